Source: an optimization exercise on an open RTL-to-GDS flow (aim: small area, a short achievable clock period and few clock cycles per item). Production flows keep margins and buffers that such runs may drop. In this exercise RTL edits were held to simulation tests only and were not proved equivalent to the original. Order is by start time. A run may have started before the one above it ended, and the first run may already hold edits. Not every run is shown, and edits may drop behaviour that the tests do not exercise. Power figures rest on the tool's default switching activity, not on a simulated workload.

## design/flow/run.sh

```bash
#!/bin/bash
# synth_recipe.tcl (not shown) runs the flow's synth.tcl, then flattens the netlist and writes it again
# the make line also repeats each setting of config.mk as NAME=value (left out here)
make -C /OpenROAD-flow-scripts/flow DESIGN_CONFIG=/design/flow/config.mk WORK_HOME=/design/flow/orfs CLKGATE_MAP_FILE= SYNTH_SCRIPT=/design/flow/synth_recipe.tcl finish
```

## design/flow/config.mk

```make
export PLATFORM = sky130hd
export DESIGN_NAME = command_frame_receiver
export DESIGN_NICKNAME = command_frame_receiver
export VERILOG_FILES = /design/flow/design.v
export SDC_FILE = /design/flow/constraint.sdc
export NUM_CORES = 4
export LEC_CHECK = 0
export CAP_MARGIN = 20
export CORE_MARGIN = 2
export CORE_UTILIZATION = 40
export SLEW_MARGIN = 20
```

## design/flow/constraint.sdc

```tcl
create_clock -name core_clock -period 4.0 [get_ports {clock}]
set_input_delay 0.8000 -clock core_clock [delete_from_list [all_inputs] [get_ports {clock}]]
set_output_delay 0.8000 -clock core_clock [all_outputs]
set_load 0.01 [all_outputs]
```

## design/flow/design.v

```verilog
package cfr_pkg;
   localparam int BYTE_W = 8;
   localparam int LEN_W  = 7;
   localparam int SUM_W  = 16;
   localparam int CSR_W  = 3;
   localparam logic [CSR_W-1:0] CSR_STRICT_CHECKSUM = 3'd0;
   localparam logic [CSR_W-1:0] CSR_HEADER_FIRST    = 3'd1;
   localparam logic [CSR_W-1:0] CSR_HEADER_SECOND   = 3'd2;
   localparam logic [CSR_W-1:0] CSR_TRAILER_FIRST   = 3'd3;
   localparam logic [CSR_W-1:0] CSR_TRAILER_SECOND  = 3'd4;
   localparam logic [BYTE_W-1:0] HEADER_FIRST_RST   = 8'hFE;
   localparam logic [BYTE_W-1:0] HEADER_SECOND_RST  = 8'hEF;
   localparam logic [BYTE_W-1:0] TRAILER_FIRST_RST  = 8'h0D;
   localparam logic [BYTE_W-1:0] TRAILER_SECOND_RST = 8'h0A;
   typedef enum logic [10:0] {
      PH_HDR0  = 11'b000_0000_0001,
      PH_HDR1  = 11'b000_0000_0010,
      PH_CMD   = 11'b000_0000_0100,
      PH_LENH  = 11'b000_0000_1000,
      PH_LENL  = 11'b000_0001_0000,
      PH_DATA  = 11'b000_0010_0000,
      PH_SUMH  = 11'b000_0100_0000,
      PH_SUML  = 11'b000_1000_0000,
      PH_TRL0  = 11'b001_0000_0000,
      PH_TRL1  = 11'b010_0000_0000,
      PH_DRAIN = 11'b100_0000_0000
   } phase_type;
   typedef struct packed {
      logic              strict_checksum;
      logic [BYTE_W-1:0] header_first;
      logic [BYTE_W-1:0] header_second;
      logic [BYTE_W-1:0] trailer_first;
      logic [BYTE_W-1:0] trailer_second;
   } cfg_type;
   typedef struct packed {
      logic             load;
      logic [BYTE_W-1:0] command;
      logic [LEN_W-1:0] length;
      logic             byte_valid;
      logic             last;
      logic [SUM_W-1:0] received_sum;
      logic [SUM_W-1:0] computed_sum;
      logic             sum_match;
   } rsp_load_type;
endpackage
import cfr_pkg::*;
module cfr_payload_ram #(
   parameter int DEPTH,
   parameter int ADDR_W
) (
   input  logic                       clock,
   input  logic                       wr_en,
   input  logic [ADDR_W-1:0]          wr_addr,
   input  logic [cfr_pkg::BYTE_W-1:0] wr_data,
   input  logic                       rd_en,
   input  logic [ADDR_W-1:0]          rd_addr,
   output logic [cfr_pkg::BYTE_W-1:0] rd_data
);
   logic [BYTE_W-1:0] mem_ff [DEPTH];
   logic [BYTE_W-1:0] rd_data_ff;
   always_ff @(posedge clock) begin
      if (wr_en) begin
         mem_ff[wr_addr] <= wr_data;
      end
   end
   always_ff @(posedge clock) begin
      if (rd_en) begin
         rd_data_ff <= mem_ff[rd_addr];
      end
   end
   assign rd_data = rd_data_ff;
endmodule
import cfr_pkg::*;
module cfr_frame_parser #(
   parameter int MAX_PAYLOAD,
   parameter int ADDR_W
) (
   input  logic                         clock,
   input  logic                         reset,
   input  cfr_pkg::cfg_type             cfg,
   input  logic                         req_valid,
   input  logic [cfr_pkg::BYTE_W-1:0]   req_rx_byte,
   output logic                         req_ready,
   input  logic                         rsp_free,
   output logic                         ram_we,
   output logic [ADDR_W-1:0]            ram_waddr,
   output logic [cfr_pkg::BYTE_W-1:0]   ram_wdata,
   output logic                         ram_re,
   output logic [ADDR_W-1:0]            ram_raddr,
   output cfr_pkg::rsp_load_type        rsp_load
);
   localparam logic [BYTE_W-1:0] MAX_LEN = BYTE_W'(MAX_PAYLOAD);
   cfr_pkg::phase_type         phase_ff, phase_in;
   logic [BYTE_W-1:0] command_ff, command_in;
   logic              len_hi_nz_ff, len_hi_nz_in;
   logic [LEN_W-1:0]  length_ff, length_in;
   logic [LEN_W-1:0]  byte_idx_ff, byte_idx_in;
   logic [SUM_W-1:0]  rx_sum_ff, rx_sum_in;
   logic [SUM_W-1:0]  run_sum_ff, run_sum_in;
   logic [LEN_W-1:0]  drain_idx_ff, drain_idx_in;
   logic              rd_pend_ff, rd_pend_in;
   logic              rd_last_ff, rd_last_in;
   logic              accept;
   logic              sum_match;
   logic [LEN_W-1:0]  byte_idx_inc;
   logic [LEN_W-1:0]  drain_idx_inc;
   assign accept        = req_valid && req_ready;
   assign sum_match     = (rx_sum_ff == run_sum_ff);
   assign byte_idx_inc  = byte_idx_ff + LEN_W'(1);
   assign drain_idx_inc = drain_idx_ff + LEN_W'(1);
   assign req_ready = (phase_ff != PH_DRAIN) && !((phase_ff == PH_TRL1) && !rsp_free);
   always_comb begin
      phase_in     = phase_ff;
      command_in   = command_ff;
      len_hi_nz_in = len_hi_nz_ff;
      length_in    = length_ff;
      byte_idx_in  = byte_idx_ff;
      rx_sum_in    = rx_sum_ff;
      run_sum_in   = run_sum_ff;
      drain_idx_in = drain_idx_ff;
      rd_pend_in   = 1'b0;
      rd_last_in   = rd_last_ff;
      ram_we       = 1'b0;
      ram_waddr    = byte_idx_ff[ADDR_W-1:0];
      ram_wdata    = req_rx_byte;
      ram_re       = 1'b0;
      ram_raddr    = drain_idx_ff[ADDR_W-1:0];
      rsp_load              = '0;
      rsp_load.command      = command_ff;
      rsp_load.length       = length_ff;
      rsp_load.received_sum = rx_sum_ff;
      rsp_load.computed_sum = run_sum_ff;
      rsp_load.sum_match    = sum_match;
      if (rd_pend_ff) begin
         rsp_load.load       = 1'b1;
         rsp_load.byte_valid = 1'b1;
         rsp_load.last       = rd_last_ff;
      end
      case (phase_ff)
         PH_HDR0: begin
            if (accept && (req_rx_byte == cfg.header_first)) begin
               phase_in = PH_HDR1;
            end
         end
         PH_HDR1: begin
            if (accept) begin
               if (req_rx_byte == cfg.header_second) begin
                  phase_in = PH_CMD;
               end else if (req_rx_byte != cfg.header_first) begin
                  phase_in = PH_HDR0;
               end
            end
         end
         PH_CMD: begin
            if (accept) begin
               command_in = req_rx_byte;
               phase_in   = PH_LENH;
            end
         end
         PH_LENH: begin
            if (accept) begin
               len_hi_nz_in = (req_rx_byte != '0);
               phase_in     = PH_LENL;
            end
         end
         PH_LENL: begin
            if (accept) begin
               length_in   = req_rx_byte[LEN_W-1:0];
               byte_idx_in = '0;
               run_sum_in  = '0;
               if (len_hi_nz_ff || (req_rx_byte > MAX_LEN)) begin
                  phase_in = PH_HDR0;
               end else if (req_rx_byte == '0) begin
                  phase_in = PH_SUMH;
               end else begin
                  phase_in = PH_DATA;
               end
            end
         end
         PH_DATA: begin
            if (accept) begin
               ram_we      = 1'b1;
               run_sum_in  = run_sum_ff + {{(SUM_W-BYTE_W){1'b0}}, req_rx_byte};
               byte_idx_in = byte_idx_inc;
               if (byte_idx_inc >= length_ff) begin
                  phase_in = PH_SUMH;
               end
            end
         end
         PH_SUMH: begin
            if (accept) begin
               rx_sum_in = {req_rx_byte, rx_sum_ff[BYTE_W-1:0]};
               phase_in  = PH_SUML;
            end
         end
         PH_SUML: begin
            if (accept) begin
               rx_sum_in = {rx_sum_ff[SUM_W-1:BYTE_W], req_rx_byte};
               phase_in  = PH_TRL0;
            end
         end
         PH_TRL0: begin
            if (accept) begin
               phase_in = (req_rx_byte == cfg.trailer_first) ? PH_TRL1 : PH_HDR0;
            end
         end
         PH_TRL1: begin
            if (accept) begin
               phase_in = PH_HDR0;
               if ((req_rx_byte == cfg.trailer_second) &&
                   (!cfg.strict_checksum || sum_match)) begin
                  if (length_ff == '0) begin
                     rsp_load.load       = 1'b1;
                     rsp_load.byte_valid = 1'b0;
                     rsp_load.last       = 1'b1;
                  end else begin
                     drain_idx_in = '0;
                     phase_in     = PH_DRAIN;
                  end
               end
            end
         end
         PH_DRAIN: begin
            if (rsp_free && !rd_pend_ff) begin
               ram_re       = 1'b1;
               rd_pend_in   = 1'b1;
               rd_last_in   = (drain_idx_inc == length_ff);
               drain_idx_in = drain_idx_inc;
               if (drain_idx_inc == length_ff) begin
                  phase_in = PH_HDR0;
               end
            end
         end
         default: begin
            phase_in = PH_HDR0;
         end
      endcase
   end
   always_ff @(posedge clock) begin
      if (reset) begin
         phase_ff   <= PH_HDR0;
         rd_pend_ff <= 1'b0;
      end else begin
         phase_ff   <= phase_in;
         rd_pend_ff <= rd_pend_in;
      end
   end
   always_ff @(posedge clock) begin
      command_ff   <= command_in;
      len_hi_nz_ff <= len_hi_nz_in;
      length_ff    <= length_in;
      byte_idx_ff  <= byte_idx_in;
      rx_sum_ff    <= rx_sum_in;
      run_sum_ff   <= run_sum_in;
      drain_idx_ff <= drain_idx_in;
      rd_last_ff   <= rd_last_in;
   end
endmodule
import cfr_pkg::*;
module command_frame_receiver #(
   parameter int MAX_PAYLOAD = 64
) (
   input  logic                       clock,
   input  logic                       reset,
   input  logic                       req_valid,
   output logic                       req_ready,
   input  logic [cfr_pkg::BYTE_W-1:0] req_rx_byte,
   output logic                       rsp_valid,
   input  logic                       rsp_ready,
   output logic [cfr_pkg::BYTE_W-1:0] rsp_frame_command,
   output logic [cfr_pkg::LEN_W-1:0]  rsp_frame_length,
   output logic [cfr_pkg::BYTE_W-1:0] rsp_payload_byte,
   output logic                       rsp_byte_valid,
   output logic                       rsp_last,
   output logic [cfr_pkg::SUM_W-1:0]  rsp_received_sum,
   output logic [cfr_pkg::SUM_W-1:0]  rsp_computed_sum,
   output logic                       rsp_sum_match,
   input  logic                       csr_we,
   input  logic [cfr_pkg::CSR_W-1:0]  csr_index,
   input  logic [cfr_pkg::BYTE_W-1:0] csr_wdata
);
   localparam int ADDR_W = (MAX_PAYLOAD > 1) ? $clog2(MAX_PAYLOAD) : 1;
   cfr_pkg::cfg_type           cfg_ff;
   cfr_pkg::rsp_load_type      rsp_load;
   logic              rsp_free;
   logic              ram_we;
   logic [ADDR_W-1:0] ram_waddr;
   logic [BYTE_W-1:0] ram_wdata;
   logic              ram_re;
   logic [ADDR_W-1:0] ram_raddr;
   logic [BYTE_W-1:0] ram_rdata;
   logic              rsp_valid_ff;
   logic [BYTE_W-1:0] command_ff;
   logic [LEN_W-1:0]  length_ff;
   logic [BYTE_W-1:0] payload_ff;
   logic              byte_valid_ff;
   logic              last_ff;
   logic [SUM_W-1:0]  received_sum_ff;
   logic [SUM_W-1:0]  computed_sum_ff;
   logic              sum_match_ff;
   always_ff @(posedge clock) begin
      if (reset) begin
         cfg_ff.strict_checksum <= 1'b0;
         cfg_ff.header_first    <= HEADER_FIRST_RST;
         cfg_ff.header_second   <= HEADER_SECOND_RST;
         cfg_ff.trailer_first   <= TRAILER_FIRST_RST;
         cfg_ff.trailer_second  <= TRAILER_SECOND_RST;
      end else if (csr_we) begin
         case (csr_index)
            CSR_STRICT_CHECKSUM: cfg_ff.strict_checksum <= csr_wdata[0];
            CSR_HEADER_FIRST:    cfg_ff.header_first    <= csr_wdata;
            CSR_HEADER_SECOND:   cfg_ff.header_second   <= csr_wdata;
            CSR_TRAILER_FIRST:   cfg_ff.trailer_first   <= csr_wdata;
            CSR_TRAILER_SECOND:  cfg_ff.trailer_second  <= csr_wdata;
            default: begin
            end
         endcase
      end
   end
   cfr_frame_parser #(
      .MAX_PAYLOAD (MAX_PAYLOAD),
      .ADDR_W      (ADDR_W)
   ) u_parser (
      .clock       (clock),
      .reset       (reset),
      .cfg         (cfg_ff),
      .req_valid   (req_valid),
      .req_rx_byte (req_rx_byte),
      .req_ready   (req_ready),
      .rsp_free    (rsp_free),
      .ram_we      (ram_we),
      .ram_waddr   (ram_waddr),
      .ram_wdata   (ram_wdata),
      .ram_re      (ram_re),
      .ram_raddr   (ram_raddr),
      .rsp_load    (rsp_load)
   );
   cfr_payload_ram #(
      .DEPTH  (MAX_PAYLOAD),
      .ADDR_W (ADDR_W)
   ) u_ram (
      .clock   (clock),
      .wr_en   (ram_we),
      .wr_addr (ram_waddr),
      .wr_data (ram_wdata),
      .rd_en   (ram_re),
      .rd_addr (ram_raddr),
      .rd_data (ram_rdata)
   );
   assign rsp_free = !rsp_valid_ff || rsp_ready;
   always_ff @(posedge clock) begin
      if (reset) begin
         rsp_valid_ff <= 1'b0;
      end else if (rsp_load.load) begin
         rsp_valid_ff <= 1'b1;
      end else if (rsp_ready) begin
         rsp_valid_ff <= 1'b0;
      end
   end
   always_ff @(posedge clock) begin
      if (rsp_load.load) begin
         command_ff      <= rsp_load.command;
         length_ff       <= rsp_load.length;
         payload_ff      <= rsp_load.byte_valid ? ram_rdata : '0;
         byte_valid_ff   <= rsp_load.byte_valid;
         last_ff         <= rsp_load.last;
         received_sum_ff <= rsp_load.received_sum;
         computed_sum_ff <= rsp_load.computed_sum;
         sum_match_ff    <= rsp_load.sum_match;
      end
   end
   assign rsp_valid         = rsp_valid_ff;
   assign rsp_frame_command = command_ff;
   assign rsp_frame_length  = length_ff;
   assign rsp_payload_byte  = payload_ff;
   assign rsp_byte_valid    = byte_valid_ff;
   assign rsp_last          = last_ff;
   assign rsp_received_sum  = received_sum_ff;
   assign rsp_computed_sum  = computed_sum_ff;
   assign rsp_sum_match     = sum_match_ff;
endmodule
```

==> results of run 1 <==
synthesized netlist by cell type, types with 7 or more instances:
master | instances | area, um2
sky130_fd_sc_hd__nand3b_1 | 17 | 128
sky130_fd_sc_hd__and2_1 | 17 | 106
sky130_fd_sc_hd__a21oi_1 | 32 | 160
sky130_fd_sc_hd__nor2_1 | 110 | 413
sky130_fd_sc_hd__buf_4 | 9 | 67.6
sky130_fd_sc_hd__buf_1 | 9 | 33.8
sky130_fd_sc_hd__inv_1 | 16 | 60.1
sky130_fd_sc_hd__clkbuf_1 | 51 | 191
sky130_fd_sc_hd__or3_1 | 7 | 43.8
sky130_fd_sc_hd__dfxtp_1 | 46 | 921
sky130_fd_sc_hd__edfxtp_1 | 641 | 19200
sky130_fd_sc_hd__nand4_1 | 15 | 93.8
sky130_fd_sc_hd__xor2_1 | 40 | 350
sky130_fd_sc_hd__a211o_1 | 8 | 70.1
sky130_fd_sc_hd__nor2b_1 | 26 | 163
sky130_fd_sc_hd__xnor2_1 | 32 | 280
sky130_fd_sc_hd__nor4_1 | 13 | 81.3
sky130_fd_sc_hd__nor3_1 | 13 | 65.1
sky130_fd_sc_hd__and3_1 | 17 | 106
sky130_fd_sc_hd__mux4_2 | 168 | 3780
sky130_fd_sc_hd__o21ai_0 | 9 | 45.0
sky130_fd_sc_hd__buf_2 | 9 | 45.0
sky130_fd_sc_hd__nand3_1 | 17 | 85.1
sky130_fd_sc_hd__nand2_1 | 71 | 267
sky130_fd_sc_hd__ha_1 | 17 | 213
per-stage QoR:
stage	util [%]	instances
2_1_floorplan	-	1470
5_1_grt	47.3	2589
3_5_place_dp	43.8	2457
6_report	47.3	2591
3_3_place_gp	43.8	2457
4_1_cts	47.3	2589
state kept, by name, indices dropped and copies added (netlist names), 7 cells and up:
name                   cells
length_ff                  7
cfg_ff                    33
u_parser.byte_idx_ff       7
received_sum_ff           16
computed_sum_ff           16
command_ff                 8
u_ram.mem_ff             512
u_parser.phase_ff         11
u_parser.rx_sum_ff        16
u_parser.drain_idx_ff      7
u_parser.command_ff        8
u_ram.rd_data_ff           8
payload_ff                 8
u_parser.length_ff         7
u_parser.run_sum_ff       16
power by group:
group | leakage [nW] | internal, mW | switching, mW
Combinational | 2.99 | 0.171 | 0.344
Clock | 1.19 | 4.03 | 2.75
Sequential | 6.13 | 7.86 | 0.0338
Total | 10.3 | 12.1 | 3.12
logic make-up (layout without fill, tap and decap cells):
kind of cell             after synthesis  in the layout  synth area share (%)
buffers and inverters                 96            333                  1.52
multiplexers                         173            173                  13.9
flip-flops                           687            687                  73.1
other                                  0              2                     0
adder cells (fa/ha/maj)               18             18                 0.843
AO/OA/AOI/OAI                         71             71                  1.63
XOR/XNOR                              76             76                  2.61
AND/OR/NAND/NOR                      349            349                  6.45
worst max-delay path by stage:
stage / to / slack [ps] / from
floorplan: byte_valid_ff / 210 / req_rx_byte[6]
global placement: u_ram.mem_ff[44][7] / 550 / rsp_ready
detailed placement: u_ram.mem_ff[7][5] / 560 / rsp_ready
CTS: req_ready / 510 / u_parser.phase_ff[8]
global route: req_ready / 290 / u_parser.phase_ff[8]
finish: req_ready / 530 / u_parser.phase_ff[8]
final cells by class:
cell class,count,share of cell area (%)
antenna,2,0.0154
clock buffer,87,5.93
clock inverter,45,1.53
inverter,16,0.185
multi-input combinational,687,21.7
sequential,687,62.2
tap,882,3.41
timing repair buffer,185,4.98
placed cells by master, fill, tap and decap left out, types with 11 or more instances in the layout:
cell | Yosys | layout
sky130_fd_sc_hd__nor2b_1 | 26 | 26
sky130_fd_sc_hd__clkinv_1 | 0 | 15
sky130_fd_sc_hd__nor2_1 | 110 | 110
sky130_fd_sc_hd__nor4_1 | 13 | 12
sky130_fd_sc_hd__mux4_2 | 168 | 168
sky130_fd_sc_hd__nand4_1 | 15 | 15
sky130_fd_sc_hd__clkbuf_16 | 0 | 74
sky130_fd_sc_hd__nand3b_1 | 17 | 17
sky130_fd_sc_hd__buf_4 | 9 | 97
sky130_fd_sc_hd__dfxtp_1 | 46 | 46
sky130_fd_sc_hd__clkdlybuf4s50_1 | 0 | 74
sky130_fd_sc_hd__nand3_1 | 17 | 17
sky130_fd_sc_hd__ha_1 | 17 | 17
sky130_fd_sc_hd__clkinv_2 | 0 | 13
sky130_fd_sc_hd__xor2_1 | 40 | 40
sky130_fd_sc_hd__a21oi_1 | 32 | 31
sky130_fd_sc_hd__xnor2_1 | 32 | 32
sky130_fd_sc_hd__and3_1 | 17 | 17
sky130_fd_sc_hd__and2_1 | 17 | 17
sky130_fd_sc_hd__nand2_1 | 71 | 70
sky130_fd_sc_hd__clkbuf_1 | 51 | 11
sky130_fd_sc_hd__nor3_1 | 13 | 12
sky130_fd_sc_hd__edfxtp_1 | 641 | 641
sky130_fd_sc_hd__inv_1 | 16 | 16
metal layers:
| metal | global-route usage [%] | part of all wire, % | vias to the layer above |
|---|---|---|---|
| met1 | 27.0 | 44 | 7549 |
| met2 | 29.5 | 47 | 505 |
| met3 | 3.56 | 6.1 | 110 |
| met4 | 5.07 | 2.4 | 2 |
| met5 | 0 | 0.018 | - |
| li1 | - | - | 6207 |
==> impl_metrics.prom, run 1 <==
# TYPE chip_impl_metric gauge
chip_impl_info{name="status",value="timing/DRC/antenna clean"} 1
chip_impl_info{name="worstHoldStart",value="u_parser.command_ff[4]"} 1
chip_impl_metric{name="number_of_buffers_and_inverters_on_the_critical_path",unit=""} 1
chip_impl_metric{name="multiInputGateArea",unit="um2"} 7040
chip_impl_metric{name="post-cts-setup-buffer-count",unit=""} 0
chip_impl_metric{name="core_region_area",unit="um2"} 68500
chip_impl_metric{name="width_of_the_die",unit="um"} 267
chip_impl_info{name="tritoncts",value="built"} 1
chip_impl_metric{name="timing_hold_violations_final",unit=""} 0
chip_impl_metric{name="max_slew_margin",unit="%"} 35.0
chip_impl_metric{name="area_growth_syn_to_layout",unit="%"} 17.4
chip_impl_metric{name="cellLeakagePower",unit="nW"} 10.3
chip_impl_metric{name="syn_area",unit="um2"} 27600
chip_impl_metric{name="die_height",unit="um"} 267
chip_impl_metric{name="placement.cell_area",unit="um2"} 30000
chip_impl_metric{name="port_buffers",unit=""} 83
chip_impl_metric{name="ys_seq_elements",unit=""} 687
chip_impl_metric{name="totalNegativeSetupSlack",unit="ps"} 0
chip_impl_info{name="hold-path-endpoint",value="command_ff[4]"} 1
chip_impl_metric{name="cap_viol_max_count",unit=""} 0
chip_impl_info{name="worst_r2r_endpoint",value="u_ram.mem_ff[4][0]"} 1
chip_impl_metric{name="clock_latency",unit="ps"} 620
chip_impl_metric{name="drt_pre_antenna_iters",unit=""} 6
chip_impl_metric{name="floorplan.io_pins",unit=""} 84
chip_impl_metric{name="regToRegSetupSlack",unit="ps"} 740
chip_impl_metric{name="routed_wire_length_per_instance",unit="um"} 25.2
chip_impl_metric{name="max_freq",unit="MHz"} 288
chip_impl_metric{name="post_route_cells_drive_above_1_share",unit="%"} 23.4
chip_impl_metric{name="r2r_cells",unit=""} 6
chip_impl_metric{name="finalInstanceArea",unit="um2"} 32400
chip_impl_info{name="slowest_stage",value="sky130_fd_sc_hd__nor3_2"} 1
chip_impl_metric{name="gr-usage-all-layers",unit="%"} 18.8
chip_impl_metric{name="cts-root-to-sink-buffers",unit=""} 3
chip_impl_metric{name="critical_path.max_stage_delay",unit="ps"} 500
chip_impl_info{name="worstSetupEndpointType",value="output pin"} 1
chip_impl_metric{name="syn-num-nets",unit=""} 1512
chip_impl_metric{name="grt_first_pass_wirelength",unit="um"} 97400
chip_impl_metric{name="wl",unit="um"} 65300
chip_impl_metric{name="final_critical_path_setup_slack",unit="ps"} 528
chip_impl_metric{name="post-layout-total-power",unit="mW"} 15.2
chip_impl_info{name="min_path_type",value="flip-flop to flip-flop"} 1
chip_impl_metric{name="via_count",unit=""} 14400
chip_impl_metric{name="crit_cells",unit=""} 5
chip_impl_metric{name="avgSynthCellArea",unit="um2"} 18.8
chip_impl_metric{name="synth-edff-count",unit=""} 641
chip_impl_metric{name="cp_data_required_time",unit="ps"} 3200
chip_impl_metric{name="grt_start_max_net_pins",unit=""} 81
chip_impl_metric{name="worst_setup_hold_path_clk_slew",unit="ps"} 60
chip_impl_metric{name="pre_cts_ws",unit="ps"} 556
chip_impl_metric{name="cts-resized-gates",unit=""} 0
chip_impl_metric{name="maxSlewViolCount",unit=""} 0
chip_impl_metric{name="holdWs",unit="ps"} 418
chip_impl_metric{name="nFillCells",unit=""} 5683
chip_impl_metric{name="worst_ir_drop_vdd",unit="V"} 0.000263
chip_impl_metric{name="setup-violations-final",unit=""} 0
chip_impl_metric{name="numCtsBuffers",unit=""} 72
chip_impl_metric{name="cts_sinks",unit=""} 687
chip_impl_metric{name="ant_nets",unit=""} 0
chip_impl_metric{name="cts_htree_levels",unit=""} 3
chip_impl_metric{name="gpl.final_weighted_congestion",unit=""} 0.828
chip_impl_info{name="rsz0062_at_grt",value="no"} 1
chip_impl_metric{name="fin_skew",unit="ps"} 18.9
chip_impl_info{name="cp_cell_sequence",value="nor3_2 -> nand3_1 -> nor2b_1 -> nor2_1 -> clkdlybuf4s50_1"} 1
chip_impl_info{name="critical_path_class",value="flip-flop to output pin"} 1
chip_impl_metric{name="cts_hold_buffers",unit=""} 0
chip_impl_info{name="cts_root_buf",value="sky130_fd_sc_hd__clkbuf_16"} 1
chip_impl_metric{name="hpwlAfterDp",unit="um"} 43100
chip_impl_metric{name="nets",unit=""} 1691
chip_impl_info{name="start_kind",value="flip-flop"} 1
chip_impl_metric{name="first_global_vias",unit=""} 14600
chip_impl_metric{name="drtIter0Drc",unit=""} 1472
chip_impl_metric{name="synth.yosys.warnings",unit=""} 3
chip_impl_metric{name="critical_path_arrival",unit="ps"} 2670
chip_impl_info{name="timing.critical_path.max_delay_family",value="simple AND/OR/NAND/NOR gates"} 1
chip_impl_metric{name="initial_core_util",unit="%"} 40.3
chip_impl_metric{name="worstHoldPathCells",unit=""} 0
chip_impl_metric{name="placement_rows",unit=""} 96
chip_impl_metric{name="seq_area_frac_synth",unit="%"} 73.1
chip_impl_metric{name="synthesis.instances",unit=""} 1470
chip_impl_metric{name="grt_remaining_overflow",unit=""} 0
chip_impl_metric{name="final.min_clock_period",unit="ps"} 3470
chip_impl_metric{name="routed_via_density",unit=""} 5.55
chip_impl_metric{name="antenna_found_initial",unit=""} 8
chip_impl_metric{name="power_density",unit="nW/um2"} 468
chip_impl_info{name="launch_instance_of_the_worst_register_to_register_path",value="u_parser.phase_ff[8]"} 1
chip_impl_metric{name="design.die.area",unit="um2"} 71100
chip_impl_metric{name="critPathMaxFanout",unit=""} 9
chip_impl_info{name="synth_flop_cell",value="sky130_fd_sc_hd__edfxtp_1"} 1
chip_impl_metric{name="detail_route.drc_violations",unit=""} 0
chip_impl_metric{name="min_period_over_period",unit="%"} 86.8
chip_impl_metric{name="postSynth.asyncResetShare",unit="%"} 0
chip_impl_metric{name="area.sequential",unit="um2"} 20200
chip_impl_metric{name="tightest_slew",unit="ps"} 970
chip_impl_metric{name="yosys.cell_types.count",unit=""} 55
Testbench counts, summed over its fixed seeds: cycles 34,571, beats 10,307.
==> run 2: changes to the inputs <==
==> design/flow/design.v (replaced) <==
package cfr_pkg;
   localparam int BYTE_W = 8;
   localparam int LEN_W  = 7;
   localparam int SUM_W  = 16;
   localparam int CSR_W  = 3;
   localparam logic [CSR_W-1:0] CSR_STRICT_CHECKSUM = 3'd0;
   localparam logic [CSR_W-1:0] CSR_HEADER_FIRST    = 3'd1;
   localparam logic [CSR_W-1:0] CSR_HEADER_SECOND   = 3'd2;
   localparam logic [CSR_W-1:0] CSR_TRAILER_FIRST   = 3'd3;
   localparam logic [CSR_W-1:0] CSR_TRAILER_SECOND  = 3'd4;
   localparam logic [BYTE_W-1:0] HEADER_FIRST_RST   = 8'hFE;
   localparam logic [BYTE_W-1:0] HEADER_SECOND_RST  = 8'hEF;
   localparam logic [BYTE_W-1:0] TRAILER_FIRST_RST  = 8'h0D;
   localparam logic [BYTE_W-1:0] TRAILER_SECOND_RST = 8'h0A;
   typedef enum logic [9:0] {
      PH_HDR0  = 10'b00_0000_0001,
      PH_HDR1  = 10'b00_0000_0010,
      PH_CMD   = 10'b00_0000_0100,
      PH_LENH  = 10'b00_0000_1000,
      PH_LENL  = 10'b00_0001_0000,
      PH_DATA  = 10'b00_0010_0000,
      PH_SUMH  = 10'b00_0100_0000,
      PH_SUML  = 10'b00_1000_0000,
      PH_TRL0  = 10'b01_0000_0000,
      PH_TRL1  = 10'b10_0000_0000
   } phase_type;
   typedef struct packed {
      logic              strict_checksum;
      logic [BYTE_W-1:0] header_first;
      logic [BYTE_W-1:0] header_second;
      logic [BYTE_W-1:0] trailer_first;
      logic [BYTE_W-1:0] trailer_second;
   } cfg_type;
endpackage
import cfr_pkg::*;
module cfr_payload_ram #(
   parameter int DEPTH  = 64,
   parameter int ADDR_W = 6
) (
   input  logic                       clock,
   input  logic                       wr_en,
   input  logic [ADDR_W-1:0]          wr_addr,
   input  logic [cfr_pkg::BYTE_W-1:0] wr_data,
   input  logic [ADDR_W-1:0]          rd_addr,
   output logic [cfr_pkg::BYTE_W-1:0] rd_data
);
   logic [BYTE_W-1:0] mem_ff [DEPTH];
   always_ff @(posedge clock) begin
      if (wr_en) begin
         mem_ff[wr_addr] <= wr_data;
      end
   end
   assign rd_data = mem_ff[rd_addr];
endmodule
import cfr_pkg::*;
module cfr_frame_parser #(
   parameter int MAX_PAYLOAD = 64,
   parameter int ADDR_W      = 6
) (
   input  logic                         clock,
   input  logic                         reset,
   input  cfr_pkg::cfg_type             cfg,
   input  logic                         req_valid,
   input  logic [cfr_pkg::BYTE_W-1:0]   req_rx_byte,
   output logic                         req_ready,
   output logic                         ram_we,
   output logic [ADDR_W-1:0]            ram_waddr,
   output logic [cfr_pkg::BYTE_W-1:0]   ram_wdata,
   input  logic [ADDR_W:0]              rd_ptr,
   output logic                         pend,
   input  logic                         pend_take,
   output logic [cfr_pkg::BYTE_W-1:0]   frm_command,
   output logic [cfr_pkg::LEN_W-1:0]    frm_length,
   output logic [cfr_pkg::SUM_W-1:0]    frm_received_sum,
   output logic [cfr_pkg::SUM_W-1:0]    frm_computed_sum,
   output logic                         frm_sum_match
);
   localparam logic [BYTE_W-1:0] MAX_LEN = BYTE_W'(MAX_PAYLOAD);
   cfr_pkg::phase_type phase_ff, phase_in;
   logic [BYTE_W-1:0] command_ff;
   logic              len_hi_nz_ff;
   logic [LEN_W-1:0]  length_ff;
   logic [LEN_W-1:0]  byte_idx_ff;
   logic [SUM_W-1:0]  rx_sum_ff;
   logic [SUM_W-1:0]  run_sum_ff;
   logic              sum_match_ff;
   logic              pend_ff;
   logic [ADDR_W:0]   wr_ptr_ff;
   logic [ADDR_W:0]   tail_ff;
   logic              accept;
   logic              store_full;
   logic              commit;
   logic              rollback;
   logic [LEN_W-1:0]  byte_idx_inc;
   assign store_full = (wr_ptr_ff[ADDR_W-1:0] == rd_ptr[ADDR_W-1:0]) &&
                       (wr_ptr_ff[ADDR_W] != rd_ptr[ADDR_W]);
   assign req_ready = !(pend_ff && (phase_ff == PH_CMD)) &&
                      !((phase_ff == PH_DATA) && store_full);
   assign accept       = req_valid && req_ready;
   assign byte_idx_inc = byte_idx_ff + LEN_W'(1);
   assign ram_we    = accept && (phase_ff == PH_DATA);
   assign ram_waddr = wr_ptr_ff[ADDR_W-1:0];
   assign ram_wdata = req_rx_byte;
   always_comb begin
      phase_in = phase_ff;
      commit   = 1'b0;
      rollback = 1'b0;
      if (accept) begin
         case (phase_ff)
            PH_HDR0: begin
               if (req_rx_byte == cfg.header_first) phase_in = PH_HDR1;
            end
            PH_HDR1: begin
               if (req_rx_byte == cfg.header_second) phase_in = PH_CMD;
               else if (req_rx_byte != cfg.header_first) phase_in = PH_HDR0;
            end
            PH_CMD:  phase_in = PH_LENH;
            PH_LENH: phase_in = PH_LENL;
            PH_LENL: begin
               if (len_hi_nz_ff || (req_rx_byte > MAX_LEN)) phase_in = PH_HDR0;
               else if (req_rx_byte == '0) phase_in = PH_SUMH;
               else phase_in = PH_DATA;
            end
            PH_DATA: begin
               if (byte_idx_inc == length_ff) phase_in = PH_SUMH;
            end
            PH_SUMH: phase_in = PH_SUML;
            PH_SUML: phase_in = PH_TRL0;
            PH_TRL0: begin
               if (req_rx_byte == cfg.trailer_first) begin
                  phase_in = PH_TRL1;
               end else begin
                  phase_in = PH_HDR0;
                  rollback = 1'b1;
               end
            end
            PH_TRL1: begin
               phase_in = PH_HDR0;
               if ((req_rx_byte == cfg.trailer_second) &&
                   (!cfg.strict_checksum || sum_match_ff)) begin
                  commit = 1'b1;
               end else begin
                  rollback = 1'b1;
               end
            end
            default: phase_in = PH_HDR0;
         endcase
      end
   end
   always_ff @(posedge clock) begin
      if (reset) begin
         phase_ff  <= PH_HDR0;
         pend_ff   <= 1'b0;
         wr_ptr_ff <= '0;
         tail_ff   <= '0;
      end else begin
         phase_ff <= phase_in;
         if (commit) begin
            pend_ff <= 1'b1;
         end else if (pend_take) begin
            pend_ff <= 1'b0;
         end
         if (rollback) begin
            wr_ptr_ff <= tail_ff;
         end else if (ram_we) begin
            wr_ptr_ff <= wr_ptr_ff + (ADDR_W+1)'(1);
         end
         if (commit) begin
            tail_ff <= wr_ptr_ff;
         end
      end
   end
   always_ff @(posedge clock) begin
      if (accept && (phase_ff == PH_CMD)) begin
         command_ff <= req_rx_byte;
      end
      if (accept && (phase_ff == PH_LENH)) begin
         len_hi_nz_ff <= (req_rx_byte != '0);
      end
      if (accept && (phase_ff == PH_LENL)) begin
         length_ff   <= req_rx_byte[LEN_W-1:0];
         byte_idx_ff <= '0;
         run_sum_ff  <= '0;
      end else if (ram_we) begin
         byte_idx_ff <= byte_idx_inc;
         run_sum_ff  <= run_sum_ff + {{(SUM_W-BYTE_W){1'b0}}, req_rx_byte};
      end
      if (accept && (phase_ff == PH_SUMH)) begin
         rx_sum_ff[SUM_W-1:BYTE_W] <= req_rx_byte;
      end
      if (accept && (phase_ff == PH_SUML)) begin
         rx_sum_ff[BYTE_W-1:0] <= req_rx_byte;
      end
      sum_match_ff <= (rx_sum_ff == run_sum_ff);
   end
   assign pend             = pend_ff;
   assign frm_command      = command_ff;
   assign frm_length       = length_ff;
   assign frm_received_sum = rx_sum_ff;
   assign frm_computed_sum = run_sum_ff;
   assign frm_sum_match    = sum_match_ff;
endmodule
import cfr_pkg::*;
module command_frame_receiver #(
   parameter int MAX_PAYLOAD = 64
) (
   input  logic                       clock,
   input  logic                       reset,
   input  logic                       req_valid,
   output logic                       req_ready,
   input  logic [cfr_pkg::BYTE_W-1:0] req_rx_byte,
   output logic                       rsp_valid,
   input  logic                       rsp_ready,
   output logic [cfr_pkg::BYTE_W-1:0] rsp_frame_command,
   output logic [cfr_pkg::LEN_W-1:0]  rsp_frame_length,
   output logic [cfr_pkg::BYTE_W-1:0] rsp_payload_byte,
   output logic                       rsp_byte_valid,
   output logic                       rsp_last,
   output logic [cfr_pkg::SUM_W-1:0]  rsp_received_sum,
   output logic [cfr_pkg::SUM_W-1:0]  rsp_computed_sum,
   output logic                       rsp_sum_match,
   input  logic                       csr_we,
   input  logic [cfr_pkg::CSR_W-1:0]  csr_index,
   input  logic [cfr_pkg::BYTE_W-1:0] csr_wdata
);
   localparam int ADDR_W = (MAX_PAYLOAD > 1) ? $clog2(MAX_PAYLOAD) : 1;
   cfr_pkg::cfg_type  cfg_ff;
   logic              ram_we;
   logic [ADDR_W-1:0] ram_waddr;
   logic [BYTE_W-1:0] ram_wdata;
   logic [BYTE_W-1:0] ram_rdata;
   logic              pend;
   logic              pend_take;
   logic [BYTE_W-1:0] frm_command;
   logic [LEN_W-1:0]  frm_length;
   logic [SUM_W-1:0]  frm_received_sum;
   logic [SUM_W-1:0]  frm_computed_sum;
   logic              frm_sum_match;
   logic [ADDR_W:0]   rd_ptr_ff;
   logic [ADDR_W-1:0] rem_ff;
   logic              rsp_valid_ff;
   logic [BYTE_W-1:0] command_ff;
   logic [LEN_W-1:0]  length_ff;
   logic [BYTE_W-1:0] payload_ff;
   logic              byte_valid_ff;
   logic              last_ff;
   logic [SUM_W-1:0]  received_sum_ff;
   logic [SUM_W-1:0]  computed_sum_ff;
   logic              sum_match_ff;
   logic              next_beat;
   logic              frm_empty;
   always_ff @(posedge clock) begin
      if (reset) begin
         cfg_ff.strict_checksum <= 1'b0;
         cfg_ff.header_first    <= HEADER_FIRST_RST;
         cfg_ff.header_second   <= HEADER_SECOND_RST;
         cfg_ff.trailer_first   <= TRAILER_FIRST_RST;
         cfg_ff.trailer_second  <= TRAILER_SECOND_RST;
      end else if (csr_we) begin
         case (csr_index)
            CSR_STRICT_CHECKSUM: cfg_ff.strict_checksum <= csr_wdata[0];
            CSR_HEADER_FIRST:    cfg_ff.header_first    <= csr_wdata;
            CSR_HEADER_SECOND:   cfg_ff.header_second   <= csr_wdata;
            CSR_TRAILER_FIRST:   cfg_ff.trailer_first   <= csr_wdata;
            CSR_TRAILER_SECOND:  cfg_ff.trailer_second  <= csr_wdata;
            default: begin
            end
         endcase
      end
   end
   cfr_frame_parser #(
      .MAX_PAYLOAD (MAX_PAYLOAD),
      .ADDR_W      (ADDR_W)
   ) u_parser (
      .clock            (clock),
      .reset            (reset),
      .cfg              (cfg_ff),
      .req_valid        (req_valid),
      .req_rx_byte      (req_rx_byte),
      .req_ready        (req_ready),
      .ram_we           (ram_we),
      .ram_waddr        (ram_waddr),
      .ram_wdata        (ram_wdata),
      .rd_ptr           (rd_ptr_ff),
      .pend             (pend),
      .pend_take        (pend_take),
      .frm_command      (frm_command),
      .frm_length       (frm_length),
      .frm_received_sum (frm_received_sum),
      .frm_computed_sum (frm_computed_sum),
      .frm_sum_match    (frm_sum_match)
   );
   cfr_payload_ram #(
      .DEPTH  (MAX_PAYLOAD),
      .ADDR_W (ADDR_W)
   ) u_ram (
      .clock   (clock),
      .wr_en   (ram_we),
      .wr_addr (ram_waddr),
      .wr_data (ram_wdata),
      .rd_addr (rd_ptr_ff[ADDR_W-1:0]),
      .rd_data (ram_rdata)
   );
   assign pend_take = pend && (!rsp_valid_ff || (rsp_ready && last_ff));
   assign next_beat = rsp_valid_ff && rsp_ready && !last_ff;
   assign frm_empty = (frm_length == '0);
   always_ff @(posedge clock) begin
      if (reset) begin
         rsp_valid_ff <= 1'b0;
         rd_ptr_ff    <= '0;
      end else begin
         if (pend_take) begin
            rsp_valid_ff <= 1'b1;
         end else if (rsp_ready && last_ff) begin
            rsp_valid_ff <= 1'b0;
         end
         if (next_beat || (pend_take && !frm_empty)) begin
            rd_ptr_ff <= rd_ptr_ff + (ADDR_W+1)'(1);
         end
      end
   end
   always_ff @(posedge clock) begin
      if (pend_take) begin
         command_ff      <= frm_command;
         length_ff       <= frm_length;
         payload_ff      <= frm_empty ? '0 : ram_rdata;
         byte_valid_ff   <= !frm_empty;
         last_ff         <= (frm_length <= LEN_W'(1));
         rem_ff          <= ADDR_W'(frm_length - LEN_W'(1));
         received_sum_ff <= frm_received_sum;
         computed_sum_ff <= frm_computed_sum;
         sum_match_ff    <= frm_sum_match;
      end else if (next_beat) begin
         payload_ff      <= ram_rdata;
         last_ff         <= (rem_ff == ADDR_W'(1));
         rem_ff          <= rem_ff - ADDR_W'(1);
      end
   end
   assign rsp_valid         = rsp_valid_ff;
   assign rsp_frame_command = command_ff;
   assign rsp_frame_length  = length_ff;
   assign rsp_payload_byte  = payload_ff;
   assign rsp_byte_valid    = byte_valid_ff;
   assign rsp_last          = last_ff;
   assign rsp_received_sum  = received_sum_ff;
   assign rsp_computed_sum  = computed_sum_ff;
   assign rsp_sum_match     = sum_match_ff;
endmodule
==> impl_metrics.prom, run 2 <==
# TYPE chip_impl_metric gauge
chip_impl_metric{name="maxSlewViolCount",unit=""} 0
chip_impl_metric{name="synth.yosys.warnings",unit=""} 3
chip_impl_metric{name="setup-violations-final",unit=""} 0
chip_impl_info{name="largest_registers",value="u_ram.mem_ff: 512 flops, cfg_ff: 33 flops"} 1
chip_impl_metric{name="totalNegativeSetupSlack",unit="ps"} 0
chip_impl_metric{name="first_global_vias",unit=""} 15100
chip_impl_metric{name="numCtsBuffers",unit=""} 72
chip_impl_info{name="slowest_stage",value="sky130_fd_sc_hd__clkdlybuf4s50_1"} 1
chip_impl_metric{name="post_route_cells_drive_above_1_share",unit="%"} 20.3
chip_impl_info{name="netlist_top_cells_area",value="sky130_fd_sc_hd__edfxtp_1 65%, sky130_fd_sc_hd__mux4_2 13%, sky130_fd_sc_hd__dfxtp_1 6.8%"} 1
chip_impl_metric{name="core_region_area",unit="um2"} 69900
chip_impl_metric{name="cts-root-to-sink-buffers",unit=""} 3
chip_impl_metric{name="gr-usage-all-layers",unit="%"} 17.9
chip_impl_info{name="start_kind",value="flip-flop"} 1
chip_impl_metric{name="synth.top_cell.area_share",unit="%"} 64.7
chip_impl_metric{name="synthesis.instances",unit=""} 1622
chip_impl_info{name="layout.cells.most_common",value="sky130_fd_sc_hd__edfxtp_1"} 1
chip_impl_info{name="synth_flop_cell",value="sky130_fd_sc_hd__edfxtp_1"} 1
chip_impl_metric{name="floorplan.io_pins",unit=""} 84
chip_impl_metric{name="regToRegSetupSlack",unit="ps"} 970
chip_impl_info{name="synth_top_cells_by_count",value="608 x sky130_fd_sc_hd__edfxtp_1, 158 x sky130_fd_sc_hd__mux4_2, 130 x sky130_fd_sc_hd__nor2_1, 104 x sky130_fd_sc_hd__nand2_1, 96 x sky130_fd_sc_hd__dfxtp_1"} 1
chip_impl_metric{name="wl",unit="um"} 64600
chip_impl_metric{name="post-cts-setup-buffer-count",unit=""} 0
chip_impl_metric{name="min_period_over_period",unit="%"} 91.2
chip_impl_metric{name="yosys.cell_types.count",unit=""} 65
chip_impl_metric{name="grt_first_pass_wirelength",unit="um"} 97900
chip_impl_info{name="worstSetupEndpointType",value="output pin"} 1
chip_impl_metric{name="ant_nets",unit=""} 0
chip_impl_info{name="count_leader_synth",value="sky130_fd_sc_hd__edfxtp_1"} 1
chip_impl_metric{name="power_density",unit="nW/um2"} 462
chip_impl_metric{name="largest_register_ffs",unit=""} 512
chip_impl_metric{name="worst_setup_hold_path_clk_slew",unit="ps"} 60
chip_impl_info{name="critical_path_class",value="flip-flop to output pin"} 1
chip_impl_metric{name="via_count",unit=""} 14800
chip_impl_metric{name="tightest_slew",unit="ps"} 922
chip_impl_metric{name="syn_area",unit="um2"} 28200
chip_impl_metric{name="clock_latency",unit="ps"} 610
chip_impl_metric{name="synth-edff-count",unit=""} 608
chip_impl_metric{name="syn-num-nets",unit=""} 1663
chip_impl_metric{name="placement_rows",unit=""} 97
chip_impl_metric{name="detail_route.drc_violations",unit=""} 0
chip_impl_metric{name="width_of_the_die",unit="um"} 270
chip_impl_metric{name="post-layout-total-power",unit="mW"} 15.1
chip_impl_metric{name="hpwlAfterDp",unit="um"} 41400
chip_impl_metric{name="worst_ir_drop_vdd",unit="V"} 0.000322
chip_impl_metric{name="cap_viol_max_count",unit=""} 0
chip_impl_info{name="yosysTopAreaCell",value="sky130_fd_sc_hd__edfxtp_1"} 1
chip_impl_info{name="final_cell_mix",value="608 x sky130_fd_sc_hd__edfxtp_1, 158 x sky130_fd_sc_hd__mux4_2, 129 x sky130_fd_sc_hd__nor2_1"} 1
chip_impl_metric{name="critical_path_arrival",unit="ps"} 2850
chip_impl_metric{name="critPathMaxFanout",unit=""} 8
chip_impl_info{name="rsz0062_at_grt",value="no"} 1
chip_impl_metric{name="initial_core_util",unit="%"} 40.3
chip_impl_metric{name="design.die.area",unit="um2"} 72700
chip_impl_metric{name="routed_via_density",unit=""} 5.40
chip_impl_metric{name="postSynth.asyncResetShare",unit="%"} 0
chip_impl_metric{name="timing_hold_violations_final",unit=""} 0
chip_impl_metric{name="avgSynthCellArea",unit="um2"} 17.4
chip_impl_metric{name="final_antenna_diode_count",unit=""} 0
chip_impl_metric{name="ys_seq_elements",unit=""} 704
chip_impl_metric{name="area.sequential",unit="um2"} 20200
chip_impl_metric{name="die_height",unit="um"} 270
chip_impl_info{name="cp_cell_sequence",value="nor4_2 -> nand3_1 -> or3b_2 -> nor2_1 -> a31oi_1 -> clkdlybuf4s50_1"} 1
chip_impl_metric{name="number_of_buffers_and_inverters_on_the_critical_path",unit=""} 1
chip_impl_metric{name="max_slew_margin",unit="%"} 38.5
chip_impl_info{name="status",value="timing/DRC/antenna clean"} 1
chip_impl_metric{name="cp_data_required_time",unit="ps"} 3200
chip_impl_metric{name="final.min_clock_period",unit="ps"} 3650
chip_impl_metric{name="gpl.final_weighted_congestion",unit=""} 0.846
chip_impl_metric{name="routed_wire_length_per_instance",unit="um"} 23.5
chip_impl_metric{name="grt_start_max_net_pins",unit=""} 69
chip_impl_metric{name="area_growth_syn_to_layout",unit="%"} 16.2
chip_impl_metric{name="cts_sinks",unit=""} 704
chip_impl_metric{name="drtIter0Drc",unit=""} 1199
chip_impl_metric{name="multiInputGateArea",unit="um2"} 7600
chip_impl_info{name="min_path_type",value="flip-flop to flip-flop"} 1
chip_impl_metric{name="nets",unit=""} 1795
chip_impl_metric{name="cellLeakagePower",unit="nW"} 10.3
chip_impl_metric{name="antenna_found_initial",unit=""} 5
chip_impl_metric{name="grt_remaining_overflow",unit=""} 0
chip_impl_metric{name="seq_area_frac_synth",unit="%"} 71.5
chip_impl_metric{name="nFillCells",unit=""} 5961
chip_impl_metric{name="drt_pre_antenna_iters",unit=""} 5
chip_impl_metric{name="fin_skew",unit="ps"} 24.7
chip_impl_info{name="regMostFlops",value="u_ram.mem_ff"} 1
chip_impl_info{name="timing.critical_path.max_delay_family",value="simple AND/OR/NAND/NOR gates"} 1
chip_impl_info{name="tritoncts",value="built"} 1
chip_impl_metric{name="max_freq",unit="MHz"} 274
chip_impl_metric{name="cts_htree_levels",unit=""} 3
chip_impl_metric{name="port_buffers",unit=""} 83
chip_impl_info{name="cts_root_buf",value="sky130_fd_sc_hd__clkbuf_16"} 1
chip_impl_metric{name="critical_path.max_stage_delay",unit="ps"} 540
## run 2: metrics by stage
step                util [%]  std cells  setup slack, ps  instance area [um2]  hold slack, ps
global route            46.9       2749              206                32800             427
detailed placement      43.5       2620              643                30400             406
CTS                     46.9       2749              127                32800             421
global placement        43.5       2620              688                30400             403
floorplan                  -       1622             1210                28200             400
finish                  46.9       2749              353                32800             420
## run 2: logic make-up after synthesis
logic type	Yosys count	share of synthesized area (%)
flops	704	71.5
mux	186	13.6
fa+ha+maj	17	0.781
xor+xnor	96	2.98
compound gates	120	2.71
buf+inv	106	1.56
simple gates	393	6.82
## run 2: routing by layer
metal  global-route usage [%]  share of wire, %  vias up
li1                         -                 -     6623
met1                     24.6                42     7591
met2                     28.9                48      519
met3                     3.44               6.8       97
met4                     6.13               2.6        2
met5                        0             0.020        -
## run 2: cell type report
| type | instances | area share [%] |
|---|---|---|
| Clock buffer | 89 | 6.11 |
| Clock inverter | 40 | 1.17 |
| Inverter | 15 | 0.172 |
| Multi-Input combinational cell | 812 | 23.2 |
| Sequential cell | 704 | 61.6 |
| Tap cell | 940 | 3.59 |
| Timing Repair Buffer | 149 | 4.16 |
## run 2: report_power, final
part | leakage (nW) | internal (mW) | switching (mW)
logic | 2.89 | 0.119 | 0.263
clock network | 1.17 | 4.01 | 2.74
registers | 6.26 | 7.98 | 0.0351
## run 2: path summary, 6_finish.rpt
check                                            start            endpoint  cells after the start
worst max-delay path              u_parser.phase_ff[0]           req_ready                      6
worst min-delay path            u_parser.command_ff[2]       command_ff[2]                      0
worst max register to register    u_parser.phase_ff[0]  u_ram.mem_ff[9][1]                      6
worst min register to register  u_parser.command_ff[2]       command_ff[2]                      0
## run 2: timing repair
action	4_1_cts	5_1_grt
resized for setup	0	1
setup endpoints to repair	0	1
hold buffers	0	0
Testbench counts for the RTL of run 2, summed over its fixed seeds: cycles 16,935, beats 10,307.
==> run 3: changes to the inputs <==
--- a/design/flow/design.v
+++ b/design/flow/design.v
@@ -69,2 +69,3 @@
    input  logic [ADDR_W:0]              rd_ptr,
+   input  logic                         rd_adv,
    output logic                         pend,
@@ -90,3 +91,9 @@
    logic              accept;
-   logic              store_full;
+   logic              req_ready_ff;
+   logic              req_ready_in;
+   logic              pend_in;
+   logic              full_in;
+   logic [ADDR_W:0]   used;
+   logic              used_64;
+   logic              used_63;
    logic              commit;
@@ -94,6 +101,9 @@
    logic [LEN_W-1:0]  byte_idx_inc;
-   assign store_full = (wr_ptr_ff[ADDR_W-1:0] == rd_ptr[ADDR_W-1:0]) &&
-                       (wr_ptr_ff[ADDR_W] != rd_ptr[ADDR_W]);
-   assign req_ready = !(pend_ff && (phase_ff == PH_CMD)) &&
-                      !((phase_ff == PH_DATA) && store_full);
+   assign used    = wr_ptr_ff - rd_ptr;
+   assign used_64 = (used == (ADDR_W+1)'(MAX_PAYLOAD));
+   assign used_63 = (used == (ADDR_W+1)'(MAX_PAYLOAD - 1));
+   assign req_ready = req_ready_ff;
+   assign full_in   = ram_we ? (rd_adv ? used_64 : used_63) : (!rd_adv && used_64);
+   assign pend_in   = commit || (pend_ff && !pend_take);
+   assign req_ready_in = !(pend_in && phase_in[2]) && !(phase_in[5] && full_in);
    assign accept       = req_valid && req_ready;
@@ -151,13 +161,11 @@
       if (reset) begin
-         phase_ff  <= PH_HDR0;
-         pend_ff   <= 1'b0;
-         wr_ptr_ff <= '0;
-         tail_ff   <= '0;
+         phase_ff     <= PH_HDR0;
+         pend_ff      <= 1'b0;
+         req_ready_ff <= 1'b1;
+         wr_ptr_ff    <= '0;
+         tail_ff      <= '0;
       end else begin
-         phase_ff <= phase_in;
-         if (commit) begin
-            pend_ff <= 1'b1;
-         end else if (pend_take) begin
-            pend_ff <= 1'b0;
-         end
+         phase_ff     <= phase_in;
+         pend_ff      <= pend_in;
+         req_ready_ff <= req_ready_in;
          if (rollback) begin
@@ -250,3 +258,11 @@
    logic              next_beat;
+   logic              rd_adv;
    logic              frm_empty;
+   logic              slot_take;
+   logic              slot_valid_ff;
+   logic [BYTE_W-1:0] slot_command_ff;
+   logic [LEN_W-1:0]  slot_length_ff;
+   logic [SUM_W-1:0]  slot_received_sum_ff;
+   logic [SUM_W-1:0]  slot_computed_sum_ff;
+   logic              slot_sum_match_ff;
    always_ff @(posedge clock) begin
@@ -284,2 +300,3 @@
       .rd_ptr           (rd_ptr_ff),
+      .rd_adv           (rd_adv),
       .pend             (pend),
@@ -303,5 +320,25 @@
    );
-   assign pend_take = pend && (!rsp_valid_ff || (rsp_ready && last_ff));
+   assign slot_take = slot_valid_ff && (!rsp_valid_ff || (rsp_ready && last_ff));
+   assign pend_take = pend && (!slot_valid_ff || slot_take);
    assign next_beat = rsp_valid_ff && rsp_ready && !last_ff;
-   assign frm_empty = (frm_length == '0);
+   assign frm_empty = (slot_length_ff == '0);
+   assign rd_adv    = next_beat || (slot_take && !frm_empty);
+   always_ff @(posedge clock) begin
+      if (reset) begin
+         slot_valid_ff <= 1'b0;
+      end else if (pend_take) begin
+         slot_valid_ff <= 1'b1;
+      end else if (slot_take) begin
+         slot_valid_ff <= 1'b0;
+      end
+   end
+   always_ff @(posedge clock) begin
+      if (pend_take) begin
+         slot_command_ff      <= frm_command;
+         slot_length_ff       <= frm_length;
+         slot_received_sum_ff <= frm_received_sum;
+         slot_computed_sum_ff <= frm_computed_sum;
+         slot_sum_match_ff    <= frm_sum_match;
+      end
+   end
    always_ff @(posedge clock) begin
@@ -311,3 +348,3 @@
       end else begin
-         if (pend_take) begin
+         if (slot_take) begin
             rsp_valid_ff <= 1'b1;
@@ -316,3 +353,3 @@
          end
-         if (next_beat || (pend_take && !frm_empty)) begin
+         if (rd_adv) begin
             rd_ptr_ff <= rd_ptr_ff + (ADDR_W+1)'(1);
@@ -322,12 +359,12 @@
    always_ff @(posedge clock) begin
-      if (pend_take) begin
-         command_ff      <= frm_command;
-         length_ff       <= frm_length;
+      if (slot_take) begin
+         command_ff      <= slot_command_ff;
+         length_ff       <= slot_length_ff;
          payload_ff      <= frm_empty ? '0 : ram_rdata;
          byte_valid_ff   <= !frm_empty;
-         last_ff         <= (frm_length <= LEN_W'(1));
-         rem_ff          <= ADDR_W'(frm_length - LEN_W'(1));
-         received_sum_ff <= frm_received_sum;
-         computed_sum_ff <= frm_computed_sum;
-         sum_match_ff    <= frm_sum_match;
+         last_ff         <= (slot_length_ff <= LEN_W'(1));
+         rem_ff          <= ADDR_W'(slot_length_ff - LEN_W'(1));
+         received_sum_ff <= slot_received_sum_ff;
+         computed_sum_ff <= slot_computed_sum_ff;
+         sum_match_ff    <= slot_sum_match_ff;
       end else if (next_beat) begin
==> impl_metrics.prom, run 3 <==
# TYPE chip_impl_metric gauge
chip_impl_metric{name="global_route.usage.met1",unit="%"} 26.1
chip_impl_metric{name="cellLeakagePower",unit="nW"} 11.0
chip_impl_metric{name="antenna_found_initial",unit=""} 2
chip_impl_metric{name="maxSlewViolCount",unit=""} 0
chip_impl_metric{name="groute.layer.met2.usage",unit="%"} 28.8
chip_impl_metric{name="gpl.final_weighted_congestion",unit=""} 0.833
chip_impl_info{name="count_leader_synth",value="sky130_fd_sc_hd__edfxtp_1"} 1
chip_impl_metric{name="grt_remaining_overflow",unit=""} 0
chip_impl_metric{name="design.die.area",unit="um2"} 77000
chip_impl_metric{name="die_height",unit="um"} 277
chip_impl_metric{name="max_slew_margin",unit="%"} 26.3
chip_impl_metric{name="drt_pre_antenna_iters",unit=""} 5
chip_impl_info{name="largest_registers",value="u_ram.mem_ff: 512 flops, cfg_ff: 33 flops"} 1
chip_impl_info{name="yosysTopAreaCell",value="sky130_fd_sc_hd__edfxtp_1"} 1
chip_impl_info{name="min_path_type",value="flip-flop to flip-flop"} 1
chip_impl_metric{name="ant_nets",unit=""} 0
chip_impl_metric{name="placement_rows",unit=""} 100
chip_impl_metric{name="first_global_vias",unit=""} 15900
chip_impl_metric{name="cts_sinks",unit=""} 754
chip_impl_info{name="start_kind",value="flip-flop"} 1
chip_impl_metric{name="power_switching_share",unit="%"} 20.9
chip_impl_metric{name="power_density",unit="nW/um2"} 472
chip_impl_metric{name="floorplan.io_pins",unit=""} 84
chip_impl_metric{name="totalNegativeSetupSlack",unit="ps"} 0
chip_impl_info{name="final_cell_mix",value="656 x sky130_fd_sc_hd__edfxtp_1, 160 x sky130_fd_sc_hd__mux4_2, 137 x sky130_fd_sc_hd__nor2_1"} 1
chip_impl_metric{name="timing_hold_violations_final",unit=""} 0
chip_impl_metric{name="synth.top_cell.area_share",unit="%"} 65.9
chip_impl_metric{name="numCtsBuffers",unit=""} 75
chip_impl_metric{name="min_period_over_period",unit="%"} 74.5
chip_impl_metric{name="grt_first_pass_wirelength",unit="um"} 104000
chip_impl_metric{name="grt_start_max_net_pins",unit=""} 68
chip_impl_metric{name="holdWs",unit="ps"} 419
chip_impl_metric{name="comb_power_share",unit="%"} 3.9
chip_impl_info{name="rsz0062_at_grt",value="no"} 1
chip_impl_metric{name="post-cts-setup-buffer-count",unit=""} 0
chip_impl_metric{name="synth-edff-count",unit=""} 656
chip_impl_metric{name="synth.yosys.warnings",unit=""} 3
chip_impl_metric{name="setup-violations-final",unit=""} 0
chip_impl_info{name="synth_flop_cell",value="sky130_fd_sc_hd__edfxtp_1"} 1
chip_impl_metric{name="hpwlAfterDp",unit="um"} 44300
chip_impl_metric{name="yosys.cell_types.count",unit=""} 70
chip_impl_info{name="layout.cells.most_common",value="sky130_fd_sc_hd__edfxtp_1"} 1
chip_impl_metric{name="cap_viol_max_count",unit=""} 0
chip_impl_metric{name="core_region_area",unit="um2"} 74200
chip_impl_metric{name="power_report.internal_total",unit="mW"} 13.0
chip_impl_metric{name="area.sequential",unit="um2"} 21700
chip_impl_metric{name="cts_hold_buffers",unit=""} 0
chip_impl_info{name="critical_path_class",value="flip-flop to flip-flop"} 1
chip_impl_info{name="tritoncts",value="built"} 1
chip_impl_info{name="status",value="timing/DRC/antenna clean"} 1
chip_impl_metric{name="synthesis.instances",unit=""} 1694
chip_impl_metric{name="post_route_cells_drive_above_1_share",unit="%"} 20.9
chip_impl_metric{name="clock_latency",unit="ps"} 620
chip_impl_info{name="regMostFlops",value="u_ram.mem_ff"} 1
chip_impl_metric{name="tightest_slew",unit="ps"} 1110
chip_impl_metric{name="net-switching-power",unit="mW"} 3.45
chip_impl_metric{name="cts-root-to-sink-buffers",unit=""} 3
chip_impl_metric{name="routed_wire_length_per_instance",unit="um"} 23.8
chip_impl_info{name="netlist_top_cells_area",value="sky130_fd_sc_hd__edfxtp_1 66%, sky130_fd_sc_hd__mux4_2 12%, sky130_fd_sc_hd__dfxtp_1 6.6%"} 1
chip_impl_metric{name="width_of_the_die",unit="um"} 277
chip_impl_metric{name="cts_htree_levels",unit=""} 3
chip_impl_metric{name="area_growth_syn_to_layout",unit="%"} 16.7
chip_impl_metric{name="syn-num-nets",unit=""} 1742
chip_impl_metric{name="gr-usage-all-layers",unit="%"} 18.1
chip_impl_metric{name="wl",unit="um"} 68900
chip_impl_info{name="cts_root_buf",value="sky130_fd_sc_hd__clkbuf_16"} 1
chip_impl_metric{name="drtIter0Drc",unit=""} 1530
chip_impl_metric{name="seq_area_frac_synth",unit="%"} 72.4
chip_impl_metric{name="share_clk_of_total_power",unit="%"} 43.2
chip_impl_metric{name="ys_seq_elements",unit=""} 754
chip_impl_metric{name="fin_skew",unit="ps"} 23.6
chip_impl_metric{name="final.min_clock_period",unit="ps"} 2980
chip_impl_metric{name="detail_route.drc_violations",unit=""} 0
chip_impl_metric{name="avgSynthCellArea",unit="um2"} 17.7
chip_impl_metric{name="cts-resized-gates",unit=""} 0
chip_impl_metric{name="postSynth.asyncResetShare",unit="%"} 0
chip_impl_info{name="synth_top_cells_by_count",value="656 x sky130_fd_sc_hd__edfxtp_1, 160 x sky130_fd_sc_hd__mux4_2, 137 x sky130_fd_sc_hd__nor2_1, 98 x sky130_fd_sc_hd__dfxtp_1, 94 x sky130_fd_sc_hd__nand2_1"} 1
chip_impl_metric{name="grt.met3_usage",unit="%"} 2.49
chip_impl_metric{name="port_buffers",unit=""} 83
chip_impl_metric{name="cp_data_required_time",unit="ps"} 4290
chip_impl_metric{name="worst_ir_drop_vdd",unit="V"} 0.000282
chip_impl_metric{name="critical_path_arrival",unit="ps"} 3270
chip_impl_metric{name="routed_via_density",unit=""} 5.43
chip_impl_metric{name="syn_area",unit="um2"} 29900
chip_impl_metric{name="max_freq",unit="MHz"} 336
chip_impl_metric{name="multiInputGateArea",unit="um2"} 7830
chip_impl_info{name="worstSetupEndpointType",value="flip-flop"} 1
chip_impl_metric{name="largest_register_ffs",unit=""} 512
chip_impl_info{name="gr-max-usage-layer",value="met2"} 1
chip_impl_metric{name="critPathMaxFanout",unit=""} 40
chip_impl_metric{name="via_count",unit=""} 15700
chip_impl_metric{name="initial_core_util",unit="%"} 40.3
chip_impl_metric{name="sequentialPowerShare",unit="%"} 52.9
chip_impl_metric{name="nFillCells",unit=""} 6222
chip_impl_metric{name="worst_setup_hold_path_clk_slew",unit="ps"} 60
chip_impl_metric{name="nets",unit=""} 1919
[run 3: cell count changes in the layout (fill, tap and decap cells not counted), moves of 9 or more]
cell	previous run	this run
sky130_fd_sc_hd__nor2_2	9	0
sky130_fd_sc_hd__xor2_1	47	34
sky130_fd_sc_hd__buf_4	63	98
sky130_fd_sc_hd__nand2_1	104	94
sky130_fd_sc_hd__edfxtp_1	608	656
sky130_fd_sc_hd__xnor2_1	49	58
[run 3: final timing paths]
path / endpoint / slack [ps] / cells past startpoint / start
setup / recovery: payload_ff[4] / 1020 / 5 / flip-flop
hold / removal: slot_command_ff[6] / 420 / 0 / u_parser.command_ff[6]
setup reg to reg: payload_ff[4] / 1020 / 5 / flip-flop
hold reg to reg: slot_command_ff[6] / 420 / 0 / u_parser.command_ff[6]
[run 3: layout make-up]
| type | count | area share [%] |
|---|---|---|
| flip-flops and latches | 754 | 62.1 |
| multi-input cells | 833 | 22.4 |
| clock buffers | 85 | 5.72 |
| repair buffers | 184 | 4.62 |
| well taps | 969 | 3.47 |
| clock inverters | 49 | 1.41 |
| inverters | 23 | 0.247 |
| diodes | 1 | 0.00717 |
[run 3: routing by layer]
layer / wire (um) / share of wire, % / vias to the layer above
met5: 0 / 0 / -
met1: 30500 / 44 / 8163
li1: - / - / 7021
met4: 1420 / 2.1 / 0
met3: 3890 / 5.6 / 83
met2: 33100 / 48 / 469
[run 3: stage by stage]
step | std cells | utilization [%] | setup slack [ps] | total power, mW | cell area (um2)
2_1_floorplan | 1694 | - | 236 | 9.24 | 29900
3_3_place_gp | 2763 | 43.7 | 592 | 9.51 | 32400
3_5_place_dp | 2763 | 43.7 | 583 | 9.52 | 32400
4_1_cts | 2897 | 47.0 | 1010 | 16.6 | 34900
5_1_grt | 2898 | 47.0 | 792 | 17.0 | 34900
6_report | 2898 | 47.0 | 1020 | 16.5 | 34900
[run 3: power groups by stage]
stage,clock network (mW),logic [mW],registers [mW]
final,7.12,0.647,8.71
after global routing,7.58,0.726,8.71
after CTS,7.26,0.650,8.71
after detailed placement,0,0.646,8.87
after global placement,0,0.635,8.87
after floorplan,0,0.408,8.83
[run 3: cell families (layout without fill, tap and decap cells)]
logic type,count (synthesis),after routing,synth area share (%)
compound gates,137,137,2.90
xor+xnor,92,92,2.69
buf+inv,107,341,1.47
simple gates,394,394,6.54
other cells,0,1,0
mux,186,186,12.9
flops,754,754,72.4
fa+ha+maj,24,24,1.05
[run 3: worst max-delay path: stages, from the launching register on]
cell	delay (ps)
sky130_fd_sc_hd__dfxtp_4	590
sky130_fd_sc_hd__buf_12	350
sky130_fd_sc_hd__mux4_2	580
sky130_fd_sc_hd__mux4_2	530
sky130_fd_sc_hd__mux2i_1	360
sky130_fd_sc_hd__o22ai_1	180
Testbench counts for the RTL of run 3, summed over its fixed seeds: cycles 15,046, beats 10,307.
==> run 4: changes to the inputs <==
--- a/design/flow/config.mk
+++ b/design/flow/config.mk
@@ -7,2 +7,3 @@
 export LEC_CHECK = 0
+export ABC_CLOCK_PERIOD_IN_PS = 2000
 export CAP_MARGIN = 20
@@ -10,2 +11,3 @@
 export CORE_UTILIZATION = 40
+export SETUP_SLACK_MARGIN = 1.8
 export SLEW_MARGIN = 20
==> impl_metrics.prom, run 4 <==
# TYPE chip_impl_metric gauge
chip_impl_info{name="status",value="timing/DRC/antenna clean"} 1
chip_impl_metric{name="numCtsBuffers",unit=""} 76
chip_impl_metric{name="syn-num-nets",unit=""} 1742
chip_impl_metric{name="cts_htree_levels",unit=""} 3
chip_impl_metric{name="syn_area",unit="um2"} 29900
chip_impl_metric{name="antenna_found_initial",unit=""} 0
chip_impl_metric{name="detail_route.drc_violations",unit=""} 0
chip_impl_metric{name="wl",unit="um"} 74800
chip_impl_metric{name="largest_register_ffs",unit=""} 512
chip_impl_metric{name="post_route_cells_drive_above_1_share",unit="%"} 35.6
chip_impl_metric{name="cp_data_required_time",unit="ps"} 4330
chip_impl_metric{name="avgSynthCellArea",unit="um2"} 17.7
chip_impl_info{name="slowest_stage",value="sky130_fd_sc_hd__mux4_2"} 1
chip_impl_info{name="min_path_type",value="flip-flop to flip-flop"} 1
chip_impl_metric{name="core_region_area",unit="um2"} 74200
chip_impl_metric{name="worst_ir_drop_vdd",unit="V"} 0.000306
chip_impl_info{name="cts_root_buf",value="sky130_fd_sc_hd__clkbuf_16"} 1
chip_impl_metric{name="drt_pre_antenna_iters",unit=""} 7
chip_impl_info{name="start_kind",value="flip-flop"} 1
chip_impl_info{name="largest_registers",value="u_ram.mem_ff: 512 flops, cfg_ff: 33 flops"} 1
chip_impl_info{name="yosysTopAreaCell",value="sky130_fd_sc_hd__edfxtp_1"} 1
chip_impl_metric{name="min_period_over_period",unit="%"} 63.8
chip_impl_metric{name="yosys.cell_types.count",unit=""} 70
chip_impl_metric{name="cellLeakagePower",unit="nW"} 12.4
chip_impl_metric{name="port_buffers",unit=""} 83
chip_impl_metric{name="post-layout-total-power",unit="mW"} 16.9
chip_impl_metric{name="fin_skew",unit="ps"} 26.0
chip_impl_metric{name="gpl.final_weighted_congestion",unit=""} 0.800
chip_impl_info{name="synth_top_cells_by_count",value="656 x sky130_fd_sc_hd__edfxtp_1, 160 x sky130_fd_sc_hd__mux4_2, 137 x sky130_fd_sc_hd__nor2_1, 98 x sky130_fd_sc_hd__dfxtp_1, 94 x sky130_fd_sc_hd__nand2_1"} 1
chip_impl_metric{name="clock_latency",unit="ps"} 630
chip_impl_metric{name="final_critical_path_setup_slack",unit="ps"} 1450
chip_impl_metric{name="drtIter0Drc",unit=""} 1486
chip_impl_info{name="final_cell_mix",value="656 x sky130_fd_sc_hd__edfxtp_1, 160 x sky130_fd_sc_hd__mux4_2, 88 x sky130_fd_sc_hd__buf_4"} 1
chip_impl_metric{name="grt.met3_usage",unit="%"} 2.75
chip_impl_metric{name="max_slew_margin",unit="%"} 26.5
chip_impl_info{name="worstHoldStart",value="slot_computed_sum_ff[8]"} 1
chip_impl_metric{name="worst_setup_hold_path_clk_slew",unit="ps"} 70
chip_impl_metric{name="critPathMaxFanout",unit=""} 4
chip_impl_metric{name="pre_cts_ws",unit="ps"} 645
chip_impl_metric{name="power_density",unit="nW/um2"} 438
chip_impl_metric{name="timing_hold_violations_final",unit=""} 0
chip_impl_info{name="netlist_top_cells_area",value="sky130_fd_sc_hd__edfxtp_1 66%, sky130_fd_sc_hd__mux4_2 12%, sky130_fd_sc_hd__dfxtp_1 6.6%"} 1
chip_impl_metric{name="hpwlAfterDp",unit="um"} 45300
chip_impl_info{name="synth_flop_cell",value="sky130_fd_sc_hd__edfxtp_1"} 1
chip_impl_metric{name="design.die.area",unit="um2"} 77000
chip_impl_info{name="cp_cell_sequence",value="buf_4 -> buf_12 -> buf_16 -> buf_4 -> mux4_2 -> mux4_2 -> mux2i_4 -> o22ai_2"} 1
chip_impl_metric{name="via_count",unit=""} 16600
chip_impl_metric{name="grt_start_max_net_pins",unit=""} 57
chip_impl_metric{name="area.sequential",unit="um2"} 21700
chip_impl_metric{name="area_growth_syn_to_layout",unit="%"} 29.0
chip_impl_metric{name="floorplan.io_pins",unit=""} 84
chip_impl_metric{name="nets",unit=""} 2041
chip_impl_metric{name="synth.yosys.warnings",unit=""} 3
chip_impl_metric{name="grt_remaining_overflow",unit=""} 0
chip_impl_metric{name="max_freq",unit="MHz"} 392
chip_impl_metric{name="critical_path.max_stage_delay",unit="ps"} 550
chip_impl_info{name="count_leader_synth",value="sky130_fd_sc_hd__edfxtp_1"} 1
chip_impl_metric{name="groute.layer.met2.usage",unit="%"} 32.8
chip_impl_info{name="gr-max-usage-layer",value="met2"} 1
chip_impl_metric{name="width_of_the_die",unit="um"} 277
chip_impl_info{name="rsz0062_at_grt",value="yes"} 1
chip_impl_metric{name="post-route-util",unit="%"} 52.0
chip_impl_metric{name="multiInputGateArea",unit="um2"} 9200
chip_impl_metric{name="synth.top_cell.area_share",unit="%"} 65.9
chip_impl_metric{name="nFillCells",unit=""} 5782
chip_impl_metric{name="seq_area_frac_synth",unit="%"} 72.4
chip_impl_metric{name="synth-edff-count",unit=""} 656
chip_impl_metric{name="cts_sinks",unit=""} 754
chip_impl_metric{name="placement_rows",unit=""} 100
chip_impl_metric{name="die_height",unit="um"} 277
chip_impl_metric{name="cap_viol_max_count",unit=""} 0
chip_impl_metric{name="initial_core_util",unit="%"} 40.3
chip_impl_metric{name="setup-violations-final",unit=""} 0
chip_impl_info{name="regMostFlops",value="u_ram.mem_ff"} 1
chip_impl_metric{name="critical_path_arrival",unit="ps"} 2890
chip_impl_metric{name="routed_via_density",unit=""} 5.49
chip_impl_metric{name="final.min_clock_period",unit="ps"} 2550
chip_impl_metric{name="grt_first_pass_wirelength",unit="um"} 110000
chip_impl_metric{name="routed_wire_length_per_instance",unit="um"} 24.8
chip_impl_metric{name="synthesis.instances",unit=""} 1694
chip_impl_metric{name="cts-root-to-sink-buffers",unit=""} 3
chip_impl_metric{name="ant_nets",unit=""} 0
chip_impl_info{name="tritoncts",value="built"} 1
chip_impl_metric{name="final_antenna_diode_count",unit=""} 0
chip_impl_metric{name="gr-usage-all-layers",unit="%"} 19.4
chip_impl_info{name="layout.cells.most_common",value="sky130_fd_sc_hd__edfxtp_1"} 1
chip_impl_metric{name="tightest_slew",unit="ps"} 1100
chip_impl_metric{name="postSynth.asyncResetShare",unit="%"} 0
chip_impl_metric{name="maxSlewViolCount",unit=""} 0
chip_impl_metric{name="ys_seq_elements",unit=""} 754
chip_impl_metric{name="totalNegativeSetupSlack",unit="ps"} 0
chip_impl_metric{name="global_route.usage.met1",unit="%"} 25.9
chip_impl_info{name="critical_path_class",value="flip-flop to flip-flop"} 1
chip_impl_metric{name="first_global_vias",unit=""} 16900
chip_impl_info{name="worstSetupEndpointType",value="flip-flop"} 1
-- run 4: cell counts after synthesis --
Identical to the previous run, type by type.
-- run 4: worst paths after layout --
path         depth (start not counted)  slack (ps)                 end
min reg2reg                          0         420  computed_sum_ff[8]
min                                  0         420  computed_sum_ff[8]
max reg2reg                          8        1450       payload_ff[1]
max                                  8        1450       payload_ff[1]
-- run 4: power breakdown --
group	internal [mW]	total (mW)	switching [mW]
sequential	8.60	8.72	0.116
combinational	0.427	0.964	0.538
clock	4.24	7.20	2.97
-- run 4: cell type report --
class	count	area share, %
Timing Repair Buffer	305	9.87
Inverter	23	0.234
Clock inverter	47	1.38
Clock buffer	91	5.18
Multi-Input combinational cell	833	23.9
Tap cell	969	3.14
Sequential cell	754	56.3
-- run 4: kinds of logic after synthesis --
kind of cell | Yosys count | synth area share, %
AO/OA/AOI/OAI | 137 | 2.90
XOR/XNOR | 92 | 2.69
multiplexers | 186 | 12.9
flip-flops | 754 | 72.4
buffers and inverters | 107 | 1.47
adder cells (fa/ha/maj) | 24 | 1.05
AND/OR/NAND/NOR | 394 | 6.54
-- run 4: through the flow --
step	cells	hold slack (ps)	cell area, um2
2_1_floorplan	1694	400	30600
3_3_place_gp	2717	403	32700
3_5_place_dp	2717	405	32700
4_1_cts	2977	418	37600
5_1_grt	3022	421	38600
6_report	3022	415	38600
-- run 4: per-layer routing --
layer / up-vias / wire [um]
li1: 7273 / -
met1: 8691 / 30200
met2: 520 / 38500
met3: 106 / 4210
met4: 0 / 1900
met5: - / 0
-- run 4: repair_timing --
| item | in CTS | in global routing |
|---|---|---|
| resized for setup | 242 | 140 |
| cloned | 11 | 0 |
| pin swaps | 81 | 107 |
| hold buffers | 0 | 0 |
| setup buffers | 111 | 44 |
| setup endpoints to repair | 710 | 635 |
-- run 4: worst max-delay path, delay by kind of cell (launching register included) --
| family | cells | cell delay [ps] |
|---|---|---|
| flops | 1 | 400 |
| mux | 3 | 1280 |
| compound gates | 1 | 80 |
| buf+inv | 4 | 490 |
==> run 5: changes to the inputs <==
--- a/design/flow/design.v
+++ b/design/flow/design.v
@@ -37,11 +37,14 @@
    parameter int DEPTH  = 64,
-   parameter int ADDR_W = 6
+   parameter int ADDR_W = 6,
+   parameter int BANKS  = 4,
+   parameter int BANK_W = 2
 ) (
-   input  logic                       clock,
-   input  logic                       wr_en,
-   input  logic [ADDR_W-1:0]          wr_addr,
-   input  logic [cfr_pkg::BYTE_W-1:0] wr_data,
-   input  logic [ADDR_W-1:0]          rd_addr,
-   output logic [cfr_pkg::BYTE_W-1:0] rd_data
+   input  logic                                    clock,
+   input  logic                                    wr_en,
+   input  logic [ADDR_W-1:0]                       wr_addr,
+   input  logic [cfr_pkg::BYTE_W-1:0]              wr_data,
+   input  logic [BANKS-1:0][ADDR_W-BANK_W-1:0]     rd_row,
+   output logic [BANKS-1:0][cfr_pkg::BYTE_W-1:0]   rd_data
 );
+   localparam int ROWS = DEPTH / BANKS;
    logic [BYTE_W-1:0] mem_ff [DEPTH];
@@ -52,3 +55,7 @@
    end
-   assign rd_data = mem_ff[rd_addr];
+   always_ff @(posedge clock) begin
+      for (int b = 0; b < BANKS; b++) begin
+         rd_data[b] <= mem_ff[{rd_row[b], BANK_W'(b)}];
+      end
+   end
 endmodule
@@ -83,3 +90,5 @@
    logic [LEN_W-1:0]  length_ff;
-   logic [LEN_W-1:0]  byte_idx_ff;
+   logic [LEN_W-1:0]  left_ff;
+   logic              data_last_ff;
+   logic              wr_adv;
    logic [SUM_W-1:0]  rx_sum_ff;
@@ -100,3 +109,2 @@
    logic              rollback;
-   logic [LEN_W-1:0]  byte_idx_inc;
    assign used    = wr_ptr_ff - rd_ptr;
@@ -105,8 +113,8 @@
    assign req_ready = req_ready_ff;
-   assign full_in   = ram_we ? (rd_adv ? used_64 : used_63) : (!rd_adv && used_64);
+   assign full_in   = wr_adv ? (rd_adv ? used_64 : used_63) : (!rd_adv && used_64);
    assign pend_in   = commit || (pend_ff && !pend_take);
    assign req_ready_in = !(pend_in && phase_in[2]) && !(phase_in[5] && full_in);
-   assign accept       = req_valid && req_ready;
-   assign byte_idx_inc = byte_idx_ff + LEN_W'(1);
-   assign ram_we    = accept && (phase_ff == PH_DATA);
+   assign accept = req_valid && req_ready;
+   assign wr_adv = accept && (phase_ff == PH_DATA);
+   assign ram_we    = (phase_ff == PH_DATA) && req_ready_ff;
    assign ram_waddr = wr_ptr_ff[ADDR_W-1:0];
@@ -134,3 +142,3 @@
             PH_DATA: begin
-               if (byte_idx_inc == length_ff) phase_in = PH_SUMH;
+               if (data_last_ff) phase_in = PH_SUMH;
             end
@@ -172,3 +180,3 @@
             wr_ptr_ff <= tail_ff;
-         end else if (ram_we) begin
+         end else if (wr_adv) begin
             wr_ptr_ff <= wr_ptr_ff + (ADDR_W+1)'(1);
@@ -188,8 +196,10 @@
       if (accept && (phase_ff == PH_LENL)) begin
-         length_ff   <= req_rx_byte[LEN_W-1:0];
-         byte_idx_ff <= '0;
-         run_sum_ff  <= '0;
-      end else if (ram_we) begin
-         byte_idx_ff <= byte_idx_inc;
-         run_sum_ff  <= run_sum_ff + {{(SUM_W-BYTE_W){1'b0}}, req_rx_byte};
+         length_ff    <= req_rx_byte[LEN_W-1:0];
+         left_ff      <= req_rx_byte[LEN_W-1:0];
+         data_last_ff <= (req_rx_byte == BYTE_W'(1));
+         run_sum_ff   <= '0;
+      end else if (wr_adv) begin
+         left_ff      <= left_ff - LEN_W'(1);
+         data_last_ff <= (left_ff == LEN_W'(2));
+         run_sum_ff   <= run_sum_ff + {{(SUM_W-BYTE_W){1'b0}}, req_rx_byte};
       end
@@ -234,2 +244,5 @@
    localparam int ADDR_W = (MAX_PAYLOAD > 1) ? $clog2(MAX_PAYLOAD) : 1;
+   localparam int BANKS  = 4;
+   localparam int BANK_W = 2;
+   localparam int ROW_W  = ADDR_W - BANK_W;
    cfr_pkg::cfg_type  cfg_ff;
@@ -238,2 +251,4 @@
    logic [BYTE_W-1:0] ram_wdata;
+   logic [BANKS-1:0][ROW_W-1:0]  bank_row_ff;
+   logic [BANKS-1:0][BYTE_W-1:0] bank_rdata;
    logic [BYTE_W-1:0] ram_rdata;
@@ -311,3 +326,5 @@
       .DEPTH  (MAX_PAYLOAD),
-      .ADDR_W (ADDR_W)
+      .ADDR_W (ADDR_W),
+      .BANKS  (BANKS),
+      .BANK_W (BANK_W)
    ) u_ram (
@@ -317,5 +334,13 @@
       .wr_data (ram_wdata),
-      .rd_addr (rd_ptr_ff[ADDR_W-1:0]),
-      .rd_data (ram_rdata)
+      .rd_row  (bank_row_ff),
+      .rd_data (bank_rdata)
    );
+   assign ram_rdata = bank_rdata[rd_ptr_ff[BANK_W-1:0]];
+   always_ff @(posedge clock) begin
+      if (reset) begin
+         bank_row_ff <= '0;
+      end else if (rd_adv) begin
+         bank_row_ff[rd_ptr_ff[BANK_W-1:0]] <= bank_row_ff[rd_ptr_ff[BANK_W-1:0]] + ROW_W'(1);
+      end
+   end
    assign slot_take = slot_valid_ff && (!rsp_valid_ff || (rsp_ready && last_ff));
--- a/design/flow/config.mk
+++ b/design/flow/config.mk
@@ -7,3 +7,2 @@
 export LEC_CHECK = 0
-export ABC_CLOCK_PERIOD_IN_PS = 2000
 export CAP_MARGIN = 20
@@ -11,3 +10,2 @@
 export CORE_UTILIZATION = 40
-export SETUP_SLACK_MARGIN = 1.8
 export SLEW_MARGIN = 20
==> impl_metrics.prom, run 5 <==
# TYPE chip_impl_metric gauge
chip_impl_info{name="status",value="timing/DRC/antenna clean"} 1
chip_impl_metric{name="ys_seq_elements",unit=""} 797
chip_impl_metric{name="floorplan.io_pins",unit=""} 84
chip_impl_metric{name="r2r_cells",unit=""} 7
chip_impl_metric{name="drtIter0Drc",unit=""} 1510
chip_impl_info{name="tritoncts",value="built"} 1
chip_impl_metric{name="setup-violations-final",unit=""} 0
chip_impl_metric{name="grt_start_max_net_pins",unit=""} 64
chip_impl_info{name="start_kind",value="flip-flop"} 1
chip_impl_metric{name="syn-num-nets",unit=""} 1834
chip_impl_info{name="synth_top_cells_by_count",value="664 x sky130_fd_sc_hd__edfxtp_1, 172 x sky130_fd_sc_hd__mux4_2, 172 x sky130_fd_sc_hd__nor2_1, 133 x sky130_fd_sc_hd__dfxtp_1, 98 x sky130_fd_sc_hd__nand2_1"} 1
chip_impl_info{name="largest_registers",value="u_ram.mem_ff: 512 flops, cfg_ff: 33 flops, u_ram.rd_data: 32 flops"} 1
chip_impl_info{name="layout.cells.most_common",value="sky130_fd_sc_hd__edfxtp_1"} 1
chip_impl_metric{name="routed_wire_length_per_instance",unit="um"} 22.9
chip_impl_metric{name="timing_hold_violations_final",unit=""} 0
chip_impl_info{name="cp_cell_sequence",value="nor4_4 -> nand2_1 -> nor3_2 -> nand2_1 -> nor2_1 -> nand2_1 -> nor2_1"} 1
chip_impl_metric{name="worstHoldPathCells",unit=""} 0
chip_impl_metric{name="syn_area",unit="um2"} 31200
chip_impl_info{name="min_path_type",value="flip-flop to flip-flop"} 1
chip_impl_metric{name="critPathMaxFanout",unit=""} 8
chip_impl_metric{name="power_density",unit="nW/um2"} 471
chip_impl_metric{name="cp_data_required_time",unit="ps"} 4240
chip_impl_metric{name="worst_setup_hold_path_clk_slew",unit="ps"} 60
chip_impl_metric{name="synth-edff-count",unit=""} 664
chip_impl_metric{name="die_height",unit="um"} 283
chip_impl_info{name="worstSetupEndpointType",value="flip-flop"} 1
chip_impl_metric{name="antenna_found_initial",unit=""} 8
chip_impl_metric{name="post-cts-setup-buffer-count",unit=""} 0
chip_impl_metric{name="critical_path_arrival",unit="ps"} 3330
chip_impl_metric{name="cts_sinks",unit=""} 797
chip_impl_info{name="slowest_stage",value="sky130_fd_sc_hd__nor2_1"} 1
chip_impl_info{name="regMostFlops",value="u_ram.mem_ff"} 1
chip_impl_metric{name="cts-resized-gates",unit=""} 0
chip_impl_metric{name="gr-usage-all-layers",unit="%"} 17.5
chip_impl_metric{name="ant_nets",unit=""} 0
chip_impl_metric{name="routed_via_density",unit=""} 5.28
chip_impl_metric{name="post_route_cells_drive_above_1_share",unit="%"} 20.2
chip_impl_metric{name="grt.met3_usage",unit="%"} 3.53
chip_impl_metric{name="cts_htree_levels",unit=""} 3
chip_impl_metric{name="cts_hold_buffers",unit=""} 0
chip_impl_metric{name="grt_remaining_overflow",unit=""} 0
chip_impl_metric{name="width_of_the_die",unit="um"} 283
chip_impl_metric{name="min_period_over_period",unit="%"} 77.3
chip_impl_metric{name="number_of_buffers_and_inverters_on_the_critical_path",unit=""} 0
chip_impl_metric{name="initial_core_util",unit="%"} 40.3
chip_impl_info{name="cts_root_buf",value="sky130_fd_sc_hd__clkbuf_16"} 1
chip_impl_metric{name="crit_cells",unit=""} 7
chip_impl_metric{name="critical_path.max_stage_delay",unit="ps"} 740
chip_impl_info{name="critical_path_class",value="flip-flop to flip-flop"} 1
chip_impl_metric{name="area_growth_syn_to_layout",unit="%"} 16.0
chip_impl_metric{name="avgSynthCellArea",unit="um2"} 17.5
chip_impl_metric{name="placement_rows",unit=""} 102
chip_impl_metric{name="fin_skew",unit="ps"} 24.1
chip_impl_info{name="crit_path_frequent_cell",value="sky130_fd_sc_hd__nand2_1"} 1
chip_impl_metric{name="pre_cts_ws",unit="ps"} 838
chip_impl_metric{name="cap_viol_max_count",unit=""} 0
chip_impl_info{name="synth_flop_cell",value="sky130_fd_sc_hd__edfxtp_1"} 1
chip_impl_metric{name="synth.yosys.warnings",unit=""} 3
chip_impl_metric{name="port_buffers",unit=""} 83
chip_impl_info{name="final_cell_mix",value="664 x sky130_fd_sc_hd__edfxtp_1, 172 x sky130_fd_sc_hd__nor2_1, 172 x sky130_fd_sc_hd__mux4_2"} 1
chip_impl_metric{name="via_count",unit=""} 16100
chip_impl_metric{name="max_freq",unit="MHz"} 323
chip_impl_metric{name="max_slew_margin",unit="%"} 32.1
chip_impl_metric{name="maxSlewViolCount",unit=""} 0
chip_impl_metric{name="tightest_slew",unit="ps"} 1020
chip_impl_metric{name="cts-root-to-sink-buffers",unit=""} 3
chip_impl_metric{name="seq_area_frac_synth",unit="%"} 72.5
chip_impl_info{name="rsz0062_at_grt",value="no"} 1
chip_impl_metric{name="largest_register_ffs",unit=""} 512
chip_impl_info{name="netlist_top_cells_area",value="sky130_fd_sc_hd__edfxtp_1 64%, sky130_fd_sc_hd__mux4_2 12%, sky130_fd_sc_hd__dfxtp_1 8.5%"} 1
chip_impl_metric{name="worst_ir_drop_vdd",unit="V"} 0.000278
chip_impl_metric{name="postSynth.asyncResetShare",unit="%"} 0
chip_impl_metric{name="nets",unit=""} 1993
chip_impl_info{name="timing.critical_path.max_delay_family",value="simple AND/OR/NAND/NOR gates"} 1
chip_impl_metric{name="final.min_clock_period",unit="ps"} 3090
chip_impl_info{name="gr-max-usage-layer",value="met2"} 1
chip_impl_metric{name="groute.layer.met2.usage",unit="%"} 29.0
chip_impl_metric{name="drt_pre_antenna_iters",unit=""} 5
chip_impl_metric{name="gpl.final_weighted_congestion",unit=""} 0.847
chip_impl_metric{name="synth.top_cell.area_share",unit="%"} 63.9
chip_impl_metric{name="holdWs",unit="ps"} 413
chip_impl_metric{name="hpwlAfterDp",unit="um"} 45400
chip_impl_metric{name="global_route.usage.met1",unit="%"} 23.4
chip_impl_metric{name="yosys.cell_types.count",unit=""} 60
chip_impl_metric{name="grt_first_pass_wirelength",unit="um"} 105000
chip_impl_metric{name="numCtsBuffers",unit=""} 81
chip_impl_metric{name="final_critical_path_setup_slack",unit="ps"} 907
chip_impl_metric{name="clock_latency",unit="ps"} 640
chip_impl_metric{name="cellLeakagePower",unit="nW"} 11.5
chip_impl_info{name="yosysTopAreaCell",value="sky130_fd_sc_hd__edfxtp_1"} 1
chip_impl_info{name="count_leader_synth",value="sky130_fd_sc_hd__edfxtp_1"} 1
chip_impl_metric{name="wl",unit="um"} 69900
chip_impl_metric{name="totalNegativeSetupSlack",unit="ps"} 0
chip_impl_metric{name="first_global_vias",unit=""} 16500
chip_impl_metric{name="synthesis.instances",unit=""} 1781
chip_impl_metric{name="core_region_area",unit="um2"} 77300
chip_impl_metric{name="detail_route.drc_violations",unit=""} 0
chip_impl_metric{name="design.die.area",unit="um2"} 80200
run 5: kinds of logic after synthesis:
kind of cell / after synthesis / synth area share, %
XOR/XNOR: 96 / 2.70
flip-flops: 797 / 72.5
AO/OA/AOI/OAI: 113 / 2.28
multiplexers: 186 / 12.9
buffers and inverters: 115 / 1.51
AND/OR/NAND/NOR: 445 / 6.98
adder cells (fa/ha/maj): 29 / 1.21
run 5: stage by stage:
stage	total power, mW	utilization, %	cell area, um2	instances
finish	17.1	46.8	36200	3049
CTS	17.2	46.8	36200	3047
floorplan	9.56	-	31200	1781
global route	17.6	46.8	36200	3047
detailed placement	9.80	43.4	33500	2897
global placement	9.79	43.4	33500	2897
run 5: path summary, 6_finish.rpt:
check	from	slack, ps	end
setup / recovery	u_parser.phase_ff[9]	910	u_ram.mem_ff[19][3]
hold / removal	slot_computed_sum_ff[1]	410	computed_sum_ff[1]
setup reg to reg	u_parser.phase_ff[9]	910	u_ram.mem_ff[19][3]
hold reg to reg	slot_computed_sum_ff[1]	410	computed_sum_ff[1]
run 5: final cells by class:
class,instances,area [um2]
Multi-Input combinational cell,869,8140
Fill cell,6500,41200
Clock inverter,48,444
Tap cell,1040,1300
Sequential cell,797,22600
Antenna cell,2,5.00
Clock buffer,102,2190
Inverter,27,101
Timing Repair Buffer,164,1390
run 5: where the power goes:
part | switching [mW] | total [mW] | internal [mW]
logic | 0.342 | 0.541 | 0.199
registers | 0.0698 | 9.08 | 9.01
clock network | 3.12 | 7.43 | 4.30
total | 3.54 | 17.1 | 13.5
run 5: routing by layer:
| layer | share of wire, % | vias to the layer above |
|---|---|---|
| met5 | 0.011 | - |
| met4 | 2.5 | 2 |
| met3 | 6.4 | 98 |
| met2 | 49 | 475 |
| met1 | 42 | 8286 |
| li1 | - | 7236 |
Testbench counts for the RTL of run 5, summed over its fixed seeds: cycles 15,046, beats 10,307.
==> run 6: changes to the inputs <==
--- a/design/flow/config.mk
+++ b/design/flow/config.mk
@@ -7,2 +7,3 @@
 export LEC_CHECK = 0
+export ABC_CLOCK_PERIOD_IN_PS = 2000
 export CAP_MARGIN = 20
@@ -10,2 +11,3 @@
 export CORE_UTILIZATION = 40
+export SETUP_SLACK_MARGIN = 2.0
 export SLEW_MARGIN = 20
==> impl_metrics.prom, run 6 <==
# TYPE chip_impl_metric gauge
chip_impl_metric{name="port_buffers",unit=""} 83
chip_impl_metric{name="net-switching-power",unit="mW"} 3.67
chip_impl_metric{name="ys_seq_elements",unit=""} 797
chip_impl_metric{name="cp_data_required_time",unit="ps"} 4340
chip_impl_info{name="regMostFlops",value="u_ram.mem_ff"} 1
chip_impl_metric{name="cts_hold_buffers",unit=""} 0
chip_impl_metric{name="post-layout-total-power",unit="mW"} 17.8
chip_impl_metric{name="via_count",unit=""} 16800
chip_impl_info{name="worstSetupEndpointType",value="flip-flop"} 1
chip_impl_metric{name="max_slew_margin",unit="%"} 37.8
chip_impl_info{name="count_leader_synth",value="sky130_fd_sc_hd__edfxtp_1"} 1
chip_impl_metric{name="post_synth_fa_ha_maj_area_fraction",unit="%"} 1.21
chip_impl_metric{name="ant_nets",unit=""} 0
chip_impl_metric{name="seq_area_frac_synth",unit="%"} 72.5
chip_impl_metric{name="avgSynthCellArea",unit="um2"} 17.5
chip_impl_metric{name="muxShareOfSynthArea",unit="%"} 12.9
chip_impl_metric{name="drtIter0Drc",unit=""} 1447
chip_impl_metric{name="min_period_over_period",unit="%"} 57.1
chip_impl_metric{name="routed_wire_length_per_instance",unit="um"} 22.8
chip_impl_metric{name="share_clk_of_total_power",unit="%"} 45.1
chip_impl_info{name="worstHoldStart",value="u_parser.length_ff[3]"} 1
chip_impl_metric{name="initial_core_util",unit="%"} 40.3
chip_impl_metric{name="syn-num-nets",unit=""} 1834
chip_impl_metric{name="final_antenna_diode_count",unit=""} 0
chip_impl_metric{name="totalNegativeSetupSlack",unit="ps"} 0
chip_impl_info{name="tritoncts",value="built"} 1
chip_impl_info{name="status",value="timing/DRC/antenna clean"} 1
chip_impl_metric{name="post_route_cells_drive_above_1_share",unit="%"} 37.1
chip_impl_info{name="cts_root_buf",value="sky130_fd_sc_hd__clkbuf_16"} 1
chip_impl_metric{name="power_switching_share",unit="%"} 20.6
chip_impl_metric{name="yosys.cell_types.count",unit=""} 60
chip_impl_metric{name="timing_hold_violations_final",unit=""} 0
chip_impl_metric{name="holdWs",unit="ps"} 415
chip_impl_metric{name="syn_area",unit="um2"} 31200
chip_impl_metric{name="worst_ir_drop_vdd",unit="V"} 0.000374
chip_impl_metric{name="regToRegSetupSlack",unit="ps"} 1720
chip_impl_metric{name="cellLeakagePower",unit="nW"} 12.7
chip_impl_metric{name="first_global_vias",unit=""} 17500
chip_impl_metric{name="routed_via_density",unit=""} 5.32
chip_impl_info{name="layout.cells.most_common",value="sky130_fd_sc_hd__edfxtp_1"} 1
chip_impl_metric{name="cts-root-to-sink-buffers",unit=""} 3
chip_impl_metric{name="area_growth_syn_to_layout",unit="%"} 26.9
chip_impl_info{name="critical_path_class",value="flip-flop to flip-flop"} 1
chip_impl_metric{name="grt_remaining_overflow",unit=""} 0
chip_impl_metric{name="gr-usage-all-layers",unit="%"} 17.9
chip_impl_metric{name="maxSlewViolCount",unit=""} 0
chip_impl_metric{name="worst_setup_hold_path_clk_slew",unit="ps"} 60
chip_impl_metric{name="placement_rows",unit=""} 102
chip_impl_metric{name="synth-simple-area-share",unit="%"} 6.98
chip_impl_info{name="start_kind",value="flip-flop"} 1
chip_impl_metric{name="nets",unit=""} 2104
chip_impl_metric{name="cts_sinks",unit=""} 797
chip_impl_metric{name="largest_register_ffs",unit=""} 512
chip_impl_info{name="largest_family_of_logic_cells_by_synthesized_area",value="multiplexers"} 1
chip_impl_metric{name="clock_latency",unit="ps"} 640
chip_impl_metric{name="worstHoldPathCells",unit=""} 0
chip_impl_metric{name="antenna_found_initial",unit=""} 3
chip_impl_metric{name="cts_htree_levels",unit=""} 3
chip_impl_info{name="netlist_top_cells_area",value="sky130_fd_sc_hd__edfxtp_1 64%, sky130_fd_sc_hd__mux4_2 12%, sky130_fd_sc_hd__dfxtp_1 8.5%"} 1
chip_impl_metric{name="r2r_cells",unit=""} 8
chip_impl_info{name="synth_top_cells_by_count",value="664 x sky130_fd_sc_hd__edfxtp_1, 172 x sky130_fd_sc_hd__mux4_2, 172 x sky130_fd_sc_hd__nor2_1, 133 x sky130_fd_sc_hd__dfxtp_1, 98 x sky130_fd_sc_hd__nand2_1"} 1
chip_impl_metric{name="sequentialPowerShare",unit="%"} 51.0
chip_impl_metric{name="width_of_the_die",unit="um"} 283
chip_impl_metric{name="drt_pre_antenna_iters",unit=""} 5
chip_impl_info{name="worst_r2r_endpoint",value="u_ram.mem_ff[54][3]"} 1
chip_impl_metric{name="synth.top_cell.area_share",unit="%"} 63.9
chip_impl_metric{name="synth.yosys.warnings",unit=""} 3
chip_impl_metric{name="comb_power_share",unit="%"} 3.9
chip_impl_info{name="rsz0062_at_grt",value="yes"} 1
chip_impl_metric{name="synthesis.instances",unit=""} 1781
chip_impl_metric{name="max_freq",unit="MHz"} 438
chip_impl_metric{name="wl",unit="um"} 72100
chip_impl_info{name="synth_flop_cell",value="sky130_fd_sc_hd__edfxtp_1"} 1
chip_impl_info{name="min_path_type",value="flip-flop to flip-flop"} 1
chip_impl_metric{name="grt_start_max_net_pins",unit=""} 66
chip_impl_info{name="final_cell_mix",value="664 x sky130_fd_sc_hd__edfxtp_1, 172 x sky130_fd_sc_hd__mux4_2, 105 x sky130_fd_sc_hd__dfxtp_1"} 1
chip_impl_metric{name="grt_first_pass_wirelength",unit="um"} 108000
chip_impl_info{name="yosysTopAreaCell",value="sky130_fd_sc_hd__edfxtp_1"} 1
chip_impl_metric{name="critical_path_arrival",unit="ps"} 2620
chip_impl_metric{name="fin_skew",unit="ps"} 23.9
chip_impl_metric{name="final.min_clock_period",unit="ps"} 2280
chip_impl_metric{name="synth_compound_area_share",unit="%"} 2.28
chip_impl_info{name="largest_registers",value="u_ram.mem_ff: 512 flops, cfg_ff: 33 flops, u_ram.rd_data: 32 flops"} 1
chip_impl_metric{name="floorplan.io_pins",unit=""} 84
chip_impl_metric{name="numCtsBuffers",unit=""} 83
chip_impl_metric{name="hpwlAfterDp",unit="um"} 44900
chip_impl_metric{name="setup-violations-final",unit=""} 0
chip_impl_info{name="launch_instance_of_the_worst_register_to_register_path",value="u_parser.phase_ff[4]"} 1
chip_impl_metric{name="power_report.internal_total",unit="mW"} 14.1
chip_impl_metric{name="core_region_area",unit="um2"} 77300
chip_impl_metric{name="detail_route.drc_violations",unit=""} 0
chip_impl_metric{name="yosys.area_share.xor_xnor",unit="%"} 2.70
chip_impl_metric{name="die_height",unit="um"} 283
chip_impl_metric{name="gpl.final_weighted_congestion",unit=""} 0.827
chip_impl_info{name="hold-path-endpoint",value="slot_length_ff[3]"} 1
chip_impl_metric{name="design.die.area",unit="um2"} 80200
chip_impl_metric{name="synth-edff-count",unit=""} 664
chip_impl_metric{name="critPathMaxFanout",unit=""} 8
chip_impl_metric{name="power_density",unit="nW/um2"} 449
chip_impl_metric{name="postSynth.asyncResetShare",unit="%"} 0
chip_impl_metric{name="cap_viol_max_count",unit=""} 0
chip_impl_metric{name="tightest_slew",unit="ps"} 934
run 6: changes by cell type in the layout (fill, tap and decap cells not counted), moves of 12 or more:
cell / change
sky130_fd_sc_hd__buf_12: +77
sky130_fd_sc_hd__buf_2: +51
sky130_fd_sc_hd__buf_6: +38
sky130_fd_sc_hd__clkdlybuf4s50_1: -61
sky130_fd_sc_hd__dfxtp_1: -24
sky130_fd_sc_hd__dfxtp_4: +13
sky130_fd_sc_hd__nand2_1: -17
sky130_fd_sc_hd__nand3_1: -12
sky130_fd_sc_hd__nor2_1: -80
sky130_fd_sc_hd__nor2_4: +74
run 6: logic make-up (layout without fill, tap and decap cells):
family	after synthesis	count (layout)
simple gates	445	445
mux	186	186
compound gates	113	113
buf+inv	115	454
fa+ha+maj	29	29
flops	797	797
xor+xnor	96	96
run 6: layout make-up:
type,instances,area [um2]
fill,6206,37800
sequential,797,22700
multi-input combinational,869,9430
timing repair buffer,273,3180
clock buffer,111,2310
tap,1040,1300
clock inverter,43,574
inverter,27,114
run 6: critical path: stages (launching register included):
cell and delay [ps]:
sky130_fd_sc_hd__dfxtp_2 370, sky130_fd_sc_hd__nor3_2 330, sky130_fd_sc_hd__nand2_2 130, sky130_fd_sc_hd__nor3_4 190, sky130_fd_sc_hd__and3_4 330, sky130_fd_sc_hd__buf_12 130, sky130_fd_sc_hd__nand2_8 140, sky130_fd_sc_hd__nor2_4 190
sky130_fd_sc_hd__buf_12 160
run 6: metrics by stage:
| stage | std cells | utilization, % | area [um2] | worst slack (ps) |
|---|---|---|---|---|
| 5_1_grt | 3160 | 51.2 | 39600 | 1660 |
| 3_3_place_gp | 2849 | 43.9 | 33900 | 842 |
| 2_1_floorplan | 1781 | - | 32100 | 1450 |
| 3_5_place_dp | 2849 | 43.9 | 33900 | 728 |
| 6_report | 3160 | 51.2 | 39600 | 1720 |
| 4_1_cts | 3126 | 50.1 | 38700 | 1720 |
run 6: how the worst max path moves through the flow:
stage / cells after the start / endpoint / from
final: 8 / u_ram.mem_ff[54][3] / u_parser.phase_ff[4]
after global routing: 8 / u_ram.mem_ff[54][5] / u_parser.phase_ff[3]
after CTS: 10 / u_ram.mem_ff[31][0] / u_parser.phase_ff[0]
after detailed placement: 9 / u_parser.wr_ptr_ff[5] / req_rx_byte[0]
after global placement: 9 / u_parser.wr_ptr_ff[5] / req_rx_byte[0]
after floorplan: 8 / u_parser.run_sum_ff[11] / req_rx_byte[1]
run 6: power by group through the flow:
| stage | Combinational (mW) | Clock (mW) | Sequential, mW |
|---|---|---|---|
| finish | 0.689 | 8.02 | 9.08 |
| global route | 0.759 | 8.54 | 9.08 |
| CTS | 0.620 | 8.19 | 9.08 |
| detailed placement | 0.558 | 0 | 9.26 |
| global placement | 0.537 | 0 | 9.26 |
| floorplan | 0.359 | 0 | 9.23 |
run 6: what timing repair did:
action,4_1_cts,5_1_grt
pin swaps,78,106
resized for setup,360,116
setup buffers,121,34
cloned,2,0
setup endpoints to repair,749,671
run 6: layer usage:
metal	global-route usage, %	vias to the layer above	wire (um)
met5	0	-	13
met4	5.86	2	2150
met3	3.27	122	3650
met2	29.8	441	35800
met1	23.8	8749	30500
li1	-	7483	-
==> run 7: changes to the inputs <==
--- a/design/flow/design.v
+++ b/design/flow/design.v
@@ -14,14 +14,13 @@
    localparam logic [BYTE_W-1:0] TRAILER_SECOND_RST = 8'h0A;
-   typedef enum logic [9:0] {
-      PH_HDR0  = 10'b00_0000_0001,
-      PH_HDR1  = 10'b00_0000_0010,
-      PH_CMD   = 10'b00_0000_0100,
-      PH_LENH  = 10'b00_0000_1000,
-      PH_LENL  = 10'b00_0001_0000,
-      PH_DATA  = 10'b00_0010_0000,
-      PH_SUMH  = 10'b00_0100_0000,
-      PH_SUML  = 10'b00_1000_0000,
-      PH_TRL0  = 10'b01_0000_0000,
-      PH_TRL1  = 10'b10_0000_0000
-   } phase_type;
+   localparam int PHASES = 10;
+   localparam int P_HDR0 = 0;
+   localparam int P_HDR1 = 1;
+   localparam int P_CMD  = 2;
+   localparam int P_LENH = 3;
+   localparam int P_LENL = 4;
+   localparam int P_DATA = 5;
+   localparam int P_SUMH = 6;
+   localparam int P_SUML = 7;
+   localparam int P_TRL0 = 8;
+   localparam int P_TRL1 = 9;
    typedef struct packed {
@@ -38,2 +37,4 @@
    parameter int ADDR_W = 6,
+   parameter int LO_N   = 8,
+   parameter int HI_N   = 8,
    parameter int BANKS  = 4,
@@ -43,3 +44,4 @@
    input  logic                                    wr_en,
-   input  logic [ADDR_W-1:0]                       wr_addr,
+   input  logic [LO_N-1:0]                         wr_sel_lo,
+   input  logic [HI_N-1:0]                         wr_sel_hi,
    input  logic [cfr_pkg::BYTE_W-1:0]              wr_data,
@@ -48,7 +50,8 @@
 );
-   localparam int ROWS = DEPTH / BANKS;
    logic [BYTE_W-1:0] mem_ff [DEPTH];
    always_ff @(posedge clock) begin
-      if (wr_en) begin
-         mem_ff[wr_addr] <= wr_data;
+      for (int a = 0; a < DEPTH; a++) begin
+         if (wr_en && wr_sel_hi[a / LO_N] && wr_sel_lo[a % LO_N]) begin
+            mem_ff[a] <= wr_data;
+         end
       end
@@ -64,3 +67,6 @@
    parameter int MAX_PAYLOAD = 64,
-   parameter int ADDR_W      = 6
+   parameter int ADDR_W      = 6,
+   parameter int LO_W        = 3,
+   parameter int LO_N        = 8,
+   parameter int HI_N        = 8
 ) (
@@ -73,3 +79,4 @@
    output logic                         ram_we,
-   output logic [ADDR_W-1:0]            ram_waddr,
+   output logic [LO_N-1:0]              ram_wsel_lo,
+   output logic [HI_N-1:0]              ram_wsel_hi,
    output logic [cfr_pkg::BYTE_W-1:0]   ram_wdata,
@@ -86,3 +93,3 @@
    localparam logic [BYTE_W-1:0] MAX_LEN = BYTE_W'(MAX_PAYLOAD);
-   cfr_pkg::phase_type phase_ff, phase_in;
+   logic [PHASES-1:0] phase_ff, phase_in;
    logic [BYTE_W-1:0] command_ff;
@@ -92,3 +99,2 @@
    logic              data_last_ff;
-   logic              wr_adv;
    logic [SUM_W-1:0]  rx_sum_ff;
@@ -96,9 +102,15 @@
    logic              sum_match_ff;
-   logic              pend_ff;
+   logic              pend_ff, pend_in;
+   logic              req_ready_ff, req_ready_in;
+   logic              wen_ff;
    logic [ADDR_W:0]   wr_ptr_ff;
    logic [ADDR_W:0]   tail_ff;
+   logic [LO_N-1:0]   wsel_lo_ff;
+   logic [HI_N-1:0]   wsel_hi_ff;
+   logic [LO_N-1:0]   tail_lo;
+   logic [HI_N-1:0]   tail_hi;
    logic              accept;
-   logic              req_ready_ff;
-   logic              req_ready_in;
-   logic              pend_in;
+   logic              wr_adv;
+   logic              commit;
+   logic              rollback;
    logic              full_in;
@@ -107,4 +119,43 @@
    logic              used_63;
-   logic              commit;
-   logic              rollback;
+   logic              eq_h1, eq_h2, eq_t1, eq_t2;
+   logic              len_ok, len_zero;
+   logic              good_end;
+   assign accept = req_valid && req_ready_ff;
+   assign wr_adv = accept && phase_ff[P_DATA];
+   assign eq_h1    = (req_rx_byte == cfg.header_first);
+   assign eq_h2    = (req_rx_byte == cfg.header_second);
+   assign eq_t1    = (req_rx_byte == cfg.trailer_first);
+   assign eq_t2    = (req_rx_byte == cfg.trailer_second);
+   assign len_ok   = !len_hi_nz_ff && (req_rx_byte <= MAX_LEN);
+   assign len_zero = (req_rx_byte == '0);
+   assign good_end = eq_t2 && (!cfg.strict_checksum || sum_match_ff);
+   always_comb begin
+      phase_in[P_HDR0] = (phase_ff[P_HDR0] && !(accept && eq_h1)) ||
+                         (phase_ff[P_HDR1] && accept && !eq_h2 && !eq_h1) ||
+                         (phase_ff[P_LENL] && accept && !len_ok) ||
+                         (phase_ff[P_TRL0] && accept && !eq_t1) ||
+                         (phase_ff[P_TRL1] && accept);
+      phase_in[P_HDR1] = (phase_ff[P_HDR0] && accept && eq_h1) ||
+                         (phase_ff[P_HDR1] && !(accept && (eq_h2 || !eq_h1)));
+      phase_in[P_CMD]  = (phase_ff[P_HDR1] && accept && eq_h2) ||
+                         (phase_ff[P_CMD] && !accept);
+      phase_in[P_LENH] = (phase_ff[P_CMD] && accept) ||
+                         (phase_ff[P_LENH] && !accept);
+      phase_in[P_LENL] = (phase_ff[P_LENH] && accept) ||
+                         (phase_ff[P_LENL] && !accept);
+      phase_in[P_DATA] = (phase_ff[P_LENL] && accept && len_ok && !len_zero) ||
+                         (phase_ff[P_DATA] && !(accept && data_last_ff));
+      phase_in[P_SUMH] = (phase_ff[P_LENL] && accept && len_ok && len_zero) ||
+                         (phase_ff[P_DATA] && accept && data_last_ff) ||
+                         (phase_ff[P_SUMH] && !accept);
+      phase_in[P_SUML] = (phase_ff[P_SUMH] && accept) ||
+                         (phase_ff[P_SUML] && !accept);
+      phase_in[P_TRL0] = (phase_ff[P_SUML] && accept) ||
+                         (phase_ff[P_TRL0] && !accept);
+      phase_in[P_TRL1] = (phase_ff[P_TRL0] && accept && eq_t1) ||
+                         (phase_ff[P_TRL1] && !accept);
+   end
+   assign commit   = phase_ff[P_TRL1] && accept && good_end;
+   assign rollback = (phase_ff[P_TRL0] && accept && !eq_t1) ||
+                     (phase_ff[P_TRL1] && accept && !good_end);
    assign used    = wr_ptr_ff - rd_ptr;
@@ -112,56 +163,15 @@
    assign used_63 = (used == (ADDR_W+1)'(MAX_PAYLOAD - 1));
-   assign req_ready = req_ready_ff;
-   assign full_in   = wr_adv ? (rd_adv ? used_64 : used_63) : (!rd_adv && used_64);
-   assign pend_in   = commit || (pend_ff && !pend_take);
-   assign req_ready_in = !(pend_in && phase_in[2]) && !(phase_in[5] && full_in);
-   assign accept = req_valid && req_ready;
-   assign wr_adv = accept && (phase_ff == PH_DATA);
-   assign ram_we    = (phase_ff == PH_DATA) && req_ready_ff;
-   assign ram_waddr = wr_ptr_ff[ADDR_W-1:0];
-   assign ram_wdata = req_rx_byte;
+   assign full_in      = wr_adv ? (rd_adv ? used_64 : used_63) : (!rd_adv && used_64);
+   assign pend_in      = commit || (pend_ff && !pend_take);
+   assign req_ready_in = !(pend_in && phase_in[P_CMD]) && !(phase_in[P_DATA] && full_in);
+   assign req_ready    = req_ready_ff;
+   assign ram_we      = wen_ff;
+   assign ram_wsel_lo = wsel_lo_ff;
+   assign ram_wsel_hi = wsel_hi_ff;
+   assign ram_wdata   = req_rx_byte;
    always_comb begin
-      phase_in = phase_ff;
-      commit   = 1'b0;
-      rollback = 1'b0;
-      if (accept) begin
-         case (phase_ff)
-            PH_HDR0: begin
-               if (req_rx_byte == cfg.header_first) phase_in = PH_HDR1;
-            end
-            PH_HDR1: begin
-               if (req_rx_byte == cfg.header_second) phase_in = PH_CMD;
-               else if (req_rx_byte != cfg.header_first) phase_in = PH_HDR0;
-            end
-            PH_CMD:  phase_in = PH_LENH;
-            PH_LENH: phase_in = PH_LENL;
-            PH_LENL: begin
-               if (len_hi_nz_ff || (req_rx_byte > MAX_LEN)) phase_in = PH_HDR0;
-               else if (req_rx_byte == '0) phase_in = PH_SUMH;
-               else phase_in = PH_DATA;
-            end
-            PH_DATA: begin
-               if (data_last_ff) phase_in = PH_SUMH;
-            end
-            PH_SUMH: phase_in = PH_SUML;
-            PH_SUML: phase_in = PH_TRL0;
-            PH_TRL0: begin
-               if (req_rx_byte == cfg.trailer_first) begin
-                  phase_in = PH_TRL1;
-               end else begin
-                  phase_in = PH_HDR0;
-                  rollback = 1'b1;
-               end
-            end
-            PH_TRL1: begin
-               phase_in = PH_HDR0;
-               if ((req_rx_byte == cfg.trailer_second) &&
-                   (!cfg.strict_checksum || sum_match_ff)) begin
-                  commit = 1'b1;
-               end else begin
-                  rollback = 1'b1;
-               end
-            end
-            default: phase_in = PH_HDR0;
-         endcase
-      end
+      tail_lo = '0;
+      tail_hi = '0;
+      tail_lo[tail_ff[LO_W-1:0]]      = 1'b1;
+      tail_hi[tail_ff[ADDR_W-1:LO_W]] = 1'b1;
    end
@@ -169,7 +179,10 @@
       if (reset) begin
-         phase_ff     <= PH_HDR0;
+         phase_ff     <= PHASES'(1) << P_HDR0;
          pend_ff      <= 1'b0;
          req_ready_ff <= 1'b1;
+         wen_ff       <= 1'b0;
          wr_ptr_ff    <= '0;
          tail_ff      <= '0;
+         wsel_lo_ff   <= LO_N'(1);
+         wsel_hi_ff   <= HI_N'(1);
       end else begin
@@ -178,6 +191,13 @@
          req_ready_ff <= req_ready_in;
+         wen_ff       <= phase_in[P_DATA] && req_ready_in;
          if (rollback) begin
-            wr_ptr_ff <= tail_ff;
+            wr_ptr_ff  <= tail_ff;
+            wsel_lo_ff <= tail_lo;
+            wsel_hi_ff <= tail_hi;
          end else if (wr_adv) begin
-            wr_ptr_ff <= wr_ptr_ff + (ADDR_W+1)'(1);
+            wr_ptr_ff  <= wr_ptr_ff + (ADDR_W+1)'(1);
+            wsel_lo_ff <= {wsel_lo_ff[LO_N-2:0], wsel_lo_ff[LO_N-1]};
+            if (wsel_lo_ff[LO_N-1]) begin
+               wsel_hi_ff <= {wsel_hi_ff[HI_N-2:0], wsel_hi_ff[HI_N-1]};
+            end
          end
@@ -189,9 +209,9 @@
    always_ff @(posedge clock) begin
-      if (accept && (phase_ff == PH_CMD)) begin
+      if (accept && phase_ff[P_CMD]) begin
          command_ff <= req_rx_byte;
       end
-      if (accept && (phase_ff == PH_LENH)) begin
+      if (accept && phase_ff[P_LENH]) begin
          len_hi_nz_ff <= (req_rx_byte != '0);
       end
-      if (accept && (phase_ff == PH_LENL)) begin
+      if (accept && phase_ff[P_LENL]) begin
          length_ff    <= req_rx_byte[LEN_W-1:0];
@@ -205,6 +225,6 @@
       end
-      if (accept && (phase_ff == PH_SUMH)) begin
+      if (accept && phase_ff[P_SUMH]) begin
          rx_sum_ff[SUM_W-1:BYTE_W] <= req_rx_byte;
       end
-      if (accept && (phase_ff == PH_SUML)) begin
+      if (accept && phase_ff[P_SUML]) begin
          rx_sum_ff[BYTE_W-1:0] <= req_rx_byte;
@@ -249,3 +269,4 @@
    logic              ram_we;
-   logic [ADDR_W-1:0] ram_waddr;
+   logic [7:0]        ram_wsel_lo;
+   logic [7:0]        ram_wsel_hi;
    logic [BYTE_W-1:0] ram_wdata;
@@ -312,3 +333,4 @@
       .ram_we           (ram_we),
-      .ram_waddr        (ram_waddr),
+      .ram_wsel_lo      (ram_wsel_lo),
+      .ram_wsel_hi      (ram_wsel_hi),
       .ram_wdata        (ram_wdata),
@@ -332,3 +354,4 @@
       .wr_en   (ram_we),
-      .wr_addr (ram_waddr),
+      .wr_sel_lo (ram_wsel_lo),
+      .wr_sel_hi (ram_wsel_hi),
       .wr_data (ram_wdata),
==> impl_metrics.prom, run 7 <==
# TYPE chip_impl_metric gauge
chip_impl_metric{name="cellLeakagePower",unit="nW"} 13.0
chip_impl_info{name="netlist_top_cells_area",value="sky130_fd_sc_hd__edfxtp_1 60%, sky130_fd_sc_hd__dfxtp_1 9.1%, sky130_fd_sc_hd__nand2_1 2.2%"} 1
chip_impl_metric{name="syn-num-nets",unit=""} 2454
chip_impl_metric{name="gpl.final_weighted_congestion",unit=""} 0.842
chip_impl_info{name="largest_registers",value="u_ram.mem_ff: 512 flops, cfg_ff: 33 flops, u_ram.rd_data: 32 flops"} 1
chip_impl_info{name="min_path_type",value="input port to flip-flop"} 1
chip_impl_metric{name="width_of_the_die",unit="um"} 291
chip_impl_metric{name="critical_path.max_stage_delay",unit="ps"} 440
chip_impl_metric{name="grt_start_max_net_pins",unit=""} 105
chip_impl_metric{name="design.die.area",unit="um2"} 84900
chip_impl_metric{name="synth-edff-count",unit=""} 664
chip_impl_metric{name="nets",unit=""} 2623
chip_impl_info{name="synth_top_cells_by_count",value="664 x sky130_fd_sc_hd__edfxtp_1, 195 x sky130_fd_sc_hd__nand2_1, 150 x sky130_fd_sc_hd__dfxtp_1, 145 x sky130_fd_sc_hd__nor2_1, 139 x sky130_fd_sc_hd__a21oi_1"} 1
chip_impl_metric{name="first_global_vias",unit=""} 20900
chip_impl_metric{name="yosys.cell_types.count",unit=""} 80
chip_impl_metric{name="cap_viol_max_count",unit=""} 0
chip_impl_metric{name="largest_register_ffs",unit=""} 512
chip_impl_metric{name="drtIter0Drc",unit=""} 2184
chip_impl_metric{name="power_report.internal_total",unit="mW"} 13.7
chip_impl_info{name="critical_path_class",value="flip-flop to flip-flop"} 1
chip_impl_metric{name="detail_route.drc_violations",unit=""} 0
chip_impl_metric{name="setup-violations-final",unit=""} 0
chip_impl_metric{name="grt_first_pass_wirelength",unit="um"} 133000
chip_impl_info{name="rsz0062_at_grt",value="yes"} 1
chip_impl_metric{name="cts_sinks",unit=""} 814
chip_impl_metric{name="avgSynthCellArea",unit="um2"} 13.8
chip_impl_metric{name="nFillCells",unit=""} 7097
chip_impl_metric{name="dp_cells",unit=""} 3466
chip_impl_info{name="launch_instance_of_the_worst_register_to_register_path",value="u_parser.wr_ptr_ff[0]"} 1
chip_impl_metric{name="synthesis.instances",unit=""} 2394
chip_impl_metric{name="regToRegSetupSlack",unit="ps"} 1670
chip_impl_metric{name="numCtsBuffers",unit=""} 83
chip_impl_metric{name="syn_area",unit="um2"} 33000
chip_impl_info{name="regMostFlops",value="u_ram.mem_ff"} 1
chip_impl_metric{name="fin_skew",unit="ps"} 26.4
chip_impl_metric{name="final.min_clock_period",unit="ps"} 2330
chip_impl_info{name="tritoncts",value="built"} 1
chip_impl_metric{name="r2r_cells",unit=""} 10
chip_impl_metric{name="multiInputGateArea",unit="um2"} 10100
chip_impl_metric{name="critPathMaxFanout",unit=""} 3
chip_impl_info{name="worst_r2r_endpoint",value="u_parser.wen_ff"} 1
chip_impl_metric{name="placement_rows",unit=""} 105
chip_impl_metric{name="routed_wire_length_per_instance",unit="um"} 24.4
chip_impl_info{name="worstSetupEndpointType",value="flip-flop"} 1
chip_impl_metric{name="clock_latency",unit="ps"} 650
chip_impl_metric{name="final_antenna_diode_count",unit=""} 0
chip_impl_metric{name="cts-root-to-sink-buffers",unit=""} 3
chip_impl_metric{name="min_period_over_period",unit="%"} 58.2
chip_impl_metric{name="cts_htree_levels",unit=""} 3
chip_impl_metric{name="ant_nets",unit=""} 0
chip_impl_metric{name="worst_setup_hold_path_clk_slew",unit="ps"} 60
chip_impl_metric{name="critical_path_arrival",unit="ps"} 2860
chip_impl_metric{name="maxSlewViolCount",unit=""} 0
chip_impl_info{name="final_cell_mix",value="664 x sky130_fd_sc_hd__edfxtp_1, 192 x sky130_fd_sc_hd__nand2_1, 136 x sky130_fd_sc_hd__nor2_1"} 1
chip_impl_info{name="yosysTopAreaCell",value="sky130_fd_sc_hd__edfxtp_1"} 1
chip_impl_metric{name="seq_area_frac_synth",unit="%"} 69.4
chip_impl_metric{name="area_growth_syn_to_layout",unit="%"} 18.6
chip_impl_metric{name="gr-usage-all-layers",unit="%"} 20.7
chip_impl_metric{name="worst_ir_drop_vdd",unit="V"} 0.000359
chip_impl_metric{name="net-switching-power",unit="mW"} 3.47
chip_impl_metric{name="initial_core_util",unit="%"} 40.3
chip_impl_info{name="cts_root_buf",value="sky130_fd_sc_hd__clkbuf_16"} 1
chip_impl_metric{name="worstHoldPathCells",unit=""} 1
chip_impl_metric{name="routed_via_density",unit=""} 5.71
chip_impl_info{name="hold-path-endpoint",value="u_ram.mem_ff[23][4]"} 1
chip_impl_metric{name="share_clk_of_total_power",unit="%"} 45.0
chip_impl_info{name="slowest_stage",value="sky130_fd_sc_hd__or4_4"} 1
chip_impl_metric{name="sequentialPowerShare",unit="%"} 53.2
chip_impl_metric{name="totalNegativeSetupSlack",unit="ps"} 0
chip_impl_info{name="start_kind",value="flip-flop"} 1
chip_impl_metric{name="drt_pre_antenna_iters",unit=""} 6
chip_impl_metric{name="cp_data_required_time",unit="ps"} 4530
chip_impl_metric{name="comb_power_share",unit="%"} 1.8
chip_impl_metric{name="layoutNonFillerInstCount",unit=""} 3703
chip_impl_metric{name="ys_seq_elements",unit=""} 814
chip_impl_metric{name="synth.top_cell.area_share",unit="%"} 60.3
chip_impl_metric{name="tightest_slew",unit="ps"} 987
chip_impl_metric{name="wl",unit="um"} 90400
chip_impl_metric{name="timing_hold_violations_final",unit=""} 0
chip_impl_metric{name="via_count",unit=""} 21100
chip_impl_metric{name="hpwlAfterDp",unit="um"} 54700
chip_impl_metric{name="synth.yosys.warnings",unit=""} 4
chip_impl_metric{name="port_buffers",unit=""} 83
chip_impl_metric{name="post_route_cells_drive_above_1_share",unit="%"} 20.2
chip_impl_metric{name="power_switching_share",unit="%"} 20.2
chip_impl_metric{name="power_density",unit="nW/um2"} 438
chip_impl_info{name="status",value="timing/DRC/antenna clean"} 1
chip_impl_metric{name="die_height",unit="um"} 291
chip_impl_info{name="synth_flop_cell",value="sky130_fd_sc_hd__edfxtp_1"} 1
chip_impl_metric{name="max_freq",unit="MHz"} 429
chip_impl_metric{name="area.sequential",unit="um2"} 23000
chip_impl_metric{name="max_slew_margin",unit="%"} 34.2
chip_impl_metric{name="core_region_area",unit="um2"} 82000
chip_impl_info{name="count_leader_synth",value="sky130_fd_sc_hd__edfxtp_1"} 1
chip_impl_metric{name="postSynth.asyncResetShare",unit="%"} 0
chip_impl_info{name="cp_cell_sequence",value="inv_4 -> ha_4 -> inv_2 -> fa_2 -> a211oi_4 -> nor2_1 -> xnor2_1 -> or4_4 -> o22ai_4 -> and3b_1"} 1
chip_impl_metric{name="grt_remaining_overflow",unit=""} 0
chip_impl_metric{name="antenna_found_initial",unit=""} 2
chip_impl_metric{name="floorplan.io_pins",unit=""} 84
chip_impl_info{name="layout.cells.most_common",value="sky130_fd_sc_hd__edfxtp_1"} 1
chip_impl_info{name="worstHoldStart",value="req_rx_byte[4]"} 1
-- run 7: cell types whose count changed after synthesis, sizes merged, moves of 27 or more --
cell,previous run,this run
a21oi,46,139
a22oi,7,54
and3,5,77
clkbuf,50,82
inv,26,56
mux2,0,27
mux2i,14,60
mux4,172,27
nand2,98,195
nand3,30,67
nor2,173,145
nor2b,23,52
o21ai,24,74
-- run 7: kinds of logic after synthesis --
logic type / count (synthesis) / share of synthesized area (%)
AO/OA/AOI/OAI: 477 / 9.71
multiplexers: 114 / 4.58
adder cells (fa/ha/maj): 36 / 1.41
AND/OR/NAND/NOR: 673 / 10.2
buffers and inverters: 187 / 2.25
XOR/XNOR: 93 / 2.46
flip-flops: 814 / 69.4
-- run 7: how the worst max path moves through the flow --
stage	end	slack, ps	from	cells after the start
6_report	u_parser.wen_ff	1670	u_parser.wr_ptr_ff[0]	10
5_1_grt	u_parser.wen_ff	1580	u_parser.wr_ptr_ff[0]	10
4_1_cts	u_parser.wen_ff	1670	u_parser.wr_ptr_ff[0]	10
3_5_place_dp	u_parser.wen_ff	770	rsp_ready	7
3_3_place_gp	u_parser.wen_ff	850	rsp_ready	7
2_1_floorplan	byte_valid_ff	1510	rsp_ready	5
-- run 7: metal layers --
layer	share of wire (%)	track usage (%)
met5	0	0
met2	48	33.3
met4	3.0	7.46
met1	42	28.3
met3	7.6	3.34
-- run 7: cell type report --
class / count / share of cell area [%]
Clock buffer: 114 / 5.95
Multi-Input combinational cell: 1396 / 25.7
Sequential cell: 814 / 58.7
Inverter: 59 / 0.626
Clock inverter: 41 / 0.974
Timing Repair Buffer: 209 / 4.62
Tap cell: 1070 / 3.42
-- run 7: critical path: cells and delay by family, from the launching register on --
| kind | cells | cell delay (ps) |
|---|---|---|
| buffers and inverters | 2 | 100 |
| adders and majority gates | 2 | 500 |
| DFF | 1 | 350 |
| xor gates and xnor gates | 1 | 150 |
| AOI/OAI and AO/OA | 2 | 420 |
| and+or+nand+nor | 3 | 710 |
-- run 7: repair_timing --
item                                    4_1_cts  5_1_grt
setup buffers                                41       35
hold buffers                                  0        0
gates resized for setup                     355       81
pin swaps                                    20       19
gates cloned                                  2        4
endpoints found under the setup margin      260      114
-- run 7: metrics by stage --
stage | power [mW] | setup WS, ps | hold WS (ps) | utilization, % | cell area [um2]
after floorplan | 9.43 | 1510 | 400 | - | 33500
after global placement | 9.59 | 846 | 401 | 43.1 | 35400
after detailed placement | 9.60 | 774 | 405 | 43.1 | 35400
after CTS | 17.3 | 1670 | 418 | 46.9 | 38500
after global routing | 17.6 | 1580 | 376 | 47.8 | 39200
final | 17.2 | 1670 | 389 | 47.8 | 39200
-- run 7: power groups by stage --
| stage | logic [mW] | clock network, mW | registers, mW |
|---|---|---|---|
| floorplan | 0.105 | 0 | 9.32 |
| global placement | 0.268 | 0 | 9.32 |
| detailed placement | 0.276 | 0 | 9.32 |
| CTS | 0.284 | 7.85 | 9.13 |
| global route | 0.324 | 8.17 | 9.13 |
| finish | 0.303 | 7.73 | 9.13 |
Testbench counts for the RTL of run 7, summed over its fixed seeds: cycles 15,046, beats 10,307.
==> run 8: changes to the inputs <==
--- a/design/flow/config.mk
+++ b/design/flow/config.mk
@@ -11,2 +11,5 @@
 export CORE_UTILIZATION = 40
+export CTS_BUF_LIST = sky130_fd_sc_hd__clkbuf_16
+export CTS_CLUSTER_DIAMETER = 60
+export CTS_CLUSTER_SIZE = 30
 export SETUP_SLACK_MARGIN = 2.0
==> impl_metrics.prom, run 8 <==
# TYPE chip_impl_metric gauge
chip_impl_metric{name="ant_nets",unit=""} 0
chip_impl_metric{name="final.min_clock_period",unit="ps"} 2350
chip_impl_metric{name="timing_hold_violations_final",unit=""} 0
chip_impl_metric{name="synthesis.instances",unit=""} 2394
chip_impl_metric{name="cts-root-to-sink-buffers",unit=""} 3
chip_impl_info{name="yosysTopAreaCell",value="sky130_fd_sc_hd__edfxtp_1"} 1
chip_impl_metric{name="detail_route.drc_violations",unit=""} 0
chip_impl_metric{name="min_period_over_period",unit="%"} 58.6
chip_impl_info{name="min_path_type",value="input port to flip-flop"} 1
chip_impl_metric{name="synth.top_cell.area_share",unit="%"} 60.3
chip_impl_metric{name="dp_cells",unit=""} 3466
chip_impl_metric{name="initial_core_util",unit="%"} 40.3
chip_impl_info{name="largest_registers",value="u_ram.mem_ff: 512 flops, cfg_ff: 33 flops, u_ram.rd_data: 32 flops"} 1
chip_impl_metric{name="regToRegSetupSlack",unit="ps"} 1650
chip_impl_metric{name="max_slew_margin",unit="%"} 36.2
chip_impl_info{name="synth_flop_cell",value="sky130_fd_sc_hd__edfxtp_1"} 1
chip_impl_metric{name="gr-usage-all-layers",unit="%"} 20.4
chip_impl_metric{name="worst_ir_drop_vdd",unit="V"} 0.000326
chip_impl_info{name="worst_r2r_endpoint",value="u_parser.wen_ff"} 1
chip_impl_info{name="regMostFlops",value="u_ram.mem_ff"} 1
chip_impl_info{name="tritoncts",value="built"} 1
chip_impl_metric{name="setup-violations-final",unit=""} 0
chip_impl_metric{name="cts_sinks",unit=""} 814
chip_impl_metric{name="share_clk_of_total_power",unit="%"} 37.7
chip_impl_info{name="launch_instance_of_the_worst_register_to_register_path",value="u_parser.wr_ptr_ff[0]"} 1
chip_impl_metric{name="wl",unit="um"} 89700
chip_impl_info{name="rsz0062_at_grt",value="yes"} 1
chip_impl_metric{name="syn_area",unit="um2"} 33000
chip_impl_metric{name="port_buffers",unit=""} 83
chip_impl_metric{name="grt_start_max_net_pins",unit=""} 105
chip_impl_metric{name="cts_htree_levels",unit=""} 2
chip_impl_metric{name="hpwlAfterDp",unit="um"} 54700
chip_impl_info{name="worstSetupEndpointType",value="flip-flop"} 1
chip_impl_metric{name="clock_latency",unit="ps"} 630
chip_impl_info{name="status",value="timing/DRC/antenna clean"} 1
chip_impl_metric{name="first_global_vias",unit=""} 20600
chip_impl_metric{name="power_density",unit="nW/um2"} 394
chip_impl_metric{name="r2r_cells",unit=""} 10
chip_impl_metric{name="drt_pre_antenna_iters",unit=""} 5
chip_impl_metric{name="final_critical_path_setup_slack",unit="ps"} 1650
chip_impl_metric{name="placement_rows",unit=""} 105
chip_impl_metric{name="critical_path.max_stage_delay",unit="ps"} 440
chip_impl_metric{name="via_count",unit=""} 21000
chip_impl_metric{name="nFillCells",unit=""} 7143
chip_impl_metric{name="power_switching_share",unit="%"} 22.1
chip_impl_metric{name="gpl.final_weighted_congestion",unit=""} 0.842
chip_impl_metric{name="largest_register_ffs",unit=""} 512
chip_impl_metric{name="floorplan.io_pins",unit=""} 84
chip_impl_metric{name="die_height",unit="um"} 291
chip_impl_metric{name="area_growth_syn_to_layout",unit="%"} 16.1
chip_impl_metric{name="sequentialPowerShare",unit="%"} 60.3
chip_impl_metric{name="cap_viol_max_count",unit=""} 0
chip_impl_metric{name="totalNegativeSetupSlack",unit="ps"} 0
chip_impl_info{name="start_kind",value="flip-flop"} 1
chip_impl_metric{name="grt_first_pass_wirelength",unit="um"} 132000
chip_impl_metric{name="net-switching-power",unit="mW"} 3.35
chip_impl_metric{name="number_of_buffers_and_inverters_on_the_critical_path",unit=""} 2
chip_impl_metric{name="nets",unit=""} 2601
chip_impl_metric{name="yosys.cell_types.count",unit=""} 80
chip_impl_info{name="slowest_stage",value="sky130_fd_sc_hd__or4_4"} 1
chip_impl_metric{name="drtIter0Drc",unit=""} 2388
chip_impl_metric{name="design.die.area",unit="um2"} 84900
chip_impl_info{name="count_leader_synth",value="sky130_fd_sc_hd__edfxtp_1"} 1
chip_impl_metric{name="max_freq",unit="MHz"} 426
chip_impl_info{name="netlist_top_cells_area",value="sky130_fd_sc_hd__edfxtp_1 60%, sky130_fd_sc_hd__dfxtp_1 9.1%, sky130_fd_sc_hd__nand2_1 2.2%"} 1
chip_impl_metric{name="maxSlewViolCount",unit=""} 0
chip_impl_info{name="worstHoldStart",value="req_rx_byte[4]"} 1
chip_impl_info{name="cts_root_buf",value="sky130_fd_sc_hd__clkbuf_16"} 1
chip_impl_metric{name="width_of_the_die",unit="um"} 291
chip_impl_info{name="timing.critical_path.max_delay_family",value="simple AND/OR/NAND/NOR gates"} 1
chip_impl_metric{name="cellLeakagePower",unit="nW"} 12.6
chip_impl_metric{name="postSynth.asyncResetShare",unit="%"} 0
chip_impl_info{name="layout.cells.most_common",value="sky130_fd_sc_hd__edfxtp_1"} 1
chip_impl_metric{name="worstHoldPathCells",unit=""} 1
chip_impl_metric{name="numCtsBuffers",unit=""} 47
chip_impl_metric{name="fin_skew",unit="ps"} 39.8
chip_impl_metric{name="critical_path_arrival",unit="ps"} 2860
chip_impl_metric{name="area.sequential",unit="um2"} 23000
chip_impl_metric{name="antenna_found_initial",unit=""} 2
chip_impl_metric{name="comb_power_share",unit="%"} 2.0
chip_impl_metric{name="post_route_cells_drive_above_1_share",unit="%"} 19.9
chip_impl_metric{name="routed_wire_length_per_instance",unit="um"} 24.6
chip_impl_metric{name="core_region_area",unit="um2"} 82000
chip_impl_metric{name="cp_data_required_time",unit="ps"} 4510
chip_impl_metric{name="critPathMaxFanout",unit=""} 3
chip_impl_metric{name="layoutNonFillerInstCount",unit=""} 3648
chip_impl_metric{name="routed_via_density",unit=""} 5.76
chip_impl_metric{name="synth-edff-count",unit=""} 664
chip_impl_info{name="synth_top_cells_by_count",value="664 x sky130_fd_sc_hd__edfxtp_1, 195 x sky130_fd_sc_hd__nand2_1, 150 x sky130_fd_sc_hd__dfxtp_1, 145 x sky130_fd_sc_hd__nor2_1, 139 x sky130_fd_sc_hd__a21oi_1"} 1
chip_impl_metric{name="power_report.internal_total",unit="mW"} 11.8
chip_impl_metric{name="final_antenna_diode_count",unit=""} 0
chip_impl_metric{name="synth.yosys.warnings",unit=""} 4
chip_impl_metric{name="ys_seq_elements",unit=""} 814
chip_impl_metric{name="syn-num-nets",unit=""} 2454
chip_impl_metric{name="post-layout-total-power",unit="mW"} 15.1
chip_impl_metric{name="avgSynthCellArea",unit="um2"} 13.8
chip_impl_info{name="critical_path_class",value="flip-flop to flip-flop"} 1
chip_impl_info{name="final_cell_mix",value="664 x sky130_fd_sc_hd__edfxtp_1, 188 x sky130_fd_sc_hd__nand2_1, 136 x sky130_fd_sc_hd__nor2_1"} 1
chip_impl_info{name="hold-path-endpoint",value="u_ram.mem_ff[23][4]"} 1
chip_impl_metric{name="worst_setup_hold_path_clk_slew",unit="ps"} 90
chip_impl_info{name="cp_cell_sequence",value="inv_4 -> ha_4 -> inv_2 -> fa_2 -> a211oi_4 -> nor2_1 -> xnor2_1 -> or4_4 -> o22ai_4 -> and3b_1"} 1
chip_impl_metric{name="holdWs",unit="ps"} 410
chip_impl_metric{name="multiInputGateArea",unit="um2"} 10100
chip_impl_metric{name="seq_area_frac_synth",unit="%"} 69.4
chip_impl_metric{name="grt_remaining_overflow",unit=""} 0
chip_impl_metric{name="tightest_slew",unit="ps"} 958
chip_impl_metric{name="pre_cts_ws",unit="ps"} 774
## run 8: cell types whose count changed in the layout (fill, tap and decap cells not counted), sizes merged
| cell | previous run | this run |
|---|---|---|
| clkinvlp | 7 | 4 |
| clkinv | 31 | 13 |
| buf | 191 | 206 |
| inv | 56 | 76 |
| clkbuf | 118 | 54 |
| bufinv | 6 | 1 |
## run 8: cells by family (layout without fill, tap and decap cells)
group                    count (synthesis)  in the layout  synth area share, %
AO/OA/AOI/OAI                          477            478                 9.71
XOR/XNOR                                93             93                 2.46
adder cells (fa/ha/maj)                 36             36                 1.41
buffers and inverters                  187            368                 2.25
flip-flops                             814            814                 69.4
multiplexers                           114            114                 4.58
AND/OR/NAND/NOR                        673            675                 10.2
## run 8: worst max path at each step
| stage | from | to | slack, ps | cells after the start |
|---|---|---|---|---|
| 2_1_floorplan | rsp_ready | byte_valid_ff | 1510 | 5 |
| 3_3_place_gp | rsp_ready | u_parser.wen_ff | 850 | 7 |
| 3_5_place_dp | rsp_ready | u_parser.wen_ff | 770 | 7 |
| 4_1_cts | u_parser.wr_ptr_ff[0] | u_parser.wen_ff | 1670 | 10 |
| 5_1_grt | u_parser.wr_ptr_ff[0] | u_parser.wen_ff | 1580 | 10 |
| 6_report | u_parser.wr_ptr_ff[0] | u_parser.wen_ff | 1650 | 10 |
## run 8: what timing repair did
| item | in CTS | in global routing |
|---|---|---|
| gates resized for setup | 351 | 104 |
| hold buffers | 0 | 0 |
| pin swaps | 22 | 24 |
| setup buffers | 48 | 42 |
| setup endpoints to repair | 255 | 155 |
| cloned | 2 | 4 |
## run 8: metal layers
layer | global-route usage, % | wire length (um) | vias to the layer above
met5 | 0 | 0 | -
met4 | 5.87 | 2940 | 0
met3 | 2.66 | 5930 | 143
met2 | 33.6 | 42700 | 851
met1 | 28.4 | 38100 | 10600
li1 | - | - | 9389
## run 8: cell type report
type | count | area share [%]
sequential | 814 | 60.0
multi-input combinational | 1396 | 26.4
timing repair buffer | 223 | 5.03
tap | 1070 | 3.49
clock buffer | 51 | 3.33
clock inverter | 35 | 1.12
inverter | 59 | 0.623
## run 8: power groups by stage
stage	logic, mW	registers [mW]	clock network [mW]
detailed placement	0.276	9.32	0
global placement	0.268	9.32	0
global route	0.325	9.12	6.06
finish	0.303	9.12	5.69
CTS	0.285	9.12	5.77
floorplan	0.105	9.32	0
## run 8: per-stage QoR
| stage | cell area [um2] | utilization (%) |
|---|---|---|
| 2_1_floorplan | 33500 | - |
| 3_3_place_gp | 35400 | 43.1 |
| 3_5_place_dp | 35400 | 43.1 |
| 4_1_cts | 37500 | 45.7 |
| 5_1_grt | 38400 | 46.8 |
| 6_report | 38400 | 46.8 |
==> run 9: changes to the inputs <==
--- a/design/flow/design.v
+++ b/design/flow/design.v
@@ -82,3 +82,2 @@
    output logic [cfr_pkg::BYTE_W-1:0]   ram_wdata,
-   input  logic [ADDR_W:0]              rd_ptr,
    input  logic                         rd_adv,
@@ -105,8 +104,8 @@
    logic              wen_ff;
-   logic [ADDR_W:0]   wr_ptr_ff;
-   logic [ADDR_W:0]   tail_ff;
    logic [LO_N-1:0]   wsel_lo_ff;
    logic [HI_N-1:0]   wsel_hi_ff;
-   logic [LO_N-1:0]   tail_lo;
-   logic [HI_N-1:0]   tail_hi;
+   logic [LO_N-1:0]   tail_lo_ff;
+   logic [HI_N-1:0]   tail_hi_ff;
+   logic [ADDR_W:0]   used_ff;
+   logic [ADDR_W:0]   cused_ff;
    logic              accept;
@@ -116,3 +115,2 @@
    logic              full_in;
-   logic [ADDR_W:0]   used;
    logic              used_64;
@@ -160,5 +158,4 @@
                      (phase_ff[P_TRL1] && accept && !good_end);
-   assign used    = wr_ptr_ff - rd_ptr;
-   assign used_64 = (used == (ADDR_W+1)'(MAX_PAYLOAD));
-   assign used_63 = (used == (ADDR_W+1)'(MAX_PAYLOAD - 1));
+   assign used_64 = (used_ff == (ADDR_W+1)'(MAX_PAYLOAD));
+   assign used_63 = (used_ff == (ADDR_W+1)'(MAX_PAYLOAD - 1));
    assign full_in      = wr_adv ? (rd_adv ? used_64 : used_63) : (!rd_adv && used_64);
@@ -171,8 +168,2 @@
    assign ram_wdata   = req_rx_byte;
-   always_comb begin
-      tail_lo = '0;
-      tail_hi = '0;
-      tail_lo[tail_ff[LO_W-1:0]]      = 1'b1;
-      tail_hi[tail_ff[ADDR_W-1:LO_W]] = 1'b1;
-   end
    always_ff @(posedge clock) begin
@@ -183,6 +174,8 @@
          wen_ff       <= 1'b0;
-         wr_ptr_ff    <= '0;
-         tail_ff      <= '0;
          wsel_lo_ff   <= LO_N'(1);
          wsel_hi_ff   <= HI_N'(1);
+         tail_lo_ff   <= LO_N'(1);
+         tail_hi_ff   <= HI_N'(1);
+         used_ff      <= '0;
+         cused_ff     <= '0;
       end else begin
@@ -191,9 +184,7 @@
          req_ready_ff <= req_ready_in;
-         wen_ff       <= phase_in[P_DATA] && req_ready_in;
+         wen_ff       <= phase_in[P_DATA] && !full_in;
          if (rollback) begin
-            wr_ptr_ff  <= tail_ff;
-            wsel_lo_ff <= tail_lo;
-            wsel_hi_ff <= tail_hi;
+            wsel_lo_ff <= tail_lo_ff;
+            wsel_hi_ff <= tail_hi_ff;
          end else if (wr_adv) begin
-            wr_ptr_ff  <= wr_ptr_ff + (ADDR_W+1)'(1);
             wsel_lo_ff <= {wsel_lo_ff[LO_N-2:0], wsel_lo_ff[LO_N-1]};
@@ -204,3 +195,14 @@
          if (commit) begin
-            tail_ff <= wr_ptr_ff;
+            tail_lo_ff <= wsel_lo_ff;
+            tail_hi_ff <= wsel_hi_ff;
+         end
+         if (rollback) begin
+            used_ff <= cused_ff - (ADDR_W+1)'(rd_adv);
+         end else begin
+            used_ff <= used_ff + (ADDR_W+1)'(wr_adv) - (ADDR_W+1)'(rd_adv);
+         end
+         if (commit) begin
+            cused_ff <= used_ff - (ADDR_W+1)'(rd_adv);
+         end else begin
+            cused_ff <= cused_ff - (ADDR_W+1)'(rd_adv);
          end
@@ -282,3 +284,3 @@
    logic              frm_sum_match;
-   logic [ADDR_W:0]   rd_ptr_ff;
+   logic [BANK_W-1:0] rd_bank_ff;
    logic [ADDR_W-1:0] rem_ff;
@@ -336,3 +338,2 @@
       .ram_wdata        (ram_wdata),
-      .rd_ptr           (rd_ptr_ff),
       .rd_adv           (rd_adv),
@@ -360,3 +361,3 @@
    );
-   assign ram_rdata = bank_rdata[rd_ptr_ff[BANK_W-1:0]];
+   assign ram_rdata = bank_rdata[rd_bank_ff];
    always_ff @(posedge clock) begin
@@ -365,3 +366,3 @@
       end else if (rd_adv) begin
-         bank_row_ff[rd_ptr_ff[BANK_W-1:0]] <= bank_row_ff[rd_ptr_ff[BANK_W-1:0]] + ROW_W'(1);
+         bank_row_ff[rd_bank_ff] <= bank_row_ff[rd_bank_ff] + ROW_W'(1);
       end
@@ -394,3 +395,3 @@
          rsp_valid_ff <= 1'b0;
-         rd_ptr_ff    <= '0;
+         rd_bank_ff   <= '0;
       end else begin
@@ -402,3 +403,3 @@
          if (rd_adv) begin
-            rd_ptr_ff <= rd_ptr_ff + (ADDR_W+1)'(1);
+            rd_bank_ff <= rd_bank_ff + BANK_W'(1);
          end
--- a/design/flow/config.mk
+++ b/design/flow/config.mk
@@ -7,3 +7,3 @@
 export LEC_CHECK = 0
-export ABC_CLOCK_PERIOD_IN_PS = 2000
+export ABC_CLOCK_PERIOD_IN_PS = 1500
 export CAP_MARGIN = 20
@@ -11,5 +11,2 @@
 export CORE_UTILIZATION = 40
-export CTS_BUF_LIST = sky130_fd_sc_hd__clkbuf_16
-export CTS_CLUSTER_DIAMETER = 60
-export CTS_CLUSTER_SIZE = 30
 export SETUP_SLACK_MARGIN = 2.0
==> impl_metrics.prom, run 9 <==
# TYPE chip_impl_metric gauge
chip_impl_info{name="status",value="timing/DRC/antenna clean"} 1
chip_impl_metric{name="area_growth_syn_to_layout",unit="%"} 19.0
chip_impl_metric{name="routed_wire_length_per_instance",unit="um"} 24.6
chip_impl_metric{name="final.min_clock_period",unit="ps"} 2670
chip_impl_metric{name="post-route-util",unit="%"} 47.9
chip_impl_metric{name="holdWs",unit="ps"} 415
chip_impl_metric{name="nets",unit=""} 2651
chip_impl_metric{name="maxSlewViolCount",unit=""} 0
chip_impl_metric{name="largest_register_ffs",unit=""} 512
chip_impl_metric{name="synthesis.instances",unit=""} 2433
chip_impl_metric{name="regToRegSetupSlack",unit="ps"} 1330
chip_impl_metric{name="cts-root-to-sink-buffers",unit=""} 3
chip_impl_metric{name="seq_area_frac_synth",unit="%"} 69.1
chip_impl_info{name="synth_flop_cell",value="sky130_fd_sc_hd__edfxtp_1"} 1
chip_impl_metric{name="synth.top_cell.area_share",unit="%"} 59.5
chip_impl_metric{name="syn_area",unit="um2"} 33500
chip_impl_info{name="rsz0062_at_grt",value="yes"} 1
chip_impl_info{name="crit_start",value="slot_length_ff[2]"} 1
chip_impl_metric{name="timing_hold_violations_final",unit=""} 0
chip_impl_metric{name="worst_ir_drop_vdd",unit="V"} 0.000309
chip_impl_metric{name="max_slew_margin",unit="%"} 31.3
chip_impl_metric{name="critical_path_arrival",unit="ps"} 3190
chip_impl_info{name="count_leader_synth",value="sky130_fd_sc_hd__edfxtp_1"} 1
chip_impl_metric{name="share_clk_of_total_power",unit="%"} 45.7
chip_impl_metric{name="gpl.final_weighted_congestion",unit=""} 0.856
chip_impl_metric{name="sequentialPowerShare",unit="%"} 52.6
chip_impl_info{name="regMostFlops",value="u_ram.mem_ff"} 1
chip_impl_metric{name="post-layout-total-power",unit="mW"} 17.6
chip_impl_metric{name="totalNegativeSetupSlack",unit="ps"} 0
chip_impl_metric{name="width_of_the_die",unit="um"} 293
chip_impl_metric{name="first_global_vias",unit=""} 21200
chip_impl_info{name="worstHoldStart",value="u_parser.command_ff[7]"} 1
chip_impl_metric{name="floorplan.io_pins",unit=""} 84
chip_impl_metric{name="synth-edff-count",unit=""} 664
chip_impl_metric{name="wl",unit="um"} 92000
chip_impl_metric{name="net-switching-power",unit="mW"} 3.60
chip_impl_info{name="crit_path_frequent_cell",value="sky130_fd_sc_hd__ha_4"} 1
chip_impl_metric{name="postSynth.asyncResetShare",unit="%"} 0
chip_impl_metric{name="port_buffers",unit=""} 83
chip_impl_info{name="worstSetupEndpointType",value="flip-flop"} 1
chip_impl_info{name="synth_top_cells_by_count",value="664 x sky130_fd_sc_hd__edfxtp_1, 195 x sky130_fd_sc_hd__nand2_1, 161 x sky130_fd_sc_hd__dfxtp_1, 136 x sky130_fd_sc_hd__a21oi_1, 128 x sky130_fd_sc_hd__nor2_1"} 1
chip_impl_metric{name="cts_hold_buffers",unit=""} 0
chip_impl_metric{name="initial_core_util",unit="%"} 40.2
chip_impl_metric{name="core_region_area",unit="um2"} 83300
chip_impl_metric{name="hpwlAfterDp",unit="um"} 56900
chip_impl_info{name="cts_root_buf",value="sky130_fd_sc_hd__clkbuf_16"} 1
chip_impl_metric{name="drt_pre_antenna_iters",unit=""} 7
chip_impl_metric{name="synth.yosys.warnings",unit=""} 4
chip_impl_metric{name="routed_via_density",unit=""} 5.75
chip_impl_info{name="tritoncts",value="built"} 1
chip_impl_metric{name="gr-usage-all-layers",unit="%"} 21.0
chip_impl_metric{name="post_route_cells_drive_above_1_share",unit="%"} 20.1
chip_impl_info{name="launch_instance_of_the_worst_register_to_register_path",value="slot_length_ff[2]"} 1
chip_impl_metric{name="critical_path.max_stage_delay",unit="ps"} 430
chip_impl_metric{name="fin_skew",unit="ps"} 24.6
chip_impl_metric{name="max_freq",unit="MHz"} 375
chip_impl_metric{name="worst_setup_hold_path_clk_slew",unit="ps"} 60
chip_impl_info{name="critical_path_class",value="flip-flop to flip-flop"} 1
chip_impl_metric{name="grt_start_max_net_pins",unit=""} 83
chip_impl_metric{name="nFillCells",unit=""} 7219
chip_impl_metric{name="comb_power_share",unit="%"} 1.7
chip_impl_metric{name="cellLeakagePower",unit="nW"} 13.2
chip_impl_metric{name="numCtsBuffers",unit=""} 87
chip_impl_info{name="yosysTopAreaCell",value="sky130_fd_sc_hd__edfxtp_1"} 1
chip_impl_info{name="slowest_stage",value="sky130_fd_sc_hd__edfxtp_1"} 1
chip_impl_info{name="layout.cells.most_common",value="sky130_fd_sc_hd__edfxtp_1"} 1
chip_impl_metric{name="clock_latency",unit="ps"} 650
chip_impl_info{name="final_cell_mix",value="664 x sky130_fd_sc_hd__edfxtp_1, 192 x sky130_fd_sc_hd__nand2_1, 138 x sky130_fd_sc_hd__dfxtp_1"} 1
chip_impl_info{name="netlist_top_cells_area",value="sky130_fd_sc_hd__edfxtp_1 60%, sky130_fd_sc_hd__dfxtp_1 9.6%, sky130_fd_sc_hd__mux2i_1 2.2%"} 1
chip_impl_metric{name="power_report.internal_total",unit="mW"} 14.0
chip_impl_metric{name="power_density",unit="nW/um2"} 440
chip_impl_metric{name="avgSynthCellArea",unit="um2"} 13.8
chip_impl_info{name="min_path_type",value="flip-flop to flip-flop"} 1
chip_impl_metric{name="grt_remaining_overflow",unit=""} 0
chip_impl_metric{name="cts_sinks",unit=""} 825
chip_impl_metric{name="power_switching_share",unit="%"} 20.5
chip_impl_metric{name="critPathMaxFanout",unit=""} 2
chip_impl_metric{name="drtIter0Drc",unit=""} 2056
chip_impl_info{name="largest_registers",value="u_ram.mem_ff: 512 flops, cfg_ff: 33 flops, u_ram.rd_data: 32 flops"} 1
chip_impl_metric{name="placement_rows",unit=""} 106
chip_impl_metric{name="min_period_over_period",unit="%"} 66.7
chip_impl_metric{name="ant_nets",unit=""} 0
chip_impl_metric{name="via_count",unit=""} 21500
chip_impl_metric{name="setup-violations-final",unit=""} 0
chip_impl_metric{name="design.die.area",unit="um2"} 86100
chip_impl_metric{name="yosys.cell_types.count",unit=""} 74
chip_impl_metric{name="detail_route.drc_violations",unit=""} 0
chip_impl_metric{name="cts_htree_levels",unit=""} 3
chip_impl_metric{name="antenna_found_initial",unit=""} 4
chip_impl_metric{name="ys_seq_elements",unit=""} 825
chip_impl_metric{name="die_height",unit="um"} 293
chip_impl_metric{name="syn-num-nets",unit=""} 2497
chip_impl_metric{name="cp_data_required_time",unit="ps"} 4520
chip_impl_info{name="start_kind",value="flip-flop"} 1
chip_impl_metric{name="cap_viol_max_count",unit=""} 0
chip_impl_info{name="cp_cell_sequence",value="nor3_4 -> and4_4 -> nor2_4 -> ha_4 -> inv_2 -> ha_4 -> fa_2 -> nand2b_4 -> a221oi_2 -> or4_1 -> nand4_1 -> mux2i_1"} 1
chip_impl_metric{name="tightest_slew",unit="ps"} 1020
chip_impl_metric{name="grt_first_pass_wirelength",unit="um"} 136000
[run 9: power by group through the flow]
| stage | Clock [mW] | Combinational [mW] | Sequential, mW |
|---|---|---|---|
| after floorplan | 0 | 0.102 | 9.43 |
| after global placement | 0 | 0.265 | 9.43 |
| after detailed placement | 0 | 0.271 | 9.43 |
| after CTS | 8.14 | 0.292 | 9.24 |
| after global routing | 8.48 | 0.326 | 9.23 |
| final | 8.02 | 0.307 | 9.24 |
[run 9: timing repair]
item | 4_1_cts | 5_1_grt
setup buffers | 43 | 22
pin swaps | 22 | 23
gates cloned | 3 | 3
endpoints found under the setup margin | 220 | 174
gates resized for setup | 393 | 51
[run 9: critical path, delay by kind of cell, from the launching register on]
family	cells	cell delay [ps]
AND/OR/NAND/NOR	6	1180
multiplexers	1	60
flip-flops	1	430
buffers and inverters	1	40
adder cells (fa/ha/maj)	3	780
AO/OA/AOI/OAI	1	60
[run 9: path summary, 6_finish.rpt]
path | depth (start not counted) | endpoint
setup reg to reg | 12 | u_parser.used_ff[6]
hold / removal | 0 | slot_command_ff[7]
hold reg to reg | 0 | slot_command_ff[7]
setup / recovery | 12 | u_parser.used_ff[6]
[run 9: logic make-up after synthesis]
kind of cell	count (synthesis)	share of synthesized area (%)
flip-flops	825	69.1
AND/OR/NAND/NOR	671	9.97
AO/OA/AOI/OAI	480	9.86
buffers and inverters	202	2.37
multiplexers	133	5.00
XOR/XNOR	82	2.14
adder cells (fa/ha/maj)	40	1.54
[run 9: metal layers]
metal | vias up | wire [um] | track usage (%)
met3 | 157 | 6050 | 3.55
met4 | 0 | 2390 | 6.26
met5 | - | 0 | 0
met1 | 10900 | 39700 | 29.2
met2 | 819 | 43900 | 33.7
li1 | 9627 | - | -
[run 9: layout make-up]
type,instances,area [um2],share of cell area (%)
inverter,54,210,0.527
sequential,825,23200,58.3
clock inverter,44,417,1.04
tap,1080,1350,3.39
multi-input combinational,1406,10300,25.8
antenna,2,5.00,0.0125
timing repair inverter,1,7.51,0.0188
clock buffer,119,2420,6.07
timing repair buffer,212,1930,4.84
[run 9: stage by stage]
| stage | cells | worst slack [ps] | area [um2] |
|---|---|---|---|
| after detailed placement | 3507 | 450 | 35800 |
| after global placement | 3507 | 427 | 35800 |
| after global routing | 3742 | 1210 | 39900 |
| final | 3743 | 1330 | 39900 |
| after floorplan | 2433 | 1170 | 33900 |
| after CTS | 3716 | 1330 | 39400 |
Testbench counts for the RTL of run 9, summed over its fixed seeds: cycles 15,046, beats 10,307.
==> run 10: changes to the inputs <==
--- a/design/flow/design.v
+++ b/design/flow/design.v
@@ -99,3 +99,5 @@
    logic [SUM_W-1:0]  rx_sum_ff;
-   logic [SUM_W-1:0]  run_sum_ff;
+   logic [BYTE_W-1:0] run_lo_ff;
+   logic [BYTE_W-1:0] run_hi_ff;
+   logic              run_cy_ff;
    logic              sum_match_ff;
@@ -103,2 +105,3 @@
    logic              req_ready_ff, req_ready_in;
+   logic              stall_ff;
    logic              wen_ff;
@@ -115,2 +118,5 @@
    logic              full_in;
+   logic [ADDR_W:0]   used_inc;
+   logic [ADDR_W:0]   used_dec;
+   logic [ADDR_W:0]   cused_dec;
    logic              used_64;
@@ -120,3 +126,3 @@
    logic              good_end;
-   assign accept = req_valid && req_ready_ff;
+   assign accept = req_valid && !stall_ff;
    assign wr_adv = accept && phase_ff[P_DATA];
@@ -158,3 +164,6 @@
                      (phase_ff[P_TRL1] && accept && !good_end);
-   assign used_64 = (used_ff == (ADDR_W+1)'(MAX_PAYLOAD));
+   assign used_inc  = used_ff + (ADDR_W+1)'(1);
+   assign used_dec  = used_ff - (ADDR_W+1)'(1);
+   assign cused_dec = cused_ff - (ADDR_W+1)'(1);
+   assign used_64   = (used_ff == (ADDR_W+1)'(MAX_PAYLOAD));
    assign used_63 = (used_ff == (ADDR_W+1)'(MAX_PAYLOAD - 1));
@@ -173,2 +182,3 @@
          req_ready_ff <= 1'b1;
+         stall_ff     <= 1'b0;
          wen_ff       <= 1'b0;
@@ -184,2 +194,3 @@
          req_ready_ff <= req_ready_in;
+         stall_ff     <= !req_ready_in;
          wen_ff       <= phase_in[P_DATA] && !full_in;
@@ -199,10 +210,12 @@
          if (rollback) begin
-            used_ff <= cused_ff - (ADDR_W+1)'(rd_adv);
-         end else begin
-            used_ff <= used_ff + (ADDR_W+1)'(wr_adv) - (ADDR_W+1)'(rd_adv);
+            used_ff <= rd_adv ? cused_dec : cused_ff;
+         end else if (wr_adv && !rd_adv) begin
+            used_ff <= used_inc;
+         end else if (!wr_adv && rd_adv) begin
+            used_ff <= used_dec;
          end
          if (commit) begin
-            cused_ff <= used_ff - (ADDR_W+1)'(rd_adv);
-         end else begin
-            cused_ff <= cused_ff - (ADDR_W+1)'(rd_adv);
+            cused_ff <= rd_adv ? used_dec : used_ff;
+         end else if (rd_adv) begin
+            cused_ff <= cused_dec;
          end
@@ -221,3 +234,2 @@
          data_last_ff <= (req_rx_byte == BYTE_W'(1));
-         run_sum_ff   <= '0;
       end else if (wr_adv) begin
@@ -225,3 +237,14 @@
          data_last_ff <= (left_ff == LEN_W'(2));
-         run_sum_ff   <= run_sum_ff + {{(SUM_W-BYTE_W){1'b0}}, req_rx_byte};
+      end
+      if (accept && phase_ff[P_LENL]) begin
+         run_lo_ff <= '0;
+         run_cy_ff <= 1'b0;
+         run_hi_ff <= '0;
+      end else begin
+         if (wr_adv) begin
+            {run_cy_ff, run_lo_ff} <= {1'b0, run_lo_ff} + {1'b0, req_rx_byte};
+         end else begin
+            run_cy_ff <= 1'b0;
+         end
+         run_hi_ff <= run_hi_ff + BYTE_W'(run_cy_ff);
       end
@@ -233,3 +256,3 @@
       end
-      sum_match_ff <= (rx_sum_ff == run_sum_ff);
+      sum_match_ff <= (rx_sum_ff == {run_hi_ff, run_lo_ff});
    end
@@ -239,3 +262,3 @@
    assign frm_received_sum = rx_sum_ff;
-   assign frm_computed_sum = run_sum_ff;
+   assign frm_computed_sum = {run_hi_ff, run_lo_ff};
    assign frm_sum_match    = sum_match_ff;
@@ -287,2 +310,6 @@
    logic              rsp_valid_ff;
+   logic              rsp_idle_ff;
+   logic              last_i_ff;
+   logic              slot_empty_ff;
+   logic              slot_le1_ff;
    logic [BYTE_W-1:0] command_ff;
@@ -369,7 +396,7 @@
    end
-   assign slot_take = slot_valid_ff && (!rsp_valid_ff || (rsp_ready && last_ff));
+   assign slot_take = slot_valid_ff && (rsp_idle_ff || (rsp_ready && last_i_ff));
    assign pend_take = pend && (!slot_valid_ff || slot_take);
-   assign next_beat = rsp_valid_ff && rsp_ready && !last_ff;
-   assign frm_empty = (slot_length_ff == '0);
-   assign rd_adv    = next_beat || (slot_take && !frm_empty);
+   assign next_beat = !rsp_idle_ff && rsp_ready && !last_i_ff;
+   assign frm_empty = slot_empty_ff;
+   assign rd_adv    = next_beat || (slot_take && !slot_empty_ff);
    always_ff @(posedge clock) begin
@@ -387,2 +414,4 @@
          slot_length_ff       <= frm_length;
+         slot_empty_ff        <= (frm_length == '0);
+         slot_le1_ff          <= (frm_length <= LEN_W'(1));
          slot_received_sum_ff <= frm_received_sum;
@@ -395,2 +424,4 @@
          rsp_valid_ff <= 1'b0;
+         rsp_idle_ff  <= 1'b1;
+         last_i_ff    <= 1'b1;
          rd_bank_ff   <= '0;
@@ -399,4 +430,11 @@
             rsp_valid_ff <= 1'b1;
-         end else if (rsp_ready && last_ff) begin
+            rsp_idle_ff  <= 1'b0;
+         end else if (rsp_ready && last_i_ff) begin
             rsp_valid_ff <= 1'b0;
+            rsp_idle_ff  <= 1'b1;
+         end
+         if (slot_take) begin
+            last_i_ff <= slot_le1_ff;
+         end else if (next_beat) begin
+            last_i_ff <= (rem_ff == ADDR_W'(1));
          end
@@ -413,3 +451,3 @@
          byte_valid_ff   <= !frm_empty;
-         last_ff         <= (slot_length_ff <= LEN_W'(1));
+         last_ff         <= slot_le1_ff;
          rem_ff          <= ADDR_W'(slot_length_ff - LEN_W'(1));
--- a/design/flow/config.mk
+++ b/design/flow/config.mk
@@ -7,3 +7,3 @@
 export LEC_CHECK = 0
-export ABC_CLOCK_PERIOD_IN_PS = 1500
+export ABC_CLOCK_PERIOD_IN_PS = 2000
 export CAP_MARGIN = 20
@@ -11,2 +11,5 @@
 export CORE_UTILIZATION = 40
+export CTS_BUF_LIST = sky130_fd_sc_hd__clkbuf_16
+export CTS_CLUSTER_DIAMETER = 60
+export CTS_CLUSTER_SIZE = 30
 export SETUP_SLACK_MARGIN = 2.0
==> impl_metrics.prom, run 10 <==
# TYPE chip_impl_metric gauge
chip_impl_metric{name="cts_htree_levels",unit=""} 2
chip_impl_info{name="largest_family_of_logic_cells_by_synthesized_area",value="simple AND/OR/NAND/NOR gates"} 1
chip_impl_metric{name="initial_core_util",unit="%"} 40.5
chip_impl_metric{name="detail_route.drc_violations",unit=""} 0
chip_impl_metric{name="antenna_found_initial",unit=""} 4
chip_impl_metric{name="synth.yosys.warnings",unit=""} 4
chip_impl_metric{name="cts-root-to-sink-buffers",unit=""} 3
chip_impl_metric{name="post_route_cells_drive_above_1_share",unit="%"} 19.3
chip_impl_metric{name="floorplan.io_pins",unit=""} 84
chip_impl_metric{name="cap_viol_max_count",unit=""} 0
chip_impl_info{name="worstHoldStart",value="reset"} 1
chip_impl_metric{name="final.min_clock_period",unit="ps"} 2060
chip_impl_metric{name="min_period_over_period",unit="%"} 51.6
chip_impl_info{name="final_cell_mix",value="666 x sky130_fd_sc_hd__edfxtp_1, 176 x sky130_fd_sc_hd__nand2_1, 152 x sky130_fd_sc_hd__nor2_1"} 1
chip_impl_metric{name="cts_hold_buffers",unit=""} 0
chip_impl_metric{name="placement_rows",unit=""} 105
chip_impl_metric{name="fin_skew",unit="ps"} 42.7
chip_impl_metric{name="clock_latency",unit="ps"} 670
chip_impl_metric{name="ys_seq_elements",unit=""} 831
chip_impl_info{name="critical_path_class",value="flip-flop to flip-flop"} 1
chip_impl_metric{name="drtIter0Drc",unit=""} 2563
chip_impl_metric{name="placement.cell_area",unit="um2"} 35500
chip_impl_metric{name="design.die.area",unit="um2"} 85800
chip_impl_info{name="worst_r2r_endpoint",value="u_ram.rd_data[31]"} 1
chip_impl_metric{name="ant_nets",unit=""} 0
chip_impl_info{name="synth_flop_cell",value="sky130_fd_sc_hd__edfxtp_1"} 1
chip_impl_metric{name="setup-violations-final",unit=""} 0
chip_impl_metric{name="timing_hold_violations_final",unit=""} 0
chip_impl_info{name="timing.critical_path.max_delay_family",value="compound AO/OA/AOI/OAI gates"} 1
chip_impl_metric{name="holdWs",unit="ps"} 370
chip_impl_metric{name="max_slew_margin",unit="%"} 30.0
chip_impl_metric{name="routed_via_density",unit=""} 5.72
chip_impl_info{name="worstSetupEndpointType",value="flip-flop"} 1
chip_impl_metric{name="postSynth.asyncResetShare",unit="%"} 0
chip_impl_metric{name="yosys.cell_types.count",unit=""} 77
chip_impl_metric{name="r2r_cells",unit=""} 6
chip_impl_metric{name="finalInstanceArea",unit="um2"} 38400
chip_impl_metric{name="port_buffers",unit=""} 83
chip_impl_info{name="min_path_type",value="input port to flip-flop"} 1
chip_impl_info{name="hold-path-endpoint",value="bank_row_ff[2]"} 1
chip_impl_metric{name="drt_pre_antenna_iters",unit=""} 6
chip_impl_metric{name="synthesis.instances",unit=""} 2383
chip_impl_metric{name="wl",unit="um"} 88600
chip_impl_metric{name="yosys.area_share.xor_xnor",unit="%"} 2.54
chip_impl_info{name="slowest_stage",value="sky130_fd_sc_hd__mux2_2"} 1
chip_impl_metric{name="grt_remaining_overflow",unit=""} 0
chip_impl_info{name="tritoncts",value="built"} 1
chip_impl_metric{name="max_freq",unit="MHz"} 485
chip_impl_info{name="cp_cell_sequence",value="buf_4 -> mux2_2 -> a32oi_2 -> o21ai_0 -> a221oi_1 -> a21oi_1"} 1
chip_impl_info{name="count_leader_synth",value="sky130_fd_sc_hd__edfxtp_1"} 1
chip_impl_metric{name="syn-num-nets",unit=""} 2433
chip_impl_metric{name="avgSynthCellArea",unit="um2"} 14.0
chip_impl_metric{name="first_global_vias",unit=""} 20400
chip_impl_metric{name="muxShareOfSynthArea",unit="%"} 5.27
chip_impl_info{name="yosysTopAreaCell",value="sky130_fd_sc_hd__edfxtp_1"} 1
chip_impl_metric{name="via_count",unit=""} 20700
chip_impl_metric{name="grt_first_pass_wirelength",unit="um"} 131000
chip_impl_metric{name="synth_compound_area_share",unit="%"} 9.23
chip_impl_metric{name="worstHoldPathCells",unit=""} 2
chip_impl_metric{name="worst_setup_hold_path_clk_slew",unit="ps"} 100
chip_impl_metric{name="synth-simple-area-share",unit="%"} 9.71
chip_impl_metric{name="maxSlewViolCount",unit=""} 0
chip_impl_metric{name="critical_path.max_stage_delay",unit="ps"} 410
chip_impl_metric{name="worst_ir_drop_vdd",unit="V"} 0.000236
chip_impl_metric{name="area_growth_syn_to_layout",unit="%"} 15.1
chip_impl_metric{name="cellLeakagePower",unit="nW"} 12.7
chip_impl_info{name="cts_root_buf",value="sky130_fd_sc_hd__clkbuf_16"} 1
chip_impl_metric{name="synth.top_cell.area_share",unit="%"} 59.9
chip_impl_metric{name="area.sequential",unit="um2"} 23400
chip_impl_metric{name="cp_data_required_time",unit="ps"} 4540
chip_impl_info{name="netlist_top_cells_area",value="sky130_fd_sc_hd__edfxtp_1 60%, sky130_fd_sc_hd__dfxtp_1 9.9%, sky130_fd_sc_hd__mux2i_1 2.6%"} 1
chip_impl_metric{name="grt_start_max_net_pins",unit=""} 79
chip_impl_metric{name="totalNegativeSetupSlack",unit="ps"} 0
chip_impl_metric{name="numCtsBuffers",unit=""} 57
chip_impl_metric{name="cts_sinks",unit=""} 831
chip_impl_info{name="regMostFlops",value="u_ram.mem_ff"} 1
chip_impl_metric{name="hpwlAfterDp",unit="um"} 54500
chip_impl_metric{name="tightest_slew",unit="ps"} 1050
chip_impl_metric{name="largest_register_ffs",unit=""} 512
chip_impl_metric{name="layoutNonFillerInstCount",unit=""} 3614
chip_impl_metric{name="core_region_area",unit="um2"} 82400
chip_impl_metric{name="multiInputGateArea",unit="um2"} 9760
chip_impl_metric{name="post_synth_fa_ha_maj_area_fraction",unit="%"} 0.997
chip_impl_metric{name="regToRegSetupSlack",unit="ps"} 1940
chip_impl_info{name="launch_instance_of_the_worst_register_to_register_path",value="bank_row_ff[13]"} 1
chip_impl_metric{name="synth-edff-count",unit=""} 666
chip_impl_metric{name="number_of_buffers_and_inverters_on_the_critical_path",unit=""} 1
chip_impl_metric{name="dp_cells",unit=""} 3444
chip_impl_metric{name="gpl.final_weighted_congestion",unit=""} 0.857
chip_impl_metric{name="critical_path_arrival",unit="ps"} 2600
chip_impl_info{name="layout.cells.most_common",value="sky130_fd_sc_hd__edfxtp_1"} 1
chip_impl_metric{name="die_height",unit="um"} 293
chip_impl_metric{name="syn_area",unit="um2"} 33400
chip_impl_metric{name="power_density",unit="nW/um2"} 417
chip_impl_metric{name="nets",unit=""} 2544
chip_impl_metric{name="critPathMaxFanout",unit=""} 19
chip_impl_info{name="status",value="timing/DRC/antenna clean"} 1
chip_impl_metric{name="post-layout-total-power",unit="mW"} 16.0
chip_impl_metric{name="gr-usage-all-layers",unit="%"} 20.2
chip_impl_metric{name="nFillCells",unit=""} 7068
chip_impl_metric{name="width_of_the_die",unit="um"} 293
chip_impl_info{name="largest_registers",value="u_ram.mem_ff: 512 flops, cfg_ff: 33 flops, u_ram.rd_data: 32 flops"} 1
chip_impl_info{name="rsz0062_at_grt",value="yes"} 1
chip_impl_metric{name="routed_wire_length_per_instance",unit="um"} 24.5
chip_impl_metric{name="seq_area_frac_synth",unit="%"} 69.8
chip_impl_info{name="synth_top_cells_by_count",value="666 x sky130_fd_sc_hd__edfxtp_1, 179 x sky130_fd_sc_hd__nand2_1, 170 x sky130_fd_sc_hd__nor2_1, 165 x sky130_fd_sc_hd__dfxtp_1, 99 x sky130_fd_sc_hd__a21oi_1"} 1
chip_impl_info{name="start_kind",value="flip-flop"} 1
run 10: cell count changes in the layout (fill, tap and decap cells not counted), sizes merged, moves of 11 or more:
cell,delta
a22o,+12
xor2,+21
nand2,-16
clkinv,-11
buf,-18
mux2i,+12
clkbuf,-63
a31oi,+11
a21oi,-37
nor2,+47
o2bb2ai,-14
ha,-13
run 10: cells by family after synthesis:
logic type | after synthesis
AND/OR/NAND/NOR | 667
flip-flops | 831
XOR/XNOR | 96
AO/OA/AOI/OAI | 433
multiplexers | 144
adder cells (fa/ha/maj) | 26
buffers and inverters | 186
run 10: report_power, final:
group / switching, mW / internal (mW) / leakage, nW
combinational: 0.235 / 0.0940 / 4.33
sequential: 0.0147 / 9.29 / 7.32
clock: 3.42 / 2.96 / 1.01
total: 3.67 / 12.3 / 12.7
run 10: stage by stage:
step,utilization [%],worst slack (ps)
final,46.6,1940
after global routing,46.6,1910
after CTS,45.9,1900
after detailed placement,43.1,723
after global placement,43.1,795
after floorplan,-,1430
run 10: worst max-delay path by stage:
| stage | startpoint | to | slack (ps) | cells after the start |
|---|---|---|---|---|
| 6_report | bank_row_ff[13] | u_ram.rd_data[31] | 1940 | 6 |
| 5_1_grt | last_ff | rsp_last | 1910 | 1 |
| 4_1_cts | last_ff | rsp_last | 1900 | 1 |
| 3_5_place_dp | req_valid | u_parser.tail_hi_ff[1] | 720 | 7 |
| 3_3_place_gp | req_valid | u_parser.tail_lo_ff[2] | 800 | 7 |
| 2_1_floorplan | req_valid | u_parser.used_ff[5] | 1430 | 11 |
run 10: repair_timing:
action	CTS	global route
gates cloned	5	1
gates resized for setup	325	68
setup buffers	24	31
pin swaps	12	17
setup endpoints to repair	266	132
run 10: routing by layer:
layer,track usage [%],part of all wire (%)
met1,28.1,43
met2,33.2,48
met3,2.86,6.6
met4,5.49,2.6
met5,0,0.018
run 10: final cells by class:
class,count,share of cell area [%]
antenna,1,0.00652
multi-input combinational,1368,25.4
tap,1070,3.49
clock inverter,50,1.57
inverter,43,0.544
sequential,831,60.9
clock buffer,58,3.78
timing repair buffer,193,4.33
Testbench counts for the RTL of run 10, summed over its fixed seeds: cycles 15,046, beats 10,307.
==> run 11: changes to the inputs <==
--- a/design/flow/config.mk
+++ b/design/flow/config.mk
@@ -7,3 +7,3 @@
 export LEC_CHECK = 0
-export ABC_CLOCK_PERIOD_IN_PS = 2000
+export ABC_CLOCK_PERIOD_IN_PS = 1200
 export CAP_MARGIN = 20
==> impl_metrics.prom, run 11 <==
# TYPE chip_impl_metric gauge
chip_impl_metric{name="wl",unit="um"} 88600
chip_impl_info{name="cts_root_buf",value="sky130_fd_sc_hd__clkbuf_16"} 1
chip_impl_info{name="launch_instance_of_the_worst_register_to_register_path",value="bank_row_ff[13]"} 1
chip_impl_info{name="worstSetupEndpointType",value="flip-flop"} 1
chip_impl_info{name="rsz0062_at_grt",value="yes"} 1
chip_impl_metric{name="syn-num-nets",unit=""} 2433
chip_impl_info{name="tritoncts",value="built"} 1
chip_impl_metric{name="area_growth_syn_to_layout",unit="%"} 15.1
chip_impl_info{name="regMostFlops",value="u_ram.mem_ff"} 1
chip_impl_info{name="yosysTopAreaCell",value="sky130_fd_sc_hd__edfxtp_1"} 1
chip_impl_metric{name="regToRegSetupSlack",unit="ps"} 1940
chip_impl_info{name="cp_cell_sequence",value="buf_4 -> mux2_2 -> a32oi_2 -> o21ai_0 -> a221oi_1 -> a21oi_1"} 1
chip_impl_metric{name="cellLeakagePower",unit="nW"} 12.7
chip_impl_metric{name="clock_latency",unit="ps"} 670
chip_impl_metric{name="synth-edff-count",unit=""} 666
chip_impl_metric{name="gr-usage-all-layers",unit="%"} 20.2
chip_impl_metric{name="tightest_slew",unit="ps"} 1050
chip_impl_metric{name="critical_path_arrival",unit="ps"} 2600
chip_impl_metric{name="drtIter0Drc",unit=""} 2563
chip_impl_metric{name="post-layout-total-power",unit="mW"} 16.0
chip_impl_metric{name="worst_ir_drop_vdd",unit="V"} 0.000236
chip_impl_info{name="synth_top_cells_by_count",value="666 x sky130_fd_sc_hd__edfxtp_1, 179 x sky130_fd_sc_hd__nand2_1, 170 x sky130_fd_sc_hd__nor2_1, 165 x sky130_fd_sc_hd__dfxtp_1, 99 x sky130_fd_sc_hd__a21oi_1"} 1
chip_impl_metric{name="ant_nets",unit=""} 0
chip_impl_metric{name="design.die.area",unit="um2"} 85800
chip_impl_metric{name="yosys.cell_types.count",unit=""} 77
chip_impl_metric{name="cts-root-to-sink-buffers",unit=""} 3
chip_impl_metric{name="worst_setup_hold_path_clk_slew",unit="ps"} 100
chip_impl_metric{name="hpwlAfterDp",unit="um"} 54500
chip_impl_info{name="count_leader_synth",value="sky130_fd_sc_hd__edfxtp_1"} 1
chip_impl_info{name="synth_flop_cell",value="sky130_fd_sc_hd__edfxtp_1"} 1
chip_impl_metric{name="routed_wire_length_per_instance",unit="um"} 24.5
chip_impl_metric{name="nFillCells",unit=""} 7068
chip_impl_metric{name="syn_area",unit="um2"} 33400
chip_impl_metric{name="critical_path.max_stage_delay",unit="ps"} 410
chip_impl_metric{name="avgSynthCellArea",unit="um2"} 14.0
chip_impl_info{name="largest_registers",value="u_ram.mem_ff: 512 flops, cfg_ff: 33 flops, u_ram.rd_data: 32 flops"} 1
chip_impl_metric{name="worstHoldPathCells",unit=""} 2
chip_impl_metric{name="first_global_vias",unit=""} 20400
chip_impl_metric{name="gpl.final_weighted_congestion",unit=""} 0.857
chip_impl_metric{name="cp_data_required_time",unit="ps"} 4540
chip_impl_metric{name="grt_first_pass_wirelength",unit="um"} 131000
chip_impl_info{name="status",value="timing/DRC/antenna clean"} 1
chip_impl_metric{name="floorplan.io_pins",unit=""} 84
chip_impl_metric{name="routed_via_density",unit=""} 5.72
chip_impl_metric{name="max_slew_margin",unit="%"} 30.0
chip_impl_metric{name="drt_pre_antenna_iters",unit=""} 6
chip_impl_metric{name="via_count",unit=""} 20700
chip_impl_metric{name="initial_core_util",unit="%"} 40.5
chip_impl_metric{name="seq_area_frac_synth",unit="%"} 69.8
chip_impl_metric{name="postSynth.asyncResetShare",unit="%"} 0
chip_impl_info{name="hold-path-endpoint",value="bank_row_ff[2]"} 1
chip_impl_info{name="final_cell_mix",value="666 x sky130_fd_sc_hd__edfxtp_1, 176 x sky130_fd_sc_hd__nand2_1, 152 x sky130_fd_sc_hd__nor2_1"} 1
chip_impl_metric{name="width_of_the_die",unit="um"} 293
chip_impl_metric{name="antenna_found_initial",unit=""} 4
chip_impl_metric{name="fin_skew",unit="ps"} 42.7
chip_impl_metric{name="largest_register_ffs",unit=""} 512
chip_impl_info{name="critical_path_class",value="flip-flop to flip-flop"} 1
chip_impl_metric{name="detail_route.drc_violations",unit=""} 0
chip_impl_metric{name="totalNegativeSetupSlack",unit="ps"} 0
chip_impl_metric{name="setup-violations-final",unit=""} 0
chip_impl_metric{name="placement_rows",unit=""} 105
chip_impl_metric{name="nets",unit=""} 2544
chip_impl_info{name="min_path_type",value="input port to flip-flop"} 1
chip_impl_metric{name="maxSlewViolCount",unit=""} 0
chip_impl_metric{name="post_route_cells_drive_above_1_share",unit="%"} 19.3
chip_impl_info{name="worstHoldStart",value="reset"} 1
chip_impl_metric{name="numCtsBuffers",unit=""} 57
chip_impl_metric{name="core_region_area",unit="um2"} 82400
chip_impl_metric{name="cts_hold_buffers",unit=""} 0
chip_impl_metric{name="cts_sinks",unit=""} 831
chip_impl_metric{name="grt_start_max_net_pins",unit=""} 79
chip_impl_metric{name="timing_hold_violations_final",unit=""} 0
chip_impl_metric{name="ys_seq_elements",unit=""} 831
chip_impl_info{name="layout.cells.most_common",value="sky130_fd_sc_hd__edfxtp_1"} 1
chip_impl_metric{name="cts_htree_levels",unit=""} 2
chip_impl_metric{name="synthesis.instances",unit=""} 2383
chip_impl_metric{name="final.min_clock_period",unit="ps"} 2060
chip_impl_info{name="slowest_stage",value="sky130_fd_sc_hd__mux2_2"} 1
chip_impl_metric{name="synth.top_cell.area_share",unit="%"} 59.9
chip_impl_metric{name="die_height",unit="um"} 293
chip_impl_metric{name="min_period_over_period",unit="%"} 51.6
chip_impl_info{name="netlist_top_cells_area",value="sky130_fd_sc_hd__edfxtp_1 60%, sky130_fd_sc_hd__dfxtp_1 9.9%, sky130_fd_sc_hd__mux2i_1 2.6%"} 1
chip_impl_metric{name="synth.yosys.warnings",unit=""} 4
chip_impl_metric{name="grt_remaining_overflow",unit=""} 0
chip_impl_info{name="start_kind",value="flip-flop"} 1
chip_impl_metric{name="max_freq",unit="MHz"} 485
chip_impl_metric{name="port_buffers",unit=""} 83
chip_impl_metric{name="power_density",unit="nW/um2"} 417
chip_impl_info{name="worst_r2r_endpoint",value="u_ram.rd_data[31]"} 1
chip_impl_metric{name="critPathMaxFanout",unit=""} 19
chip_impl_metric{name="cap_viol_max_count",unit=""} 0
chip_impl_metric{name="r2r_cells",unit=""} 6
-- run 11: cell type report --
| class | count | area, um2 | share of cell area (%) |
|---|---|---|---|
| inverters | 43 | 209 | 0.544 |
| multi-input cells | 1368 | 9760 | 25.4 |
| clock inverters | 50 | 603 | 1.57 |
| clock buffers | 58 | 1450 | 3.78 |
| diodes | 1 | 2.50 | 0.00652 |
| well taps | 1070 | 1340 | 3.49 |
| repair buffers | 193 | 1660 | 4.33 |
| flip-flops and latches | 831 | 23400 | 60.9 |
-- run 11: repair_timing --
item | in CTS | in global routing
setup buffers | 24 | 31
endpoints found under the setup margin | 266 | 132
pin swaps | 12 | 17
cloned | 5 | 1
hold endpoints to repair | 0 | 0
gates resized for setup | 325 | 68
-- run 11: how the worst max path moves through the flow --
stage	cells past startpoint	slack, ps	from	to
2_1_floorplan	11	1430	req_valid	u_parser.used_ff[5]
3_3_place_gp	7	800	req_valid	u_parser.tail_lo_ff[2]
3_5_place_dp	7	720	req_valid	u_parser.tail_hi_ff[1]
4_1_cts	1	1900	last_ff	rsp_last
5_1_grt	1	1910	last_ff	rsp_last
6_report	6	1940	bank_row_ff[13]	u_ram.rd_data[31]
-- run 11: per-layer routing --
metal	wire [um]	global-route usage (%)	up-vias
li1	-	-	9282
met1	37900	28.1	10500
met2	42500	33.2	780
met3	5850	2.86	143
met4	2320	5.49	2
met5	16	0	-
-- run 11: power by group --
group          internal (mW)  switching [mW]
logic                 0.0940           0.235
clock network           2.96            3.42
registers               9.29          0.0147
total                   12.3            3.67
-- run 11: cell families (layout without fill, tap and decap cells) --
group / count (synthesis) / count (layout) / synth area share, %
DFF: 831 / 831 / 69.8
and+or+nand+nor: 667 / 668 / 9.71
AOI/OAI and AO/OA: 433 / 434 / 9.23
buffers and inverters: 186 / 344 / 2.43
muxes: 144 / 144 / 5.27
xor gates and xnor gates: 96 / 96 / 2.54
adders and majority gates: 26 / 26 / 0.997
other: 0 / 1 / 0
-- run 11: critical path: cells and delay by family, from the launching register on --
family	cells	cell delay, ps
mux	1	410
flops	1	350
compound gates	4	890
buf+inv	1	280
-- run 11: per-stage QoR --
stage          util (%)  cells  hold slack (ps)  setup slack (ps)  instance area [um2]
6_report           46.6   3614              370              1940                38400
5_1_grt            46.6   3614              355              1910                38400
4_1_cts            45.9   3581              356              1900                37800
3_5_place_dp       43.1   3444              405               723                35500
3_3_place_gp       43.1   3444              407               795                35500
2_1_floorplan         -   2383              400              1430                33700
==> run 12: changes to the inputs <==
--- a/design/flow/config.mk
+++ b/design/flow/config.mk
@@ -7,6 +7,5 @@
 export LEC_CHECK = 0
-export ABC_CLOCK_PERIOD_IN_PS = 1200
 export CAP_MARGIN = 20
 export CORE_MARGIN = 2
-export CORE_UTILIZATION = 40
+export CORE_UTILIZATION = 65
 export CTS_BUF_LIST = sky130_fd_sc_hd__clkbuf_16
@@ -14,2 +13,3 @@
 export CTS_CLUSTER_SIZE = 30
+export PLACE_DENSITY = 0.75
 export SETUP_SLACK_MARGIN = 2.0
==> impl_metrics.prom, run 12 <==
# TYPE chip_impl_metric gauge
chip_impl_info{name="largest_registers",value="u_ram.mem_ff: 512 flops, cfg_ff: 33 flops, u_ram.rd_data: 32 flops"} 1
chip_impl_metric{name="postSynth.asyncResetShare",unit="%"} 0
chip_impl_metric{name="initial_core_util",unit="%"} 65.5
chip_impl_info{name="timing.critical_path.max_delay_family",value="simple AND/OR/NAND/NOR gates"} 1
chip_impl_metric{name="ys_seq_elements",unit=""} 831
chip_impl_info{name="regMostFlops",value="u_ram.mem_ff"} 1
chip_impl_metric{name="tightest_slew",unit="ps"} 1010
chip_impl_metric{name="synth.top_cell.area_share",unit="%"} 59.9
chip_impl_metric{name="synthesis.instances",unit=""} 2383
chip_impl_metric{name="setup-violations-final",unit=""} 0
chip_impl_metric{name="drtIter0Drc",unit=""} 3235
chip_impl_metric{name="avgSynthCellArea",unit="um2"} 14.0
chip_impl_metric{name="clock_latency",unit="ps"} 630
chip_impl_metric{name="width_of_the_die",unit="um"} 231
chip_impl_metric{name="ant_nets",unit=""} 0
chip_impl_info{name="status",value="timing/DRC/antenna clean"} 1
chip_impl_info{name="netlist_top_cells_area",value="sky130_fd_sc_hd__edfxtp_1 60%, sky130_fd_sc_hd__dfxtp_1 9.9%, sky130_fd_sc_hd__mux2i_1 2.6%"} 1
chip_impl_metric{name="placement.cell_area",unit="um2"} 35000
chip_impl_metric{name="post_route_cells_drive_above_1_share",unit="%"} 18.1
chip_impl_metric{name="cellLeakagePower",unit="nW"} 12.4
chip_impl_info{name="layout.cells.most_common",value="sky130_fd_sc_hd__edfxtp_1"} 1
chip_impl_metric{name="detail_route.drc_violations",unit=""} 0
chip_impl_metric{name="design.die.area",unit="um2"} 53200
chip_impl_metric{name="fin_skew",unit="ps"} 40.4
chip_impl_metric{name="largest_register_ffs",unit=""} 512
chip_impl_metric{name="placement_rows",unit=""} 83
chip_impl_metric{name="r2r_cells",unit=""} 9
chip_impl_metric{name="seq_area_frac_synth",unit="%"} 69.8
chip_impl_metric{name="syn-num-nets",unit=""} 2433
chip_impl_metric{name="antenna_found_initial",unit=""} 1
chip_impl_metric{name="synth.yosys.warnings",unit=""} 4
chip_impl_metric{name="die_height",unit="um"} 231
chip_impl_metric{name="syn_area",unit="um2"} 33400
chip_impl_metric{name="numCtsBuffers",unit=""} 45
chip_impl_metric{name="worst_ir_drop_vdd",unit="V"} 0.000436
chip_impl_metric{name="gpl.final_weighted_congestion",unit=""} 0.912
chip_impl_info{name="cp_cell_sequence",value="nor2b_1 -> o22a_2 -> inv_4 -> ha_4 -> or4_4 -> nor3_2 -> o21bai_1 -> xor2_1 -> a211oi_2"} 1
chip_impl_metric{name="number_of_buffers_and_inverters_on_the_critical_path",unit=""} 1
chip_impl_metric{name="cts_htree_levels",unit=""} 2
chip_impl_metric{name="core_region_area",unit="um2"} 51000
chip_impl_metric{name="synth-simple-area-share",unit="%"} 9.71
chip_impl_info{name="worst_r2r_endpoint",value="u_parser.used_ff[5]"} 1
chip_impl_metric{name="yosys.cell_types.count",unit=""} 77
chip_impl_info{name="yosysTopAreaCell",value="sky130_fd_sc_hd__edfxtp_1"} 1
chip_impl_info{name="crit_start",value="slot_empty_ff"} 1
chip_impl_info{name="tritoncts",value="built"} 1
chip_impl_metric{name="port_buffers",unit=""} 83
chip_impl_metric{name="cts_sinks",unit=""} 831
chip_impl_info{name="slowest_stage",value="sky130_fd_sc_hd__edfxtp_1"} 1
chip_impl_metric{name="post-route-util",unit="%"} 73.5
chip_impl_metric{name="cap_viol_max_count",unit=""} 0
chip_impl_info{name="synth_top_cells_by_count",value="666 x sky130_fd_sc_hd__edfxtp_1, 179 x sky130_fd_sc_hd__nand2_1, 170 x sky130_fd_sc_hd__nor2_1, 165 x sky130_fd_sc_hd__dfxtp_1, 99 x sky130_fd_sc_hd__a21oi_1"} 1
chip_impl_metric{name="cp_data_required_time",unit="ps"} 4440
chip_impl_metric{name="timing_hold_violations_final",unit=""} 0
chip_impl_metric{name="critPathMaxFanout",unit=""} 2
chip_impl_info{name="crit_path_to",value="u_parser.used_ff[5]"} 1
chip_impl_metric{name="wl",unit="um"} 83000
chip_impl_metric{name="critical_path_arrival",unit="ps"} 2530
chip_impl_metric{name="floorplan.io_pins",unit=""} 84
chip_impl_info{name="worstSetupEndpointType",value="flip-flop"} 1
chip_impl_metric{name="final.min_clock_period",unit="ps"} 2090
chip_impl_metric{name="min_period_over_period",unit="%"} 52.2
chip_impl_metric{name="area_growth_syn_to_layout",unit="%"} 12.2
chip_impl_info{name="count_leader_synth",value="sky130_fd_sc_hd__edfxtp_1"} 1
chip_impl_info{name="launch_instance_of_the_worst_register_to_register_path",value="slot_empty_ff"} 1
chip_impl_metric{name="critical_path.max_stage_delay",unit="ps"} 460
chip_impl_metric{name="finalInstanceArea",unit="um2"} 37500
chip_impl_metric{name="hpwlAfterDp",unit="um"} 51200
chip_impl_metric{name="grt_start_max_net_pins",unit=""} 86
chip_impl_metric{name="totalNegativeSetupSlack",unit="ps"} 0
chip_impl_metric{name="synth-edff-count",unit=""} 666
chip_impl_metric{name="grt_first_pass_wirelength",unit="um"} 123000
chip_impl_metric{name="routed_wire_length_per_instance",unit="um"} 26.0
chip_impl_metric{name="grt_remaining_overflow",unit=""} 0
chip_impl_metric{name="max_slew_margin",unit="%"} 32.9
chip_impl_metric{name="yosys.area_share.xor_xnor",unit="%"} 2.54
chip_impl_metric{name="max_freq",unit="MHz"} 479
chip_impl_metric{name="first_global_vias",unit=""} 20000
chip_impl_metric{name="via_count",unit=""} 21100
chip_impl_info{name="start_kind",value="flip-flop"} 1
chip_impl_metric{name="routed_via_density",unit=""} 6.60
chip_impl_metric{name="maxSlewViolCount",unit=""} 0
chip_impl_metric{name="post_synth_fa_ha_maj_area_fraction",unit="%"} 0.997
chip_impl_metric{name="worst_setup_hold_path_clk_slew",unit="ps"} 100
chip_impl_info{name="synth_flop_cell",value="sky130_fd_sc_hd__edfxtp_1"} 1
chip_impl_info{name="min_path_type",value="flip-flop to flip-flop"} 1
chip_impl_metric{name="cts-root-to-sink-buffers",unit=""} 3
chip_impl_metric{name="synth_compound_area_share",unit="%"} 9.23
chip_impl_metric{name="drt_pre_antenna_iters",unit=""} 6
chip_impl_info{name="cts_root_buf",value="sky130_fd_sc_hd__clkbuf_16"} 1
chip_impl_metric{name="power_density",unit="nW/um2"} 406
chip_impl_info{name="final_cell_mix",value="666 x sky130_fd_sc_hd__edfxtp_1, 177 x sky130_fd_sc_hd__nand2_1, 152 x sky130_fd_sc_hd__nor2_1"} 1
chip_impl_metric{name="muxShareOfSynthArea",unit="%"} 5.27
chip_impl_info{name="largest_family_of_logic_cells_by_synthesized_area",value="simple AND/OR/NAND/NOR gates"} 1
chip_impl_metric{name="nets",unit=""} 2521
chip_impl_info{name="critical_path_class",value="flip-flop to flip-flop"} 1
chip_impl_metric{name="gr-usage-all-layers",unit="%"} 30.8
chip_impl_info{name="rsz0062_at_grt",value="yes"} 1
chip_impl_metric{name="regToRegSetupSlack",unit="ps"} 1910
chip_impl_metric{name="crit_cells",unit=""} 9
## run 12: logic make-up (layout without fill, tap and decap cells)
family / after synthesis / after routing
flops: 831 / 831
simple gates: 667 / 667
compound gates: 433 / 433
buf+inv: 186 / 310
mux: 144 / 144
xor+xnor: 96 / 96
fa+ha+maj: 26 / 26
other cells: 0 / 1
## run 12: worst min-delay path by stage
stage / start / end / slack (ps) / cells past startpoint
3_5_place_dp: slot_received_sum_ff[1] / received_sum_ff[1] / 400 / 0
4_1_cts: slot_received_sum_ff[2] / received_sum_ff[2] / 420 / 0
3_3_place_gp: slot_command_ff[5] / command_ff[5] / 400 / 0
2_1_floorplan: slot_command_ff[0] / command_ff[0] / 400 / 0
5_1_grt: slot_received_sum_ff[2] / received_sum_ff[2] / 420 / 0
6_report: slot_received_sum_ff[2] / received_sum_ff[2] / 420 / 0
## run 12: area by class of cell
cell class	count	area, um2
fillers	3259	13500
well taps	680	851
clock inverters	35	463
inverters	43	214
flip-flops and latches	831	23400
clock buffers	48	1200
multi-input cells	1366	9740
diodes	1	2.50
repair buffers	184	1610
## run 12: through the flow
step           setup WS (ps)  total power, mW  hold slack (ps)  instances
2_1_floorplan           1430             9.63              400       2383
3_3_place_gp             790             9.79              401       3049
3_5_place_dp             748             9.80              405       3049
4_1_cts                 1920             15.2              425       3158
5_1_grt                 1830             15.6              419       3188
6_report                1910             15.2              425       3188
## run 12: per-layer routing
layer,part of all wire [%],wire (um),track usage [%],vias to the layer above
met4,3.3,2730,10.4,0
li1,-,-,-,9212
met5,0,0,0,-
met1,41,33900,46.2,10400
met3,9.4,7820,4.35,173
met2,46,38500,47.1,1244
## run 12: report_power, final
group | internal (mW) | leakage [nW] | switching [mW]
Combinational | 0.109 | 4.29 | 0.226
Sequential | 9.29 | 7.32 | 0.0153
Clock | 2.51 | 0.804 | 3.06
Total | 11.9 | 12.4 | 3.30
## run 12: timing repair
action,CTS,global route
hold buffers,0,0
setup endpoints to repair,330,115
pin swaps,11,17
gates cloned,3,1
gates resized for setup,350,65
setup buffers,23,28
==> run 13: changes to the inputs <==
--- a/design/flow/config.mk
+++ b/design/flow/config.mk
@@ -7,2 +7,3 @@
 export LEC_CHECK = 0
+export ABC_AREA = 1
 export CAP_MARGIN = 20
==> impl_metrics.prom, run 13 <==
# TYPE chip_impl_metric gauge
chip_impl_info{name="count_leader_synth",value="sky130_fd_sc_hd__nand2_1"} 1
chip_impl_info{name="start_kind",value="flip-flop"} 1
chip_impl_metric{name="cts_sinks",unit=""} 831
chip_impl_metric{name="first_global_vias",unit=""} 20100
chip_impl_metric{name="holdWs",unit="ps"} 425
chip_impl_metric{name="finalInstanceArea",unit="um2"} 36400
chip_impl_metric{name="wl",unit="um"} 78500
chip_impl_metric{name="hpwlAfterDp",unit="um"} 51000
chip_impl_metric{name="pre_cts_ws",unit="ps"} 760
chip_impl_info{name="synth_top_cells_by_count",value="673 x sky130_fd_sc_hd__nand2_1, 666 x sky130_fd_sc_hd__edfxtp_1, 244 x sky130_fd_sc_hd__nor2_1, 165 x sky130_fd_sc_hd__dfxtp_1, 153 x sky130_fd_sc_hd__inv_1"} 1
chip_impl_metric{name="dp_cells",unit=""} 3410
chip_impl_metric{name="max_slew_margin",unit="%"} 35.0
chip_impl_info{name="critical_path_class",value="flip-flop to flip-flop"} 1
chip_impl_metric{name="cts_htree_levels",unit=""} 2
chip_impl_metric{name="cellLeakagePower",unit="nW"} 12.8
chip_impl_metric{name="cp_data_required_time",unit="ps"} 4270
chip_impl_info{name="synth_flop_cell",value="sky130_fd_sc_hd__edfxtp_1"} 1
chip_impl_metric{name="syn_area",unit="um2"} 32200
chip_impl_metric{name="synth.yosys.warnings",unit=""} 4
chip_impl_info{name="min_path_type",value="flip-flop to flip-flop"} 1
chip_impl_metric{name="yosys.cell_types.count",unit=""} 49
chip_impl_metric{name="syn-num-nets",unit=""} 2737
chip_impl_metric{name="ant_nets",unit=""} 0
chip_impl_metric{name="worst_ir_drop_vdd",unit="V"} 0.000436
chip_impl_metric{name="cts-root-to-sink-buffers",unit=""} 3
chip_impl_metric{name="initial_core_util",unit="%"} 65.8
chip_impl_metric{name="grt_first_pass_wirelength",unit="um"} 118000
chip_impl_metric{name="synthesis.instances",unit=""} 2687
chip_impl_info{name="cts_root_buf",value="sky130_fd_sc_hd__clkbuf_16"} 1
chip_impl_metric{name="area_growth_syn_to_layout",unit="%"} 13.1
chip_impl_metric{name="fin_skew",unit="ps"} 21.0
chip_impl_info{name="final_cell_mix",value="666 x sky130_fd_sc_hd__edfxtp_1, 664 x sky130_fd_sc_hd__nand2_1, 167 x sky130_fd_sc_hd__nor2_1"} 1
chip_impl_metric{name="grt_start_max_net_pins",unit=""} 75
chip_impl_metric{name="cts_hold_buffers",unit=""} 0
chip_impl_metric{name="detail_route.drc_violations",unit=""} 0
chip_impl_metric{name="post-route-util",unit="%"} 74.5
chip_impl_metric{name="postSynth.asyncResetShare",unit="%"} 0
chip_impl_metric{name="via_count",unit=""} 21200
chip_impl_metric{name="drtIter0Drc",unit=""} 2535
chip_impl_metric{name="min_period_over_period",unit="%"} 58.8
chip_impl_metric{name="width_of_the_die",unit="um"} 227
chip_impl_metric{name="design.die.area",unit="um2"} 51400
chip_impl_metric{name="core_region_area",unit="um2"} 49000
chip_impl_metric{name="worst_setup_hold_path_clk_slew",unit="ps"} 100
chip_impl_metric{name="placement.cell_area",unit="um2"} 33900
chip_impl_metric{name="post-layout-total-power",unit="mW"} 15.4
chip_impl_info{name="rsz0062_at_grt",value="yes"} 1
chip_impl_metric{name="synth.top_cell.area_share",unit="%"} 62.1
chip_impl_metric{name="synth-edff-count",unit=""} 666
chip_impl_metric{name="nets",unit=""} 2893
chip_impl_metric{name="antenna_found_initial",unit=""} 1
chip_impl_info{name="largest_registers",value="u_ram.mem_ff: 512 flops, cfg_ff: 33 flops, u_ram.rd_data: 32 flops"} 1
chip_impl_metric{name="critPathMaxFanout",unit=""} 8
chip_impl_metric{name="cap_viol_max_count",unit=""} 0
chip_impl_metric{name="maxSlewViolCount",unit=""} 0
chip_impl_info{name="tritoncts",value="built"} 1
chip_impl_metric{name="routed_wire_length_per_instance",unit="um"} 22.1
chip_impl_metric{name="clock_latency",unit="ps"} 630
chip_impl_metric{name="floorplan.io_pins",unit=""} 84
chip_impl_metric{name="tightest_slew",unit="ps"} 975
chip_impl_info{name="layout.cells.most_common",value="sky130_fd_sc_hd__edfxtp_1"} 1
chip_impl_metric{name="drt_pre_antenna_iters",unit=""} 6
chip_impl_info{name="yosysTopAreaCell",value="sky130_fd_sc_hd__edfxtp_1"} 1
chip_impl_info{name="status",value="timing/DRC/antenna clean"} 1
chip_impl_metric{name="timing_hold_violations_final",unit=""} 0
chip_impl_metric{name="grt_remaining_overflow",unit=""} 0
chip_impl_metric{name="max_freq",unit="MHz"} 425
chip_impl_metric{name="final_critical_path_setup_slack",unit="ps"} 1650
chip_impl_metric{name="largest_register_ffs",unit=""} 512
chip_impl_metric{name="port_buffers",unit=""} 83
chip_impl_metric{name="gr-usage-all-layers",unit="%"} 30.8
chip_impl_metric{name="layoutNonFillerInstCount",unit=""} 3545
chip_impl_metric{name="final.min_clock_period",unit="ps"} 2350
chip_impl_metric{name="final_antenna_diode_count",unit=""} 0
chip_impl_metric{name="gpl.final_weighted_congestion",unit=""} 0.917
chip_impl_metric{name="die_height",unit="um"} 227
chip_impl_metric{name="placement_rows",unit=""} 81
chip_impl_info{name="worstSetupEndpointType",value="flip-flop"} 1
chip_impl_info{name="netlist_top_cells_area",value="sky130_fd_sc_hd__edfxtp_1 62%, sky130_fd_sc_hd__dfxtp_1 10%, sky130_fd_sc_hd__nand2_1 7.8%"} 1
chip_impl_info{name="regMostFlops",value="u_ram.mem_ff"} 1
chip_impl_metric{name="ys_seq_elements",unit=""} 831
chip_impl_metric{name="totalNegativeSetupSlack",unit="ps"} 0
chip_impl_metric{name="avgSynthCellArea",unit="um2"} 12.0
chip_impl_metric{name="routed_via_density",unit=""} 5.99
chip_impl_metric{name="critical_path_arrival",unit="ps"} 2620
chip_impl_metric{name="setup-violations-final",unit=""} 0
chip_impl_metric{name="post_route_cells_drive_above_1_share",unit="%"} 13.9
chip_impl_metric{name="seq_area_frac_synth",unit="%"} 72.3
chip_impl_metric{name="power_density",unit="nW/um2"} 422
chip_impl_metric{name="numCtsBuffers",unit=""} 46
-- run 13: cell count changes after synthesis, moves of 54 or more --
cell and change:
sky130_fd_sc_hd__nand3_1 +54, sky130_fd_sc_hd__nand4_1 +71, sky130_fd_sc_hd__nand2_1 +494, sky130_fd_sc_hd__nor2_1 +74, sky130_fd_sc_hd__mux2i_1 -86, sky130_fd_sc_hd__and3_1 -78
sky130_fd_sc_hd__inv_1 +117
-- run 13: per-layer routing --
layer | GRT usage (%) | routed length [um] | share of wire [%] | vias to the layer above
met5 | 0 | 0 | 0 | -
met3 | 4.79 | 6660 | 8.5 | 158
met4 | 10.7 | 2430 | 3.1 | 0
li1 | - | - | - | 9774
met2 | 49.2 | 37400 | 48 | 985
met1 | 43.8 | 32000 | 41 | 10300
-- run 13: kinds of logic after synthesis --
| family | after synthesis | share of synthesized area [%] |
|---|---|---|
| AND/OR/NAND/NOR | 1221 | 16.1 |
| flip-flops | 831 | 72.3 |
| AO/OA/AOI/OAI | 324 | 6.10 |
| buffers and inverters | 226 | 2.84 |
| XOR/XNOR | 58 | 1.58 |
| adder cells (fa/ha/maj) | 26 | 1.03 |
| multiplexers | 1 | 0.0311 |
-- run 13: layout make-up --
class                           instances  area (um2)
Timing Repair Buffer                  158        1260
Fill cell                            3215       12500
Multi-Input combinational cell       1631        8580
Timing Repair inverter                  2        12.5
Clock buffer                           51        1280
Inverter                              173         703
Tap cell                              664         831
Clock inverter                         35         467
Sequential cell                       831       23300
-- run 13: power by group --
part           internal [mW]  total [mW]  switching [mW]
Clock                   2.60        5.71            3.11
Combinational         0.0963       0.342           0.246
Sequential              9.30        9.32          0.0157
-- run 13: final timing paths --
kind                      startpoint  slack (ps)  cells after the start                   to
max reg2reg          u_parser.wen_ff        1650                      2  u_ram.mem_ff[17][0]
max                  u_parser.wen_ff        1650                      2  u_ram.mem_ff[17][0]
min reg2reg  slot_computed_sum_ff[1]         430                      0   computed_sum_ff[1]
min          slot_computed_sum_ff[1]         430                      0   computed_sum_ff[1]
-- run 13: worst max-delay path: stages, from the launching register on --
cell	delay, ps
sky130_fd_sc_hd__dfxtp_1	560
sky130_fd_sc_hd__nand2_1	610
sky130_fd_sc_hd__nor2_1	820
-- run 13: timing repair --
item | CTS | global route
gates cloned | 2 | 4
resized for setup | 336 | 108
setup buffers | 7 | 36
endpoints found under the setup margin | 767 | 622
pin swaps | 1 | 16
==> run 14: changes to the inputs <==
--- a/design/flow/config.mk
+++ b/design/flow/config.mk
@@ -7,3 +7,2 @@
 export LEC_CHECK = 0
-export ABC_AREA = 1
 export CAP_MARGIN = 20
@@ -13,5 +12,5 @@
 export CTS_CLUSTER_DIAMETER = 60
-export CTS_CLUSTER_SIZE = 30
+export CTS_CLUSTER_SIZE = 34
 export PLACE_DENSITY = 0.75
-export SETUP_SLACK_MARGIN = 2.0
+export SETUP_SLACK_MARGIN = 2.2
 export SLEW_MARGIN = 20
==> impl_metrics.prom, run 14 <==
# TYPE chip_impl_metric gauge
chip_impl_metric{name="width_of_the_die",unit="um"} 231
chip_impl_metric{name="cts_htree_levels",unit=""} 2
chip_impl_metric{name="ant_nets",unit=""} 0
chip_impl_metric{name="port_buffers",unit=""} 83
chip_impl_info{name="status",value="timing/DRC/antenna clean"} 1
chip_impl_metric{name="post-route-util",unit="%"} 78.9
chip_impl_metric{name="finalInstanceArea",unit="um2"} 40300
chip_impl_metric{name="timing_hold_violations_final",unit=""} 0
chip_impl_metric{name="yosys.cell_types.count",unit=""} 77
chip_impl_info{name="regMostFlops",value="u_ram.mem_ff"} 1
chip_impl_info{name="cts_root_buf",value="sky130_fd_sc_hd__clkbuf_16"} 1
chip_impl_metric{name="wl",unit="um"} 95100
chip_impl_metric{name="worstHoldPathCells",unit=""} 0
chip_impl_metric{name="worst_ir_drop_vdd",unit="V"} 0.000401
chip_impl_metric{name="synth-edff-count",unit=""} 666
chip_impl_metric{name="antenna_found_initial",unit=""} 5
chip_impl_metric{name="grt_first_pass_wirelength",unit="um"} 134000
chip_impl_metric{name="final_critical_path_setup_slack",unit="ps"} 1940
chip_impl_metric{name="synth.yosys.warnings",unit=""} 4
chip_impl_metric{name="ys_seq_elements",unit=""} 831
chip_impl_info{name="synth_flop_cell",value="sky130_fd_sc_hd__edfxtp_1"} 1
chip_impl_metric{name="routed_wire_length_per_instance",unit="um"} 28.5
chip_impl_metric{name="hpwlAfterDp",unit="um"} 52200
chip_impl_metric{name="tightest_slew",unit="ps"} 1090
chip_impl_metric{name="clock_latency",unit="ps"} 640
chip_impl_metric{name="syn_area",unit="um2"} 33400
chip_impl_metric{name="grt_start_max_net_pins",unit=""} 86
chip_impl_metric{name="min_period_over_period",unit="%"} 51.4
chip_impl_metric{name="design.die.area",unit="um2"} 53200
chip_impl_info{name="rsz0062_at_grt",value="yes"} 1
chip_impl_metric{name="power_density",unit="nW/um2"} 382
chip_impl_metric{name="critical_path_arrival",unit="ps"} 2610
chip_impl_info{name="largest_registers",value="u_ram.mem_ff: 512 flops, cfg_ff: 33 flops, u_ram.rd_data: 32 flops"} 1
chip_impl_metric{name="placement.cell_area",unit="um2"} 35100
chip_impl_metric{name="critPathMaxFanout",unit=""} 6
chip_impl_metric{name="routed_via_density",unit=""} 6.80
chip_impl_metric{name="final.min_clock_period",unit="ps"} 2060
chip_impl_metric{name="gr-usage-all-layers",unit="%"} 33.9
chip_impl_metric{name="cellLeakagePower",unit="nW"} 13.7
chip_impl_metric{name="worst_setup_hold_path_clk_slew",unit="ps"} 100
chip_impl_metric{name="first_global_vias",unit=""} 21300
chip_impl_metric{name="maxSlewViolCount",unit=""} 0
chip_impl_metric{name="holdWs",unit="ps"} 398
chip_impl_metric{name="pre_cts_ws",unit="ps"} 777
chip_impl_info{name="slowest_stage",value="sky130_fd_sc_hd__a2111oi_4"} 1
chip_impl_metric{name="nets",unit=""} 2662
chip_impl_metric{name="initial_core_util",unit="%"} 65.5
chip_impl_metric{name="fin_skew",unit="ps"} 41.5
chip_impl_info{name="yosysTopAreaCell",value="sky130_fd_sc_hd__edfxtp_1"} 1
chip_impl_metric{name="layoutNonFillerInstCount",unit=""} 3331
chip_impl_metric{name="largest_register_ffs",unit=""} 512
chip_impl_metric{name="postSynth.asyncResetShare",unit="%"} 0
chip_impl_info{name="netlist_top_cells_area",value="sky130_fd_sc_hd__edfxtp_1 60%, sky130_fd_sc_hd__dfxtp_1 9.9%, sky130_fd_sc_hd__mux2i_1 2.6%"} 1
chip_impl_info{name="critical_path_class",value="input port to flip-flop"} 1
chip_impl_metric{name="cts_sinks",unit=""} 831
chip_impl_info{name="layout.cells.most_common",value="sky130_fd_sc_hd__edfxtp_1"} 1
chip_impl_info{name="tritoncts",value="built"} 1
chip_impl_metric{name="cap_viol_max_count",unit=""} 0
chip_impl_metric{name="regToRegSetupSlack",unit="ps"} 1970
chip_impl_metric{name="avgSynthCellArea",unit="um2"} 14.0
chip_impl_metric{name="placement_rows",unit=""} 83
chip_impl_info{name="min_path_type",value="flip-flop to flip-flop"} 1
chip_impl_metric{name="max_slew_margin",unit="%"} 27.5
chip_impl_metric{name="post-layout-total-power",unit="mW"} 15.4
chip_impl_metric{name="die_height",unit="um"} 231
chip_impl_metric{name="drt_pre_antenna_iters",unit=""} 6
chip_impl_metric{name="setup-violations-final",unit=""} 0
chip_impl_metric{name="critical_path.max_stage_delay",unit="ps"} 390
chip_impl_metric{name="cp_data_required_time",unit="ps"} 4560
chip_impl_metric{name="area_growth_syn_to_layout",unit="%"} 20.6
chip_impl_metric{name="gpl.final_weighted_congestion",unit=""} 0.887
chip_impl_metric{name="dp_cells",unit=""} 3055
chip_impl_info{name="start_kind",value="input port"} 1
chip_impl_info{name="worstSetupEndpointType",value="flip-flop"} 1
chip_impl_info{name="hold-path-endpoint",value="received_sum_ff[6]"} 1
chip_impl_metric{name="post_route_cells_drive_above_1_share",unit="%"} 28.0
chip_impl_metric{name="nFillCells",unit=""} 2745
chip_impl_metric{name="totalNegativeSetupSlack",unit="ps"} 0
chip_impl_metric{name="drtIter0Drc",unit=""} 4196
chip_impl_metric{name="detail_route.drc_violations",unit=""} 0
chip_impl_info{name="worst_r2r_endpoint",value="u_parser.wsel_hi_ff[4]"} 1
chip_impl_metric{name="syn-num-nets",unit=""} 2433
chip_impl_metric{name="numCtsBuffers",unit=""} 45
chip_impl_info{name="count_leader_synth",value="sky130_fd_sc_hd__edfxtp_1"} 1
chip_impl_info{name="launch_instance_of_the_worst_register_to_register_path",value="cfg_ff[2]"} 1
chip_impl_metric{name="max_freq",unit="MHz"} 486
chip_impl_metric{name="cts-root-to-sink-buffers",unit=""} 3
chip_impl_info{name="cp_cell_sequence",value="buf_12 -> buf_8 -> xor2_2 -> a2111oi_4 -> and3_4 -> o32a_4 -> buf_6 -> buf_12 -> buf_6 -> nor2_2 -> a211oi_2"} 1
chip_impl_info{name="synth_top_cells_by_count",value="666 x sky130_fd_sc_hd__edfxtp_1, 179 x sky130_fd_sc_hd__nand2_1, 170 x sky130_fd_sc_hd__nor2_1, 165 x sky130_fd_sc_hd__dfxtp_1, 99 x sky130_fd_sc_hd__a21oi_1"} 1
chip_impl_metric{name="floorplan.io_pins",unit=""} 84
chip_impl_metric{name="grt_remaining_overflow",unit=""} 0
chip_impl_metric{name="via_count",unit=""} 22600
chip_impl_metric{name="seq_area_frac_synth",unit="%"} 69.8
chip_impl_info{name="worstHoldStart",value="slot_received_sum_ff[6]"} 1
chip_impl_info{name="final_cell_mix",value="666 x sky130_fd_sc_hd__edfxtp_1, 169 x sky130_fd_sc_hd__nand2_1, 140 x sky130_fd_sc_hd__buf_4"} 1
chip_impl_metric{name="r2r_cells",unit=""} 9
chip_impl_metric{name="core_region_area",unit="um2"} 51000
chip_impl_metric{name="synthesis.instances",unit=""} 2383
chip_impl_metric{name="synth.top_cell.area_share",unit="%"} 59.9
-- run 14: cell count changes in the layout (fill, tap and decap cells not counted), moves of 43 or more --
cell and delta:
sky130_fd_sc_hd__buf_4 +80, sky130_fd_sc_hd__nand2_1 -495, sky130_fd_sc_hd__nand3_1 -56, sky130_fd_sc_hd__and3_1 +43
sky130_fd_sc_hd__nand4_1 -71, sky130_fd_sc_hd__nor2_2 -47, sky130_fd_sc_hd__inv_1 -111, sky130_fd_sc_hd__mux2i_1 +84
sky130_fd_sc_hd__o21ai_0 -44
-- run 14: cell type report --
class | instances | area, um2 | area share, %
Inverter | 43 | 218 | 0.541
Timing Repair Buffer | 324 | 3640 | 9.05
Clock inverter | 34 | 419 | 1.04
Clock buffer | 50 | 1250 | 3.11
Multi-Input combinational cell | 1366 | 10500 | 26.0
Tap cell | 680 | 851 | 2.11
Antenna cell | 2 | 5.00 | 0.0124
Sequential cell | 831 | 23400 | 58.1
Timing Repair inverter | 1 | 5.00 | 0.0124
-- run 14: logic make-up after synthesis --
group,count (synthesis),share of synthesized area [%]
xor gates and xnor gates,96,2.54
DFF,831,69.8
AOI/OAI and AO/OA,433,9.23
buffers and inverters,186,2.43
adders and majority gates,26,0.997
and+or+nand+nor,667,9.71
muxes,144,5.27
-- run 14: routing by layer --
metal	wire length, um	vias up	global-route usage [%]
met2	44400	1645	52.6
met1	35200	11200	48.1
li1	-	9497	-
met3	10900	296	6.78
met5	31	-	0
met4	4580	4	12.3
-- run 14: power breakdown --
group	leakage [nW]	internal, mW	total (mW)	switching (mW)
logic	5.53	0.177	0.438	0.260
registers	7.33	9.28	9.30	0.0160
clock network	0.820	2.56	5.62	3.06
total	13.7	12.0	15.4	3.34
-- run 14: how the worst max path moves through the flow --
stage | from | to | slack [ps] | cells after the start
2_1_floorplan | req_valid | u_parser.used_ff[5] | 1430 | 11
3_3_place_gp | req_rx_byte[0] | u_parser.wsel_lo_ff[1] | 830 | 8
3_5_place_dp | req_valid | u_parser.wsel_hi_ff[3] | 780 | 6
4_1_cts | byte_valid_ff | rsp_byte_valid | 1950 | 1
5_1_grt | slot_empty_ff | u_parser.used_ff[5] | 1880 | 9
6_report | req_rx_byte[2] | u_parser.wsel_hi_ff[4] | 1940 | 11
-- run 14: critical path: cells and delay by family --
family	cells	cell delay (ps)
and+or+nand+nor	2	280
xor gates and xnor gates	1	150
buffers and inverters	5	600
AOI/OAI and AO/OA	3	780
-- run 14: timing repair --
action | 4_1_cts | 5_1_grt
setup buffers | 98 | 63
pin swaps | 61 | 79
resized for setup | 516 | 193
hold buffers | 0 | 0
setup endpoints to repair | 319 | 419
cloned | 19 | 10
==> run 15: changes to the inputs <==
--- a/design/flow/config.mk
+++ b/design/flow/config.mk
@@ -12,5 +12,5 @@
 export CTS_CLUSTER_DIAMETER = 60
-export CTS_CLUSTER_SIZE = 34
+export CTS_CLUSTER_SIZE = 30
 export PLACE_DENSITY = 0.75
-export SETUP_SLACK_MARGIN = 2.2
+export SETUP_SLACK_MARGIN = 1.6
 export SLEW_MARGIN = 20
==> impl_metrics.prom, run 15 <==
# TYPE chip_impl_metric gauge
chip_impl_metric{name="avgSynthCellArea",unit="um2"} 14.0
chip_impl_metric{name="antenna_found_initial",unit=""} 2
chip_impl_metric{name="gpl.final_weighted_congestion",unit=""} 0.896
chip_impl_metric{name="cap_viol_max_count",unit=""} 0
chip_impl_metric{name="post_synth_fa_ha_maj_area_fraction",unit="%"} 0.997
chip_impl_metric{name="cts_sinks",unit=""} 831
chip_impl_metric{name="core_region_area",unit="um2"} 51000
chip_impl_info{name="cp_cell_sequence",value="clkinv_1 -> nor2_2 -> a31oi_1 -> a32oi_1 -> o22a_1"} 1
chip_impl_metric{name="floorplan.io_pins",unit=""} 84
chip_impl_metric{name="ant_nets",unit=""} 0
chip_impl_info{name="status",value="timing/DRC/antenna clean"} 1
chip_impl_metric{name="synth.top_cell.area_share",unit="%"} 59.9
chip_impl_metric{name="cp_data_required_time",unit="ps"} 4540
chip_impl_metric{name="wl",unit="um"} 79700
chip_impl_metric{name="ys_seq_elements",unit=""} 831
chip_impl_metric{name="largest_register_ffs",unit=""} 512
chip_impl_info{name="min_path_type",value="flip-flop to flip-flop"} 1
chip_impl_info{name="largest_family_of_logic_cells_by_synthesized_area",value="simple AND/OR/NAND/NOR gates"} 1
chip_impl_metric{name="cellLeakagePower",unit="nW"} 12.0
chip_impl_metric{name="yosys.cell_types.count",unit=""} 77
chip_impl_metric{name="postSynth.asyncResetShare",unit="%"} 0
chip_impl_metric{name="max_freq",unit="MHz"} 416
chip_impl_metric{name="critPathMaxFanout",unit=""} 10
chip_impl_metric{name="port_buffers",unit=""} 83
chip_impl_metric{name="drt_pre_antenna_iters",unit=""} 5
chip_impl_metric{name="routed_wire_length_per_instance",unit="um"} 25.4
chip_impl_info{name="slowest_stage",value="sky130_fd_sc_hd__nor2_2"} 1
chip_impl_info{name="synth_flop_cell",value="sky130_fd_sc_hd__edfxtp_1"} 1
chip_impl_info{name="final_cell_mix",value="666 x sky130_fd_sc_hd__edfxtp_1, 178 x sky130_fd_sc_hd__nand2_1, 167 x sky130_fd_sc_hd__nor2_1"} 1
chip_impl_metric{name="grt_start_max_net_pins",unit=""} 65
chip_impl_metric{name="clock_latency",unit="ps"} 620
chip_impl_metric{name="power_density",unit="nW/um2"} 408
chip_impl_metric{name="grt_first_pass_wirelength",unit="um"} 120000
chip_impl_info{name="count_leader_synth",value="sky130_fd_sc_hd__edfxtp_1"} 1
chip_impl_metric{name="nets",unit=""} 2468
chip_impl_metric{name="tightest_slew",unit="ps"} 865
chip_impl_metric{name="detail_route.drc_violations",unit=""} 0
chip_impl_metric{name="via_count",unit=""} 20500
chip_impl_info{name="start_kind",value="flip-flop"} 1
chip_impl_metric{name="seq_area_frac_synth",unit="%"} 69.8
chip_impl_info{name="worstSetupEndpointType",value="flip-flop"} 1
chip_impl_metric{name="muxShareOfSynthArea",unit="%"} 5.27
chip_impl_metric{name="worst_ir_drop_vdd",unit="V"} 0.000378
chip_impl_metric{name="setup-violations-final",unit=""} 0
chip_impl_metric{name="area_growth_syn_to_layout",unit="%"} 9.15
chip_impl_metric{name="worstHoldPathCells",unit=""} 0
chip_impl_info{name="synth_top_cells_by_count",value="666 x sky130_fd_sc_hd__edfxtp_1, 179 x sky130_fd_sc_hd__nand2_1, 170 x sky130_fd_sc_hd__nor2_1, 165 x sky130_fd_sc_hd__dfxtp_1, 99 x sky130_fd_sc_hd__a21oi_1"} 1
chip_impl_metric{name="drtIter0Drc",unit=""} 2664
chip_impl_metric{name="r2r_cells",unit=""} 5
chip_impl_info{name="largest_registers",value="u_ram.mem_ff: 512 flops, cfg_ff: 33 flops, u_ram.rd_data: 32 flops"} 1
chip_impl_metric{name="initial_core_util",unit="%"} 65.5
chip_impl_metric{name="yosys.area_share.xor_xnor",unit="%"} 2.54
chip_impl_metric{name="synth.yosys.warnings",unit=""} 4
chip_impl_metric{name="width_of_the_die",unit="um"} 231
chip_impl_metric{name="final.min_clock_period",unit="ps"} 2400
chip_impl_metric{name="cts_htree_levels",unit=""} 2
chip_impl_metric{name="design.die.area",unit="um2"} 53200
chip_impl_info{name="cts_root_buf",value="sky130_fd_sc_hd__clkbuf_16"} 1
chip_impl_metric{name="placement_rows",unit=""} 83
chip_impl_metric{name="synth-simple-area-share",unit="%"} 9.71
chip_impl_metric{name="numCtsBuffers",unit=""} 42
chip_impl_metric{name="post_route_cells_drive_above_1_share",unit="%"} 10.3
chip_impl_metric{name="hpwlAfterDp",unit="um"} 51200
chip_impl_info{name="yosysTopAreaCell",value="sky130_fd_sc_hd__edfxtp_1"} 1
chip_impl_metric{name="critical_path.max_stage_delay",unit="ps"} 640
chip_impl_metric{name="syn_area",unit="um2"} 33400
chip_impl_metric{name="gr-usage-all-layers",unit="%"} 29.9
chip_impl_metric{name="critical_path_arrival",unit="ps"} 2940
chip_impl_metric{name="timing_hold_violations_final",unit=""} 0
chip_impl_metric{name="worst_setup_hold_path_clk_slew",unit="ps"} 100
chip_impl_info{name="layout.cells.most_common",value="sky130_fd_sc_hd__edfxtp_1"} 1
chip_impl_metric{name="min_period_over_period",unit="%"} 60.1
chip_impl_info{name="rsz0062_at_grt",value="yes"} 1
chip_impl_metric{name="dp_cells",unit=""} 3052
chip_impl_info{name="netlist_top_cells_area",value="sky130_fd_sc_hd__edfxtp_1 60%, sky130_fd_sc_hd__dfxtp_1 9.9%, sky130_fd_sc_hd__mux2i_1 2.6%"} 1
chip_impl_metric{name="max_slew_margin",unit="%"} 42.3
chip_impl_metric{name="grt_remaining_overflow",unit=""} 0
chip_impl_info{name="tritoncts",value="built"} 1
chip_impl_metric{name="fin_skew",unit="ps"} 25.2
chip_impl_metric{name="totalNegativeSetupSlack",unit="ps"} 0
chip_impl_metric{name="layoutNonFillerInstCount",unit=""} 3133
chip_impl_metric{name="cts-root-to-sink-buffers",unit=""} 3
chip_impl_metric{name="cts_hold_buffers",unit=""} 0
chip_impl_info{name="regMostFlops",value="u_ram.mem_ff"} 1
chip_impl_metric{name="synth_compound_area_share",unit="%"} 9.23
chip_impl_metric{name="die_height",unit="um"} 231
chip_impl_metric{name="synthesis.instances",unit=""} 2383
chip_impl_metric{name="synth-edff-count",unit=""} 666
chip_impl_metric{name="first_global_vias",unit=""} 19800
chip_impl_metric{name="maxSlewViolCount",unit=""} 0
chip_impl_info{name="critical_path_class",value="flip-flop to flip-flop"} 1
chip_impl_metric{name="routed_via_density",unit=""} 6.56
chip_impl_metric{name="syn-num-nets",unit=""} 2433
[run 15: cell counts after synthesis]
No cell type changed its count.
[run 15: critical path: cells and delay by family (launching register included)]
kind	cells	cell delay [ps]
buffers and inverters	1	420
DFF	1	450
and+or+nand+nor	1	640
AOI/OAI and AO/OA	3	820
[run 15: layout make-up]
class	count	area, um2
flip-flops and latches	831	23300
inverters	43	179
clock buffers	45	1130
fillers	3320	14600
well taps	680	851
diodes	1	2.50
multi-input cells	1366	9350
repair buffers	134	1220
clock inverters	33	377
[run 15: cells by family (layout without fill, tap and decap cells)]
logic type	Yosys count	in the layout
compound gates	433	433
simple gates	667	667
buf+inv	186	255
other cells	0	1
fa+ha+maj	26	26
mux	144	144
flops	831	831
xor+xnor	96	96
[run 15: final timing paths]
path                           start                  to  slack [ps]
max                  bank_row_ff[13]   u_ram.rd_data[26]        1600
min          slot_computed_sum_ff[0]  computed_sum_ff[0]         420
max reg2reg          bank_row_ff[13]   u_ram.rd_data[26]        1600
min reg2reg  slot_computed_sum_ff[0]  computed_sum_ff[0]         420
[run 15: metal layers]
metal,wire (um),part of all wire [%],vias to the layer above,track usage [%]
li1,-,-,9090,-
met1,32300,40,10100,42.9
met2,36800,46,1152,45.6
met3,8140,10,167,7.14
met4,2500,3.1,2,9.98
met5,9,0.011,-,0
[run 15: metrics by stage]
stage	instance area, um2	total power, mW	hold WS (ps)	setup slack, ps	util (%)
2_1_floorplan	33500	9.63	400	1420	-
3_3_place_gp	34800	9.78	400	865	68.3
3_5_place_dp	34800	9.79	405	744	68.3
4_1_cts	36300	14.9	422	1560	71.3
5_1_grt	36400	15.2	430	1590	71.4
6_report	36400	14.9	424	1600	71.4
[run 15: power by group]
part           internal (mW)  leakage [nW]  total [mW]  switching (mW)
clock network           2.38         0.732        5.26            2.89
logic                 0.0793          3.93       0.287           0.208
registers               9.30          7.31        9.31          0.0143
[run 15: what timing repair did]
| action | in CTS | in global routing |
|---|---|---|
| setup endpoints to repair | 105 | 82 |
| pin swaps | 1 | 1 |
| setup buffers | 1 | 1 |
| resized for setup | 12 | 28 |
==> run 16: changes to the inputs <==
--- a/design/flow/config.mk
+++ b/design/flow/config.mk
@@ -14,3 +14,3 @@
 export PLACE_DENSITY = 0.75
-export SETUP_SLACK_MARGIN = 1.6
+export SETUP_SLACK_MARGIN = 1.85
 export SLEW_MARGIN = 20
==> impl_metrics.prom, run 16 <==
# TYPE chip_impl_metric gauge
chip_impl_info{name="status",value="timing/DRC/antenna clean"} 1
chip_impl_metric{name="worst_setup_hold_path_clk_slew",unit="ps"} 90
chip_impl_metric{name="placement_rows",unit=""} 83
chip_impl_metric{name="first_global_vias",unit=""} 19500
chip_impl_metric{name="totalNegativeSetupSlack",unit="ps"} 0
chip_impl_metric{name="core_region_area",unit="um2"} 51000
chip_impl_metric{name="critPathMaxFanout",unit=""} 23
chip_impl_info{name="final_cell_mix",value="666 x sky130_fd_sc_hd__edfxtp_1, 178 x sky130_fd_sc_hd__nand2_1, 150 x sky130_fd_sc_hd__nor2_1, 150 x sky130_fd_sc_hd__dfxtp_1, 95 x sky130_fd_sc_hd__a21oi_1"} 1
chip_impl_metric{name="cap_viol_max_count",unit=""} 0
chip_impl_metric{name="synth-edff-count",unit=""} 666
chip_impl_info{name="regMostFlops",value="u_ram.mem_ff"} 1
chip_impl_info{name="yosysTopAreaCell",value="sky130_fd_sc_hd__edfxtp_1"} 1
chip_impl_info{name="launch_instance_of_the_worst_register_to_register_path",value="slot_empty_ff"} 1
chip_impl_metric{name="nets",unit=""} 2477
chip_impl_info{name="rsz0062_at_grt",value="yes"} 1
chip_impl_metric{name="floorplan.io_pins",unit=""} 84
chip_impl_metric{name="seq_area_frac_synth",unit="%"} 69.8
chip_impl_metric{name="cts_hold_buffers",unit=""} 0
chip_impl_metric{name="numCtsBuffers",unit=""} 46
chip_impl_metric{name="area_growth_syn_to_layout",unit="%"} 10.9
chip_impl_metric{name="synthesis.instances",unit=""} 2383
chip_impl_metric{name="detail_route.drc_violations",unit=""} 0
chip_impl_metric{name="ys_seq_elements",unit=""} 831
chip_impl_metric{name="drtIter0Drc",unit=""} 2776
chip_impl_metric{name="cellLeakagePower",unit="nW"} 12.2
chip_impl_metric{name="antenna_found_initial",unit=""} 4
chip_impl_metric{name="syn-num-nets",unit=""} 2433
chip_impl_metric{name="maxSlewViolCount",unit=""} 0
chip_impl_info{name="worstSetupEndpointType",value="flip-flop"} 1
chip_impl_info{name="synth_top_cells_by_count",value="666 x sky130_fd_sc_hd__edfxtp_1, 179 x sky130_fd_sc_hd__nand2_1, 170 x sky130_fd_sc_hd__nor2_1, 165 x sky130_fd_sc_hd__dfxtp_1, 99 x sky130_fd_sc_hd__a21oi_1"} 1
chip_impl_info{name="layout.cells.most_common",value="sky130_fd_sc_hd__edfxtp_1"} 1
chip_impl_metric{name="setup-violations-final",unit=""} 0
chip_impl_metric{name="syn_area",unit="um2"} 33400
chip_impl_info{name="netlist_top_cells_area",value="sky130_fd_sc_hd__edfxtp_1 60%, sky130_fd_sc_hd__dfxtp_1 9.9%, sky130_fd_sc_hd__mux2i_1 2.6%"} 1
chip_impl_metric{name="synth.top_cell.area_share",unit="%"} 59.9
chip_impl_metric{name="largest_register_ffs",unit=""} 512
chip_impl_metric{name="cts_htree_levels",unit=""} 2
chip_impl_metric{name="cts-root-to-sink-buffers",unit=""} 3
chip_impl_metric{name="wl",unit="um"} 80900
chip_impl_metric{name="timing_hold_violations_final",unit=""} 0
chip_impl_info{name="min_path_type",value="input port to flip-flop"} 1
chip_impl_metric{name="finalInstanceArea",unit="um2"} 37000
chip_impl_metric{name="cts_sinks",unit=""} 831
chip_impl_metric{name="design.die.area",unit="um2"} 53200
chip_impl_info{name="start_kind",value="input port"} 1
chip_impl_metric{name="regToRegSetupSlack",unit="ps"} 1910
chip_impl_info{name="critical_path_class",value="input port to flip-flop"} 1
chip_impl_info{name="worst_r2r_endpoint",value="u_parser.used_ff[5]"} 1
chip_impl_metric{name="post_route_cells_drive_above_1_share",unit="%"} 12.8
chip_impl_metric{name="yosys.cell_types.count",unit=""} 77
chip_impl_metric{name="routed_wire_length_per_instance",unit="um"} 25.7
chip_impl_metric{name="post-layout-total-power",unit="mW"} 15.4
chip_impl_info{name="tritoncts",value="built"} 1
chip_impl_metric{name="synth.yosys.warnings",unit=""} 4
chip_impl_info{name="worstHoldStart",value="reset"} 1
chip_impl_metric{name="fin_skew",unit="ps"} 28.0
chip_impl_metric{name="cp_data_required_time",unit="ps"} 4490
chip_impl_metric{name="tightest_slew",unit="ps"} 971
chip_impl_info{name="synth_flop_cell",value="sky130_fd_sc_hd__edfxtp_1"} 1
chip_impl_metric{name="gpl.final_weighted_congestion",unit=""} 0.873
chip_impl_metric{name="worst_ir_drop_vdd",unit="V"} 0.000421
chip_impl_metric{name="ant_nets",unit=""} 0
chip_impl_metric{name="initial_core_util",unit="%"} 65.5
chip_impl_metric{name="port_buffers",unit=""} 83
chip_impl_metric{name="clock_latency",unit="ps"} 630
chip_impl_metric{name="power_density",unit="nW/um2"} 415
chip_impl_metric{name="die_height",unit="um"} 231
chip_impl_metric{name="grt_start_max_net_pins",unit=""} 80
chip_impl_metric{name="postSynth.asyncResetShare",unit="%"} 0
chip_impl_info{name="largest_registers",value="u_ram.mem_ff: 512 flops, cfg_ff: 33 flops, u_ram.rd_data: 32 flops"} 1
chip_impl_metric{name="avgSynthCellArea",unit="um2"} 14.0
chip_impl_metric{name="max_freq",unit="MHz"} 474
chip_impl_metric{name="routed_via_density",unit=""} 6.58
chip_impl_metric{name="width_of_the_die",unit="um"} 231
chip_impl_metric{name="placement.cell_area",unit="um2"} 34900
chip_impl_metric{name="via_count",unit=""} 20700
chip_impl_metric{name="max_slew_margin",unit="%"} 35.3
chip_impl_info{name="hold-path-endpoint",value="bank_row_ff[10]"} 1
chip_impl_metric{name="grt_remaining_overflow",unit=""} 0
chip_impl_metric{name="min_period_over_period",unit="%"} 52.8
chip_impl_metric{name="worstHoldPathCells",unit=""} 2
chip_impl_metric{name="grt_first_pass_wirelength",unit="um"} 121000
chip_impl_metric{name="critical_path_arrival",unit="ps"} 2600
chip_impl_info{name="cts_root_buf",value="sky130_fd_sc_hd__clkbuf_16"} 1
chip_impl_metric{name="r2r_cells",unit=""} 9
chip_impl_info{name="count_leader_synth",value="sky130_fd_sc_hd__edfxtp_1"} 1
chip_impl_metric{name="hpwlAfterDp",unit="um"} 50700
chip_impl_metric{name="final.min_clock_period",unit="ps"} 2110
chip_impl_metric{name="drt_pre_antenna_iters",unit=""} 6
chip_impl_metric{name="gr-usage-all-layers",unit="%"} 30.1
## run 16: routing by layer
layer / track usage (%) / up-vias / share of wire, % / routed length (um)
li1: - / 9118 / - / -
met1: 45.0 / 10200 / 41 / 33000
met2: 46.6 / 1222 / 47 / 37900
met3: 4.64 / 139 / 9.9 / 8010
met4: 8.08 / 0 / 2.4 / 1930
met5: 0 / - / 0 / 0
## run 16: kinds of logic (layout without fill, tap and decap cells)
| logic type | count (synthesis) | in the layout | share of synthesized area (%) |
|---|---|---|---|
| buf+inv | 186 | 267 | 2.43 |
| mux | 144 | 144 | 5.27 |
| flops | 831 | 831 | 69.8 |
| other cells | 0 | 2 | 0 |
| compound gates | 433 | 433 | 9.23 |
| simple gates | 667 | 667 | 9.71 |
| xor+xnor | 96 | 96 | 2.54 |
| fa+ha+maj | 26 | 26 | 0.997 |
## run 16: worst max path at each step
stage | endpoint | startpoint | slack [ps] | cells after the start
2_1_floorplan | u_parser.used_ff[5] | req_valid | 1430 | 11
3_3_place_gp | u_parser.tail_hi_ff[1] | req_valid | 870 | 8
3_5_place_dp | u_parser.left_ff[5] | req_valid | 780 | 7
4_1_cts | u_ram.rd_data[25] | bank_row_ff[14] | 1680 | 6
5_1_grt | u_parser.used_ff[5] | slot_empty_ff | 1790 | 9
6_report | u_parser.phase_ff[0] | req_rx_byte[2] | 1890 | 8
## run 16: cell type report
class                      count  area (um2)
inverter                      43         195
antenna                        2        5.00
clock inverter                34         458
multi-input combinational   1366        9600
fill                        3260       14000
timing repair buffer         139        1280
tap                          680         851
clock buffer                  51        1280
sequential                   831       23300
## run 16: stage by stage
stage / cells / setup slack (ps) / utilization [%] / hold WS (ps)
floorplan: 2383 / 1430 / - / 400
global placement: 3046 / 870 / 68.5 / 401
detailed placement: 3046 / 778 / 68.5 / 405
CTS: 3137 / 1680 / 72.2 / 371
global route: 3146 / 1790 / 72.6 / 387
finish: 3146 / 1890 / 72.6 / 403
## run 16: worst max-delay path, stage by stage
cell and delay (ps):
sky130_fd_sc_hd__buf_2 180, sky130_fd_sc_hd__buf_6 210, sky130_fd_sc_hd__or4_4 550, sky130_fd_sc_hd__nor3_4 210, sky130_fd_sc_hd__nor2b_1 80, sky130_fd_sc_hd__o31a_1 250
sky130_fd_sc_hd__nor3_1 160, sky130_fd_sc_hd__o221ai_1 140
## run 16: power breakdown
group          internal (mW)  switching (mW)  leakage (nW)
sequential              9.29          0.0155          7.32
clock                   2.69            3.07         0.857
combinational         0.0840           0.211          4.02
total                   12.1            3.29          12.2
## run 16: repair_timing
action / 4_1_cts / 5_1_grt
pin swaps: 2 / 5
resized for setup: 125 / 57
setup endpoints to repair: 217 / 86
gates cloned: 0 / 1
setup buffers: 6 / 6
==> run 17: changes to the inputs <==
--- a/design/flow/design.v
+++ b/design/flow/design.v
@@ -121,4 +121,6 @@
    logic [ADDR_W:0]   cused_dec;
-   logic              used_64;
-   logic              used_63;
+   logic              wr_adv_ff;
+   logic              rd_adv_ff;
+   logic              commit_ff;
+   logic              rollback_ff;
    logic              eq_h1, eq_h2, eq_t1, eq_t2;
@@ -167,5 +169,3 @@
    assign cused_dec = cused_ff - (ADDR_W+1)'(1);
-   assign used_64   = (used_ff == (ADDR_W+1)'(MAX_PAYLOAD));
-   assign used_63 = (used_ff == (ADDR_W+1)'(MAX_PAYLOAD - 1));
-   assign full_in      = wr_adv ? (rd_adv ? used_64 : used_63) : (!rd_adv && used_64);
+   assign full_in      = (used_ff >= (ADDR_W+1)'(MAX_PAYLOAD - 2)) && (cused_ff != '0);
    assign pend_in      = commit || (pend_ff && !pend_take);
@@ -190,2 +190,6 @@
          cused_ff     <= '0;
+         wr_adv_ff    <= 1'b0;
+         rd_adv_ff    <= 1'b0;
+         commit_ff    <= 1'b0;
+         rollback_ff  <= 1'b0;
       end else begin
@@ -209,12 +213,16 @@
          end
-         if (rollback) begin
-            used_ff <= rd_adv ? cused_dec : cused_ff;
-         end else if (wr_adv && !rd_adv) begin
+         wr_adv_ff   <= wr_adv;
+         rd_adv_ff   <= rd_adv;
+         commit_ff   <= commit;
+         rollback_ff <= rollback;
+         if (rollback_ff) begin
+            used_ff <= rd_adv_ff ? cused_dec : cused_ff;
+         end else if (wr_adv_ff && !rd_adv_ff) begin
             used_ff <= used_inc;
-         end else if (!wr_adv && rd_adv) begin
+         end else if (!wr_adv_ff && rd_adv_ff) begin
             used_ff <= used_dec;
          end
-         if (commit) begin
-            cused_ff <= rd_adv ? used_dec : used_ff;
-         end else if (rd_adv) begin
+         if (commit_ff) begin
+            cused_ff <= rd_adv_ff ? used_dec : used_ff;
+         end else if (rd_adv_ff) begin
             cused_ff <= cused_dec;
--- a/design/flow/config.mk
+++ b/design/flow/config.mk
@@ -14,3 +14,3 @@
 export PLACE_DENSITY = 0.75
-export SETUP_SLACK_MARGIN = 1.85
+export SETUP_SLACK_MARGIN = 2.0
 export SLEW_MARGIN = 20
==> impl_metrics.prom, run 17 <==
# TYPE chip_impl_metric gauge
chip_impl_info{name="status",value="timing/DRC/antenna clean"} 1
chip_impl_metric{name="routed_via_density",unit=""} 6.62
chip_impl_metric{name="grt_start_max_net_pins",unit=""} 76
chip_impl_metric{name="cap_viol_max_count",unit=""} 0
chip_impl_info{name="start_kind",value="flip-flop"} 1
chip_impl_info{name="crit_start",value="bank_row_ff[10]"} 1
chip_impl_metric{name="cts-root-to-sink-buffers",unit=""} 3
chip_impl_metric{name="gr-usage-all-layers",unit="%"} 30.8
chip_impl_metric{name="post_route_cells_drive_above_1_share",unit="%"} 15.9
chip_impl_metric{name="syn_area",unit="um2"} 33500
chip_impl_metric{name="detail_route.drc_violations",unit=""} 0
chip_impl_metric{name="hpwlAfterDp",unit="um"} 50600
chip_impl_metric{name="comb_power_share",unit="%"} 1.9
chip_impl_metric{name="ys_seq_elements",unit=""} 835
chip_impl_metric{name="initial_core_util",unit="%"} 65.5
chip_impl_metric{name="synth.top_cell.area_share",unit="%"} 59.7
chip_impl_metric{name="holdWs",unit="ps"} 416
chip_impl_info{name="critical_path_class",value="flip-flop to flip-flop"} 1
chip_impl_metric{name="routed_wire_length_per_instance",unit="um"} 25.9
chip_impl_metric{name="design.die.area",unit="um2"} 53400
chip_impl_metric{name="totalNegativeSetupSlack",unit="ps"} 0
chip_impl_metric{name="synthesis.instances",unit=""} 2426
chip_impl_metric{name="cp_data_required_time",unit="ps"} 4520
chip_impl_metric{name="final.min_clock_period",unit="ps"} 2040
chip_impl_metric{name="postSynth.asyncResetShare",unit="%"} 0
chip_impl_info{name="largest_registers",value="u_ram.mem_ff: 512 flops, cfg_ff: 33 flops, u_ram.rd_data: 32 flops"} 1
chip_impl_metric{name="regToRegSetupSlack",unit="ps"} 1960
chip_impl_metric{name="area_growth_syn_to_layout",unit="%"} 11.4
chip_impl_metric{name="ant_nets",unit=""} 0
chip_impl_info{name="tritoncts",value="built"} 1
chip_impl_metric{name="maxSlewViolCount",unit=""} 0
chip_impl_metric{name="cts_sinks",unit=""} 835
chip_impl_metric{name="setup-violations-final",unit=""} 0
chip_impl_info{name="synth_top_cells_by_count",value="666 x sky130_fd_sc_hd__edfxtp_1, 197 x sky130_fd_sc_hd__nand2_1, 179 x sky130_fd_sc_hd__nor2_1, 169 x sky130_fd_sc_hd__dfxtp_1, 120 x sky130_fd_sc_hd__a21oi_1"} 1
chip_impl_metric{name="grt_first_pass_wirelength",unit="um"} 124000
chip_impl_info{name="min_path_type",value="flip-flop to flip-flop"} 1
chip_impl_metric{name="power_density",unit="nW/um2"} 409
chip_impl_metric{name="numCtsBuffers",unit=""} 46
chip_impl_info{name="final_cell_mix",value="666 x sky130_fd_sc_hd__edfxtp_1, 194 x sky130_fd_sc_hd__nand2_1, 171 x sky130_fd_sc_hd__nor2_1"} 1
chip_impl_metric{name="max_freq",unit="MHz"} 490
chip_impl_metric{name="timing_hold_violations_final",unit=""} 0
chip_impl_metric{name="placement_rows",unit=""} 83
chip_impl_metric{name="cts_htree_levels",unit=""} 2
chip_impl_info{name="count_leader_synth",value="sky130_fd_sc_hd__edfxtp_1"} 1
chip_impl_metric{name="r2r_cells",unit=""} 7
chip_impl_metric{name="clock_latency",unit="ps"} 620
chip_impl_metric{name="drt_pre_antenna_iters",unit=""} 6
chip_impl_metric{name="fin_skew",unit="ps"} 39.8
chip_impl_info{name="worstSetupEndpointType",value="flip-flop"} 1
chip_impl_info{name="synth_flop_cell",value="sky130_fd_sc_hd__edfxtp_1"} 1
chip_impl_metric{name="dp_cells",unit=""} 3081
chip_impl_info{name="worst_r2r_endpoint",value="bank_row_ff[3]"} 1
chip_impl_metric{name="largest_register_ffs",unit=""} 512
chip_impl_metric{name="share_clk_of_total_power",unit="%"} 37.0
chip_impl_metric{name="layoutNonFillerInstCount",unit=""} 3210
chip_impl_metric{name="grt_remaining_overflow",unit=""} 0
chip_impl_metric{name="core_region_area",unit="um2"} 51200
chip_impl_metric{name="power_switching_share",unit="%"} 21.7
chip_impl_metric{name="avgSynthCellArea",unit="um2"} 13.8
chip_impl_metric{name="floorplan.io_pins",unit=""} 84
chip_impl_metric{name="critical_path_arrival",unit="ps"} 2570
chip_impl_metric{name="port_buffers",unit=""} 83
chip_impl_metric{name="synth-edff-count",unit=""} 666
chip_impl_metric{name="nets",unit=""} 2543
chip_impl_info{name="regMostFlops",value="u_ram.mem_ff"} 1
chip_impl_metric{name="via_count",unit=""} 21200
chip_impl_metric{name="die_height",unit="um"} 231
chip_impl_info{name="netlist_top_cells_area",value="sky130_fd_sc_hd__edfxtp_1 60%, sky130_fd_sc_hd__dfxtp_1 10%, sky130_fd_sc_hd__mux2i_1 2.6%"} 1
chip_impl_info{name="launch_instance_of_the_worst_register_to_register_path",value="bank_row_ff[10]"} 1
chip_impl_metric{name="worst_setup_hold_path_clk_slew",unit="ps"} 110
chip_impl_metric{name="width_of_the_die",unit="um"} 231
chip_impl_info{name="cts_root_buf",value="sky130_fd_sc_hd__clkbuf_16"} 1
chip_impl_metric{name="critPathMaxFanout",unit=""} 19
chip_impl_info{name="layout.cells.most_common",value="sky130_fd_sc_hd__edfxtp_1"} 1
chip_impl_metric{name="max_slew_margin",unit="%"} 40.7
chip_impl_info{name="yosysTopAreaCell",value="sky130_fd_sc_hd__edfxtp_1"} 1
chip_impl_metric{name="power_report.internal_total",unit="mW"} 12.0
chip_impl_info{name="rsz0062_at_grt",value="yes"} 1
chip_impl_metric{name="cellLeakagePower",unit="nW"} 12.4
chip_impl_metric{name="tightest_slew",unit="ps"} 890
chip_impl_info{name="hold-path-endpoint",value="computed_sum_ff[0]"} 1
chip_impl_metric{name="sequentialPowerShare",unit="%"} 61.1
chip_impl_metric{name="seq_area_frac_synth",unit="%"} 69.7
chip_impl_metric{name="syn-num-nets",unit=""} 2476
chip_impl_metric{name="net-switching-power",unit="mW"} 3.31
chip_impl_metric{name="yosys.cell_types.count",unit=""} 82
chip_impl_metric{name="worstHoldPathCells",unit=""} 0
chip_impl_metric{name="min_period_over_period",unit="%"} 51.1
chip_impl_metric{name="wl",unit="um"} 83100
chip_impl_metric{name="worst_ir_drop_vdd",unit="V"} 0.000470
chip_impl_metric{name="synth.yosys.warnings",unit=""} 4
chip_impl_metric{name="cts_hold_buffers",unit=""} 0
chip_impl_metric{name="gpl.final_weighted_congestion",unit=""} 0.882
chip_impl_metric{name="antenna_found_initial",unit=""} 2
chip_impl_metric{name="drtIter0Drc",unit=""} 2941
chip_impl_metric{name="first_global_vias",unit=""} 20100
chip_impl_info{name="worstHoldStart",value="slot_computed_sum_ff[0]"} 1
run 17: cell count changes in the layout (fill, tap and decap cells not counted), moves of 12 or more:
cell and delta:
sky130_fd_sc_hd__buf_2 +55, sky130_fd_sc_hd__dlygate4sd2_1 -42, sky130_fd_sc_hd__nand3_1 -24, sky130_fd_sc_hd__nor2_1 +21, sky130_fd_sc_hd__a21oi_1 +20, sky130_fd_sc_hd__nand2_1 +16
sky130_fd_sc_hd__nor3_1 +16, sky130_fd_sc_hd__a31o_2 +14, sky130_fd_sc_hd__clkdlybuf4s15_1 -14, sky130_fd_sc_hd__xor2_1 -13, sky130_fd_sc_hd__a211oi_2 -12
run 17: final cells by class:
cell class	instances	area [um2]
clock inverters	37	529
diodes	1	2.50
inverters	52	244
clock buffers	47	1180
flip-flops and latches	835	23500
repair inverters	3	26.3
multi-input cells	1391	9580
fillers	3233	13800
repair buffers	164	1500
well taps	680	851
run 17: worst max path at each step:
stage | depth (start not counted) | to
finish | 7 | bank_row_ff[3]
global route | 7 | bank_row_ff[3]
CTS | 7 | u_ram.rd_data[27]
detailed placement | 8 | u_parser.wsel_lo_ff[0]
global placement | 6 | u_parser.wsel_lo_ff[0]
floorplan | 9 | u_parser.run_lo_ff[6]
run 17: repair_timing:
item / CTS / global route
pin swaps: 4 / 12
cloned: 5 / 2
gates resized for setup: 330 / 66
endpoints found under the setup margin: 202 / 128
setup buffers: 23 / 14
run 17: worst max-delay path, cell delays in order, from the launching register on:
cell	delay, ps
sky130_fd_sc_hd__dfxtp_4	450
sky130_fd_sc_hd__buf_4	200
sky130_fd_sc_hd__mux4_2	530
sky130_fd_sc_hd__nand3_1	130
sky130_fd_sc_hd__xor2_1	80
sky130_fd_sc_hd__nor2_1	270
sky130_fd_sc_hd__nand2_1	80
sky130_fd_sc_hd__o21ai_0	220
run 17: through the flow:
stage / power (mW) / utilization (%) / worst slack [ps] / instance area [um2]
after floorplan: 9.64 / - / 1700 / 33700
after global placement: 9.78 / 68.1 / 946 / 34900
after detailed placement: 9.79 / 68.1 / 846 / 34900
after CTS: 15.3 / 72.1 / 1910 / 36900
after global routing: 15.6 / 73.0 / 1880 / 37400
final: 15.3 / 73.0 / 1960 / 37400
run 17: cell families after synthesis:
group,synth area share [%]
and+or+nand+nor,9.66
buffers and inverters,2.69
AOI/OAI and AO/OA,9.30
xor gates and xnor gates,2.50
muxes,5.11
adders and majority gates,0.993
DFF,69.7
run 17: power groups by stage:
| stage | Clock (mW) | Sequential (mW) | Combinational (mW) |
|---|---|---|---|
| finish | 5.66 | 9.33 | 0.290 |
| global route | 5.99 | 9.33 | 0.305 |
| CTS | 5.69 | 9.33 | 0.268 |
| detailed placement | 0 | 9.54 | 0.251 |
| global placement | 0 | 9.54 | 0.242 |
| floorplan | 0 | 9.54 | 0.101 |
run 17: routing by layer:
| metal | GRT usage [%] | vias up | part of all wire [%] | wire, um |
|---|---|---|---|---|
| met3 | 5.82 | 164 | 9.5 | 7930 |
| met1 | 45.3 | 10600 | 41 | 33800 |
| met2 | 47.9 | 1215 | 47 | 39300 |
| met4 | 8.27 | 2 | 2.5 | 2060 |
| li1 | - | 9282 | - | - |
| met5 | 0 | - | 0.016 | 13 |
Testbench counts for the RTL of run 17, summed over its fixed seeds: cycles 15,050, beats 10,307.
==> run 18: changes to the inputs <==
--- a/design/flow/config.mk
+++ b/design/flow/config.mk
@@ -14,3 +14,3 @@
 export PLACE_DENSITY = 0.75
-export SETUP_SLACK_MARGIN = 2.0
+export SETUP_SLACK_MARGIN = 2.1
 export SLEW_MARGIN = 20
==> impl_metrics.prom, run 18 <==
# TYPE chip_impl_metric gauge
chip_impl_metric{name="post-route-util",unit="%"} 74.6
chip_impl_metric{name="cellLeakagePower",unit="nW"} 12.8
chip_impl_info{name="netlist_top_cells_area",value="sky130_fd_sc_hd__edfxtp_1 60%, sky130_fd_sc_hd__dfxtp_1 10%, sky130_fd_sc_hd__mux2i_1 2.6%"} 1
chip_impl_info{name="min_path_type",value="flip-flop to flip-flop"} 1
chip_impl_info{name="start_kind",value="flip-flop"} 1
chip_impl_metric{name="worst_setup_hold_path_clk_slew",unit="ps"} 110
chip_impl_metric{name="max_freq",unit="MHz"} 480
chip_impl_metric{name="holdWs",unit="ps"} 412
chip_impl_metric{name="port_buffers",unit=""} 83
chip_impl_metric{name="yosys.area_share.xor_xnor",unit="%"} 2.50
chip_impl_metric{name="placement.cell_area",unit="um2"} 35000
chip_impl_metric{name="core_region_area",unit="um2"} 51200
chip_impl_metric{name="grt_remaining_overflow",unit=""} 0
chip_impl_metric{name="muxShareOfSynthArea",unit="%"} 5.11
chip_impl_info{name="slowest_stage",value="sky130_fd_sc_hd__edfxtp_1"} 1
chip_impl_info{name="regMostFlops",value="u_ram.mem_ff"} 1
chip_impl_metric{name="synth_compound_area_share",unit="%"} 9.30
chip_impl_metric{name="power_density",unit="nW/um2"} 403
chip_impl_metric{name="postSynth.asyncResetShare",unit="%"} 0
chip_impl_metric{name="ant_nets",unit=""} 0
chip_impl_info{name="rsz0062_at_grt",value="yes"} 1
chip_impl_metric{name="post_route_cells_drive_above_1_share",unit="%"} 19.7
chip_impl_info{name="layout.cells.most_common",value="sky130_fd_sc_hd__edfxtp_1"} 1
chip_impl_info{name="critical_path_class",value="flip-flop to output pin"} 1
chip_impl_metric{name="r2r_cells",unit=""} 8
chip_impl_metric{name="fin_skew",unit="ps"} 37.0
chip_impl_metric{name="nFillCells",unit=""} 3090
chip_impl_info{name="count_leader_synth",value="sky130_fd_sc_hd__edfxtp_1"} 1
chip_impl_info{name="tritoncts",value="built"} 1
chip_impl_metric{name="clock_latency",unit="ps"} 640
chip_impl_metric{name="synth-simple-area-share",unit="%"} 9.66
chip_impl_info{name="yosysTopAreaCell",value="sky130_fd_sc_hd__edfxtp_1"} 1
chip_impl_metric{name="synth.yosys.warnings",unit=""} 4
chip_impl_metric{name="design.die.area",unit="um2"} 53400
chip_impl_metric{name="critical_path_arrival",unit="ps"} 1280
chip_impl_metric{name="detail_route.drc_violations",unit=""} 0
chip_impl_metric{name="syn-num-nets",unit=""} 2476
chip_impl_metric{name="comb_power_share",unit="%"} 2.0
chip_impl_metric{name="worst_ir_drop_vdd",unit="V"} 0.000376
chip_impl_info{name="worstHoldStart",value="slot_received_sum_ff[0]"} 1
chip_impl_metric{name="setup-violations-final",unit=""} 0
chip_impl_metric{name="sequentialPowerShare",unit="%"} 60.6
chip_impl_info{name="status",value="timing/DRC/antenna clean"} 1
chip_impl_metric{name="regToRegSetupSlack",unit="ps"} 2020
chip_impl_metric{name="via_count",unit=""} 21700
chip_impl_info{name="largest_family_of_logic_cells_by_synthesized_area",value="simple AND/OR/NAND/NOR gates"} 1
chip_impl_metric{name="ys_seq_elements",unit=""} 835
chip_impl_info{name="cts_root_buf",value="sky130_fd_sc_hd__clkbuf_16"} 1
chip_impl_metric{name="maxSlewViolCount",unit=""} 0
chip_impl_metric{name="wl",unit="um"} 87200
chip_impl_info{name="launch_instance_of_the_worst_register_to_register_path",value="bank_row_ff[14]"} 1
chip_impl_metric{name="width_of_the_die",unit="um"} 231
chip_impl_metric{name="min_period_over_period",unit="%"} 52.1
chip_impl_metric{name="cts-root-to-sink-buffers",unit=""} 3
chip_impl_metric{name="share_clk_of_total_power",unit="%"} 37.5
chip_impl_metric{name="grt_start_max_net_pins",unit=""} 76
chip_impl_info{name="hold-path-endpoint",value="received_sum_ff[0]"} 1
chip_impl_info{name="largest_registers",value="u_ram.mem_ff: 512 flops, cfg_ff: 33 flops, u_ram.rd_data: 32 flops"} 1
chip_impl_metric{name="synth-edff-count",unit=""} 666
chip_impl_metric{name="grt_first_pass_wirelength",unit="um"} 127000
chip_impl_metric{name="timing_hold_violations_final",unit=""} 0
chip_impl_metric{name="net-switching-power",unit="mW"} 3.42
chip_impl_metric{name="area_growth_syn_to_layout",unit="%"} 13.9
chip_impl_metric{name="worstHoldPathCells",unit=""} 0
chip_impl_metric{name="cap_viol_max_count",unit=""} 0
chip_impl_metric{name="largest_register_ffs",unit=""} 512
chip_impl_metric{name="first_global_vias",unit=""} 20600
chip_impl_metric{name="nets",unit=""} 2590
chip_impl_info{name="final_cell_mix",value="666 x sky130_fd_sc_hd__edfxtp_1, 194 x sky130_fd_sc_hd__nand2_1, 165 x sky130_fd_sc_hd__nor2_1"} 1
chip_impl_info{name="worst_r2r_endpoint",value="bank_row_ff[3]"} 1
chip_impl_metric{name="cts_sinks",unit=""} 835
chip_impl_metric{name="cts_htree_levels",unit=""} 2
chip_impl_metric{name="final.min_clock_period",unit="ps"} 2080
chip_impl_metric{name="finalInstanceArea",unit="um2"} 38200
chip_impl_metric{name="pre_cts_ws",unit="ps"} 782
chip_impl_metric{name="syn_area",unit="um2"} 33500
chip_impl_metric{name="gpl.final_weighted_congestion",unit=""} 0.906
chip_impl_metric{name="critPathMaxFanout",unit=""} 1
chip_impl_metric{name="floorplan.io_pins",unit=""} 84
chip_impl_metric{name="synth.top_cell.area_share",unit="%"} 59.7
chip_impl_info{name="timing.critical_path.max_delay_family",value="flip-flops"} 1
chip_impl_metric{name="number_of_buffers_and_inverters_on_the_critical_path",unit=""} 1
chip_impl_metric{name="routed_via_density",unit=""} 6.66
chip_impl_metric{name="routed_wire_length_per_instance",unit="um"} 26.8
chip_impl_metric{name="cp_data_required_time",unit="ps"} 3200
chip_impl_info{name="synth_top_cells_by_count",value="666 x sky130_fd_sc_hd__edfxtp_1, 197 x sky130_fd_sc_hd__nand2_1, 179 x sky130_fd_sc_hd__nor2_1, 169 x sky130_fd_sc_hd__dfxtp_1, 120 x sky130_fd_sc_hd__a21oi_1"} 1
chip_impl_metric{name="post_synth_fa_ha_maj_area_fraction",unit="%"} 0.993
chip_impl_metric{name="final_critical_path_setup_slack",unit="ps"} 1920
chip_impl_metric{name="synthesis.instances",unit=""} 2426
chip_impl_metric{name="hpwlAfterDp",unit="um"} 51300
chip_impl_metric{name="seq_area_frac_synth",unit="%"} 69.7
chip_impl_metric{name="critical_path.max_stage_delay",unit="ps"} 470
chip_impl_metric{name="numCtsBuffers",unit=""} 47
chip_impl_metric{name="power_switching_share",unit="%"} 22.2
chip_impl_metric{name="totalNegativeSetupSlack",unit="ps"} 0
chip_impl_metric{name="tightest_slew",unit="ps"} 984
chip_impl_metric{name="power_report.internal_total",unit="mW"} 12.0
chip_impl_info{name="worstSetupEndpointType",value="output pin"} 1
chip_impl_metric{name="avgSynthCellArea",unit="um2"} 13.8
chip_impl_metric{name="drtIter0Drc",unit=""} 2928
chip_impl_metric{name="cts_hold_buffers",unit=""} 0
chip_impl_metric{name="placement_rows",unit=""} 83
chip_impl_info{name="cp_cell_sequence",value="buf_2"} 1
chip_impl_metric{name="die_height",unit="um"} 231
chip_impl_metric{name="drt_pre_antenna_iters",unit=""} 8
chip_impl_metric{name="initial_core_util",unit="%"} 65.5
chip_impl_info{name="synth_flop_cell",value="sky130_fd_sc_hd__edfxtp_1"} 1
chip_impl_metric{name="max_slew_margin",unit="%"} 34.4
chip_impl_metric{name="yosys.cell_types.count",unit=""} 82
chip_impl_metric{name="antenna_found_initial",unit=""} 2
chip_impl_metric{name="gr-usage-all-layers",unit="%"} 31.8
==> run 18: cell types whose count changed in the layout (fill, tap and decap cells not counted), moves of 7 or more <==
| cell | change |
|---|---|
| sky130_fd_sc_hd__nor3_1 | -8 |
| sky130_fd_sc_hd__and3_2 | +8 |
| sky130_fd_sc_hd__buf_12 | +7 |
| sky130_fd_sc_hd__nor2b_1 | -9 |
| sky130_fd_sc_hd__nor3_2 | +7 |
| sky130_fd_sc_hd__buf_4 | +38 |
| sky130_fd_sc_hd__and3_1 | -8 |
| sky130_fd_sc_hd__dfxtp_1 | -11 |
==> run 18: timing repair <==
action,4_1_cts,5_1_grt
gates cloned,6,4
pin swaps,15,24
resized for setup,372,116
setup buffers,45,33
endpoints found under the setup margin,256,217
==> run 18: cell type report <==
| cell class | count | area, um2 | share of cell area, % |
|---|---|---|---|
| flip-flops and latches | 835 | 23500 | 61.5 |
| multi-input cells | 1392 | 9860 | 25.8 |
| repair buffers | 211 | 1990 | 5.21 |
| clock buffers | 48 | 1200 | 3.15 |
| well taps | 680 | 851 | 2.23 |
| clock inverters | 39 | 551 | 1.44 |
| inverters | 52 | 244 | 0.639 |
| repair inverters | 1 | 16.3 | 0.0426 |
| diodes | 1 | 2.50 | 0.00655 |
==> run 18: logic make-up (layout without fill, tap and decap cells) <==
group	Yosys count	in the layout
flip-flops	835	835
buffers and inverters	201	351
adder cells (fa/ha/maj)	26	26
other	0	1
XOR/XNOR	93	93
AO/OA/AOI/OAI	451	453
multiplexers	141	141
AND/OR/NAND/NOR	679	679
==> run 18: per-stage QoR <==
stage,cells,power (mW)
6_report,3259,15.4
2_1_floorplan,2426,9.64
4_1_cts,3221,15.4
5_1_grt,3259,15.7
3_3_place_gp,3083,9.78
3_5_place_dp,3083,9.79
==> run 18: per-layer routing <==
| metal | vias to the layer above | GRT usage (%) | routed length (um) |
|---|---|---|---|
| met5 | - | 0 | 0 |
| met3 | 224 | 4.60 | 9330 |
| met2 | 1466 | 49.8 | 41000 |
| met4 | 0 | 10.3 | 3040 |
| li1 | 9402 | - | - |
| met1 | 10600 | 46.7 | 33900 |
==> run 18: worst max-delay path by stage <==
stage                   start                      to  slack [ps]  cells past startpoint
2_1_floorplan  req_rx_byte[0]   u_parser.run_lo_ff[6]        1710                      9
3_3_place_gp   req_rx_byte[3]  u_parser.wsel_lo_ff[1]         860                      7
3_5_place_dp   req_rx_byte[3]  u_parser.wsel_lo_ff[4]         780                      7
4_1_cts         payload_ff[3]     rsp_payload_byte[3]        1890                      1
5_1_grt         payload_ff[3]     rsp_payload_byte[3]        1900                      1
6_report        payload_ff[3]     rsp_payload_byte[3]        1920                      1
==> run 18: power groups by stage <==
stage                     clock [mW]  combinational, mW  sequential [mW]
after floorplan                    0              0.102             9.54
after global placement             0              0.247             9.54
after detailed placement           0              0.254             9.54
after CTS                       5.81              0.278             9.33
after global routing            6.10              0.322             9.33
final                           5.77              0.306             9.32
==> run 19: changes to the inputs <==
--- a/design/flow/design.v
+++ b/design/flow/design.v
@@ -109,4 +109,6 @@
    logic [HI_N-1:0]   wsel_hi_ff;
-   logic [LO_N-1:0]   tail_lo_ff;
-   logic [HI_N-1:0]   tail_hi_ff;
+   logic [ADDR_W-1:0] tail_ff;
+   logic [ADDR_W-1:0] wr_addr;
+   logic [LO_N-1:0]   tail_lo;
+   logic [HI_N-1:0]   tail_hi;
    logic [ADDR_W:0]   used_ff;
@@ -118,2 +120,4 @@
    logic              full_in;
+   logic              cmd_maybe;
+   logic              data_maybe;
    logic [ADDR_W:0]   used_inc;
@@ -169,5 +173,7 @@
    assign cused_dec = cused_ff - (ADDR_W+1)'(1);
+   assign cmd_maybe    = (phase_ff[P_HDR1] && accept) || (phase_ff[P_CMD] && !accept);
+   assign data_maybe   = (phase_ff[P_LENL] && accept) || (phase_ff[P_DATA] && !(accept && data_last_ff));
    assign full_in      = (used_ff >= (ADDR_W+1)'(MAX_PAYLOAD - 2)) && (cused_ff != '0);
    assign pend_in      = commit || (pend_ff && !pend_take);
-   assign req_ready_in = !(pend_in && phase_in[P_CMD]) && !(phase_in[P_DATA] && full_in);
+   assign req_ready_in = !(pend_in && cmd_maybe) && !(data_maybe && full_in);
    assign req_ready    = req_ready_ff;
@@ -177,2 +183,15 @@
    assign ram_wdata   = req_rx_byte;
+   always_comb begin
+      wr_addr = '0;
+      for (int i = 0; i < LO_N; i++) begin
+         if (wsel_lo_ff[i]) wr_addr[LO_W-1:0] = wr_addr[LO_W-1:0] | LO_W'(i);
+      end
+      for (int i = 0; i < HI_N; i++) begin
+         if (wsel_hi_ff[i]) wr_addr[ADDR_W-1:LO_W] = wr_addr[ADDR_W-1:LO_W] | (ADDR_W-LO_W)'(i);
+      end
+      tail_lo = '0;
+      tail_hi = '0;
+      tail_lo[tail_ff[LO_W-1:0]]      = 1'b1;
+      tail_hi[tail_ff[ADDR_W-1:LO_W]] = 1'b1;
+   end
    always_ff @(posedge clock) begin
@@ -186,4 +205,3 @@
          wsel_hi_ff   <= HI_N'(1);
-         tail_lo_ff   <= LO_N'(1);
-         tail_hi_ff   <= HI_N'(1);
+         tail_ff      <= '0;
          used_ff      <= '0;
@@ -199,6 +217,6 @@
          stall_ff     <= !req_ready_in;
-         wen_ff       <= phase_in[P_DATA] && !full_in;
+         wen_ff       <= data_maybe && !full_in;
          if (rollback) begin
-            wsel_lo_ff <= tail_lo_ff;
-            wsel_hi_ff <= tail_hi_ff;
+            wsel_lo_ff <= tail_lo;
+            wsel_hi_ff <= tail_hi;
          end else if (wr_adv) begin
@@ -210,4 +228,3 @@
          if (commit) begin
-            tail_lo_ff <= wsel_lo_ff;
-            tail_hi_ff <= wsel_hi_ff;
+            tail_ff <= wr_addr;
          end
@@ -398,6 +415,8 @@
    always_ff @(posedge clock) begin
-      if (reset) begin
-         bank_row_ff <= '0;
-      end else if (rd_adv) begin
-         bank_row_ff[rd_bank_ff] <= bank_row_ff[rd_bank_ff] + ROW_W'(1);
+      for (int b = 0; b < BANKS; b++) begin
+         if (reset) begin
+            bank_row_ff[b] <= '0;
+         end else if (rd_adv && (rd_bank_ff == BANK_W'(b))) begin
+            bank_row_ff[b] <= bank_row_ff[b] + ROW_W'(1);
+         end
       end
--- a/design/flow/config.mk
+++ b/design/flow/config.mk
@@ -14,3 +14,3 @@
 export PLACE_DENSITY = 0.75
-export SETUP_SLACK_MARGIN = 2.1
+export SETUP_SLACK_MARGIN = 2.0
 export SLEW_MARGIN = 20
==> impl_metrics.prom, run 19 <==
# TYPE chip_impl_metric gauge
chip_impl_metric{name="cts_sinks",unit=""} 825
chip_impl_metric{name="tightest_slew",unit="ps"} 933
chip_impl_metric{name="ant_nets",unit=""} 0
chip_impl_metric{name="first_global_vias",unit=""} 19200
chip_impl_info{name="worstSetupEndpointType",value="output pin"} 1
chip_impl_metric{name="synth-edff-count",unit=""} 666
chip_impl_info{name="layout.cells.most_common",value="sky130_fd_sc_hd__edfxtp_1"} 1
chip_impl_metric{name="worstHoldPathCells",unit=""} 0
chip_impl_metric{name="largest_register_ffs",unit=""} 512
chip_impl_metric{name="detail_route.drc_violations",unit=""} 0
chip_impl_info{name="synth_flop_cell",value="sky130_fd_sc_hd__edfxtp_1"} 1
chip_impl_metric{name="drt_pre_antenna_iters",unit=""} 6
chip_impl_metric{name="nFillCells",unit=""} 3044
chip_impl_metric{name="wl_met2",unit="um"} 37500
chip_impl_info{name="largest_family_of_logic_cells_by_synthesized_area",value="compound AO/OA/AOI/OAI gates"} 1
chip_impl_metric{name="grt_start_max_net_pins",unit=""} 86
chip_impl_metric{name="crit_cells",unit=""} 1
chip_impl_metric{name="avgSynthCellArea",unit="um2"} 14.4
chip_impl_metric{name="placement_rows",unit=""} 82
chip_impl_info{name="yosysTopAreaCell",value="sky130_fd_sc_hd__edfxtp_1"} 1
chip_impl_metric{name="grt_first_pass_wirelength",unit="um"} 117000
chip_impl_metric{name="power_density",unit="nW/um2"} 410
chip_impl_metric{name="width_of_the_die",unit="um"} 228
chip_impl_metric{name="drtIter0Drc",unit=""} 2939
chip_impl_info{name="regMostFlops",value="u_ram.mem_ff"} 1
chip_impl_metric{name="number_of_buffers_and_inverters_on_the_critical_path",unit=""} 1
chip_impl_metric{name="synthesis.instances",unit=""} 2273
chip_impl_metric{name="max_freq",unit="MHz"} 483
chip_impl_metric{name="floorplan.io_pins",unit=""} 84
chip_impl_metric{name="cts_htree_levels",unit=""} 2
chip_impl_metric{name="clock_latency",unit="ps"} 640
chip_impl_info{name="cts_root_buf",value="sky130_fd_sc_hd__clkbuf_16"} 1
chip_impl_metric{name="critical_path_arrival",unit="ps"} 1270
chip_impl_metric{name="cts_hold_buffers",unit=""} 0
chip_impl_metric{name="worst_setup_hold_path_clk_slew",unit="ps"} 100
chip_impl_metric{name="core_region_area",unit="um2"} 49900
chip_impl_metric{name="design.die.area",unit="um2"} 52100
chip_impl_info{name="status",value="timing/DRC/antenna clean"} 1
chip_impl_info{name="largest_registers",value="u_ram.mem_ff: 512 flops, cfg_ff: 33 flops, u_ram.rd_data: 32 flops"} 1
chip_impl_info{name="timing.critical_path.max_delay_family",value="flip-flops"} 1
chip_impl_info{name="slowest_stage",value="sky130_fd_sc_hd__edfxtp_1"} 1
chip_impl_metric{name="cap_viol_max_count",unit=""} 0
chip_impl_metric{name="seq_area_frac_synth",unit="%"} 70.9
chip_impl_metric{name="worst_ir_drop_vdd",unit="V"} 0.000412
chip_impl_info{name="min_path_type",value="flip-flop to flip-flop"} 1
chip_impl_metric{name="placement.cell_area",unit="um2"} 34100
chip_impl_metric{name="fin_skew",unit="ps"} 32.3
chip_impl_metric{name="antenna_found_initial",unit=""} 4
chip_impl_metric{name="max_slew_margin",unit="%"} 37.8
chip_impl_info{name="tritoncts",value="built"} 1
chip_impl_metric{name="maxSlewViolCount",unit=""} 0
chip_impl_metric{name="nets",unit=""} 2441
chip_impl_info{name="cp_cell_sequence",value="buf_6"} 1
chip_impl_metric{name="grt_remaining_overflow",unit=""} 0
chip_impl_metric{name="layoutNonFillerInstCount",unit=""} 3077
chip_impl_info{name="start_kind",value="flip-flop"} 1
chip_impl_metric{name="r2r_cells",unit=""} 9
chip_impl_metric{name="final_critical_path_setup_slack",unit="ps"} 1930
chip_impl_metric{name="yosys.area_share.xor_xnor",unit="%"} 2.68
chip_impl_metric{name="routed_via_density",unit=""} 6.60
chip_impl_metric{name="critical_path.max_stage_delay",unit="ps"} 480
chip_impl_metric{name="via_count",unit=""} 20300
chip_impl_metric{name="finalInstanceArea",unit="um2"} 37000
chip_impl_metric{name="critPathMaxFanout",unit=""} 1
chip_impl_metric{name="post_synth_fa_ha_maj_area_fraction",unit="%"} 1.90
chip_impl_metric{name="cp_data_required_time",unit="ps"} 3200
chip_impl_metric{name="final_antenna_diode_count",unit=""} 0
chip_impl_info{name="netlist_top_cells_area",value="sky130_fd_sc_hd__edfxtp_1 61%, sky130_fd_sc_hd__dfxtp_1 9.7%, sky130_fd_sc_hd__nand2_1 2.0%"} 1
chip_impl_metric{name="synth.top_cell.area_share",unit="%"} 61.2
chip_impl_metric{name="setup-violations-final",unit=""} 0
chip_impl_metric{name="muxShareOfSynthArea",unit="%"} 3.30
chip_impl_info{name="rsz0062_at_grt",value="yes"} 1
chip_impl_metric{name="hpwlAfterDp",unit="um"} 46400
chip_impl_metric{name="syn-num-nets",unit=""} 2346
chip_impl_metric{name="area_growth_syn_to_layout",unit="%"} 13.3
chip_impl_metric{name="die_height",unit="um"} 228
chip_impl_metric{name="synth-simple-area-share",unit="%"} 8.69
chip_impl_metric{name="post_route_cells_drive_above_1_share",unit="%"} 20.0
chip_impl_metric{name="wl",unit="um"} 78600
chip_impl_metric{name="totalNegativeSetupSlack",unit="ps"} 0
chip_impl_metric{name="dp_cells",unit=""} 2924
chip_impl_metric{name="final.min_clock_period",unit="ps"} 2070
chip_impl_metric{name="gr-usage-all-layers",unit="%"} 29.5
chip_impl_metric{name="postSynth.asyncResetShare",unit="%"} 0
chip_impl_metric{name="gpl.final_weighted_congestion",unit=""} 0.824
chip_impl_metric{name="post-layout-total-power",unit="mW"} 15.2
chip_impl_metric{name="synth.yosys.warnings",unit=""} 4
chip_impl_info{name="highest-signal-layer",value="met5"} 1
chip_impl_metric{name="initial_core_util",unit="%"} 65.5
chip_impl_metric{name="routed_wire_length_per_instance",unit="um"} 25.6
chip_impl_info{name="final_cell_mix",value="666 x sky130_fd_sc_hd__edfxtp_1, 173 x sky130_fd_sc_hd__nand2_1, 136 x sky130_fd_sc_hd__dfxtp_1"} 1
chip_impl_metric{name="syn_area",unit="um2"} 32700
chip_impl_metric{name="yosys.cell_types.count",unit=""} 75
chip_impl_metric{name="holdWs",unit="ps"} 416
chip_impl_metric{name="timing_hold_violations_final",unit=""} 0
chip_impl_metric{name="port_buffers",unit=""} 83
chip_impl_info{name="critical_path_class",value="flip-flop to output pin"} 1
chip_impl_metric{name="post-route-util",unit="%"} 74.3
chip_impl_metric{name="ys_seq_elements",unit=""} 825
chip_impl_metric{name="min_period_over_period",unit="%"} 51.7
chip_impl_metric{name="met1Wirelength",unit="um"} 32200
chip_impl_metric{name="numCtsBuffers",unit=""} 45
chip_impl_metric{name="cellLeakagePower",unit="nW"} 12.2
chip_impl_metric{name="met3WireLength",unit="um"} 7090
chip_impl_info{name="synth_top_cells_by_count",value="666 x sky130_fd_sc_hd__edfxtp_1, 178 x sky130_fd_sc_hd__nand2_1, 159 x sky130_fd_sc_hd__dfxtp_1, 115 x sky130_fd_sc_hd__nor2_1, 112 x sky130_fd_sc_hd__clkbuf_1"} 1
chip_impl_metric{name="synth_compound_area_share",unit="%"} 9.88
chip_impl_metric{name="pre_cts_ws",unit="ps"} 776
chip_impl_info{name="count_leader_synth",value="sky130_fd_sc_hd__edfxtp_1"} 1
chip_impl_metric{name="cts-root-to-sink-buffers",unit=""} 3
[run 19: cell count changes after synthesis, moves of 24 or more]
| cell | before | now |
|---|---|---|
| sky130_fd_sc_hd__a21oi_1 | 120 | 94 |
| sky130_fd_sc_hd__a221oi_1 | 17 | 48 |
| sky130_fd_sc_hd__a222oi_1 | 1 | 36 |
| sky130_fd_sc_hd__buf_2 | 38 | 12 |
| sky130_fd_sc_hd__clkbuf_1 | 83 | 112 |
| sky130_fd_sc_hd__mux2i_1 | 88 | 19 |
| sky130_fd_sc_hd__nor2_1 | 179 | 115 |
| sky130_fd_sc_hd__nor3_1 | 41 | 17 |
[run 19: cell type report]
| class | count | area [um2] | area share, % |
|---|---|---|---|
| multi-input combinational | 1251 | 9370 | 25.3 |
| timing repair inverter | 1 | 7.51 | 0.0203 |
| clock inverter | 36 | 523 | 1.41 |
| inverter | 45 | 185 | 0.500 |
| sequential | 825 | 23200 | 62.7 |
| timing repair buffer | 199 | 1670 | 4.50 |
| clock buffer | 48 | 1200 | 3.24 |
| tap | 672 | 841 | 2.27 |
[run 19: what timing repair did]
action                                 in CTS  in global routing
pin swaps                                  18                 15
gates cloned                                6                  2
endpoints found under the hold margin       0                  0
setup endpoints to repair                 247                133
resized for setup                         377                 72
setup buffers                              43                 18
[run 19: final timing paths]
kind | from | to | slack [ps]
min | slot_computed_sum_ff[14] | computed_sum_ff[14] | 420
min reg2reg | slot_computed_sum_ff[14] | computed_sum_ff[14] | 420
max reg2reg | bank_row_ff[13] | u_ram.rd_data[24] | 1940
max | payload_ff[7] | rsp_payload_byte[7] | 1930
[run 19: metal layers]
layer,global-route usage [%],vias up
met2,46.5,1115
met5,0,-
met1,44.0,10200
li1,-,8896
met4,7.43,2
met3,4.05,134
[run 19: power breakdown]
part	total [mW]	switching, mW	internal, mW
registers	9.23	0.00677	9.22
clock network	5.67	3.07	2.60
logic	0.292	0.201	0.0909
total	15.2	3.28	11.9
[run 19: cells by family after synthesis]
| family | count (synthesis) |
|---|---|
| flops | 825 |
| simple gates | 577 |
| compound gates | 446 |
| buf+inv | 201 |
| xor+xnor | 100 |
| mux | 75 |
| fa+ha+maj | 49 |
Testbench counts for the RTL of run 19, summed over its fixed seeds: cycles 15,050, beats 10,307.
==> run 20: changes to the inputs <==
--- a/design/flow/config.mk
+++ b/design/flow/config.mk
@@ -7,3 +7,3 @@
 export LEC_CHECK = 0
-export CAP_MARGIN = 20
+export CAP_MARGIN = 5
 export CORE_MARGIN = 2
@@ -15,2 +15,2 @@
 export SETUP_SLACK_MARGIN = 2.0
-export SLEW_MARGIN = 20
+export SLEW_MARGIN = 5
==> impl_metrics.prom, run 20 <==
# TYPE chip_impl_metric gauge
chip_impl_metric{name="ant_nets",unit=""} 0
chip_impl_metric{name="power_switching_share",unit="%"} 21.6
chip_impl_info{name="largest_registers",value="u_ram.mem_ff: 512 flops, cfg_ff: 33 flops, u_ram.rd_data: 32 flops"} 1
chip_impl_metric{name="cts_hold_buffers",unit=""} 0
chip_impl_metric{name="seq_area_frac_synth",unit="%"} 70.9
chip_impl_metric{name="setup-violations-final",unit=""} 0
chip_impl_metric{name="detail_route.drc_violations",unit=""} 0
chip_impl_metric{name="fin_skew",unit="ps"} 32.3
chip_impl_info{name="tritoncts",value="built"} 1
chip_impl_metric{name="post_route_cells_drive_above_1_share",unit="%"} 20.0
chip_impl_metric{name="hpwlAfterDp",unit="um"} 46400
chip_impl_metric{name="timing_hold_violations_final",unit=""} 0
chip_impl_metric{name="cts_htree_levels",unit=""} 2
chip_impl_metric{name="postSynth.asyncResetShare",unit="%"} 0
chip_impl_metric{name="post-layout-total-power",unit="mW"} 15.2
chip_impl_metric{name="grt_remaining_overflow",unit=""} 0
chip_impl_metric{name="power_density",unit="nW/um2"} 410
chip_impl_metric{name="initial_core_util",unit="%"} 65.5
chip_impl_info{name="synth_flop_cell",value="sky130_fd_sc_hd__edfxtp_1"} 1
chip_impl_metric{name="numCtsBuffers",unit=""} 45
chip_impl_metric{name="floorplan.io_pins",unit=""} 84
chip_impl_metric{name="yosys.cell_types.count",unit=""} 75
chip_impl_info{name="synth_top_cells_by_count",value="666 x sky130_fd_sc_hd__edfxtp_1, 178 x sky130_fd_sc_hd__nand2_1, 159 x sky130_fd_sc_hd__dfxtp_1, 115 x sky130_fd_sc_hd__nor2_1, 112 x sky130_fd_sc_hd__clkbuf_1"} 1
chip_impl_metric{name="holdWs",unit="ps"} 416
chip_impl_metric{name="routed_wire_length_per_instance",unit="um"} 25.6
chip_impl_metric{name="nFillCells",unit=""} 3044
chip_impl_metric{name="synthesis.instances",unit=""} 2273
chip_impl_metric{name="synth-edff-count",unit=""} 666
chip_impl_info{name="rsz0062_at_grt",value="yes"} 1
chip_impl_metric{name="share_clk_of_total_power",unit="%"} 37.3
chip_impl_metric{name="width_of_the_die",unit="um"} 228
chip_impl_metric{name="grt_first_pass_wirelength",unit="um"} 117000
chip_impl_info{name="final_cell_mix",value="666 x sky130_fd_sc_hd__edfxtp_1, 173 x sky130_fd_sc_hd__nand2_1, 136 x sky130_fd_sc_hd__dfxtp_1"} 1
chip_impl_metric{name="worst_ir_drop_vdd",unit="V"} 0.000412
chip_impl_info{name="regMostFlops",value="u_ram.mem_ff"} 1
chip_impl_metric{name="critPathMaxFanout",unit=""} 1
chip_impl_info{name="min_path_type",value="flip-flop to flip-flop"} 1
chip_impl_metric{name="via_count",unit=""} 20300
chip_impl_metric{name="power_report.internal_total",unit="mW"} 11.9
chip_impl_metric{name="critical_path.max_stage_delay",unit="ps"} 480
chip_impl_metric{name="routed_via_density",unit=""} 6.60
chip_impl_metric{name="critical_path_arrival",unit="ps"} 1270
chip_impl_metric{name="max_slew_margin",unit="%"} 37.8
chip_impl_metric{name="nets",unit=""} 2441
chip_impl_metric{name="cellLeakagePower",unit="nW"} 12.2
chip_impl_metric{name="placement_rows",unit=""} 82
chip_impl_metric{name="cts_sinks",unit=""} 825
chip_impl_info{name="worstSetupEndpointType",value="output pin"} 1
chip_impl_metric{name="cts-root-to-sink-buffers",unit=""} 3
chip_impl_metric{name="cap_viol_max_count",unit=""} 0
chip_impl_metric{name="pre_cts_ws",unit="ps"} 776
chip_impl_info{name="slowest_stage",value="sky130_fd_sc_hd__edfxtp_1"} 1
chip_impl_metric{name="area_growth_syn_to_layout",unit="%"} 13.3
chip_impl_metric{name="number_of_buffers_and_inverters_on_the_critical_path",unit=""} 1
chip_impl_metric{name="grt_start_max_net_pins",unit=""} 86
chip_impl_metric{name="drtIter0Drc",unit=""} 2939
chip_impl_metric{name="syn_area",unit="um2"} 32700
chip_impl_metric{name="wl",unit="um"} 78600
chip_impl_metric{name="maxSlewViolCount",unit=""} 0
chip_impl_info{name="critical_path_class",value="flip-flop to output pin"} 1
chip_impl_info{name="netlist_top_cells_area",value="sky130_fd_sc_hd__edfxtp_1 61%, sky130_fd_sc_hd__dfxtp_1 9.7%, sky130_fd_sc_hd__nand2_1 2.0%"} 1
chip_impl_metric{name="clock_latency",unit="ps"} 640
chip_impl_metric{name="core_region_area",unit="um2"} 49900
chip_impl_metric{name="syn-num-nets",unit=""} 2346
chip_impl_info{name="status",value="timing/DRC/antenna clean"} 1
chip_impl_metric{name="net-switching-power",unit="mW"} 3.28
chip_impl_metric{name="gr-usage-all-layers",unit="%"} 29.5
chip_impl_metric{name="synth.top_cell.area_share",unit="%"} 61.2
chip_impl_metric{name="port_buffers",unit=""} 83
chip_impl_metric{name="totalNegativeSetupSlack",unit="ps"} 0
chip_impl_metric{name="final_critical_path_setup_slack",unit="ps"} 1930
chip_impl_metric{name="gpl.final_weighted_congestion",unit=""} 0.824
chip_impl_metric{name="antenna_found_initial",unit=""} 4
chip_impl_metric{name="final.min_clock_period",unit="ps"} 2070
chip_impl_metric{name="cp_data_required_time",unit="ps"} 3200
chip_impl_metric{name="drt_pre_antenna_iters",unit=""} 6
chip_impl_metric{name="design.die.area",unit="um2"} 52100
chip_impl_info{name="cts_root_buf",value="sky130_fd_sc_hd__clkbuf_16"} 1
chip_impl_metric{name="post-route-util",unit="%"} 74.3
chip_impl_info{name="count_leader_synth",value="sky130_fd_sc_hd__edfxtp_1"} 1
chip_impl_metric{name="first_global_vias",unit=""} 19200
chip_impl_metric{name="max_freq",unit="MHz"} 483
chip_impl_metric{name="final_antenna_diode_count",unit=""} 0
chip_impl_info{name="layout.cells.most_common",value="sky130_fd_sc_hd__edfxtp_1"} 1
chip_impl_metric{name="worst_setup_hold_path_clk_slew",unit="ps"} 100
chip_impl_metric{name="tightest_slew",unit="ps"} 933
chip_impl_info{name="start_kind",value="flip-flop"} 1
chip_impl_metric{name="comb_power_share",unit="%"} 1.9
chip_impl_info{name="cp_cell_sequence",value="buf_6"} 1
chip_impl_info{name="yosysTopAreaCell",value="sky130_fd_sc_hd__edfxtp_1"} 1
chip_impl_metric{name="synth.yosys.warnings",unit=""} 4
chip_impl_metric{name="ys_seq_elements",unit=""} 825
chip_impl_metric{name="avgSynthCellArea",unit="um2"} 14.4
chip_impl_metric{name="die_height",unit="um"} 228
chip_impl_info{name="timing.critical_path.max_delay_family",value="flip-flops"} 1
chip_impl_metric{name="sequentialPowerShare",unit="%"} 60.7
chip_impl_metric{name="largest_register_ffs",unit=""} 512
chip_impl_metric{name="min_period_over_period",unit="%"} 51.7
run 20: cell counts after synthesis:
Identical to the previous run, type by type.
run 20: timing repair:
item	in CTS	in global routing
pin swaps	18	15
setup buffers	43	18
endpoints found under the setup margin	247	133
gates cloned	6	2
gates resized for setup	377	72
run 20: metrics by stage:
stage	cell area (um2)	cells
2_1_floorplan	32800	2273
3_3_place_gp	34100	2924
3_5_place_dp	34100	2924
4_1_cts	36600	3057
5_1_grt	37000	3077
6_report	37000	3077
run 20: logic make-up after synthesis:
kind of cell	count (synthesis)	synth area share [%]
DFF	825	70.9
and+or+nand+nor	577	8.69
AOI/OAI and AO/OA	446	9.88
buffers and inverters	201	2.61
xor gates and xnor gates	100	2.68
muxes	75	3.30
adders and majority gates	49	1.90
run 20: cell type report:
| cell class | instances | area (um2) | share of cell area, % |
|---|---|---|---|
| flip-flops and latches | 825 | 23200 | 62.7 |
| multi-input cells | 1251 | 9370 | 25.3 |
| repair buffers | 199 | 1670 | 4.50 |
| clock buffers | 48 | 1200 | 3.24 |
| well taps | 672 | 841 | 2.27 |
| clock inverters | 36 | 523 | 1.41 |
| inverters | 45 | 185 | 0.500 |
| repair inverters | 1 | 7.51 | 0.0203 |
run 20: power groups by stage:
stage	clock network, mW	registers [mW]	logic (mW)
5_1_grt	6.01	9.23	0.310
2_1_floorplan	0	9.44	0.0964
6_report	5.67	9.23	0.292
4_1_cts	5.71	9.23	0.269
3_5_place_dp	0	9.44	0.240
3_3_place_gp	0	9.44	0.233
run 20: path summary, 6_finish.rpt:
kind                            start             endpoint  slack (ps)  cells past startpoint
min          slot_computed_sum_ff[14]  computed_sum_ff[14]         420                      0
max                     payload_ff[7]  rsp_payload_byte[7]        1930                      1
max reg2reg           bank_row_ff[13]    u_ram.rd_data[24]        1940                      9
min reg2reg  slot_computed_sum_ff[14]  computed_sum_ff[14]         420                      0
run 20: routing by layer:
layer / global-route usage, % / vias to the layer above / wire [um]
li1: - / 8896 / -
met1: 44.0 / 10200 / 32200
met2: 46.5 / 1115 / 37500
met3: 4.05 / 134 / 7090
met4: 7.43 / 2 / 1840
met5: 0 / - / 13
==> run 21: changes to the inputs <==
--- a/design/flow/config.mk
+++ b/design/flow/config.mk
@@ -7,3 +7,3 @@
 export LEC_CHECK = 0
-export CAP_MARGIN = 5
+export CAP_MARGIN = 20
 export CORE_MARGIN = 2
@@ -15,2 +15,3 @@
 export SETUP_SLACK_MARGIN = 2.0
-export SLEW_MARGIN = 5
+export SLEW_MARGIN = 20
+export TNS_END_PERCENT = 10
==> impl_metrics.prom, run 21 <==
# TYPE chip_impl_metric gauge
chip_impl_info{name="status",value="timing/DRC/antenna clean"} 1
chip_impl_info{name="yosysTopAreaCell",value="sky130_fd_sc_hd__edfxtp_1"} 1
chip_impl_metric{name="max_freq",unit="MHz"} 474
chip_impl_metric{name="core_region_area",unit="um2"} 49900
chip_impl_metric{name="synth.yosys.warnings",unit=""} 4
chip_impl_metric{name="grt_remaining_overflow",unit=""} 0
chip_impl_metric{name="routed_wire_length_per_instance",unit="um"} 25.4
chip_impl_info{name="launch_instance_of_the_worst_register_to_register_path",value="bank_row_ff[12]"} 1
chip_impl_info{name="min_path_type",value="flip-flop to flip-flop"} 1
chip_impl_metric{name="via_count",unit=""} 20100
chip_impl_metric{name="setup-violations-final",unit=""} 0
chip_impl_metric{name="detail_route.drc_violations",unit=""} 0
chip_impl_metric{name="cp_data_required_time",unit="ps"} 4500
chip_impl_metric{name="area_growth_syn_to_layout",unit="%"} 13.0
chip_impl_metric{name="cts_hold_buffers",unit=""} 0
chip_impl_metric{name="ys_seq_elements",unit=""} 825
chip_impl_info{name="worstHoldStart",value="u_parser.command_ff[1]"} 1
chip_impl_metric{name="cts_htree_levels",unit=""} 2
chip_impl_metric{name="avgSynthCellArea",unit="um2"} 14.4
chip_impl_metric{name="grt_start_max_net_pins",unit=""} 72
chip_impl_metric{name="ant_nets",unit=""} 0
chip_impl_metric{name="critPathMaxFanout",unit=""} 7
chip_impl_metric{name="worst_ir_drop_vdd",unit="V"} 0.000491
chip_impl_metric{name="worst_setup_hold_path_clk_slew",unit="ps"} 100
chip_impl_metric{name="cts_sinks",unit=""} 825
chip_impl_metric{name="final.min_clock_period",unit="ps"} 2110
chip_impl_metric{name="comb_power_share",unit="%"} 1.9
chip_impl_metric{name="power_density",unit="nW/um2"} 403
chip_impl_info{name="regMostFlops",value="u_ram.mem_ff"} 1
chip_impl_info{name="synth_top_cells_by_count",value="666 x sky130_fd_sc_hd__edfxtp_1, 178 x sky130_fd_sc_hd__nand2_1, 159 x sky130_fd_sc_hd__dfxtp_1, 115 x sky130_fd_sc_hd__nor2_1, 112 x sky130_fd_sc_hd__clkbuf_1"} 1
chip_impl_metric{name="synth.top_cell.area_share",unit="%"} 61.2
chip_impl_metric{name="fin_skew",unit="ps"} 35.0
chip_impl_metric{name="antenna_found_initial",unit=""} 6
chip_impl_info{name="cts_root_buf",value="sky130_fd_sc_hd__clkbuf_16"} 1
chip_impl_info{name="count_leader_synth",value="sky130_fd_sc_hd__edfxtp_1"} 1
chip_impl_metric{name="power_report.internal_total",unit="mW"} 11.7
chip_impl_metric{name="gr-usage-all-layers",unit="%"} 29.4
chip_impl_metric{name="max_slew_margin",unit="%"} 41.0
chip_impl_metric{name="power_switching_share",unit="%"} 21.5
chip_impl_metric{name="yosys.cell_types.count",unit=""} 75
chip_impl_metric{name="syn-num-nets",unit=""} 2346
chip_impl_info{name="largest_registers",value="u_ram.mem_ff: 512 flops, cfg_ff: 33 flops, u_ram.rd_data: 32 flops"} 1
chip_impl_metric{name="largest_register_ffs",unit=""} 512
chip_impl_info{name="synth_flop_cell",value="sky130_fd_sc_hd__edfxtp_1"} 1
chip_impl_metric{name="seq_area_frac_synth",unit="%"} 70.9
chip_impl_metric{name="min_period_over_period",unit="%"} 52.8
chip_impl_metric{name="sequentialPowerShare",unit="%"} 62.1
chip_impl_info{name="slowest_stage",value="sky130_fd_sc_hd__a222oi_1"} 1
chip_impl_metric{name="cap_viol_max_count",unit=""} 0
chip_impl_metric{name="post_route_cells_drive_above_1_share",unit="%"} 15.8
chip_impl_metric{name="cellLeakagePower",unit="nW"} 12.2
chip_impl_metric{name="net-switching-power",unit="mW"} 3.20
chip_impl_metric{name="routed_via_density",unit=""} 6.54
chip_impl_metric{name="critical_path_arrival",unit="ps"} 2610
chip_impl_info{name="crit_start",value="bank_row_ff[12]"} 1
chip_impl_info{name="rsz0062_at_grt",value="yes"} 1
chip_impl_metric{name="totalNegativeSetupSlack",unit="ps"} 0
chip_impl_metric{name="holdWs",unit="ps"} 426
chip_impl_metric{name="critical_path.max_stage_delay",unit="ps"} 550
chip_impl_metric{name="wl",unit="um"} 78100
chip_impl_metric{name="clock_latency",unit="ps"} 620
chip_impl_metric{name="timing_hold_violations_final",unit=""} 0
chip_impl_metric{name="hpwlAfterDp",unit="um"} 46700
chip_impl_info{name="netlist_top_cells_area",value="sky130_fd_sc_hd__edfxtp_1 61%, sky130_fd_sc_hd__dfxtp_1 9.7%, sky130_fd_sc_hd__nand2_1 2.0%"} 1
chip_impl_metric{name="synth-edff-count",unit=""} 666
chip_impl_metric{name="width_of_the_die",unit="um"} 228
chip_impl_metric{name="numCtsBuffers",unit=""} 44
chip_impl_metric{name="nets",unit=""} 2434
chip_impl_metric{name="syn_area",unit="um2"} 32700
chip_impl_info{name="cp_cell_sequence",value="inv_1 -> ha_4 -> buf_4 -> a222oi_1 -> mux4_2 -> nand2_1"} 1
chip_impl_info{name="worstSetupEndpointType",value="flip-flop"} 1
chip_impl_metric{name="first_global_vias",unit=""} 19200
chip_impl_metric{name="grt_first_pass_wirelength",unit="um"} 116000
chip_impl_metric{name="die_height",unit="um"} 228
chip_impl_metric{name="share_clk_of_total_power",unit="%"} 36.0
chip_impl_metric{name="maxSlewViolCount",unit=""} 0
chip_impl_metric{name="post-route-util",unit="%"} 74.1
chip_impl_metric{name="floorplan.io_pins",unit=""} 84
chip_impl_info{name="start_kind",value="flip-flop"} 1
chip_impl_metric{name="synthesis.instances",unit=""} 2273
chip_impl_metric{name="post-layout-total-power",unit="mW"} 14.9
chip_impl_metric{name="cts-root-to-sink-buffers",unit=""} 3
chip_impl_metric{name="drtIter0Drc",unit=""} 2906
chip_impl_metric{name="port_buffers",unit=""} 83
chip_impl_metric{name="placement_rows",unit=""} 82
chip_impl_metric{name="design.die.area",unit="um2"} 52100
chip_impl_info{name="layout.cells.most_common",value="sky130_fd_sc_hd__edfxtp_1"} 1
chip_impl_metric{name="postSynth.asyncResetShare",unit="%"} 0
chip_impl_metric{name="drt_pre_antenna_iters",unit=""} 6
chip_impl_metric{name="gpl.final_weighted_congestion",unit=""} 0.876
chip_impl_info{name="critical_path_class",value="flip-flop to flip-flop"} 1
chip_impl_info{name="final_cell_mix",value="666 x sky130_fd_sc_hd__edfxtp_1, 175 x sky130_fd_sc_hd__nand2_1, 143 x sky130_fd_sc_hd__dfxtp_1"} 1
chip_impl_metric{name="tightest_slew",unit="ps"} 885
chip_impl_info{name="tritoncts",value="built"} 1
chip_impl_metric{name="initial_core_util",unit="%"} 65.5
[run 21: cell count changes in the layout (fill, tap and decap cells not counted), moves of 4 or more]
cell	previous run	this run
sky130_fd_sc_hd__dfxtp_1	136	143
sky130_fd_sc_hd__buf_4	88	81
sky130_fd_sc_hd__o21ai_0	49	53
sky130_fd_sc_hd__inv_1	36	41
sky130_fd_sc_hd__a221oi_2	16	6
sky130_fd_sc_hd__dfxtp_2	12	5
sky130_fd_sc_hd__clkinv_8	8	4
sky130_fd_sc_hd__dlygate4sd2_1	1	50
sky130_fd_sc_hd__a221oi_1	32	40
sky130_fd_sc_hd__buf_2	61	11
[run 21: per-stage QoR]
step	setup slack (ps)	instances	instance area (um2)
2_1_floorplan	1530	2273	32700
3_3_place_gp	753	2922	34000
3_5_place_dp	674	2922	34000
4_1_cts	1880	3045	36500
5_1_grt	1820	3070	36900
6_report	1890	3071	36900
[run 21: critical path: cells and delay by family, from the launching register on]
kind            cells  cell delay (ps)
compound gates      1              550
flops               1              400
mux                 1              400
buf+inv             2              300
fa+ha+maj           1              250
simple gates        1              100
[run 21: final timing paths]
kind              slack (ps)            endpoint  cells after the start
hold reg to reg          430  slot_command_ff[1]                      0
setup / recovery        1890   u_ram.rd_data[30]                      6
setup reg to reg        1890   u_ram.rd_data[30]                      6
hold / removal           430  slot_command_ff[1]                      0
[run 21: final cells by class]
cell class / instances / area [um2]
Sequential cell: 825 / 23200
Fill cell: 3070 / 12900
Multi-Input combinational cell: 1250 / 9210
Timing Repair Buffer: 195 / 1890
Clock buffer: 46 / 1150
Tap cell: 672 / 841
Clock inverter: 36 / 427
Inverter: 45 / 176
Antenna cell: 2 / 5.00
[run 21: kinds of logic (layout without fill, tap and decap cells)]
kind of cell    count (synthesis)  in the layout  synth area share (%)
buf+inv                       201            322                  2.61
flops                         825            825                  70.9
xor+xnor                      100            100                  2.68
simple gates                  577            578                  8.69
mux                            75             75                  3.30
fa+ha+maj                      49             49                  1.90
compound gates                446            448                  9.88
other cells                     0              2                     0
[run 21: per-layer routing]
layer  routed length, um  global-route usage (%)
met1               31300                    42.4
met2               36800                    45.5
met3                7460                    5.74
met4                2490                    10.4
met5                  46                       0
[run 21: what timing repair did]
| item | in CTS | in global routing |
|---|---|---|
| setup buffers | 35 | 20 |
| setup endpoints to repair | 260 | 163 |
| cloned | 6 | 3 |
| resized for setup | 201 | 55 |
| pin swaps | 11 | 18 |
[run 21: power by group through the flow]
| stage | registers, mW | clock network (mW) | logic (mW) |
|---|---|---|---|
| 6_report | 9.23 | 5.36 | 0.278 |
| 4_1_cts | 9.24 | 5.41 | 0.260 |
| 2_1_floorplan | 9.44 | 0 | 0.0919 |
| 5_1_grt | 9.23 | 5.71 | 0.298 |
| 3_5_place_dp | 9.44 | 0 | 0.241 |
| 3_3_place_gp | 9.44 | 0 | 0.233 |
==> run 22: changes to the inputs <==
--- a/design/flow/config.mk
+++ b/design/flow/config.mk
@@ -9,3 +9,3 @@
 export CORE_MARGIN = 2
-export CORE_UTILIZATION = 65
+export CORE_UTILIZATION = 75
 export CTS_BUF_LIST = sky130_fd_sc_hd__clkbuf_16
@@ -13,5 +13,4 @@
 export CTS_CLUSTER_SIZE = 30
-export PLACE_DENSITY = 0.75
+export PLACE_DENSITY = 0.85
 export SETUP_SLACK_MARGIN = 2.0
 export SLEW_MARGIN = 20
-export TNS_END_PERCENT = 10
==> impl_metrics.prom, run 22 <==
# TYPE chip_impl_metric gauge
chip_impl_info{name="status",value="timing/DRC/antenna clean"} 1
chip_impl_metric{name="muxShareOfSynthArea",unit="%"} 3.30
chip_impl_metric{name="min_period_over_period",unit="%"} 53.3
chip_impl_metric{name="cts-root-to-sink-buffers",unit=""} 3
chip_impl_metric{name="floorplan.io_pins",unit=""} 84
chip_impl_metric{name="critPathMaxFanout",unit=""} 11
chip_impl_info{name="worstSetupEndpointType",value="flip-flop"} 1
chip_impl_metric{name="synthesis.instances",unit=""} 2273
chip_impl_info{name="start_kind",value="flip-flop"} 1
chip_impl_metric{name="synth-edff-count",unit=""} 666
chip_impl_info{name="min_path_type",value="flip-flop to flip-flop"} 1
chip_impl_metric{name="hpwlAfterDp",unit="um"} 47300
chip_impl_metric{name="grt_start_max_net_pins",unit=""} 88
chip_impl_info{name="synth_top_cells_by_count",value="666 x sky130_fd_sc_hd__edfxtp_1, 178 x sky130_fd_sc_hd__nand2_1, 159 x sky130_fd_sc_hd__dfxtp_1, 115 x sky130_fd_sc_hd__nor2_1, 112 x sky130_fd_sc_hd__clkbuf_1"} 1
chip_impl_metric{name="postSynth.asyncResetShare",unit="%"} 0
chip_impl_metric{name="cap_viol_max_count",unit=""} 0
chip_impl_metric{name="port_buffers",unit=""} 83
chip_impl_metric{name="die_height",unit="um"} 213
chip_impl_metric{name="grt_remaining_overflow",unit=""} 0
chip_impl_metric{name="setup-violations-final",unit=""} 0
chip_impl_metric{name="numCtsBuffers",unit=""} 40
chip_impl_metric{name="synth.top_cell.area_share",unit="%"} 61.2
chip_impl_metric{name="fin_skew",unit="ps"} 24.9
chip_impl_metric{name="placement_rows",unit=""} 76
chip_impl_metric{name="via_count",unit=""} 21500
chip_impl_info{name="regMostFlops",value="u_ram.mem_ff"} 1
chip_impl_metric{name="design.die.area",unit="um2"} 45300
chip_impl_metric{name="power_density",unit="nW/um2"} 388
chip_impl_metric{name="final_antenna_diode_count",unit=""} 0
chip_impl_metric{name="seq_area_frac_synth",unit="%"} 70.9
chip_impl_metric{name="syn-num-nets",unit=""} 2346
chip_impl_metric{name="yosys.area_share.xor_xnor",unit="%"} 2.68
chip_impl_metric{name="drt_pre_antenna_iters",unit=""} 9
chip_impl_metric{name="layoutNonFillerInstCount",unit=""} 3023
chip_impl_metric{name="largest_register_ffs",unit=""} 512
chip_impl_metric{name="yosys.cell_types.count",unit=""} 75
chip_impl_metric{name="area_growth_syn_to_layout",unit="%"} 14.1
chip_impl_metric{name="ant_nets",unit=""} 0
chip_impl_metric{name="cts_sinks",unit=""} 825
chip_impl_metric{name="post-layout-total-power",unit="mW"} 14.5
chip_impl_metric{name="dp_cells",unit=""} 2834
chip_impl_metric{name="maxSlewViolCount",unit=""} 0
chip_impl_metric{name="worst_setup_hold_path_clk_slew",unit="ps"} 110
chip_impl_info{name="largest_family_of_logic_cells_by_synthesized_area",value="compound AO/OA/AOI/OAI gates"} 1
chip_impl_metric{name="avgSynthCellArea",unit="um2"} 14.4
chip_impl_metric{name="max_freq",unit="MHz"} 469
chip_impl_metric{name="gpl.final_weighted_congestion",unit=""} 0.880
chip_impl_metric{name="clock_latency",unit="ps"} 610
chip_impl_info{name="netlist_top_cells_area",value="sky130_fd_sc_hd__edfxtp_1 61%, sky130_fd_sc_hd__dfxtp_1 9.7%, sky130_fd_sc_hd__nand2_1 2.0%"} 1
chip_impl_info{name="layout.cells.most_common",value="sky130_fd_sc_hd__edfxtp_1"} 1
chip_impl_metric{name="met3WireLength",unit="um"} 10400
chip_impl_metric{name="critical_path_arrival",unit="ps"} 2630
chip_impl_metric{name="routed_wire_length_per_instance",unit="um"} 28.3
chip_impl_metric{name="tightest_slew",unit="ps"} 994
chip_impl_metric{name="drtIter0Drc",unit=""} 3809
chip_impl_metric{name="nets",unit=""} 2481
chip_impl_metric{name="cellLeakagePower",unit="nW"} 12.4
chip_impl_info{name="tritoncts",value="built"} 1
chip_impl_info{name="synth_flop_cell",value="sky130_fd_sc_hd__edfxtp_1"} 1
chip_impl_metric{name="grt_first_pass_wirelength",unit="um"} 121000
chip_impl_info{name="cts_root_buf",value="sky130_fd_sc_hd__clkbuf_16"} 1
chip_impl_info{name="largest_registers",value="u_ram.mem_ff: 512 flops, cfg_ff: 33 flops, u_ram.rd_data: 32 flops"} 1
chip_impl_metric{name="post_route_cells_drive_above_1_share",unit="%"} 21.9
chip_impl_info{name="critical_path_class",value="flip-flop to flip-flop"} 1
chip_impl_metric{name="final.min_clock_period",unit="ps"} 2130
chip_impl_info{name="count_leader_synth",value="sky130_fd_sc_hd__edfxtp_1"} 1
chip_impl_metric{name="worst_ir_drop_vdd",unit="V"} 0.000502
chip_impl_metric{name="core_region_area",unit="um2"} 43100
chip_impl_metric{name="detail_route.drc_violations",unit=""} 0
chip_impl_metric{name="nFillCells",unit=""} 1800
chip_impl_metric{name="wl",unit="um"} 85600
chip_impl_metric{name="placement.cell_area",unit="um2"} 34000
chip_impl_metric{name="cp_data_required_time",unit="ps"} 4500
chip_impl_metric{name="met1Wirelength",unit="um"} 29900
chip_impl_metric{name="synth_compound_area_share",unit="%"} 9.88
chip_impl_metric{name="post_synth_fa_ha_maj_area_fraction",unit="%"} 1.90
chip_impl_metric{name="totalNegativeSetupSlack",unit="ps"} 0
chip_impl_metric{name="max_slew_margin",unit="%"} 33.8
chip_impl_metric{name="gr-usage-all-layers",unit="%"} 36.1
chip_impl_metric{name="cts_htree_levels",unit=""} 2
chip_impl_info{name="yosysTopAreaCell",value="sky130_fd_sc_hd__edfxtp_1"} 1
chip_impl_info{name="final_cell_mix",value="666 x sky130_fd_sc_hd__edfxtp_1, 172 x sky130_fd_sc_hd__nand2_1, 132 x sky130_fd_sc_hd__dfxtp_1"} 1
chip_impl_metric{name="timing_hold_violations_final",unit=""} 0
chip_impl_metric{name="first_global_vias",unit=""} 20300
chip_impl_metric{name="initial_core_util",unit="%"} 75.9
chip_impl_metric{name="width_of_the_die",unit="um"} 213
chip_impl_info{name="rsz0062_at_grt",value="yes"} 1
chip_impl_metric{name="syn_area",unit="um2"} 32700
chip_impl_metric{name="routed_via_density",unit=""} 7.12
chip_impl_metric{name="antenna_found_initial",unit=""} 2
chip_impl_metric{name="holdWs",unit="ps"} 430
chip_impl_metric{name="finalInstanceArea",unit="um2"} 37300
chip_impl_info{name="highest-signal-layer",value="met5"} 1
chip_impl_metric{name="synth-simple-area-share",unit="%"} 8.69
chip_impl_metric{name="ys_seq_elements",unit=""} 825
chip_impl_metric{name="synth.yosys.warnings",unit=""} 4
chip_impl_metric{name="wl_met2",unit="um"} 41600
## run 22: cell counts after synthesis
Identical to the previous run, type by type.
## run 22: critical path, cell delays in order, from the launching register on
cell,delay (ps)
sky130_fd_sc_hd__dfxtp_4,420
sky130_fd_sc_hd__clkinvlp_4,160
sky130_fd_sc_hd__ha_4,260
sky130_fd_sc_hd__buf_12,160
sky130_fd_sc_hd__a22oi_1,180
sky130_fd_sc_hd__mux2i_1,130
sky130_fd_sc_hd__a311oi_2,300
sky130_fd_sc_hd__a21oi_2,110
sky130_fd_sc_hd__a21oi_2,200
sky130_fd_sc_hd__a21oi_1,110
## run 22: kinds of logic (layout without fill, tap and decap cells)
kind of cell | count (synthesis) | after routing
mux | 75 | 75
xor+xnor | 100 | 100
compound gates | 446 | 449
simple gates | 577 | 578
fa+ha+maj | 49 | 49
buf+inv | 201 | 362
flops | 825 | 825
## run 22: cell type report
type / instances / area (um2) / share of cell area (%)
Multi-Input combinational cell: 1251 / 9570 / 25.7
Clock inverter: 31 / 322 / 0.862
Sequential cell: 825 / 23200 / 62.3
Clock buffer: 41 / 1030 / 2.75
Tap cell: 585 / 732 / 1.96
Inverter: 45 / 196 / 0.527
Timing Repair Buffer: 245 / 2200 / 5.91
## run 22: layer usage
metal	GRT usage, %	up-vias
met2	58.4	1811
met5	0	-
li1	-	8963
met4	15.0	2
met1	48.9	10500
met3	7.00	271
## run 22: worst paths after layout
path | startpoint | to | slack (ps) | cells past startpoint
setup / recovery | bank_row_ff[13] | u_ram.rd_data[24] | 1870 | 9
hold / removal | slot_length_ff[6] | length_ff[6] | 430 | 0
setup reg to reg | bank_row_ff[13] | u_ram.rd_data[24] | 1870 | 9
hold reg to reg | slot_length_ff[6] | length_ff[6] | 430 | 0
## run 22: through the flow
stage	setup slack, ps	util, %
after global routing	1820	86.6
after CTS	1960	84.3
after detailed placement	830	78.9
after floorplan	1540	-
after global placement	945	78.9
final	1870	86.6
## run 22: what timing repair did
item | CTS | global route
setup buffers | 57 | 50
hold buffers | 0 | 0
setup endpoints to repair | 281 | 77
gates resized for setup | 401 | 109
pin swaps | 41 | 47
cloned | 6 | 4
## run 22: power breakdown
group	total, mW	internal, mW	switching (mW)
registers	9.23	9.23	0.00805
clock network	4.94	2.12	2.81
logic	0.305	0.0978	0.207
total	14.5	11.4	3.03
==> run 23: changes to the inputs <==
--- a/design/flow/config.mk
+++ b/design/flow/config.mk
@@ -9,3 +9,3 @@
 export CORE_MARGIN = 2
-export CORE_UTILIZATION = 75
+export CORE_UTILIZATION = 65
 export CTS_BUF_LIST = sky130_fd_sc_hd__clkbuf_16
@@ -13,3 +13,4 @@
 export CTS_CLUSTER_SIZE = 30
-export PLACE_DENSITY = 0.85
+export GPL_TIMING_DRIVEN = 0
+export PLACE_DENSITY = 0.75
 export SETUP_SLACK_MARGIN = 2.0
==> impl_metrics.prom, run 23 <==
# TYPE chip_impl_metric gauge
chip_impl_info{name="critical_path_class",value="input port to flip-flop"} 1
chip_impl_metric{name="initial_core_util",unit="%"} 65.5
chip_impl_metric{name="core_region_area",unit="um2"} 49900
chip_impl_metric{name="totalNegativeSetupSlack",unit="ps"} 0
chip_impl_metric{name="design.die.area",unit="um2"} 52100
chip_impl_info{name="layout.cells.most_common",value="sky130_fd_sc_hd__edfxtp_1"} 1
chip_impl_metric{name="grt_start_max_net_pins",unit=""} 56
chip_impl_metric{name="setup-violations-final",unit=""} 0
chip_impl_info{name="count_leader_synth",value="sky130_fd_sc_hd__edfxtp_1"} 1
chip_impl_metric{name="ys_seq_elements",unit=""} 825
chip_impl_metric{name="critPathMaxFanout",unit=""} 7
chip_impl_metric{name="cp_data_required_time",unit="ps"} 4460
chip_impl_metric{name="critical_path_arrival",unit="ps"} 2690
chip_impl_metric{name="grt_remaining_overflow",unit=""} 0
chip_impl_metric{name="cts_htree_levels",unit=""} 2
chip_impl_metric{name="post-layout-total-power",unit="mW"} 15.3
chip_impl_info{name="largest_registers",value="u_ram.mem_ff: 512 flops, cfg_ff: 33 flops, u_ram.rd_data: 32 flops"} 1
chip_impl_metric{name="synth.yosys.warnings",unit=""} 4
chip_impl_metric{name="numCtsBuffers",unit=""} 45
chip_impl_info{name="tritoncts",value="built"} 1
chip_impl_metric{name="post_route_cells_drive_above_1_share",unit="%"} 24.3
chip_impl_metric{name="cellLeakagePower",unit="nW"} 13.1
chip_impl_info{name="final_cell_mix",value="666 x sky130_fd_sc_hd__edfxtp_1, 175 x sky130_fd_sc_hd__nand2_1, 147 x sky130_fd_sc_hd__dfxtp_1"} 1
chip_impl_info{name="start_kind",value="input port"} 1
chip_impl_metric{name="post-route-util",unit="%"} 77.9
chip_impl_metric{name="hpwlAfterDp",unit="um"} 52700
chip_impl_metric{name="gpl.final_weighted_congestion",unit=""} 0.900
chip_impl_metric{name="postSynth.asyncResetShare",unit="%"} 0
chip_impl_metric{name="via_count",unit=""} 21600
chip_impl_metric{name="drtIter0Drc",unit=""} 3145
chip_impl_metric{name="routed_wire_length_per_instance",unit="um"} 27.4
chip_impl_metric{name="min_period_over_period",unit="%"} 55.9
chip_impl_info{name="min_path_type",value="flip-flop to flip-flop"} 1
chip_impl_info{name="yosysTopAreaCell",value="sky130_fd_sc_hd__edfxtp_1"} 1
chip_impl_info{name="synth_top_cells_by_count",value="666 x sky130_fd_sc_hd__edfxtp_1, 178 x sky130_fd_sc_hd__nand2_1, 159 x sky130_fd_sc_hd__dfxtp_1, 115 x sky130_fd_sc_hd__nor2_1, 112 x sky130_fd_sc_hd__clkbuf_1"} 1
chip_impl_metric{name="nFillCells",unit=""} 2898
chip_impl_metric{name="layoutNonFillerInstCount",unit=""} 3227
chip_impl_metric{name="avgSynthCellArea",unit="um2"} 14.4
chip_impl_metric{name="cts-root-to-sink-buffers",unit=""} 3
chip_impl_metric{name="worstHoldPathCells",unit=""} 0
chip_impl_metric{name="routed_via_density",unit=""} 6.68
chip_impl_metric{name="cts_hold_buffers",unit=""} 0
chip_impl_metric{name="clock_latency",unit="ps"} 650
chip_impl_metric{name="seq_area_frac_synth",unit="%"} 70.9
chip_impl_metric{name="drt_pre_antenna_iters",unit=""} 8
chip_impl_metric{name="placement_rows",unit=""} 82
chip_impl_metric{name="final.min_clock_period",unit="ps"} 2230
chip_impl_info{name="worstSetupEndpointType",value="flip-flop"} 1
chip_impl_metric{name="cts_sinks",unit=""} 825
chip_impl_info{name="regMostFlops",value="u_ram.mem_ff"} 1
chip_impl_metric{name="die_height",unit="um"} 228
chip_impl_metric{name="synth.top_cell.area_share",unit="%"} 61.2
chip_impl_info{name="cts_root_buf",value="sky130_fd_sc_hd__clkbuf_16"} 1
chip_impl_metric{name="r2r_cells",unit=""} 8
chip_impl_metric{name="synth-edff-count",unit=""} 666
chip_impl_metric{name="maxSlewViolCount",unit=""} 0
chip_impl_info{name="synth_flop_cell",value="sky130_fd_sc_hd__edfxtp_1"} 1
chip_impl_metric{name="dp_cells",unit=""} 3038
chip_impl_metric{name="floorplan.io_pins",unit=""} 84
chip_impl_metric{name="first_global_vias",unit=""} 20800
chip_impl_metric{name="yosys.cell_types.count",unit=""} 75
chip_impl_metric{name="width_of_the_die",unit="um"} 228
chip_impl_metric{name="worst_setup_hold_path_clk_slew",unit="ps"} 90
chip_impl_metric{name="power_density",unit="nW/um2"} 394
chip_impl_info{name="rsz0062_at_grt",value="yes"} 1
chip_impl_metric{name="tightest_slew",unit="ps"} 1090
chip_impl_info{name="status",value="timing/DRC/antenna clean"} 1
chip_impl_metric{name="syn_area",unit="um2"} 32700
chip_impl_metric{name="area.sequential",unit="um2"} 23200
chip_impl_info{name="netlist_top_cells_area",value="sky130_fd_sc_hd__edfxtp_1 61%, sky130_fd_sc_hd__dfxtp_1 9.7%, sky130_fd_sc_hd__nand2_1 2.0%"} 1
chip_impl_metric{name="nets",unit=""} 2590
chip_impl_metric{name="worst_ir_drop_vdd",unit="V"} 0.000312
chip_impl_metric{name="max_freq",unit="MHz"} 448
chip_impl_metric{name="timing_hold_violations_final",unit=""} 0
chip_impl_metric{name="port_buffers",unit=""} 82
chip_impl_metric{name="gr-usage-all-layers",unit="%"} 33.0
chip_impl_metric{name="fin_skew",unit="ps"} 56.5
chip_impl_metric{name="multiInputGateArea",unit="um2"} 9590
chip_impl_metric{name="detail_route.drc_violations",unit=""} 0
chip_impl_metric{name="ant_nets",unit=""} 0
chip_impl_metric{name="synthesis.instances",unit=""} 2273
chip_impl_metric{name="area_growth_syn_to_layout",unit="%"} 18.8
chip_impl_metric{name="largest_register_ffs",unit=""} 512
chip_impl_metric{name="holdWs",unit="ps"} 414
chip_impl_metric{name="syn-num-nets",unit=""} 2346
chip_impl_metric{name="cap_viol_max_count",unit=""} 0
chip_impl_metric{name="antenna_found_initial",unit=""} 2
chip_impl_metric{name="wl",unit="um"} 88600
chip_impl_metric{name="max_slew_margin",unit="%"} 27.1
chip_impl_metric{name="grt_first_pass_wirelength",unit="um"} 128000
[run 23: where the power goes]
group / leakage, nW / internal, mW / switching [mW]
Clock: 0.816 / 2.64 / 3.01
Combinational: 5.06 / 0.158 / 0.243
Sequential: 7.21 / 9.23 / 0.00785
Total: 13.1 / 12.0 / 3.26
[run 23: layer usage]
metal	vias to the layer above	global-route usage, %	routed length [um]	part of all wire, %
li1	9211	-	-	-
met1	10700	46.6	34100	38
met2	1399	52.1	41900	47
met3	235	6.05	9340	11
met4	2	12.1	3270	3.7
met5	-	0	13	0.015
[run 23: kinds of logic after synthesis]
| group | Yosys count | share of synthesized area (%) |
|---|---|---|
| compound gates | 446 | 9.88 |
| xor+xnor | 100 | 2.68 |
| fa+ha+maj | 49 | 1.90 |
| buf+inv | 201 | 2.61 |
| flops | 825 | 70.9 |
| mux | 75 | 3.30 |
| simple gates | 577 | 8.69 |
[run 23: final cells by class]
class                   count  share of cell area, %
multi-input cells        1247                   24.7
clock buffers              47                   3.03
clock inverters            37                   1.31
flip-flops and latches    825                   59.8
well taps                 672                   2.17
repair inverters            3                 0.0580
inverters                  45                  0.522
repair buffers            194                   5.28
diodes                      1                0.00644
plain buffers             156                   3.14
[run 23: what timing repair did]
item                                    4_1_cts  5_1_grt
gates cloned                                 17        2
pin swaps                                    62       64
setup buffers                                45       40
endpoints found under the setup margin      718      175
gates resized for setup                     553      150
[run 23: worst paths after layout]
check | to | start | slack [ps]
setup / recovery | u_parser.wsel_lo_ff[5] | req_rx_byte[2] | 1770
hold / removal | computed_sum_ff[1] | slot_computed_sum_ff[1] | 410
hold reg to reg | computed_sum_ff[1] | slot_computed_sum_ff[1] | 410
setup reg to reg | u_ram.rd_data[15] | bank_row_ff[5] | 1820
[run 23: worst max-delay path, stage by stage]
cell                        delay (ps)
sky130_fd_sc_hd__buf_16            110
sky130_fd_sc_hd__buf_16            140
sky130_fd_sc_hd__buf_8             120
sky130_fd_sc_hd__xor2_2            150
sky130_fd_sc_hd__a2111oi_4         330
sky130_fd_sc_hd__nand4_2           190
sky130_fd_sc_hd__buf_6             170
sky130_fd_sc_hd__a31oi_4           190
sky130_fd_sc_hd__buf_12            150
sky130_fd_sc_hd__buf_6             110
sky130_fd_sc_hd__nand3b_1          160
sky130_fd_sc_hd__a21oi_2            70
[run 23: through the flow]
stage / cell area (um2) / setup slack [ps]
final: 38800 / 1770
after global routing: 38800 / 1720
after CTS: 37900 / 1750
after detailed placement: 34700 / 378
after global placement: 34500 / -1470
after floorplan: 32800 / 1540
==> run 24: changes to the inputs <==
--- a/design/flow/config.mk
+++ b/design/flow/config.mk
@@ -13,5 +13,4 @@
 export CTS_CLUSTER_SIZE = 30
-export GPL_TIMING_DRIVEN = 0
 export PLACE_DENSITY = 0.75
-export SETUP_SLACK_MARGIN = 2.0
+export SETUP_SLACK_MARGIN = 2.05
 export SLEW_MARGIN = 20
==> impl_metrics.prom, run 24 <==
# TYPE chip_impl_metric gauge
chip_impl_metric{name="nets",unit=""} 2462
chip_impl_metric{name="antenna_found_initial",unit=""} 1
chip_impl_info{name="worst_r2r_endpoint",value="u_ram.rd_data[19]"} 1
chip_impl_metric{name="critical_path_arrival",unit="ps"} 2560
chip_impl_metric{name="critPathMaxFanout",unit=""} 7
chip_impl_metric{name="syn_area",unit="um2"} 32700
chip_impl_metric{name="min_period_over_period",unit="%"} 51.9
chip_impl_metric{name="placement_rows",unit=""} 82
chip_impl_metric{name="totalNegativeSetupSlack",unit="ps"} 0
chip_impl_metric{name="tightest_slew",unit="ps"} 1030
chip_impl_metric{name="postSynth.asyncResetShare",unit="%"} 0
chip_impl_metric{name="grt_start_max_net_pins",unit=""} 94
chip_impl_info{name="critical_path_class",value="flip-flop to flip-flop"} 1
chip_impl_metric{name="final_antenna_diode_count",unit=""} 0
chip_impl_metric{name="initial_core_util",unit="%"} 65.5
chip_impl_metric{name="cts_hold_buffers",unit=""} 0
chip_impl_metric{name="area_growth_syn_to_layout",unit="%"} 14.1
chip_impl_metric{name="design.die.area",unit="um2"} 52100
chip_impl_metric{name="fin_skew",unit="ps"} 35.7
chip_impl_info{name="hold-path-endpoint",value="computed_sum_ff[2]"} 1
chip_impl_metric{name="placement.cell_area",unit="um2"} 34100
chip_impl_metric{name="clock_latency",unit="ps"} 630
chip_impl_metric{name="grt_first_pass_wirelength",unit="um"} 116000
chip_impl_info{name="yosysTopAreaCell",value="sky130_fd_sc_hd__edfxtp_1"} 1
chip_impl_metric{name="cp_data_required_time",unit="ps"} 4490
chip_impl_metric{name="max_freq",unit="MHz"} 482
chip_impl_metric{name="syn-num-nets",unit=""} 2346
chip_impl_metric{name="sequentialPowerShare",unit="%"} 61.6
chip_impl_metric{name="grt_remaining_overflow",unit=""} 0
chip_impl_metric{name="r2r_cells",unit=""} 8
chip_impl_metric{name="yosys.cell_types.count",unit=""} 75
chip_impl_metric{name="worst_ir_drop_vdd",unit="V"} 0.000456
chip_impl_metric{name="floorplan.io_pins",unit=""} 84
chip_impl_metric{name="detail_route.drc_violations",unit=""} 0
chip_impl_metric{name="hpwlAfterDp",unit="um"} 46400
chip_impl_metric{name="ant_nets",unit=""} 0
chip_impl_info{name="launch_instance_of_the_worst_register_to_register_path",value="bank_row_ff[8]"} 1
chip_impl_info{name="synth_top_cells_by_count",value="666 x sky130_fd_sc_hd__edfxtp_1, 178 x sky130_fd_sc_hd__nand2_1, 159 x sky130_fd_sc_hd__dfxtp_1, 115 x sky130_fd_sc_hd__nor2_1, 112 x sky130_fd_sc_hd__clkbuf_1"} 1
chip_impl_metric{name="die_height",unit="um"} 228
chip_impl_metric{name="drt_pre_antenna_iters",unit=""} 6
chip_impl_metric{name="synth.yosys.warnings",unit=""} 4
chip_impl_metric{name="numCtsBuffers",unit=""} 45
chip_impl_metric{name="cellLeakagePower",unit="nW"} 12.3
chip_impl_metric{name="cts_htree_levels",unit=""} 2
chip_impl_info{name="status",value="timing/DRC/antenna clean"} 1
chip_impl_metric{name="ys_seq_elements",unit=""} 825
chip_impl_metric{name="first_global_vias",unit=""} 19300
chip_impl_info{name="worstHoldStart",value="slot_computed_sum_ff[2]"} 1
chip_impl_info{name="rsz0062_at_grt",value="yes"} 1
chip_impl_metric{name="finalInstanceArea",unit="um2"} 37300
chip_impl_metric{name="port_buffers",unit=""} 83
chip_impl_metric{name="maxSlewViolCount",unit=""} 0
chip_impl_info{name="largest_registers",value="u_ram.mem_ff: 512 flops, cfg_ff: 33 flops, u_ram.rd_data: 32 flops"} 1
chip_impl_info{name="final_cell_mix",value="666 x sky130_fd_sc_hd__edfxtp_1, 168 x sky130_fd_sc_hd__nand2_1, 136 x sky130_fd_sc_hd__dfxtp_1"} 1
chip_impl_metric{name="post_route_cells_drive_above_1_share",unit="%"} 21.4
chip_impl_info{name="start_kind",value="flip-flop"} 1
chip_impl_metric{name="setup-violations-final",unit=""} 0
chip_impl_metric{name="synth.top_cell.area_share",unit="%"} 61.2
chip_impl_metric{name="drtIter0Drc",unit=""} 2823
chip_impl_info{name="min_path_type",value="flip-flop to flip-flop"} 1
chip_impl_metric{name="share_clk_of_total_power",unit="%"} 36.5
chip_impl_info{name="layout.cells.most_common",value="sky130_fd_sc_hd__edfxtp_1"} 1
chip_impl_info{name="netlist_top_cells_area",value="sky130_fd_sc_hd__edfxtp_1 61%, sky130_fd_sc_hd__dfxtp_1 9.7%, sky130_fd_sc_hd__nand2_1 2.0%"} 1
chip_impl_metric{name="width_of_the_die",unit="um"} 228
chip_impl_metric{name="seq_area_frac_synth",unit="%"} 70.9
chip_impl_info{name="tritoncts",value="built"} 1
chip_impl_metric{name="cap_viol_max_count",unit=""} 0
chip_impl_info{name="worstSetupEndpointType",value="flip-flop"} 1
chip_impl_info{name="regMostFlops",value="u_ram.mem_ff"} 1
chip_impl_metric{name="worstHoldPathCells",unit=""} 0
chip_impl_info{name="synth_flop_cell",value="sky130_fd_sc_hd__edfxtp_1"} 1
chip_impl_metric{name="max_slew_margin",unit="%"} 31.1
chip_impl_info{name="cts_root_buf",value="sky130_fd_sc_hd__clkbuf_16"} 1
chip_impl_metric{name="wl",unit="um"} 79300
chip_impl_metric{name="routed_via_density",unit=""} 6.62
chip_impl_metric{name="routed_wire_length_per_instance",unit="um"} 25.6
chip_impl_info{name="count_leader_synth",value="sky130_fd_sc_hd__edfxtp_1"} 1
chip_impl_metric{name="largest_register_ffs",unit=""} 512
chip_impl_metric{name="synth-edff-count",unit=""} 666
chip_impl_metric{name="worst_setup_hold_path_clk_slew",unit="ps"} 110
chip_impl_metric{name="comb_power_share",unit="%"} 1.9
chip_impl_metric{name="power_switching_share",unit="%"} 22.0
chip_impl_metric{name="power_report.internal_total",unit="mW"} 11.7
chip_impl_metric{name="via_count",unit=""} 20500
chip_impl_metric{name="avgSynthCellArea",unit="um2"} 14.4
chip_impl_metric{name="regToRegSetupSlack",unit="ps"} 1930
chip_impl_metric{name="gpl.final_weighted_congestion",unit=""} 0.853
chip_impl_metric{name="cts_sinks",unit=""} 825
chip_impl_metric{name="power_density",unit="nW/um2"} 402
chip_impl_metric{name="core_region_area",unit="um2"} 49900
chip_impl_metric{name="final.min_clock_period",unit="ps"} 2070
chip_impl_metric{name="cts-root-to-sink-buffers",unit=""} 3
chip_impl_metric{name="synthesis.instances",unit=""} 2273
chip_impl_metric{name="net-switching-power",unit="mW"} 3.30
chip_impl_metric{name="nFillCells",unit=""} 3028
chip_impl_metric{name="timing_hold_violations_final",unit=""} 0
chip_impl_metric{name="gr-usage-all-layers",unit="%"} 29.4
[run 24: through the flow]
step           setup WS, ps  power [mW]  std cells  hold slack [ps]  util [%]
2_1_floorplan          1540        9.53       2273              400         -
3_3_place_gp            933        9.67       2920              404      68.4
3_5_place_dp            804        9.68       2920              405      68.4
4_1_cts                1920        15.0       3055              416      73.2
5_1_grt                1910        15.3       3098              430      74.8
6_report               1930        15.0       3098              412      74.8
[run 24: routing by layer]
metal	GRT usage (%)	up-vias	wire length (um)
li1	-	8956	-
met1	43.1	10300	32100
met2	45.7	1133	37500
met3	4.98	157	7330
met4	9.33	0	2390
met5	0	-	0
[run 24: how the worst max path moves through the flow]
stage | startpoint | to | slack, ps | cells past startpoint
detailed placement | req_rx_byte[7] | u_parser.wsel_lo_ff[0] | 800 | 7
global placement | req_rx_byte[7] | u_parser.wsel_lo_ff[4] | 930 | 7
floorplan | rsp_ready | last_i_ff | 1540 | 6
finish | bank_row_ff[8] | u_ram.rd_data[19] | 1930 | 8
global route | cfg_ff[2] | u_parser.tail_ff[0] | 1910 | 8
CTS | payload_ff[7] | rsp_payload_byte[7] | 1920 | 1
[run 24: cell families after synthesis]
logic type | count (synthesis) | synth area share [%]
multiplexers | 75 | 3.30
AND/OR/NAND/NOR | 577 | 8.69
flip-flops | 825 | 70.9
AO/OA/AOI/OAI | 446 | 9.88
adder cells (fa/ha/maj) | 49 | 1.90
XOR/XNOR | 100 | 2.68
buffers and inverters | 201 | 2.61
[run 24: area by class of cell]
class | instances | area (um2) | area share [%]
Sequential cell | 825 | 23200 | 62.3
Multi-Input combinational cell | 1251 | 9490 | 25.5
Timing Repair Buffer | 220 | 1890 | 5.06
Clock buffer | 47 | 1180 | 3.15
Tap cell | 672 | 841 | 2.25
Clock inverter | 37 | 468 | 1.25
Inverter | 45 | 196 | 0.527
Timing Repair inverter | 1 | 5.00 | 0.0134
[run 24: timing repair]
| item | CTS | global route |
|---|---|---|
| gates resized for setup | 380 | 106 |
| cloned | 7 | 4 |
| pin swaps | 26 | 41 |
| endpoints found under the setup margin | 270 | 130 |
| setup buffers | 44 | 39 |
[run 24: worst max-delay path: stages (launching register included)]
cell and delay [ps]:
sky130_fd_sc_hd__dfxtp_4 430, sky130_fd_sc_hd__inv_6 60, sky130_fd_sc_hd__ha_4 210, sky130_fd_sc_hd__buf_6 140, sky130_fd_sc_hd__buf_12 120, sky130_fd_sc_hd__a22oi_1 230, sky130_fd_sc_hd__a22oi_1 180, sky130_fd_sc_hd__a221oi_2 400
sky130_fd_sc_hd__a31oi_4 160
[run 24: power by group through the flow]
stage                     combinational, mW  sequential [mW]  clock, mW
after floorplan                      0.0969             9.44          0
after global placement                0.232             9.44          0
after detailed placement              0.240             9.44          0
after CTS                             0.269             9.23       5.51
after global routing                  0.307             9.24       5.78
final                                 0.290             9.23       5.47

==> afterwards: timing with drivers on the ports <==
Ports are ideal in the flow. The routed layouts listed here were re-timed in OpenROAD.
Step 1 assumes that a clkbuf_16 drives the clock port and a buf_2 every other input.
Step 2 adds t to the input delays and takes it off the output delays; t is the mean of the earliest and latest rising clock arrival at the registers after step 1. Input paths then give back, and output paths get back, about the clock's delay inside the block.
Three values: no drivers, after step 1, after step 2; two values: the first two.
| run | t, ns | setup slack, ns | worst hold slack (ns) | worst setup path after step 2 | cell pins on the clock port's net |
|---|---|---|---|---|---|
| run 1 | 0.669 | 0.528 / 0.467 / 0.505 | 0.418 / 0.418 / 0.418 | input to register | 1 |
| run 2 | 0.653 | 0.353 / 0.296 / 0.491 | 0.420 / 0.420 / 0.420 | input to register | 1 |
| run 3 | 0.663 | 1.020 / 1.020 / 0.486 | 0.419 / 0.419 / 0.419 | input to register | 1 |
| run 4 | 0.673 | 1.448 / 1.448 / 1.007 | 0.415 / 0.415 / 0.415 | input to register | 1 |
| run 5 | 0.693 | 0.907 / 0.907 / 0.667 | 0.413 / 0.413 / 0.413 | input to register | 1 |
| run 6 | 0.691 | 1.717 / 1.717 / 1.098 | 0.415 / 0.415 / 0.415 | input to register | 1 |
| run 7 | 0.695 | 1.672 / 1.672 / 1.225 | 0.389 / 0.417 / 0.417 | input to register | 1 |
| run 8 | 0.677 | 1.654 / 1.654 / 1.173 | 0.410 / 0.425 / 0.425 | input to register | 1 |
| run 9 | 0.696 | 1.333 / 1.333 / 0.772 | 0.415 / 0.415 / 0.415 | input to register | 1 |
| run 10 | 0.715 | 1.936 / 1.890 / 1.285 | 0.370 / 0.416 / 0.419 | input to register | 1 |
| run 11 | 0.715 | 1.936 / 1.890 / 1.285 | 0.370 / 0.416 / 0.419 | input to register | 1 |
| run 12 | 0.674 | 1.911 / 1.901 / 1.296 | 0.425 / 0.425 / 0.425 | input to register | 1 |
| run 13 | 0.681 | 1.649 / 1.649 / 1.369 | 0.425 / 0.425 / 0.425 | input to register | 1 |
| run 14 | 0.681 | 1.943 / 1.928 / 1.274 | 0.398 / 0.398 / 0.398 | input to register | 1 |
| run 15 | 0.667 | 1.597 / 1.591 / 1.018 | 0.424 / 0.424 / 0.424 | input to register | 1 |
| run 16 | 0.681 | 1.890 / 1.832 / 1.236 | 0.403 / 0.423 / 0.423 | input to register | 1 |
| run 17 | 0.663 | 1.958 / 1.941 / 1.291 | 0.416 / 0.416 / 0.416 | input to register | 1 |
| run 18 | 0.685 | 1.915 / 1.854 / 1.382 | 0.412 / 0.412 / 0.412 | input to register | 1 |
| run 19 | 0.678 | 1.930 / 1.872 / 1.323 | 0.416 / 0.416 / 0.416 | input to register | 1 |
| run 20 | 0.678 | 1.930 / 1.872 / 1.323 | 0.416 / 0.416 / 0.416 | input to register | 1 |
| run 21 | 0.665 | 1.888 / 1.842 / 1.209 | 0.426 / 0.426 / 0.426 | input to register | 1 |
| run 22 | 0.663 | 1.870 / 1.870 / 1.239 | 0.430 / 0.430 / 0.430 | input to register | 1 |
| run 23 | 0.681 | 1.766 / 1.704 / 1.023 | 0.414 / 0.414 / 0.414 | input to register | 1 |
| run 24 | 0.674 | 1.926 / 1.872 / 1.287 | 0.412 / 0.412 / 0.412 | input to register | 1 |
After both steps setup and hold are still met in every run listed. The setup slack of run 23, which loses most, moves by -0.062 ns with the drivers and by -0.743 ns with both steps.
